Source: an optimization exercise on an open RTL-to-GDS flow (aim: small area, a short achievable clock period and few clock cycles per item). Production flows keep margins and buffers that such runs may drop.
At most, simulation tests tie the RTL to the original design; equivalence was not proved.
The runs stand in the order in which they began. Some may have run side by side, so a run need not build on the results above it, and the first need not be the original design.
The series may have gaps, and a smaller design here may also do less where the tests do not look.
Function not checked in runs 2 to 17, 19, 21, 22 and 24 to 27: the RTL went through the layout flow alone.
Power and IR drop assume default switching activity.

==> flow/config.mk <==
export PLATFORM = sky130hd
export DESIGN_NAME = averaged_current_sense
export DESIGN_NICKNAME = averaged_current_sense
export VERILOG_FILES = /design/flow/design.v
export SDC_FILE = /design/flow/constraint.sdc
export NUM_CORES = 4
export LEC_CHECK = 0
export CAP_MARGIN = 20
export CORE_MARGIN = 2
export CORE_UTILIZATION = 40
export SLEW_MARGIN = 20
==> flow/constraint.sdc <==
create_clock -name core_clock -period 8.5 [get_ports {clk}]
set_input_delay 1.7000 -clock core_clock [delete_from_list [all_inputs] [get_ports {clk}]]
set_output_delay 1.7000 -clock core_clock [all_outputs]
set_load 0.01 [all_outputs]
==> flow/design.v <==
`default_nettype none
package acs_pkg;
  localparam int CHANNELS    = 4;
  localparam int MAX_RUN     = 1024;
  localparam int SAMPLE_BITS = 12;
  localparam int CH_W    = 2;
  localparam int LEN_W   = $clog2(MAX_RUN) + 1;
  localparam int SUM_W   = SAMPLE_BITS + $clog2(MAX_RUN);
  localparam int STEP_W  = $clog2(SUM_W);
  localparam int DB_W    = 12;
  localparam int GAIN_W  = 16;
  localparam int Q_FRAC  = 8;
  localparam int PROD_W  = SAMPLE_BITS + GAIN_W;
  localparam int MA_W    = 20;
  localparam int CFG_W   = 16;
  localparam int CFG_IDX_W = 2;
  localparam logic [MA_W-1:0] CURRENT_MAX = {MA_W{1'b1}};
  localparam int QUEUE_DEPTH = 2;
  localparam int QPTR_W      = $clog2(QUEUE_DEPTH);
  localparam int QCNT_W      = $clog2(QUEUE_DEPTH + 1);
  localparam logic [CFG_IDX_W-1:0] REG_MEASURE_COUNT   = 2'd0;
  localparam logic [CFG_IDX_W-1:0] REG_CALIBRATE_COUNT = 2'd1;
  localparam logic [CFG_IDX_W-1:0] REG_DEADBAND        = 2'd2;
  localparam logic [CFG_IDX_W-1:0] REG_GAIN            = 2'd3;
  localparam logic KIND_MEASURE   = 1'b0;
  localparam logic KIND_CALIBRATE = 1'b1;
  typedef struct packed {
    logic [LEN_W-1:0]  measure_count;
    logic [LEN_W-1:0]  calibrate_count;
    logic [DB_W-1:0]   deadband_counts;
    logic [GAIN_W-1:0] gain_q8;
  } cfg_t;
  typedef struct packed {
    logic [CH_W-1:0]  channel;
    logic             kind;
    logic [SUM_W-1:0] sum;
    logic [LEN_W-1:0] length;
  } job_t;
  typedef enum logic [1:0] {
    BK_IDLE,
    BK_DIVIDE,
    BK_SCALE,
    BK_FINISH
  } back_state_t;
  function automatic logic [LEN_W-1:0] clamp_count(input logic [LEN_W-1:0] c);
    logic [LEN_W-1:0] r;
    r = c;
    if (c == '0) r = LEN_W'(1);
    else if (c > LEN_W'(MAX_RUN)) r = LEN_W'(MAX_RUN);
    clamp_count = r;
  endfunction
endpackage
`default_nettype wire
`default_nettype none
module acs_queue (
  input  wire logic      clk,
  input  wire logic      rst,
  input  wire logic      push,
  input  acs_pkg::job_t  push_job,
  output logic           full,
  input  wire logic      pop,
  output logic           pending,
  output acs_pkg::job_t  head
);
  localparam int JOB_W = acs_pkg::CH_W + 1 + acs_pkg::SUM_W + acs_pkg::LEN_W;
  logic [JOB_W-1:0]           slots [acs_pkg::QUEUE_DEPTH];
  logic [acs_pkg::QPTR_W-1:0] wr_ptr;
  logic [acs_pkg::QPTR_W-1:0] rd_ptr;
  logic [acs_pkg::QCNT_W-1:0] count;
  logic                       do_push;
  logic                       do_pop;
  function automatic logic [acs_pkg::QPTR_W-1:0] advance(
    input logic [acs_pkg::QPTR_W-1:0] p);
    logic [acs_pkg::QPTR_W-1:0] r;
    r = (32'(p) == acs_pkg::QUEUE_DEPTH - 1) ? '0 : p + acs_pkg::QPTR_W'(1);
    advance = r;
  endfunction
  assign full    = 32'(count) == acs_pkg::QUEUE_DEPTH;
  assign pending = count != '0;
  assign head    = slots[rd_ptr];
  assign do_push = push && !full;
  assign do_pop  = pop && pending;
  always_ff @(posedge clk) begin
    if (do_push) slots[wr_ptr] <= push_job;
  end
  always_ff @(posedge clk) begin
    if (rst) begin
      wr_ptr <= '0;
      rd_ptr <= '0;
      count  <= '0;
    end else begin
      if (do_push) wr_ptr <= advance(wr_ptr);
      if (do_pop)  rd_ptr <= advance(rd_ptr);
      case ({do_push, do_pop})
        2'b10:   count <= count + acs_pkg::QCNT_W'(1);
        2'b01:   count <= count - acs_pkg::QCNT_W'(1);
        default: count <= count;
      endcase
    end
  end
endmodule
`default_nettype wire
`default_nettype none
module acs_front (
  input  wire logic          clk,
  input  wire logic          rst,
  input  acs_pkg::cfg_t      cfg,
  input  wire logic          s_valid,
  output logic               s_ready,
  input  wire logic [acs_pkg::CH_W-1:0]        s_channel,
  input  wire logic          s_kind,
  input  wire logic [acs_pkg::SAMPLE_BITS-1:0] s_sample,
  input  wire logic          q_full,
  output logic               push,
  output acs_pkg::job_t      push_job
);
  logic [acs_pkg::SUM_W-1:0] run_sum    [acs_pkg::CHANNELS];
  logic [acs_pkg::LEN_W-1:0] run_length [acs_pkg::CHANNELS];
  logic                      run_kind   [acs_pkg::CHANNELS];
  logic                      accept;
  logic                      in_range;
  logic                      restart;
  logic [acs_pkg::SUM_W-1:0] sum_next;
  logic [acs_pkg::LEN_W-1:0] length_next;
  logic [acs_pkg::LEN_W-1:0] target;
  logic                      done;
  assign s_ready = !q_full;
  assign accept   = s_valid && s_ready;
  assign in_range = 32'(s_channel) < acs_pkg::CHANNELS;
  always_comb begin
    restart = (run_length[s_channel] != '0) &&
              (run_kind[s_channel] != s_kind);
    sum_next    = (restart ? '0 : run_sum[s_channel]) +
                  acs_pkg::SUM_W'(s_sample);
    length_next = (restart ? '0 : run_length[s_channel]) + acs_pkg::LEN_W'(1);
    target = acs_pkg::clamp_count(s_kind ? cfg.calibrate_count
                                               : cfg.measure_count);
    done = length_next >= target;
  end
  assign push = accept && in_range && done;
  assign push_job = {s_channel, s_kind, sum_next, length_next};
  always_ff @(posedge clk) begin
    if (rst) begin
      for (int i = 0; i < acs_pkg::CHANNELS; i++) begin
        run_sum[i]    <= '0;
        run_length[i] <= '0;
        run_kind[i]   <= 1'b0;
      end
    end else if (accept && in_range) begin
      run_kind[s_channel] <= s_kind;
      if (done) begin
        run_sum[s_channel]    <= '0;
        run_length[s_channel] <= '0;
      end else begin
        run_sum[s_channel]    <= sum_next;
        run_length[s_channel] <= length_next;
      end
    end
  end
endmodule
`default_nettype wire
`default_nettype none
module acs_back (
  input  wire logic      clk,
  input  wire logic      rst,
  input  acs_pkg::cfg_t  cfg,
  input  wire logic      pending,
  input  acs_pkg::job_t  head,
  output logic           pop,
  output logic           r_valid,
  input  wire logic      r_ready,
  output logic [acs_pkg::CH_W-1:0]        r_channel,
  output logic           r_kind,
  output logic [acs_pkg::SAMPLE_BITS-1:0] r_average,
  output logic [acs_pkg::MA_W-1:0]        r_current_ma
);
  acs_pkg::back_state_t state;
  acs_pkg::back_state_t state_next;
  logic [acs_pkg::SAMPLE_BITS-1:0] zero_offset [acs_pkg::CHANNELS];
  logic [acs_pkg::CH_W-1:0]   job_channel;
  logic                       job_kind;
  logic [acs_pkg::SUM_W-1:0]  quo;
  logic [acs_pkg::LEN_W-1:0]  rem;
  logic [acs_pkg::LEN_W-1:0]  divisor;
  logic [acs_pkg::STEP_W-1:0] step;
  logic [acs_pkg::LEN_W:0]    trial;
  logic                       fits;
  logic                       last_step;
  logic [acs_pkg::SAMPLE_BITS-1:0] avg;
  logic [acs_pkg::SAMPLE_BITS-1:0] corrected;
  logic [acs_pkg::PROD_W-1:0]      product;
  logic                            pass;
  logic [acs_pkg::PROD_W-acs_pkg::Q_FRAC-1:0] scaled;
  logic [acs_pkg::MA_W-1:0]        ma;
  logic load_out;
  logic out_valid;
  assign trial     = {rem, quo[acs_pkg::SUM_W-1]};
  assign fits      = trial >= {1'b0, divisor};
  assign last_step = 32'(step) == acs_pkg::SUM_W - 1;
  assign avg       = quo[acs_pkg::SAMPLE_BITS-1:0];
  assign corrected = (avg > zero_offset[job_channel]) ? avg - zero_offset[job_channel] : '0;
  assign scaled    = product[acs_pkg::PROD_W-1:acs_pkg::Q_FRAC];
  assign ma = (!pass) ? '0 :
              (scaled > (acs_pkg::PROD_W-acs_pkg::Q_FRAC)'(acs_pkg::CURRENT_MAX)) ?
              acs_pkg::CURRENT_MAX : acs_pkg::MA_W'(scaled);
  always_comb begin
    state_next = state;
    case (state)
      acs_pkg::BK_IDLE:   if (pending) state_next = acs_pkg::BK_DIVIDE;
      acs_pkg::BK_DIVIDE: if (last_step) state_next = acs_pkg::BK_SCALE;
      acs_pkg::BK_SCALE:  state_next = acs_pkg::BK_FINISH;
      acs_pkg::BK_FINISH: if (!out_valid || r_ready) state_next = acs_pkg::BK_IDLE;
      default:            state_next = acs_pkg::BK_IDLE;
    endcase
  end
  always_comb begin
    pop      = 1'b0;
    load_out = 1'b0;
    case (state)
      acs_pkg::BK_IDLE:   pop = pending;
      acs_pkg::BK_FINISH: load_out = !out_valid || r_ready;
      default: begin
        pop      = 1'b0;
        load_out = 1'b0;
      end
    endcase
  end
  always_ff @(posedge clk) begin
    if (rst) state <= acs_pkg::BK_IDLE;
    else     state <= state_next;
  end
  always_ff @(posedge clk) begin
    case (state)
      acs_pkg::BK_IDLE: begin
        job_channel <= head.channel;
        job_kind    <= head.kind;
        quo         <= head.sum;
        divisor     <= head.length;
        rem         <= '0;
        step        <= '0;
      end
      acs_pkg::BK_DIVIDE: begin
        rem  <= fits ? acs_pkg::LEN_W'(trial - {1'b0, divisor})
                     : trial[acs_pkg::LEN_W-1:0];
        quo  <= {quo[acs_pkg::SUM_W-2:0], fits};
        step <= step + acs_pkg::STEP_W'(1);
      end
      acs_pkg::BK_SCALE: begin
        product <= acs_pkg::PROD_W'(corrected) * acs_pkg::PROD_W'(cfg.gain_q8);
        pass    <= (job_kind == acs_pkg::KIND_MEASURE) &&
                   (corrected >= cfg.deadband_counts);
      end
      default: begin
      end
    endcase
  end
  always_ff @(posedge clk) begin
    if (rst) begin
      for (int i = 0; i < acs_pkg::CHANNELS; i++) zero_offset[i] <= '0;
    end else if (state == acs_pkg::BK_SCALE && job_kind == acs_pkg::KIND_CALIBRATE) begin
      zero_offset[job_channel] <= avg;
    end
  end
  always_ff @(posedge clk) begin
    if (rst) begin
      out_valid <= 1'b0;
    end else if (load_out) begin
      out_valid <= 1'b1;
    end else if (r_ready) begin
      out_valid <= 1'b0;
    end
  end
  always_ff @(posedge clk) begin
    if (load_out) begin
      r_channel <= job_channel;
      r_kind    <= job_kind;
      r_average        <= avg;
      r_current_ma     <= ma;
    end
  end
  assign r_valid = out_valid;
endmodule
`default_nettype wire
`default_nettype none
module averaged_current_sense (
  input  wire logic                            clk,
  input  wire logic                            rst,
  input  wire logic                            s_valid,
  output logic                                 s_ready,
  input  wire logic [acs_pkg::CH_W-1:0]        s_channel,
  input  wire logic                            s_kind,
  input  wire logic [acs_pkg::SAMPLE_BITS-1:0] s_sample,
  output logic                                 r_valid,
  input  wire logic                            r_ready,
  output logic [acs_pkg::CH_W-1:0]             r_channel,
  output logic                                 r_kind,
  output logic [acs_pkg::SAMPLE_BITS-1:0]      r_average,
  output logic [acs_pkg::MA_W-1:0]             r_current_ma,
  input  wire logic                            cfg_we,
  input  wire logic [acs_pkg::CFG_IDX_W-1:0]   cfg_index,
  input  wire logic [acs_pkg::CFG_W-1:0]       cfg_data
);
  acs_pkg::cfg_t cfg;
  acs_pkg::job_t push_job;
  acs_pkg::job_t head;
  logic          push;
  logic          q_full;
  logic          pop;
  logic          pending;
  always_ff @(posedge clk) begin
    if (rst) begin
      cfg.measure_count   <= acs_pkg::LEN_W'(64);
      cfg.calibrate_count <= acs_pkg::LEN_W'(200);
      cfg.deadband_counts <= acs_pkg::DB_W'(149);
      cfg.gain_q8         <= acs_pkg::GAIN_W'(5158);
    end else if (cfg_we) begin
      case (cfg_index)
        acs_pkg::REG_MEASURE_COUNT:   cfg.measure_count   <= cfg_data[acs_pkg::LEN_W-1:0];
        acs_pkg::REG_CALIBRATE_COUNT: cfg.calibrate_count <= cfg_data[acs_pkg::LEN_W-1:0];
        acs_pkg::REG_DEADBAND:        cfg.deadband_counts <= cfg_data[acs_pkg::DB_W-1:0];
        acs_pkg::REG_GAIN:            cfg.gain_q8         <= cfg_data[acs_pkg::GAIN_W-1:0];
        default:                      cfg <= cfg;
      endcase
    end
  end
  acs_front u_front (
    .clk      (clk),
    .rst      (rst),
    .cfg      (cfg),
    .s_valid  (s_valid),
    .s_ready  (s_ready),
    .s_channel(s_channel),
    .s_kind   (s_kind),
    .s_sample (s_sample),
    .q_full   (q_full),
    .push     (push),
    .push_job (push_job)
  );
  acs_queue u_queue (
    .clk      (clk),
    .rst      (rst),
    .push     (push),
    .push_job (push_job),
    .full     (q_full),
    .pop      (pop),
    .pending  (pending),
    .head     (head)
  );
  acs_back u_back (
    .clk     (clk),
    .rst     (rst),
    .cfg     (cfg),
    .pending (pending),
    .head    (head),
    .pop     (pop),
    .r_valid      (r_valid),
    .r_ready      (r_ready),
    .r_channel    (r_channel),
    .r_kind       (r_kind),
    .r_average    (r_average),
    .r_current_ma (r_current_ma)
  );
endmodule
`default_nettype wire
==> flow/run.sh <==
#!/bin/bash
# synth_recipe.tcl (not shown) runs the flow's synth.tcl, then flattens the netlist and writes it again
# the make line also repeats each setting of config.mk as NAME=value (left out here)
make -C /OpenROAD-flow-scripts/flow DESIGN_CONFIG=/design/flow/config.mk WORK_HOME=/design/flow/orfs CLKGATE_MAP_FILE= SYNTH_SCRIPT=/design/flow/synth_recipe.tcl finish
==> impl_metrics.toml, run 1 <==
[setup_path]
cp_num_buf_inv = 4
arrival_ns = 8.52
worstSetupPathType = "reg2reg"
critPathMostFrequentCell = "fa_1"
critPathLaunchType = "flip-flop"
crit_required_ns = 8.93
slowest_delay_ns = 0.59
cpMaxStageDelayCell = "fa_1"
cp.depth = 26
crit_path_end_kind = "flip-flop"
crit_family = "adder cells"
endpoint = "u_back.product[25]"
critPathMaxFanout = 17
worstReg2RegEnd = "u_back.product[25]"
rrSetupSlack_ns = 0.41
reg2reg_depth = 26

[grt]
grt_pass1_wl_um = 94300
grt.overflow.total = 0
grt_pass1_vias = 17550
grt_max_degree = 71
grt.met2_usage = 0.3018
met3_usage = 0.02612
use_met1 = 0.2331
grt_busiest_layer = "met2"
grt_antenna_before_repair = 1
grt_usage = 0.1771

[synth]
ys_warn_count = 4
yosysSeqAreaShare = 0.4692
synth_edf_count = 364
syn-cell-area_mm2 = 0.02586
yosys_register_bits = 424
ys_async_sr_fraction = 0
synthDistinctLibCells = 72
syn_avg_cell_area_um2 = 11.31
yosys_most_used_dff = "edfxtp_1"
syn_inst = 2286
synth_nets = 2594

[detailed_routing]
drt_iter0_drc = 1197
via_per_inst = 5.190
dr.pass1.iters = 5
detail-route-antenna-nets = 0
wl_per_cell_um = 17.96
drc = 0
wl_um = 58110
vias = 16790

[worst_hold_path]
hp-class = "reg2reg"

[timing]
tightest_slew_ns = 0.9937
rsz0062_at_grt = "false"
max_slew_margin = 0.3204
layout_min_cycle_time_ns = 8.086
finalHoldViolations = 0
setup_violations = 0
max_freq_ghz = 0.1237
fin_worst_skew_ns = 0.03871
fin_crit_sh = 0.9512
setup_slack_ns = 0.4144
fin_tns_setup_ns = 0
slew_viol_final = 0
whs_ns = 0.4581

[status]
status = "finished clean"

[clocking]
clock-sinks = 424
cts.htree.levels = 2
cts_buffers = 46
cts_setup_buffers = 0
cts_root_buf = "clkbuf_16"
clk_latency_ns = 0.60
clk_pin_slew_ns = 0.06
cts_tree = "built"
clockBufferDepth = 3

[run]
maxCapViolCount = 0

[floorplan]
start_util = 0.4025
die_area_mm2 = 0.06669
die_width_um = 258.2
io_pins = 75
rows = 93
fp.coreArea_mm2 = 0.06423
fp.dieH_um = 258.2

[placement]
place_congestion = 0.8663
hpwlAfterDp_um = 41180
io_buffers = 74
dp_slack_ns = 0.03659

[layout]
fin_nets = 2651
final_common_cell = "edfxtp_1"
fillers = 5910
area_growth_pct = 12.30
seq_area_mm2 = 0.01213
mostFrequentLayoutCells = "edfxtp_1 (364), nand2_1 (275), inv_1 (256)"
multiInputGateArea_mm2 = 0.01239
drive_gt1_frac = 0.09584
==> cell families (layout without fill, tap and decap cells) <==
group	after synthesis	count (layout)	share of synthesized area
AND/OR/NAND/NOR	821	821	0.1578
flip-flops	424	424	0.4692
buffers and inverters	362	455	0.05473
adder cells (fa/ha/maj)	270	270	0.1719
AO/OA/AOI/OAI	230	230	0.05725
multiplexers	114	114	0.06717
XOR/XNOR	65	65	0.02202
other	0	1	0
==> worst min-delay path by stage <==
| stage | start | cells after the start | to |
|---|---|---|---|
| 3_3_place_gp | cfg[38] | 2 | cfg[38] |
| 3_5_place_dp | cfg[24] | 2 | cfg[24] |
| 2_1_floorplan | cfg[38] | 2 | cfg[38] |
| 4_1_cts | cfg[24] | 2 | cfg[24] |
| 5_1_grt | cfg[24] | 2 | cfg[24] |
| 6_report | cfg[24] | 2 | cfg[24] |
==> through the flow <==
stage,utilization,cell area (um^2),std cells
3_5_place_dp,0.4286,27530,3149
3_3_place_gp,0.4284,27520,3149
6_report,0.4520,29040,3235
2_1_floorplan,-,25860,2286
5_1_grt,0.4520,29030,3234
4_1_cts,0.4509,28960,3233
==> routing by layer <==
layer  vias up  share of wire
li1       7935              -
met1      8327           0.44
met2       424           0.49
met3       103          0.051
met4         0          0.025
met5         -              0
==> synthesized netlist by cell type, types with 45 or more instances <==
cell / n / share of area
a21oi_1: 73 / 0.014
fa_1: 142 / 0.11
edfxtp_1: 364 / 0.42
nand2_1: 275 / 0.040
mux4_2: 45 / 0.039
inv_1: 256 / 0.037
nor2_1: 177 / 0.026
and2_1: 128 / 0.031
dfxtp_1: 60 / 0.046
o21ai_0: 52 / 0.010
ha_1: 128 / 0.062
clkbuf_1: 79 / 0.011
==> repair_timing <==
action / 4_1_cts / 5_1_grt
endpoints found under the setup margin: 2 / 12
hold buffers: 0 / 0
resized for setup: 2 / 11
pin swaps: 0 / 0
==> registers in the layout, indices dropped and copies added, names as in the netlist, named ones only <==
name	count
cfg	50
u_back.divisor	11
u_back.job_channel	2
u_back.job_kind	1
u_back.out_valid	1
u_back.pass	1
u_back.product	20
u_back.quo	22
u_back.r_average	12
u_back.r_channel	2
u_back.r_current_ma	20
u_back.r_kind	1
u_back.rem	11
u_back.state	2
u_back.step	5
u_back.zero_offset	48
u_front.run_kind	4
u_front.run_length	44
u_front.run_sum	88
u_queue.count	2
u_queue.rd_ptr	1
u_queue.slots	72
u_queue.wr_ptr	1
==> tightest hold or removal path, delay by kind of cell (launching register included) <==
| family | cells | cell delay (ns) |
|---|---|---|
| compound gates | 1 | 0.05 |
| simple gates | 1 | 0.05 |
| flops | 1 | 0.31 |
==> cell type report <==
| class | instances | share of cell area |
|---|---|---|
| antenna | 1 | 0.00008618 |
| tap | 855 | 0.03684 |
| clock inverter | 26 | 0.007843 |
| timing repair buffer | 115 | 0.03641 |
| sequential | 424 | 0.4179 |
| clock buffer | 58 | 0.04124 |
| inverter | 256 | 0.03309 |
| multi-input combinational | 1500 | 0.4266 |
Testbench counts, summed over its fixed seeds: cycles 121,148, items 4,813.
Power of run 1 is not shown: default switching activity piles up to over one toggle a cycle in this logic, so the estimate is an artifact.
==> run 2: changes to the inputs <==
==> flow/design.v (replaced) <==
`default_nettype none
package acs_pkg;
  localparam int CHANNELS    = 4;
  localparam int MAX_RUN     = 1024;
  localparam int SAMPLE_BITS = 12;
  localparam int CH_W    = 2;
  localparam int LEN_W   = $clog2(MAX_RUN) + 1;    
  localparam int CNT_W   = $clog2(MAX_RUN);        
  localparam int SUM_W   = SAMPLE_BITS + $clog2(MAX_RUN);
  localparam int DB_W    = 12;
  localparam int GAIN_W  = 16;
  localparam int Q_FRAC  = 8;
  localparam int PROD_W  = SAMPLE_BITS + GAIN_W;
  localparam int MA_W    = 20;
  localparam int CFG_W   = 16;
  localparam int CFG_IDX_W = 2;
  localparam int JOB_W   = CH_W + 1 + SUM_W + LEN_W;
  localparam logic [CFG_IDX_W-1:0] REG_MEASURE_COUNT   = 2'd0;
  localparam logic [CFG_IDX_W-1:0] REG_CALIBRATE_COUNT = 2'd1;
  localparam logic [CFG_IDX_W-1:0] REG_DEADBAND        = 2'd2;
  localparam logic [CFG_IDX_W-1:0] REG_GAIN            = 2'd3;
  function automatic logic [CNT_W-1:0] count_limit(input logic [LEN_W-1:0] c);
    logic [CNT_W-1:0] r;
    if (c == '0) r = '0;
    else if (c > LEN_W'(MAX_RUN)) r = CNT_W'(MAX_RUN - 1);
    else r = CNT_W'(c - LEN_W'(1));
    count_limit = r;
  endfunction
endpackage
`default_nettype wire
`default_nettype none
module acs_queue (
  input  wire logic                            clk,
  input  wire logic                            rst,
  input  wire logic                            stall,
  input  wire logic                            s_valid,
  output logic                                 s_ready,
  input  wire logic [acs_pkg::CH_W-1:0]        s_channel,
  input  wire logic                            s_kind,
  input  wire logic [acs_pkg::SAMPLE_BITS-1:0] s_sample,
  output logic                                 in_valid,
  output logic [acs_pkg::CH_W-1:0]             in_ch,
  output logic                                 in_kind,
  output logic [acs_pkg::SAMPLE_BITS-1:0]      in_sample
);
  logic                            sk_valid;
  logic [acs_pkg::CH_W-1:0]        sk_ch;
  logic                            sk_kind;
  logic [acs_pkg::SAMPLE_BITS-1:0] sk_sample;
  logic                            take;
  assign s_ready = !sk_valid;
  assign take    = s_valid && !sk_valid;
  always_ff @(posedge clk) begin
    if (rst) begin
      sk_valid <= 1'b0;
      in_valid <= 1'b0;
    end else if (stall) begin
      if (take) sk_valid <= 1'b1;
    end else begin
      in_valid <= sk_valid || take;
      sk_valid <= 1'b0;
    end
  end
  always_ff @(posedge clk) begin
    if (stall && take) begin
      sk_ch     <= s_channel;
      sk_kind   <= s_kind;
      sk_sample <= s_sample;
    end
    if (!stall) begin
      in_ch     <= sk_valid ? sk_ch     : s_channel;
      in_kind   <= sk_valid ? sk_kind   : s_kind;
      in_sample <= sk_valid ? sk_sample : s_sample;
    end
  end
endmodule
`default_nettype wire
`default_nettype none
module acs_front (
  input  wire logic                            clk,
  input  wire logic                            rst,
  input  wire logic                            stall,
  input  wire logic [acs_pkg::CNT_W-1:0]       meas_lim,
  input  wire logic [acs_pkg::CNT_W-1:0]       cal_lim,
  input  wire logic                            in_valid,
  input  wire logic [acs_pkg::CH_W-1:0]        in_ch,
  input  wire logic                            in_kind,
  input  wire logic [acs_pkg::SAMPLE_BITS-1:0] in_sample,
  output logic                                 j_valid,
  output logic [acs_pkg::CH_W-1:0]             j_ch,
  output logic                                 j_kind,
  output logic [acs_pkg::SUM_W-1:0]            j_sum,
  output logic [acs_pkg::LEN_W-1:0]            j_len
);
  logic [acs_pkg::SUM_W-1:0] run_sum  [acs_pkg::CHANNELS];
  logic [acs_pkg::CNT_W-1:0] run_len  [acs_pkg::CHANNELS];
  logic                      run_kind [acs_pkg::CHANNELS];
  logic                      restart;
  logic [acs_pkg::SUM_W-1:0] base_sum;
  logic [acs_pkg::CNT_W-1:0] base_len;
  logic [acs_pkg::SUM_W-1:0] sum_next;
  logic [acs_pkg::LEN_W-1:0] len_next;
  logic                      done;
  always_comb begin
    restart  = (run_len[in_ch] != '0) && (run_kind[in_ch] != in_kind);
    base_sum = restart ? '0 : run_sum[in_ch];
    base_len = restart ? '0 : run_len[in_ch];
    sum_next = base_sum + acs_pkg::SUM_W'(in_sample);
    len_next = acs_pkg::LEN_W'(base_len) + acs_pkg::LEN_W'(1);
    done     = base_len >= (in_kind ? cal_lim : meas_lim);
  end
  always_ff @(posedge clk) begin
    if (rst) begin
      for (int i = 0; i < acs_pkg::CHANNELS; i++) begin
        run_sum[i]  <= '0;
        run_len[i]  <= '0;
        run_kind[i] <= 1'b0;
      end
    end else if (in_valid && !stall) begin
      run_kind[in_ch] <= in_kind;
      if (done) begin
        run_sum[in_ch] <= '0;
        run_len[in_ch] <= '0;
      end else begin
        run_sum[in_ch] <= sum_next;
        run_len[in_ch] <= len_next[acs_pkg::CNT_W-1:0];
      end
    end
  end
  always_ff @(posedge clk) begin
    if (rst) j_valid <= 1'b0;
    else if (!stall) j_valid <= in_valid && done;
    if (!stall) begin
      j_ch   <= in_ch;
      j_kind <= in_kind;
      j_sum  <= sum_next;
      j_len  <= len_next;
    end
  end
endmodule
`default_nettype wire
`default_nettype none
module acs_back #(
  parameter int K = 3
) (
  input  wire logic                        clk,
  input  wire logic                        rst,
  input  wire logic                        stall,
  input  wire logic [acs_pkg::DB_W-1:0]    deadband,
  input  wire logic [acs_pkg::GAIN_W-1:0]  gain,
  input  wire logic                        j_valid,
  input  wire logic [acs_pkg::CH_W-1:0]    j_ch,
  input  wire logic                        j_kind,
  input  wire logic [acs_pkg::SUM_W-1:0]   j_sum,
  input  wire logic [acs_pkg::LEN_W-1:0]   j_len,
  output logic                             r_valid,
  output logic [acs_pkg::CH_W-1:0]         r_channel,
  output logic                             r_kind,
  output logic [acs_pkg::SAMPLE_BITS-1:0]  r_average,
  output logic [acs_pkg::MA_W-1:0]         r_current_ma
);
  localparam int QB = acs_pkg::SAMPLE_BITS;    
  localparam int RB = acs_pkg::LEN_W - 1;      
  localparam int LW = acs_pkg::LEN_W;
  localparam int NS = QB / K;                  
  logic            dv  [NS+1];
  logic [acs_pkg::CH_W-1:0] dch [NS+1];
  logic            dk  [NS+1];
  logic [RB-1:0]   drem[NS+1];
  logic [QB-1:0]   dq  [NS+1];
  logic [LW-1:0]   dlen[NS+1];
  assign dv[0]   = j_valid;
  assign dch[0]  = j_ch;
  assign dk[0]   = j_kind;
  assign drem[0] = j_sum[acs_pkg::SUM_W-1:QB];
  assign dq[0]   = j_sum[QB-1:0];
  assign dlen[0] = j_len;
  for (genvar s = 0; s < NS; s++) begin : g_div
    logic [RB-1:0] rem;
    logic [QB-1:0] q;
    logic [RB:0]   trial;
    logic          fits;
    always_comb begin
      rem = drem[s];
      q   = dq[s];
      for (int j = 0; j < K; j++) begin
        trial = {rem, q[QB-1]};
        fits  = trial >= {1'b0, dlen[s]};
        rem   = fits ? RB'(trial - {1'b0, dlen[s]}) : trial[RB-1:0];
        q     = {q[QB-2:0], fits};
      end
    end
    if (s < NS - 1) begin : g_reg
      always_ff @(posedge clk) begin
        if (rst) dv[s+1] <= 1'b0;
        else if (!stall) dv[s+1] <= dv[s];
        if (!stall) begin
          dch[s+1]  <= dch[s];
          dk[s+1]   <= dk[s];
          drem[s+1] <= rem;
          dq[s+1]   <= q;
          dlen[s+1] <= dlen[s];
        end
      end
    end else begin : g_last
      assign dv[s+1]   = dv[s];
      assign dch[s+1]  = dch[s];
      assign dk[s+1]   = dk[s];
      assign drem[s+1] = rem;
      assign dq[s+1]   = q;
      assign dlen[s+1] = dlen[s];
    end
  end
  logic                            p1_valid;
  logic [acs_pkg::CH_W-1:0]        p1_ch;
  logic                            p1_kind;
  logic [acs_pkg::SAMPLE_BITS-1:0] p1_avg;
  logic [acs_pkg::SAMPLE_BITS-1:0] zero_offset [acs_pkg::CHANNELS];
  logic [acs_pkg::SAMPLE_BITS-1:0] off;
  logic [acs_pkg::SAMPLE_BITS-1:0] corrected;
  always_ff @(posedge clk) begin
    if (rst) p1_valid <= 1'b0;
    else if (!stall) p1_valid <= dv[NS];
    if (!stall) begin
      p1_ch   <= dch[NS];
      p1_kind <= dk[NS];
      p1_avg  <= dq[NS];
    end
  end
  assign off       = zero_offset[p1_ch];
  assign corrected = (p1_avg > off) ? p1_avg - off : '0;
  always_ff @(posedge clk) begin
    if (rst) begin
      for (int i = 0; i < acs_pkg::CHANNELS; i++) zero_offset[i] <= '0;
    end else if (!stall && p1_valid && p1_kind) begin
      zero_offset[p1_ch] <= p1_avg;
    end
  end
  logic                            p2_valid;
  logic [acs_pkg::CH_W-1:0]        p2_ch;
  logic                            p2_kind;
  logic [acs_pkg::SAMPLE_BITS-1:0] p2_avg;
  logic [acs_pkg::SAMPLE_BITS-1:0] p2_corr;
  logic                            p2_pass;
  logic [acs_pkg::PROD_W-1:0]      product;
  logic [acs_pkg::MA_W-1:0]        ma;
  always_ff @(posedge clk) begin
    if (rst) p2_valid <= 1'b0;
    else if (!stall) p2_valid <= p1_valid;
    if (!stall) begin
      p2_ch   <= p1_ch;
      p2_kind <= p1_kind;
      p2_avg  <= p1_avg;
      p2_corr <= corrected;
      p2_pass <= !p1_kind && (corrected >= deadband);
    end
  end
  assign product = acs_pkg::PROD_W'(p2_corr) * acs_pkg::PROD_W'(gain);
  assign ma = !p2_pass ? '0 :
              (product[acs_pkg::PROD_W-1:acs_pkg::Q_FRAC] >
               (acs_pkg::PROD_W-acs_pkg::Q_FRAC)'({acs_pkg::MA_W{1'b1}})) ? {acs_pkg::MA_W{1'b1}} :
              product[acs_pkg::Q_FRAC+acs_pkg::MA_W-1:acs_pkg::Q_FRAC];
  always_ff @(posedge clk) begin
    if (rst) r_valid <= 1'b0;
    else if (!stall) r_valid <= p2_valid;
    if (!stall) begin
      r_channel    <= p2_ch;
      r_kind       <= p2_kind;
      r_average    <= p2_avg;
      r_current_ma <= ma;
    end
  end
endmodule
`default_nettype wire
`default_nettype none
module averaged_current_sense (
  input  wire logic                            clk,
  input  wire logic                            rst,
  input  wire logic                            s_valid,
  output logic                                 s_ready,
  input  wire logic [acs_pkg::CH_W-1:0]        s_channel,
  input  wire logic                            s_kind,
  input  wire logic [acs_pkg::SAMPLE_BITS-1:0] s_sample,
  output logic                                 r_valid,
  input  wire logic                            r_ready,
  output logic [acs_pkg::CH_W-1:0]             r_channel,
  output logic                                 r_kind,
  output logic [acs_pkg::SAMPLE_BITS-1:0]      r_average,
  output logic [acs_pkg::MA_W-1:0]             r_current_ma,
  input  wire logic                            cfg_we,
  input  wire logic [acs_pkg::CFG_IDX_W-1:0]   cfg_index,
  input  wire logic [acs_pkg::CFG_W-1:0]       cfg_data
);
  logic [acs_pkg::CNT_W-1:0]  meas_lim;    
  logic [acs_pkg::CNT_W-1:0]  cal_lim;     
  logic [acs_pkg::DB_W-1:0]   deadband;
  logic [acs_pkg::GAIN_W-1:0] gain;
  always_ff @(posedge clk) begin
    if (rst) begin
      meas_lim <= acs_pkg::CNT_W'(64 - 1);
      cal_lim  <= acs_pkg::CNT_W'(200 - 1);
      deadband <= acs_pkg::DB_W'(149);
      gain     <= acs_pkg::GAIN_W'(5158);
    end else if (cfg_we) begin
      case (cfg_index)
        acs_pkg::REG_MEASURE_COUNT:   meas_lim <= acs_pkg::count_limit(cfg_data[acs_pkg::LEN_W-1:0]);
        acs_pkg::REG_CALIBRATE_COUNT: cal_lim  <= acs_pkg::count_limit(cfg_data[acs_pkg::LEN_W-1:0]);
        acs_pkg::REG_DEADBAND:        deadband <= cfg_data[acs_pkg::DB_W-1:0];
        default:                      gain     <= cfg_data[acs_pkg::GAIN_W-1:0];
      endcase
    end
  end
  logic stall;
  assign stall = r_valid && !r_ready;
  logic                            in_valid;
  logic [acs_pkg::CH_W-1:0]        in_ch;
  logic                            in_kind;
  logic [acs_pkg::SAMPLE_BITS-1:0] in_sample;
  acs_queue u_queue (
    .clk(clk), .rst(rst), .stall(stall),
    .s_valid(s_valid), .s_ready(s_ready), .s_channel(s_channel),
    .s_kind(s_kind), .s_sample(s_sample),
    .in_valid(in_valid), .in_ch(in_ch), .in_kind(in_kind), .in_sample(in_sample)
  );
  logic                        j_valid;
  logic [acs_pkg::CH_W-1:0]    j_ch;
  logic                        j_kind;
  logic [acs_pkg::SUM_W-1:0]   j_sum;
  logic [acs_pkg::LEN_W-1:0]   j_len;
  acs_front u_front (
    .clk(clk), .rst(rst), .stall(stall),
    .meas_lim(meas_lim), .cal_lim(cal_lim),
    .in_valid(in_valid), .in_ch(in_ch), .in_kind(in_kind), .in_sample(in_sample),
    .j_valid(j_valid), .j_ch(j_ch), .j_kind(j_kind), .j_sum(j_sum), .j_len(j_len)
  );
  acs_back u_back (
    .clk(clk), .rst(rst), .stall(stall),
    .deadband(deadband), .gain(gain),
    .j_valid(j_valid), .j_ch(j_ch), .j_kind(j_kind), .j_sum(j_sum), .j_len(j_len),
    .r_valid(r_valid), .r_channel(r_channel), .r_kind(r_kind),
    .r_average(r_average), .r_current_ma(r_current_ma)
  );
endmodule
`default_nettype wire
==> impl_metrics.toml, run 2 <==
[status]
status = "finished clean"

[setup_path]
r2r_start = "u_front.j_len[1]"
reg2reg_depth = 29
cpMaxStageDelayCell = "a21oi_2"
setup.worst_path.start = "u_front.j_len[1]"
crit_path_end_kind = "flip-flop"
worstSetupPathType = "reg2reg"
arrival_ns = 8.04
critPathLaunchType = "flip-flop"
worstReg2RegEnd = "u_back.drem[1][2]"
endpoint = "u_back.drem[1][2]"
critPathMaxFanout = 11
rrSetupSlack_ns = 0.82
slowest_delay_ns = 0.56
crit_required_ns = 8.86
critPathMostFrequentCell = "a21oi_1"

[timing]
fin_worst_skew_ns = 0.02020
max_freq_ghz = 0.1302
rsz0062_at_grt = "false"
tightest_slew_ns = 1.004
slew_viol_final = 0
finalHoldViolations = 0
fin_crit_sh = 0.9035
layout_min_cycle_time_ns = 7.680
max_slew_margin = 0.3280
setup_violations = 0
fin_tns_setup_ns = 0

[detailed_routing]
via_per_inst = 5.227
vias = 21170
wl_um = 72570
drt_iter0_drc = 1374
drc = 0
dr.pass1.iters = 5
wl_per_cell_um = 17.91
detail-route-antenna-nets = 0

[synth]
ys_warn_count = 16
synth_commonest_cells = "edfxtp_1 (432), inv_1 (332), nand2_1 (291)"
ys_async_sr_fraction = 0
synth_edf_count = 432
syn-cell-area_mm2 = 0.03203
ys_top_cells_by_area = "edfxtp_1 (40%), fa_1 (9.5%), ha_1 (9.5%), inv_1 (3.9%), dfxtp_1 (3.8%)"
synthMostInstantiatedCell = "edfxtp_1"
syn_inst = 2898
yosysSeqAreaShare = 0.4431
yosys_most_used_dff = "edfxtp_1"
synth_top_area_frac = 0.4050
yosys_register_bits = 493
synth_top_cell_by_area = "edfxtp_1"
syn_avg_cell_area_um2 = 11.05
synthDistinctLibCells = 67
synth_nets = 3330

[clocking]
clock-sinks = 493
clockBufferDepth = 3
clk_latency_ns = 0.61
cts_setup_buffers = 0
cts_root_buf = "clkbuf_16"
cts_buffers = 53
cts_hold_buf = 0
cts.htree.levels = 2
post_cts_resized = 0
cts_tree = "built"
clk_pin_slew_ns = 0.06

[floorplan]
die_area_mm2 = 0.08237
fp.coreArea_mm2 = 0.07913
io_pins = 75
start_util = 0.4048
fp.dieH_um = 287.0
die_width_um = 287.0
rows = 103

[grt]
grt_antenna_before_repair = 0
grt_pass1_wl_um = 118000
grt_max_degree = 128
grt_pass1_vias = 21920
grt.overflow.total = 0
grt_usage = 0.1795

[placement]
place_congestion = 0.8636
io_buffers = 74
hpwlAfterDp_um = 53410

[layout]
area_growth_pct = 11.16
final_common_cell = "edfxtp_1"
regMostFlops = "u_front.run_sum"
fin_nets = 3390
drive_gt1_frac = 0.09533
mostFrequentLayoutCells = "edfxtp_1 (432), inv_1 (331), nand2_1 (290)"
largest_register_ff_count = 88
reg.largest.list = "u_front.run_sum (88), u_back.zero_offset (48), u_front.run_len (40)"

[run]
maxCapViolCount = 0

[worst_hold_path]
hp-class = "reg2reg"
run 2: worst min-delay path by stage:
stage,start,end,slack (ns),depth (start not counted)
floorplan,u_front.j_ch[0],u_back.dch[1][0],0.40,0
global placement,u_back.dq[1][3],u_back.dq[2][6],0.40,0
detailed placement,u_back.dch[1][0],u_back.dch[2][0],0.40,0
CTS,u_back.dq[1][0],u_back.dq[2][3],0.41,0
global route,u_back.dch[1][0],u_back.dch[2][0],0.42,0
finish,u_back.dq[1][0],u_back.dq[2][3],0.41,0
run 2: cell families (layout without fill, tap and decap cells):
| kind of cell | after synthesis | in the layout | share of synthesized area |
|---|---|---|---|
| buffers and inverters | 428 | 530 | 0.05105 |
| adder cells (fa/ha/maj) | 394 | 394 | 0.1895 |
| flip-flops | 493 | 493 | 0.4431 |
| XOR/XNOR | 134 | 134 | 0.03664 |
| multiplexers | 169 | 169 | 0.07464 |
| other | 0 | 1 | 0 |
| AND/OR/NAND/NOR | 900 | 900 | 0.1311 |
| AO/OA/AOI/OAI | 380 | 380 | 0.07398 |
run 2: through the flow:
step             util  area [um^2]  cells  worst slack (ns)  hold WS [ns]
2_1_floorplan       -        32040   2898             1.819        0.4003
3_3_place_gp   0.4284        33900   3953            0.6628        0.4002
3_5_place_dp   0.4284        33900   3953            0.5570        0.4045
4_1_cts        0.4498        35600   4050            0.4628        0.4087
5_1_grt        0.4500        35610   4050           0.02950        0.4213
6_report       0.4500        35610   4051            0.8199        0.4073
run 2: layout make-up:
cell class	instances	area, um^2
Clock inverter	28	299.0
Antenna cell	1	2.502
Multi-Input combinational cell	1977	16230
Tap cell	1050	1314
Timing Repair Buffer	97	908.4
Fill cell	7346	43520
Sequential cell	493	14190
Inverter	336	1269
Clock buffer	69	1396
run 2: layer usage:
metal  up-vias  global-route usage  routed length [um]
met3       130             0.02111                2678
li1      10110                   -                   -
met5         -                   0                   0
met1     10490              0.2442               33240
met2       443              0.3022               34660
met4         0             0.05143                1988
run 2: critical path: cells and delay by family (launching register included):
family	cells	cell delay (ns)
buffers and inverters	3	0.67
muxes	3	1.10
DFF	1	0.38
AOI/OAI and AO/OA	18	4.15
and+or+nand+nor	2	0.25
adders and majority gates	3	0.87
Power of run 2 is not shown: the default activity estimate is doubtful for this run.
==> run 3: changes to the inputs <==
--- a/flow/config.mk
+++ b/flow/config.mk
@@ -7,2 +7,3 @@
 export LEC_CHECK = 0
+export ABC_CLOCK_PERIOD_IN_PS = 4000
 export CAP_MARGIN = 20
@@ -10,2 +11,3 @@
 export CORE_UTILIZATION = 40
+export SETUP_SLACK_MARGIN = 4.0
 export SLEW_MARGIN = 20
==> impl_metrics.toml, run 3 <==
[status]
status = "finished clean"

[synth]
synthDistinctLibCells = 67
synth_commonest_cells = "edfxtp_1 (432), inv_1 (332), nand2_1 (291)"
synth-compound-area-share = 0.07398
synthAdderAreaFrac = 0.1895
synth_nets = 3330
synth_comb_area_leader = "adder cells"
synth_top_cell_by_area = "edfxtp_1"
ys_async_sr_fraction = 0
ys_top_cells_by_area = "edfxtp_1 (40%), fa_1 (9.5%), ha_1 (9.5%), inv_1 (3.9%), dfxtp_1 (3.8%)"
syn-cell-area_mm2 = 0.03203
syn_inst = 2898
yosysSeqAreaShare = 0.4431
synth_edf_count = 432
synth_top_area_frac = 0.4050
ys_warn_count = 16
yosys.area_share.simple = 0.1311
yosys_most_used_dff = "edfxtp_1"
synthMostInstantiatedCell = "edfxtp_1"
syn_avg_cell_area_um2 = 11.05
muxShareOfSynthArea = 0.07464
yosys_register_bits = 493
synth_xor_area_frac = 0.03664

[floorplan]
die_width_um = 287.0
io_pins = 75
rows = 103
start_util = 0.4048
die_area_mm2 = 0.08237
fp.dieH_um = 287.0
fp.coreArea_mm2 = 0.07913

[layout]
drive_gt1_frac = 0.2609
area_growth_pct = 24.63
reg.largest.list = "u_front.run_sum (88), u_back.zero_offset (48), u_front.run_len (40)"
regMostFlops = "u_front.run_sum"
diodes = 0
largest_register_ff_count = 88
fin_nets = 3620
fillers = 6897
final_common_cell = "edfxtp_1"
mostFrequentLayoutCells = "edfxtp_1 (432), inv_1 (290), nand2_1 (265)"

[timing]
max_freq_ghz = 0.1640
rsz0062_at_grt = "true"
setup_violations = 0
fin_tns_setup_ns = 0
tightest_slew_ns = 0.9474
max_slew_margin = 0.3675
slew_viol_final = 0
layout_min_cycle_time_ns = 6.098
fin_worst_skew_ns = 0.03576
fin_crit_sh = 0.7175
finalHoldViolations = 0

[worst_hold_path]
hp-start = "u_back.dch[2][0]"
whs_path_depth = 0
hp-class = "reg2reg"

[setup_path]
r2r_start = "u_back.dlen[2][1]"
cpMaxStageDelayCell = "edfxtp_1"
arrival_ns = 6.45
slowest_delay_ns = 0.43
reg2reg_depth = 26
critPathMostFrequentCell = "ha_4"
crit_path_end_kind = "flip-flop"
crit_family = "compound AO/OA/AOI/OAI gates"
critPathLaunchType = "flip-flop"
crit_required_ns = 8.85
critPathMaxFanout = 8
setup.worst_path.start = "u_back.dlen[2][1]"
worstSetupPathType = "reg2reg"
cp_num_buf_inv = 4
cp.depth = 26

[detailed_routing]
dr.pass1.iters = 5
detail-route-antenna-nets = 0
vias = 22350
drt_iter0_drc = 1300
wl_um = 79720
via_per_inst = 5.222
drc = 0
wl_per_cell_um = 18.62

[grt]
grt_usage = 0.1937
grt.overflow.total = 0
grt_pass1_wl_um = 126800
grt_max_degree = 138
grt_antenna_before_repair = 0
grt_pass1_vias = 23720

[clocking]
cts_root_buf = "clkbuf_16"
clk_latency_ns = 0.63
clockBufferDepth = 3
clk_pin_slew_ns = 0.06
cts_tree = "built"
cts_hold_buf = 0
cts_buffers = 54
cts.htree.levels = 2
clock-sinks = 493

[placement]
hpwlAfterDp_um = 54530
place_congestion = 0.8987
io_buffers = 74

[run]
maxCapViolCount = 0
## run 3: cell counts after synthesis
Identical to the previous run, type by type.
## run 3: logic make-up after synthesis
logic type,Yosys count
DFF,493
and+or+nand+nor,900
adders and majority gates,394
AOI/OAI and AO/OA,380
buffers and inverters,428
xor gates and xnor gates,134
muxes,169
## run 3: through the flow
stage          hold slack [ns]    util  instances  area [um^2]  setup WS, ns
4_1_cts                 0.4074  0.4904       4221        38810         2.371
6_report                0.4056  0.5046       4281        39930         2.402
3_5_place_dp            0.4045  0.4375       3952        34620         1.165
3_3_place_gp            0.4013  0.4375       3952        34620         1.330
5_1_grt                 0.4226  0.5046       4281        39930         2.204
2_1_floorplan           0.4003       -       2898        32970         2.584
## run 3: timing repair
action,CTS,global route
setup buffers,168,60
setup endpoints to repair,231,192
cloned,2,0
pin swaps,124,112
resized for setup,218,134
## run 3: path summary, 6_finish.rpt
check,slack [ns],to
setup / recovery,2.40,u_back.drem[3][8]
hold / removal,0.41,u_back.dch[3][0]
setup reg to reg,2.40,u_back.drem[3][8]
hold reg to reg,0.41,u_back.dch[3][0]
## run 3: worst register-to-register path: cells and delay by family, from the launching register on
kind                     cells  cell delay (ns)
multiplexers                 3             0.90
buffers and inverters        4             0.58
flip-flops                   1             0.43
adder cells (fa/ha/maj)      3             0.65
AND/OR/NAND/NOR              4             0.75
AO/OA/AOI/OAI               12             2.55
## run 3: layout make-up
| class | instances | area [um^2] | share of cell area |
|---|---|---|---|
| clock buffer | 67 | 1410 | 0.03532 |
| clock inverter | 32 | 325.3 | 0.008148 |
| inverter | 336 | 1284 | 0.03215 |
| multi-input combinational | 1977 | 18400 | 0.4608 |
| sequential | 493 | 14230 | 0.3564 |
| tap | 1050 | 1314 | 0.03291 |
| timing repair buffer | 326 | 2965 | 0.07427 |
## run 3: per-layer routing
| metal | routed length (um) | vias up | track usage |
|---|---|---|---|
| met2 | 39340 | 541 | 0.3383 |
| met1 | 34490 | 11070 | 0.2493 |
| met5 | 0 | - | 0 |
| li1 | - | 10580 | - |
| met4 | 2635 | 0 | 0.06615 |
| met3 | 3259 | 156 | 0.02183 |
Power of run 3 is not shown: the default activity estimate is doubtful for this run.
==> run 4: changes to the inputs <==
--- a/flow/design.v
+++ b/flow/design.v
@@ -34,3 +34,3 @@
   input  wire logic                            rst,
-  input  wire logic                            stall,
+  input  wire logic                            hold,
   input  wire logic                            s_valid,
@@ -56,3 +56,3 @@
       in_valid <= 1'b0;
-    end else if (stall) begin
+    end else if (hold) begin
       if (take) sk_valid <= 1'b1;
@@ -64,3 +64,3 @@
   always_ff @(posedge clk) begin
-    if (stall && take) begin
+    if (hold && take) begin
       sk_ch     <= s_channel;
@@ -69,3 +69,3 @@
     end
-    if (!stall) begin
+    if (!hold) begin
       in_ch     <= sk_valid ? sk_ch     : s_channel;
@@ -81,3 +81,3 @@
   input  wire logic                            rst,
-  input  wire logic                            stall,
+  input  wire logic                            hold,      
   input  wire logic [acs_pkg::CNT_W-1:0]       meas_lim,
@@ -118,3 +118,3 @@
       end
-    end else if (in_valid && !stall) begin
+    end else if (in_valid && !hold) begin
       run_kind[in_ch] <= in_kind;
@@ -131,4 +131,4 @@
     if (rst) j_valid <= 1'b0;
-    else if (!stall) j_valid <= in_valid && done;
-    if (!stall) begin
+    else if (!hold) j_valid <= in_valid && done;
+    if (!hold) begin
       j_ch   <= in_ch;
@@ -143,3 +143,5 @@
 module acs_back #(
-  parameter int K = 3
+  parameter int SB = 5,     
+  parameter int SK = 4,     
+  parameter int LK = 1      
 ) (
@@ -155,2 +157,3 @@
   input  wire logic [acs_pkg::LEN_W-1:0]   j_len,
+  output logic                             j_free,    
   output logic                             r_valid,
@@ -162,5 +165,58 @@
   localparam int QB = acs_pkg::SAMPLE_BITS;    
-  localparam int RB = acs_pkg::LEN_W - 1;      
   localparam int LW = acs_pkg::LEN_W;
-  localparam int NS = QB / K;                  
+  localparam int RB = LW - 1;                  
+  localparam int SR = SB - 1;                  
+  localparam int NS = QB / SK;                 
+  localparam int NL = QB / LK;                 
+  localparam int CW = $clog2(NL + 1);
+  logic j_small;
+  assign j_small = j_len[LW-1:SB-1] == '0 || j_len == LW'(1 << (SB - 1));
+  logic          l_busy;
+  logic [CW-1:0] l_count;
+  logic [RB-1:0] l_rem;
+  logic [QB-1:0] l_q;
+  logic [LW-1:0] l_len;
+  logic [acs_pkg::CH_W-1:0] l_ch;
+  logic          l_kind;
+  logic          l_start;
+  logic          l_done;
+  logic [RB-1:0] l_rem_n;
+  logic [QB-1:0] l_q_n;
+  assign l_start = !stall && !l_busy && j_valid && !j_small;
+  assign l_done  = l_busy && l_count == CW'(NL);
+  assign j_free  = !stall && (!l_busy || !j_valid);
+  always_comb begin
+    logic [RB:0] trial;
+    logic        fits;
+    l_rem_n = l_rem;
+    l_q_n   = l_q;
+    for (int j = 0; j < LK; j++) begin
+      trial   = {l_rem_n, l_q_n[QB-1]};
+      fits    = trial >= {1'b0, l_len};
+      l_rem_n = fits ? RB'(trial - {1'b0, l_len}) : trial[RB-1:0];
+      l_q_n   = {l_q_n[QB-2:0], fits};
+    end
+  end
+  always_ff @(posedge clk) begin
+    if (rst) begin
+      l_busy <= 1'b0;
+    end else if (!stall) begin
+      if (l_start) l_busy <= 1'b1;
+      else if (l_done) l_busy <= 1'b0;
+    end
+    if (!stall) begin
+      if (l_start) begin
+        l_count <= '0;
+        l_rem   <= j_sum[acs_pkg::SUM_W-1:QB];
+        l_q     <= j_sum[QB-1:0];
+        l_len   <= j_len;
+        l_ch    <= j_ch;
+        l_kind  <= j_kind;
+      end else if (l_busy && !l_done) begin
+        l_count <= l_count + CW'(1);
+        l_rem   <= l_rem_n;
+        l_q     <= l_q_n;
+      end
+    end
+  end
   logic            dv  [NS+1];
@@ -168,15 +224,15 @@
   logic            dk  [NS+1];
-  logic [RB-1:0]   drem[NS+1];
+  logic [SR-1:0]   drem[NS+1];
   logic [QB-1:0]   dq  [NS+1];
-  logic [LW-1:0]   dlen[NS+1];
-  assign dv[0]   = j_valid;
+  logic [SB-1:0]   dlen[NS+1];
+  assign dv[0]   = j_valid && j_small && !l_busy;
   assign dch[0]  = j_ch;
   assign dk[0]   = j_kind;
-  assign drem[0] = j_sum[acs_pkg::SUM_W-1:QB];
+  assign drem[0] = j_sum[QB+SR-1:QB];
   assign dq[0]   = j_sum[QB-1:0];
-  assign dlen[0] = j_len;
+  assign dlen[0] = j_len[SB-1:0];
   for (genvar s = 0; s < NS; s++) begin : g_div
-    logic [RB-1:0] rem;
+    logic [SR-1:0] rem;
     logic [QB-1:0] q;
-    logic [RB:0]   trial;
+    logic [SR:0]   trial;
     logic          fits;
@@ -185,6 +241,6 @@
       q   = dq[s];
-      for (int j = 0; j < K; j++) begin
+      for (int j = 0; j < SK; j++) begin
         trial = {rem, q[QB-1]};
-        fits  = trial >= {1'b0, dlen[s]};
-        rem   = fits ? RB'(trial - {1'b0, dlen[s]}) : trial[RB-1:0];
+        fits  = trial >= dlen[s];
+        rem   = fits ? SR'(trial - dlen[s]) : trial[SR-1:0];
         q     = {q[QB-2:0], fits};
@@ -222,7 +278,7 @@
     if (rst) p1_valid <= 1'b0;
-    else if (!stall) p1_valid <= dv[NS];
+    else if (!stall) p1_valid <= dv[NS] || l_done;
     if (!stall) begin
-      p1_ch   <= dch[NS];
-      p1_kind <= dk[NS];
-      p1_avg  <= dq[NS];
+      p1_ch   <= l_done ? l_ch   : dch[NS];
+      p1_kind <= l_done ? l_kind : dk[NS];
+      p1_avg  <= l_done ? l_q    : dq[NS];
     end
@@ -238,2 +294,3 @@
   end
+  localparam int HW = acs_pkg::SAMPLE_BITS + 8;
   logic                            p2_valid;
@@ -242,6 +299,6 @@
   logic [acs_pkg::SAMPLE_BITS-1:0] p2_avg;
-  logic [acs_pkg::SAMPLE_BITS-1:0] p2_corr;
   logic                            p2_pass;
-  logic [acs_pkg::PROD_W-1:0]      product;
-  logic [acs_pkg::MA_W-1:0]        ma;
+  logic [acs_pkg::SAMPLE_BITS-1:0] p2_corr;
+  logic [HW-1:0]                   prod_hi;
+  logic [HW-1:0]                   prod_lo;
   always_ff @(posedge clk) begin
@@ -253,18 +310,38 @@
       p2_avg  <= p1_avg;
-      p2_corr <= corrected;
       p2_pass <= !p1_kind && (corrected >= deadband);
+      p2_corr <= corrected;
+    end
+  end
+  assign prod_hi = HW'(p2_corr) * HW'(gain[15:8]);
+  assign prod_lo = HW'(p2_corr) * HW'(gain[7:0]);
+  logic                            p3_valid;
+  logic [acs_pkg::CH_W-1:0]        p3_ch;
+  logic                            p3_kind;
+  logic [acs_pkg::SAMPLE_BITS-1:0] p3_avg;
+  logic                            p3_pass;
+  logic [HW-1:0]                   p3_hi;
+  logic [HW-9:0]                   p3_lo;
+  logic [HW:0]                     scaled;
+  logic [acs_pkg::MA_W-1:0]        ma;
+  always_ff @(posedge clk) begin
+    if (rst) p3_valid <= 1'b0;
+    else if (!stall) p3_valid <= p2_valid;
+    if (!stall) begin
+      p3_ch   <= p2_ch;
+      p3_kind <= p2_kind;
+      p3_avg  <= p2_avg;
+      p3_pass <= p2_pass;
+      p3_hi   <= prod_hi;
+      p3_lo   <= prod_lo[HW-1:8];
     end
   end
-  assign product = acs_pkg::PROD_W'(p2_corr) * acs_pkg::PROD_W'(gain);
-  assign ma = !p2_pass ? '0 :
-              (product[acs_pkg::PROD_W-1:acs_pkg::Q_FRAC] >
-               (acs_pkg::PROD_W-acs_pkg::Q_FRAC)'({acs_pkg::MA_W{1'b1}})) ? {acs_pkg::MA_W{1'b1}} :
-              product[acs_pkg::Q_FRAC+acs_pkg::MA_W-1:acs_pkg::Q_FRAC];
+  assign scaled = (HW+1)'(p3_hi) + (HW+1)'(p3_lo);
+  assign ma = !p3_pass ? '0 : scaled[HW] ? {acs_pkg::MA_W{1'b1}} : scaled[acs_pkg::MA_W-1:0];
   always_ff @(posedge clk) begin
     if (rst) r_valid <= 1'b0;
-    else if (!stall) r_valid <= p2_valid;
+    else if (!stall) r_valid <= p3_valid;
     if (!stall) begin
-      r_channel    <= p2_ch;
-      r_kind       <= p2_kind;
-      r_average    <= p2_avg;
+      r_channel    <= p3_ch;
+      r_kind       <= p3_kind;
+      r_average    <= p3_avg;
       r_current_ma <= ma;
@@ -313,3 +390,6 @@
   logic stall;
+  logic j_free;
+  logic hold;
   assign stall = r_valid && !r_ready;
+  assign hold  = !j_free;
   logic                            in_valid;
@@ -319,3 +399,3 @@
   acs_queue u_queue (
-    .clk(clk), .rst(rst), .stall(stall),
+    .clk(clk), .rst(rst), .hold(hold),
     .s_valid(s_valid), .s_ready(s_ready), .s_channel(s_channel),
@@ -330,3 +410,3 @@
   acs_front u_front (
-    .clk(clk), .rst(rst), .stall(stall),
+    .clk(clk), .rst(rst), .hold(hold),
     .meas_lim(meas_lim), .cal_lim(cal_lim),
@@ -339,2 +419,3 @@
     .j_valid(j_valid), .j_ch(j_ch), .j_kind(j_kind), .j_sum(j_sum), .j_len(j_len),
+    .j_free(j_free),
     .r_valid(r_valid), .r_channel(r_channel), .r_kind(r_kind),
--- a/flow/config.mk
+++ b/flow/config.mk
@@ -7,3 +7,3 @@
 export LEC_CHECK = 0
-export ABC_CLOCK_PERIOD_IN_PS = 4000
+export ABC_CLOCK_PERIOD_IN_PS = 3500
 export CAP_MARGIN = 20
@@ -11,3 +11,3 @@
 export CORE_UTILIZATION = 40
-export SETUP_SLACK_MARGIN = 4.0
+export SETUP_SLACK_MARGIN = 4.7
 export SLEW_MARGIN = 20
==> impl_metrics.toml, run 4 <==
[pwr]
peakVddDrop_mv = 0.4676
p_comb_frac = 0.546
seqPwrFrac = 0.276
leakagePower_nw = 16.23
fin_total_pwr_w = 0.01355
p_clk_frac = 0.179
p_int_w = 0.008775
switching_share = 0.3522
p_per_area_mw_per_mm2 = 346.5
p_sw_w = 0.004770

[grt]
grt_pass1_vias = 21470
grt_max_degree = 93
grt_usage = 0.1892
grt_pass1_wl_um = 117800
grt.overflow.total = 0
grt_antenna_before_repair = 0

[synth]
synth_edf_count = 460
syn_inst = 2653
ys_warn_count = 16
synth_top_cell_by_area = "edfxtp_1"
synthMostInstantiatedCell = "edfxtp_1"
ys_async_sr_fraction = 0
syn_avg_cell_area_um2 = 11.62
synth_top_area_frac = 0.4481
synth_commonest_cells = "edfxtp_1 (460), inv_1 (279), nand2_1 (270)"
synthDistinctLibCells = 70
synth_nets = 3035
syn-cell-area_mm2 = 0.03083
ys_top_cells_by_area = "edfxtp_1 (45%), fa_1 (8.7%), ha_1 (8.5%), dfxtp_1 (4.0%), inv_1 (3.4%)"
yosysSeqAreaShare = 0.4884
yosys_register_bits = 522
yosys_most_used_dff = "edfxtp_1"

[placement]
io_buffers = 74
place_congestion = 0.8231
hpwlAfterDp_um = 48150
place_inst = 3674

[detailed_routing]
wl_per_cell_um = 19.06
wl_um = 76350
drt_iter0_drc = 1349
via_per_inst = 5.202
vias = 20840
drc = 0
dr.pass1.iters = 5
detail-route-antenna-nets = 0

[clocking]
cts.htree.levels = 2
clk_pin_slew_ns = 0.06
clock-sinks = 522
cts_root_buf = "clkbuf_16"
cts_buffers = 57
cts_tree = "built"
cts_hold_buf = 0
clockBufferDepth = 3
clk_latency_ns = 0.64

[layout]
final_common_cell = "edfxtp_1"
largest_register_ff_count = 88
reg.largest.list = "u_front.run_sum (88), u_back.zero_offset (48), u_front.run_len (40)"
diodes = 0
regMostFlops = "u_front.run_sum"
fin_nets = 3311
mostFrequentLayoutCells = "edfxtp_1 (460), inv_1 (245), nand2_1 (237)"
area_growth_pct = 26.81
stdcell_count = 4006
drive_gt1_frac = 0.2685

[floorplan]
io_pins = 75
fp.dieH_um = 281.6
die_area_mm2 = 0.07930
fp.coreArea_mm2 = 0.07608
rows = 101
start_util = 0.4052
die_width_um = 281.6

[setup_path]
critPathMostFrequentCell = "o21ai_1"
worstReg2RegEnd = "u_back.drem[2][1]"
slowest_delay_ns = 0.46
r2r_start = "u_back.dlen[1][1]"
setup.worst_path.start = "u_back.dlen[1][1]"
crit_required_ns = 8.86
reg2reg_depth = 32
critPathLaunchType = "flip-flop"
crit_path_end_kind = "flip-flop"
worstSetupPathType = "reg2reg"
cpMaxStageDelayCell = "edfxtp_1"
arrival_ns = 6.34
rrSetupSlack_ns = 2.52
critPathMaxFanout = 5

[timing]
slew_viol_final = 0
finalHoldViolations = 0
max_slew_margin = 0.3976
tightest_slew_ns = 0.8972
fin_worst_skew_ns = 0.03061
layout_min_cycle_time_ns = 5.978
max_freq_ghz = 0.1673
rsz0062_at_grt = "true"
fin_crit_sh = 0.7033
fin_tns_setup_ns = 0
whs_ns = 0.4165
setup_violations = 0

[worst_hold_path]
hp-start = "u_back.p3_avg[10]"
hp-class = "reg2reg"
whs_endpoint = "u_back.r_average[10]"
whs_path_depth = 0

[run]
maxCapViolCount = 0

[status]
status = "finished clean"
[run 4: final cells by class]
type,instances,area (um^2)
repair buffers,313,3047
clock buffers,77,1551
multi-input cells,1752,16730
repair inverters,2,23.77
fillers,6497,36980
flip-flops and latches,522,15080
inverters,281,1102
well taps,1030,1289
clock inverters,29,269.0
[run 4: worst max-delay path by stage]
stage | endpoint | depth (start not counted)
global route | u_back.drem[2][1] | 32
floorplan | u_back.drem[1][3] | 37
finish | u_back.drem[2][1] | 32
detailed placement | u_back.drem[1][3] | 33
CTS | u_back.drem[2][1] | 33
global placement | u_back.drem[1][3] | 33
[run 4: stage by stage]
step,instance area [um^2],setup slack (ns),utilization
6_report,39090,2.522,0.5138
3_5_place_dp,33430,1.843,0.4394
5_1_grt,39090,2.270,0.5138
2_1_floorplan,31940,2.371,-
3_3_place_gp,33420,1.878,0.4393
4_1_cts,37520,2.574,0.4932
[run 4: repair_timing]
| action | CTS | global route |
|---|---|---|
| cloned | 7 | 6 |
| pin swaps | 152 | 129 |
| setup buffers | 152 | 61 |
| endpoints found under the setup margin | 353 | 296 |
| resized for setup | 203 | 224 |
[run 4: layer usage]
| metal | global-route usage | vias up | share of wire |
|---|---|---|---|
| li1 | - | 9767 | - |
| met1 | 0.2402 | 10410 | 0.42 |
| met2 | 0.3345 | 514 | 0.50 |
| met3 | 0.02270 | 150 | 0.040 |
| met4 | 0.06342 | 0 | 0.036 |
| met5 | 0 | - | 0 |
[run 4: power by group through the flow]
stage                     Combinational [W]  Sequential (W)  Clock (W)
after floorplan                     0.00465         0.00367          0
after detailed placement            0.00545         0.00386          0
after global routing                0.00817         0.00378    0.00257
after CTS                           0.00674         0.00373    0.00247
after global placement              0.00529         0.00384          0
final                               0.00739         0.00373    0.00242
[run 4: kinds of logic after synthesis]
| group | synth area share |
|---|---|
| adder cells (fa/ha/maj) | 0.1723 |
| buffers and inverters | 0.04745 |
| multiplexers | 0.06320 |
| AND/OR/NAND/NOR | 0.1332 |
| flip-flops | 0.4884 |
| XOR/XNOR | 0.02983 |
| AO/OA/AOI/OAI | 0.06575 |
[run 4: worst max-delay path, delay by kind of cell, from the launching register on]
kind | cells | cell delay [ns]
DFF | 1 | 0.46
and+or+nand+nor | 7 | 0.76
muxes | 2 | 0.55
AOI/OAI and AO/OA | 16 | 2.74
adders and majority gates | 4 | 0.96
buffers and inverters | 3 | 0.24
==> run 5: changes to the inputs <==
--- a/flow/config.mk
+++ b/flow/config.mk
@@ -7,3 +7,3 @@
 export LEC_CHECK = 0
-export ABC_CLOCK_PERIOD_IN_PS = 3500
+export ABC_CLOCK_PERIOD_IN_PS = 4000
 export CAP_MARGIN = 20
@@ -11,3 +11,3 @@
 export CORE_UTILIZATION = 40
-export SETUP_SLACK_MARGIN = 4.7
+export SETUP_SLACK_MARGIN = 4.0
 export SLEW_MARGIN = 20
==> impl_metrics.toml, run 5 <==
[status]
status = "finished clean"

[clocking]
clk_pin_slew_ns = 0.06
cts_tree = "built"
cts_hold_buf = 0
cts.htree.levels = 2
clockBufferDepth = 3
cts_root_buf = "clkbuf_16"
cts_buffers = 59
clock-sinks = 522
clk_latency_ns = 0.66

[setup_path]
slowest_delay_ns = 0.50
critPathMaxFanout = 4
cpMaxStageDelayCell = "edfxtp_1"
arrival_ns = 6.41
crit_required_ns = 8.88
reg2reg_depth = 31
crit_path_end_kind = "flip-flop"
critPathLaunchType = "flip-flop"
worstSetupPathType = "reg2reg"

[detailed_routing]
vias = 20420
detail-route-antenna-nets = 0
dr.pass1.iters = 5
via_per_inst = 5.138
wl_um = 72590
drc = 0
wl_per_cell_um = 18.27
drt_iter0_drc = 1293

[synth]
synth-compound-area-share = 0.06575
synth_top_cell_by_area = "edfxtp_1"
yosys.area_share.simple = 0.1332
yosys_register_bits = 522
synthMostInstantiatedCell = "edfxtp_1"
synthDistinctLibCells = 70
syn-cell-area_mm2 = 0.03083
yosysSeqAreaShare = 0.4884
synth_edf_count = 460
ys_warn_count = 16
synth_nets = 3035
syn_avg_cell_area_um2 = 11.62
ys_top_cells_by_area = "edfxtp_1 (45%), fa_1 (8.7%), ha_1 (8.5%), dfxtp_1 (4.0%), inv_1 (3.4%)"
muxShareOfSynthArea = 0.06320
synth_comb_area_leader = "adder cells"
synth_commonest_cells = "edfxtp_1 (460), inv_1 (279), nand2_1 (270)"
synth_top_area_frac = 0.4481
yosys_most_used_dff = "edfxtp_1"
ys_async_sr_fraction = 0
syn_inst = 2653
synth_xor_area_frac = 0.02983
synthAdderAreaFrac = 0.1723

[grt]
grt_max_degree = 104
grt_pass1_vias = 21430
grt_pass1_wl_um = 114400
grt_usage = 0.1828
grt.overflow.total = 0
grt_antenna_before_repair = 0

[pwr]
p_per_area_mw_per_mm2 = 369.9
peakVddDrop_mv = 0.4647
p_clk_frac = 0.186
p_int_w = 0.009053
p_sw_w = 0.004819
seqPwrFrac = 0.267
leakagePower_nw = 15.79
switching_share = 0.3474
p_comb_frac = 0.547

[floorplan]
io_pins = 75
fp.dieH_um = 281.6
fp.coreArea_mm2 = 0.07608
start_util = 0.4052
die_area_mm2 = 0.07930
rows = 101
die_width_um = 281.6

[layout]
mostFrequentLayoutCells = "edfxtp_1 (460), nand2_1 (263), inv_1 (257)"
largest_register_ff_count = 88
area_growth_pct = 21.64
fin_nets = 3279
reg.largest.list = "u_front.run_sum (88), u_back.zero_offset (48), u_front.run_len (40)"
diodes = 0
regMostFlops = "u_front.run_sum"
final_common_cell = "edfxtp_1"
drive_gt1_frac = 0.2126

[worst_hold_path]
hp-class = "reg2reg"
whs_path_depth = 0

[placement]
place_congestion = 0.8272
io_buffers = 74
hpwlAfterDp_um = 48030

[timing]
finalHoldViolations = 0
rsz0062_at_grt = "true"
fin_worst_skew_ns = 0.04572
fin_tns_setup_ns = 0
layout_min_cycle_time_ns = 6.031
max_freq_ghz = 0.1658
whs_ns = 0.4158
slew_viol_final = 0
max_slew_margin = 0.2903
fin_crit_sh = 0.7096
setup_violations = 0
tightest_slew_ns = 1.065

[run]
maxCapViolCount = 0
run 5: layer usage:
| layer | track usage | vias to the layer above | share of wire |
|---|---|---|---|
| met5 | 0 | - | 0 |
| met4 | 0.06901 | 0 | 0.034 |
| met3 | 0.01997 | 131 | 0.035 |
| met2 | 0.3230 | 412 | 0.50 |
| met1 | 0.2306 | 10190 | 0.43 |
| li1 | - | 9689 | - |
run 5: power by group through the flow:
stage / registers, W / clock network, W / logic [W]
after floorplan: 0.00367 / 0 / 0.00453
after global placement: 0.00383 / 0 / 0.00518
after detailed placement: 0.00385 / 0 / 0.00535
after CTS: 0.00371 / 0.00263 / 0.00686
after global routing: 0.00375 / 0.00272 / 0.00836
final: 0.00371 / 0.00257 / 0.00759
run 5: cells by family after synthesis:
group / Yosys count
and+or+nand+nor: 848
DFF: 522
buffers and inverters: 383
AOI/OAI and AO/OA: 321
adders and majority gates: 344
muxes: 130
xor gates and xnor gates: 105
run 5: cell type report:
class	instances	area, um^2
Multi-Input combinational cell	1748	15560
Fill cell	6662	38580
Inverter	281	1077
Sequential cell	522	15080
Timing Repair Buffer	285	2521
Tap cell	1030	1289
Clock buffer	70	1548
Clock inverter	38	417.9
run 5: worst paths after layout:
path	start	endpoint	slack (ns)
min reg2reg	u_back.p2_avg[10]	u_back.p3_avg[10]	0.42
max reg2reg	u_back.dlen[1][1]	u_back.drem[2][1]	2.47
max	u_back.dlen[1][1]	u_back.drem[2][1]	2.47
min	u_back.p2_avg[10]	u_back.p3_avg[10]	0.42
run 5: per-stage QoR:
| step | util | cells | worst slack (ns) | total power [W] | instance area [um^2] |
|---|---|---|---|---|---|
| after floorplan | - | 2653 | 2.371 | 0.008200 | 31210 |
| after global placement | 0.4327 | 3677 | 1.917 | 0.009016 | 32920 |
| after detailed placement | 0.4332 | 3678 | 1.886 | 0.009195 | 32960 |
| after CTS | 0.4816 | 3931 | 2.672 | 0.01320 | 36640 |
| after global routing | 0.4929 | 3974 | 2.232 | 0.01483 | 37500 |
| final | 0.4929 | 3974 | 2.469 | 0.01387 | 37500 |
run 5: worst max-delay path: cells and delay by family (launching register included):
family	cells	cell delay [ns]
compound gates	13	2.07
fa+ha+maj	4	0.98
buf+inv	2	0.18
flops	1	0.50
mux	3	0.90
simple gates	9	1.11
run 5: repair_timing:
action                                  CTS  global route
endpoints found under the setup margin  212           115
pin swaps                                82            96
setup buffers                           145            42
resized for setup                       125           117
==> run 6: changes to the inputs <==
--- a/flow/design.v
+++ b/flow/design.v
@@ -40,6 +40,6 @@
   input  wire logic [acs_pkg::SAMPLE_BITS-1:0] s_sample,
-  output logic                                 in_valid,
-  output logic [acs_pkg::CH_W-1:0]             in_ch,
-  output logic                                 in_kind,
-  output logic [acs_pkg::SAMPLE_BITS-1:0]      in_sample
+  output logic                                 n_valid,
+  output logic [acs_pkg::CH_W-1:0]             n_ch,
+  output logic                                 n_kind,
+  output logic [acs_pkg::SAMPLE_BITS-1:0]      n_sample
 );
@@ -50,16 +50,15 @@
   logic                            take;
-  assign s_ready = !sk_valid;
-  assign take    = s_valid && !sk_valid;
+  assign s_ready  = !sk_valid;
+  assign take     = s_valid && !sk_valid;
+  assign n_valid  = sk_valid || take;
+  assign n_ch     = sk_valid ? sk_ch     : s_channel;
+  assign n_kind   = sk_valid ? sk_kind   : s_kind;
+  assign n_sample = sk_valid ? sk_sample : s_sample;
   always_ff @(posedge clk) begin
-    if (rst) begin
-      sk_valid <= 1'b0;
-      in_valid <= 1'b0;
-    end else if (hold) begin
+    if (rst) sk_valid <= 1'b0;
+    else if (hold) begin
       if (take) sk_valid <= 1'b1;
     end else begin
-      in_valid <= sk_valid || take;
       sk_valid <= 1'b0;
     end
-  end
-  always_ff @(posedge clk) begin
     if (hold && take) begin
@@ -69,7 +68,2 @@
     end
-    if (!hold) begin
-      in_ch     <= sk_valid ? sk_ch     : s_channel;
-      in_kind   <= sk_valid ? sk_kind   : s_kind;
-      in_sample <= sk_valid ? sk_sample : s_sample;
-    end
   end
@@ -84,6 +78,6 @@
   input  wire logic [acs_pkg::CNT_W-1:0]       cal_lim,
-  input  wire logic                            in_valid,
-  input  wire logic [acs_pkg::CH_W-1:0]        in_ch,
-  input  wire logic                            in_kind,
-  input  wire logic [acs_pkg::SAMPLE_BITS-1:0] in_sample,
+  input  wire logic                            n_valid,
+  input  wire logic [acs_pkg::CH_W-1:0]        n_ch,
+  input  wire logic                            n_kind,
+  input  wire logic [acs_pkg::SAMPLE_BITS-1:0] n_sample,
   output logic                                 j_valid,
@@ -92,3 +86,4 @@
   output logic [acs_pkg::SUM_W-1:0]            j_sum,
-  output logic [acs_pkg::LEN_W-1:0]            j_len
+  output logic [acs_pkg::LEN_W-1:0]            j_len,
+  output logic [6:0]                           j_len3     
 );
@@ -97,15 +92,50 @@
   logic                      run_kind [acs_pkg::CHANNELS];
-  logic                      restart;
-  logic [acs_pkg::SUM_W-1:0] base_sum;
-  logic [acs_pkg::CNT_W-1:0] base_len;
+  logic                            in_valid;
+  logic [acs_pkg::CH_W-1:0]        in_ch;
+  logic                            in_kind;
+  logic [acs_pkg::SAMPLE_BITS-1:0] in_sample;
+  logic [acs_pkg::SUM_W-1:0]       c_sum;
+  logic [acs_pkg::CNT_W-1:0]       c_len;
+  logic                            c_done;
   logic [acs_pkg::SUM_W-1:0] sum_next;
   logic [acs_pkg::LEN_W-1:0] len_next;
-  logic                      done;
+  logic [acs_pkg::SUM_W-1:0] wb_sum;
+  logic [acs_pkg::CNT_W-1:0] wb_len;
+  assign sum_next = c_sum + acs_pkg::SUM_W'(in_sample);
+  assign len_next = acs_pkg::LEN_W'(c_len) + acs_pkg::LEN_W'(1);
+  assign wb_sum   = c_done ? '0 : sum_next;
+  assign wb_len   = c_done ? '0 : len_next[acs_pkg::CNT_W-1:0];
+  logic                      fwd;
+  logic [acs_pkg::CNT_W-1:0] lim_n;
+  logic [acs_pkg::SUM_W-1:0] st_sum;
+  logic [acs_pkg::CNT_W-1:0] st_len;
+  logic                      st_busy;
+  logic                      restart;
+  logic                      done_fwd;
+  logic                      done_reg;
+  logic                      done_n;
   always_comb begin
-    restart  = (run_len[in_ch] != '0) && (run_kind[in_ch] != in_kind);
-    base_sum = restart ? '0 : run_sum[in_ch];
-    base_len = restart ? '0 : run_len[in_ch];
-    sum_next = base_sum + acs_pkg::SUM_W'(in_sample);
-    len_next = acs_pkg::LEN_W'(base_len) + acs_pkg::LEN_W'(1);
-    done     = base_len >= (in_kind ? cal_lim : meas_lim);
+    fwd      = in_valid && (n_ch == in_ch);
+    lim_n    = n_kind ? acs_pkg::CNT_W'(cal_lim) : acs_pkg::CNT_W'(meas_lim);
+    st_sum   = fwd ? wb_sum : run_sum[n_ch];
+    st_len   = fwd ? wb_len : run_len[n_ch];
+    st_busy  = fwd ? !c_done : (run_len[n_ch] != '0);
+    restart  = st_busy && ((fwd ? in_kind : run_kind[n_ch]) != n_kind);
+    done_fwd = c_done ? (lim_n == '0)
+                      : ((n_kind ? (len_next >= acs_pkg::LEN_W'(cal_lim))
+                                 : (len_next >= acs_pkg::LEN_W'(meas_lim))));
+    done_reg = run_len[n_ch] >= lim_n;
+    done_n   = restart ? (lim_n == '0) : (fwd ? done_fwd : done_reg);
+  end
+  always_ff @(posedge clk) begin
+    if (rst) in_valid <= 1'b0;
+    else if (!hold) in_valid <= n_valid;
+    if (!hold) begin
+      in_ch     <= n_ch;
+      in_kind   <= n_kind;
+      in_sample <= n_sample;
+      c_sum     <= restart ? '0 : st_sum;
+      c_len     <= restart ? '0 : st_len;
+      c_done    <= done_n;
+    end
   end
@@ -120,9 +150,4 @@
       run_kind[in_ch] <= in_kind;
-      if (done) begin
-        run_sum[in_ch] <= '0;
-        run_len[in_ch] <= '0;
-      end else begin
-        run_sum[in_ch] <= sum_next;
-        run_len[in_ch] <= len_next[acs_pkg::CNT_W-1:0];
-      end
+      run_sum[in_ch]  <= wb_sum;
+      run_len[in_ch]  <= wb_len;
     end
@@ -131,3 +156,3 @@
     if (rst) j_valid <= 1'b0;
-    else if (!hold) j_valid <= in_valid && done;
+    else if (!hold) j_valid <= in_valid && c_done;
     if (!hold) begin
@@ -137,2 +162,3 @@
       j_len  <= len_next;
+      j_len3 <= 7'(len_next[4:0]) + 7'({len_next[4:0], 1'b0});
     end
@@ -157,2 +183,3 @@
   input  wire logic [acs_pkg::LEN_W-1:0]   j_len,
+  input  wire logic [SB+1:0]               j_len3,    
   output logic                             j_free,    
@@ -221,2 +248,3 @@
   end
+  localparam int T3 = SB + 2;                  
   logic            dv  [NS+1];
@@ -227,2 +255,3 @@
   logic [SB-1:0]   dlen[NS+1];
+  logic [T3-1:0]   dl3 [NS+1];
   assign dv[0]   = j_valid && j_small && !l_busy;
@@ -233,2 +262,3 @@
   assign dlen[0] = j_len[SB-1:0];
+  assign dl3[0]  = j_len3;
   for (genvar s = 0; s < NS; s++) begin : g_div
@@ -236,4 +266,4 @@
     logic [QB-1:0] q;
-    logic [SR:0]   trial;
-    logic          fits;
+    logic [T3-1:0] trial;
+    logic [T3:0]   d1, d2, d3;
     always_comb begin
@@ -241,7 +271,20 @@
       q   = dq[s];
-      for (int j = 0; j < SK; j++) begin
-        trial = {rem, q[QB-1]};
-        fits  = trial >= dlen[s];
-        rem   = fits ? SR'(trial - dlen[s]) : trial[SR-1:0];
-        q     = {q[QB-2:0], fits};
+      for (int j = 0; j < SK / 2; j++) begin
+        trial = T3'({rem, q[QB-1:QB-2]});
+        d1    = {1'b0, trial} - (T3+1)'(dlen[s]);
+        d2    = {1'b0, trial} - (T3+1)'({dlen[s], 1'b0});
+        d3    = {1'b0, trial} - (T3+1)'(dl3[s]);
+        q     = {q[QB-3:0], 2'b00};
+        if (!d3[T3]) begin
+          rem  = SR'(d3);
+          q[1:0] = 2'd3;
+        end else if (!d2[T3]) begin
+          rem  = SR'(d2);
+          q[1:0] = 2'd2;
+        end else if (!d1[T3]) begin
+          rem  = SR'(d1);
+          q[1:0] = 2'd1;
+        end else begin
+          rem  = SR'(trial);
+        end
       end
@@ -258,2 +301,3 @@
           dlen[s+1] <= dlen[s];
+          dl3[s+1]  <= dl3[s];
         end
@@ -267,2 +311,3 @@
       assign dlen[s+1] = dlen[s];
+      assign dl3[s+1]  = dl3[s];
     end
@@ -294,3 +339,4 @@
   end
-  localparam int HW = acs_pkg::SAMPLE_BITS + 8;
+  localparam int PW = acs_pkg::PROD_W;
+  localparam int FW = acs_pkg::Q_FRAC;
   logic                            p2_valid;
@@ -301,4 +347,2 @@
   logic [acs_pkg::SAMPLE_BITS-1:0] p2_corr;
-  logic [HW-1:0]                   prod_hi;
-  logic [HW-1:0]                   prod_lo;
   always_ff @(posedge clk) begin
@@ -314,4 +358,33 @@
   end
-  assign prod_hi = HW'(p2_corr) * HW'(gain[15:8]);
-  assign prod_lo = HW'(p2_corr) * HW'(gain[7:0]);
+  logic [PW-1:0] row_a;
+  logic [PW-1:0] row_b;
+  logic [FW:0]   low_sum;
+  logic [PW-1:0] r0 [12];
+  logic [PW-1:0] r1 [8];
+  logic [PW-1:0] r2 [6];
+  logic [PW-1:0] r3 [4];
+  logic [PW-1:0] r4 [3];
+  always_comb begin
+    for (int i = 0; i < 12; i++) r0[i] = p2_corr[i] ? (PW'(gain) << i) : '0;
+    for (int i = 0; i < 4; i++) begin
+      r1[2*i]   = r0[3*i] ^ r0[3*i+1] ^ r0[3*i+2];
+      r1[2*i+1] = ((r0[3*i] & r0[3*i+1]) | (r0[3*i] & r0[3*i+2]) | (r0[3*i+1] & r0[3*i+2])) << 1;
+    end
+    for (int i = 0; i < 2; i++) begin
+      r2[2*i]   = r1[3*i] ^ r1[3*i+1] ^ r1[3*i+2];
+      r2[2*i+1] = ((r1[3*i] & r1[3*i+1]) | (r1[3*i] & r1[3*i+2]) | (r1[3*i+1] & r1[3*i+2])) << 1;
+    end
+    r2[4] = r1[6];
+    r2[5] = r1[7];
+    for (int i = 0; i < 2; i++) begin
+      r3[2*i]   = r2[3*i] ^ r2[3*i+1] ^ r2[3*i+2];
+      r3[2*i+1] = ((r2[3*i] & r2[3*i+1]) | (r2[3*i] & r2[3*i+2]) | (r2[3*i+1] & r2[3*i+2])) << 1;
+    end
+    r4[0] = r3[0] ^ r3[1] ^ r3[2];
+    r4[1] = ((r3[0] & r3[1]) | (r3[0] & r3[2]) | (r3[1] & r3[2])) << 1;
+    r4[2] = r3[3];
+    row_a   = r4[0] ^ r4[1] ^ r4[2];
+    row_b   = ((r4[0] & r4[1]) | (r4[0] & r4[2]) | (r4[1] & r4[2])) << 1;
+    low_sum = (FW+1)'(row_a[FW-1:0]) + (FW+1)'(row_b[FW-1:0]);
+  end
   logic                            p3_valid;
@@ -321,5 +394,6 @@
   logic                            p3_pass;
-  logic [HW-1:0]                   p3_hi;
-  logic [HW-9:0]                   p3_lo;
-  logic [HW:0]                     scaled;
+  logic [PW-FW-1:0]                p3_a;
+  logic [PW-FW-1:0]                p3_b;
+  logic                            p3_c;
+  logic [PW-FW-1:0]                scaled;
   logic [acs_pkg::MA_W-1:0]        ma;
@@ -333,8 +407,11 @@
       p3_pass <= p2_pass;
-      p3_hi   <= prod_hi;
-      p3_lo   <= prod_lo[HW-1:8];
+      p3_a    <= row_a[PW-1:FW];
+      p3_b    <= row_b[PW-1:FW];
+      p3_c    <= low_sum[FW];
     end
   end
-  assign scaled = (HW+1)'(p3_hi) + (HW+1)'(p3_lo);
-  assign ma = !p3_pass ? '0 : scaled[HW] ? {acs_pkg::MA_W{1'b1}} : scaled[acs_pkg::MA_W-1:0];
+  assign scaled = p3_a + p3_b + (PW-FW)'(p3_c);
+  assign ma = !p3_pass ? '0 :
+              (scaled[PW-FW-1:acs_pkg::MA_W] != '0) ? {acs_pkg::MA_W{1'b1}} :
+              scaled[acs_pkg::MA_W-1:0];
   always_ff @(posedge clk) begin
@@ -394,6 +471,6 @@
   assign hold  = !j_free;
-  logic                            in_valid;
-  logic [acs_pkg::CH_W-1:0]        in_ch;
-  logic                            in_kind;
-  logic [acs_pkg::SAMPLE_BITS-1:0] in_sample;
+  logic                            n_valid;
+  logic [acs_pkg::CH_W-1:0]        n_ch;
+  logic                            n_kind;
+  logic [acs_pkg::SAMPLE_BITS-1:0] n_sample;
   acs_queue u_queue (
@@ -402,3 +479,3 @@
     .s_kind(s_kind), .s_sample(s_sample),
-    .in_valid(in_valid), .in_ch(in_ch), .in_kind(in_kind), .in_sample(in_sample)
+    .n_valid(n_valid), .n_ch(n_ch), .n_kind(n_kind), .n_sample(n_sample)
   );
@@ -409,2 +486,3 @@
   logic [acs_pkg::LEN_W-1:0]   j_len;
+  logic [6:0]                  j_len3;
   acs_front u_front (
@@ -412,4 +490,4 @@
     .meas_lim(meas_lim), .cal_lim(cal_lim),
-    .in_valid(in_valid), .in_ch(in_ch), .in_kind(in_kind), .in_sample(in_sample),
-    .j_valid(j_valid), .j_ch(j_ch), .j_kind(j_kind), .j_sum(j_sum), .j_len(j_len)
+    .n_valid(n_valid), .n_ch(n_ch), .n_kind(n_kind), .n_sample(n_sample),
+    .j_valid(j_valid), .j_ch(j_ch), .j_kind(j_kind), .j_sum(j_sum), .j_len(j_len), .j_len3(j_len3)
   );
@@ -418,3 +496,3 @@
     .deadband(deadband), .gain(gain),
-    .j_valid(j_valid), .j_ch(j_ch), .j_kind(j_kind), .j_sum(j_sum), .j_len(j_len),
+    .j_valid(j_valid), .j_ch(j_ch), .j_kind(j_kind), .j_sum(j_sum), .j_len(j_len), .j_len3(j_len3),
     .j_free(j_free),
==> impl_metrics.toml, run 6 <==
[clocking]
cts.htree.levels = 2
cts_tree = "built"
cts_root_buf = "clkbuf_16"
clk_latency_ns = 0.59
clock-sinks = 492
cts_buffers = 50
cts_hold_buf = 0
clockBufferDepth = 3
clk_pin_slew_ns = 0.06

[setup_path]
worstSetupPathType = "in2reg"
slowest_delay_ns = 0.56
critPathMaxFanout = 40
rrSetupSlack_ns = 4.26
critPathMostFrequentCell = "nor2_4"
crit_required_ns = 8.83
arrival_ns = 4.69
crit_chain = "clkdlybuf4s50_1 -> mux2i_4 -> buf_6 -> xor2_1 -> nand3b_4 -> nor2_4 -> a22oi_1 -> nor2_4 -> buf_4 -> nor2_1"
cpMaxStageDelayCell = "xor2_1"
cp_num_buf_inv = 3
crit_path_end_kind = "flip-flop"
critPathLaunchType = "input pin"
crit_family = "buffers and inverters"

[pwr]
p_per_area_mw_per_mm2 = 305.6
p_comb_frac = 0.366
leakagePower_nw = 11.30
switching_share = 0.3316
p_int_w = 0.005928
peakVddDrop_mv = 0.1741
p_clk_frac = 0.254
seqPwrFrac = 0.380
p_sw_w = 0.002941

[grt]
grt.overflow.total = 0
grt_usage = 0.1717
grt_max_degree = 62
grt_pass1_vias = 16280
grt_pass1_wl_um = 90130
grt_antenna_before_repair = 0

[floorplan]
start_util = 0.4051
die_width_um = 256.8
rows = 92
io_pins = 75
die_area_mm2 = 0.06593
fp.coreArea_mm2 = 0.06308
fp.dieH_um = 256.8

[timing]
fin_tns_setup_ns = 0
slew_viol_final = 0
fin_worst_skew_ns = 0.01944
finalHoldViolations = 0
tightest_slew_ns = 0.9262
max_freq_ghz = 0.2293
setup_violations = 0
max_slew_margin = 0.3792
layout_min_cycle_time_ns = 4.360
fin_crit_sh = 0.5130
rsz0062_at_grt = "false"

[detailed_routing]
dr.pass1.iters = 5
wl_per_cell_um = 18.70
via_per_inst = 5.260
drc = 0
drt_iter0_drc = 1015
wl_um = 57120
vias = 16060
detail-route-antenna-nets = 0

[synth]
synth_top_area_frac = 0.5264
synthDistinctLibCells = 91
yosys_register_bits = 492
synthMostInstantiatedCell = "edfxtp_1"
ys_warn_count = 24
synth_top_cell_by_area = "edfxtp_1"
syn_inst = 2104
synth_nets = 2336
synth_commonest_cells = "edfxtp_1 (448), nor2_1 (285), ha_1 (175)"
ys_top_cells_by_area = "edfxtp_1 (53%), ha_1 (8.6%), nor2_1 (4.2%), mux4_2 (3.9%), dfxtp_1 (3.4%)"
synth_edf_count = 448
syn-cell-area_mm2 = 0.02556
syn_avg_cell_area_um2 = 12.15
ys_async_sr_fraction = 0
yosys_most_used_dff = "edfxtp_1"
yosysSeqAreaShare = 0.5609

[layout]
regMostFlops = "u_front.run_sum"
largest_register_ff_count = 88
fin_util = 0.4601
fillers = 5692
area_growth_pct = 13.57
final_common_cell = "edfxtp_1"
mostFrequentLayoutCells = "edfxtp_1 (448), nor2_1 (285), ha_1 (174)"
diodes = 0
fin_nets = 2404
reg.largest.list = "u_front.run_sum (88), u_back.zero_offset (48), u_front.run_len (40)"
drive_gt1_frac = 0.1123

[worst_hold_path]
hp-class = "reg2reg"

[status]
status = "finished clean"

[placement]
io_buffers = 70
hpwlAfterDp_um = 38470
place_congestion = 0.8438

[run]
maxCapViolCount = 0
[run 6: cell count changes after synthesis, moves of 39 or more]
cell      change
nand2_1     -151
fa_1        -115
xnor2_1      -42
inv_1       -129
and2_1       -93
nor2_1       +90
clkbuf_1     -39
[run 6: cells by family after synthesis]
kind of cell | after synthesis | synth area share
and+or+nand+nor | 638 | 0.1158
DFF | 492 | 0.5609
AOI/OAI and AO/OA | 365 | 0.09464
buffers and inverters | 245 | 0.03966
adders and majority gates | 196 | 0.1013
muxes | 93 | 0.06007
xor gates and xnor gates | 75 | 0.02761
[run 6: power by group through the flow]
stage	Sequential, W	Clock, W	Combinational (W)
global route	0.00341	0.00238	0.00370
finish	0.00337	0.00225	0.00325
CTS	0.00338	0.00230	0.00322
detailed placement	0.00343	0	0.00318
global placement	0.00342	0	0.00310
floorplan	0.00331	0	0.00242
[run 6: metrics by stage]
step           total power, W  setup WS, ns  instances  area (um^2)  hold slack (ns)
2_1_floorplan        0.005730         3.497       2104        25690           0.4003
4_1_cts              0.008894         3.998       3045        28880           0.4176
3_5_place_dp         0.006610         2.504       2946        27080           0.4045
6_report             0.008869         4.140       3054        29030           0.4163
5_1_grt              0.009496         4.013       3054        29030           0.4258
3_3_place_gp         0.006515         2.581       2946        27080           0.4007
[run 6: final cells by class]
cell class	count	area [um^2]	share of cell area
sequential	492	14340	0.4941
multi-input combinational	1370	10380	0.3575
clock buffer	60	1353	0.04660
tap	846	1059	0.03647
timing repair buffer	105	1003	0.03457
inverter	153	584.3	0.02013
clock inverter	28	307.8	0.01060
[run 6: per-layer routing]
layer  vias up  track usage  part of all wire
li1       7756            -                 -
met1      7864       0.2223              0.43
met2       352       0.2993              0.50
met3        92      0.02481             0.045
met4         0      0.04877             0.024
met5         -            0                 0
[run 6: path summary, 6_finish.rpt]
check	start	endpoint	cells after the start
setup / recovery	s_channel[1]	u_front.c_sum[8]	10
hold / removal	u_back.p2_avg[0]	u_back.p3_avg[0]	0
setup reg to reg	flip-flop	u_back.p2_pass	20
hold reg to reg	u_back.p2_avg[0]	u_back.p3_avg[0]	0
[run 6: repair_timing]
action / in CTS / in global routing
pin swaps: 2 / 2
resized for setup: 9 / 17
endpoints found under the setup margin: 33 / 43
setup buffers: 8 / 7
cloned: 3 / 1
==> run 7: changes to the inputs <==
--- a/flow/design.v
+++ b/flow/design.v
@@ -86,4 +86,3 @@
   output logic [acs_pkg::SUM_W-1:0]            j_sum,
-  output logic [acs_pkg::LEN_W-1:0]            j_len,
-  output logic [6:0]                           j_len3     
+  output logic [acs_pkg::LEN_W-1:0]            j_len
 );
@@ -162,3 +161,2 @@
       j_len  <= len_next;
-      j_len3 <= 7'(len_next[4:0]) + 7'({len_next[4:0], 1'b0});
     end
@@ -183,3 +181,2 @@
   input  wire logic [acs_pkg::LEN_W-1:0]   j_len,
-  input  wire logic [SB+1:0]               j_len3,    
   output logic                             j_free,    
@@ -248,3 +245,2 @@
   end
-  localparam int T3 = SB + 2;                  
   logic            dv  [NS+1];
@@ -255,3 +251,2 @@
   logic [SB-1:0]   dlen[NS+1];
-  logic [T3-1:0]   dl3 [NS+1];
   assign dv[0]   = j_valid && j_small && !l_busy;
@@ -262,3 +257,2 @@
   assign dlen[0] = j_len[SB-1:0];
-  assign dl3[0]  = j_len3;
   for (genvar s = 0; s < NS; s++) begin : g_div
@@ -266,4 +260,4 @@
     logic [QB-1:0] q;
-    logic [T3-1:0] trial;
-    logic [T3:0]   d1, d2, d3;
+    logic [SR:0]   trial;
+    logic          fits;
     always_comb begin
@@ -271,20 +265,7 @@
       q   = dq[s];
-      for (int j = 0; j < SK / 2; j++) begin
-        trial = T3'({rem, q[QB-1:QB-2]});
-        d1    = {1'b0, trial} - (T3+1)'(dlen[s]);
-        d2    = {1'b0, trial} - (T3+1)'({dlen[s], 1'b0});
-        d3    = {1'b0, trial} - (T3+1)'(dl3[s]);
-        q     = {q[QB-3:0], 2'b00};
-        if (!d3[T3]) begin
-          rem  = SR'(d3);
-          q[1:0] = 2'd3;
-        end else if (!d2[T3]) begin
-          rem  = SR'(d2);
-          q[1:0] = 2'd2;
-        end else if (!d1[T3]) begin
-          rem  = SR'(d1);
-          q[1:0] = 2'd1;
-        end else begin
-          rem  = SR'(trial);
-        end
+      for (int j = 0; j < SK; j++) begin
+        trial = {rem, q[QB-1]};
+        fits  = trial >= dlen[s];
+        rem   = fits ? SR'(trial - dlen[s]) : trial[SR-1:0];
+        q     = {q[QB-2:0], fits};
       end
@@ -301,3 +282,2 @@
           dlen[s+1] <= dlen[s];
-          dl3[s+1]  <= dl3[s];
         end
@@ -311,3 +291,2 @@
       assign dlen[s+1] = dlen[s];
-      assign dl3[s+1]  = dl3[s];
     end
@@ -339,4 +318,3 @@
   end
-  localparam int PW = acs_pkg::PROD_W;
-  localparam int FW = acs_pkg::Q_FRAC;
+  localparam int HW = acs_pkg::SAMPLE_BITS + 8;
   logic                            p2_valid;
@@ -347,2 +325,4 @@
   logic [acs_pkg::SAMPLE_BITS-1:0] p2_corr;
+  logic [HW-1:0]                   prod_hi;
+  logic [HW-1:0]                   prod_lo;
   always_ff @(posedge clk) begin
@@ -358,33 +338,4 @@
   end
-  logic [PW-1:0] row_a;
-  logic [PW-1:0] row_b;
-  logic [FW:0]   low_sum;
-  logic [PW-1:0] r0 [12];
-  logic [PW-1:0] r1 [8];
-  logic [PW-1:0] r2 [6];
-  logic [PW-1:0] r3 [4];
-  logic [PW-1:0] r4 [3];
-  always_comb begin
-    for (int i = 0; i < 12; i++) r0[i] = p2_corr[i] ? (PW'(gain) << i) : '0;
-    for (int i = 0; i < 4; i++) begin
-      r1[2*i]   = r0[3*i] ^ r0[3*i+1] ^ r0[3*i+2];
-      r1[2*i+1] = ((r0[3*i] & r0[3*i+1]) | (r0[3*i] & r0[3*i+2]) | (r0[3*i+1] & r0[3*i+2])) << 1;
-    end
-    for (int i = 0; i < 2; i++) begin
-      r2[2*i]   = r1[3*i] ^ r1[3*i+1] ^ r1[3*i+2];
-      r2[2*i+1] = ((r1[3*i] & r1[3*i+1]) | (r1[3*i] & r1[3*i+2]) | (r1[3*i+1] & r1[3*i+2])) << 1;
-    end
-    r2[4] = r1[6];
-    r2[5] = r1[7];
-    for (int i = 0; i < 2; i++) begin
-      r3[2*i]   = r2[3*i] ^ r2[3*i+1] ^ r2[3*i+2];
-      r3[2*i+1] = ((r2[3*i] & r2[3*i+1]) | (r2[3*i] & r2[3*i+2]) | (r2[3*i+1] & r2[3*i+2])) << 1;
-    end
-    r4[0] = r3[0] ^ r3[1] ^ r3[2];
-    r4[1] = ((r3[0] & r3[1]) | (r3[0] & r3[2]) | (r3[1] & r3[2])) << 1;
-    r4[2] = r3[3];
-    row_a   = r4[0] ^ r4[1] ^ r4[2];
-    row_b   = ((r4[0] & r4[1]) | (r4[0] & r4[2]) | (r4[1] & r4[2])) << 1;
-    low_sum = (FW+1)'(row_a[FW-1:0]) + (FW+1)'(row_b[FW-1:0]);
-  end
+  assign prod_hi = HW'(p2_corr) * HW'(gain[15:8]);
+  assign prod_lo = HW'(p2_corr) * HW'(gain[7:0]);
   logic                            p3_valid;
@@ -394,6 +345,5 @@
   logic                            p3_pass;
-  logic [PW-FW-1:0]                p3_a;
-  logic [PW-FW-1:0]                p3_b;
-  logic                            p3_c;
-  logic [PW-FW-1:0]                scaled;
+  logic [HW-1:0]                   p3_hi;
+  logic [HW-9:0]                   p3_lo;
+  logic [HW:0]                     scaled;
   logic [acs_pkg::MA_W-1:0]        ma;
@@ -407,11 +357,8 @@
       p3_pass <= p2_pass;
-      p3_a    <= row_a[PW-1:FW];
-      p3_b    <= row_b[PW-1:FW];
-      p3_c    <= low_sum[FW];
+      p3_hi   <= prod_hi;
+      p3_lo   <= prod_lo[HW-1:8];
     end
   end
-  assign scaled = p3_a + p3_b + (PW-FW)'(p3_c);
-  assign ma = !p3_pass ? '0 :
-              (scaled[PW-FW-1:acs_pkg::MA_W] != '0) ? {acs_pkg::MA_W{1'b1}} :
-              scaled[acs_pkg::MA_W-1:0];
+  assign scaled = (HW+1)'(p3_hi) + (HW+1)'(p3_lo);
+  assign ma = !p3_pass ? '0 : scaled[HW] ? {acs_pkg::MA_W{1'b1}} : scaled[acs_pkg::MA_W-1:0];
   always_ff @(posedge clk) begin
@@ -486,3 +433,2 @@
   logic [acs_pkg::LEN_W-1:0]   j_len;
-  logic [6:0]                  j_len3;
   acs_front u_front (
@@ -491,3 +437,3 @@
     .n_valid(n_valid), .n_ch(n_ch), .n_kind(n_kind), .n_sample(n_sample),
-    .j_valid(j_valid), .j_ch(j_ch), .j_kind(j_kind), .j_sum(j_sum), .j_len(j_len), .j_len3(j_len3)
+    .j_valid(j_valid), .j_ch(j_ch), .j_kind(j_kind), .j_sum(j_sum), .j_len(j_len)
   );
@@ -496,3 +442,3 @@
     .deadband(deadband), .gain(gain),
-    .j_valid(j_valid), .j_ch(j_ch), .j_kind(j_kind), .j_sum(j_sum), .j_len(j_len), .j_len3(j_len3),
+    .j_valid(j_valid), .j_ch(j_ch), .j_kind(j_kind), .j_sum(j_sum), .j_len(j_len),
     .j_free(j_free),
==> impl_metrics.toml, run 7 <==
[pwr]
fin_total_pwr_w = 0.01525
p_per_area_mw_per_mm2 = 382.4
peakVddDrop_mv = 0.4368
leakagePower_nw = 16.61

[synth]
synth_top_area_frac = 0.4460
syn_inst = 2972
synth_edf_count = 493
synth_nets = 3374
muxShareOfSynthArea = 0.04546
yosys_most_used_dff = "edfxtp_1"
ys_top_cells_by_area = "edfxtp_1 (45%), ha_1 (8.7%), fa_1 (8.1%), dfxtp_1 (3.6%), nand2_1 (3.5%)"
ys_async_sr_fraction = 0
synth_commonest_cells = "edfxtp_1 (493), nand2_1 (309), inv_1 (291)"
yosys_register_bits = 553
yosysSeqAreaShare = 0.4822
synth_top_cell_by_area = "edfxtp_1"
synthDistinctLibCells = 83
syn-cell-area_mm2 = 0.03319
yosys.area_share.simple = 0.1418
synthAdderAreaFrac = 0.1678
synth_comb_area_leader = "adder cells"
synthMostInstantiatedCell = "edfxtp_1"
ys_warn_count = 16
syn_avg_cell_area_um2 = 11.17
synth-compound-area-share = 0.08938
synth_xor_area_frac = 0.02665

[detailed_routing]
via_per_inst = 5.339
wl_um = 83240
drt_iter0_drc = 1811
vias = 23040
drc = 0
dr.pass1.iters = 5
detail-route-antenna-nets = 0
wl_per_cell_um = 19.29

[timing]
max_freq_ghz = 0.1704
max_slew_margin = 0.3057
slew_viol_final = 0
rsz0062_at_grt = "true"
fin_worst_skew_ns = 0.02319
fin_crit_sh = 0.6904
setup_violations = 0
layout_min_cycle_time_ns = 5.869
finalHoldViolations = 0
fin_tns_setup_ns = 0
tightest_slew_ns = 1.035

[clocking]
cts_root_buf = "clkbuf_16"
clk_pin_slew_ns = 0.06
clock-sinks = 553
cts_buffers = 60
clockBufferDepth = 3
cts.htree.levels = 2
clk_latency_ns = 0.63
cts_hold_buf = 0
cts_tree = "built"

[layout]
mostFrequentLayoutCells = "edfxtp_1 (493), nand2_1 (297), nor2_1 (272)"
reg.largest.list = "u_front.run_sum (88), u_back.zero_offset (48), u_front.run_len (40)"
fin_util = 0.4856
regMostFlops = "u_front.run_sum"
diodes = 0
drive_gt1_frac = 0.1855
area_growth_pct = 20.12
fin_nets = 3598
largest_register_ff_count = 88
final_common_cell = "edfxtp_1"

[floorplan]
io_pins = 75
die_width_um = 292.1
fp.dieH_um = 292.1
rows = 105
fp.coreArea_mm2 = 0.08211
die_area_mm2 = 0.08530
start_util = 0.4042

[grt]
grt_pass1_vias = 23620
grt_pass1_wl_um = 130100
grt_antenna_before_repair = 1
grt_max_degree = 99
grt.overflow.total = 0
grt_usage = 0.1930

[worst_hold_path]
hp-class = "reg2reg"

[setup_path]
cpMaxStageDelayCell = "edfxtp_1"
worstSetupPathType = "reg2reg"
critPathLaunchType = "flip-flop"
arrival_ns = 6.34
crit_path_end_kind = "flip-flop"
slowest_delay_ns = 0.38
critPathMostFrequentCell = "a21o_1"
critPathMaxFanout = 6
crit_required_ns = 8.97

[run]
maxCapViolCount = 0

[placement]
io_buffers = 74
hpwlAfterDp_um = 56440
place_congestion = 0.8796

[status]
status = "finished clean"
==> run 7: area by class of cell <==
type	count	area, um^2
Inverter	295	1136
Clock buffer	84	1694
Sequential cell	553	16030
Timing Repair Buffer	273	2471
Clock inverter	27	380.4
Multi-Input combinational cell	2013	16820
Tap cell	1070	1339
Fill cell	7219	42240
==> run 7: logic make-up after synthesis <==
kind of cell,after synthesis
adder cells (fa/ha/maj),365
XOR/XNOR,101
multiplexers,91
flip-flops,553
AO/OA/AOI/OAI,462
buffers and inverters,406
AND/OR/NAND/NOR,994
==> run 7: report_power, final <==
group / total, W / switching (W) / internal [W] / leakage (nW)
combinational: 0.00858 / 0.00422 / 0.00436 / 9.87
sequential: 0.00394 / 0.000278 / 0.00366 / 5.72
clock: 0.00273 / 0.00109 / 0.00163 / 1.02
==> run 7: repair_timing <==
| item | CTS | global route |
|---|---|---|
| gates resized for setup | 179 | 60 |
| pin swaps | 119 | 73 |
| setup buffers | 144 | 36 |
| setup endpoints to repair | 96 | 57 |
==> run 7: layer usage <==
metal | global-route usage | wire (um) | vias to the layer above
li1 | - | - | 10870
met5 | 0 | 0 | -
met3 | 0.02420 | 3377 | 135
met1 | 0.2598 | 37370 | 11540
met4 | 0.05859 | 2347 | 0
met2 | 0.3256 | 40140 | 498
==> run 7: worst paths after layout <==
kind | startpoint | endpoint | slack [ns] | cells past startpoint
worst max-delay path | u_back.dq[1][11] | u_back.drem[2][3] | 2.63 | 30
worst min-delay path | u_back.dq[1][1] | u_back.dq[2][5] | 0.41 | 0
worst max register to register | u_back.dq[1][11] | u_back.drem[2][3] | 2.63 | 30
worst min register to register | u_back.dq[1][1] | u_back.dq[2][5] | 0.41 | 0
==> run 7: worst max-delay path: cells and delay by family (launching register included) <==
family,cells,cell delay (ns)
AND/OR/NAND/NOR,4,0.51
flip-flops,1,0.38
buffers and inverters,2,0.15
AO/OA/AOI/OAI,20,3.60
adder cells (fa/ha/maj),4,1.06
==> run 7: metrics by stage <==
step | instance area, um^2 | cells | hold WS (ns) | setup slack (ns)
after floorplan | 33710 | 2972 | 0.4003 | 2.667
after global placement | 35310 | 4023 | 0.4014 | 2.015
after detailed placement | 35320 | 4024 | 0.4045 | 1.851
after CTS | 39350 | 4279 | 0.4072 | 2.667
after global routing | 39870 | 4315 | 0.4128 | 2.362
final | 39870 | 4315 | 0.4108 | 2.631
==> run 8: changes to the inputs <==
==> flow/design.v: back to that of run 6 <==
--- a/flow/config.mk
+++ b/flow/config.mk
@@ -7,3 +7,3 @@
 export LEC_CHECK = 0
-export ABC_CLOCK_PERIOD_IN_PS = 4000
+export ABC_CLOCK_PERIOD_IN_PS = 3500
 export CAP_MARGIN = 20
@@ -11,3 +11,3 @@
 export CORE_UTILIZATION = 40
-export SETUP_SLACK_MARGIN = 4.0
+export SETUP_SLACK_MARGIN = 4.7
 export SLEW_MARGIN = 20
==> impl_metrics.toml, run 8 <==
[clocking]
clockBufferDepth = 3
clock-sinks = 492
cts_root_buf = "clkbuf_16"
cts_buffers = 52
clk_pin_slew_ns = 0.06
cts_tree = "built"
clk_latency_ns = 0.60
cts.htree.levels = 2
cts_hold_buf = 0

[synth]
synth_edf_count = 448
syn_inst = 2104
yosysSeqAreaShare = 0.5609
synth_commonest_cells = "edfxtp_1 (448), nor2_1 (285), ha_1 (175)"
syn_avg_cell_area_um2 = 12.15
ys_warn_count = 24
synth_nets = 2336
synthDistinctLibCells = 91
synth_top_cell_by_area = "edfxtp_1"
ys_top_cells_by_area = "edfxtp_1 (53%), ha_1 (8.6%), nor2_1 (4.2%), mux4_2 (3.9%), dfxtp_1 (3.4%)"
synthMostInstantiatedCell = "edfxtp_1"
yosys_register_bits = 492
syn-cell-area_mm2 = 0.02556
synth_top_area_frac = 0.5264
ys_async_sr_fraction = 0
yosys_most_used_dff = "edfxtp_1"

[setup_path]
critPathLaunchType = "flip-flop"
crit_path_end_kind = "flip-flop"
crit_required_ns = 8.85
crit_chain = "mux4_2 -> ha_4 -> fa_2 -> nor2b_4 -> o21ai_2 -> a21oi_2 -> nor3_2 -> o21bai_2 -> nor2b_4 -> o31ai_4 -> buf_6 -> or2_4 -> ha_4 -> nand2b_4 -> a21o_1 -> a21o_1 -> a21oi_2 -> o21ai_1 -> a21oi_1 -> nor2_1"
cpMaxStageDelayCell = "mux4_2"
critPathMaxFanout = 4
arrival_ns = 4.38
worstSetupPathType = "reg2reg"
crit_family = "compound AO/OA/AOI/OAI gates"
cp_num_buf_inv = 1
slowest_delay_ns = 0.52

[layout]
diodes = 0
final_common_cell = "edfxtp_1"
regMostFlops = "u_front.run_sum"
drive_gt1_frac = 0.1661
reg.largest.list = "u_front.run_sum (88), u_back.zero_offset (48), u_front.run_len (40)"
largest_register_ff_count = 88
area_growth_pct = 17.90
fillers = 5640
fin_nets = 2471
mostFrequentLayoutCells = "edfxtp_1 (448), nor2_1 (281), ha_1 (162)"

[timing]
max_freq_ghz = 0.2481
layout_min_cycle_time_ns = 4.030
fin_tns_setup_ns = 0
finalHoldViolations = 0
setup_slack_ns = 4.470
setup_violations = 0
fin_crit_sh = 0.4741
tightest_slew_ns = 0.9699
rsz0062_at_grt = "true"
max_slew_margin = 0.3534
fin_worst_skew_ns = 0.01453
slew_viol_final = 0

[detailed_routing]
wl_um = 58690
wl_per_cell_um = 18.76
via_per_inst = 5.293
drc = 0
detail-route-antenna-nets = 0
dr.pass1.iters = 5
drt_iter0_drc = 1169
vias = 16560

[floorplan]
fp.dieH_um = 256.8
start_util = 0.4051
die_area_mm2 = 0.06593
io_pins = 75
die_width_um = 256.8
rows = 92
fp.coreArea_mm2 = 0.06308

[grt]
grt_usage = 0.1737
grt_pass1_wl_um = 90980
grt_max_degree = 81
grt_pass1_vias = 16450
grt.overflow.total = 0
grt_antenna_before_repair = 0

[pwr]
leakagePower_nw = 11.75
fin_total_pwr_w = 0.009515
p_per_area_mw_per_mm2 = 315.8
peakVddDrop_mv = 0.1866

[placement]
hpwlAfterDp_um = 38580
dp_slack_ns = 2.476
io_buffers = 70
place_congestion = 0.8547

[run]
maxCapViolCount = 0

[worst_hold_path]
hp-class = "reg2reg"

[status]
status = "finished clean"
[run 8: cell types whose count changed after synthesis, moves of 21 or more]
| cell | change |
|---|---|
| xnor2_1 | -28 |
| clkbuf_1 | -45 |
| inv_1 | -141 |
| fa_1 | -115 |
| o211ai_1 | -23 |
| and2_1 | -97 |
| a31oi_1 | -21 |
| nand2_1 | -190 |
| a21oi_1 | -24 |
| and3_1 | -25 |
| a21o_1 | -22 |
| edfxtp_1 | -45 |
| ha_1 | -55 |
[run 8: kinds of logic (layout without fill, tap and decap cells)]
logic type | count (synthesis) | in the layout | share of synthesized area
and+or+nand+nor | 638 | 644 | 0.1158
muxes | 93 | 93 | 0.06007
buffers and inverters | 245 | 417 | 0.03966
DFF | 492 | 492 | 0.5609
AOI/OAI and AO/OA | 365 | 365 | 0.09464
xor gates and xnor gates | 75 | 75 | 0.02761
adders and majority gates | 196 | 196 | 0.1013
[run 8: through the flow]
| stage | area (um^2) | util | hold slack [ns] | cells |
|---|---|---|---|---|
| 4_1_cts | 29470 | 0.4672 | 0.4179 | 3086 |
| 5_1_grt | 30130 | 0.4777 | 0.4251 | 3128 |
| 2_1_floorplan | 25780 | - | 0.4003 | 2104 |
| 3_5_place_dp | 27140 | 0.4302 | 0.4045 | 2946 |
| 6_report | 30130 | 0.4777 | 0.4167 | 3128 |
| 3_3_place_gp | 27140 | 0.4302 | 0.4009 | 2946 |
[run 8: worst reg2reg max path, cell delays in order (launching register included)]
cell and delay, ns:
dfxtp_4 0.36, mux4_2 0.52, ha_4 0.18, fa_2 0.39, nor2b_4 0.14, o21ai_2 0.07, a21oi_2 0.18, nor3_2 0.06
o21bai_2 0.16, nor2b_4 0.18, o31ai_4 0.09, buf_6 0.14, or2_4 0.26, ha_4 0.21, nand2b_4 0.12, a21o_1 0.16
a21o_1 0.16, a21oi_2 0.12, o21ai_1 0.07, a21oi_1 0.15, nor2_1 0.06
[run 8: layer usage]
| layer | vias up | track usage | routed length, um |
|---|---|---|---|
| met4 | 0 | 0.04893 | 1261 |
| li1 | 7900 | - | - |
| met3 | 81 | 0.02323 | 2848 |
| met5 | - | 0 | 0 |
| met1 | 8174 | 0.2297 | 25410 |
| met2 | 400 | 0.2989 | 29170 |
[run 8: path summary, 6_finish.rpt]
kind	from	end	slack (ns)	cells after the start
setup reg to reg	flip-flop	u_back.p2_pass	4.47	20
hold / removal	u_back.dk[1]	u_back.dk[2]	0.42	0
hold reg to reg	u_back.dk[1]	u_back.dk[2]	0.42	0
setup / recovery	flip-flop	u_back.p2_pass	4.47	20
[run 8: area by class of cell]
type                       count  area [um^2]  area share
inverter                     153        589.3     0.01956
sequential                   492        14340      0.4760
timing repair buffer         167         1582     0.05249
multi-input combinational   1373        10900      0.3617
clock buffer                  63         1364     0.04526
tap                          846         1059     0.03513
clock inverter                34        299.0    0.009924
[run 8: power breakdown]
part / leakage (nW) / switching (W) / total [W] / internal (W)
Combinational: 5.93 / 0.00208 / 0.00392 / 0.00184
Clock: 0.801 / 0.000943 / 0.00224 / 0.00129
Sequential: 5.02 / 0.000246 / 0.00336 / 0.00312
[run 8: timing repair]
item	in CTS	in global routing
setup endpoints to repair	195	106
pin swaps	13	30
setup buffers	37	37
gates cloned	6	4
resized for setup	74	56
==> run 9: changes to the inputs <==
--- a/flow/design.v
+++ b/flow/design.v
@@ -82,8 +82,9 @@
   input  wire logic [acs_pkg::SAMPLE_BITS-1:0] n_sample,
-  output logic                                 j_valid,
-  output logic [acs_pkg::CH_W-1:0]             j_ch,
-  output logic                                 j_kind,
-  output logic [acs_pkg::SUM_W-1:0]            j_sum,
-  output logic [acs_pkg::LEN_W-1:0]            j_len,
-  output logic [6:0]                           j_len3     
+  output logic                                 push,      
+  output logic [acs_pkg::CH_W-1:0]             push_ch,
+  output logic                                 push_kind,
+  output logic [acs_pkg::SUM_W-1:0]            push_sum,
+  output logic [acs_pkg::LEN_W-1:0]            push_len,
+  output logic [6:0]                           push_len3,   
+  output logic                                 push_small   
 );
@@ -154,13 +155,9 @@
   end
-  always_ff @(posedge clk) begin
-    if (rst) j_valid <= 1'b0;
-    else if (!hold) j_valid <= in_valid && c_done;
-    if (!hold) begin
-      j_ch   <= in_ch;
-      j_kind <= in_kind;
-      j_sum  <= sum_next;
-      j_len  <= len_next;
-      j_len3 <= 7'(len_next[4:0]) + 7'({len_next[4:0], 1'b0});
-    end
-  end
+  assign push       = in_valid && c_done;
+  assign push_ch    = in_ch;
+  assign push_kind  = in_kind;
+  assign push_sum   = sum_next;
+  assign push_len   = len_next;
+  assign push_len3  = 7'(len_next[4:0]) + 7'({len_next[4:0], 1'b0});
+  assign push_small = c_len < acs_pkg::CNT_W'(16);
 endmodule
@@ -178,8 +175,9 @@
   input  wire logic [acs_pkg::GAIN_W-1:0]  gain,
-  input  wire logic                        j_valid,
-  input  wire logic [acs_pkg::CH_W-1:0]    j_ch,
-  input  wire logic                        j_kind,
-  input  wire logic [acs_pkg::SUM_W-1:0]   j_sum,
-  input  wire logic [acs_pkg::LEN_W-1:0]   j_len,
-  input  wire logic [SB+1:0]               j_len3,    
+  input  wire logic                        push,
+  input  wire logic [acs_pkg::CH_W-1:0]    push_ch,
+  input  wire logic                        push_kind,
+  input  wire logic [acs_pkg::SUM_W-1:0]   push_sum,
+  input  wire logic [acs_pkg::LEN_W-1:0]   push_len,
+  input  wire logic [SB+1:0]               push_len3,
+  input  wire logic                        push_small,
   output logic                             j_free,    
@@ -198,18 +196,13 @@
   localparam int CW = $clog2(NL + 1);
-  logic j_small;
-  assign j_small = j_len[LW-1:SB-1] == '0 || j_len == LW'(1 << (SB - 1));
-  logic          l_busy;
-  logic [CW-1:0] l_count;
-  logic [RB-1:0] l_rem;
-  logic [QB-1:0] l_q;
-  logic [LW-1:0] l_len;
-  logic [acs_pkg::CH_W-1:0] l_ch;
-  logic          l_kind;
-  logic          l_start;
-  logic          l_done;
-  logic [RB-1:0] l_rem_n;
-  logic [QB-1:0] l_q_n;
-  assign l_start = !stall && !l_busy && j_valid && !j_small;
-  assign l_done  = l_busy && l_count == CW'(NL);
-  assign j_free  = !stall && (!l_busy || !j_valid);
+  logic                     j_valid;
+  logic [acs_pkg::CH_W-1:0] j_ch;
+  logic                     j_kind;
+  logic [acs_pkg::SUM_W-1:0] j_sum;
+  logic [LW-1:0]            j_len;
+  logic [SB+1:0]            j_len3;
+  logic                     j_small;
+  logic [CW-1:0]            j_count;
+  logic                     l_last;
+  logic [RB-1:0]            l_rem_n;
+  logic [QB-1:0]            l_q_n;
   always_comb begin
@@ -217,8 +210,8 @@
     logic        fits;
-    l_rem_n = l_rem;
-    l_q_n   = l_q;
+    l_rem_n = j_sum[acs_pkg::SUM_W-1:QB];
+    l_q_n   = j_sum[QB-1:0];
     for (int j = 0; j < LK; j++) begin
       trial   = {l_rem_n, l_q_n[QB-1]};
-      fits    = trial >= {1'b0, l_len};
-      l_rem_n = fits ? RB'(trial - {1'b0, l_len}) : trial[RB-1:0];
+      fits    = trial >= {1'b0, j_len};
+      l_rem_n = fits ? RB'(trial - {1'b0, j_len}) : trial[RB-1:0];
       l_q_n   = {l_q_n[QB-2:0], fits};
@@ -226,22 +219,18 @@
   end
+  assign l_last = j_valid && !j_small && j_count == CW'(NL - 1);
+  assign j_free = !stall && (!j_valid || j_small || l_last);
   always_ff @(posedge clk) begin
-    if (rst) begin
-      l_busy <= 1'b0;
+    if (rst) j_valid <= 1'b0;
+    else if (j_free) j_valid <= push;
+    if (j_free) begin
+      j_ch    <= push_ch;
+      j_kind  <= push_kind;
+      j_sum   <= push_sum;
+      j_len   <= push_len;
+      j_len3  <= push_len3;
+      j_small <= push_small;
+      j_count <= '0;
     end else if (!stall) begin
-      if (l_start) l_busy <= 1'b1;
-      else if (l_done) l_busy <= 1'b0;
-    end
-    if (!stall) begin
-      if (l_start) begin
-        l_count <= '0;
-        l_rem   <= j_sum[acs_pkg::SUM_W-1:QB];
-        l_q     <= j_sum[QB-1:0];
-        l_len   <= j_len;
-        l_ch    <= j_ch;
-        l_kind  <= j_kind;
-      end else if (l_busy && !l_done) begin
-        l_count <= l_count + CW'(1);
-        l_rem   <= l_rem_n;
-        l_q     <= l_q_n;
-      end
+      j_sum   <= {l_rem_n, l_q_n};
+      j_count <= j_count + CW'(1);
     end
@@ -256,3 +245,3 @@
   logic [T3-1:0]   dl3 [NS+1];
-  assign dv[0]   = j_valid && j_small && !l_busy;
+  assign dv[0]   = j_valid && j_small;
   assign dch[0]  = j_ch;
@@ -323,7 +312,7 @@
     if (rst) p1_valid <= 1'b0;
-    else if (!stall) p1_valid <= dv[NS] || l_done;
+    else if (!stall) p1_valid <= dv[NS] || l_last;
     if (!stall) begin
-      p1_ch   <= l_done ? l_ch   : dch[NS];
-      p1_kind <= l_done ? l_kind : dk[NS];
-      p1_avg  <= l_done ? l_q    : dq[NS];
+      p1_ch   <= l_last ? j_ch    : dch[NS];
+      p1_kind <= l_last ? j_kind  : dk[NS];
+      p1_avg  <= l_last ? l_q_n   : dq[NS];
     end
@@ -481,8 +470,9 @@
   );
-  logic                        j_valid;
-  logic [acs_pkg::CH_W-1:0]    j_ch;
-  logic                        j_kind;
-  logic [acs_pkg::SUM_W-1:0]   j_sum;
-  logic [acs_pkg::LEN_W-1:0]   j_len;
-  logic [6:0]                  j_len3;
+  logic                        push;
+  logic [acs_pkg::CH_W-1:0]    push_ch;
+  logic                        push_kind;
+  logic [acs_pkg::SUM_W-1:0]   push_sum;
+  logic [acs_pkg::LEN_W-1:0]   push_len;
+  logic [6:0]                  push_len3;
+  logic                        push_small;
   acs_front u_front (
@@ -491,3 +481,4 @@
     .n_valid(n_valid), .n_ch(n_ch), .n_kind(n_kind), .n_sample(n_sample),
-    .j_valid(j_valid), .j_ch(j_ch), .j_kind(j_kind), .j_sum(j_sum), .j_len(j_len), .j_len3(j_len3)
+    .push(push), .push_ch(push_ch), .push_kind(push_kind), .push_sum(push_sum),
+    .push_len(push_len), .push_len3(push_len3), .push_small(push_small)
   );
@@ -496,3 +487,4 @@
     .deadband(deadband), .gain(gain),
-    .j_valid(j_valid), .j_ch(j_ch), .j_kind(j_kind), .j_sum(j_sum), .j_len(j_len), .j_len3(j_len3),
+    .push(push), .push_ch(push_ch), .push_kind(push_kind), .push_sum(push_sum),
+    .push_len(push_len), .push_len3(push_len3), .push_small(push_small),
     .j_free(j_free),
--- a/flow/config.mk
+++ b/flow/config.mk
@@ -7,3 +7,3 @@
 export LEC_CHECK = 0
-export ABC_CLOCK_PERIOD_IN_PS = 3500
+export ABC_CLOCK_PERIOD_IN_PS = 4000
 export CAP_MARGIN = 20
@@ -11,3 +11,3 @@
 export CORE_UTILIZATION = 40
-export SETUP_SLACK_MARGIN = 4.7
+export SETUP_SLACK_MARGIN = 4.0
 export SLEW_MARGIN = 20
==> impl_metrics.toml, run 9 <==
[status]
status = "finished clean"

[synth]
ys_async_sr_fraction = 0
ys_top_cells_by_area = "edfxtp_1 (51%), ha_1 (8.7%), mux4_2 (4.1%), dfxtp_1 (3.9%), nor2_1 (3.7%)"
syn-cell-area_mm2 = 0.02427
synthDistinctLibCells = 86
synthMostInstantiatedCell = "edfxtp_1"
yosys_register_bits = 456
synth_edf_count = 409
synth_commonest_cells = "edfxtp_1 (409), nor2_1 (240), ha_1 (169)"
ys_warn_count = 24
yosys_most_used_dff = "edfxtp_1"
synth_top_cell_by_area = "edfxtp_1"
syn_avg_cell_area_um2 = 11.87
yosysSeqAreaShare = 0.5448
synth_nets = 2269
synth_top_area_frac = 0.5061
syn_inst = 2044

[floorplan]
start_util = 0.4036
die_area_mm2 = 0.06266
fp.dieH_um = 250.3
io_pins = 75
die_width_um = 250.3
rows = 90
fp.coreArea_mm2 = 0.06013

[timing]
max_freq_ghz = 0.2190
finalHoldViolations = 0
fin_worst_skew_ns = 0.02413
whs_ns = 0.4098
rsz0062_at_grt = "true"
layout_min_cycle_time_ns = 4.566
fin_tns_setup_ns = 0
max_slew_margin = 0.3048
setup_violations = 0
slew_viol_final = 0
tightest_slew_ns = 1.041
fin_crit_sh = 0.5371

[worst_hold_path]
whs_endpoint = "u_back.r_average[3]"
whs_path_depth = 0
hp-class = "reg2reg"
hp-start = "u_back.p3_avg[3]"

[pwr]
peakVddDrop_mv = 0.2294
leakagePower_nw = 10.63
p_per_area_mw_per_mm2 = 371.3
p_sw_w = 0.003891
switching_share = 0.3802
p_comb_frac = 0.476
seqPwrFrac = 0.330
p_clk_frac = 0.194
fin_total_pwr_w = 0.01024
p_int_w = 0.006345

[setup_path]
reg2reg_depth = 18
worstReg2RegEnd = "u_back.p2_pass"
worstSetupPathType = "reg2reg"
arrival_ns = 4.87
rrSetupSlack_ns = 3.93
crit_required_ns = 8.81
critPathMaxFanout = 6
crit_path_end_kind = "flip-flop"
critPathLaunchType = "flip-flop"

[clocking]
cts_buffers = 48
clk_pin_slew_ns = 0.06
cts_root_buf = "clkbuf_16"
clock-sinks = 456
clk_latency_ns = 0.58
cts_tree = "built"
clockBufferDepth = 3
cts_hold_buf = 0
cts.htree.levels = 2

[detailed_routing]
wl_per_cell_um = 19.43
via_per_inst = 5.457
vias = 16070
drc = 0
dr.pass1.iters = 6
detail-route-antenna-nets = 0
wl_um = 57230
drt_iter0_drc = 1154

[placement]
place_congestion = 0.8483
hpwlAfterDp_um = 39220
io_buffers = 70

[grt]
grt_antenna_before_repair = 2
grt_pass1_wl_um = 88340
grt.overflow.total = 0
grt_pass1_vias = 15830
grt_usage = 0.1793
grt_max_degree = 81

[layout]
fin_nets = 2351
final_common_cell = "edfxtp_1"
reg.largest.list = "u_front.run_sum (88), u_back.zero_offset (48), u_front.run_len (40)"
fin_util = 0.4585
mostFrequentLayoutCells = "edfxtp_1 (409), nor2_1 (240), ha_1 (168)"
drive_gt1_frac = 0.1123
regMostFlops = "u_front.run_sum"
area_growth_pct = 13.60
diodes = 0
largest_register_ff_count = 88

[run]
maxCapViolCount = 0
run 9: changes by cell type in the layout (fill, tap and decap cells not counted), moves of 11 or more:
cell       before  now
nor3_1         25   60
buf_4          84   49
ha_4           13    0
xnor2_1        32   44
nor2_1        281  240
o21ai_0        55   73
edfxtp_1      448  409
nand2_1       118  141
inv_1         140  122
a21oi_1       115  104
o21ai_1        15    3
a2bb2oi_1       2   13
run 9: kinds of logic (layout without fill, tap and decap cells):
kind of cell	count (synthesis)	count (layout)	synth area share
buffers and inverters	220	339	0.03846
xor gates and xnor gates	73	73	0.02665
DFF	456	456	0.5448
and+or+nand+nor	658	658	0.1289
adders and majority gates	187	187	0.1020
AOI/OAI and AO/OA	370	370	0.1017
muxes	80	80	0.05743
run 9: timing repair:
action	in CTS	in global routing
setup buffers	2	26
cloned	0	1
pin swaps	1	3
endpoints found under the hold margin	0	0
endpoints found under the setup margin	78	67
gates resized for setup	16	22
run 9: worst max path at each step:
| stage | startpoint | endpoint | depth (start not counted) |
|---|---|---|---|
| 2_1_floorplan | flip-flop | u_back.p2_pass | 19 |
| 3_3_place_gp | s_channel[0] | u_front.c_sum[14] | 8 |
| 3_5_place_dp | s_channel[0] | u_front.c_sum[14] | 8 |
| 4_1_cts | flip-flop | u_back.p2_pass | 18 |
| 5_1_grt | flip-flop | u_back.p2_pass | 19 |
| 6_report | flip-flop | u_back.p2_pass | 18 |
run 9: metrics by stage:
step / area, um^2 / worst slack (ns) / instances
2_1_floorplan: 24280 / 4.012 / 2044
5_1_grt: 27570 / 3.742 / 2945
4_1_cts: 27240 / 3.515 / 2918
3_3_place_gp: 25690 / 2.917 / 2829
3_5_place_dp: 25690 / 2.847 / 2829
6_report: 27570 / 3.934 / 2945
run 9: layer usage:
layer | vias up | wire length (um) | GRT usage
li1 | 7675 | - | -
met1 | 7852 | 24400 | 0.2354
met2 | 451 | 28240 | 0.3048
met3 | 89 | 3198 | 0.02920
met4 | 4 | 1362 | 0.05441
met5 | - | 21 | 0
run 9: cell type report:
| class | count | area, um^2 |
|---|---|---|
| fill | 5533 | 32560 |
| inverter | 128 | 488.0 |
| clock buffer | 66 | 1341 |
| sequential | 456 | 13230 |
| multi-input combinational | 1368 | 10230 |
| clock inverter | 21 | 137.6 |
| tap | 782 | 978.4 |
| timing repair buffer | 124 | 1160 |
run 9: power groups by stage:
stage	logic, W	clock network, W	registers (W)
after floorplan	0.00347	0	0.00328
after global placement	0.00443	0	0.00342
after detailed placement	0.00458	0	0.00343
after CTS	0.00470	0.00203	0.00339
after global routing	0.00545	0.00211	0.00343
final	0.00487	0.00199	0.00338
run 9: critical path: stages, from the launching register on:
cell	delay (ns)
dfxtp_4	0.39
mux4_2	0.50
ha_1	0.22
fa_2	0.34
nor2b_1	0.15
o21ai_0	0.09
nand2b_1	0.14
a31oi_4	0.13
a211o_1	0.27
a221o_2	0.43
or2_2	0.30
ha_1	0.26
nand2b_1	0.14
a21o_1	0.18
a21o_1	0.17
a211oi_1	0.23
o21bai_1	0.11
a21oi_1	0.15
o22ai_1	0.10
==> run 10: changes to the inputs <==
--- a/flow/design.v
+++ b/flow/design.v
@@ -97,35 +97,8 @@
   logic [acs_pkg::SAMPLE_BITS-1:0] in_sample;
-  logic [acs_pkg::SUM_W-1:0]       c_sum;
-  logic [acs_pkg::CNT_W-1:0]       c_len;
-  logic                            c_done;
+  logic                      restart;
+  logic [acs_pkg::SUM_W-1:0] base_sum;
+  logic [acs_pkg::CNT_W-1:0] base_len;
   logic [acs_pkg::SUM_W-1:0] sum_next;
   logic [acs_pkg::LEN_W-1:0] len_next;
-  logic [acs_pkg::SUM_W-1:0] wb_sum;
-  logic [acs_pkg::CNT_W-1:0] wb_len;
-  assign sum_next = c_sum + acs_pkg::SUM_W'(in_sample);
-  assign len_next = acs_pkg::LEN_W'(c_len) + acs_pkg::LEN_W'(1);
-  assign wb_sum   = c_done ? '0 : sum_next;
-  assign wb_len   = c_done ? '0 : len_next[acs_pkg::CNT_W-1:0];
-  logic                      fwd;
-  logic [acs_pkg::CNT_W-1:0] lim_n;
-  logic [acs_pkg::SUM_W-1:0] st_sum;
-  logic [acs_pkg::CNT_W-1:0] st_len;
-  logic                      st_busy;
-  logic                      restart;
-  logic                      done_fwd;
-  logic                      done_reg;
-  logic                      done_n;
-  always_comb begin
-    fwd      = in_valid && (n_ch == in_ch);
-    lim_n    = n_kind ? acs_pkg::CNT_W'(cal_lim) : acs_pkg::CNT_W'(meas_lim);
-    st_sum   = fwd ? wb_sum : run_sum[n_ch];
-    st_len   = fwd ? wb_len : run_len[n_ch];
-    st_busy  = fwd ? !c_done : (run_len[n_ch] != '0);
-    restart  = st_busy && ((fwd ? in_kind : run_kind[n_ch]) != n_kind);
-    done_fwd = c_done ? (lim_n == '0)
-                      : ((n_kind ? (len_next >= acs_pkg::LEN_W'(cal_lim))
-                                 : (len_next >= acs_pkg::LEN_W'(meas_lim))));
-    done_reg = run_len[n_ch] >= lim_n;
-    done_n   = restart ? (lim_n == '0) : (fwd ? done_fwd : done_reg);
-  end
+  logic                      done;
   always_ff @(posedge clk) begin
@@ -137,7 +110,12 @@
       in_sample <= n_sample;
-      c_sum     <= restart ? '0 : st_sum;
-      c_len     <= restart ? '0 : st_len;
-      c_done    <= done_n;
     end
   end
+  always_comb begin
+    restart  = (run_len[in_ch] != '0) && (run_kind[in_ch] != in_kind);
+    base_sum = restart ? '0 : run_sum[in_ch];
+    base_len = restart ? '0 : run_len[in_ch];
+    sum_next = base_sum + acs_pkg::SUM_W'(in_sample);
+    len_next = acs_pkg::LEN_W'(base_len) + acs_pkg::LEN_W'(1);
+    done     = base_len >= (in_kind ? cal_lim : meas_lim);
+  end
   always_ff @(posedge clk) begin
@@ -151,7 +129,12 @@
       run_kind[in_ch] <= in_kind;
-      run_sum[in_ch]  <= wb_sum;
-      run_len[in_ch]  <= wb_len;
+      if (done) begin
+        run_sum[in_ch] <= '0;
+        run_len[in_ch] <= '0;
+      end else begin
+        run_sum[in_ch] <= sum_next;
+        run_len[in_ch] <= len_next[acs_pkg::CNT_W-1:0];
+      end
     end
   end
-  assign push       = in_valid && c_done;
+  assign push       = in_valid && done;
   assign push_ch    = in_ch;
@@ -161,3 +144,3 @@
   assign push_len3  = 7'(len_next[4:0]) + 7'({len_next[4:0], 1'b0});
-  assign push_small = c_len < acs_pkg::CNT_W'(16);
+  assign push_small = base_len < acs_pkg::CNT_W'(16);
 endmodule
--- a/flow/config.mk
+++ b/flow/config.mk
@@ -7,3 +7,3 @@
 export LEC_CHECK = 0
-export ABC_CLOCK_PERIOD_IN_PS = 4000
+export ABC_CLOCK_PERIOD_IN_PS = 3500
 export CAP_MARGIN = 20
@@ -11,3 +11,3 @@
 export CORE_UTILIZATION = 40
-export SETUP_SLACK_MARGIN = 4.0
+export SETUP_SLACK_MARGIN = 4.7
 export SLEW_MARGIN = 20
==> impl_metrics.toml, run 10 <==
[layout]
mostFrequentLayoutCells = "edfxtp_1 (376), nor2_1 (144), buf_4 (132)"
largest_register_ff_count = 88
final_area_mm2 = 0.02884
fin_nets = 2300
diodes = 0
area_growth_pct = 28.35
drive_gt1_frac = 0.2836
regMostFlops = "u_front.run_sum"
reg.largest.list = "u_front.run_sum (88), u_back.zero_offset (48), u_front.run_len (40)"
final_common_cell = "edfxtp_1"
fin_util = 0.5215

[grt]
grt_pass1_wl_um = 83920
grt_antenna_before_repair = 0
grt.overflow.total = 0
grt_pass1_vias = 15220
grt_max_degree = 56
grt_usage = 0.1864

[synth]
synth_top_cell_by_area = "edfxtp_1"
syn_inst = 1876
syn_avg_cell_area_um2 = 11.98
ys_async_sr_fraction = 0
yosysSeqAreaShare = 0.5461
syn-cell-area_mm2 = 0.02247
synth_nets = 2081
ys_top_cells_by_area = "edfxtp_1 (50%), ha_1 (8.3%), mux4_2 (4.5%), dfxtp_1 (4.4%), nor2_1 (2.9%)"
synthDistinctLibCells = 67
synth_top_area_frac = 0.5025
ys_warn_count = 24
synth_commonest_cells = "edfxtp_1 (376), nor2_1 (173), ha_1 (149)"
synth_edf_count = 376
yosys_most_used_dff = "edfxtp_1"
synthMostInstantiatedCell = "edfxtp_1"
yosys_register_bits = 425

[pwr]
fin_total_pwr_w = 0.009950
leakagePower_nw = 11.09
peakVddDrop_mv = 0.2670
p_per_area_mw_per_mm2 = 345.0

[clocking]
clk_latency_ns = 0.59
cts_buffers = 46
cts_hold_buf = 0
clock-sinks = 425
cts.htree.levels = 2
clk_pin_slew_ns = 0.06
cts_root_buf = "clkbuf_16"
clockBufferDepth = 3
cts_tree = "built"

[detailed_routing]
wl_per_cell_um = 19.34
vias = 15370
dr.pass1.iters = 5
met1_length_um = 23740
detail-route-antenna-nets = 0
dr_wl_met2_um = 27440
wl_um = 55720
topRoutingLayerUsed = "met4"
drc = 0
drt_iter0_drc = 1345
via_per_inst = 5.336
wl_met3_um = 2893

[placement]
place_congestion = 0.8498
place_area_mm2 = 0.02412
io_buffers = 70
hpwlAfterDp_um = 33700

[timing]
max_slew_margin = 0.3828
whs_ns = 0.4172
tightest_slew_ns = 0.9239
layout_min_cycle_time_ns = 4.311
slew_viol_final = 0
setup_violations = 0
max_freq_ghz = 0.2319
fin_worst_skew_ns = 0.01485
rsz0062_at_grt = "true"
finalHoldViolations = 0
fin_crit_sh = 0.5072
fin_tns_setup_ns = 0

[setup_path]
crit_required_ns = 8.83
arrival_ns = 4.64
worstSetupPathType = "reg2reg"
crit_path_end_kind = "flip-flop"
reg2reg_depth = 18
critPathMaxFanout = 3
rrSetupSlack_ns = 4.19
critPathLaunchType = "flip-flop"
worstReg2RegEnd = "u_back.p2_pass"
endpoint = "u_back.p2_pass"

[floorplan]
die_width_um = 241.0
fp.dieH_um = 241.0
die_area_mm2 = 0.05809
start_util = 0.4063
io_pins = 75
fp.coreArea_mm2 = 0.05531
rows = 86

[run]
maxCapViolCount = 0

[worst_hold_path]
hp-class = "reg2reg"
whs_path_depth = 0

[status]
status = "finished clean"
-- run 10: critical path, stage by stage (launching register included) --
cell	delay [ns]
dfxtp_4	0.36
mux4_2	0.53
ha_4	0.19
fa_2	0.36
nor2b_4	0.14
o21a_1	0.14
nor2_2	0.04
o211ai_1	0.24
a311oi_2	0.16
o21a_2	0.23
or3_1	0.38
ha_1	0.28
nand2b_4	0.13
a21o_1	0.17
a21o_1	0.18
a211oi_2	0.18
o21bai_1	0.08
a31oi_1	0.14
o22ai_1	0.10
-- run 10: cell families (layout without fill, tap and decap cells) --
family / after synthesis / count (layout) / share of synthesized area
AO/OA/AOI/OAI: 310 / 310 / 0.08932
XOR/XNOR: 68 / 68 / 0.02650
adder cells (fa/ha/maj): 167 / 167 / 0.09900
buffers and inverters: 218 / 474 / 0.04054
flip-flops: 425 / 425 / 0.5461
multiplexers: 97 / 97 / 0.06955
AND/OR/NAND/NOR: 591 / 592 / 0.1290
-- run 10: how the worst min path moves through the flow --
stage,start,to,slack (ns)
finish,u_back.dq[1][7],u_back.dq[2][11],0.42
global route,u_back.p2_avg[3],u_back.p3_avg[3],0.42
detailed placement,u_back.dq[1][0],u_back.dq[2][4],0.40
global placement,u_back.p2_avg[2],u_back.p3_avg[2],0.40
CTS,u_back.p2_ch[1],u_back.p3_ch[1],0.41
floorplan,u_back.dch[1][0],u_back.dch[2][0],0.40
-- run 10: metal layers --
metal	vias up	track usage
li1	7270	-
met1	7607	0.2433
met5	-	0
met2	394	0.3145
met4	0	0.06715
met3	101	0.02951
-- run 10: metrics by stage --
step                std cells  worst slack, ns
floorplan                1876            4.290
global placement         2632            3.275
detailed placement       2632            3.296
CTS                      2811            4.173
global route             2881            3.981
finish                   2881            4.189
-- run 10: cell type report --
cell class                      count  area, um^2
Clock buffer                       66        1309
Timing Repair inverter              1       5.005
Fill cell                        4680       26470
Tap cell                          748       935.9
Timing Repair Buffer              252        2496
Sequential cell                   425       12280
Clock inverter                     20       247.7
Inverter                          135       519.2
Multi-Input combinational cell   1234       11050
-- run 10: report_power, final --
part / switching, W / internal [W] / leakage [nW]
clock: 0.000835 / 0.00123 / 0.758
combinational: 0.00247 / 0.00246 / 6.03
sequential: 0.000220 / 0.00273 / 4.31
total: 0.00353 / 0.00642 / 11.1
-- run 10: timing repair --
action,CTS,global route
pin swaps,79,94
gates cloned,5,6
endpoints found under the setup margin,285,266
setup buffers,88,64
gates resized for setup,153,210
==> run 11: changes to the inputs <==
--- a/flow/config.mk
+++ b/flow/config.mk
@@ -11,2 +11,3 @@
 export CORE_UTILIZATION = 40
+export CTS_BUF_LIST = sky130_fd_sc_hd__clkbuf_4 sky130_fd_sc_hd__clkbuf_8
 export SETUP_SLACK_MARGIN = 4.7
==> impl_metrics.toml, run 11 <==
[detailed_routing]
dr_wl_met2_um = 26820
topRoutingLayerUsed = "met4"
wl_um = 54820
wl_per_cell_um = 18.84
detail-route-antenna-nets = 0
drc = 0
dr.pass1.iters = 5
met1_length_um = 23640
via_per_inst = 5.250
wl_met3_um = 2517
vias = 15270
drt_iter0_drc = 1082

[synth]
ys_warn_count = 24
synth_top_cell_by_area = "edfxtp_1"
syn_avg_cell_area_um2 = 11.98
ys_top_cells_by_area = "edfxtp_1 (50%), ha_1 (8.3%), mux4_2 (4.5%), dfxtp_1 (4.4%), nor2_1 (2.9%)"
yosysSeqAreaShare = 0.5461
synth_edf_count = 376
synthDistinctLibCells = 67
ys_async_sr_fraction = 0
yosys_register_bits = 425
synth_nets = 2081
synth_top_area_frac = 0.5025
syn_inst = 1876
yosys_most_used_dff = "edfxtp_1"
synthMostInstantiatedCell = "edfxtp_1"
syn-cell-area_mm2 = 0.02247
synth_commonest_cells = "edfxtp_1 (376), nor2_1 (173), ha_1 (149)"

[status]
status = "finished clean"

[floorplan]
die_width_um = 241.0
start_util = 0.4063
fp.dieH_um = 241.0
fp.coreArea_mm2 = 0.05531
die_area_mm2 = 0.05809
io_pins = 75
rows = 86

[worst_hold_path]
whs_path_depth = 0
hp-class = "reg2reg"
hp-start = "u_back.p3_avg[8]"

[setup_path]
crit_chain = "mux4_2 -> ha_4 -> fa_2 -> nor2b_4 -> o21a_1 -> nor2_2 -> o211ai_1 -> a311oi_2 -> o21a_2 -> or3_1 -> ha_1 -> nand2b_4 -> a21o_1 -> a21o_1 -> a211oi_2 -> o21bai_1 -> a31oi_1 -> o22ai_1"
cp.depth = 18
crit_required_ns = 8.90
critPathMaxFanout = 3
worstReg2RegEnd = "u_back.p2_pass"
cp_num_buf_inv = 0
arrival_ns = 4.72
reg2reg_depth = 18
rrSetupSlack_ns = 4.18
endpoint = "u_back.p2_pass"
cpMaxStageDelayCell = "mux4_2"
crit_family = "compound AO/OA/AOI/OAI gates"
critPathMostFrequentCell = "a21o_1"
slowest_delay_ns = 0.53
worstSetupPathType = "reg2reg"
crit_path_end_kind = "flip-flop"
critPathLaunchType = "flip-flop"

[clocking]
clock-sinks = 425
cts_tree = "built"
cts.htree.levels = 3
clk_pin_slew_ns = 0.06
clk_latency_ns = 0.66
cts_root_buf = "clkbuf_8"
cts_buffers = 77
clockBufferDepth = 3

[layout]
multiInputGateArea_mm2 = 0.01066
largest_register_ff_count = 88
regMostFlops = "u_front.run_sum"
fillers = 4830
area_growth_pct = 24.84
seq_area_mm2 = 0.01228
reg.largest.list = "u_front.run_sum (88), u_back.zero_offset (48), u_front.run_len (40)"
drive_gt1_frac = 0.2675
diodes = 0
final_common_cell = "edfxtp_1"
fin_nets = 2305
mostFrequentLayoutCells = "edfxtp_1 (376), nor2_1 (149), nand2_1 (139)"

[timing]
slew_viol_final = 0
whs_ns = 0.4170
finalHoldViolations = 0
max_slew_margin = 0.3281
tightest_slew_ns = 1.008
setup_violations = 0
fin_crit_sh = 0.5083
setup_slack_ns = 4.179
rsz0062_at_grt = "true"
max_freq_ghz = 0.2314
fin_tns_setup_ns = 0
fin_worst_skew_ns = 0.02512
layout_min_cycle_time_ns = 4.321

[grt]
grt_max_degree = 56
grt_usage = 0.1884
grt_antenna_before_repair = 0
grt_pass1_wl_um = 84370
grt_pass1_vias = 15590
grt.overflow.total = 0

[placement]
dp_slack_ns = 3.296
io_buffers = 70
place_congestion = 0.8498
hpwlAfterDp_um = 33700

[pwr]
fin_total_pwr_w = 0.009525
p_per_area_mw_per_mm2 = 339.5
peakVddDrop_mv = 0.2809
leakagePower_nw = 10.84

[run]
maxCapViolCount = 0
run 11: cell counts after synthesis:
No cell type changed its count.
run 11: area by class of cell:
| cell class | count | area share |
|---|---|---|
| Timing Repair Buffer | 225 | 0.07618 |
| Sequential cell | 425 | 0.4379 |
| Multi-Input combinational cell | 1235 | 0.3802 |
| Tap cell | 748 | 0.03336 |
| Clock buffer | 108 | 0.04741 |
| Inverter | 135 | 0.01851 |
| Timing Repair inverter | 1 | 0.0001784 |
| Clock inverter | 32 | 0.006334 |
run 11: metrics by stage:
stage,utilization,instances,area (um^2)
global route,0.5072,2909,28050
detailed placement,0.4361,2632,24120
finish,0.5072,2909,28050
floorplan,-,1876,22780
CTS,0.4933,2868,27280
global placement,0.4361,2632,24120
run 11: routing by layer:
layer  global-route usage  vias to the layer above
li1                     -                     7294
met1               0.2418                     7480
met2               0.3165                      389
met3              0.03100                      110
met4              0.07894                        0
met5                    0                        -
run 11: logic make-up (layout without fill, tap and decap cells):
group | Yosys count | in the layout | share of synthesized area
AND/OR/NAND/NOR | 591 | 593 | 0.1290
multiplexers | 97 | 97 | 0.06955
flip-flops | 425 | 425 | 0.5461
AO/OA/AOI/OAI | 310 | 310 | 0.08932
adder cells (fa/ha/maj) | 167 | 167 | 0.09900
buffers and inverters | 218 | 501 | 0.04054
XOR/XNOR | 68 | 68 | 0.02650
run 11: what timing repair did:
action                     4_1_cts  5_1_grt
hold buffers                     0        0
setup endpoints to repair      285      216
resized for setup              148      113
gates cloned                     5        1
setup buffers                   91       40
pin swaps                       70       74
run 11: power by group:
group / switching, W / internal, W
clock network: 0.000852 / 0.00104
logic: 0.00237 / 0.00231
registers: 0.000221 / 0.00273
total: 0.00345 / 0.00608
run 11: worst min-delay path by stage:
stage,to,slack (ns)
floorplan,u_back.dch[2][0],0.40
global placement,u_back.p3_avg[2],0.40
detailed placement,u_back.dq[2][4],0.40
CTS,u_back.r_average[8],0.42
global route,u_back.p3_avg[7],0.43
finish,u_back.r_average[8],0.42
run 11: worst reg2reg max path, stage by stage (launching register included):
cell and delay (ns):
dfxtp_4 0.36, mux4_2 0.54, ha_4 0.19, fa_2 0.36, nor2b_4 0.14, o21a_1 0.14, nor2_2 0.04, o211ai_1 0.25
a311oi_2 0.17, o21a_2 0.23, or3_1 0.38, ha_1 0.28, nand2b_4 0.13, a21o_1 0.17, a21o_1 0.18, a211oi_2 0.18
o21bai_1 0.08, a31oi_1 0.14, o22ai_1 0.10
==> run 12: changes to the inputs <==
--- a/flow/design.v
+++ b/flow/design.v
@@ -50,3 +50,4 @@
   logic                            take;
-  assign s_ready  = !sk_valid;
+  logic                            ready_q;    
+  assign s_ready  = ready_q;
   assign take     = s_valid && !sk_valid;
@@ -57,7 +58,13 @@
   always_ff @(posedge clk) begin
-    if (rst) sk_valid <= 1'b0;
-    else if (hold) begin
-      if (take) sk_valid <= 1'b1;
+    if (rst) begin
+      sk_valid <= 1'b0;
+      ready_q  <= 1'b1;
+    end else if (hold) begin
+      if (take) begin
+        sk_valid <= 1'b1;
+        ready_q  <= 1'b0;
+      end
     end else begin
       sk_valid <= 1'b0;
+      ready_q  <= 1'b1;
     end
@@ -304,2 +311,14 @@
   assign corrected = (p1_avg > off) ? p1_avg - off : '0;
+  localparam int TW = acs_pkg::SAMPLE_BITS + 2;
+  logic [TW-1:0] t_a, t_b, t_c, t_x, t_y, t_diff;
+  logic          p1_pass;
+  always_comb begin
+    t_a    = TW'(p1_avg);
+    t_b    = ~(TW'(off));
+    t_c    = ~(TW'(deadband));
+    t_x    = t_a ^ t_b ^ t_c;
+    t_y    = {((t_a & t_b) | (t_a & t_c) | (t_b & t_c)), 1'b1};
+    t_diff = t_x - ~t_y;
+    p1_pass = !p1_kind && ((deadband == '0) || ((p1_avg > off) && !t_diff[TW-1]));
+  end
   always_ff @(posedge clk) begin
@@ -326,3 +345,3 @@
       p2_avg  <= p1_avg;
-      p2_pass <= !p1_kind && (corrected >= deadband);
+      p2_pass <= p1_pass;
       p2_corr <= corrected;
==> flow/flow/run.sh (new file) <==
#!/bin/bash
# The standard layout, with buf_2 port buffers and resizing not held to a cell's footprint.
bash standard.sh MATCH_CELL_FOOTPRINT=0 "BUFFER_PORTS_ARGS=-buffer_cell sky130_fd_sc_hd__buf_2" finish > standard.log 2>&1
==> flow/standard.sh (new file) <==
#!/bin/bash
# synth_recipe.tcl (not shown) runs the flow's synth.tcl, then flattens the netlist and writes it again
# the make line also repeats each setting of config.mk as NAME=value (left out here)
make -C /OpenROAD-flow-scripts/flow DESIGN_CONFIG=/design/flow/config.mk WORK_HOME=/design/flow/orfs CLKGATE_MAP_FILE= SYNTH_SCRIPT=/design/flow/synth_recipe.tcl "${@:-finish}"
--- a/flow/config.mk
+++ b/flow/config.mk
@@ -11,3 +11,2 @@
 export CORE_UTILIZATION = 40
-export CTS_BUF_LIST = sky130_fd_sc_hd__clkbuf_4 sky130_fd_sc_hd__clkbuf_8
 export SETUP_SLACK_MARGIN = 4.7
removed: flow/run.sh
==> impl_metrics.toml, run 12 <==
[run]
maxCapViolCount = 0

[layout]
drive_gt1_frac = 0.3039
fin_nets = 2255
final_area_mm2 = 0.02809
regMostFlops = "u_front.run_sum"
final_common_cell = "edfxtp_1"
diodes = 0
area_growth_pct = 24.86
reg.largest.list = "u_front.run_sum (88), u_back.zero_offset (48), u_front.run_len (40)"
largest_register_ff_count = 88
mostFrequentLayoutCells = "edfxtp_1 (376), buf_4 (126), ha_1 (125)"

[synth]
syn-cell-area_mm2 = 0.02249
synthMostInstantiatedCell = "edfxtp_1"
synth_top_area_frac = 0.5019
ys_warn_count = 24
synth_top_cell_by_area = "edfxtp_1"
synthDistinctLibCells = 82
ys_top_cells_by_area = "edfxtp_1 (50%), ha_1 (8.2%), dfxtp_1 (4.4%), mux4_2 (3.5%), nor2_1 (2.6%)"
syn_inst = 1817
synth_nets = 2031
synth_edf_count = 376
yosysSeqAreaShare = 0.5464
synth_commonest_cells = "edfxtp_1 (376), nor2_1 (154), ha_1 (148)"
yosys_register_bits = 426
syn_avg_cell_area_um2 = 12.38
yosys_most_used_dff = "edfxtp_1"
ys_async_sr_fraction = 0

[clocking]
clock-sinks = 426
cts.htree.levels = 2
cts_buffers = 45
cts_root_buf = "clkbuf_16"
clk_pin_slew_ns = 0.06
cts_tree = "built"
clockBufferDepth = 3
clk_latency_ns = 0.58
cts_hold_buf = 0

[pwr]
leakagePower_nw = 10.87
peakVddDrop_mv = 0.2325
p_per_area_mw_per_mm2 = 351.8
fin_total_pwr_w = 0.009881

[timing]
tightest_slew_ns = 0.9532
fin_tns_setup_ns = 0
rsz0062_at_grt = "true"
whs_ns = 0.4173
finalHoldViolations = 0
fin_worst_skew_ns = 0.02596
setup_slack_ns = 4.465
max_freq_ghz = 0.2479
layout_min_cycle_time_ns = 4.035
fin_crit_sh = 0.4747
max_slew_margin = 0.3617
slew_viol_final = 0
setup_violations = 0

[setup_path]
cpMaxStageDelayCell = "mux4_2"
slowest_delay_ns = 0.59
worstReg2RegEnd = "u_back.j_sum[8]"
endpoint = "u_back.j_sum[8]"
crit_path_end_kind = "flip-flop"
rrSetupSlack_ns = 4.47
crit_chain = "mux4_2 -> buf_12 -> xnor2_4 -> nand2_8 -> and2_4 -> ha_4 -> fa_2 -> a211o_1 -> o211ai_1 -> buf_4 -> a21oi_2 -> o21ai_1 -> nand2b_1 -> xnor2_4 -> o21ai_1"
crit_required_ns = 8.82
critPathMaxFanout = 7
reg2reg_depth = 15
critPathLaunchType = "flip-flop"
worstSetupPathType = "reg2reg"
arrival_ns = 4.36

[detailed_routing]
wl_per_cell_um = 19.95
wl_um = 56330
dr_wl_met2_um = 28220
dr.pass1.iters = 5
detail-route-antenna-nets = 0
topRoutingLayerUsed = "met4"
via_per_inst = 5.412
drc = 0
wl_met3_um = 3158
vias = 15280
met1_length_um = 23490
drt_iter0_drc = 1134

[placement]
place_area_mm2 = 0.02368
hpwlAfterDp_um = 33940
io_buffers = 70
place_congestion = 0.8377
dp_slack_ns = 3.417

[floorplan]
io_pins = 75
start_util = 0.4067
die_area_mm2 = 0.05815
fp.dieH_um = 241.1
rows = 86
fp.coreArea_mm2 = 0.05531
die_width_um = 241.1

[worst_hold_path]
hp-class = "reg2reg"

[status]
status = "finished clean"

[grt]
grt_pass1_vias = 15190
grt.overflow.total = 0
grt_pass1_wl_um = 84200
grt_usage = 0.1876
grt_antenna_before_repair = 0
grt_max_degree = 93
run 12: timing repair:
item                                    4_1_cts  5_1_grt
endpoints found under the setup margin      201      181
setup buffers                               103       48
gates cloned                                  7        6
gates resized for setup                     175      202
pin swaps                                    88       84
run 12: worst min path at each step:
| stage | from | to | depth (start not counted) |
|---|---|---|---|
| 2_1_floorplan | u_back.dch[1][0] | u_back.dch[2][0] | 0 |
| 3_3_place_gp | u_back.p3_avg[5] | u_back.r_average[5] | 0 |
| 3_5_place_dp | u_back.p2_avg[0] | u_back.p3_avg[0] | 0 |
| 4_1_cts | u_back.p2_avg[4] | u_back.p3_avg[4] | 0 |
| 5_1_grt | u_back.p2_avg[4] | u_back.p3_avg[4] | 0 |
| 6_report | u_back.p3_avg[1] | u_back.r_average[1] | 0 |
run 12: final cells by class:
type,instances,area (um^2)
clock inverter,24,195.2
clock buffer,58,1175
tap,748,935.9
fill,4780,27220
sequential,426,12300
inverter,121,462.9
multi-input combinational,1192,10850
timing repair buffer,255,2168
run 12: routing by layer:
| metal | track usage | up-vias |
|---|---|---|
| met2 | 0.3214 | 441 |
| met1 | 0.2423 | 7587 |
| li1 | - | 7142 |
| met5 | 0 | - |
| met3 | 0.03111 | 113 |
| met4 | 0.06135 | 0 |
run 12: where the power goes:
part	total [W]	internal (W)	switching (W)
Combinational	0.00500	0.00245	0.00255
Sequential	0.00300	0.00275	0.000245
Clock	0.00188	0.00107	0.000815
run 12: worst max-delay path: cells and delay by family, from the launching register on:
family                   cells  cell delay [ns]
multiplexers                 1             0.59
buffers and inverters        2             0.38
XOR/XNOR                     2             0.57
AO/OA/AOI/OAI                5             0.82
AND/OR/NAND/NOR              3             0.42
flip-flops                   1             0.45
adder cells (fa/ha/maj)      2             0.55
run 12: through the flow:
step / utilization / std cells
2_1_floorplan: - / 1817
3_3_place_gp: 0.4281 / 2578
3_5_place_dp: 0.4281 / 2578
4_1_cts: 0.4835 / 2770
5_1_grt: 0.5078 / 2824
6_report: 0.5078 / 2824
run 12: cell families after synthesis:
group,count (synthesis),share of synthesized area
AO/OA/AOI/OAI,304,0.08750
flip-flops,426,0.5464
XOR/XNOR,57,0.02319
adder cells (fa/ha/maj),178,0.1081
buffers and inverters,201,0.03972
multiplexers,103,0.07420
AND/OR/NAND/NOR,548,0.1208
==> run 13: changes to the inputs <==
==> flow/run.sh (new file) <==
#!/bin/bash
# synth_recipe.tcl (not shown) runs the flow's synth.tcl, then flattens the netlist and writes it again
# the make line also repeats each setting of config.mk as NAME=value (left out here)
make -C /OpenROAD-flow-scripts/flow DESIGN_CONFIG=/design/flow/config.mk WORK_HOME=/design/flow/orfs CLKGATE_MAP_FILE= SYNTH_SCRIPT=/design/flow/synth_recipe.tcl finish
--- a/flow/config.mk
+++ b/flow/config.mk
@@ -11,2 +11,3 @@
 export CORE_UTILIZATION = 40
+export CTS_BUF_LIST = sky130_fd_sc_hd__clkbuf_4 sky130_fd_sc_hd__clkbuf_8
 export SETUP_SLACK_MARGIN = 4.7
removed: flow/flow/run.sh
removed: flow/standard.sh
==> impl_metrics.toml, run 13 <==
[clocking]
clk_pin_slew_ns = 0.06
cts_buffers = 71
clock-sinks = 426
cts_tree = "built"
clockBufferDepth = 3
cts.htree.levels = 3
cts_root_buf = "clkbuf_8"
clk_latency_ns = 0.63

[grt]
grt_pass1_wl_um = 85660
grt_max_degree = 65
grt_antenna_before_repair = 1
grt_usage = 0.1919
grt_pass1_vias = 15450
grt.overflow.total = 0

[pwr]
seqPwrFrac = 0.310
leakagePower_nw = 10.82
p_per_area_mw_per_mm2 = 345.5
switching_share = 0.3699
p_int_w = 0.006118
p_sw_w = 0.003592
p_clk_frac = 0.185
p_comb_frac = 0.505
fin_total_pwr_w = 0.009710
peakVddDrop_mv = 0.2500

[placement]
place_area_mm2 = 0.02403
place_congestion = 0.8265
hpwlAfterDp_um = 35180
io_buffers = 70

[layout]
drive_gt1_frac = 0.2761
regMostFlops = "u_front.run_sum"
largest_register_ff_count = 88
final_common_cell = "edfxtp_1"
final_area_mm2 = 0.02810
area_growth_pct = 24.92
diodes = 0
mostFrequentLayoutCells = "edfxtp_1 (376), ha_1 (129), nor2_1 (123), buf_4 (123), nand2_1 (117)"
reg.largest.list = "u_front.run_sum (88), u_back.zero_offset (48), u_front.run_len (40)"
fin_nets = 2268

[synth]
synth_top_area_frac = 0.5019
synthMostInstantiatedCell = "edfxtp_1"
syn_avg_cell_area_um2 = 12.38
syn-cell-area_mm2 = 0.02249
synth_nets = 2031
synthDistinctLibCells = 82
synth_top_cell_by_area = "edfxtp_1"
synth_edf_count = 376
ys_warn_count = 24
syn_inst = 1817
yosys_register_bits = 426
ys_top_cells_by_area = "edfxtp_1 (50%), ha_1 (8.2%), dfxtp_1 (4.4%), mux4_2 (3.5%), nor2_1 (2.6%)"
synth_commonest_cells = "edfxtp_1 (376), nor2_1 (154), ha_1 (148)"
ys_async_sr_fraction = 0
yosys_most_used_dff = "edfxtp_1"
yosysSeqAreaShare = 0.5464

[setup_path]
cp_num_buf_inv = 6
worstSetupPathType = "reg2reg"
arrival_ns = 4.36
cp.depth = 19
slowest_delay_ns = 0.56
crit_chain = "buf_12 -> mux4_2 -> nor4_4 -> nand4_1 -> buf_6 -> nand2_8 -> and2_4 -> ha_4 -> fa_2 -> a211o_1 -> o211ai_1 -> buf_4 -> a211oi_4 -> buf_6 -> buf_6 -> nor2_4 -> xor2_2 -> buf_4 -> o21ai_0"
critPathLaunchType = "flip-flop"
critPathMostFrequentCell = "buf_6"
cpMaxStageDelayCell = "mux4_2"
critPathMaxFanout = 6
crit_family = "buffers and inverters"
crit_required_ns = 8.84
reg2reg_depth = 19
crit_path_end_kind = "flip-flop"

[detailed_routing]
detail-route-antenna-nets = 0
vias = 15220
via_per_inst = 5.338
dr.pass1.iters = 5
drc = 0
drt_iter0_drc = 1222
wl_um = 56960
wl_per_cell_um = 19.97

[timing]
fin_worst_skew_ns = 0.04001
rsz0062_at_grt = "true"
max_slew_margin = 0.3512
setup_violations = 0
slew_viol_final = 0
layout_min_cycle_time_ns = 4.028
finalHoldViolations = 0
max_freq_ghz = 0.2482
fin_tns_setup_ns = 0
fin_crit_sh = 0.4739
tightest_slew_ns = 0.9696

[floorplan]
die_area_mm2 = 0.05815
fp.dieH_um = 241.1
fp.coreArea_mm2 = 0.05531
io_pins = 75
start_util = 0.4067
rows = 86
die_width_um = 241.1

[worst_hold_path]
hp-class = "reg2reg"
whs_path_depth = 0

[run]
maxCapViolCount = 0

[status]
status = "finished clean"
run 13: cell count changes in the layout (fill, tap and decap cells not counted), sizes merged:
cell,previous run,this run
buf,247,166
bufbuf,0,2
bufinv,3,2
clkbuf,66,98
clkdlybuf4s50,0,70
clkinv,17,19
clkinvlp,3,4
inv,122,124
or2,13,14
run 13: metrics by stage:
stage | hold WS, ns | setup slack [ns] | util | std cells
2_1_floorplan | 0.4003 | 4.292 | - | 1817
3_3_place_gp | 0.4004 | 2.861 | 0.4345 | 2578
3_5_place_dp | 0.4045 | 2.871 | 0.4345 | 2578
4_1_cts | 0.4136 | 4.562 | 0.4859 | 2790
5_1_grt | 0.4236 | 4.373 | 0.5081 | 2852
6_report | 0.4098 | 4.472 | 0.5081 | 2852
run 13: area by class of cell:
cell class	instances	area [um^2]
inverters	121	457.9
flip-flops and latches	426	12300
multi-input cells	1193	10670
clock buffers	95	1182
fillers	4773	27210
repair buffers	241	2355
well taps	748	935.9
clock inverters	28	200.2
run 13: power by group through the flow:
| stage | Combinational, W | Sequential, W | Clock [W] |
|---|---|---|---|
| after floorplan | 0.00261 | 0.00295 | 0 |
| after global placement | 0.00342 | 0.00305 | 0 |
| after detailed placement | 0.00349 | 0.00307 | 0 |
| after CTS | 0.00417 | 0.00301 | 0.00183 |
| after global routing | 0.00538 | 0.00305 | 0.00191 |
| final | 0.00491 | 0.00301 | 0.00180 |
run 13: kinds of logic after synthesis:
group | Yosys count | synth area share
AND/OR/NAND/NOR | 548 | 0.1208
flip-flops | 426 | 0.5464
AO/OA/AOI/OAI | 304 | 0.08750
buffers and inverters | 201 | 0.03972
adder cells (fa/ha/maj) | 178 | 0.1081
multiplexers | 103 | 0.07420
XOR/XNOR | 57 | 0.02319
run 13: layer usage:
metal  up-vias  global-route usage  wire [um]
met1      7563              0.2511      24460
met4         2             0.06304       1469
li1       7140                   -          -
met2       412              0.3271      28160
met5         -                   0          8
met3       107             0.02882       2857
run 13: worst paths after layout:
kind | slack, ns | endpoint | start
setup / recovery | 4.47 | u_back.j_sum[10] | flip-flop
hold / removal | 0.41 | u_back.r_current_ma[18] | u_back.p3_pass
setup reg to reg | 4.47 | u_back.j_sum[10] | flip-flop
hold reg to reg | 0.41 | u_back.r_current_ma[18] | u_back.p3_pass
run 13: what timing repair did:
item,CTS,global route
gates resized for setup,155,165
cloned,5,5
setup buffers,84,57
pin swaps,80,89
hold buffers,0,0
setup endpoints to repair,282,251
==> run 14: changes to the inputs <==
--- a/flow/design.v
+++ b/flow/design.v
@@ -104,2 +104,3 @@
   logic [acs_pkg::SAMPLE_BITS-1:0] in_sample;
+  logic                            in_restart;    
   logic                      restart;
@@ -110,2 +111,10 @@
   logic                      done;
+  logic fwd;
+  logic n_busy;
+  logic n_run_kind;
+  always_comb begin
+    fwd        = in_valid && (n_ch == in_ch);
+    n_busy     = fwd ? !done   : (run_len[n_ch] != '0);
+    n_run_kind = fwd ? in_kind : run_kind[n_ch];
+  end
   always_ff @(posedge clk) begin
@@ -114,5 +123,6 @@
     if (!hold) begin
-      in_ch     <= n_ch;
-      in_kind   <= n_kind;
-      in_sample <= n_sample;
+      in_ch      <= n_ch;
+      in_kind    <= n_kind;
+      in_sample  <= n_sample;
+      in_restart <= n_busy && (n_run_kind != n_kind);
     end
@@ -120,3 +130,3 @@
   always_comb begin
-    restart  = (run_len[in_ch] != '0) && (run_kind[in_ch] != in_kind);
+    restart  = in_restart;
     base_sum = restart ? '0 : run_sum[in_ch];
==> flow/flow/run.sh (new file) <==
#!/bin/bash
# The standard layout, with buf_2 port buffers and resizing not held to a cell's footprint.
bash standard.sh MATCH_CELL_FOOTPRINT=0 "BUFFER_PORTS_ARGS=-buffer_cell sky130_fd_sc_hd__buf_2" finish > standard.log 2>&1
==> flow/standard.sh (new file) <==
#!/bin/bash
# synth_recipe.tcl (not shown) runs the flow's synth.tcl, then flattens the netlist and writes it again
# the make line also repeats each setting of config.mk as NAME=value (left out here)
make -C /OpenROAD-flow-scripts/flow DESIGN_CONFIG=/design/flow/config.mk WORK_HOME=/design/flow/orfs CLKGATE_MAP_FILE= SYNTH_SCRIPT=/design/flow/synth_recipe.tcl "${@:-finish}"
--- a/flow/config.mk
+++ b/flow/config.mk
@@ -7,3 +7,3 @@
 export LEC_CHECK = 0
-export ABC_CLOCK_PERIOD_IN_PS = 3500
+export ABC_CLOCK_PERIOD_IN_PS = 3200
 export CAP_MARGIN = 20
@@ -11,4 +11,3 @@
 export CORE_UTILIZATION = 40
-export CTS_BUF_LIST = sky130_fd_sc_hd__clkbuf_4 sky130_fd_sc_hd__clkbuf_8
-export SETUP_SLACK_MARGIN = 4.7
+export SETUP_SLACK_MARGIN = 5.0
 export SLEW_MARGIN = 20
removed: flow/run.sh
==> impl_metrics.toml, run 14 <==
[setup_path]
endpoint = "u_back.drem[2][2]"
setup.worst_path.start = "u_back.dl3[1][0]"
critPathMaxFanout = 3
arrival_ns = 4.03
r2r_start = "u_back.dl3[1][0]"
crit_path_end_kind = "flip-flop"
crit_required_ns = 8.80
worstReg2RegEnd = "u_back.drem[2][2]"
reg2reg_depth = 15
rrSetupSlack_ns = 4.77
critPathLaunchType = "flip-flop"
worstSetupPathType = "reg2reg"

[floorplan]
rows = 87
fp.dieH_um = 241.7
start_util = 0.4023
die_width_um = 241.7
fp.coreArea_mm2 = 0.05617
die_area_mm2 = 0.05841
io_pins = 75

[pwr]
switching_share = 0.3726
p_clk_frac = 0.173
seqPwrFrac = 0.298
peakVddDrop_mv = 0.3251
p_per_area_mw_per_mm2 = 387.7
leakagePower_nw = 10.54
p_sw_w = 0.003881
p_comb_frac = 0.529
p_int_w = 0.006533

[synth]
synth_edf_count = 377
syn-cell-area_mm2 = 0.02260
synth_top_area_frac = 0.5009
synth_commonest_cells = "edfxtp_1 (377), nor2_1 (209), ha_1 (148)"
ys_warn_count = 24
syn_inst = 1855
synthMostInstantiatedCell = "edfxtp_1"
synth_nets = 2069
synth_top_cell_by_area = "edfxtp_1"
ys_top_cells_by_area = "edfxtp_1 (50%), ha_1 (8.2%), dfxtp_1 (4.4%), nor2_1 (3.5%), mux4_2 (2.7%)"
yosys_most_used_dff = "edfxtp_1"
yosys_register_bits = 427
ys_async_sr_fraction = 0
synthDistinctLibCells = 74
syn_avg_cell_area_um2 = 12.18
yosysSeqAreaShare = 0.5452

[grt]
grt_usage = 0.1806
grt_max_degree = 100
grt_pass1_wl_um = 83080
grt_pass1_vias = 14820
grt.overflow.total = 0
grt_antenna_before_repair = 5

[timing]
rsz0062_at_grt = "true"
fin_worst_skew_ns = 0.01707
tightest_slew_ns = 0.9858
layout_min_cycle_time_ns = 3.731
max_freq_ghz = 0.2680
finalHoldViolations = 0
max_slew_margin = 0.3381
fin_crit_sh = 0.4390
setup_violations = 0
setup_slack_ns = 4.769
slew_viol_final = 0
fin_tns_setup_ns = 0

[layout]
diodes = 0
fin_util = 0.4782
reg.largest.list = "u_front.run_sum (88), u_back.zero_offset (48), u_front.run_len (40)"
mostFrequentLayoutCells = "edfxtp_1 (377), nor2_1 (203), ha_1 (127)"
stdcell_count = 2817
fillers = 5036
fin_nets = 2242
drive_gt1_frac = 0.2353
regMostFlops = "u_front.run_sum"
final_common_cell = "edfxtp_1"
area_growth_pct = 18.86
largest_register_ff_count = 88

[clocking]
clk_pin_slew_ns = 0.06
clockBufferDepth = 3
cts_root_buf = "clkbuf_16"
cts_tree = "built"
clock-sinks = 427
cts.htree.levels = 2
clk_latency_ns = 0.56
cts_buffers = 43

[detailed_routing]
detail-route-antenna-nets = 0
drc = 0
drt_iter0_drc = 1030
vias = 15030
wl_per_cell_um = 19.49
dr.pass1.iters = 6
via_per_inst = 5.334
wl_um = 54910

[worst_hold_path]
hp-class = "reg2reg"

[run]
maxCapViolCount = 0

[placement]
dp_slack_ns = 4.057
place_congestion = 0.8548
io_buffers = 70
hpwlAfterDp_um = 34620
place_inst = 2623

[status]
status = "finished clean"
## run 14: changes by cell type after synthesis, moves of 14 or more
cell / previous run / this run
o211ai_1: 26 / 9
and2_1: 68 / 49
a21oi_1: 69 / 90
nor2_1: 154 / 209
nor3_1: 57 / 34
nor2b_1: 24 / 38
## run 14: worst min-delay path by stage
| stage | from | to | slack, ns | depth (start not counted) |
|---|---|---|---|---|
| 2_1_floorplan | u_back.dch[1][0] | u_back.dch[2][0] | 0.40 | 0 |
| 3_3_place_gp | u_back.p3_avg[3] | u_back.r_average[3] | 0.40 | 0 |
| 3_5_place_dp | u_back.dq[1][6] | u_back.dq[2][10] | 0.40 | 0 |
| 4_1_cts | u_back.dq[1][6] | u_back.dq[2][10] | 0.42 | 0 |
| 5_1_grt | u_back.p2_avg[0] | u_back.p3_avg[0] | 0.42 | 0 |
| 6_report | u_back.dq[1][6] | u_back.dq[2][10] | 0.42 | 0 |
## run 14: kinds of logic after synthesis
kind of cell / count (synthesis) / share of synthesized area
adders and majority gates: 176 / 0.1067
buffers and inverters: 201 / 0.03875
DFF: 427 / 0.5452
and+or+nand+nor: 595 / 0.1281
muxes: 101 / 0.07286
xor gates and xnor gates: 65 / 0.02586
AOI/OAI and AO/OA: 290 / 0.08244
## run 14: timing repair
item | 4_1_cts | 5_1_grt
cloned | 6 | 3
hold buffers | 0 | 0
setup buffers | 53 | 54
pin swaps | 38 | 57
setup endpoints to repair | 245 | 217
gates resized for setup | 99 | 104
## run 14: worst max-delay path, cell delays in order, from the launching register on
cell      delay [ns]
edfxtp_1        0.44
ha_4            0.21
fa_2            0.41
nor2b_4         0.16
o31ai_4         0.07
and2_4          0.18
o21ai_4         0.17
mux2i_4         0.33
ha_4            0.25
nor2b_4         0.12
o21ai_2         0.11
nand2b_1        0.08
a21oi_2         0.16
and3_4          0.22
mux2_4          0.30
o221a_4         0.25
## run 14: per-layer routing
metal  vias to the layer above  GRT usage  share of wire
li1                       7103          -              -
met1                      7384     0.2303           0.42
met2                       414     0.3090           0.50
met3                       115    0.03407          0.053
met4                        10    0.06064          0.028
met5                         -          0         0.0012
## run 14: cell type report
cell class | count | area (um^2) | area share
Sequential cell | 427 | 12330 | 0.4591
Multi-Input combinational cell | 1233 | 10310 | 0.3839
Timing Repair Buffer | 199 | 1479 | 0.05506
Clock buffer | 53 | 1166 | 0.04341
Tap cell | 756 | 945.9 | 0.03522
Inverter | 124 | 476.7 | 0.01775
Clock inverter | 25 | 151.4 | 0.005636
## run 14: stage by stage
stage	power, W	instance area (um^2)	hold slack (ns)
after detailed placement	0.007081	23750	0.4045
final	0.01041	26860	0.4151
after CTS	0.009804	26020	0.4167
after global placement	0.006955	23750	0.4013
after floorplan	0.006052	22740	0.4003
after global routing	0.01112	26860	0.4201
## run 14: power by group through the flow
stage / combinational, W / clock (W) / sequential (W)
after global placement: 0.00381 / 0 / 0.00314
after floorplan: 0.00303 / 0 / 0.00303
final: 0.00551 / 0.00180 / 0.00310
after global routing: 0.00606 / 0.00192 / 0.00315
after CTS: 0.00486 / 0.00184 / 0.00310
after detailed placement: 0.00393 / 0 / 0.00315
==> run 15: changes to the inputs <==
--- a/flow/config.mk
+++ b/flow/config.mk
@@ -7,3 +7,3 @@
 export LEC_CHECK = 0
-export ABC_CLOCK_PERIOD_IN_PS = 3200
+export ABC_CLOCK_PERIOD_IN_PS = 3500
 export CAP_MARGIN = 20
@@ -11,3 +11,3 @@
 export CORE_UTILIZATION = 40
-export SETUP_SLACK_MARGIN = 5.0
+export SETUP_SLACK_MARGIN = 4.7
 export SLEW_MARGIN = 20
==> impl_metrics.toml, run 15 <==
[grt]
grt_antenna_before_repair = 4
grt_max_degree = 58
grt.overflow.total = 0
grt_pass1_wl_um = 81220
grt_usage = 0.1737
grt_pass1_vias = 14650

[layout]
largest_register_ff_count = 88
area_growth_pct = 14.64
final_common_cell = "edfxtp_1"
drive_gt1_frac = 0.1745
mostFrequentLayoutCells = "edfxtp_1 (377), nor2_1 (207), ha_1 (139)"
fin_util = 0.4613
reg.largest.list = "u_front.run_sum (88), u_back.zero_offset (48), u_front.run_len (40)"
fin_nets = 2187
regMostFlops = "u_front.run_sum"

[floorplan]
die_width_um = 241.7
die_area_mm2 = 0.05841
rows = 87
fp.dieH_um = 241.7
io_pins = 75
start_util = 0.4023
fp.coreArea_mm2 = 0.05617

[timing]
setup_slack_ns = 4.744
max_slew_margin = 0.3555
fin_tns_setup_ns = 0
fin_worst_skew_ns = 0.02602
fin_crit_sh = 0.4419
layout_min_cycle_time_ns = 3.756
tightest_slew_ns = 0.9599
rsz0062_at_grt = "true"
slew_viol_final = 0
finalHoldViolations = 0
setup_violations = 0
max_freq_ghz = 0.2662

[detailed_routing]
via_per_inst = 5.254
vias = 14520
detail-route-antenna-nets = 0
wl_um = 51070
wl_per_cell_um = 18.48
drt_iter0_drc = 891
dr.pass1.iters = 5
drc = 0

[clocking]
cts_tree = "built"
clockBufferDepth = 3
cts.htree.levels = 2
clk_pin_slew_ns = 0.07
clock-sinks = 427
clk_latency_ns = 0.57
cts_buffers = 43
cts_hold_buf = 0
cts_root_buf = "clkbuf_16"

[synth]
ys_top_cells_by_area = "edfxtp_1 (50%), ha_1 (8.2%), dfxtp_1 (4.4%), nor2_1 (3.5%), mux4_2 (2.7%)"
yosysSeqAreaShare = 0.5452
synth_comb_area_leader = "simple AND/OR/NAND/NOR gates"
syn-cell-area_mm2 = 0.02260
synth-compound-area-share = 0.08244
synth_xor_area_frac = 0.02586
synthAdderAreaFrac = 0.1067
muxShareOfSynthArea = 0.07286
synth_top_cell_by_area = "edfxtp_1"
yosys.area_share.simple = 0.1281
synth_commonest_cells = "edfxtp_1 (377), nor2_1 (209), ha_1 (148)"
synth_edf_count = 377
synth_top_area_frac = 0.5009
ys_warn_count = 24
syn_avg_cell_area_um2 = 12.18
synthMostInstantiatedCell = "edfxtp_1"
ys_async_sr_fraction = 0
yosys_register_bits = 427
syn_inst = 1855
synth_nets = 2069
synthDistinctLibCells = 74
yosys_most_used_dff = "edfxtp_1"

[setup_path]
setup.worst_path.start = "u_back.dlen[1][1]"
worstSetupPathType = "reg2reg"
critPathMaxFanout = 5
critPathLaunchType = "flip-flop"
crit_path_end_kind = "flip-flop"
crit_required_ns = 8.80
r2r_start = "u_back.dlen[1][1]"
arrival_ns = 4.06

[status]
status = "finished clean"

[placement]
io_buffers = 70
hpwlAfterDp_um = 34910
place_congestion = 0.8580
dp_slack_ns = 3.831

[pwr]
p_per_area_mw_per_mm2 = 368.3
peakVddDrop_mv = 0.2455
leakagePower_nw = 10.20

[run]
maxCapViolCount = 0

[worst_hold_path]
hp-class = "reg2reg"
hp-start = "u_back.p2_avg[6]"
## run 15: cell counts after synthesis
Identical to the previous run, type by type.
## run 15: metal layers
layer | vias up | wire length (um) | track usage
li1 | 6997 | - | -
met1 | 7157 | 22670 | 0.2322
met2 | 297 | 25280 | 0.3003
met3 | 65 | 2197 | 0.02353
met4 | 2 | 916 | 0.04049
met5 | - | 9 | 0
## run 15: layout make-up
type	count	area, um^2
timing repair buffer	150	1011
clock inverter	29	217.7
fill	5078	30260
sequential	427	12330
antenna	1	2.502
multi-input combinational	1227	9833
tap	756	945.9
inverter	124	474.2
clock buffer	49	1099
## run 15: worst paths after layout
check,endpoint,slack [ns],cells past startpoint
worst max-delay path,u_back.drem[2][2],4.74,16
worst min-delay path,u_back.p3_avg[6],0.42,0
worst max register to register,u_back.drem[2][2],4.74,16
worst min register to register,u_back.p3_avg[6],0.42,0
## run 15: per-stage QoR
step | cells | hold slack, ns | instance area [um^2] | total power [W]
floorplan | 1855 | 0.4003 | 22660 | 0.005965
global placement | 2627 | 0.4011 | 23700 | 0.006867
detailed placement | 2627 | 0.4045 | 23700 | 0.006985
CTS | 2731 | 0.4172 | 25450 | 0.009128
global route | 2762 | 0.4243 | 25910 | 0.01026
finish | 2763 | 0.4173 | 25910 | 0.009543
## run 15: logic make-up (layout without fill, tap and decap cells)
family	count (synthesis)	after routing
compound gates	290	290
xor+xnor	65	65
fa+ha+maj	176	176
buf+inv	201	352
flops	427	427
mux	101	101
other cells	0	1
simple gates	595	595
## run 15: power breakdown
part / internal [W] / switching [W] / total [W]
clock network: 0.00102 / 0.000791 / 0.00181
registers: 0.00282 / 0.000275 / 0.00309
logic: 0.00217 / 0.00247 / 0.00464
total: 0.00601 / 0.00354 / 0.00954
## run 15: worst max-delay path, stage by stage, from the launching register on
cell and delay, ns:
edfxtp_1 0.41, buf_4 0.18, inv_4 0.10, ha_4 0.21, nor2b_4 0.12, o2111ai_2 0.22, nand3_2 0.14, o21ai_4 0.22
mux2i_4 0.35, ha_4 0.25, nor2b_1 0.12, o21ai_1 0.12, nand2b_1 0.08, a21oi_2 0.18, and3_4 0.24, mux2_4 0.30
o221a_4 0.25
## run 15: timing repair
action / in CTS / in global routing
setup endpoints to repair: 158 / 132
pin swaps: 12 / 30
gates resized for setup: 47 / 45
setup buffers: 25 / 31
cloned: 1 / 0
==> run 16: changes to the inputs <==
--- a/flow/config.mk
+++ b/flow/config.mk
@@ -10,3 +10,5 @@
 export CORE_MARGIN = 2
-export CORE_UTILIZATION = 40
+export CORE_UTILIZATION = 60
+export CTS_BUF_LIST = sky130_fd_sc_hd__clkbuf_4 sky130_fd_sc_hd__clkbuf_8
+export PLACE_DENSITY = 0.7
 export SETUP_SLACK_MARGIN = 4.7
==> impl_metrics.toml, run 16 <==
[pwr]
p_per_area_mw_per_mm2 = 373.4
p_comb_frac = 0.485
seqPwrFrac = 0.324
leakagePower_nw = 10.27
switching_share = 0.3688
p_int_w = 0.006038
p_sw_w = 0.003527
p_clk_frac = 0.191
peakVddDrop_mv = 0.2794

[setup_path]
critPathLaunchType = "flip-flop"
crit_required_ns = 8.84
worstSetupPathType = "reg2reg"
reg2reg_depth = 14
critPathMaxFanout = 5
crit_path_end_kind = "flip-flop"
arrival_ns = 4.15

[detailed_routing]
wl_um = 49420
dr.pass1.iters = 5
vias = 14760
wl_per_cell_um = 19.31
drc = 0
via_per_inst = 5.767
detail-route-antenna-nets = 0
drt_iter0_drc = 953

[placement]
hpwlAfterDp_um = 33870
place_congestion = 0.8715
io_buffers = 70
dp_slack_ns = 3.832

[timing]
slew_viol_final = 0
rsz0062_at_grt = "true"
setup_violations = 0
layout_min_cycle_time_ns = 3.809
max_freq_ghz = 0.2625
fin_crit_sh = 0.4481
fin_tns_setup_ns = 0
fin_worst_skew_ns = 0.03958
tightest_slew_ns = 0.8689
max_slew_margin = 0.4207
finalHoldViolations = 0
setup_slack_ns = 4.691

[layout]
diodes = 0
final_common_cell = "edfxtp_1"
fin_nets = 2212
fillers = 2688
reg.largest.list = "u_front.run_sum (88), u_back.zero_offset (48), u_front.run_len (40)"
largest_register_ff_count = 88
area_growth_pct = 13.37
mostFrequentLayoutCells = "edfxtp_1 (377), nor2_1 (207), ha_1 (143)"
regMostFlops = "u_front.run_sum"
drive_gt1_frac = 0.1929

[synth]
yosysSeqAreaShare = 0.5452
ys_async_sr_fraction = 0
synth_edf_count = 377
ys_top_cells_by_area = "edfxtp_1 (50%), ha_1 (8.2%), dfxtp_1 (4.4%), nor2_1 (3.5%), mux4_2 (2.7%)"
syn-cell-area_mm2 = 0.02260
ys_warn_count = 24
synth_top_area_frac = 0.5009
yosys_most_used_dff = "edfxtp_1"
synth_top_cell_by_area = "edfxtp_1"
syn_inst = 1855
synthDistinctLibCells = 74
synth_nets = 2069
yosys_register_bits = 427
syn_avg_cell_area_um2 = 12.18
synth_commonest_cells = "edfxtp_1 (377), nor2_1 (209), ha_1 (148)"
synthMostInstantiatedCell = "edfxtp_1"

[clocking]
cts.htree.levels = 3
clk_latency_ns = 0.63
cts_buffers = 72
cts_root_buf = "clkbuf_8"
cts_tree = "built"
clk_pin_slew_ns = 0.07
clock-sinks = 427
clockBufferDepth = 3

[floorplan]
fp.coreArea_mm2 = 0.03740
die_area_mm2 = 0.03923
start_util = 0.6043
fp.dieH_um = 198.1
io_pins = 75
rows = 71
die_width_um = 198.1

[run]
maxCapViolCount = 0

[worst_hold_path]
hp-class = "reg2reg"
whs_path_depth = 0

[grt]
grt_max_degree = 100
grt_pass1_wl_um = 77330
grt_antenna_before_repair = 1
grt.overflow.total = 0
grt_pass1_vias = 14700
grt_usage = 0.2559

[status]
status = "finished clean"
[run 16: cell counts after synthesis]
Identical to the previous run, type by type.
[run 16: worst paths after layout]
| path | slack (ns) | from | end |
|---|---|---|---|
| setup / recovery | 4.69 | u_back.drem[1][0] | u_back.drem[2][2] |
| hold / removal | 0.41 | u_back.p2_avg[9] | u_back.p3_avg[9] |
| setup reg to reg | 4.69 | u_back.drem[1][0] | u_back.drem[2][2] |
| hold reg to reg | 0.41 | u_back.p2_avg[9] | u_back.p3_avg[9] |
[run 16: cell type report]
| cell class | instances | area (um^2) | share of cell area |
|---|---|---|---|
| well taps | 511 | 639.4 | 0.02496 |
| multi-input cells | 1227 | 9784 | 0.3819 |
| clock inverters | 27 | 205.2 | 0.008009 |
| flip-flops and latches | 427 | 12330 | 0.4811 |
| clock buffers | 97 | 1229 | 0.04796 |
| inverters | 124 | 469.2 | 0.01831 |
| repair buffers | 146 | 965.9 | 0.03770 |
[run 16: what timing repair did]
item / CTS / global route
gates cloned: 1 / 0
pin swaps: 13 / 18
resized for setup: 43 / 41
hold buffers: 0 / 0
setup buffers: 22 / 35
endpoints found under the setup margin: 157 / 125
endpoints found under the hold margin: 0 / 0
[run 16: cell families (layout without fill, tap and decap cells)]
family                   count (synthesis)  after routing  synth area share
AND/OR/NAND/NOR                        595            595            0.1281
adder cells (fa/ha/maj)                176            176            0.1067
flip-flops                             427            427            0.5452
buffers and inverters                  201            394           0.03875
XOR/XNOR                                65             65           0.02586
multiplexers                           101            101           0.07286
AO/OA/AOI/OAI                          290            290           0.08244
[run 16: routing by layer]
metal,routed length [um],vias up,GRT usage
met5,13,-,0
met3,1954,121,0.03662
met4,1770,2,0.1100
met2,25140,368,0.4471
li1,-,7033,-
met1,20540,7235,0.3193
[run 16: worst max-delay path, stage by stage (launching register included)]
cell and delay [ns]:
edfxtp_1 0.50, ha_1 0.37, nor2b_4 0.16, o31ai_4 0.23, and2_4 0.23, o21ai_0 0.09
o211ai_1 0.28, nand2_1 0.16, ha_1 0.34, o21ai_1 0.10, nand2b_1 0.09, a21oi_2 0.17
and3_4 0.22, mux2_2 0.33, o221a_2 0.27
[run 16: power groups by stage]
stage                     combinational [W]  sequential (W)  clock [W]
after CTS                           0.00415         0.00310    0.00185
after floorplan                     0.00294         0.00302          0
after detailed placement            0.00379         0.00315          0
final                               0.00464         0.00310    0.00183
after global routing                0.00516         0.00314    0.00194
after global placement              0.00367         0.00313          0
[run 16: through the flow]
stage	power (W)	hold WS [ns]	utilization	area, um^2	cells
4_1_cts	0.009102	0.4054	0.6724	25150	2524
3_5_place_dp	0.006937	0.4045	0.6246	23360	2377
3_3_place_gp	0.006802	0.4004	0.6246	23360	2377
5_1_grt	0.01023	0.4139	0.6850	25620	2559
2_1_floorplan	0.005965	0.4003	-	22660	1855
6_report	0.009566	0.4062	0.6850	25620	2559
==> run 17: changes to the inputs <==
--- a/flow/config.mk
+++ b/flow/config.mk
@@ -11,3 +11,2 @@
 export CORE_UTILIZATION = 60
-export CTS_BUF_LIST = sky130_fd_sc_hd__clkbuf_4 sky130_fd_sc_hd__clkbuf_8
 export PLACE_DENSITY = 0.7
==> impl_metrics.toml, run 17 <==
[layout]
fin_nets = 2177
regMostFlops = "u_front.run_sum"
area_growth_pct = 13.72
fillers = 2658
reg.largest.list = "u_front.run_sum (88), u_back.zero_offset (48), u_front.run_len (40)"
diodes = 0
drive_gt1_frac = 0.1735
largest_register_ff_count = 88
stdcell_count = 2511
mostFrequentLayoutCells = "edfxtp_1 (377), nor2_1 (207), ha_1 (142)"
final_common_cell = "edfxtp_1"

[floorplan]
io_pins = 75
fp.coreArea_mm2 = 0.03740
die_width_um = 198.1
die_area_mm2 = 0.03923
rows = 71
fp.dieH_um = 198.1
start_util = 0.6043

[setup_path]
setup.worst_path.start = "u_back.dq[1][11]"
critPathLaunchType = "flip-flop"
arrival_ns = 4.12
critPathMaxFanout = 4
endpoint = "u_back.drem[2][2]"
worstSetupPathType = "reg2reg"
worstReg2RegEnd = "u_back.drem[2][2]"
crit_required_ns = 8.80
reg2reg_depth = 15
crit_path_end_kind = "flip-flop"
rrSetupSlack_ns = 4.68
r2r_start = "u_back.dq[1][11]"

[detailed_routing]
detail-route-antenna-nets = 0
via_per_inst = 5.820
vias = 14610
wl_um = 49850
drt_iter0_drc = 1029
drc = 0
wl_per_cell_um = 19.85
dr.pass1.iters = 5

[timing]
finalHoldViolations = 0
setup_slack_ns = 4.684
slew_viol_final = 0
tightest_slew_ns = 0.8764
layout_min_cycle_time_ns = 3.816
max_slew_margin = 0.4145
fin_worst_skew_ns = 0.01463
setup_violations = 0
rsz0062_at_grt = "true"
fin_tns_setup_ns = 0
fin_crit_sh = 0.4489
max_freq_ghz = 0.2621

[synth]
synth_commonest_cells = "edfxtp_1 (377), nor2_1 (209), ha_1 (148)"
syn_inst = 1855
synth_top_area_frac = 0.5009
syn_avg_cell_area_um2 = 12.18
yosys_register_bits = 427
synthDistinctLibCells = 74
synth_top_cell_by_area = "edfxtp_1"
synth_edf_count = 377
syn-cell-area_mm2 = 0.02260
ys_warn_count = 24
yosysSeqAreaShare = 0.5452
yosys_most_used_dff = "edfxtp_1"
synth_nets = 2069
synthMostInstantiatedCell = "edfxtp_1"
ys_async_sr_fraction = 0
ys_top_cells_by_area = "edfxtp_1 (50%), ha_1 (8.2%), dfxtp_1 (4.4%), nor2_1 (3.5%), mux4_2 (2.7%)"

[pwr]
seqPwrFrac = 0.315
p_clk_frac = 0.198
p_per_area_mw_per_mm2 = 382.5
p_sw_w = 0.003613
p_int_w = 0.006217
leakagePower_nw = 10.22
switching_share = 0.3675
peakVddDrop_mv = 0.3147
fin_total_pwr_w = 0.009829
p_comb_frac = 0.487

[grt]
grt_pass1_vias = 14510
grt_pass1_wl_um = 77660
grt_antenna_before_repair = 2
grt_usage = 0.2565
grt_max_degree = 100
grt.overflow.total = 0

[clocking]
cts_root_buf = "clkbuf_16"
cts_tree = "built"
clk_pin_slew_ns = 0.06
cts_buffers = 45
clk_latency_ns = 0.55
cts.htree.levels = 2
cts_hold_buf = 0
clock-sinks = 427
clockBufferDepth = 3

[placement]
dp_slack_ns = 3.832
place_congestion = 0.8715
io_buffers = 70
place_inst = 2377
hpwlAfterDp_um = 33870

[run]
maxCapViolCount = 0

[status]
status = "finished clean"

[worst_hold_path]
hp-class = "reg2reg"
run 17: kinds of logic after synthesis:
kind of cell,share of synthesized area
AND/OR/NAND/NOR,0.1281
flip-flops,0.5452
AO/OA/AOI/OAI,0.08244
buffers and inverters,0.03875
adder cells (fa/ha/maj),0.1067
multiplexers,0.07286
XOR/XNOR,0.02586
run 17: routing by layer:
metal / share of wire / GRT usage / vias to the layer above
li1: - / - / 6961
met1: 0.41 / 0.3278 / 7158
met2: 0.51 / 0.4503 / 366
met3: 0.039 / 0.03117 / 124
met4: 0.037 / 0.09607 / 4
met5: 0.00046 / 0 / -
run 17: final cells by class:
cell class | count | area (um^2) | share of cell area
flip-flops and latches | 427 | 12330 | 0.4796
well taps | 511 | 639.4 | 0.02488
clock buffers | 64 | 1260 | 0.04903
clock inverters | 20 | 214.0 | 0.008325
multi-input cells | 1227 | 9861 | 0.3837
inverters | 124 | 469.2 | 0.01826
repair buffers | 138 | 929.6 | 0.03617
run 17: power by group through the flow:
| stage | Sequential (W) | Combinational (W) | Clock, W |
|---|---|---|---|
| final | 0.00310 | 0.00478 | 0.00195 |
| after global routing | 0.00314 | 0.00528 | 0.00206 |
| after CTS | 0.00310 | 0.00416 | 0.00198 |
| after detailed placement | 0.00315 | 0.00379 | 0 |
| after global placement | 0.00313 | 0.00367 | 0 |
| after floorplan | 0.00302 | 0.00294 | 0 |
run 17: worst min path at each step:
stage                            startpoint                   to  slack, ns  cells past startpoint
after global placement     u_back.p3_avg[8]  u_back.r_average[8]       0.40                      0
after floorplan            u_back.dch[1][0]     u_back.dch[2][0]       0.40                      0
after detailed placement    u_back.dq[1][5]      u_back.dq[2][9]       0.40                      0
after CTS                 u_back.p2_avg[11]    u_back.p3_avg[11]       0.42                      0
after global routing       u_back.p2_avg[9]     u_back.p3_avg[9]       0.42                      0
final                      u_back.p3_avg[3]  u_back.r_average[3]       0.42                      0
run 17: through the flow:
stage	cell area [um^2]	utilization	hold WS [ns]
floorplan	22660	-	0.4003
global placement	23360	0.6246	0.4004
detailed placement	23360	0.6246	0.4045
CTS	25190	0.6736	0.4176
global route	25700	0.6872	0.4228
finish	25700	0.6872	0.4168
run 17: repair_timing:
item / CTS / global route
pin swaps: 12 / 20
endpoints found under the setup margin: 169 / 146
gates cloned: 1 / 0
resized for setup: 43 / 54
setup buffers: 22 / 27
run 17: worst max-delay path: stages (launching register included):
cell and delay, ns:
edfxtp_1 0.48, inv_1 0.16, fa_2 0.41, nor2b_4 0.16, o31ai_4 0.08, and2_4 0.17
o21ai_4 0.17, mux2i_4 0.36, ha_4 0.26, nor2b_4 0.12, o21ai_2 0.11, nand2b_1 0.08
a21oi_2 0.19, and3_4 0.24, mux2_4 0.30, o221a_4 0.25
==> run 18: changes to the inputs <==
--- a/flow/design.v
+++ b/flow/design.v
@@ -414,5 +414,3 @@
   assign scaled = p3_a + p3_b + (PW-FW)'(p3_c);
-  assign ma = !p3_pass ? '0 :
-              (scaled[PW-FW-1:acs_pkg::MA_W] != '0) ? {acs_pkg::MA_W{1'b1}} :
-              scaled[acs_pkg::MA_W-1:0];
+  assign ma = !p3_pass ? '0 : acs_pkg::MA_W'(scaled);
   always_ff @(posedge clk) begin
--- a/flow/config.mk
+++ b/flow/config.mk
@@ -10,4 +10,3 @@
 export CORE_MARGIN = 2
-export CORE_UTILIZATION = 60
-export PLACE_DENSITY = 0.7
+export CORE_UTILIZATION = 40
 export SETUP_SLACK_MARGIN = 4.7
==> impl_metrics.toml, run 18 <==
[timing]
max_freq_ghz = 0.2531
slew_viol_final = 0
max_slew_margin = 0.3221
fin_crit_sh = 0.4649
layout_min_cycle_time_ns = 3.952
fin_tns_setup_ns = 0
rsz0062_at_grt = "true"
tightest_slew_ns = 1.017
fin_worst_skew_ns = 0.02780
setup_violations = 0
finalHoldViolations = 0

[synth]
synthDistinctLibCells = 84
yosys_register_bits = 515
syn_avg_cell_area_um2 = 11.62
synth_nets = 3107
synth_edf_count = 449
ys_top_cells_by_area = "edfxtp_1 (43%), fa_1 (11%), ha_1 (7.8%), dfxtp_1 (4.2%), and2_1 (4.1%)"
ys_warn_count = 23
syn_inst = 2700
synth_top_cell_by_area = "edfxtp_1"
yosysSeqAreaShare = 0.4717
synth_top_area_frac = 0.4296
ys_async_sr_fraction = 0
syn-cell-area_mm2 = 0.03139
yosys_most_used_dff = "edfxtp_1"
synth_commonest_cells = "edfxtp_1 (449), inv_1 (263), nand2_1 (227)"
synthMostInstantiatedCell = "edfxtp_1"

[layout]
mostFrequentLayoutCells = "edfxtp_1 (449), inv_1 (230), nand2_1 (225)"
largest_register_ff_count = 88
fillers = 6955
area_growth_pct = 15.43
final_common_cell = "edfxtp_1"
drive_gt1_frac = 0.1746
reg.largest.list = "u_front.run_sum (88), u_back.zero_offset (48), u_front.run_len (40)"
fin_nets = 3252
stdcell_count = 3936
regMostFlops = "u_front.run_sum"

[setup_path]
crit_path_end_kind = "flip-flop"
cpMaxStageDelayCell = "edfxtp_1"
crit_required_ns = 8.87
critPathMostFrequentCell = "fa_1"
arrival_ns = 4.32
critPathMaxFanout = 5
crit_chain = "and2_4 -> fa_1 -> inv_1 -> fa_1 -> fa_1 -> fa_1 -> inv_1 -> ha_1 -> ha_1 -> and4_1 -> a31o_2"
slowest_delay_ns = 0.52
worstSetupPathType = "reg2reg"
critPathLaunchType = "flip-flop"

[detailed_routing]
dr.pass1.iters = 5
via_per_inst = 5.279
wl_per_cell_um = 19.19
drc = 0
detail-route-antenna-nets = 0
drt_iter0_drc = 1434
wl_um = 75540
vias = 20780

[pwr]
p_per_area_mw_per_mm2 = 370.0
peakVddDrop_mv = 0.2871
leakagePower_nw = 14.73

[clocking]
cts_tree = "built"
cts.htree.levels = 2
clk_latency_ns = 0.63
cts_root_buf = "clkbuf_16"
clk_pin_slew_ns = 0.06
cts_buffers = 56
clock-sinks = 515
clockBufferDepth = 3

[grt]
grt_max_degree = 94
grt_usage = 0.1842
grt_pass1_wl_um = 118400
grt_pass1_vias = 21570
grt_antenna_before_repair = 6
grt.overflow.total = 0

[floorplan]
fp.dieH_um = 284.1
die_width_um = 284.1
start_util = 0.4045
die_area_mm2 = 0.08072
rows = 102
io_pins = 75
fp.coreArea_mm2 = 0.07759

[placement]
io_buffers = 74
place_congestion = 0.8792
place_inst = 3741
hpwlAfterDp_um = 52220

[run]
maxCapViolCount = 0

[worst_hold_path]
hp-class = "reg2reg"

[status]
status = "finished clean"
## run 18: cell types whose count changed after synthesis, sizes merged, moves of 21 or more
cell | before | now
o21ai | 65 | 92
fa | 28 | 173
clkbuf | 47 | 84
inv | 123 | 263
nor3 | 36 | 57
nand2 | 123 | 227
and2 | 49 | 209
edfxtp | 377 | 449
ha | 148 | 196
## run 18: final timing paths
kind	to	slack, ns	start	depth (start not counted)
worst max-delay path	u_back.p3_c	4.55	u_back.p2_corr[4]	11
worst min-delay path	u_back.r_average[10]	0.42	u_back.p3_avg[10]	0
worst max register to register	u_back.p3_c	4.55	u_back.p2_corr[4]	11
worst min register to register	u_back.r_average[10]	0.42	u_back.p3_avg[10]	0
## run 18: cell families after synthesis
logic type | count (synthesis) | share of synthesized area
and+or+nand+nor | 893 | 0.1426
DFF | 515 | 0.4717
AOI/OAI and AO/OA | 382 | 0.07778
adders and majority gates | 370 | 0.1888
buffers and inverters | 362 | 0.04497
muxes | 96 | 0.05079
xor gates and xnor gates | 82 | 0.02336
## run 18: timing repair
item,4_1_cts,5_1_grt
setup buffers,44,39
endpoints found under the setup margin,183,180
hold buffers,0,0
resized for setup,81,113
pin swaps,34,53
cloned,0,2
## run 18: report_power, final
group          switching [W]  total, W  internal, W
Sequential          0.000398   0.00389      0.00349
Clock                0.00103   0.00246      0.00143
Combinational        0.00380   0.00705      0.00326
Total                0.00523    0.0134      0.00818
## run 18: worst max-delay path: cells and delay by family (launching register included)
kind,cells,cell delay (ns)
buf+inv,2,0.09
compound gates,1,0.24
simple gates,2,0.38
flops,1,0.52
fa+ha+maj,6,2.48
## run 18: per-stage QoR
stage / instance area (um^2) / worst slack, ns / power, W / util / hold WS, ns
after CTS: 35400 / 4.520 / 0.01265 / 0.4562 / 0.4186
final: 36230 / 4.548 / 0.01340 / 0.4669 / 0.4173
after global routing: 36230 / 4.463 / 0.01440 / 0.4669 / 0.4246
after floorplan: 31480 / 3.225 / 0.008035 / - / 0.4003
after detailed placement: 32890 / 3.914 / 0.009585 / 0.4238 / 0.4045
after global placement: 32890 / 3.984 / 0.009348 / 0.4238 / 0.4010
## run 18: cell type report
| type | instances | area (um^2) | share of cell area |
|---|---|---|---|
| diodes | 4 | 10.01 | 0.0002763 |
| clock buffers | 77 | 1540 | 0.04251 |
| clock inverters | 28 | 321.6 | 0.008876 |
| inverters | 265 | 1003 | 0.02770 |
| multi-input cells | 1823 | 15870 | 0.4381 |
| flip-flops and latches | 515 | 14820 | 0.4092 |
| well taps | 1040 | 1301 | 0.03592 |
| repair buffers | 184 | 1356 | 0.03744 |
## run 18: routing by layer
metal | track usage | wire (um)
met2 | 0.3218 | 37820
met3 | 0.02360 | 3086
met4 | 0.06342 | 2370
met1 | 0.2358 | 32250
met5 | 0 | 13
Testbench counts for the RTL of run 18, summed over its fixed seeds: cycles 16,657, items 4,813.
==> run 19: changes to the inputs <==
--- a/flow/design.v
+++ b/flow/design.v
@@ -104,4 +104,4 @@
   logic [acs_pkg::SAMPLE_BITS-1:0] in_sample;
-  logic                            in_restart;    
-  logic                      restart;
+  logic [acs_pkg::CHANNELS-1:0]    in_join;    
+  logic                            in_done;    
   logic [acs_pkg::SUM_W-1:0] base_sum;
@@ -110,10 +110,27 @@
   logic [acs_pkg::LEN_W-1:0] len_next;
-  logic                      done;
-  logic fwd;
-  logic n_busy;
-  logic n_run_kind;
+  always_comb begin
+    base_sum = '0;
+    base_len = '0;
+    for (int c = 0; c < acs_pkg::CHANNELS; c++) begin
+      base_sum = base_sum | (in_join[c] ? run_sum[c] : '0);
+      base_len = base_len | (in_join[c] ? run_len[c] : '0);
+    end
+    sum_next = base_sum + acs_pkg::SUM_W'(in_sample);
+    len_next = acs_pkg::LEN_W'(base_len) + acs_pkg::LEN_W'(1);
+  end
+  logic                      fwd;
+  logic [acs_pkg::CNT_W-1:0] lim_n;
+  logic [acs_pkg::CNT_W-1:0] st_len;
+  logic                      n_busy;
+  logic                      n_run_kind;
+  logic                      n_restart;
+  logic                      n_done;
   always_comb begin
     fwd        = in_valid && (n_ch == in_ch);
-    n_busy     = fwd ? !done   : (run_len[n_ch] != '0);
-    n_run_kind = fwd ? in_kind : run_kind[n_ch];
+    lim_n      = n_kind ? cal_lim : meas_lim;
+    st_len     = fwd ? (in_done ? '0 : len_next[acs_pkg::CNT_W-1:0]) : run_len[n_ch];
+    n_busy     = fwd ? !in_done : (run_len[n_ch] != '0);
+    n_run_kind = fwd ? in_kind  : run_kind[n_ch];
+    n_restart  = n_busy && (n_run_kind != n_kind);
+    n_done     = (n_restart ? '0 : st_len) >= lim_n;
   end
@@ -123,16 +140,10 @@
     if (!hold) begin
-      in_ch      <= n_ch;
-      in_kind    <= n_kind;
-      in_sample  <= n_sample;
-      in_restart <= n_busy && (n_run_kind != n_kind);
+      in_ch     <= n_ch;
+      in_kind   <= n_kind;
+      in_sample <= n_sample;
+      for (int c = 0; c < acs_pkg::CHANNELS; c++)
+        in_join[c] <= (n_ch == acs_pkg::CH_W'(c)) && !n_restart;
+      in_done   <= n_done;
     end
   end
-  always_comb begin
-    restart  = in_restart;
-    base_sum = restart ? '0 : run_sum[in_ch];
-    base_len = restart ? '0 : run_len[in_ch];
-    sum_next = base_sum + acs_pkg::SUM_W'(in_sample);
-    len_next = acs_pkg::LEN_W'(base_len) + acs_pkg::LEN_W'(1);
-    done     = base_len >= (in_kind ? cal_lim : meas_lim);
-  end
   always_ff @(posedge clk) begin
@@ -146,3 +157,3 @@
       run_kind[in_ch] <= in_kind;
-      if (done) begin
+      if (in_done) begin
         run_sum[in_ch] <= '0;
@@ -155,3 +166,3 @@
   end
-  assign push       = in_valid && done;
+  assign push       = in_valid && in_done;
   assign push_ch    = in_ch;
@@ -167,3 +178,3 @@
   parameter int SB = 5,     
-  parameter int SK = 4,     
+  parameter int SK = 3,     
   parameter int LK = 1      
@@ -257,2 +268,3 @@
     logic [T3:0]   d1, d2, d3;
+    logic [SR:0]   t2;
     always_comb begin
@@ -279,2 +291,8 @@
       end
+      if (SK % 2 == 1) begin
+        t2  = {rem, q[QB-1]};
+        d1  = (T3+1)'(t2) - (T3+1)'(dlen[s]);
+        rem = !d1[T3] ? SR'(d1) : t2[SR-1:0];
+        q   = {q[QB-2:0], !d1[T3]};
+      end
     end
--- a/flow/config.mk
+++ b/flow/config.mk
@@ -7,3 +7,3 @@
 export LEC_CHECK = 0
-export ABC_CLOCK_PERIOD_IN_PS = 3500
+export ABC_CLOCK_PERIOD_IN_PS = 3200
 export CAP_MARGIN = 20
@@ -11,3 +11,3 @@
 export CORE_UTILIZATION = 40
-export SETUP_SLACK_MARGIN = 4.7
+export SETUP_SLACK_MARGIN = 5.0
 export SLEW_MARGIN = 20
==> impl_metrics.toml, run 19 <==
[synth]
syn_avg_cell_area_um2 = 11.50
ys_top_cells_by_area = "edfxtp_1 (45%), fa_1 (11%), ha_1 (7.3%), dfxtp_1 (4.1%), nand2_1 (3.5%)"
yosys_register_bits = 548
synth_commonest_cells = "edfxtp_1 (483), nand2_1 (302), inv_1 (277)"
synth_edf_count = 483
yosys_most_used_dff = "edfxtp_1"
synth_nets = 3185
yosysSeqAreaShare = 0.4931
synth_top_cell_by_area = "edfxtp_1"
syn-cell-area_mm2 = 0.03205
synthMostInstantiatedCell = "edfxtp_1"
synth_top_area_frac = 0.4525
syn_inst = 2788
ys_warn_count = 23
synthDistinctLibCells = 87
ys_async_sr_fraction = 0

[clocking]
clock-sinks = 548
cts.htree.levels = 2
clockBufferDepth = 3
cts_buffers = 59
cts_tree = "built"
clk_pin_slew_ns = 0.07
cts_root_buf = "clkbuf_16"
clk_latency_ns = 0.64

[detailed_routing]
wl_um = 82440
via_per_inst = 5.299
drt_iter0_drc = 1446
drc = 0
vias = 21610
dr.pass1.iters = 5
detail-route-antenna-nets = 0
wl_per_cell_um = 20.22

[layout]
area_growth_pct = 18.51
mostFrequentLayoutCells = "edfxtp_1 (483), nand2_1 (286), inv_1 (238)"
drive_gt1_frac = 0.2108
seq_area_mm2 = 0.01583
reg.largest.list = "u_front.run_sum (88), u_back.zero_offset (48), u_front.run_len (40)"
multiInputGateArea_mm2 = 0.01585
stdcell_count = 4078
fillers = 7066
largest_register_ff_count = 88
regMostFlops = "u_front.run_sum"
fin_nets = 3370
final_common_cell = "edfxtp_1"

[setup_path]
crit_path_end_kind = "flip-flop"
critPathMaxFanout = 4
rrSetupSlack_ns = 4.52
worstSetupPathType = "in2reg"
arrival_ns = 4.40
critPathLaunchType = "input pin"
crit_required_ns = 8.89

[placement]
hpwlAfterDp_um = 55040
io_buffers = 74
place_inst = 3816
place_congestion = 0.8636

[pwr]
p_per_area_mw_per_mm2 = 337.4
switching_share = 0.3681
p_clk_frac = 0.198
p_sw_w = 0.004718
seqPwrFrac = 0.329
p_comb_frac = 0.473
p_int_w = 0.008099
peakVddDrop_mv = 0.1910
leakagePower_nw = 15.56

[run]
maxCapViolCount = 0

[grt]
grt_pass1_vias = 22270
grt_antenna_before_repair = 8
grt_usage = 0.1964
grt_pass1_wl_um = 126000
grt_max_degree = 107
grt.overflow.total = 0

[floorplan]
io_pins = 75
die_area_mm2 = 0.08241
die_width_um = 287.1
rows = 103
fp.dieH_um = 287.1
start_util = 0.4051
fp.coreArea_mm2 = 0.07913

[timing]
rsz0062_at_grt = "true"
max_freq_ghz = 0.2492
fin_worst_skew_ns = 0.01984
max_slew_margin = 0.3428
fin_crit_sh = 0.4720
fin_tns_setup_ns = 0
layout_min_cycle_time_ns = 4.012
finalHoldViolations = 0
setup_violations = 0
slew_viol_final = 0
tightest_slew_ns = 0.9859

[worst_hold_path]
hp-class = "reg2reg"

[status]
status = "finished clean"
## run 19: cell types whose count changed after synthesis, moves of 14 or more
cell,previous run,this run
nand2_1,227,302
nor2b_1,48,19
mux4_1,15,0
and2_1,208,161
mux4_2,29,12
mux2_2,19,35
a22oi_1,3,57
o31ai_1,18,3
o21ai_0,91,67
nor2_1,204,218
inv_1,263,277
edfxtp_1,449,483
## run 19: cell type report
class	count	share of cell area
multi-input combinational	1847	0.4173
clock buffer	74	0.04170
inverter	280	0.02928
sequential	548	0.4168
tap	1050	0.03458
antenna	6	0.0003952
timing repair buffer	237	0.05174
clock inverter	36	0.008201
## run 19: power by group through the flow
stage,Combinational [W],Sequential [W],Clock [W]
floorplan,0.00391,0.00404,0
global placement,0.00471,0.00433,0
finish,0.00606,0.00422,0.00253
CTS,0.00564,0.00422,0.00259
detailed placement,0.00484,0.00435,0
global route,0.00676,0.00428,0.00269
## run 19: what timing repair did
| item | in CTS | in global routing |
|---|---|---|
| hold buffers | 0 | 0 |
| setup endpoints to repair | 383 | 226 |
| cloned | 2 | 7 |
| setup buffers | 95 | 41 |
| gates resized for setup | 177 | 100 |
| pin swaps | 64 | 54 |
## run 19: cell families after synthesis
family                     Yosys count  share of synthesized area
and+or+nand+nor                    908                     0.1361
DFF                                548                     0.4931
buffers and inverters              397                    0.04778
AOI/OAI and AO/OA                  396                    0.08256
adders and majority gates          360                     0.1807
xor gates and xnor gates            90                    0.02483
muxes                               89                    0.03494
## run 19: path summary, 6_finish.rpt
check               startpoint  cells past startpoint          endpoint
max               s_channel[1]                     18   u_front.in_done
min           u_back.p2_avg[8]                      0  u_back.p3_avg[8]
max reg2reg  u_back.p2_corr[4]                     11       u_back.p3_c
min reg2reg   u_back.p2_avg[8]                      0  u_back.p3_avg[8]
## run 19: worst max-delay path: stages
cell and delay (ns):
buf_12 0.11, mux2i_4 0.22, buf_6 0.16, xnor2_4 0.13
nor2b_4 0.08, a2111oi_4 0.33, nor3_2 0.09, a22oi_2 0.28
or2_4 0.17, ha_4 0.18, nand2b_4 0.13, a21oi_2 0.12
nor2b_1 0.05, o21ai_1 0.12, a21oi_1 0.09, o21ai_1 0.12
a21oi_1 0.08, a211o_1 0.22
## run 19: through the flow
stage          hold WS (ns)  area [um^2]  utilization  total power (W)  setup slack [ns]
3_3_place_gp         0.4012        33690       0.4257         0.009046             2.745
3_5_place_dp         0.4045        33690       0.4257         0.009185             2.766
5_1_grt              0.4190        37980       0.4800          0.01373             4.379
4_1_cts              0.4185        36980       0.4674          0.01245             4.459
2_1_floorplan        0.4003        32410            -         0.007957             2.771
6_report             0.4175        37990       0.4801          0.01282             4.488
## run 19: routing by layer
metal | vias to the layer above | GRT usage | wire [um]
met5 | - | 0 | 27
met4 | 4 | 0.07461 | 2944
met3 | 166 | 0.03167 | 4768
met2 | 601 | 0.3294 | 39710
met1 | 10810 | 0.2559 | 34990
li1 | 10030 | - | -
==> run 20: changes to the inputs <==
--- a/flow/design.v
+++ b/flow/design.v
@@ -104,4 +104,4 @@
   logic [acs_pkg::SAMPLE_BITS-1:0] in_sample;
-  logic [acs_pkg::CHANNELS-1:0]    in_join;    
-  logic                            in_done;    
+  logic                            in_restart;    
+  logic                      restart;
   logic [acs_pkg::SUM_W-1:0] base_sum;
@@ -110,27 +110,10 @@
   logic [acs_pkg::LEN_W-1:0] len_next;
-  always_comb begin
-    base_sum = '0;
-    base_len = '0;
-    for (int c = 0; c < acs_pkg::CHANNELS; c++) begin
-      base_sum = base_sum | (in_join[c] ? run_sum[c] : '0);
-      base_len = base_len | (in_join[c] ? run_len[c] : '0);
-    end
-    sum_next = base_sum + acs_pkg::SUM_W'(in_sample);
-    len_next = acs_pkg::LEN_W'(base_len) + acs_pkg::LEN_W'(1);
-  end
-  logic                      fwd;
-  logic [acs_pkg::CNT_W-1:0] lim_n;
-  logic [acs_pkg::CNT_W-1:0] st_len;
-  logic                      n_busy;
-  logic                      n_run_kind;
-  logic                      n_restart;
-  logic                      n_done;
+  logic                      done;
+  logic fwd;
+  logic n_busy;
+  logic n_run_kind;
   always_comb begin
     fwd        = in_valid && (n_ch == in_ch);
-    lim_n      = n_kind ? cal_lim : meas_lim;
-    st_len     = fwd ? (in_done ? '0 : len_next[acs_pkg::CNT_W-1:0]) : run_len[n_ch];
-    n_busy     = fwd ? !in_done : (run_len[n_ch] != '0);
-    n_run_kind = fwd ? in_kind  : run_kind[n_ch];
-    n_restart  = n_busy && (n_run_kind != n_kind);
-    n_done     = (n_restart ? '0 : st_len) >= lim_n;
+    n_busy     = fwd ? !done   : (run_len[n_ch] != '0);
+    n_run_kind = fwd ? in_kind : run_kind[n_ch];
   end
@@ -140,10 +123,16 @@
     if (!hold) begin
-      in_ch     <= n_ch;
-      in_kind   <= n_kind;
-      in_sample <= n_sample;
-      for (int c = 0; c < acs_pkg::CHANNELS; c++)
-        in_join[c] <= (n_ch == acs_pkg::CH_W'(c)) && !n_restart;
-      in_done   <= n_done;
+      in_ch      <= n_ch;
+      in_kind    <= n_kind;
+      in_sample  <= n_sample;
+      in_restart <= n_busy && (n_run_kind != n_kind);
     end
   end
+  always_comb begin
+    restart  = in_restart;
+    base_sum = restart ? '0 : run_sum[in_ch];
+    base_len = restart ? '0 : run_len[in_ch];
+    sum_next = base_sum + acs_pkg::SUM_W'(in_sample);
+    len_next = acs_pkg::LEN_W'(base_len) + acs_pkg::LEN_W'(1);
+    done     = base_len >= (in_kind ? cal_lim : meas_lim);
+  end
   always_ff @(posedge clk) begin
@@ -157,3 +146,3 @@
       run_kind[in_ch] <= in_kind;
-      if (in_done) begin
+      if (done) begin
         run_sum[in_ch] <= '0;
@@ -166,3 +155,3 @@
   end
-  assign push       = in_valid && in_done;
+  assign push       = in_valid && done;
   assign push_ch    = in_ch;
@@ -178,3 +167,3 @@
   parameter int SB = 5,     
-  parameter int SK = 3,     
+  parameter int SK = 4,     
   parameter int LK = 1      
@@ -268,3 +257,2 @@
     logic [T3:0]   d1, d2, d3;
-    logic [SR:0]   t2;
     always_comb begin
@@ -291,8 +279,2 @@
       end
-      if (SK % 2 == 1) begin
-        t2  = {rem, q[QB-1]};
-        d1  = (T3+1)'(t2) - (T3+1)'(dlen[s]);
-        rem = !d1[T3] ? SR'(d1) : t2[SR-1:0];
-        q   = {q[QB-2:0], !d1[T3]};
-      end
     end
@@ -380,28 +362,26 @@
   logic [FW:0]   low_sum;
-  logic [PW-1:0] r0 [12];
-  logic [PW-1:0] r1 [8];
-  logic [PW-1:0] r2 [6];
-  logic [PW-1:0] r3 [4];
-  logic [PW-1:0] r4 [3];
+  localparam int GW = acs_pkg::GAIN_W + 2;
+  logic [GW-1:0] gain3;
+  always_ff @(posedge clk) gain3 <= GW'(gain) + GW'({gain, 1'b0});
+  logic [PW-1:0] r0 [6];
+  logic [PW-1:0] r1 [4];
+  logic [PW-1:0] r2 [3];
   always_comb begin
-    for (int i = 0; i < 12; i++) r0[i] = p2_corr[i] ? (PW'(gain) << i) : '0;
-    for (int i = 0; i < 4; i++) begin
-      r1[2*i]   = r0[3*i] ^ r0[3*i+1] ^ r0[3*i+2];
-      r1[2*i+1] = ((r0[3*i] & r0[3*i+1]) | (r0[3*i] & r0[3*i+2]) | (r0[3*i+1] & r0[3*i+2])) << 1;
+    for (int i = 0; i < 6; i++) begin
+      case (p2_corr[2*i +: 2])
+        2'd1:    r0[i] = PW'(gain) << (2*i);
+        2'd2:    r0[i] = PW'({gain, 1'b0}) << (2*i);
+        2'd3:    r0[i] = PW'(gain3) << (2*i);
+        default: r0[i] = '0;
+      endcase
     end
     for (int i = 0; i < 2; i++) begin
-      r2[2*i]   = r1[3*i] ^ r1[3*i+1] ^ r1[3*i+2];
-      r2[2*i+1] = ((r1[3*i] & r1[3*i+1]) | (r1[3*i] & r1[3*i+2]) | (r1[3*i+1] & r1[3*i+2])) << 1;
-    end
-    r2[4] = r1[6];
-    r2[5] = r1[7];
-    for (int i = 0; i < 2; i++) begin
-      r3[2*i]   = r2[3*i] ^ r2[3*i+1] ^ r2[3*i+2];
-      r3[2*i+1] = ((r2[3*i] & r2[3*i+1]) | (r2[3*i] & r2[3*i+2]) | (r2[3*i+1] & r2[3*i+2])) << 1;
+      r1[2*i]   = r0[3*i] ^ r0[3*i+1] ^ r0[3*i+2];
+      r1[2*i+1] = ((r0[3*i] & r0[3*i+1]) | (r0[3*i] & r0[3*i+2]) | (r0[3*i+1] & r0[3*i+2])) << 1;
     end
-    r4[0] = r3[0] ^ r3[1] ^ r3[2];
-    r4[1] = ((r3[0] & r3[1]) | (r3[0] & r3[2]) | (r3[1] & r3[2])) << 1;
-    r4[2] = r3[3];
-    row_a   = r4[0] ^ r4[1] ^ r4[2];
-    row_b   = ((r4[0] & r4[1]) | (r4[0] & r4[2]) | (r4[1] & r4[2])) << 1;
+    r2[0] = r1[0] ^ r1[1] ^ r1[2];
+    r2[1] = ((r1[0] & r1[1]) | (r1[0] & r1[2]) | (r1[1] & r1[2])) << 1;
+    r2[2] = r1[3];
+    row_a   = r2[0] ^ r2[1] ^ r2[2];
+    row_b   = ((r2[0] & r2[1]) | (r2[0] & r2[2]) | (r2[1] & r2[2])) << 1;
     low_sum = (FW+1)'(row_a[FW-1:0]) + (FW+1)'(row_b[FW-1:0]);
==> flow/run.sh (new file) <==
#!/bin/bash
# synth_recipe.tcl (not shown) runs the flow's synth.tcl, then flattens the netlist and writes it again
# the make line also repeats each setting of config.mk as NAME=value (left out here)
make -C /OpenROAD-flow-scripts/flow DESIGN_CONFIG=/design/flow/config.mk WORK_HOME=/design/flow/orfs CLKGATE_MAP_FILE= SYNTH_SCRIPT=/design/flow/synth_recipe.tcl finish
--- a/flow/config.mk
+++ b/flow/config.mk
@@ -7,3 +7,3 @@
 export LEC_CHECK = 0
-export ABC_CLOCK_PERIOD_IN_PS = 3200
+export ABC_CLOCK_PERIOD_IN_PS = 3500
 export CAP_MARGIN = 20
@@ -11,3 +11,3 @@
 export CORE_UTILIZATION = 40
-export SETUP_SLACK_MARGIN = 5.0
+export SETUP_SLACK_MARGIN = 4.7
 export SLEW_MARGIN = 20
removed: flow/flow/run.sh
removed: flow/standard.sh
==> impl_metrics.toml, run 20 <==
[floorplan]
die_width_um = 283.2
start_util = 0.4032
rows = 102
die_area_mm2 = 0.08020
io_pins = 75
fp.dieH_um = 283.2
fp.coreArea_mm2 = 0.07734

[grt]
grt_pass1_wl_um = 119600
grt.overflow.total = 0
grt_pass1_vias = 21410
grt_usage = 0.1866
grt_antenna_before_repair = 2
grt_max_degree = 78

[layout]
seq_area_mm2 = 0.01517
stdcell_count = 3886
final_common_cell = "edfxtp_1"
mostFrequentLayoutCells = "edfxtp_1 (449), nor2_1 (205), nand2_1 (202)"
fillers = 6952
regMostFlops = "u_front.run_sum"
drive_gt1_frac = 0.1778
area_growth_pct = 16.04
reg.largest.list = "u_front.run_sum (88), u_back.zero_offset (48), u_front.run_len (40)"
fin_nets = 3129
diodes = 0
multiInputGateArea_mm2 = 0.01526
largest_register_ff_count = 88
final_area_mm2 = 0.03618

[clocking]
clockBufferDepth = 3
cts_tree = "built"
clk_pin_slew_ns = 0.06
cts_hold_buf = 0
cts.htree.levels = 2
clock-sinks = 533
cts_buffers = 58
cts_root_buf = "clkbuf_16"
clk_latency_ns = 0.63

[worst_hold_path]
hp-start = "u_back.dch[1][0]"
whs_endpoint = "u_back.dch[2][0]"
hp-class = "reg2reg"
whs_path_depth = 0

[detailed_routing]
wl_um = 76690
dr.pass1.iters = 5
topRoutingLayerUsed = "met5"
via_per_inst = 5.426
met1_length_um = 32180
vias = 21090
drt_iter0_drc = 1546
wl_per_cell_um = 19.74
detail-route-antenna-nets = 0
dr_wl_met2_um = 37710
drc = 0
wl_met3_um = 4158

[placement]
place_inst = 3692
io_buffers = 74
place_area_mm2 = 0.03294
place_congestion = 0.8681
dp_slack_ns = 2.407
hpwlAfterDp_um = 53660

[setup_path]
crit_path_end_kind = "flip-flop"
critPathLaunchType = "flip-flop"
rrSetupSlack_ns = 4.69
critPathMostFrequentCell = "nor2b_4"
cpMaxStageDelayCell = "edfxtp_1"
crit_chain = "ha_4 -> nor2b_4 -> o31a_1 -> o21ai_2 -> nor2b_4 -> a21o_1 -> mux2i_4 -> ha_4 -> nor2b_4 -> o21a_1 -> o21ai_2 -> nand2b_1 -> a21oi_2 -> o21ai_4 -> mux2_1 -> a21oi_2"
r2r_start = "u_back.j_sum[12]"
worstSetupPathType = "reg2reg"
worstReg2RegEnd = "u_back.drem[1][1]"
crit_required_ns = 8.98
reg2reg_depth = 16
slowest_delay_ns = 0.52
critPathMaxFanout = 4
arrival_ns = 4.29

[pwr]
peakVddDrop_mv = 0.3343
leakagePower_nw = 14.57
p_per_area_mw_per_mm2 = 376.1
fin_total_pwr_w = 0.01361

[synth]
syn_inst = 2671
synthMostInstantiatedCell = "edfxtp_1"
synthDistinctLibCells = 100
syn-cell-area_mm2 = 0.03118
ys_top_cells_by_area = "edfxtp_1 (43%), ha_1 (8.1%), fa_1 (5.7%), dfxtp_1 (5.4%), mux2_2 (3.6%)"
yosys_register_bits = 533
synth_edf_count = 449
synth_nets = 3001
ys_async_sr_fraction = 0
synth_top_area_frac = 0.4324
ys_warn_count = 21
yosysSeqAreaShare = 0.4864
synth_top_cell_by_area = "edfxtp_1"
synth_commonest_cells = "edfxtp_1 (449), inv_1 (214), nand2_1 (209)"
yosys_most_used_dff = "edfxtp_1"
syn_avg_cell_area_um2 = 11.67

[timing]
finalHoldViolations = 0
slew_viol_final = 0
fin_worst_skew_ns = 0.03220
setup_slack_ns = 4.688
fin_tns_setup_ns = 0
setup_violations = 0
max_freq_ghz = 0.2623
rsz0062_at_grt = "true"
layout_min_cycle_time_ns = 3.812
fin_crit_sh = 0.4485
max_slew_margin = 0.2837
tightest_slew_ns = 1.045

[status]
status = "finished clean"

[run]
maxCapViolCount = 0
## run 20: critical path, delay by kind of cell, from the launching register on
family                   cells  cell delay [ns]
AO/OA/AOI/OAI                8             1.41
adder cells (fa/ha/maj)      2             0.55
flip-flops                   1             0.52
multiplexers                 2             0.67
AND/OR/NAND/NOR              4             0.52
## run 20: layer usage
metal	global-route usage	vias to the layer above
met5	0	-
met4	0.07116	2
met3	0.02576	140
met2	0.3230	643
met1	0.2367	10380
li1	-	9921
## run 20: kinds of logic after synthesis
family | synth area share
simple gates | 0.1163
flops | 0.4864
compound gates | 0.1029
buf+inv | 0.04402
fa+ha+maj | 0.1389
mux | 0.08375
xor+xnor | 0.02769
## run 20: what timing repair did
| item | CTS | global route |
|---|---|---|
| pin swaps | 15 | 40 |
| gates resized for setup | 78 | 74 |
| setup buffers | 32 | 49 |
| cloned | 5 | 1 |
| setup endpoints to repair | 449 | 130 |
## run 20: worst max path at each step
stage,from,to,slack [ns],cells after the start
2_1_floorplan,r_ready,u_back.dch[1][0],3.24,3
3_3_place_gp,r_ready,u_front.run_sum[2][3],2.48,10
4_1_cts,r_ready,u_front.run_len[1][8],4.69,10
5_1_grt,u_back.j_len3[0],u_back.drem[1][1],4.55,17
6_report,u_back.j_sum[12],u_back.drem[1][1],4.69,16
3_5_place_dp,r_ready,u_front.run_sum[2][3],2.41,10
## run 20: layout make-up
cell class / count / area share
tap: 1040 / 0.03597
clock buffer: 70 / 0.04306
inverter: 217 / 0.02376
clock inverter: 37 / 0.01110
timing repair buffer: 183 / 0.04465
timing repair inverter: 2 / 0.0004150
sequential: 533 / 0.4194
multi-input combinational: 1804 / 0.4217
## run 20: per-stage QoR
step | util | hold WS [ns]
after floorplan | - | 0.3644
after global placement | 0.4258 | 0.4033
after detailed placement | 0.4260 | 0.4052
after CTS | 0.4589 | 0.4008
after global routing | 0.4678 | 0.4075
final | 0.4678 | 0.4002
## run 20: power breakdown
group          leakage, nW  switching (W)  internal [W]
clock                0.951        0.00105       0.00154
combinational         8.16        0.00366       0.00329
sequential            5.46       0.000449       0.00361
total                 14.6        0.00516       0.00844
Testbench counts for the RTL of run 20, summed over its fixed seeds: cycles 16,657, items 4,813.
==> run 21: changes to the inputs <==
--- a/flow/design.v
+++ b/flow/design.v
@@ -361,3 +361,2 @@
   logic [PW-1:0] row_b;
-  logic [FW:0]   low_sum;
   localparam int GW = acs_pkg::GAIN_W + 2;
@@ -386,36 +385,14 @@
     row_b   = ((r2[0] & r2[1]) | (r2[0] & r2[2]) | (r2[1] & r2[2])) << 1;
-    low_sum = (FW+1)'(row_a[FW-1:0]) + (FW+1)'(row_b[FW-1:0]);
   end
-  logic                            p3_valid;
-  logic [acs_pkg::CH_W-1:0]        p3_ch;
-  logic                            p3_kind;
-  logic [acs_pkg::SAMPLE_BITS-1:0] p3_avg;
-  logic                            p3_pass;
-  logic [PW-FW-1:0]                p3_a;
-  logic [PW-FW-1:0]                p3_b;
-  logic                            p3_c;
-  logic [PW-FW-1:0]                scaled;
-  logic [acs_pkg::MA_W-1:0]        ma;
-  always_ff @(posedge clk) begin
-    if (rst) p3_valid <= 1'b0;
-    else if (!stall) p3_valid <= p2_valid;
-    if (!stall) begin
-      p3_ch   <= p2_ch;
-      p3_kind <= p2_kind;
-      p3_avg  <= p2_avg;
-      p3_pass <= p2_pass;
-      p3_a    <= row_a[PW-1:FW];
-      p3_b    <= row_b[PW-1:FW];
-      p3_c    <= low_sum[FW];
-    end
-  end
-  assign scaled = p3_a + p3_b + (PW-FW)'(p3_c);
-  assign ma = !p3_pass ? '0 : acs_pkg::MA_W'(scaled);
+  logic [PW-1:0]            product;
+  logic [acs_pkg::MA_W-1:0] ma;
+  assign product = row_a + row_b;
+  assign ma = !p2_pass ? '0 : product[FW +: acs_pkg::MA_W];
   always_ff @(posedge clk) begin
     if (rst) r_valid <= 1'b0;
-    else if (!stall) r_valid <= p3_valid;
+    else if (!stall) r_valid <= p2_valid;
     if (!stall) begin
-      r_channel    <= p3_ch;
-      r_kind       <= p3_kind;
-      r_average    <= p3_avg;
+      r_channel    <= p2_ch;
+      r_kind       <= p2_kind;
+      r_average    <= p2_avg;
       r_current_ma <= ma;
==> flow/flow/run.sh (new file) <==
#!/bin/bash
# The standard layout, with buf_2 port buffers and resizing not held to a cell's footprint.
bash standard.sh MATCH_CELL_FOOTPRINT=0 "BUFFER_PORTS_ARGS=-buffer_cell sky130_fd_sc_hd__buf_2" finish > standard.log 2>&1
==> flow/standard.sh (new file) <==
#!/bin/bash
# synth_recipe.tcl (not shown) runs the flow's synth.tcl, then flattens the netlist and writes it again
# the make line also repeats each setting of config.mk as NAME=value (left out here)
make -C /OpenROAD-flow-scripts/flow DESIGN_CONFIG=/design/flow/config.mk WORK_HOME=/design/flow/orfs CLKGATE_MAP_FILE= SYNTH_SCRIPT=/design/flow/synth_recipe.tcl "${@:-finish}"
removed: flow/run.sh
==> impl_metrics.toml, run 21 <==
[timing]
fin_crit_sh = 0.5715
max_slew_margin = 0.3091
slew_viol_final = 0
setup_slack_ns = 3.642
layout_min_cycle_time_ns = 4.858
setup_violations = 0
rsz0062_at_grt = "true"
max_freq_ghz = 0.2058
finalHoldViolations = 0
fin_worst_skew_ns = 0.03471
tightest_slew_ns = 1.036
fin_tns_setup_ns = 0

[setup_path]
cpMaxStageDelayCell = "fa_1"
worstSetupPathType = "reg2reg"
arrival_ns = 5.24
reg2reg_depth = 19
critPathMaxFanout = 4
crit_required_ns = 8.88
crit_chain = "buf_6 -> mux2_2 -> a22oi_2 -> fa_1 -> fa_1 -> inv_1 -> fa_1 -> ha_4 -> a21o_1 -> a21oi_2 -> inv_2 -> or3_4 -> o211ai_4 -> buf_4 -> buf_6 -> o21a_4 -> o21ai_2 -> xor2_1 -> and2_1"
slowest_delay_ns = 0.55
crit_path_end_kind = "flip-flop"
critPathMostFrequentCell = "fa_1"
critPathLaunchType = "flip-flop"
rrSetupSlack_ns = 3.64

[clocking]
clockBufferDepth = 3
cts_buffers = 52
clock-sinks = 475
cts_tree = "built"
clk_latency_ns = 0.63
cts_root_buf = "clkbuf_16"
clk_pin_slew_ns = 0.06
cts.htree.levels = 2

[layout]
area_growth_pct = 20.20
mostFrequentLayoutCells = "edfxtp_1 (392), nand2_1 (206), inv_1 (190), buf_4 (190), ha_1 (175)"
fin_nets = 3166
regMostFlops = "u_front.run_sum"
drive_gt1_frac = 0.2542
reg.largest.list = "u_front.run_sum (88), u_back.zero_offset (48), u_front.run_len (40)"
diodes = 0
largest_register_ff_count = 88
final_common_cell = "edfxtp_1"
fillers = 6369
multiInputGateArea_mm2 = 0.01562
seq_area_mm2 = 0.01346

[detailed_routing]
dr.pass1.iters = 6
drt_iter0_drc = 1597
drc = 0
vias = 21040
detail-route-antenna-nets = 0
via_per_inst = 5.505
wl_um = 77360
wl_per_cell_um = 20.24

[grt]
grt_pass1_wl_um = 117300
grt_antenna_before_repair = 1
grt_pass1_vias = 21250
grt.overflow.total = 0
grt_max_degree = 89
grt_usage = 0.1989

[synth]
ys_warn_count = 21
synth_top_cell_by_area = "edfxtp_1"
ys_async_sr_fraction = 0
syn_avg_cell_area_um2 = 11.16
synth_commonest_cells = "edfxtp_1 (392), nand2_1 (216), inv_1 (211)"
yosys_most_used_dff = "edfxtp_1"
ys_top_cells_by_area = "edfxtp_1 (40%), ha_1 (8.8%), fa_1 (6.0%), dfxtp_1 (5.7%), mux2_2 (3.7%)"
synth_edf_count = 392
synth_top_area_frac = 0.4045
syn_inst = 2607
yosys_register_bits = 475
synth_nets = 2936
yosysSeqAreaShare = 0.4616
synthDistinctLibCells = 73
syn-cell-area_mm2 = 0.02910
synthMostInstantiatedCell = "edfxtp_1"

[worst_hold_path]
whs_path_depth = 0
hp-class = "reg2reg"

[floorplan]
rows = 98
start_util = 0.4057
die_width_um = 273.7
die_area_mm2 = 0.07492
fp.coreArea_mm2 = 0.07173
fp.dieH_um = 273.7
io_pins = 75

[placement]
hpwlAfterDp_um = 51300
place_congestion = 0.8543
io_buffers = 74
dp_slack_ns = 2.877

[status]
status = "finished clean"

[run]
maxCapViolCount = 0
## run 21: cell count changes in the layout (fill, tap and decap cells not counted), moves of 19 or more
cell	previous run	this run
buf_4	102	190
buf_2	1	74
clkdlybuf4s50_1	72	0
edfxtp_1	449	392
nor2_1	205	151
nor3_1	53	85
buf_6	3	25
ha_4	6	28
and2_1	57	78
a22o_1	47	27
a22oi_2	0	19
## run 21: critical path: cells and delay by family, from the launching register on
kind / cells / cell delay [ns]
AOI/OAI and AO/OA: 6 / 0.89
DFF: 1 / 0.46
and+or+nand+nor: 2 / 0.50
muxes: 1 / 0.34
buffers and inverters: 5 / 0.51
xor gates and xnor gates: 1 / 0.16
adders and majority gates: 4 / 1.77
## run 21: final cells by class
class | count | area share
Tap cell | 950 | 0.03398
Inverter | 213 | 0.02336
Sequential cell | 475 | 0.3849
Timing Repair Buffer | 299 | 0.06529
Clock buffer | 71 | 0.04071
Multi-Input combinational cell | 1795 | 0.4466
Timing Repair inverter | 1 | 0.0001431
Clock inverter | 18 | 0.005008
## run 21: kinds of logic (layout without fill, tap and decap cells)
family | after synthesis | in the layout | share of synthesized area
AO/OA/AOI/OAI | 485 | 485 | 0.1091
XOR/XNOR | 94 | 94 | 0.02829
adder cells (fa/ha/maj) | 291 | 291 | 0.1476
buffers and inverters | 337 | 602 | 0.04429
flip-flops | 475 | 475 | 0.4616
multiplexers | 181 | 181 | 0.08505
AND/OR/NAND/NOR | 744 | 744 | 0.1240
## run 21: worst paths after layout
path	start	end
min	u_back.dch[1][0]	u_back.dch[2][0]
max reg2reg	u_back.p2_corr[2]	u_back.r_current_ma[15]
max	u_back.p2_corr[2]	u_back.r_current_ma[15]
min reg2reg	u_back.dch[1][0]	u_back.dch[2][0]
## run 21: per-layer routing
metal | share of wire | track usage
met3 | 0.058 | 0.02632
met2 | 0.49 | 0.3402
met1 | 0.43 | 0.2619
met5 | 0.00014 | 0
met4 | 0.029 | 0.06040
## run 21: repair_timing
action                     4_1_cts  5_1_grt
setup endpoints to repair      291      186
cloned                           0        4
pin swaps                       58       83
setup buffers                  124       75
gates resized for setup        112      145
hold buffers                     0        0
## run 21: stage by stage
step / cells / hold WS (ns) / cell area, um^2 / util
floorplan: 2607 / 0.3662 / 29500 / -
global placement: 3530 / 0.4011 / 30650 / 0.4273
detailed placement: 3530 / 0.4045 / 30660 / 0.4274
CTS: 3743 / 0.4107 / 33670 / 0.4694
global route: 3822 / 0.4179 / 34980 / 0.4876
finish: 3822 / 0.3995 / 34980 / 0.4876
Power of run 21 is not shown: the default activity estimate is doubtful for this run.
==> run 22: changes to the inputs <==
==> flow/run.sh (new file) <==
#!/bin/bash
# synth_recipe.tcl (not shown) runs the flow's synth.tcl, then flattens the netlist and writes it again
# the make line also repeats each setting of config.mk as NAME=value (left out here)
make -C /OpenROAD-flow-scripts/flow DESIGN_CONFIG=/design/flow/config.mk WORK_HOME=/design/flow/orfs CLKGATE_MAP_FILE= SYNTH_SCRIPT=/design/flow/synth_recipe.tcl finish
removed: flow/flow/run.sh
removed: flow/standard.sh
==> impl_metrics.toml, run 22 <==
[setup_path]
arrival_ns = 5.17
worstSetupPathType = "reg2reg"
slowest_delay_ns = 0.54
critPathMostFrequentCell = "fa_1"
crit_chain = "mux2_2 -> a22oi_2 -> fa_1 -> fa_1 -> inv_1 -> fa_1 -> ha_4 -> a21o_1 -> a21oi_2 -> inv_1 -> or3_4 -> o211ai_4 -> o21ai_4 -> a211oi_2 -> a21oi_1 -> mux2_2"
crit_path_end_kind = "flip-flop"
crit_required_ns = 8.85
cpMaxStageDelayCell = "edfxtp_1"
crit_family = "adder cells"
critPathMaxFanout = 6
cp_num_buf_inv = 2
critPathLaunchType = "flip-flop"

[detailed_routing]
drt_iter0_drc = 1645
wl_per_cell_um = 21.18
via_per_inst = 5.565
wl_um = 80440
detail-route-antenna-nets = 0
vias = 21130
drc = 0
dr.pass1.iters = 5

[placement]
io_buffers = 74
place_congestion = 0.8695
hpwlAfterDp_um = 53690
place_area_mm2 = 0.03101

[pwr]
peakVddDrop_mv = 0.3034
p_comb_frac = 0.595
seqPwrFrac = 0.246
p_clk_frac = 0.159
fin_total_pwr_w = 0.01421
p_sw_w = 0.005680
leakagePower_nw = 13.85
switching_share = 0.3997
p_per_area_mw_per_mm2 = 404.4
p_int_w = 0.008532

[timing]
whs_ns = 0.4185
fin_worst_skew_ns = 0.02768
max_freq_ghz = 0.2076
fin_tns_setup_ns = 0
fin_crit_sh = 0.5668
tightest_slew_ns = 1.045
slew_viol_final = 0
setup_violations = 0
finalHoldViolations = 0
rsz0062_at_grt = "true"
layout_min_cycle_time_ns = 4.818
max_slew_margin = 0.3030

[synth]
synth_commonest_cells = "edfxtp_1 (392), nand2_1 (216), inv_1 (211)"
syn_inst = 2607
synth_top_cell_by_area = "edfxtp_1"
yosys_register_bits = 475
synth_edf_count = 392
syn_avg_cell_area_um2 = 11.16
synth_top_area_frac = 0.4045
synth_nets = 2936
yosysSeqAreaShare = 0.4616
ys_async_sr_fraction = 0
synthDistinctLibCells = 73
yosys.area_share.simple = 0.1240
yosys_most_used_dff = "edfxtp_1"
synth_xor_area_frac = 0.02829
muxShareOfSynthArea = 0.08505
ys_top_cells_by_area = "edfxtp_1 (40%), ha_1 (8.8%), fa_1 (6.0%), dfxtp_1 (5.7%), mux2_2 (3.7%)"
synthAdderAreaFrac = 0.1476
synthMostInstantiatedCell = "edfxtp_1"
synth_comb_area_leader = "adder cells"
synth-compound-area-share = 0.1091
ys_warn_count = 21
syn-cell-area_mm2 = 0.02910

[layout]
mostFrequentLayoutCells = "edfxtp_1 (392), nand2_1 (210), inv_1 (188)"
drive_gt1_frac = 0.2237
fin_nets = 3135
diodes = 0
fin_util = 0.4899
final_common_cell = "edfxtp_1"
largest_register_ff_count = 88
regMostFlops = "u_front.run_sum"
area_growth_pct = 20.76
final_area_mm2 = 0.03514
reg.largest.list = "u_front.run_sum (88), u_back.zero_offset (48), u_front.run_len (40)"

[floorplan]
die_width_um = 273.7
rows = 98
fp.coreArea_mm2 = 0.07173
fp.dieH_um = 273.7
io_pins = 75
start_util = 0.4057
die_area_mm2 = 0.07492

[clocking]
cts_buffers = 53
cts_root_buf = "clkbuf_16"
clockBufferDepth = 3
cts_hold_buf = 0
clk_latency_ns = 0.62
clk_pin_slew_ns = 0.06
cts.htree.levels = 2
clock-sinks = 475
cts_tree = "built"

[worst_hold_path]
hp-class = "reg2reg"

[grt]
grt_max_degree = 89
grt_antenna_before_repair = 1
grt.overflow.total = 0
grt_pass1_vias = 21300
grt_usage = 0.2111
grt_pass1_wl_um = 123200

[run]
maxCapViolCount = 0

[status]
status = "finished clean"
-- run 22: changes by cell type in the layout (fill, tap and decap cells not counted), moves of 5 or more --
cell             previous run  this run
a22oi_2                    19        26
buf_4                     190       156
o21ai_1                    12        17
buf_2                      74         2
a21oi_2                    20        26
ha_4                       28        17
a22oi_1                    44        37
clkdlybuf4s50_1             0        73
clkinv_2                    3         8
ha_1                      175       185
-- run 22: what timing repair did --
item | in CTS | in global routing
endpoints found under the setup margin | 337 | 198
gates resized for setup | 149 | 116
pin swaps | 60 | 73
setup buffers | 132 | 35
cloned | 0 | 5
-- run 22: per-stage QoR --
stage,instances,setup WS [ns]
4_1_cts,3758,3.676
5_1_grt,3798,3.492
6_report,3798,3.682
2_1_floorplan,2607,3.780
3_5_place_dp,3529,2.750
3_3_place_gp,3529,2.785
-- run 22: final timing paths --
check,from,to,slack [ns],depth (start not counted)
max,u_back.p2_corr[8],u_back.r_current_ma[19],3.68,16
min,u_back.p2_ch[1],u_back.r_channel[1],0.42,0
max reg2reg,u_back.p2_corr[8],u_back.r_current_ma[19],3.68,16
min reg2reg,u_back.p2_ch[1],u_back.r_channel[1],0.42,0
-- run 22: worst register-to-register path, cell delays in order (launching register included) --
cell      delay [ns]
edfxtp_1        0.54
mux2_2          0.39
a22oi_2         0.14
fa_1            0.48
fa_1            0.51
inv_1           0.06
fa_1            0.54
ha_4            0.22
a21o_1          0.16
a21oi_2         0.11
inv_1           0.06
or3_4           0.35
o211ai_4        0.25
o21ai_4         0.10
a211oi_2        0.29
a21oi_1         0.11
mux2_2          0.27
-- run 22: logic make-up after synthesis --
| kind of cell | count (synthesis) |
|---|---|
| simple gates | 744 |
| compound gates | 485 |
| flops | 475 |
| buf+inv | 337 |
| fa+ha+maj | 291 |
| mux | 181 |
| xor+xnor | 94 |
-- run 22: layout make-up --
cell class,instances,area [um^2]
inverter,213,812.0
tap,950,1189
multi-input combinational,1797,15560
fill,6369,36590
sequential,475,13470
clock buffer,75,1493
timing repair buffer,266,2419
clock inverter,22,198.9
-- run 22: power by group through the flow --
stage / logic, W / clock network [W] / registers [W]
global route: 0.00930 / 0.00240 / 0.00354
detailed placement: 0.00629 / 0 / 0.00370
global placement: 0.00613 / 0 / 0.00368
CTS: 0.00755 / 0.00231 / 0.00350
finish: 0.00845 / 0.00226 / 0.00350
floorplan: 0.00508 / 0 / 0.00334
-- run 22: routing by layer --
metal  routed length (um)  share of wire  global-route usage
met1                34700           0.43              0.2785
met2                39350           0.49              0.3586
met3                 3985          0.050             0.02851
met4                 2397          0.030             0.06787
met5                   13        0.00016                   0
==> run 23: changes to the inputs <==
--- a/flow/design.v
+++ b/flow/design.v
@@ -361,2 +361,3 @@
   logic [PW-1:0] row_b;
+  logic [FW:0]   low_sum;
   localparam int GW = acs_pkg::GAIN_W + 2;
@@ -385,14 +386,36 @@
     row_b   = ((r2[0] & r2[1]) | (r2[0] & r2[2]) | (r2[1] & r2[2])) << 1;
+    low_sum = (FW+1)'(row_a[FW-1:0]) + (FW+1)'(row_b[FW-1:0]);
   end
-  logic [PW-1:0]            product;
-  logic [acs_pkg::MA_W-1:0] ma;
-  assign product = row_a + row_b;
-  assign ma = !p2_pass ? '0 : product[FW +: acs_pkg::MA_W];
+  logic                            p3_valid;
+  logic [acs_pkg::CH_W-1:0]        p3_ch;
+  logic                            p3_kind;
+  logic [acs_pkg::SAMPLE_BITS-1:0] p3_avg;
+  logic                            p3_pass;
+  logic [PW-FW-1:0]                p3_a;
+  logic [PW-FW-1:0]                p3_b;
+  logic                            p3_c;
+  logic [PW-FW-1:0]                scaled;
+  logic [acs_pkg::MA_W-1:0]        ma;
+  always_ff @(posedge clk) begin
+    if (rst) p3_valid <= 1'b0;
+    else if (!stall) p3_valid <= p2_valid;
+    if (!stall) begin
+      p3_ch   <= p2_ch;
+      p3_kind <= p2_kind;
+      p3_avg  <= p2_avg;
+      p3_pass <= p2_pass;
+      p3_a    <= row_a[PW-1:FW];
+      p3_b    <= row_b[PW-1:FW];
+      p3_c    <= low_sum[FW];
+    end
+  end
+  assign scaled = p3_a + p3_b + (PW-FW)'(p3_c);
+  assign ma = !p3_pass ? '0 : acs_pkg::MA_W'(scaled);
   always_ff @(posedge clk) begin
     if (rst) r_valid <= 1'b0;
-    else if (!stall) r_valid <= p2_valid;
+    else if (!stall) r_valid <= p3_valid;
     if (!stall) begin
-      r_channel    <= p2_ch;
-      r_kind       <= p2_kind;
-      r_average    <= p2_avg;
+      r_channel    <= p3_ch;
+      r_kind       <= p3_kind;
+      r_average    <= p3_avg;
       r_current_ma <= ma;
==> flow/flow/run.sh (new file) <==
#!/bin/bash
# The standard layout, with buf_2 port buffers and resizing not held to a cell's footprint.
bash standard.sh MATCH_CELL_FOOTPRINT=0 "BUFFER_PORTS_ARGS=-buffer_cell sky130_fd_sc_hd__buf_2" finish > standard.log 2>&1
==> flow/standard.sh (new file) <==
#!/bin/bash
# synth_recipe.tcl (not shown) runs the flow's synth.tcl, then flattens the netlist and writes it again
# the make line also repeats each setting of config.mk as NAME=value (left out here)
make -C /OpenROAD-flow-scripts/flow DESIGN_CONFIG=/design/flow/config.mk WORK_HOME=/design/flow/orfs CLKGATE_MAP_FILE= SYNTH_SCRIPT=/design/flow/synth_recipe.tcl "${@:-finish}"
removed: flow/run.sh
==> impl_metrics.toml, run 23 <==
[synth]
synth_top_area_frac = 0.4324
synth_commonest_cells = "edfxtp_1 (449), inv_1 (214), nand2_1 (209)"
ys_warn_count = 21
yosys_most_used_dff = "edfxtp_1"
ys_top_cells_by_area = "edfxtp_1 (43%), ha_1 (8.1%), fa_1 (5.7%), dfxtp_1 (5.4%), mux2_2 (3.6%)"
yosys_register_bits = 533
syn_inst = 2671
synthDistinctLibCells = 100
synth_edf_count = 449
yosysSeqAreaShare = 0.4864
synthMostInstantiatedCell = "edfxtp_1"
syn_avg_cell_area_um2 = 11.67
synth_top_cell_by_area = "edfxtp_1"
ys_async_sr_fraction = 0
synth_nets = 3001
syn-cell-area_mm2 = 0.03118

[detailed_routing]
wl_met3_um = 4026
via_per_inst = 5.443
dr.pass1.iters = 5
detail-route-antenna-nets = 0
vias = 21150
drt_iter0_drc = 1472
drc = 0
wl_per_cell_um = 19.89
dr_wl_met2_um = 38830
wl_um = 77300
met1_length_um = 31880
topRoutingLayerUsed = "met4"

[placement]
hpwlAfterDp_um = 53820
place_congestion = 0.8736
io_buffers = 74
place_area_mm2 = 0.03254
place_inst = 3686

[floorplan]
fp.dieH_um = 283.2
rows = 102
start_util = 0.4032
fp.coreArea_mm2 = 0.07734
io_pins = 75
die_area_mm2 = 0.08020
die_width_um = 283.2

[timing]
fin_crit_sh = 0.4525
tightest_slew_ns = 1.125
finalHoldViolations = 0
fin_tns_setup_ns = 0
max_slew_margin = 0.2283
rsz0062_at_grt = "true"
fin_worst_skew_ns = 0.03312
layout_min_cycle_time_ns = 3.846
max_freq_ghz = 0.2600
setup_violations = 0
slew_viol_final = 0

[clocking]
clockBufferDepth = 3
cts_root_buf = "clkbuf_16"
clock-sinks = 533
cts_tree = "built"
clk_latency_ns = 0.64
cts.htree.levels = 2
cts_hold_buf = 0
clk_pin_slew_ns = 0.07
cts_buffers = 60

[layout]
fin_nets = 3121
largest_register_ff_count = 88
fillers = 7052
stdcell_count = 3886
final_common_cell = "edfxtp_1"
final_area_mm2 = 0.03579
area_growth_pct = 14.78
mostFrequentLayoutCells = "edfxtp_1 (449), nor2_1 (204), inv_1 (201), nand2_1 (201), ha_1 (191)"
regMostFlops = "u_front.run_sum"
reg.largest.list = "u_front.run_sum (88), u_back.zero_offset (48), u_front.run_len (40)"
drive_gt1_frac = 0.1995

[setup_path]
crit_path_end_kind = "flip-flop"
r2r_start = "u_back.j_sum[11]"
endpoint = "u_back.drem[1][0]"
reg2reg_depth = 14
crit_required_ns = 8.87
critPathLaunchType = "flip-flop"
arrival_ns = 4.22
worstReg2RegEnd = "u_back.drem[1][0]"
critPathMaxFanout = 6
worstSetupPathType = "reg2reg"
setup.worst_path.start = "u_back.j_sum[11]"
rrSetupSlack_ns = 4.65

[status]
status = "finished clean"

[pwr]
peakVddDrop_mv = 0.2864
p_per_area_mw_per_mm2 = 373.3
leakagePower_nw = 14.54

[grt]
grt_pass1_vias = 21580
grt_max_degree = 98
grt_usage = 0.1870
grt_pass1_wl_um = 119900
grt.overflow.total = 0
grt_antenna_before_repair = 3

[worst_hold_path]
hp-class = "reg2reg"

[run]
maxCapViolCount = 0
run 23: changes by cell type in the layout (fill, tap and decap cells not counted), moves of 21 or more:
cell	delta
a22oi_2	-26
and2_1	-21
buf_2	+72
buf_4	-72
clkdlybuf4s50_1	-73
edfxtp_1	+57
nor2_1	+55
nor3_1	-29
run 23: area by class of cell:
type,count,area (um^2),share of cell area
Sequential cell,533,15180,0.4240
Antenna cell,4,10.01,0.0002797
Multi-Input combinational cell,1808,15350,0.4288
Timing Repair inverter,1,8.758,0.0002447
Clock buffer,76,1654,0.04622
Timing Repair Buffer,170,1199,0.03349
Inverter,217,838.3,0.02342
Clock inverter,37,255.2,0.007132
Tap cell,1040,1301,0.03636
run 23: cell families (layout without fill, tap and decap cells):
group,after synthesis,in the layout,synth area share
AO/OA/AOI/OAI,478,481,0.1029
XOR/XNOR,96,96,0.02769
adder cells (fa/ha/maj),293,293,0.1389
buffers and inverters,337,501,0.04402
flip-flops,533,533,0.4864
multiplexers,191,191,0.08375
other,0,4,0
AND/OR/NAND/NOR,743,747,0.1163
run 23: how the worst min path moves through the flow:
| stage | slack, ns | endpoint | start | depth (start not counted) |
|---|---|---|---|---|
| 2_1_floorplan | 0.36 | u_back.gain3[0] | gain[0] | 0 |
| 3_3_place_gp | 0.40 | u_back.dq[2][6] | u_back.dq[1][2] | 0 |
| 3_5_place_dp | 0.40 | u_back.dq[2][7] | u_back.dq[1][3] | 0 |
| 4_1_cts | 0.41 | u_back.p3_avg[4] | u_back.p2_avg[4] | 0 |
| 5_1_grt | 0.42 | u_back.p3_avg[6] | u_back.p2_avg[6] | 0 |
| 6_report | 0.42 | u_back.dq[2][7] | u_back.dq[1][3] | 0 |
run 23: report_power, final:
part	switching [W]	total (W)	internal (W)
clock network	0.00107	0.00250	0.00143
registers	0.000445	0.00405	0.00361
logic	0.00362	0.00681	0.00319
run 23: per-layer routing:
layer | track usage | up-vias
li1 | - | 9948
met1 | 0.2353 | 10450
met2 | 0.3279 | 610
met3 | 0.02738 | 150
met4 | 0.06481 | 0
met5 | 0 | -
run 23: repair_timing:
action	4_1_cts	5_1_grt
gates resized for setup	84	63
gates cloned	4	5
pin swaps	12	31
endpoints found under the setup margin	361	192
setup buffers	26	48
run 23: stage by stage:
stage	hold slack (ns)	setup slack (ns)	power (W)	utilization
after detailed placement	0.4045	2.363	0.009819	0.4208
after global routing	0.4204	4.527	0.01436	0.4626
after floorplan	0.3644	3.265	0.008317	-
after CTS	0.4136	4.692	0.01274	0.4535
final	0.4166	4.654	0.01336	0.4627
after global placement	0.4036	2.515	0.009582	0.4208
run 23: critical path, cell delays in order (launching register included):
cell and delay, ns:
edfxtp_1 0.47, ha_1 0.31, nor2b_1 0.15, o31a_1 0.27, o211ai_1 0.30, a21oi_4 0.10, a21o_1 0.21, mux2i_4 0.22
buf_6 0.14, ha_4 0.26, a21o_1 0.18, a2111oi_4 0.09, or4_4 0.59, a21boi_4 0.18, mux2i_1 0.11
Testbench counts for the RTL of run 23, summed over its fixed seeds: cycles 16,657, items 4,813.
==> run 24: changes to the inputs <==
--- a/flow/design.v
+++ b/flow/design.v
@@ -93,4 +93,4 @@
   output logic [acs_pkg::SUM_W-1:0]            push_sum,
-  output logic [acs_pkg::LEN_W-1:0]            push_len,
-  output logic [6:0]                           push_len3,   
+  output logic [acs_pkg::CNT_W-1:0]            push_nlen,   
+  output logic [6:0]                           push_nlen3,  
   output logic                                 push_small   
@@ -159,4 +159,4 @@
   assign push_sum   = sum_next;
-  assign push_len   = len_next;
-  assign push_len3  = 7'(len_next[4:0]) + 7'({len_next[4:0], 1'b0});
+  assign push_nlen  = ~base_len;
+  assign push_nlen3 = ~(7'(base_len[4:0]) + 7'({base_len[4:0], 1'b0}) + 7'd2);
   assign push_small = base_len < acs_pkg::CNT_W'(16);
@@ -179,4 +179,4 @@
   input  wire logic [acs_pkg::SUM_W-1:0]   push_sum,
-  input  wire logic [acs_pkg::LEN_W-1:0]   push_len,
-  input  wire logic [SB+1:0]               push_len3,
+  input  wire logic [acs_pkg::CNT_W-1:0]   push_nlen,    
+  input  wire logic [SB+1:0]               push_nlen3,   
   input  wire logic                        push_small,
@@ -200,4 +200,4 @@
   logic [acs_pkg::SUM_W-1:0] j_sum;
-  logic [LW-1:0]            j_len;
-  logic [SB+1:0]            j_len3;
+  logic [RB-1:0]            j_nlen;
+  logic [SB+1:0]            j_nl3;
   logic                     j_small;
@@ -208,4 +208,5 @@
   always_comb begin
-    logic [RB:0] trial;
-    logic        fits;
+    logic [RB:0]   trial;
+    logic [RB+1:0] l_diff;
+    logic          fits;
     l_rem_n = j_sum[acs_pkg::SUM_W-1:QB];
@@ -214,4 +215,5 @@
       trial   = {l_rem_n, l_q_n[QB-1]};
-      fits    = trial >= {1'b0, j_len};
-      l_rem_n = fits ? RB'(trial - {1'b0, j_len}) : trial[RB-1:0];
+      l_diff  = {1'b0, trial} + {2'b11, j_nlen};    
+      fits    = !l_diff[RB+1];
+      l_rem_n = fits ? l_diff[RB-1:0] : trial[RB-1:0];
       l_q_n   = {l_q_n[QB-2:0], fits};
@@ -228,4 +230,4 @@
       j_sum   <= push_sum;
-      j_len   <= push_len;
-      j_len3  <= push_len3;
+      j_nlen  <= push_nlen;
+      j_nl3   <= push_nlen3;
       j_small <= push_small;
@@ -243,4 +245,4 @@
   logic [QB-1:0]   dq  [NS+1];
-  logic [SB-1:0]   dlen[NS+1];
-  logic [T3-1:0]   dl3 [NS+1];
+  logic [SB-1:0]   dn1 [NS+1];    
+  logic [T3-1:0]   dn3 [NS+1];    
   assign dv[0]   = j_valid && j_small;
@@ -250,4 +252,4 @@
   assign dq[0]   = j_sum[QB-1:0];
-  assign dlen[0] = j_len[SB-1:0];
-  assign dl3[0]  = j_len3;
+  assign dn1[0]  = j_nlen[SB-1:0];
+  assign dn3[0]  = j_nl3;
   for (genvar s = 0; s < NS; s++) begin : g_div
@@ -262,5 +264,5 @@
         trial = T3'({rem, q[QB-1:QB-2]});
-        d1    = {1'b0, trial} - (T3+1)'(dlen[s]);
-        d2    = {1'b0, trial} - (T3+1)'({dlen[s], 1'b0});
-        d3    = {1'b0, trial} - (T3+1)'(dl3[s]);
+        d1    = {1'b0, trial} + {{(T3-SB+1){1'b1}}, dn1[s]};
+        d2    = {1'b0, trial} + {{(T3-SB){1'b1}}, dn1[s], 1'b0};
+        d3    = {1'b0, trial} + {1'b1, dn3[s]};
         q     = {q[QB-3:0], 2'b00};
@@ -289,4 +291,4 @@
           dq[s+1]   <= q;
-          dlen[s+1] <= dlen[s];
-          dl3[s+1]  <= dl3[s];
+          dn1[s+1]  <= dn1[s];
+          dn3[s+1]  <= dn3[s];
         end
@@ -299,4 +301,4 @@
       assign dq[s+1]   = q;
-      assign dlen[s+1] = dlen[s];
-      assign dl3[s+1]  = dl3[s];
+      assign dn1[s+1]  = dn1[s];
+      assign dn3[s+1]  = dn3[s];
     end
@@ -482,4 +484,4 @@
   logic [acs_pkg::SUM_W-1:0]   push_sum;
-  logic [acs_pkg::LEN_W-1:0]   push_len;
-  logic [6:0]                  push_len3;
+  logic [acs_pkg::CNT_W-1:0]   push_nlen;
+  logic [6:0]                  push_nlen3;
   logic                        push_small;
@@ -490,3 +492,3 @@
     .push(push), .push_ch(push_ch), .push_kind(push_kind), .push_sum(push_sum),
-    .push_len(push_len), .push_len3(push_len3), .push_small(push_small)
+    .push_nlen(push_nlen), .push_nlen3(push_nlen3), .push_small(push_small)
   );
@@ -496,3 +498,3 @@
     .push(push), .push_ch(push_ch), .push_kind(push_kind), .push_sum(push_sum),
-    .push_len(push_len), .push_len3(push_len3), .push_small(push_small),
+    .push_nlen(push_nlen), .push_nlen3(push_nlen3), .push_small(push_small),
     .j_free(j_free),
==> impl_metrics.toml, run 24 <==
[status]
status = "finished clean"

[setup_path]
r2r_start = "u_back.p2_corr[2]"
crit_path_end_kind = "flip-flop"
worstReg2RegEnd = "u_back.p3_c"
critPathMaxFanout = 15
crit_chain = "nor2b_1 -> buf_4 -> a22o_1 -> fa_1 -> inv_1 -> fa_1 -> inv_1 -> ha_1 -> ha_1 -> o211ai_1 -> o41ai_1"
crit_required_ns = 8.89
worstSetupPathType = "reg2reg"
crit_family = "adder cells"
reg2reg_depth = 11
cp_num_buf_inv = 3
cpMaxStageDelayCell = "edfxtp_1"
slowest_delay_ns = 0.66
rrSetupSlack_ns = 4.69
arrival_ns = 4.20
critPathLaunchType = "flip-flop"

[timing]
max_freq_ghz = 0.2622
fin_tns_setup_ns = 0
finalHoldViolations = 0
layout_min_cycle_time_ns = 3.814
tightest_slew_ns = 1.043
setup_violations = 0
rsz0062_at_grt = "true"
fin_worst_skew_ns = 0.03253
slew_viol_final = 0
max_slew_margin = 0.3044
fin_crit_sh = 0.4487

[synth]
synthAdderAreaFrac = 0.1387
synth_top_cell_by_area = "edfxtp_1"
syn_avg_cell_area_um2 = 11.69
ys_async_sr_fraction = 0
synth_xor_area_frac = 0.02743
synth_comb_area_leader = "adder cells"
yosys_register_bits = 532
synth_commonest_cells = "edfxtp_1 (448), nor2_1 (219), nand2_1 (210)"
synth-compound-area-share = 0.1111
yosys.area_share.simple = 0.1181
muxShareOfSynthArea = 0.08053
ys_warn_count = 21
synthMostInstantiatedCell = "edfxtp_1"
ys_top_cells_by_area = "edfxtp_1 (43%), ha_1 (8.1%), fa_1 (5.8%), dfxtp_1 (5.4%), mux2_2 (3.5%)"
syn-cell-area_mm2 = 0.03097
synthDistinctLibCells = 89
synth_edf_count = 448
yosysSeqAreaShare = 0.4887
syn_inst = 2648
yosys_most_used_dff = "edfxtp_1"
synth_nets = 2976
synth_top_area_frac = 0.4344

[pwr]
p_per_area_mw_per_mm2 = 362.3
peakVddDrop_mv = 0.2503
leakagePower_nw = 14.26

[layout]
fin_nets = 3109
mostFrequentLayoutCells = "edfxtp_1 (448), nor2_1 (215), nand2_1 (207)"
diodes = 0
regMostFlops = "u_front.run_sum"
drive_gt1_frac = 0.1933
stdcell_count = 3870
largest_register_ff_count = 88
final_area_mm2 = 0.03575
final_common_cell = "edfxtp_1"
reg.largest.list = "u_front.run_sum (88), u_back.zero_offset (48), u_front.run_len (40)"
area_growth_pct = 15.46

[clocking]
cts_root_buf = "clkbuf_16"
cts_hold_buf = 0
clk_latency_ns = 0.64
clk_pin_slew_ns = 0.07
cts_tree = "built"
clock-sinks = 532
cts.htree.levels = 2
cts_buffers = 58
clockBufferDepth = 3

[grt]
grt.overflow.total = 0
grt_usage = 0.1913
grt_antenna_before_repair = 3
grt_max_degree = 89
grt_pass1_vias = 21640
grt_pass1_wl_um = 119500

[worst_hold_path]
hp-class = "reg2reg"
hp-start = "u_back.dq[1][1]"
whs_path_depth = 0
whs_endpoint = "u_back.dq[2][5]"

[placement]
place_congestion = 0.8578
io_buffers = 74
place_area_mm2 = 0.03239
hpwlAfterDp_um = 53320
place_inst = 3667

[run]
maxCapViolCount = 0

[detailed_routing]
wl_um = 77350
drt_iter0_drc = 1755
drc = 0
detail-route-antenna-nets = 0
wl_per_cell_um = 19.99
via_per_inst = 5.499
vias = 21280
dr.pass1.iters = 5

[floorplan]
fp.dieH_um = 282.2
die_area_mm2 = 0.07966
fp.coreArea_mm2 = 0.07708
start_util = 0.4017
rows = 102
io_pins = 75
die_width_um = 282.2
run 24: changes by cell type after synthesis, moves of 14 or more:
cell	before	now
inv_1	214	160
o21ai_0	98	116
a211oi_1	12	26
nand3_1	24	38
run 24: layer usage:
metal  wire [um]  vias to the layer above  GRT usage
li1            -                     9940          -
met1       32980                    10480     0.2465
met2       37760                      679     0.3281
met3        4019                      176    0.02784
met4        2562                        4    0.06865
met5          27                        -          0
run 24: cell families (layout without fill, tap and decap cells):
kind of cell    count (synthesis)  in the layout
compound gates                516            516
xor+xnor                       94             94
fa+ha+maj                     290            290
buf+inv                       279            460
flops                         532            532
mux                           182            182
simple gates                  755            756
run 24: worst max path at each step:
stage          slack, ns                       end         startpoint  cells after the start
2_1_floorplan       3.22          u_back.dch[1][0]            r_ready                      3
3_3_place_gp        4.06    u_front.run_sum[1][16]          flip-flop                     11
3_5_place_dp        4.05  u_back.zero_offset[1][9]                rst                      6
4_1_cts             4.64         u_back.drem[2][0]   u_back.dn3[1][0]                     14
5_1_grt             4.56         u_back.drem[2][1]   u_back.dn3[1][0]                     17
6_report            4.69               u_back.p3_c  u_back.p2_corr[2]                     11
run 24: worst register-to-register path, stage by stage, from the launching register on:
cell and delay, ns:
edfxtp_1 0.66, nor2b_1 0.25, buf_4 0.19, a22o_1 0.26, fa_1 0.51, inv_1 0.06, fa_1 0.54, inv_1 0.04
ha_1 0.28, ha_1 0.28, o211ai_1 0.10, o41ai_1 0.42
run 24: final cells by class:
| type | instances | area [um^2] |
|---|---|---|
| fillers | 6981 | 41330 |
| multi-input cells | 1838 | 15370 |
| flip-flops and latches | 532 | 15140 |
| clock buffers | 78 | 1598 |
| repair buffers | 188 | 1375 |
| well taps | 1040 | 1301 |
| inverters | 163 | 615.6 |
| clock inverters | 31 | 346.6 |
run 24: repair_timing:
item | in CTS | in global routing
setup endpoints to repair | 164 | 205
pin swaps | 25 | 45
setup buffers | 43 | 48
cloned | 2 | 0
gates resized for setup | 53 | 85
run 24: metrics by stage:
stage | setup WS (ns) | hold slack (ns) | total power [W] | utilization
after global placement | 4.059 | 0.4035 | 0.008920 | 0.4198
final | 4.686 | 0.4075 | 0.01295 | 0.4638
after detailed placement | 4.047 | 0.4045 | 0.009099 | 0.4202
after floorplan | 3.225 | 0.3644 | 0.007715 | -
after global routing | 4.557 | 0.4192 | 0.01386 | 0.4638
after CTS | 4.642 | 0.4133 | 0.01221 | 0.4532
run 24: where the power goes:
part / switching, W / total (W) / internal [W]
Combinational: 0.00331 / 0.00633 / 0.00302
Sequential: 0.000513 / 0.00405 / 0.00354
Clock: 0.00106 / 0.00257 / 0.00150
Total: 0.00488 / 0.0130 / 0.00807
==> run 25: changes to the inputs <==
--- a/flow/config.mk
+++ b/flow/config.mk
@@ -7,2 +7,3 @@
 export LEC_CHECK = 0
+export ABC_AREA = 1
 export ABC_CLOCK_PERIOD_IN_PS = 3500
@@ -11,2 +12,4 @@
 export CORE_UTILIZATION = 40
+export CTS_BUF_LIST = sky130_fd_sc_hd__clkbuf_4 sky130_fd_sc_hd__clkbuf_8
+export CTS_CLUSTER_SIZE = 30
 export SETUP_SLACK_MARGIN = 4.7
==> impl_metrics.toml, run 25 <==
[status]
status = "finished clean"

[synth]
synth_nets = 3482
yosys_register_bits = 532
syn_avg_cell_area_um2 = 9.667
synth_top_cell_by_area = "edfxtp_1"
syn-cell-area_mm2 = 0.03049
yosysSeqAreaShare = 0.4964
synth_commonest_cells = "nand2_1 (578), edfxtp_1 (448), nor2_1 (353)"
ys_warn_count = 21
synthMostInstantiatedCell = "nand2_1"
syn_inst = 3154
yosys_most_used_dff = "edfxtp_1"
ys_top_cells_by_area = "edfxtp_1 (44%), ha_1 (8.2%), nand2_1 (7.1%), fa_1 (5.8%), dfxtp_1 (5.5%)"
synth_top_area_frac = 0.4412
ys_async_sr_fraction = 0
synth_edf_count = 448
synthDistinctLibCells = 61

[timing]
setup_violations = 0
slew_viol_final = 0
rsz0062_at_grt = "false"
max_slew_margin = 0.3256
fin_worst_skew_ns = 0.04728
fin_tns_setup_ns = 0
tightest_slew_ns = 1.012
finalHoldViolations = 0
layout_min_cycle_time_ns = 3.616
max_freq_ghz = 0.2766
fin_crit_sh = 0.4254

[detailed_routing]
vias = 22520
via_per_inst = 5.206
wl_um = 75090
drt_iter0_drc = 1823
detail-route-antenna-nets = 0
drc = 0
dr.pass1.iters = 5
wl_per_cell_um = 17.36

[floorplan]
io_pins = 75
fp.coreArea_mm2 = 0.07570
rows = 101
die_width_um = 280.1
die_area_mm2 = 0.07845
start_util = 0.4028
fp.dieH_um = 280.1

[grt]
grt_usage = 0.1920
grt_pass1_vias = 22140
grt_antenna_before_repair = 3
grt.overflow.total = 0
grt_max_degree = 85
grt_pass1_wl_um = 119500

[setup_path]
crit_path_end_kind = "flip-flop"
worstSetupPathType = "in2reg"
critPathMaxFanout = 34
critPathLaunchType = "input pin"
crit_required_ns = 8.83
arrival_ns = 3.94

[clocking]
clk_latency_ns = 0.72
cts_tree = "built"
cts.htree.levels = 3
clk_pin_slew_ns = 0.06
clock-sinks = 532
cts_root_buf = "clkbuf_8"
cts_buffers = 94
cts_hold_buf = 0
clockBufferDepth = 3

[layout]
reg.largest.list = "u_front.run_sum (88), u_back.zero_offset (48), u_front.run_len (40)"
fin_nets = 3607
largest_register_ff_count = 88
fin_util = 0.4497
mostFrequentLayoutCells = "nand2_1 (571), edfxtp_1 (448), nor2_1 (348)"
regMostFlops = "u_front.run_sum"
drive_gt1_frac = 0.1097
area_growth_pct = 11.64
final_common_cell = "nand2_1"

[pwr]
p_per_area_mw_per_mm2 = 363.8
peakVddDrop_mv = 0.2007
leakagePower_nw = 14.67

[placement]
io_buffers = 74
place_congestion = 0.8958
hpwlAfterDp_um = 52590

[worst_hold_path]
hp-class = "reg2reg"

[run]
maxCapViolCount = 0
[run 25: cell types whose count changed after synthesis, sizes merged, moves of 68 or more]
cell,delta
inv,+193
o21ai,+68
nand3,+96
nor2,+148
a21oi,+141
nand2,+372
mux2,-94
[run 25: through the flow]
step | instances | setup slack, ns | area [um^2] | hold slack [ns] | power (W)
final | 4326 | 4.884 | 34040 | 0.3856 | 0.01238
after global routing | 4326 | 4.692 | 34040 | 0.4086 | 0.01359
after CTS | 4304 | 4.703 | 33770 | 0.3889 | 0.01229
after detailed placement | 4137 | 3.837 | 31900 | 0.4045 | 0.009900
after global placement | 4137 | 3.892 | 31890 | 0.4011 | 0.009816
after floorplan | 3154 | 3.249 | 30540 | 0.4003 | 0.008353
[run 25: layout make-up]
cell class                      count  area [um^2]
Timing Repair Buffer              122        763.2
Inverter                          358         1371
Sequential cell                   532        15140
Antenna cell                        1        2.502
Multi-Input combinational cell   2170        13710
Clock inverter                     35        231.5
Timing Repair inverter              1        5.005
Clock buffer                      129         1594
Fill cell                        7181        41660
Tap cell                          978         1224
[run 25: path summary, 6_finish.rpt]
path / from / slack (ns) / end / depth (start not counted)
worst max-delay path: r_ready / 4.88 / u_front.run_sum[1][0] / 12
worst min-delay path: u_back.p3_avg[0] / 0.39 / u_back.r_average[0] / 0
worst max register to register: u_back.p2_corr[0] / 4.92 / u_back.p3_c / 11
worst min register to register: u_back.p3_avg[0] / 0.39 / u_back.r_average[0] / 0
[run 25: what timing repair did]
item | CTS | global route
pin swaps | 0 | 3
cloned | 1 | 0
resized for setup | 13 | 28
setup buffers | 2 | 21
setup endpoints to repair | 231 | 138
[run 25: report_power, final]
group | internal (W) | switching [W] | leakage [nW] | total [W]
Clock | 0.00127 | 0.00106 | 0.954 | 0.00233
Combinational | 0.00230 | 0.00370 | 8.34 | 0.00600
Sequential | 0.00365 | 0.000404 | 5.37 | 0.00405
Total | 0.00722 | 0.00516 | 14.7 | 0.0124
[run 25: kinds of logic (layout without fill, tap and decap cells)]
kind of cell | Yosys count | count (layout) | synth area share
xor+xnor | 69 | 69 | 0.01982
other cells | 0 | 1 | 0
simple gates | 1171 | 1171 | 0.1609
buf+inv | 452 | 645 | 0.05843
compound gates | 631 | 631 | 0.1206
fa+ha+maj | 290 | 290 | 0.1409
flops | 532 | 532 | 0.4964
mux | 9 | 9 | 0.002996
[run 25: worst max-delay path: stages]
cell     delay (ns)
buf_2          0.15
nor2_4         0.29
a21oi_4        0.05
inv_2          0.38
nor2_2         0.06
inv_2          0.12
nor2_4         0.05
inv_2          0.10
nor2_1         0.06
nand2_1        0.07
buf_4          0.42
nand2_4        0.44
[run 25: metal layers]
layer  global-route usage  share of wire  vias up
met5                    0        0.00036        -
met1               0.2528           0.44    10510
met2               0.3203           0.47      676
met3              0.03281          0.058      155
met4              0.06472          0.029        4
li1                     -              -    11170
==> run 26: changes to the inputs <==
--- a/flow/config.mk
+++ b/flow/config.mk
@@ -7,3 +7,2 @@
 export LEC_CHECK = 0
-export ABC_AREA = 1
 export ABC_CLOCK_PERIOD_IN_PS = 3500
@@ -11,5 +10,4 @@
 export CORE_MARGIN = 2
-export CORE_UTILIZATION = 40
+export CORE_UTILIZATION = 55
 export CTS_BUF_LIST = sky130_fd_sc_hd__clkbuf_4 sky130_fd_sc_hd__clkbuf_8
-export CTS_CLUSTER_SIZE = 30
 export SETUP_SLACK_MARGIN = 4.7
==> impl_metrics.toml, run 26 <==
[clocking]
cts.htree.levels = 3
cts_root_buf = "clkbuf_8"
clk_pin_slew_ns = 0.06
cts_tree = "built"
clock-sinks = 532
clockBufferDepth = 3
cts_buffers = 91
clk_latency_ns = 0.70

[run]
maxCapViolCount = 0

[grt]
grt_pass1_wl_um = 118800
grt_antenna_before_repair = 5
grt_usage = 0.2657
grt.overflow.total = 0
grt_max_degree = 73
grt_pass1_vias = 21270

[synth]
synth_nets = 2976
syn-cell-area_mm2 = 0.03097
yosys_register_bits = 532
ys_async_sr_fraction = 0
synthMostInstantiatedCell = "edfxtp_1"
synthDistinctLibCells = 89
synth_edf_count = 448
syn_inst = 2648
yosys_most_used_dff = "edfxtp_1"
ys_warn_count = 21
syn_avg_cell_area_um2 = 11.69
yosysSeqAreaShare = 0.4887
synth_top_area_frac = 0.4344
synth_top_cell_by_area = "edfxtp_1"
synth_commonest_cells = "edfxtp_1 (448), nor2_1 (219), nand2_1 (210)"
ys_top_cells_by_area = "edfxtp_1 (43%), ha_1 (8.1%), fa_1 (5.8%), dfxtp_1 (5.4%), mux2_2 (3.5%)"

[layout]
final_area_mm2 = 0.03498
regMostFlops = "u_front.run_sum"
largest_register_ff_count = 88
reg.largest.list = "u_front.run_sum (88), u_back.zero_offset (48), u_front.run_len (40)"
drive_gt1_frac = 0.1969
fin_nets = 3128
final_common_cell = "edfxtp_1"
mostFrequentLayoutCells = "edfxtp_1 (448), nor2_1 (214), nand2_1 (208)"
area_growth_pct = 12.97

[placement]
hpwlAfterDp_um = 51810
dp_slack_ns = 4.032
place_congestion = 0.8806
place_area_mm2 = 0.03213
io_buffers = 74

[detailed_routing]
drc = 0
via_per_inst = 5.874
detail-route-antenna-nets = 0
dr.pass1.iters = 5
vias = 21290
wl_um = 75990
wl_per_cell_um = 20.97
drt_iter0_drc = 1664

[setup_path]
critPathMaxFanout = 7
crit_path_end_kind = "flip-flop"
reg2reg_depth = 14
r2r_start = "u_back.dq[1][11]"
worstSetupPathType = "reg2reg"
rrSetupSlack_ns = 4.61
endpoint = "u_back.drem[2][0]"
crit_required_ns = 8.93
arrival_ns = 4.32
setup.worst_path.start = "u_back.dq[1][11]"
critPathLaunchType = "flip-flop"
worstReg2RegEnd = "u_back.drem[2][0]"

[timing]
layout_min_cycle_time_ns = 3.895
setup_violations = 0
fin_worst_skew_ns = 0.05201
rsz0062_at_grt = "true"
finalHoldViolations = 0
slew_viol_final = 0
tightest_slew_ns = 1.042
fin_tns_setup_ns = 0
max_freq_ghz = 0.2568
max_slew_margin = 0.3053
fin_crit_sh = 0.4582
setup_slack_ns = 4.605

[pwr]
p_per_area_mw_per_mm2 = 359.8
peakVddDrop_mv = 0.4870
leakagePower_nw = 14.21

[floorplan]
fp.dieH_um = 241.3
die_area_mm2 = 0.05822
rows = 86
die_width_um = 241.3
fp.coreArea_mm2 = 0.05542
io_pins = 75
start_util = 0.5588

[status]
status = "finished clean"

[worst_hold_path]
hp-class = "reg2reg"
run 26: stage by stage:
step / utilization / std cells / total power (W) / hold slack, ns
finish: 0.6313 / 3624 / 0.01259 / 0.3791
global route: 0.6313 / 3624 / 0.01352 / 0.3755
CTS: 0.6243 / 3599 / 0.01213 / 0.3720
detailed placement: 0.5798 / 3389 / 0.009109 / 0.4045
global placement: 0.5793 / 3388 / 0.008956 / 0.4010
floorplan: - / 2648 / 0.007715 / 0.3644
run 26: logic make-up (layout without fill, tap and decap cells):
kind of cell / Yosys count / after routing / synth area share
AOI/OAI and AO/OA: 516 / 516 / 0.1111
buffers and inverters: 279 / 506 / 0.03539
adders and majority gates: 290 / 290 / 0.1387
xor gates and xnor gates: 94 / 94 / 0.02743
and+or+nand+nor: 755 / 755 / 0.1181
muxes: 182 / 182 / 0.08053
DFF: 532 / 532 / 0.4887
other: 0 / 1 / 0
run 26: how the worst min path moves through the flow:
stage,from,end,slack (ns),cells past startpoint
after floorplan,gain[0],u_back.gain3[0],0.36,0
after CTS,u_back.dch[1][1],u_back.dch[2][1],0.37,0
final,u_back.dch[1][1],u_back.dch[2][1],0.38,0
after global placement,u_back.p3_avg[6],u_back.r_average[6],0.40,0
after detailed placement,u_back.p3_avg[5],u_back.r_average[5],0.40,0
after global routing,u_back.dch[1][1],u_back.dch[2][1],0.38,0
run 26: report_power, final:
part | switching [W] | total (W) | internal (W)
Clock | 0.00107 | 0.00242 | 0.00136
Combinational | 0.00328 | 0.00619 | 0.00290
Sequential | 0.000438 | 0.00398 | 0.00354
run 26: layer usage:
| layer | vias up | routed length [um] | global-route usage | share of wire |
|---|---|---|---|---|
| met5 | - | 36 | 0 | 0.00047 |
| met4 | 6 | 2166 | 0.08212 | 0.029 |
| met3 | 143 | 4161 | 0.05344 | 0.055 |
| met2 | 552 | 36430 | 0.4378 | 0.48 |
| met1 | 10580 | 33200 | 0.3561 | 0.44 |
| li1 | 10010 | - | - | - |
run 26: area by class of cell:
class | count | area, um^2
fillers | 4390 | 20430
multi-input cells | 1837 | 15170
flip-flops and latches | 532 | 15140
clock buffers | 124 | 1569
repair buffers | 175 | 1191
well taps | 748 | 935.9
inverters | 163 | 615.6
clock inverters | 44 | 356.6
diodes | 1 | 2.502
run 26: worst max-delay path, stage by stage, from the launching register on:
cell	delay [ns]
edfxtp_1	0.49
ha_2	0.25
fa_2	0.42
a21oi_4	0.19
o21ai_4	0.11
o21ai_2	0.22
mux2_4	0.37
ha_4	0.29
o21ai_1	0.06
o21bai_1	0.21
a21oi_2	0.09
and3_1	0.19
a22oi_2	0.31
a21boi_2	0.13
mux2_4	0.31
run 26: timing repair:
action                                  in CTS  in global routing
pin swaps                                   22                 35
endpoints found under the setup margin     168                113
hold buffers                                 0                  0
setup buffers                               42                 24
gates resized for setup                     43                 50
==> run 27: changes to the inputs <==
--- a/flow/design.v
+++ b/flow/design.v
@@ -321,4 +321,6 @@
   end
-  assign off       = zero_offset[p1_ch];
-  assign corrected = (p1_avg > off) ? p1_avg - off : '0;
+  assign off = zero_offset[p1_ch];
+  logic [acs_pkg::SAMPLE_BITS:0] c_diff;
+  assign c_diff    = {1'b0, p1_avg} - {1'b0, off};
+  assign corrected = c_diff[acs_pkg::SAMPLE_BITS] ? '0 : c_diff[acs_pkg::SAMPLE_BITS-1:0];
   localparam int TW = acs_pkg::SAMPLE_BITS + 2;
@@ -333,3 +335,3 @@
     t_diff = t_x - ~t_y;
-    p1_pass = !p1_kind && ((deadband == '0) || ((p1_avg > off) && !t_diff[TW-1]));
+    p1_pass = !p1_kind && ((deadband == '0) || !t_diff[TW-1]);
   end
--- a/flow/config.mk
+++ b/flow/config.mk
@@ -7,2 +7,3 @@
 export LEC_CHECK = 0
+export ABC_AREA = 1
 export ABC_CLOCK_PERIOD_IN_PS = 3500
@@ -10,4 +11,5 @@
 export CORE_MARGIN = 2
-export CORE_UTILIZATION = 55
+export CORE_UTILIZATION = 40
 export CTS_BUF_LIST = sky130_fd_sc_hd__clkbuf_4 sky130_fd_sc_hd__clkbuf_8
+export CTS_CLUSTER_SIZE = 30
 export SETUP_SLACK_MARGIN = 4.7
==> impl_metrics.toml, run 27 <==
[status]
status = "finished clean"

[timing]
rsz0062_at_grt = "true"
fin_tns_setup_ns = 0
slew_viol_final = 0
finalHoldViolations = 0
max_slew_margin = 0.3158
tightest_slew_ns = 1.026
fin_worst_skew_ns = 0.03620
layout_min_cycle_time_ns = 3.638
setup_violations = 0
setup_slack_ns = 4.862
fin_crit_sh = 0.4280
max_freq_ghz = 0.2749

[pwr]
p_per_area_mw_per_mm2 = 370.8
leakagePower_nw = 14.85
peakVddDrop_mv = 0.2232

[placement]
io_buffers = 74
dp_slack_ns = 3.553
hpwlAfterDp_um = 52430
place_congestion = 0.8822
place_inst = 4161

[floorplan]
rows = 101
start_util = 0.4032
fp.coreArea_mm2 = 0.07582
die_area_mm2 = 0.07865
fp.dieH_um = 280.4
io_pins = 75
die_width_um = 280.4

[synth]
syn_inst = 3177
ys_async_sr_fraction = 0
synth_top_cell_by_area = "edfxtp_1"
synth_nets = 3505
ys_top_cells_by_area = "edfxtp_1 (44%), ha_1 (8.2%), nand2_1 (7.2%), fa_1 (5.8%), dfxtp_1 (5.5%)"
yosysSeqAreaShare = 0.4951
synth_commonest_cells = "nand2_1 (585), edfxtp_1 (448), inv_1 (362)"
synthDistinctLibCells = 57
syn_avg_cell_area_um2 = 9.622
synth_top_area_frac = 0.4401
synthMostInstantiatedCell = "nand2_1"
syn-cell-area_mm2 = 0.03057
yosys_register_bits = 532
ys_warn_count = 21
synth_edf_count = 448
yosys_most_used_dff = "edfxtp_1"

[clocking]
cts_buffers = 93
clock-sinks = 532
clk_pin_slew_ns = 0.06
cts_hold_buf = 0
cts_root_buf = "clkbuf_8"
cts_tree = "built"
cts.htree.levels = 3
clockBufferDepth = 3
clk_latency_ns = 0.69

[setup_path]
endpoint = "u_front.run_sum[2][5]"
crit_required_ns = 8.90
cp.depth = 11
cp_num_buf_inv = 5
arrival_ns = 4.04
setup.worst_path.start = "r_ready"
critPathMaxFanout = 34
reg2reg_depth = 12
cpMaxStageDelayCell = "buf_4"
crit_chain = "buf_2 -> nor2_4 -> a21oi_4 -> inv_2 -> nor2_2 -> inv_2 -> nor2_4 -> nand3_1 -> buf_4 -> nand2_2 -> buf_4"
worstReg2RegEnd = "u_back.p3_c"
worstSetupPathType = "in2reg"
crit_family = "buffers and inverters"
rrSetupSlack_ns = 4.88
slowest_delay_ns = 0.41
crit_path_end_kind = "flip-flop"
critPathLaunchType = "input pin"
r2r_start = "u_back.p2_corr[1]"

[layout]
final_common_cell = "nand2_1"
reg.largest.list = "u_front.run_sum (88), u_back.zero_offset (48), u_front.run_len (40)"
drive_gt1_frac = 0.1077
fin_nets = 3621
fin_util = 0.4531
stdcell_count = 4351
area_growth_pct = 12.39
mostFrequentLayoutCells = "nand2_1 (572), edfxtp_1 (448), inv_1 (355)"
largest_register_ff_count = 88
regMostFlops = "u_front.run_sum"

[grt]
grt_max_degree = 196
grt_usage = 0.1922
grt_antenna_before_repair = 4
grt_pass1_wl_um = 119400
grt_pass1_vias = 21840
grt.overflow.total = 0

[detailed_routing]
vias = 22840
wl_um = 75840
drc = 0
detail-route-antenna-nets = 0
via_per_inst = 5.249
wl_per_cell_um = 17.43
drt_iter0_drc = 1891
dr.pass1.iters = 6

[worst_hold_path]
hp-class = "reg2reg"
hp-start = "u_back.p2_avg[7]"

[run]
maxCapViolCount = 0
run 27: cell count changes in the layout (fill, tap and decap cells not counted), moves of 84 or more:
cell | previous run | this run
a21oi_1 | 102 | 249
inv_1 | 157 | 355
nand3_1 | 38 | 122
mux2_2 | 89 | 1
nand2_1 | 208 | 572
nor2_1 | 214 | 330
run 27: worst reg2reg max path: stages (launching register included):
cell and delay, ns:
edfxtp_1 0.50, inv_1 0.10, nor2_1 0.05, inv_2 0.26, o221ai_1 0.23, fa_1 0.57, inv_1 0.05, fa_1 0.52
inv_1 0.04, ha_1 0.28, ha_1 0.27, o211ai_1 0.07, o31ai_1 0.43
run 27: through the flow:
stage / hold slack, ns / power [W] / area [um^2]
after floorplan: 0.4003 / 0.008347 / 30610
after global placement: 0.4000 / 0.009873 / 32000
after detailed placement: 0.4045 / 0.009971 / 32000
after CTS: 0.3774 / 0.01266 / 34180
after global routing: 0.3781 / 0.01391 / 34360
final: 0.3834 / 0.01274 / 34360
run 27: what timing repair did:
item	CTS	global route
gates cloned	0	1
gates resized for setup	20	27
setup buffers	4	9
setup endpoints to repair	228	194
pin swaps	0	2
run 27: worst min path at each step:
| stage | end | slack [ns] | depth (start not counted) |
|---|---|---|---|
| final | u_back.p3_avg[7] | 0.38 | 0 |
| after global routing | u_back.p3_avg[7] | 0.38 | 0 |
| after CTS | u_back.p3_avg[7] | 0.38 | 0 |
| after detailed placement | u_back.dq[2][11] | 0.40 | 0 |
| after global placement | u_back.dq[2][6] | 0.40 | 0 |
| after floorplan | u_back.dch[2][0] | 0.40 | 0 |
run 27: cells by family (layout without fill, tap and decap cells):
family | Yosys count | in the layout | synth area share
AOI/OAI and AO/OA | 640 | 640 | 0.1224
xor gates and xnor gates | 70 | 70 | 0.02030
adders and majority gates | 290 | 290 | 0.1406
buffers and inverters | 470 | 663 | 0.05968
DFF | 532 | 532 | 0.4951
muxes | 8 | 8 | 0.002661
other | 0 | 3 | 0
and+or+nand+nor | 1167 | 1167 | 0.1593
run 27: metal layers:
metal | routed length (um) | up-vias | share of wire | track usage
li1 | - | 11210 | - | -
met1 | 33680 | 10770 | 0.44 | 0.2586
met2 | 35310 | 730 | 0.47 | 0.3134
met3 | 5146 | 127 | 0.068 | 0.03889
met4 | 1709 | 0 | 0.023 | 0.05622
met5 | 0 | - | 0 | 0
run 27: layout make-up:
| type | instances | area, um^2 |
|---|---|---|
| diodes | 3 | 7.507 |
| clock buffers | 128 | 1587 |
| clock inverters | 44 | 495.5 |
| fillers | 7245 | 41470 |
| inverters | 377 | 1440 |
| multi-input cells | 2175 | 13770 |
| flip-flops and latches | 532 | 15140 |
| well taps | 978 | 1224 |
| repair buffers | 113 | 694.4 |
| repair inverters | 1 | 5.005 |
run 27: power breakdown:
group          total (W)  switching (W)  internal, W
Combinational    0.00605        0.00374      0.00231
Sequential       0.00407       0.000409      0.00366
Clock            0.00262        0.00109      0.00152
==> run 28: changes to the inputs <==
--- a/flow/design.v
+++ b/flow/design.v
@@ -104,4 +104,3 @@
   logic [acs_pkg::SAMPLE_BITS-1:0] in_sample;
-  logic                            in_restart;    
-  logic                      restart;
+  logic [acs_pkg::CHANNELS-1:0]    in_join;       
   logic [acs_pkg::SUM_W-1:0] base_sum;
@@ -126,3 +125,4 @@
       in_sample  <= n_sample;
-      in_restart <= n_busy && (n_run_kind != n_kind);
+      for (int c = 0; c < acs_pkg::CHANNELS; c++)
+        in_join[c] <= (n_ch == acs_pkg::CH_W'(c)) && !(n_busy && (n_run_kind != n_kind));
     end
@@ -130,5 +130,8 @@
   always_comb begin
-    restart  = in_restart;
-    base_sum = restart ? '0 : run_sum[in_ch];
-    base_len = restart ? '0 : run_len[in_ch];
+    base_sum = '0;
+    base_len = '0;
+    for (int c = 0; c < acs_pkg::CHANNELS; c++) begin
+      base_sum = base_sum | (in_join[c] ? run_sum[c] : '0);
+      base_len = base_len | (in_join[c] ? run_len[c] : '0);
+    end
     sum_next = base_sum + acs_pkg::SUM_W'(in_sample);
@@ -337,2 +340,10 @@
   end
+  logic [acs_pkg::CHANNELS-1:0] p1_set;
+  always_ff @(posedge clk) begin
+    if (rst) p1_set <= '0;
+    else if (!stall)
+      for (int c = 0; c < acs_pkg::CHANNELS; c++)
+        p1_set[c] <= (dv[NS] || l_last) && (l_last ? j_kind : dk[NS]) &&
+                     ((l_last ? j_ch : dch[NS]) == acs_pkg::CH_W'(c));
+  end
   always_ff @(posedge clk) begin
@@ -340,4 +351,5 @@
       for (int i = 0; i < acs_pkg::CHANNELS; i++) zero_offset[i] <= '0;
-    end else if (!stall && p1_valid && p1_kind) begin
-      zero_offset[p1_ch] <= p1_avg;
+    end else if (!stall) begin
+      for (int i = 0; i < acs_pkg::CHANNELS; i++)
+        if (p1_set[i]) zero_offset[i] <= p1_avg;
     end
==> impl_metrics.toml, run 28 <==
[floorplan]
die_width_um = 278.6
fp.coreArea_mm2 = 0.07457
fp.dieH_um = 278.6
io_pins = 75
rows = 100
start_util = 0.4046
die_area_mm2 = 0.07764

[pwr]
seqPwrFrac = 0.309
peakVddDrop_mv = 0.2314
switching_share = 0.4242
p_sw_w = 0.005714
p_per_area_mw_per_mm2 = 397.4
leakagePower_nw = 14.70
p_int_w = 0.007756
p_comb_frac = 0.509
p_clk_frac = 0.182

[timing]
setup_violations = 0
max_freq_ghz = 0.2734
fin_worst_skew_ns = 0.04754
slew_viol_final = 0
max_slew_margin = 0.2654
layout_min_cycle_time_ns = 3.658
fin_crit_sh = 0.4304
whs_ns = 0.4119
tightest_slew_ns = 1.096
finalHoldViolations = 0
fin_tns_setup_ns = 0
rsz0062_at_grt = "true"

[synth]
yosys_register_bits = 535
yosysSeqAreaShare = 0.4887
synth_xor_area_frac = 0.02028
syn_avg_cell_area_um2 = 9.515
yosys_most_used_dff = "edfxtp_1"
syn-cell-area_mm2 = 0.03017
muxShareOfSynthArea = 0.003691
syn_inst = 3171
ys_top_cells_by_area = "edfxtp_1 (40%), dfxtp_1 (8.8%), ha_1 (8.4%), nand2_1 (7.5%), fa_1 (5.9%)"
synthAdderAreaFrac = 0.1428
synthMostInstantiatedCell = "nand2_1"
synth_commonest_cells = "nand2_1 (600), edfxtp_1 (403), inv_1 (380)"
synth-compound-area-share = 0.1286
synth_top_area_frac = 0.4011
synth_top_cell_by_area = "edfxtp_1"
synth_comb_area_leader = "simple AND/OR/NAND/NOR gates"
synthDistinctLibCells = 52
synth_edf_count = 403
yosys.area_share.simple = 0.1536
ys_async_sr_fraction = 0
ys_warn_count = 22
synth_nets = 3500

[detailed_routing]
topRoutingLayerUsed = "met5"
drc = 0
wl_um = 77070
dr.pass1.iters = 7
met1_length_um = 34110
detail-route-antenna-nets = 0
drt_iter0_drc = 1779
vias = 22740
dr_wl_met2_um = 36090
wl_per_cell_um = 17.71
via_per_inst = 5.227
wl_met3_um = 4580

[placement]
io_buffers = 74
place_congestion = 0.8983
hpwlAfterDp_um = 54290

[grt]
grt.overflow.total = 0
grt_usage = 0.1971
grt_max_degree = 97
grt_pass1_vias = 21760
grt_pass1_wl_um = 121000
grt_antenna_before_repair = 2

[status]
status = "finished clean"

[clocking]
cts.htree.levels = 3
clk_pin_slew_ns = 0.06
cts_hold_buf = 0
clock-sinks = 535
clockBufferDepth = 3
clk_latency_ns = 0.70
cts_root_buf = "clkbuf_8"
cts_buffers = 93
cts_tree = "built"

[setup_path]
arrival_ns = 4.15
worstSetupPathType = "reg2reg"
crit_path_end_kind = "flip-flop"
crit_required_ns = 8.99
critPathMaxFanout = 16
critPathLaunchType = "flip-flop"
reg2reg_depth = 11

[layout]
fin_nets = 3637
largest_register_ff_count = 88
regMostFlops = "u_front.run_sum"
drive_gt1_frac = 0.1094
area_growth_pct = 12.35
final_common_cell = "nand2_1"
mostFrequentLayoutCells = "nand2_1 (592), edfxtp_1 (403), inv_1 (372)"
reg.largest.list = "u_front.run_sum (88), u_back.zero_offset (48), u_front.run_len (40)"

[worst_hold_path]
hp-class = "reg2reg"
whs_path_depth = 0

[run]
maxCapViolCount = 0
[run 28: changes by cell type after synthesis, sizes merged, moves of 16 or more]
cell / change
edfxtp: -45
dfxtp: +48
a22o: +23
inv: +21
nor2: -62
nand2: +16
[run 28: logic make-up (layout without fill, tap and decap cells)]
| group | count (synthesis) | count (layout) |
|---|---|---|
| AND/OR/NAND/NOR | 1111 | 1112 |
| adder cells (fa/ha/maj) | 291 | 291 |
| buffers and inverters | 487 | 696 |
| AO/OA/AOI/OAI | 667 | 667 |
| other | 0 | 1 |
| XOR/XNOR | 69 | 69 |
| flip-flops | 535 | 535 |
| multiplexers | 11 | 11 |
[run 28: cell type report]
| cell class | count | area [um^2] |
|---|---|---|
| Timing Repair Buffer | 129 | 799.5 |
| Timing Repair inverter | 1 | 5.005 |
| Inverter | 398 | 1500 |
| Multi-Input combinational cell | 2150 | 13690 |
| Sequential cell | 535 | 14740 |
| Antenna cell | 1 | 2.502 |
| Tap cell | 969 | 1212 |
| Clock inverter | 31 | 271.5 |
| Clock buffer | 137 | 1673 |
| Fill cell | 7140 | 40670 |
[run 28: stage by stage]
| step | std cells | cell area (um^2) | utilization | setup WS, ns | power (W) |
|---|---|---|---|---|---|
| after global routing | 4351 | 33900 | 0.4546 | 4.606 | 0.01474 |
| after floorplan | 3171 | 30210 | - | 3.192 | 0.008855 |
| after CTS | 4330 | 33640 | 0.4511 | 4.685 | 0.01332 |
| after global placement | 4153 | 31610 | 0.4238 | 3.921 | 0.01069 |
| after detailed placement | 4153 | 31610 | 0.4238 | 3.892 | 0.01077 |
| final | 4351 | 33900 | 0.4546 | 4.842 | 0.01347 |
[run 28: critical path: stages, from the launching register on]
cell	delay [ns]
edfxtp_1	0.41
inv_1	0.09
nand2_1	0.44
o22ai_1	0.28
a21oi_1	0.09
fa_1	0.53
fa_1	0.55
inv_1	0.05
ha_1	0.30
ha_1	0.29
o211ai_1	0.10
o31ai_2	0.33
[run 28: worst paths after layout]
path                          start         endpoint  slack, ns
hold reg to reg     u_back.dq[1][0]  u_back.dq[2][4]       0.41
hold / removal      u_back.dq[1][0]  u_back.dq[2][4]       0.41
setup reg to reg  u_back.p2_corr[2]      u_back.p3_c       4.84
setup / recovery  u_back.p2_corr[2]      u_back.p3_c       4.84
[run 28: power by group through the flow]
stage | logic, W | registers, W | clock network, W
6_report | 0.00686 | 0.00416 | 0.00245
3_3_place_gp | 0.00646 | 0.00423 | 0
5_1_grt | 0.00788 | 0.00422 | 0.00263
4_1_cts | 0.00662 | 0.00418 | 0.00252
2_1_floorplan | 0.00482 | 0.00404 | 0
3_5_place_dp | 0.00653 | 0.00424 | 0
[run 28: routing by layer]
| metal | vias to the layer above | global-route usage |
|---|---|---|
| li1 | 11210 | - |
| met1 | 10680 | 0.2621 |
| met2 | 695 | 0.3264 |
| met3 | 161 | 0.03297 |
| met4 | 2 | 0.06727 |
| met5 | - | 0 |
[run 28: what timing repair did]
action	4_1_cts	5_1_grt
endpoints found under the setup margin	154	274
pin swaps	1	8
gates cloned	1	1
gates resized for setup	9	31
setup buffers	8	19
Testbench counts for the RTL of run 28, summed over its fixed seeds: cycles 16,657, items 4,813.
==> run 29: changes to the inputs <==
--- a/flow/config.mk
+++ b/flow/config.mk
@@ -14,3 +14,3 @@
 export CTS_CLUSTER_SIZE = 30
-export SETUP_SLACK_MARGIN = 4.7
+export SETUP_SLACK_MARGIN = 5.0
 export SLEW_MARGIN = 20
==> impl_metrics.toml, run 29 <==
[layout]
final_common_cell = "nand2_1"
fillers = 7196
area_growth_pct = 14.09
drive_gt1_frac = 0.1275
mostFrequentLayoutCells = "nand2_1 (580), edfxtp_1 (403), inv_1 (367)"
regMostFlops = "u_front.run_sum"
fin_nets = 3663
reg.largest.list = "u_front.run_sum (88), u_back.zero_offset (48), u_front.run_len (40)"
seq_area_mm2 = 0.01475
multiInputGateArea_mm2 = 0.01394
largest_register_ff_count = 88
final_area_mm2 = 0.03442

[pwr]
leakagePower_nw = 14.89
seqPwrFrac = 0.304
p_comb_frac = 0.516
peakVddDrop_mv = 0.2219
p_int_w = 0.007864
switching_share = 0.4250
p_per_area_mw_per_mm2 = 397.3
p_sw_w = 0.005813
p_clk_frac = 0.180

[synth]
synthMostInstantiatedCell = "nand2_1"
syn_inst = 3171
yosys.area_share.simple = 0.1536
syn_avg_cell_area_um2 = 9.515
syn-cell-area_mm2 = 0.03017
synth_top_area_frac = 0.4011
synth_comb_area_leader = "simple AND/OR/NAND/NOR gates"
synth_nets = 3500
yosys_most_used_dff = "edfxtp_1"
synth_xor_area_frac = 0.02028
synth_top_cell_by_area = "edfxtp_1"
synth_commonest_cells = "nand2_1 (600), edfxtp_1 (403), inv_1 (380)"
yosysSeqAreaShare = 0.4887
ys_top_cells_by_area = "edfxtp_1 (40%), dfxtp_1 (8.8%), ha_1 (8.4%), nand2_1 (7.5%), fa_1 (5.9%)"
ys_warn_count = 22
ys_async_sr_fraction = 0
synth_edf_count = 403
synthDistinctLibCells = 52
muxShareOfSynthArea = 0.003691
synthAdderAreaFrac = 0.1428
yosys_register_bits = 535
synth-compound-area-share = 0.1286

[detailed_routing]
drt_iter0_drc = 1864
dr.pass1.iters = 7
wl_per_cell_um = 17.40
drc = 0
via_per_inst = 5.241
vias = 22960
detail-route-antenna-nets = 0
wl_um = 76240

[run]
maxCapViolCount = 0

[setup_path]
arrival_ns = 3.93
worstReg2RegEnd = "u_back.p3_c"
critPathMaxFanout = 11
worstSetupPathType = "reg2reg"
rrSetupSlack_ns = 5.10
crit_required_ns = 9.03
reg2reg_depth = 12
critPathLaunchType = "flip-flop"
r2r_start = "u_back.p2_corr[0]"
setup.worst_path.start = "u_back.p2_corr[0]"
crit_path_end_kind = "flip-flop"
endpoint = "u_back.p3_c"

[clocking]
cts_buffers = 93
clk_latency_ns = 0.72
clock-sinks = 535
clockBufferDepth = 3
cts.htree.levels = 3
cts_root_buf = "clkbuf_8"
clk_pin_slew_ns = 0.06
cts_tree = "built"

[floorplan]
die_area_mm2 = 0.07764
fp.coreArea_mm2 = 0.07457
start_util = 0.4046
fp.dieH_um = 278.6
rows = 100
io_pins = 75
die_width_um = 278.6

[timing]
fin_tns_setup_ns = 0
fin_worst_skew_ns = 0.03702
rsz0062_at_grt = "true"
layout_min_cycle_time_ns = 3.402
fin_crit_sh = 0.4002
slew_viol_final = 0
setup_violations = 0
max_slew_margin = 0.2696
max_freq_ghz = 0.2939
tightest_slew_ns = 1.096
finalHoldViolations = 0

[placement]
place_congestion = 0.8667
io_buffers = 74
hpwlAfterDp_um = 52710
place_area_mm2 = 0.03159

[grt]
grt_pass1_vias = 21930
grt_usage = 0.1940
grt_antenna_before_repair = 2
grt.overflow.total = 0
grt_pass1_wl_um = 119500
grt_max_degree = 196

[worst_hold_path]
hp-class = "reg2reg"

[status]
status = "finished clean"
-- run 29: cell counts after synthesis --
No cell type changed its count.
-- run 29: power groups by stage --
stage               clock [W]  sequential (W)  combinational (W)
finish                0.00246         0.00416            0.00706
global route          0.00263         0.00422            0.00812
CTS                   0.00252         0.00417            0.00663
detailed placement          0         0.00424            0.00640
global placement            0         0.00423            0.00630
floorplan                   0         0.00404            0.00482
-- run 29: through the flow --
step	hold WS (ns)	total power, W	std cells	util	setup WS (ns)
detailed placement	0.4045	0.01064	4148	0.4236	3.676
floorplan	0.4003	0.008855	3171	-	3.192
CTS	0.3979	0.01332	4340	0.4541	5.002
global placement	0.4003	0.01053	4148	0.4236	3.704
global route	0.4072	0.01497	4381	0.4616	4.848
finish	0.3959	0.01368	4381	0.4616	5.098
-- run 29: layout make-up --
type,count,share of cell area
Sequential cell,535,0.4284
Inverter,398,0.04387
Clock buffer,134,0.04831
Clock inverter,38,0.008724
Tap cell,969,0.03522
Antenna cell,1,0.00007270
Timing Repair Buffer,156,0.03032
Multi-Input combinational cell,2150,0.4051
-- run 29: critical path, cell delays in order (launching register included) --
cell and delay [ns]:
edfxtp_1 0.57, nor2_4 0.08, clkinvlp_4 0.09, buf_4 0.19, o221ai_1 0.16, fa_1 0.58, inv_1 0.06, fa_1 0.52
inv_1 0.04, ha_1 0.28, ha_1 0.27, o211ai_1 0.09, o31ai_2 0.28
-- run 29: layer usage --
| metal | track usage | share of wire | up-vias |
|---|---|---|---|
| met1 | 0.2579 | 0.44 | 10760 |
| met2 | 0.3226 | 0.47 | 727 |
| met3 | 0.03129 | 0.059 | 173 |
| met4 | 0.06562 | 0.030 | 2 |
| li1 | - | - | 11290 |
| met5 | 0 | 0.00016 | - |
-- run 29: cell families after synthesis --
kind of cell    count (synthesis)
fa+ha+maj                     291
flops                         535
buf+inv                       487
compound gates                667
xor+xnor                       69
simple gates                 1111
mux                            11
-- run 29: worst min-delay path by stage --
stage	cells after the start	endpoint	from	slack, ns
finish	0	u_back.r_average[1]	u_back.p3_avg[1]	0.40
global route	0	u_back.r_average[1]	u_back.p3_avg[1]	0.41
CTS	0	u_back.r_average[1]	u_back.p3_avg[1]	0.40
detailed placement	0	u_back.dq[2][6]	u_back.dq[1][2]	0.40
global placement	0	u_back.r_average[3]	u_back.p3_avg[3]	0.40
floorplan	0	u_back.dch[2][0]	u_back.dch[1][0]	0.40
-- run 29: repair_timing --
action / 4_1_cts / 5_1_grt
pin swaps: 4 / 17
hold buffers: 0 / 0
cloned: 1 / 0
setup buffers: 19 / 40
setup endpoints to repair: 248 / 178
resized for setup: 40 / 69
==> run 30: changes to the inputs <==
==> flow/flow/run.sh (replaced) <==
#!/bin/bash
# The standard layout, with buf_2 port buffers, resizing not held to a cell's
# footprint, and timing repair aiming at 5.5 ns of setup slack.
bash standard.sh MATCH_CELL_FOOTPRINT=0 "BUFFER_PORTS_ARGS=-buffer_cell sky130_fd_sc_hd__buf_2" SETUP_SLACK_MARGIN=5.5 finish > standard.log 2>&1
==> impl_metrics.toml, run 30 <==
[floorplan]
start_util = 0.4046
die_width_um = 278.6
fp.coreArea_mm2 = 0.07457
die_area_mm2 = 0.07764
rows = 100
io_pins = 75
fp.dieH_um = 278.6

[layout]
fin_nets = 3830
regMostFlops = "u_front.run_sum"
fillers = 6678
drive_gt1_frac = 0.2614
mostFrequentLayoutCells = "nand2_1 (513), edfxtp_1 (403), inv_1 (319)"
largest_register_ff_count = 88
final_common_cell = "nand2_1"
reg.largest.list = "u_front.run_sum (88), u_back.zero_offset (48), u_front.run_len (40)"
area_growth_pct = 26.26

[synth]
synth_top_cell_by_area = "edfxtp_1"
syn_avg_cell_area_um2 = 9.515
yosys_register_bits = 535
synthDistinctLibCells = 52
yosysSeqAreaShare = 0.4887
synth_edf_count = 403
synth_nets = 3500
synth_top_area_frac = 0.4011
synth_commonest_cells = "nand2_1 (600), edfxtp_1 (403), inv_1 (380)"
yosys_most_used_dff = "edfxtp_1"
ys_top_cells_by_area = "edfxtp_1 (40%), dfxtp_1 (8.8%), ha_1 (8.4%), nand2_1 (7.5%), fa_1 (5.9%)"
ys_warn_count = 22
synthMostInstantiatedCell = "nand2_1"
syn-cell-area_mm2 = 0.03017
ys_async_sr_fraction = 0
syn_inst = 3171

[timing]
max_slew_margin = 0.3840
rsz0062_at_grt = "true"
tightest_slew_ns = 0.9240
setup_violations = 0
slew_viol_final = 0
max_freq_ghz = 0.2975
fin_crit_sh = 0.3954
fin_worst_skew_ns = 0.03897
finalHoldViolations = 0
layout_min_cycle_time_ns = 3.361
fin_tns_setup_ns = 0

[detailed_routing]
drc = 0
drt_iter0_drc = 2162
via_per_inst = 5.375
detail-route-antenna-nets = 0
wl_um = 85020
dr.pass1.iters = 9
vias = 24440
wl_per_cell_um = 18.70

[clocking]
cts_hold_buf = 0
clk_pin_slew_ns = 0.06
cts.htree.levels = 3
clock-sinks = 535
clk_latency_ns = 0.70
cts_root_buf = "clkbuf_8"
cts_buffers = 95
cts_tree = "built"
clockBufferDepth = 3

[worst_hold_path]
whs_path_depth = 0
hp-class = "reg2reg"

[setup_path]
crit_path_end_kind = "flip-flop"
rrSetupSlack_ns = 5.14
reg2reg_depth = 15
crit_required_ns = 8.93
critPathMaxFanout = 4
critPathLaunchType = "flip-flop"
arrival_ns = 3.79
worstSetupPathType = "reg2reg"

[grt]
grt_max_degree = 85
grt_pass1_vias = 23020
grt_antenna_before_repair = 3
grt_usage = 0.2051
grt.overflow.total = 0
grt_pass1_wl_um = 126100

[placement]
hpwlAfterDp_um = 53430
place_congestion = 0.9299
io_buffers = 74

[run]
maxCapViolCount = 0

[status]
status = "finished clean"
## run 30: changes by cell type in the layout (fill, tap and decap cells not counted), sizes merged, moves of 2 or more
| cell | before | now |
|---|---|---|
| bufinv | 3 | 6 |
| clkinv | 36 | 34 |
| nand3 | 121 | 123 |
| buf | 155 | 301 |
| clkbuf | 135 | 137 |
| nand2 | 604 | 611 |
| inv | 393 | 387 |
| clkinvlp | 4 | 17 |
## run 30: path summary, 6_finish.rpt
check / start / to
worst max-delay path: u_back.j_nl3[0] / u_back.drem[1][3]
worst min-delay path: u_back.p3_avg[1] / u_back.r_average[1]
worst max register to register: u_back.j_nl3[0] / u_back.drem[1][3]
worst min register to register: u_back.p3_avg[1] / u_back.r_average[1]
## run 30: final cells by class
| cell class | count | area (um^2) | share of cell area |
|---|---|---|---|
| timing repair inverter | 3 | 20.02 | 0.0005255 |
| clock buffer | 130 | 1639 | 0.04303 |
| multi-input combinational | 2160 | 15900 | 0.4173 |
| clock inverter | 43 | 384.1 | 0.01008 |
| sequential | 535 | 14750 | 0.3873 |
| inverter | 398 | 1605 | 0.04214 |
| tap | 969 | 1212 | 0.03183 |
| timing repair buffer | 308 | 2580 | 0.06772 |
| antenna | 1 | 2.502 | 0.00006569 |
## run 30: cells by family after synthesis
family,share of synthesized area
xor gates and xnor gates,0.02028
and+or+nand+nor,0.1536
muxes,0.003691
buffers and inverters,0.06237
AOI/OAI and AO/OA,0.1286
adders and majority gates,0.1428
DFF,0.4887
## run 30: routing by layer
metal  vias up  GRT usage  wire, um
li1      11660          -         -
met2       904     0.3436     40860
met1     11650     0.2697     35650
met4         4    0.06714      2999
met5         -          0        25
met3       223    0.03531      5485
## run 30: through the flow
stage | utilization | instances | worst slack [ns] | hold WS [ns] | area (um^2)
finish | 0.5109 | 4547 | 5.139 | 0.4031 | 38100
global route | 0.5109 | 4547 | 5.033 | 0.4153 | 38100
CTS | 0.4768 | 4434 | 5.263 | 0.3984 | 35560
detailed placement | 0.4271 | 4143 | 3.881 | 0.4045 | 31850
global placement | 0.4271 | 4143 | 3.982 | 0.4009 | 31850
floorplan | - | 3171 | 3.192 | 0.4003 | 30570
## run 30: critical path, stage by stage, from the launching register on
cell,delay [ns]
edfxtp_1,0.48
ha_2,0.25
fa_2,0.42
nand2_4,0.10
nor2_4,0.05
nor2_4,0.15
nand2_2,0.10
nand2_2,0.09
nand2_2,0.06
nand2_4,0.09
inv_6,0.05
buf_12,0.12
fa_1,0.46
or2_2,0.32
a31oi_1,0.26
a21oi_2,0.08
## run 30: what timing repair did
item / 4_1_cts / 5_1_grt
gates cloned: 11 / 13
resized for setup: 192 / 335
setup buffers: 107 / 99
pin swaps: 90 / 154
endpoints found under the setup margin: 506 / 383
Power of run 30 is not shown: the default activity estimate is doubtful for this run.
==> run 31: changes to the inputs <==
==> flow/flow/run.sh (replaced) <==
#!/bin/bash
# The standard layout, with buf_2 port buffers, resizing not held to a cell's
# footprint, and timing repair aiming at 5.2 ns of setup slack.
bash standard.sh MATCH_CELL_FOOTPRINT=0 "BUFFER_PORTS_ARGS=-buffer_cell sky130_fd_sc_hd__buf_2" SETUP_SLACK_MARGIN=5.2 finish > standard.log 2>&1
==> impl_metrics.toml, run 31 <==
[clocking]
cts_tree = "built"
cts.htree.levels = 3
cts_buffers = 91
cts_root_buf = "clkbuf_8"
clk_latency_ns = 0.71
cts_hold_buf = 0
clockBufferDepth = 3
clk_pin_slew_ns = 0.06
clock-sinks = 535

[setup_path]
crit_path_end_kind = "flip-flop"
crit_required_ns = 8.87
critPathMostFrequentCell = "buf_4"
critPathMaxFanout = 96
rrSetupSlack_ns = 5.27
crit_chain = "buf_2 -> inv_2 -> buf_4 -> o31ai_4 -> buf_4"
cp_num_buf_inv = 4
cpMaxStageDelayCell = "buf_4"
arrival_ns = 3.61
critPathLaunchType = "input pin"
worstSetupPathType = "in2reg"
crit_family = "buffers and inverters"
slowest_delay_ns = 0.80

[synth]
ys_async_sr_fraction = 0
syn_inst = 3171
synth_nets = 3500
ys_top_cells_by_area = "edfxtp_1 (40%), dfxtp_1 (8.8%), ha_1 (8.4%), nand2_1 (7.5%), fa_1 (5.9%)"
ys_warn_count = 22
synth_edf_count = 403
synthMostInstantiatedCell = "nand2_1"
syn_avg_cell_area_um2 = 9.515
synth_comb_area_leader = "simple AND/OR/NAND/NOR gates"
muxShareOfSynthArea = 0.003691
synth_xor_area_frac = 0.02028
synth-compound-area-share = 0.1286
yosys.area_share.simple = 0.1536
syn-cell-area_mm2 = 0.03017
yosys_most_used_dff = "edfxtp_1"
synthDistinctLibCells = 52
synth_commonest_cells = "nand2_1 (600), edfxtp_1 (403), inv_1 (380)"
yosys_register_bits = 535
synth_top_cell_by_area = "edfxtp_1"
yosysSeqAreaShare = 0.4887
synth_top_area_frac = 0.4011
synthAdderAreaFrac = 0.1428

[floorplan]
rows = 100
die_area_mm2 = 0.07764
io_pins = 75
die_width_um = 278.6
fp.coreArea_mm2 = 0.07457
fp.dieH_um = 278.6
start_util = 0.4046

[run]
maxCapViolCount = 0

[grt]
grt_usage = 0.1984
grt_antenna_before_repair = 3
grt.overflow.total = 0
grt_max_degree = 97
grt_pass1_vias = 22270
grt_pass1_wl_um = 122000

[layout]
drive_gt1_frac = 0.1592
multiInputGateArea_mm2 = 0.01428
area_growth_pct = 16.60
regMostFlops = "u_front.run_sum"
stdcell_count = 4425
final_common_cell = "nand2_1"
fillers = 7110
seq_area_mm2 = 0.01475
fin_nets = 3711
largest_register_ff_count = 88
reg.largest.list = "u_front.run_sum (88), u_back.zero_offset (48), u_front.run_len (40)"
mostFrequentLayoutCells = "nand2_1 (564), edfxtp_1 (403), inv_1 (357)"
fin_util = 0.4718

[timing]
fin_crit_sh = 0.3813
rsz0062_at_grt = "true"
max_freq_ghz = 0.3085
layout_min_cycle_time_ns = 3.241
fin_tns_setup_ns = 0
tightest_slew_ns = 1.065
setup_slack_ns = 5.259
setup_violations = 0
slew_viol_final = 0
fin_worst_skew_ns = 0.05391
finalHoldViolations = 0
max_slew_margin = 0.2903

[placement]
dp_slack_ns = 4.208
place_inst = 4152
io_buffers = 74
place_congestion = 0.9046
hpwlAfterDp_um = 53900

[detailed_routing]
via_per_inst = 5.284
detail-route-antenna-nets = 0
drc = 0
wl_per_cell_um = 17.78
dr.pass1.iters = 8
vias = 23380
wl_um = 78690
drt_iter0_drc = 1825

[status]
status = "finished clean"

[worst_hold_path]
hp-class = "reg2reg"
## run 31: cell counts after synthesis
No cell type changed its count.
## run 31: worst paths after layout
check                                             end              start  cells after the start
worst min-delay path                  u_back.dq[2][8]    u_back.dq[1][4]                      0
worst max register to register      u_back.drem[2][3]  u_back.drem[1][0]                     14
worst max-delay path            u_front.run_len[3][7]                rst                      5
worst min register to register        u_back.dq[2][8]    u_back.dq[1][4]                      0
## run 31: through the flow
step | instance area, um^2 | hold WS, ns
global placement | 31650 | 0.4008
detailed placement | 31650 | 0.4045
CTS | 34090 | 0.4120
floorplan | 30260 | 0.4003
global route | 35180 | 0.4172
finish | 35180 | 0.4128
## run 31: layout make-up
cell class                      count  area share
Clock buffer                      128     0.04528
Multi-Input combinational cell   2150      0.4059
Sequential cell                   535      0.4192
Timing Repair inverter              1   0.0001423
Antenna cell                        1  0.00007113
Timing Repair Buffer              205     0.04140
Clock inverter                     38    0.009887
Tap cell                          969     0.03446
Inverter                          398     0.04364
## run 31: layer usage
layer	GRT usage	vias to the layer above	share of wire
li1	-	11370	-
met1	0.2639	11110	0.44
met2	0.3310	720	0.47
met3	0.02811	181	0.055
met4	0.07072	4	0.030
met5	0	-	0.00037
## run 31: cells by family (layout without fill, tap and decap cells)
family | after synthesis | in the layout
DFF | 535 | 535
and+or+nand+nor | 1111 | 1112
AOI/OAI and AO/OA | 667 | 667
muxes | 11 | 11
other | 0 | 1
buffers and inverters | 487 | 770
adders and majority gates | 291 | 291
xor gates and xnor gates | 69 | 69
## run 31: timing repair
action | 4_1_cts | 5_1_grt
endpoints found under the hold margin | 0 | 0
gates cloned | 2 | 0
gates resized for setup | 61 | 138
endpoints found under the setup margin | 197 | 262
pin swaps | 13 | 53
setup buffers | 33 | 71
Power of run 31 is not shown: the default activity estimate is doubtful for this run.
==> run 32: changes to the inputs <==
==> flow/flow/run.sh (replaced) <==
#!/bin/bash
# The standard layout, with buf_2 port buffers and resizing not held to a cell's footprint.
bash standard.sh MATCH_CELL_FOOTPRINT=0 "BUFFER_PORTS_ARGS=-buffer_cell sky130_fd_sc_hd__buf_2" finish > standard.log 2>&1
--- a/flow/config.mk
+++ b/flow/config.mk
@@ -13,3 +13,4 @@
 export CTS_BUF_LIST = sky130_fd_sc_hd__clkbuf_4 sky130_fd_sc_hd__clkbuf_8
-export CTS_CLUSTER_SIZE = 30
+export CTS_CLUSTER_DIAMETER = 100
+export CTS_CLUSTER_SIZE = 15
 export SETUP_SLACK_MARGIN = 5.0
==> impl_metrics.toml, run 32 <==
[layout]
drive_gt1_frac = 0.1081
reg.largest.list = "u_front.run_sum (88), u_back.zero_offset (48), u_front.run_len (40)"
regMostFlops = "u_front.run_sum"
multiInputGateArea_mm2 = 0.01392
seq_area_mm2 = 0.01475
largest_register_ff_count = 88
fin_nets = 3609
final_common_cell = "nand2_1"
stdcell_count = 4284
mostFrequentLayoutCells = "nand2_1 (576), edfxtp_1 (403), inv_1 (367)"
fillers = 7277
area_growth_pct = 10.35

[synth]
syn_inst = 3171
ys_async_sr_fraction = 0
syn_avg_cell_area_um2 = 9.515
yosys_register_bits = 535
synth_edf_count = 403
synthDistinctLibCells = 52
synth_top_cell_by_area = "edfxtp_1"
ys_top_cells_by_area = "edfxtp_1 (40%), dfxtp_1 (8.8%), ha_1 (8.4%), nand2_1 (7.5%), fa_1 (5.9%)"
synthMostInstantiatedCell = "nand2_1"
yosys_most_used_dff = "edfxtp_1"
synth_commonest_cells = "nand2_1 (600), edfxtp_1 (403), inv_1 (380)"
ys_warn_count = 22
synth_top_area_frac = 0.4011
yosysSeqAreaShare = 0.4887
synth_nets = 3500
syn-cell-area_mm2 = 0.03017

[detailed_routing]
drt_iter0_drc = 1889
wl_per_cell_um = 17.63
drc = 0
via_per_inst = 5.282
vias = 22630
dr.pass1.iters = 5
detail-route-antenna-nets = 0
wl_um = 75510

[placement]
dp_slack_ns = 3.676
place_inst = 4148
io_buffers = 74
place_congestion = 0.8667
hpwlAfterDp_um = 52710

[grt]
grt_usage = 0.1918
grt_max_degree = 196
grt_pass1_vias = 21570
grt_antenna_before_repair = 2
grt.overflow.total = 0
grt_pass1_wl_um = 118600

[pwr]
peakVddDrop_mv = 0.2197
switching_share = 0.4395
p_comb_frac = 0.554
p_clk_frac = 0.119
p_sw_w = 0.005572
p_int_w = 0.007106
seqPwrFrac = 0.327
p_per_area_mw_per_mm2 = 380.8
leakagePower_nw = 14.32

[setup_path]
crit_family = "compound AO/OA/AOI/OAI gates"
crit_required_ns = 8.90
slowest_delay_ns = 0.49
cpMaxStageDelayCell = "edfxtp_1"
worstSetupPathType = "reg2reg"
setup.worst_path.start = "u_back.dq[2][11]"
arrival_ns = 3.80
cp_num_buf_inv = 1
crit_path_end_kind = "flip-flop"
rrSetupSlack_ns = 5.10
critPathMaxFanout = 5
critPathLaunchType = "flip-flop"
r2r_start = "u_back.dq[2][11]"
crit_chain = "ha_1 -> nand3_1 -> nand2_1 -> nand2_1 -> o21ai_2 -> inv_1 -> o21ai_2 -> mux2_4 -> ha_1 -> a31o_2 -> a21oi_1 -> nor2_1 -> o21a_1 -> nor3_2 -> a21oi_1"

[timing]
max_slew_margin = 0.2574
max_freq_ghz = 0.2941
whs_ns = 0.4109
slew_viol_final = 0
rsz0062_at_grt = "true"
fin_tns_setup_ns = 0
layout_min_cycle_time_ns = 3.400
fin_worst_skew_ns = 0.05561
setup_violations = 0
fin_crit_sh = 0.4000
finalHoldViolations = 0
setup_slack_ns = 5.100
tightest_slew_ns = 1.114

[clocking]
clock-sinks = 535
cts_buffers = 42
clk_latency_ns = 0.68
cts.htree.levels = 2
cts_hold_buf = 0
cts_tree = "built"
cts_root_buf = "clkbuf_8"
clockBufferDepth = 3
clk_pin_slew_ns = 0.10

[worst_hold_path]
hp-class = "reg2reg"
hp-start = "u_back.p3_avg[1]"

[floorplan]
io_pins = 75
rows = 100
fp.dieH_um = 278.6
die_area_mm2 = 0.07764
start_util = 0.4046
die_width_um = 278.6
fp.coreArea_mm2 = 0.07457

[run]
maxCapViolCount = 0

[status]
status = "finished clean"
[run 32: routing by layer]
metal  wire, um  vias up  global-route usage
met5         11        -                   0
met4       2131        2             0.05790
met3       4151      129             0.02368
met2      35590      666              0.3198
met1      33630    10710              0.2618
li1           -    11130                   -
[run 32: final timing paths]
kind,endpoint,depth (start not counted)
worst max-delay path,u_back.p1_avg[1],15
worst min-delay path,u_back.r_average[1],0
worst max register to register,u_back.p1_avg[1],15
worst min register to register,u_back.r_average[1],0
[run 32: logic make-up (layout without fill, tap and decap cells)]
logic type      Yosys count  count (layout)  synth area share
simple gates           1111            1112            0.1536
compound gates          667             667            0.1286
flops                   535             535            0.4887
buf+inv                 487             628           0.06237
fa+ha+maj               291             291            0.1428
xor+xnor                 69              69           0.02028
mux                      11              11          0.003691
other cells               0               2                 0
[run 32: area by class of cell]
cell class,count,area share
antenna,2,0.0001503
clock buffer,74,0.02533
clock inverter,3,0.0007516
inverter,398,0.04525
multi-input combinational,2150,0.4182
sequential,535,0.4429
tap,969,0.03642
timing repair buffer,153,0.03097
[run 32: through the flow]
stage	utilization	area, um^2	power (W)
floorplan	-	30220	0.008855
global placement	0.4236	31590	0.01053
detailed placement	0.4236	31590	0.01064
CTS	0.4401	32820	0.01236
global route	0.4465	33290	0.01394
finish	0.4465	33290	0.01268
[run 32: power by group through the flow]
stage | Combinational [W] | Sequential, W | Clock (W)
final | 0.00703 | 0.00414 | 0.00151
after global routing | 0.00809 | 0.00420 | 0.00165
after CTS | 0.00664 | 0.00415 | 0.00157
after detailed placement | 0.00640 | 0.00424 | 0
after global placement | 0.00630 | 0.00423 | 0
after floorplan | 0.00482 | 0.00404 | 0
[run 32: what timing repair did]
item,CTS,global route
pin swaps,4,21
cloned,1,0
gates resized for setup,43,68
setup buffers,23,33
hold endpoints to repair,0,0
endpoints found under the setup margin,250,178
==> run 33: changes to the inputs <==
--- a/flow/config.mk
+++ b/flow/config.mk
@@ -12,5 +12,5 @@
 export CORE_UTILIZATION = 40
-export CTS_BUF_LIST = sky130_fd_sc_hd__clkbuf_4 sky130_fd_sc_hd__clkbuf_8
+export CTS_BUF_LIST = sky130_fd_sc_hd__clkbuf_8 sky130_fd_sc_hd__clkbuf_16
 export CTS_CLUSTER_DIAMETER = 100
-export CTS_CLUSTER_SIZE = 15
+export CTS_CLUSTER_SIZE = 30
 export SETUP_SLACK_MARGIN = 5.0
==> impl_metrics.toml, run 33 <==
[synth]
synth_nets = 3500
ys_async_sr_fraction = 0
syn_inst = 3171
yosysSeqAreaShare = 0.4887
syn_avg_cell_area_um2 = 9.515
synth_commonest_cells = "nand2_1 (600), edfxtp_1 (403), inv_1 (380)"
synth_edf_count = 403
syn-cell-area_mm2 = 0.03017
yosys_register_bits = 535
yosys_most_used_dff = "edfxtp_1"
synth_top_area_frac = 0.4011
ys_warn_count = 22
ys_top_cells_by_area = "edfxtp_1 (40%), dfxtp_1 (8.8%), ha_1 (8.4%), nand2_1 (7.5%), fa_1 (5.9%)"
synthMostInstantiatedCell = "nand2_1"
synth_top_cell_by_area = "edfxtp_1"
synthDistinctLibCells = 52

[layout]
drive_gt1_frac = 0.09902
fin_nets = 3591
area_growth_pct = 10.60
largest_register_ff_count = 88
reg.largest.list = "u_front.run_sum (88), u_back.zero_offset (48), u_front.run_len (40)"
regMostFlops = "u_front.run_sum"
diodes = 0
mostFrequentLayoutCells = "nand2_1 (579), edfxtp_1 (403), inv_1 (369)"
stdcell_count = 4251
final_common_cell = "nand2_1"
final_area_mm2 = 0.03337

[floorplan]
fp.coreArea_mm2 = 0.07457
io_pins = 75
die_width_um = 278.6
fp.dieH_um = 278.6
start_util = 0.4046
rows = 100
die_area_mm2 = 0.07764

[clocking]
clock-sinks = 535
cts.htree.levels = 1
clockBufferDepth = 3
clk_pin_slew_ns = 0.12
cts_root_buf = "clkbuf_16"
cts_buffers = 26
cts_tree = "built"
clk_latency_ns = 0.62

[grt]
grt.overflow.total = 0
grt_max_degree = 196
grt_usage = 0.1890
grt_pass1_wl_um = 117500
grt_antenna_before_repair = 1
grt_pass1_vias = 21400

[pwr]
peakVddDrop_mv = 0.2202
leakagePower_nw = 14.31
switching_share = 0.4384
p_sw_w = 0.005602
seqPwrFrac = 0.324
p_int_w = 0.007176
p_clk_frac = 0.125
p_per_area_mw_per_mm2 = 382.9
p_comb_frac = 0.551

[worst_hold_path]
hp-start = "u_back.p3_avg[1]"
hp-class = "reg2reg"

[placement]
dp_slack_ns = 3.676
place_area_mm2 = 0.03159
place_congestion = 0.8667
io_buffers = 74
place_inst = 4148
hpwlAfterDp_um = 52710

[timing]
finalHoldViolations = 0
fin_crit_sh = 0.4028
slew_viol_final = 0
max_freq_ghz = 0.2921
max_slew_margin = 0.2530
layout_min_cycle_time_ns = 3.424
setup_slack_ns = 5.076
tightest_slew_ns = 1.120
setup_violations = 0
fin_tns_setup_ns = 0
fin_worst_skew_ns = 0.02510
rsz0062_at_grt = "true"
whs_ns = 0.4252

[detailed_routing]
drt_iter0_drc = 1957
detail-route-antenna-nets = 0
vias = 22430
via_per_inst = 5.276
dr.pass1.iters = 6
wl_per_cell_um = 17.56
drc = 0
wl_um = 74630

[setup_path]
crit_path_end_kind = "flip-flop"
worstSetupPathType = "reg2reg"
r2r_start = "u_back.p2_corr[0]"
arrival_ns = 3.85
setup.worst_path.start = "u_back.p2_corr[0]"
critPathMaxFanout = 11
critPathLaunchType = "flip-flop"
crit_required_ns = 8.92

[run]
maxCapViolCount = 0

[status]
status = "finished clean"
[run 33: changes by cell type in the layout (fill, tap and decap cells not counted), sizes merged]
cell and delta:
inv +7, buf -2, clkinv +4, clkinvlp +3, bufinv +3, clkbuf -46, diode -2
[run 33: worst max-delay path: stages (launching register included)]
cell        delay, ns
edfxtp_1         0.60
nor2_4           0.08
clkinvlp_4       0.09
buf_4            0.19
o221ai_1         0.16
fa_1             0.58
inv_1            0.06
fa_1             0.52
inv_1            0.04
ha_1             0.28
ha_1             0.27
o211ai_1         0.09
o31ai_2          0.26
[run 33: path summary, 6_finish.rpt]
path	end	slack (ns)	depth (start not counted)
max	u_back.p3_c	5.08	12
min	u_back.r_average[1]	0.43	0
max reg2reg	u_back.p3_c	5.08	12
min reg2reg	u_back.r_average[1]	0.43	0
[run 33: logic make-up after synthesis]
group	synth area share
xor gates and xnor gates	0.02028
adders and majority gates	0.1428
muxes	0.003691
AOI/OAI and AO/OA	0.1286
DFF	0.4887
and+or+nand+nor	0.1536
buffers and inverters	0.06237
[run 33: metrics by stage]
stage	utilization	total power, W
2_1_floorplan	-	0.008855
3_3_place_gp	0.4236	0.01053
3_5_place_dp	0.4236	0.01064
4_1_cts	0.4411	0.01247
5_1_grt	0.4475	0.01404
6_report	0.4475	0.01278
[run 33: repair_timing]
action,4_1_cts,5_1_grt
setup buffers,24,30
hold buffers,0,0
hold endpoints to repair,0,0
pin swaps,5,17
setup endpoints to repair,248,183
cloned,1,0
resized for setup,47,68
[run 33: power by group through the flow]
stage / clock [W] / sequential [W] / combinational, W
detailed placement: 0 / 0.00424 / 0.00640
finish: 0.00160 / 0.00414 / 0.00704
floorplan: 0 / 0.00404 / 0.00482
CTS: 0.00165 / 0.00415 / 0.00666
global route: 0.00173 / 0.00420 / 0.00811
global placement: 0 / 0.00423 / 0.00630
[run 33: metal layers]
layer	GRT usage	part of all wire
met1	0.2576	0.45
met4	0.04825	0.025
met2	0.3216	0.48
met3	0.02033	0.049
met5	0	0.00016
[run 33: area by class of cell]
type / instances / area, um^2
inverter: 398 / 1510
fill: 7257 / 41200
clock buffer: 28 / 689.4
sequential: 535 / 14750
tap: 969 / 1212
clock inverter: 20 / 257.7
multi-input combinational: 2150 / 13950
timing repair buffer: 151 / 999.7
==> run 34: changes to the inputs <==
==> flow/flow/run.sh (replaced) <==
#!/bin/bash
# The standard layout, with buf_2 port buffers, resizing not held to a cell's
# footprint, and timing repair aiming at 5.2 ns of setup slack.
bash standard.sh MATCH_CELL_FOOTPRINT=0 "BUFFER_PORTS_ARGS=-buffer_cell sky130_fd_sc_hd__buf_2" SETUP_SLACK_MARGIN=5.2 finish > standard.log 2>&1
--- a/flow/config.mk
+++ b/flow/config.mk
@@ -12,5 +12,5 @@
 export CORE_UTILIZATION = 40
-export CTS_BUF_LIST = sky130_fd_sc_hd__clkbuf_8 sky130_fd_sc_hd__clkbuf_16
+export CTS_BUF_LIST = sky130_fd_sc_hd__clkbuf_4 sky130_fd_sc_hd__clkbuf_8
 export CTS_CLUSTER_DIAMETER = 100
-export CTS_CLUSTER_SIZE = 30
+export CTS_CLUSTER_SIZE = 15
 export SETUP_SLACK_MARGIN = 5.0
==> impl_metrics.toml, run 34 <==
[setup_path]
critPathMaxFanout = 6
crit_chain = "ha_4 -> a21oi_2 -> nand2_2 -> nand2_1 -> nand2_2 -> inv_2 -> nand2_2 -> or2_4 -> nand2_4 -> clkinv_4 -> buf_4 -> fa_1 -> or2_2 -> a31oi_2 -> a21boi_2"
crit_path_end_kind = "flip-flop"
worstSetupPathType = "reg2reg"
cp_num_buf_inv = 3
crit_family = "simple AND/OR/NAND/NOR gates"
arrival_ns = 3.67
crit_required_ns = 8.91
cpMaxStageDelayCell = "edfxtp_1"
slowest_delay_ns = 0.54
critPathLaunchType = "flip-flop"
rrSetupSlack_ns = 5.23
critPathMostFrequentCell = "nand2_2"

[timing]
rsz0062_at_grt = "true"
max_freq_ghz = 0.3059
tightest_slew_ns = 0.8699
max_slew_margin = 0.4200
layout_min_cycle_time_ns = 3.269
fin_crit_sh = 0.3846
slew_viol_final = 0
setup_violations = 0
finalHoldViolations = 0
setup_slack_ns = 5.231
fin_tns_setup_ns = 0
fin_worst_skew_ns = 0.05903

[layout]
fillers = 7205
reg.largest.list = "u_front.run_sum (88), u_back.zero_offset (48), u_front.run_len (40)"
stdcell_count = 4332
final_area_mm2 = 0.03405
mostFrequentLayoutCells = "nand2_1 (562), edfxtp_1 (403), inv_1 (356)"
regMostFlops = "u_front.run_sum"
largest_register_ff_count = 88
area_growth_pct = 12.85
multiInputGateArea_mm2 = 0.01429
seq_area_mm2 = 0.01475
final_common_cell = "nand2_1"
fin_nets = 3658
drive_gt1_frac = 0.1422

[status]
status = "finished clean"

[synth]
ys_warn_count = 22
synth_edf_count = 403
syn-cell-area_mm2 = 0.03017
synth_commonest_cells = "nand2_1 (600), edfxtp_1 (403), inv_1 (380)"
syn_avg_cell_area_um2 = 9.515
synth_top_area_frac = 0.4011
ys_async_sr_fraction = 0
synthMostInstantiatedCell = "nand2_1"
yosys_most_used_dff = "edfxtp_1"
synthDistinctLibCells = 52
syn_inst = 3171
yosysSeqAreaShare = 0.4887
yosys_register_bits = 535
ys_top_cells_by_area = "edfxtp_1 (40%), dfxtp_1 (8.8%), ha_1 (8.4%), nand2_1 (7.5%), fa_1 (5.9%)"
synth_top_cell_by_area = "edfxtp_1"
synth_nets = 3500

[run]
maxCapViolCount = 0

[detailed_routing]
drt_iter0_drc = 1945
detail-route-antenna-nets = 0
vias = 23100
via_per_inst = 5.333
dr.pass1.iters = 7
wl_um = 77990
drc = 0
wl_per_cell_um = 18.00

[grt]
grt_usage = 0.1954
grt_max_degree = 97
grt_pass1_wl_um = 120700
grt.overflow.total = 0
grt_pass1_vias = 21780
grt_antenna_before_repair = 3

[clocking]
cts_root_buf = "clkbuf_8"
cts_buffers = 41
clk_pin_slew_ns = 0.11
clock-sinks = 535
cts.htree.levels = 2
cts_tree = "built"
clk_latency_ns = 0.68
clockBufferDepth = 3

[floorplan]
start_util = 0.4046
fp.coreArea_mm2 = 0.07457
die_width_um = 278.6
fp.dieH_um = 278.6
rows = 100
die_area_mm2 = 0.07764
io_pins = 75

[placement]
place_inst = 4152
hpwlAfterDp_um = 53900
place_congestion = 0.9046
place_area_mm2 = 0.03165
dp_slack_ns = 4.208
io_buffers = 74

[worst_hold_path]
hp-class = "reg2reg"
-- run 34: cell counts after synthesis --
No cell type changed its count.
-- run 34: timing repair --
action / 4_1_cts / 5_1_grt
endpoints found under the setup margin: 199 / 308
gates cloned: 2 / 0
setup buffers: 35 / 66
resized for setup: 58 / 147
hold buffers: 0 / 0
pin swaps: 14 / 66
-- run 34: cell families (layout without fill, tap and decap cells) --
group / after synthesis / after routing / synth area share
adders and majority gates: 291 / 291 / 0.1428
buffers and inverters: 487 / 677 / 0.06237
muxes: 11 / 11 / 0.003691
other: 0 / 1 / 0
xor gates and xnor gates: 69 / 69 / 0.02028
AOI/OAI and AO/OA: 667 / 667 / 0.1286
and+or+nand+nor: 1111 / 1112 / 0.1536
DFF: 535 / 535 / 0.4887
-- run 34: path summary, 6_finish.rpt --
kind	from	endpoint	depth (start not counted)
setup reg to reg	u_back.drem[1][0]	u_back.drem[2][3]	15
setup / recovery	u_back.drem[1][0]	u_back.drem[2][3]	15
hold / removal	u_back.dq[1][0]	u_back.dq[2][4]	0
hold reg to reg	u_back.dq[1][0]	u_back.dq[2][4]	0
-- run 34: through the flow --
stage,util,hold WS [ns]
floorplan,-,0.4003
detailed placement,0.4244,0.4045
global route,0.4566,0.4309
global placement,0.4244,0.4008
CTS,0.4421,0.4243
finish,0.4566,0.4247
-- run 34: final cells by class --
cell class                      instances  share of cell area
Timing Repair inverter                  1           0.0001470
Antenna cell                            1          0.00007349
Sequential cell                       535              0.4331
Clock buffer                           72             0.02341
Tap cell                              969             0.03561
Clock inverter                          4           0.0008819
Timing Repair Buffer                  202             0.04189
Multi-Input combinational cell       2150              0.4197
Inverter                              398             0.04516
-- run 34: layer usage --
layer,up-vias,wire length [um],global-route usage
met5,-,23,0
met4,4,2293,0.05817
met3,166,4416,0.02301
met2,714,37040,0.3305
met1,11000,34220,0.2635
li1,11220,-,-
Power of run 34 is not shown: the default activity estimate is doubtful for this run.
==> run 35: changes to the inputs <==
--- a/flow/config.mk
+++ b/flow/config.mk
@@ -14,3 +14,3 @@
 export CTS_CLUSTER_DIAMETER = 100
-export CTS_CLUSTER_SIZE = 15
+export CTS_CLUSTER_SIZE = 12
 export SETUP_SLACK_MARGIN = 5.0
==> impl_metrics.toml, run 35 <==
[setup_path]
crit_path_end_kind = "flip-flop"
crit_required_ns = 8.92
critPathLaunchType = "flip-flop"
cpMaxStageDelayCell = "edfxtp_1"
arrival_ns = 3.69
crit_chain = "buf_6 -> fa_2 -> nand4_1 -> nand3_2 -> inv_2 -> buf_4 -> nand3_1 -> a21oi_2 -> inv_2 -> ha_1 -> a21o_1 -> a21oi_4 -> inv_2 -> nor2_4 -> nand2_2 -> nand3_2 -> a21oi_2"
worstSetupPathType = "reg2reg"
slowest_delay_ns = 0.54
critPathMostFrequentCell = "inv_2"
critPathMaxFanout = 4

[detailed_routing]
via_per_inst = 5.319
wl_per_cell_um = 18.00
drc = 0
drt_iter0_drc = 1936
wl_um = 78100
detail-route-antenna-nets = 0
dr.pass1.iters = 6
vias = 23070

[floorplan]
io_pins = 75
fp.coreArea_mm2 = 0.07457
rows = 100
fp.dieH_um = 278.6
die_area_mm2 = 0.07764
die_width_um = 278.6
start_util = 0.4046

[grt]
grt_usage = 0.1964
grt_max_degree = 97
grt.overflow.total = 0
grt_antenna_before_repair = 3
grt_pass1_wl_um = 121100
grt_pass1_vias = 21800

[synth]
yosys_register_bits = 535
yosysSeqAreaShare = 0.4887
ys_async_sr_fraction = 0
syn_avg_cell_area_um2 = 9.515
synthMostInstantiatedCell = "nand2_1"
syn_inst = 3171
synth_edf_count = 403
ys_top_cells_by_area = "edfxtp_1 (40%), dfxtp_1 (8.8%), ha_1 (8.4%), nand2_1 (7.5%), fa_1 (5.9%)"
synth_top_cell_by_area = "edfxtp_1"
synth_top_area_frac = 0.4011
synthDistinctLibCells = 52
yosys_most_used_dff = "edfxtp_1"
ys_warn_count = 22
synth_commonest_cells = "nand2_1 (600), edfxtp_1 (403), inv_1 (380)"
synth_nets = 3500
syn-cell-area_mm2 = 0.03017

[timing]
max_freq_ghz = 0.3058
fin_crit_sh = 0.3848
setup_violations = 0
tightest_slew_ns = 0.8515
layout_min_cycle_time_ns = 3.270
finalHoldViolations = 0
slew_viol_final = 0
fin_tns_setup_ns = 0
fin_worst_skew_ns = 0.05450
max_slew_margin = 0.4324
rsz0062_at_grt = "true"

[clocking]
cts_root_buf = "clkbuf_8"
cts_hold_buf = 0
clk_pin_slew_ns = 0.10
cts_tree = "built"
clockBufferDepth = 3
clk_latency_ns = 0.69
cts_buffers = 50
cts.htree.levels = 2
clock-sinks = 535

[layout]
regMostFlops = "u_front.run_sum"
fin_nets = 3656
fillers = 7202
final_common_cell = "nand2_1"
drive_gt1_frac = 0.1446
mostFrequentLayoutCells = "nand2_1 (559), edfxtp_1 (403), inv_1 (355)"
largest_register_ff_count = 88
area_growth_pct = 13.35
reg.largest.list = "u_front.run_sum (88), u_back.zero_offset (48), u_front.run_len (40)"

[status]
status = "finished clean"

[placement]
place_congestion = 0.9046
io_buffers = 74
hpwlAfterDp_um = 53900

[worst_hold_path]
hp-class = "reg2reg"

[run]
maxCapViolCount = 0
## run 35: cell counts after synthesis
Identical to the previous run, type by type.
## run 35: area by class of cell
cell class,instances,area (um^2),area share
sequential,535,14750,0.4312
multi-input combinational,2150,14300,0.4182
inverter,398,1538,0.04496
antenna,2,5.005,0.0001463
tap,969,1212,0.03545
timing repair inverter,1,5.005,0.0001463
timing repair buffer,191,1353,0.03955
clock buffer,89,987.2,0.02887
clock inverter,3,47.55,0.001390
## run 35: routing by layer
metal,track usage,part of all wire,up-vias
met4,0.06135,0.029,4
li1,-,-,11230
met3,0.02360,0.055,161
met5,0,0.00029,-
met1,0.2656,0.44,10950
met2,0.3299,0.47,726
## run 35: final timing paths
path / from / to / slack [ns] / cells after the start
max: u_back.drem[1][0] / u_back.drem[2][2] / 5.23 / 17
min: u_back.dq[1][4] / u_back.dq[2][8] / 0.42 / 0
max reg2reg: u_back.drem[1][0] / u_back.drem[2][2] / 5.23 / 17
min reg2reg: u_back.dq[1][4] / u_back.dq[2][8] / 0.42 / 0
## run 35: per-stage QoR
step	worst slack, ns	util	hold slack [ns]	cell area, um^2	instances
final	5.230	0.4586	0.4183	34200	4338
after CTS	5.072	0.4453	0.4116	33210	4284
after global placement	4.244	0.4244	0.4008	31650	4152
after floorplan	3.192	-	0.4003	30260	3171
after global routing	5.086	0.4586	0.4268	34200	4338
after detailed placement	4.208	0.4244	0.4045	31650	4152
## run 35: kinds of logic (layout without fill, tap and decap cells)
logic type	Yosys count	count (layout)	synth area share
muxes	11	11	0.003691
adders and majority gates	291	291	0.1428
other	0	2	0
AOI/OAI and AO/OA	667	667	0.1286
DFF	535	535	0.4887
and+or+nand+nor	1111	1112	0.1536
xor gates and xnor gates	69	69	0.02028
buffers and inverters	487	682	0.06237
## run 35: worst max-delay path, delay by kind of cell (launching register included)
family / cells / cell delay, ns
AOI/OAI and AO/OA: 4 / 0.61
buffers and inverters: 5 / 0.56
and+or+nand+nor: 6 / 0.56
adders and majority gates: 2 / 0.70
DFF: 1 / 0.54
## run 35: what timing repair did
| action | 4_1_cts | 5_1_grt |
|---|---|---|
| pin swaps | 16 | 70 |
| setup buffers | 38 | 52 |
| setup endpoints to repair | 198 | 316 |
| resized for setup | 56 | 152 |
| gates cloned | 2 | 0 |
Power of run 35 is not shown: the default activity estimate is doubtful for this run.
==> run 36: changes to the inputs <==
--- a/flow/config.mk
+++ b/flow/config.mk
@@ -15,2 +15,3 @@
 export CTS_CLUSTER_SIZE = 12
+export PLACE_DENSITY = 0.5
 export SETUP_SLACK_MARGIN = 5.0
==> impl_metrics.toml, run 36 <==
[timing]
fin_crit_sh = 0.3846
layout_min_cycle_time_ns = 3.269
slew_viol_final = 0
finalHoldViolations = 0
max_freq_ghz = 0.3059
setup_violations = 0
max_slew_margin = 0.2650
fin_worst_skew_ns = 0.04128
rsz0062_at_grt = "true"
fin_tns_setup_ns = 0
tightest_slew_ns = 1.102

[setup_path]
slowest_delay_ns = 0.54
arrival_ns = 3.67
crit_chain = "ha_4 -> or2_4 -> nand3b_1 -> nand2_2 -> nand2_2 -> nand2_2 -> or2_4 -> nand2_4 -> inv_4 -> buf_4 -> fa_1 -> or2_2 -> a31oi_1 -> a21boi_2"
crit_path_end_kind = "flip-flop"
critPathLaunchType = "flip-flop"
cp_num_buf_inv = 2
critPathMostFrequentCell = "nand2_2"
r2r_start = "u_back.drem[1][0]"
rrSetupSlack_ns = 5.23
reg2reg_depth = 14
worstReg2RegEnd = "u_back.drem[2][3]"
crit_required_ns = 8.90
critPathMaxFanout = 3
cpMaxStageDelayCell = "edfxtp_1"
crit_family = "simple AND/OR/NAND/NOR gates"
worstSetupPathType = "reg2reg"

[grt]
grt_max_degree = 196
grt_usage = 0.2174
grt.overflow.total = 0
grt_pass1_vias = 22880
grt_pass1_wl_um = 131300
grt_antenna_before_repair = 1

[layout]
fillers = 7097
regMostFlops = "u_front.run_sum"
fin_nets = 3676
area_growth_pct = 14.71
multiInputGateArea_mm2 = 0.01447
drive_gt1_frac = 0.1571
mostFrequentLayoutCells = "nand2_1 (562), edfxtp_1 (403), inv_1 (354)"
reg.largest.list = "u_front.run_sum (88), u_back.zero_offset (48), u_front.run_len (40)"
seq_area_mm2 = 0.01475
largest_register_ff_count = 88
final_common_cell = "nand2_1"

[synth]
syn_avg_cell_area_um2 = 9.515
synthDistinctLibCells = 52
synthMostInstantiatedCell = "nand2_1"
yosys.area_share.simple = 0.1536
syn-cell-area_mm2 = 0.03017
muxShareOfSynthArea = 0.003691
yosys_most_used_dff = "edfxtp_1"
yosys_register_bits = 535
synth_top_area_frac = 0.4011
ys_async_sr_fraction = 0
synth_comb_area_leader = "simple AND/OR/NAND/NOR gates"
synth_top_cell_by_area = "edfxtp_1"
synth_commonest_cells = "nand2_1 (600), edfxtp_1 (403), inv_1 (380)"
synth_edf_count = 403
synth_nets = 3500
yosysSeqAreaShare = 0.4887
ys_top_cells_by_area = "edfxtp_1 (40%), dfxtp_1 (8.8%), ha_1 (8.4%), nand2_1 (7.5%), fa_1 (5.9%)"
syn_inst = 3171
synthAdderAreaFrac = 0.1428
synth-compound-area-share = 0.1286
ys_warn_count = 22
synth_xor_area_frac = 0.02028

[detailed_routing]
via_per_inst = 5.347
drt_iter0_drc = 1761
drc = 0
wl_um = 86710
dr.pass1.iters = 6
vias = 23300
detail-route-antenna-nets = 0
wl_per_cell_um = 19.90

[floorplan]
die_width_um = 278.6
fp.coreArea_mm2 = 0.07457
die_area_mm2 = 0.07764
fp.dieH_um = 278.6
io_pins = 75
rows = 100
start_util = 0.4046

[clocking]
clock-sinks = 535
cts_root_buf = "clkbuf_8"
cts_tree = "built"
clk_latency_ns = 0.69
cts_hold_buf = 0
clk_pin_slew_ns = 0.10
cts.htree.levels = 2
clockBufferDepth = 3
cts_buffers = 51

[run]
maxCapViolCount = 0

[placement]
hpwlAfterDp_um = 60910
io_buffers = 74
place_congestion = 0.9150

[worst_hold_path]
hp-class = "reg2reg"
hp-start = "u_back.p2_avg[4]"
whs_endpoint = "u_back.p3_avg[4]"
whs_path_depth = 0

[status]
status = "finished clean"
## run 36: cell types whose count changed in the layout (fill, tap and decap cells not counted), moves of 4 or more
| cell | delta |
|---|---|
| nor2_4 | +6 |
| ha_1 | -6 |
| nor2_2 | +5 |
| nand3_2 | +6 |
| ha_2 | +4 |
| o221ai_1 | +5 |
| nand3_1 | -6 |
| nor2_1 | -11 |
| o221ai_2 | -5 |
| buf_4 | +15 |
## run 36: cell type report
class / instances / share of cell area
Sequential cell: 535 / 0.4262
Clock buffer: 89 / 0.02871
Multi-Input combinational cell: 2150 / 0.4181
Clock inverter: 4 / 0.002205
Timing Repair inverter: 1 / 0.0002169
Antenna cell: 1 / 0.00007231
Inverter: 398 / 0.04425
Timing Repair Buffer: 210 / 0.04519
Tap cell: 969 / 0.03503
## run 36: cell families (layout without fill, tap and decap cells)
kind of cell | count (synthesis) | count (layout)
simple gates | 1111 | 1112
compound gates | 667 | 667
flops | 535 | 535
buf+inv | 487 | 702
fa+ha+maj | 291 | 291
xor+xnor | 69 | 69
mux | 11 | 11
other cells | 0 | 1
## run 36: how the worst max path moves through the flow
stage,depth (start not counted),slack [ns],startpoint,end
3_5_place_dp,7,4.26,r_ready,u_back.j_sum[17]
6_report,14,5.23,u_back.drem[1][0],u_back.drem[2][3]
3_3_place_gp,7,4.37,r_ready,u_back.j_sum[16]
4_1_cts,10,5.17,r_ready,u_front.run_sum[0][21]
5_1_grt,21,5.07,u_back.j_sum[11],u_back.drem[1][0]
2_1_floorplan,3,3.19,r_ready,u_back.dch[1][0]
## run 36: routing by layer
metal	GRT usage	part of all wire	vias to the layer above
li1	-	-	11260
met1	0.2913	0.45	11280
met2	0.3621	0.47	618
met3	0.02970	0.050	145
met4	0.07527	0.033	0
met5	0	0	-
## run 36: stage by stage
stage               hold slack, ns  cells  setup slack [ns]  utilization  area (um^2)
CTS                         0.4170   4293             5.166       0.4481        33420
detailed placement          0.4045   4148             4.263       0.4243        31640
global route                0.4284   4357             5.067       0.4641        34610
floorplan                   0.4003   3171             3.192            -        30260
finish                      0.4099   4357             5.231       0.4641        34610
global placement            0.4016   4148             4.374       0.4243        31640
## run 36: repair_timing
action / CTS / global route
gates resized for setup: 85 / 163
pin swaps: 24 / 58
gates cloned: 1 / 4
setup endpoints to repair: 206 / 271
setup buffers: 51 / 59
Power of run 36 is not shown: the default activity estimate is doubtful for this run.
==> run 37: changes to the inputs <==
==> flow/flow/run.sh (replaced) <==
#!/bin/bash
# The standard layout, with buf_2 port buffers, resizing not held to a cell's
# footprint, and timing repair aiming at 5.35 ns of setup slack.
bash standard.sh MATCH_CELL_FOOTPRINT=0 "BUFFER_PORTS_ARGS=-buffer_cell sky130_fd_sc_hd__buf_2" SETUP_SLACK_MARGIN=5.35 finish > standard.log 2>&1
--- a/flow/config.mk
+++ b/flow/config.mk
@@ -15,3 +15,2 @@
 export CTS_CLUSTER_SIZE = 12
-export PLACE_DENSITY = 0.5
 export SETUP_SLACK_MARGIN = 5.0
==> impl_metrics.toml, run 37 <==
[setup_path]
cp_num_buf_inv = 3
crit_required_ns = 8.91
crit_chain = "buf_6 -> ha_4 -> nand3_2 -> nand2_2 -> nand4_1 -> nand2_2 -> inv_2 -> o21ai_4 -> mux2_4 -> buf_6 -> ha_4 -> a21oi_2 -> o21ai_1 -> a21o_1 -> a21oi_1 -> nand3_1 -> nand2_1 -> nand2_1"
slowest_delay_ns = 0.52
r2r_start = "u_back.dq[2][11]"
setup.worst_path.start = "u_back.dq[2][11]"
crit_path_end_kind = "flip-flop"
worstSetupPathType = "reg2reg"
arrival_ns = 3.67
critPathMaxFanout = 5
crit_family = "simple AND/OR/NAND/NOR gates"
critPathLaunchType = "flip-flop"
cpMaxStageDelayCell = "edfxtp_1"

[clocking]
clock-sinks = 535
clockBufferDepth = 3
cts_hold_buf = 0
cts_tree = "built"
cts_root_buf = "clkbuf_8"
cts.htree.levels = 2
cts_buffers = 50
clk_latency_ns = 0.70
clk_pin_slew_ns = 0.09

[floorplan]
start_util = 0.4046
fp.coreArea_mm2 = 0.07457
io_pins = 75
fp.dieH_um = 278.6
die_area_mm2 = 0.07764
rows = 100
die_width_um = 278.6

[grt]
grt_antenna_before_repair = 3
grt_pass1_wl_um = 122100
grt_max_degree = 98
grt_usage = 0.1973
grt_pass1_vias = 22180
grt.overflow.total = 0

[detailed_routing]
drc = 0
vias = 23450
dr.pass1.iters = 5
via_per_inst = 5.300
wl_per_cell_um = 18.05
drt_iter0_drc = 1856
wl_um = 79860
detail-route-antenna-nets = 0

[timing]
tightest_slew_ns = 1.012
whs_ns = 0.4061
layout_min_cycle_time_ns = 3.260
finalHoldViolations = 0
setup_violations = 0
max_slew_margin = 0.3256
slew_viol_final = 0
fin_tns_setup_ns = 0
rsz0062_at_grt = "true"
fin_crit_sh = 0.3835
fin_worst_skew_ns = 0.04798
max_freq_ghz = 0.3067

[layout]
final_area_mm2 = 0.03552
regMostFlops = "u_front.run_sum"
mostFrequentLayoutCells = "nand2_1 (551), edfxtp_1 (403), inv_1 (350)"
fin_nets = 3744
drive_gt1_frac = 0.1881
area_growth_pct = 17.73
largest_register_ff_count = 88
final_common_cell = "nand2_1"
reg.largest.list = "u_front.run_sum (88), u_back.zero_offset (48), u_front.run_len (40)"
fillers = 6945

[synth]
synth_top_area_frac = 0.4011
ys_async_sr_fraction = 0
synthMostInstantiatedCell = "nand2_1"
synth_nets = 3500
yosys_most_used_dff = "edfxtp_1"
synth_top_cell_by_area = "edfxtp_1"
yosysSeqAreaShare = 0.4887
synth_edf_count = 403
syn_avg_cell_area_um2 = 9.515
synth_commonest_cells = "nand2_1 (600), edfxtp_1 (403), inv_1 (380)"
syn-cell-area_mm2 = 0.03017
ys_top_cells_by_area = "edfxtp_1 (40%), dfxtp_1 (8.8%), ha_1 (8.4%), nand2_1 (7.5%), fa_1 (5.9%)"
yosys_register_bits = 535
ys_warn_count = 22
syn_inst = 3171
synthDistinctLibCells = 52

[status]
status = "finished clean"

[placement]
place_area_mm2 = 0.03169
io_buffers = 74
hpwlAfterDp_um = 53300
place_congestion = 0.9261

[worst_hold_path]
hp-class = "reg2reg"
hp-start = "u_back.dch[1][1]"

[run]
maxCapViolCount = 0
[run 37: cell counts after synthesis]
No cell type changed its count.
[run 37: logic make-up after synthesis]
family | synth area share
AND/OR/NAND/NOR | 0.1536
multiplexers | 0.003691
XOR/XNOR | 0.02028
AO/OA/AOI/OAI | 0.1286
buffers and inverters | 0.06237
flip-flops | 0.4887
adder cells (fa/ha/maj) | 0.1428
[run 37: cell type report]
type	count	area, um^2	share of cell area
clock inverter	4	53.80	0.001515
multi-input combinational	2151	14810	0.4169
tap	969	1212	0.03413
inverter	398	1550	0.04364
antenna	1	2.502	0.00007045
clock buffer	88	973.4	0.02740
timing repair buffer	277	2157	0.06073
timing repair inverter	2	12.51	0.0003522
sequential	535	14750	0.4153
[run 37: worst paths after layout]
kind	end	slack, ns	cells past startpoint
worst min-delay path	u_back.dch[2][1]	0.41	0
worst max-delay path	u_back.p1_avg[0]	5.24	18
worst min register to register	u_back.dch[2][1]	0.41	0
worst max register to register	u_back.p1_avg[0]	5.24	18
[run 37: per-layer routing]
metal | vias up | global-route usage | wire length [um]
li1 | 11400 | - | -
met1 | 11150 | 0.2618 | 34370
met2 | 722 | 0.3359 | 38680
met3 | 178 | 0.02761 | 4466
met4 | 4 | 0.05804 | 2321
met5 | - | 0 | 30
[run 37: through the flow]
stage,std cells,util,worst slack [ns]
floorplan,3171,-,3.192
global placement,4146,0.4249,4.023
detailed placement,4146,0.4249,3.964
CTS,4344,0.4572,5.272
global route,4425,0.4763,5.052
finish,4425,0.4763,5.240
[run 37: timing repair]
action                                  4_1_cts  5_1_grt
pin swaps                                    82       81
gates resized for setup                     142      170
endpoints found under the setup margin      434      321
gates cloned                                  4        5
setup buffers                               102       75
Power of run 37 is not shown: the default activity estimate is doubtful for this run.
==> run 38: changes to the inputs <==
==> flow/flow/run.sh (replaced) <==
#!/bin/bash
# The standard layout, with buf_2 port buffers, resizing not held to a cell's
# footprint, and timing repair aiming at 5.2 ns of setup slack.
bash standard.sh MATCH_CELL_FOOTPRINT=0 "BUFFER_PORTS_ARGS=-buffer_cell sky130_fd_sc_hd__buf_2" SETUP_SLACK_MARGIN=5.2 finish > standard.log 2>&1
--- a/flow/config.mk
+++ b/flow/config.mk
@@ -15,2 +15,3 @@
 export CTS_CLUSTER_SIZE = 12
+export PLACE_DENSITY = 0.7
 export SETUP_SLACK_MARGIN = 5.0
==> impl_metrics.toml, run 38 <==
[timing]
max_slew_margin = 0.2302
slew_viol_final = 0
setup_violations = 0
rsz0062_at_grt = "true"
max_freq_ghz = 0.2965
fin_worst_skew_ns = 0.03780
layout_min_cycle_time_ns = 3.373
fin_tns_setup_ns = 0
tightest_slew_ns = 1.155
fin_crit_sh = 0.3968
finalHoldViolations = 0

[floorplan]
fp.coreArea_mm2 = 0.07457
fp.dieH_um = 278.6
die_area_mm2 = 0.07764
io_pins = 75
die_width_um = 278.6
rows = 100
start_util = 0.4046

[grt]
grt_max_degree = 97
grt_pass1_vias = 21760
grt_pass1_wl_um = 117300
grt_antenna_before_repair = 1
grt.overflow.total = 0
grt_usage = 0.1882

[clocking]
cts.htree.levels = 2
cts_buffers = 51
clockBufferDepth = 3
clock-sinks = 535
clk_latency_ns = 0.67
cts_root_buf = "clkbuf_8"
cts_hold_buf = 0
cts_tree = "built"
clk_pin_slew_ns = 0.08

[synth]
yosysSeqAreaShare = 0.4887
synth_top_cell_by_area = "edfxtp_1"
ys_async_sr_fraction = 0
ys_warn_count = 22
synthDistinctLibCells = 52
syn_avg_cell_area_um2 = 9.515
ys_top_cells_by_area = "edfxtp_1 (40%), dfxtp_1 (8.8%), ha_1 (8.4%), nand2_1 (7.5%), fa_1 (5.9%)"
synth_commonest_cells = "nand2_1 (600), edfxtp_1 (403), inv_1 (380)"
yosys_most_used_dff = "edfxtp_1"
syn-cell-area_mm2 = 0.03017
yosys_register_bits = 535
synth_edf_count = 403
synth_top_area_frac = 0.4011
syn_inst = 3171
synthMostInstantiatedCell = "nand2_1"
synth_nets = 3500

[setup_path]
worstReg2RegEnd = "u_back.drem[2][3]"
crit_family = "simple AND/OR/NAND/NOR gates"
worstSetupPathType = "reg2reg"
critPathMostFrequentCell = "nand2_2"
r2r_start = "u_back.dq[1][11]"
slowest_delay_ns = 0.46
cpMaxStageDelayCell = "fa_1"
crit_chain = "buf_6 -> ha_1 -> nand2_1 -> nand2_2 -> nand3b_1 -> nand2_2 -> nand2_2 -> nand2_2 -> or2_4 -> nand2_4 -> inv_4 -> buf_4 -> buf_4 -> fa_1 -> or2_2 -> a31oi_1 -> a21boi_2"
crit_required_ns = 8.89
arrival_ns = 3.76
critPathMaxFanout = 5
reg2reg_depth = 17
rrSetupSlack_ns = 5.13
crit_path_end_kind = "flip-flop"
cp_num_buf_inv = 4
critPathLaunchType = "flip-flop"

[detailed_routing]
vias = 23230
wl_per_cell_um = 17.53
dr.pass1.iters = 8
drc = 0
wl_um = 76120
via_per_inst = 5.349
drt_iter0_drc = 2269
detail-route-antenna-nets = 0

[layout]
reg.largest.list = "u_front.run_sum (88), u_back.zero_offset (48), u_front.run_len (40)"
area_growth_pct = 14.28
largest_register_ff_count = 88
regMostFlops = "u_front.run_sum"
fin_nets = 3673
drive_gt1_frac = 0.1515
final_common_cell = "nand2_1"
mostFrequentLayoutCells = "nand2_1 (556), edfxtp_1 (403), inv_1 (352)"

[placement]
place_congestion = 0.9090
hpwlAfterDp_um = 51570
io_buffers = 74

[worst_hold_path]
hp-start = "u_back.p2_avg[11]"
whs_path_depth = 0
whs_endpoint = "u_back.p3_avg[11]"
hp-class = "reg2reg"

[run]
maxCapViolCount = 0

[status]
status = "finished clean"
[run 38: cell counts after synthesis]
No cell type changed its count.
[run 38: repair_timing]
| action | in CTS | in global routing |
|---|---|---|
| endpoints found under the setup margin | 268 | 377 |
| pin swaps | 20 | 79 |
| resized for setup | 82 | 176 |
| cloned | 2 | 4 |
| setup buffers | 44 | 60 |
[run 38: final cells by class]
class / instances / area [um^2]
Tap cell: 969 / 1212
Timing Repair Buffer: 205 / 1543
Clock inverter: 3 / 46.29
Clock buffer: 78 / 917.1
Timing Repair inverter: 1 / 7.507
Antenna cell: 1 / 2.502
Multi-Input combinational cell: 2152 / 14460
Sequential cell: 535 / 14750
Inverter: 398 / 1548
Fill cell: 6985 / 40090
[run 38: cell families (layout without fill, tap and decap cells)]
logic type	Yosys count	count (layout)	share of synthesized area
DFF	535	535	0.4887
and+or+nand+nor	1111	1114	0.1536
xor gates and xnor gates	69	69	0.02028
other	0	1	0
adders and majority gates	291	291	0.1428
AOI/OAI and AO/OA	667	667	0.1286
muxes	11	11	0.003691
buffers and inverters	487	685	0.06237
[run 38: how the worst max path moves through the flow]
stage / startpoint / to / slack [ns] / depth (start not counted)
after detailed placement: r_ready / u_front.run_sum[1][8] / 3.79 / 11
after global routing: u_back.dq[1][11] / u_back.drem[2][3] / 4.97 / 17
after floorplan: r_ready / u_back.dch[1][0] / 3.19 / 3
after global placement: r_ready / u_front.run_sum[2][8] / 3.84 / 11
final: u_back.dq[1][11] / u_back.drem[2][3] / 5.13 / 17
after CTS: u_back.dn3[2][0] / u_back.p1_avg[1] / 5.20 / 15
[run 38: stage by stage]
stage | utilization | area [um^2] | std cells | hold WS, ns | worst slack [ns]
after floorplan | - | 30260 | 3171 | 0.4003 | 3.192
after global placement | 0.4242 | 31640 | 4150 | 0.4015 | 3.842
after detailed placement | 0.4242 | 31640 | 4150 | 0.4045 | 3.785
after CTS | 0.4456 | 33230 | 4277 | 0.4221 | 5.200
after global routing | 0.4624 | 34480 | 4342 | 0.4286 | 4.965
final | 0.4624 | 34480 | 4342 | 0.4224 | 5.127
[run 38: per-layer routing]
metal	track usage	vias up	wire length, um
met1	0.2527	10960	32760
li1	-	11260	-
met3	0.02468	130	5053
met5	0	-	0
met4	0.05735	0	1859
met2	0.3170	876	36450
Power of run 38 is not shown: the default activity estimate is doubtful for this run.
==> run 39: changes to the inputs <==
--- a/flow/config.mk
+++ b/flow/config.mk
@@ -9,3 +9,3 @@
 export ABC_CLOCK_PERIOD_IN_PS = 3500
-export CAP_MARGIN = 20
+export CAP_MARGIN = 5
 export CORE_MARGIN = 2
@@ -15,4 +15,3 @@
 export CTS_CLUSTER_SIZE = 12
-export PLACE_DENSITY = 0.7
 export SETUP_SLACK_MARGIN = 5.0
-export SLEW_MARGIN = 20
+export SLEW_MARGIN = 5
==> impl_metrics.toml, run 39 <==
[placement]
hpwlAfterDp_um = 53900
place_congestion = 0.9046
io_buffers = 74
place_inst = 4152

[floorplan]
fp.dieH_um = 278.6
die_width_um = 278.6
start_util = 0.4046
die_area_mm2 = 0.07764
io_pins = 75
rows = 100
fp.coreArea_mm2 = 0.07457

[synth]
synthDistinctLibCells = 52
synth_nets = 3500
yosys_most_used_dff = "edfxtp_1"
synth_commonest_cells = "nand2_1 (600), edfxtp_1 (403), inv_1 (380)"
ys_async_sr_fraction = 0
synth_edf_count = 403
ys_top_cells_by_area = "edfxtp_1 (40%), dfxtp_1 (8.8%), ha_1 (8.4%), nand2_1 (7.5%), fa_1 (5.9%)"
syn_avg_cell_area_um2 = 9.515
syn-cell-area_mm2 = 0.03017
ys_warn_count = 22
synth_top_area_frac = 0.4011
synth_top_cell_by_area = "edfxtp_1"
yosysSeqAreaShare = 0.4887
yosys_register_bits = 535
syn_inst = 3171
synthMostInstantiatedCell = "nand2_1"

[detailed_routing]
wl_per_cell_um = 18.00
drt_iter0_drc = 1936
wl_um = 78100
detail-route-antenna-nets = 0
via_per_inst = 5.319
drc = 0
dr.pass1.iters = 6
vias = 23070

[setup_path]
worstSetupPathType = "reg2reg"
crit_path_end_kind = "flip-flop"
slowest_delay_ns = 0.54
critPathLaunchType = "flip-flop"
critPathMaxFanout = 4
cp_num_buf_inv = 5
setup.worst_path.start = "u_back.drem[1][0]"
arrival_ns = 3.69
critPathMostFrequentCell = "inv_2"
r2r_start = "u_back.drem[1][0]"
cpMaxStageDelayCell = "edfxtp_1"
crit_required_ns = 8.92
crit_family = "adder cells"
crit_chain = "buf_6 -> fa_2 -> nand4_1 -> nand3_2 -> inv_2 -> buf_4 -> nand3_1 -> a21oi_2 -> inv_2 -> ha_1 -> a21o_1 -> a21oi_4 -> inv_2 -> nor2_4 -> nand2_2 -> nand3_2 -> a21oi_2"

[timing]
rsz0062_at_grt = "true"
fin_crit_sh = 0.3848
tightest_slew_ns = 0.8515
fin_worst_skew_ns = 0.05450
slew_viol_final = 0
finalHoldViolations = 0
setup_violations = 0
max_freq_ghz = 0.3058
layout_min_cycle_time_ns = 3.270
max_slew_margin = 0.4324
fin_tns_setup_ns = 0

[worst_hold_path]
hp-class = "reg2reg"
hp-start = "u_back.dq[1][4]"

[clocking]
cts_root_buf = "clkbuf_8"
cts_buffers = 50
cts_tree = "built"
clockBufferDepth = 3
cts_hold_buf = 0
clk_latency_ns = 0.69
cts.htree.levels = 2
clk_pin_slew_ns = 0.10
clock-sinks = 535

[grt]
grt_usage = 0.1964
grt_antenna_before_repair = 3
grt_pass1_wl_um = 121100
grt.overflow.total = 0
grt_max_degree = 97
grt_pass1_vias = 21800

[layout]
mostFrequentLayoutCells = "nand2_1 (559), edfxtp_1 (403), inv_1 (355)"
drive_gt1_frac = 0.1446
area_growth_pct = 13.35
reg.largest.list = "u_front.run_sum (88), u_back.zero_offset (48), u_front.run_len (40)"
largest_register_ff_count = 88
fin_nets = 3656
fillers = 7202
regMostFlops = "u_front.run_sum"
stdcell_count = 4338
final_common_cell = "nand2_1"

[run]
maxCapViolCount = 0

[status]
status = "finished clean"
run 39: changes by cell type in the layout (fill, tap and decap cells not counted), moves of 5 or more:
cell and change:
nand2_8 -5, o21ai_0 +5, nor2_1 +9, nor2_2 -5
clkbuf_4 +13, buf_6 -10
run 39: routing by layer:
metal | global-route usage | share of wire
met3 | 0.02360 | 0.055
met2 | 0.3299 | 0.47
met4 | 0.06135 | 0.029
met5 | 0 | 0.00029
met1 | 0.2656 | 0.44
run 39: kinds of logic (layout without fill, tap and decap cells):
family,after synthesis,in the layout,synth area share
mux,11,11,0.003691
flops,535,535,0.4887
compound gates,667,667,0.1286
simple gates,1111,1112,0.1536
other cells,0,2,0
xor+xnor,69,69,0.02028
fa+ha+maj,291,291,0.1428
buf+inv,487,682,0.06237
run 39: path summary, 6_finish.rpt:
kind / end / slack (ns) / cells past startpoint
setup / recovery: u_back.drem[2][2] / 5.23 / 17
hold / removal: u_back.dq[2][8] / 0.42 / 0
setup reg to reg: u_back.drem[2][2] / 5.23 / 17
hold reg to reg: u_back.dq[2][8] / 0.42 / 0
run 39: what timing repair did:
action | 4_1_cts | 5_1_grt
resized for setup | 56 | 152
endpoints found under the setup margin | 198 | 316
pin swaps | 16 | 70
setup buffers | 38 | 52
cloned | 2 | 0
run 39: through the flow:
stage | utilization | setup WS [ns] | instance area, um^2 | hold WS [ns]
3_5_place_dp | 0.4244 | 4.208 | 31650 | 0.4045
6_report | 0.4586 | 5.230 | 34200 | 0.4183
4_1_cts | 0.4453 | 5.072 | 33210 | 0.4116
2_1_floorplan | - | 3.192 | 30260 | 0.4003
3_3_place_gp | 0.4244 | 4.244 | 31650 | 0.4008
5_1_grt | 0.4586 | 5.086 | 34200 | 0.4268
run 39: cell type report:
type,count,area [um^2],area share
Multi-Input combinational cell,2150,14300,0.4182
Clock buffer,89,987.2,0.02887
Timing Repair inverter,1,5.005,0.0001463
Inverter,398,1538,0.04496
Timing Repair Buffer,191,1353,0.03955
Sequential cell,535,14750,0.4312
Antenna cell,2,5.005,0.0001463
Clock inverter,3,47.55,0.001390
Tap cell,969,1212,0.03545
run 39: worst register-to-register path, stage by stage (launching register included):
cell      delay, ns
edfxtp_1       0.54
buf_6          0.19
fa_2           0.39
nand4_1        0.09
nand3_2        0.11
inv_2          0.11
buf_4          0.12
nand3_1        0.09
a21oi_2        0.20
inv_2          0.08
ha_1           0.32
a21o_1         0.19
a21oi_4        0.17
inv_2          0.07
nor2_4         0.14
nand2_2        0.07
nand3_2        0.06
a21oi_2        0.05
Power of run 39 is not shown: the default activity estimate is doubtful for this run.

[static timing again, ports no longer ideal]
In the flow no input, the clock included, has a driving cell. The finished layouts below were timed again as built, in two steps. Step 1: set_driving_cell puts a clkbuf_16 on clk and a buf_2 on each other input, an assumption about the parent block. Step 2, shift: input delay + t, output delay - t, t = (earliest + latest rising clock arrival at the registers) / 2. This alone moves slack from input paths to output paths. Three values: ideal, step 1, step 2; two values: the first two.
| run | shift t [ns] | setup slack, ns | worst register clock-pin slew, ns | worst slew at a driven data input, ns |
|---|---|---|---|---|
| run 1 | 0.645 | 0.414 / 0.414 / 0.414 | 0.07 / 0.07 | 0.04 |
| run 2 | 0.653 | 0.820 / 0.820 / 0.820 | 0.07 / 0.07 | 0.09 |
| run 3 | 0.674 | 2.402 / 2.402 / 2.402 | 0.07 / 0.07 | 0.06 |
| run 4 | 0.688 | 2.522 / 2.522 / 2.522 | 0.07 / 0.07 | 0.06 |
| run 5 | 0.695 | 2.469 / 2.469 / 2.469 | 0.06 / 0.06 | 0.06 |
| run 6 | 0.637 | 4.140 / 4.166 / 3.530 | 0.07 / 0.07 | 0.04 |
| run 7 | 0.679 | 2.631 / 2.631 / 2.631 | 0.07 / 0.07 | 0.04 |
| run 8 | 0.646 | 4.470 / 4.470 / 3.861 | 0.07 / 0.07 | 0.05 |
| run 9 | 0.623 | 3.934 / 3.934 / 3.585 | 0.06 / 0.06 | 0.05 |
| run 10 | 0.642 | 4.189 / 4.189 / 4.163 | 0.06 / 0.06 | 0.05 |
| run 11 | 0.704 | 4.179 / 4.179 / 4.141 | 0.07 / 0.07 | 0.05 |
| run 12 | 0.621 | 4.465 / 4.465 / 4.215 | 0.06 / 0.06 | 0.04 |
| run 13 | 0.670 | 4.472 / 4.472 / 3.944 | 0.07 / 0.07 | 0.07 |
| run 14 | 0.603 | 4.769 / 4.769 / 4.410 | 0.06 / 0.06 | 0.05 |
| run 15 | 0.606 | 4.744 / 4.744 / 4.300 | 0.07 / 0.07 | 0.05 |
| run 16 | 0.658 | 4.691 / 4.691 / 4.240 | 0.07 / 0.07 | 0.05 |
| run 17 | 0.601 | 4.684 / 4.684 / 4.332 | 0.06 / 0.06 | 0.05 |
| run 18 | 0.677 | 4.548 / 4.548 / 4.189 | 0.07 / 0.07 | 0.11 |
| run 19 | 0.688 | 4.488 / 4.502 / 3.814 | 0.07 / 0.07 | 0.10 |
| run 20 | 0.677 | 4.688 / 4.688 / 4.156 | 0.07 / 0.07 | 0.13 |
| run 21 | 0.669 | 3.642 / 3.642 / 3.642 | 0.06 / 0.06 | 0.12 |
| run 22 | 0.667 | 3.682 / 3.682 / 3.682 | 0.07 / 0.07 | 0.10 |
| run 23 | 0.685 | 4.654 / 4.654 / 4.147 | 0.07 / 0.07 | 0.12 |
| run 24 | 0.681 | 4.686 / 4.686 / 4.218 | 0.07 / 0.07 | 0.11 |
| run 25 | 0.758 | 4.884 / 4.917 / 4.170 | 0.06 / 0.06 | 0.06 |
| run 26 | 0.729 | 4.605 / 4.605 / 4.223 | 0.07 / 0.07 | 0.12 |
| run 27 | 0.738 | 4.862 / 4.879 / 4.162 | 0.07 / 0.07 | 0.10 |
| run 28 | 0.735 | 4.842 / 4.842 / 4.190 | 0.06 / 0.06 | 0.11 |
| run 29 | 0.753 | 5.098 / 5.098 / 4.404 | 0.06 / 0.06 | 0.12 |
| run 30 | 0.738 | 5.139 / 5.139 / 4.763 | 0.07 / 0.07 | 0.12 |
| run 31 | 0.742 | 5.259 / 5.254 / 4.511 | 0.07 / 0.07 | 0.11 |
| run 32 | 0.715 | 5.100 / 5.100 / 4.433 | 0.11 / 0.11 | 0.13 |
| run 33 | 0.663 | 5.076 / 5.076 / 4.547 | 0.12 / 0.12 | 0.12 |
| run 34 | 0.707 | 5.231 / 5.231 / 4.646 | 0.12 / 0.12 | 0.10 |
| run 35 | 0.722 | 5.230 / 5.230 / 4.640 | 0.10 / 0.10 | 0.11 |
| run 36 | 0.719 | 5.231 / 5.231 / 4.688 | 0.10 / 0.10 | 0.06 |
| run 37 | 0.738 | 5.240 / 5.240 / 4.750 | 0.10 / 0.10 | 0.11 |
| run 38 | 0.707 | 5.127 / 5.127 / 4.649 | 0.09 / 0.09 | 0.06 |
| run 39 | 0.722 | 5.230 / 5.230 / 4.640 | 0.10 / 0.10 | 0.11 |
After both steps setup and hold are still met in every run listed. The setup slack of run 31, which loses most, moves by -0.005 ns with the drivers and by -0.748 ns with both steps.
